Context: an optimization exercise on an open-source flow, tuned for small area, a short achievable clock period and few clock cycles per item. The choices shown serve that exercise and are no tape-out recipe.
RTL that was checked went through simulation tests only; none was proved equivalent to the original.
The runs stand in the order in which they began. Some may have run side by side, so a run need not build on the results above it, and the first need not be the original design.
Some runs may be left out. An edit can pass the tests and still lose a function that they never use.
For runs 4 to 12, 16 to 18, 21 and 22, only the layout was checked, not whether the RTL still works.
No activity file was given, so power comes from the tool's default toggle rates.

## flow/config.mk

```make
export PLATFORM = sky130hd
export DESIGN_NAME = conv_acc
export DESIGN_NICKNAME = conv_acc
export VERILOG_FILES = /design/flow/design.v
export SDC_FILE = /design/flow/constraint.sdc
export NUM_CORES = 4
export LEC_CHECK = 0
export CAP_MARGIN = 20
export CORE_MARGIN = 2
export CORE_UTILIZATION = 40
export SLEW_MARGIN = 20
```

## flow/constraint.sdc

```tcl
create_clock -name core_clock -period 7.0 [get_ports {clk}]
set_input_delay 1.4000 -clock core_clock [delete_from_list [all_inputs] [get_ports {clk}]]
set_output_delay 1.4000 -clock core_clock [all_outputs]
set_load 0.01 [all_outputs]
```

## flow/design.v

```verilog
package conv_pkg;
    localparam int RES_DEPTH = 16;
    localparam logic [1:0] ADR_OPERAND = 2'd0;
    localparam logic [1:0] ADR_RESULT  = 2'd1;
    localparam logic [1:0] ADR_STATUS  = 2'd2;
    localparam logic [1:0] ADR_CLEAR   = 2'd3;
    typedef struct packed {
        logic signed [15:0] psum;
        logic signed [7:0]  fltr;
        logic signed [7:0]  ifmap;
    } operand_t;
endpackage
module conv_acc
(
    input  logic        clk,
    input  logic        arst_n,
    input  logic        wb_cyc,
    input  logic        wb_stb,
    input  logic        wb_we,
    input  logic [1:0]  wb_adr,
    input  logic [31:0] wb_dat_i,
    output logic        wb_ack,
    output logic [31:0] wb_dat_o
);
    localparam int DEPTH = conv_pkg::RES_DEPTH;
    logic              req;
    logic              wr_operand;
    logic              rd_result;
    logic              wr_clear;
    logic              accept;
    logic              pop;
    logic              hit;
    logic              stage_v;
    conv_pkg::operand_t stage_op;
    logic signed [15:0] mac;
    logic [15:0]       mem [DEPTH];
    logic [3:0]        wptr;
    logic [3:0]        rptr;
    logic [4:0]        cnt;
    logic              overflow;
    logic              underflow;
    logic [15:0]       head;
    logic [3:0]        status;
    assign req        = wb_cyc && wb_stb;
    assign wb_ack     = req;
    assign wr_operand = req &&  wb_we && (wb_adr == conv_pkg::ADR_OPERAND);
    assign rd_result  = req && !wb_we && (wb_adr == conv_pkg::ADR_RESULT);
    assign wr_clear   = req &&  wb_we && (wb_adr == conv_pkg::ADR_CLEAR);
    assign accept = wr_operand && !cnt[4];
    assign hit    = (cnt > {4'd0, stage_v});
    assign pop    = rd_result && hit;
    always_ff @(posedge clk or negedge arst_n) begin
        if (!arst_n) begin
            stage_v   <= 1'b0;
            wptr      <= '0;
            rptr      <= '0;
            cnt       <= '0;
            overflow  <= 1'b0;
            underflow <= 1'b0;
        end else begin
            stage_v <= accept;
            if (stage_v) wptr <= wptr + 1'b1;
            if (pop)     rptr <= rptr + 1'b1;
            case ({accept, pop})
                2'b10:   cnt <= cnt + 1'b1;
                2'b01:   cnt <= cnt - 1'b1;
                default: cnt <= cnt;
            endcase
            if (wr_clear) begin
                overflow  <= 1'b0;
                underflow <= 1'b0;
            end else begin
                if (wr_operand && cnt[4]) overflow  <= 1'b1;
                if (rd_result && !hit)    underflow <= 1'b1;
            end
        end
    end
    always_ff @(posedge clk) begin
        stage_op <= conv_pkg::operand_t'(wb_dat_i);
    end
    assign mac = stage_op.psum + stage_op.ifmap * stage_op.fltr;
    always_ff @(posedge clk) begin
        if (stage_v) mem[wptr] <= mac;
    end
    assign head   = mem[rptr];
    assign status = {cnt != 5'd0, cnt == 5'd0, underflow, overflow};
    always_comb begin
        wb_dat_o = '0;
        case (wb_adr)
            conv_pkg::ADR_RESULT: wb_dat_o[15:0] = hit ? head : 16'd0;
            conv_pkg::ADR_STATUS: wb_dat_o[3:0]  = status;
            default:              wb_dat_o       = '0;
        endcase
    end
endmodule
```

## flow/run.sh

```bash
#!/bin/bash
# synth_recipe.tcl (not shown) runs the flow's synth.tcl, then flattens the netlist and writes it again
# the make line also repeats each setting of config.mk as NAME=value (left out here)
make -C /OpenROAD-flow-scripts/flow DESIGN_CONFIG=/design/flow/config.mk WORK_HOME=/design/flow/orfs CLKGATE_MAP_FILE= SYNTH_SCRIPT=/design/flow/synth_recipe.tcl finish
```

==> insert_results.sql, run 1 <==
INSERT INTO impl_metrics (metric_group, metric, value, unit) VALUES
('status', 'status', 'finished clean', ''),
('detailed_routing', 'detailedRoute.firstIterationViolations', '522', ''),
('clock_network', 'cts_hold_buf', '0', ''),
('placement', 'dpl-instance-area', '15600', 'sq um'),
('power', 'power', '7950', 'uW'),
('global_routing', 'antenna_found_initial', '0', ''),
('synth', 'distinct_cell_type_count_of_the_synthesized_netlist', '44', ''),
('global_routing', 'met2_usage', '26.0', '%'),
('power', 'net-switching-power', '2690', 'uW'),
('power', 'sw_frac_of_total', '33.8', '%'),
('synth', 'yosys.area_share.simple', '5.12', '%'),
('setup_path', 'worstSetupPathType', 'flip-flop to flip-flop', ''),
('synth', 'synth.area.mux_share', '12.6', '%'),
('setup_path', 'critical-path-max-stage-delay', '0.81', 'ns'),
('flow_run', 'max_cap_violations', '0', ''),
('synth', 'synth_comb_area_leader', 'adder cells', ''),
('synth', 'post_synth_fa_ha_maj_area_fraction', '14.4', '%'),
('power', 'int_pwr', '5260', 'uW'),
('setup_path', 'crit_path_start_kind', 'flip-flop', ''),
('sta', 'rsz0062_at_grt', 'no', ''),
('detailed_routing', 'route.detailed.wl_per_inst', '19.7', 'um'),
('global_routing', 'global_route.usage.total', '15.5', '%'),
('finish', 'syn_to_final_growth', '14.5', '%'),
('finish', 'fin_area', '16600', 'sq um'),
('synth', 'netlist_instances', '862', ''),
('sta', 'worst-slew-pin-transition', '1.10', 'ns'),
('synth', 'number_of_flops_mapped_to_enable_cells_by_yosys', '256', ''),
('clock_network', 'cts_inserted_buffers', '31', ''),
('hold_path', 'launch_point_of_the_worst_hold_path', 'cnt[0]', ''),
('global_routing', 'grt_start_max_net_pins', '45', ''),
('synth', 'yosys.area_share.xor_xnor', '1.75', '%'),
('hold_path', 'hold_path_class', 'flip-flop to flip-flop', ''),
('placement', 'dp_hpwl', '18500', 'um'),
('sta', 'max_freq', '170', 'MHz'),
('setup_path', 'reg2reg_from', 'stage_op[8]', ''),
('detailed_routing', 'detail_route.drc_violations', '0', ''),
('power', 'seq_power_share', '42.1', '%'),
('clock_network', 'clock-root-buffer', 'sky130_fd_sc_hd__clkbuf_16', ''),
('floorplanning', 'initial_core_util', '40.6', '%'),
('synth', 'synth_top_area_cell', 'sky130_fd_sc_hd__edfxtp_1', ''),
('power', 'clockPowerShare', '20.1', '%'),
('clock_network', 'clk_latency', '0.57', 'ns'),
('floorplanning', 'dieHeight', '194', 'um'),
('synth', 'synth.ff_latch_count', '304', ''),
('floorplanning', 'die_outline_area', '37800', 'sq um'),
('setup_path', 'timing.critical_path.required', '7.21', 'ns'),
('synth', 'syn-cell-area', '14500', 'sq um'),
('detailed_routing', 'via_count', '7148', ''),
('clock_network', 'cts.htree.levels', '1', ''),
('synth', 'synth_common_cells', 'sky130_fd_sc_hd__edfxtp_1, sky130_fd_sc_hd__inv_1, sky130_fd_sc_hd__mux4_2', ''),
('sta', 'clock-skew-final', '0.0213', 'ns'),
('sta', 'headroom_to_the_max_slew_limit', '26.3', '%'),
('floorplanning', 'design.portCount', '72', ''),
('finish', 'multiInputGateArea', '5230', 'sq um'),
('synth', 'synth-compound-area-share', '1.60', '%'),
('synth', 'post_synth.cell_area_avg', '16.8', 'sq um'),
('power', 'leakagePower', '0.00606', 'uW'),
('clock_network', 'cts.sink_count', '304', ''),
('floorplanning', 'die_x', '194', 'um'),
('setup_path', 'critPathBufInv', '2', ''),
('sta', 'layout_min_cycle_time', '5.87', 'ns'),
('placement', 'io_buffers', '55', ''),
('power', 'power.density_cell_area', '479', 'nW/um^2'),
('setup_path', 'crit_path_max_fanout', '16', ''),
('finish', 'antennaDiodeCount', '0', ''),
('setup_path', 'timing.critical_path.max_delay_family', 'adder cells', ''),
('detailed_routing', 'dr.pass1.iters', '24', ''),
('clock_network', 'cts_resized', '0', ''),
('placement', 'globalplace.congestion', '0.760', ''),
('finish', 'seqCellArea', '8730', 'sq um'),
('synth', 'synthTopCellsByArea', 'sky130_fd_sc_hd__edfxtp_1, sky130_fd_sc_hd__mux4_2, sky130_fd_sc_hd__fa_1', '');
[kinds of logic after synthesis]
kind of cell	count (synthesis)
xor+xnor	29
buf+inv	140
simple gates	146
mux	82
other cells	1
compound gates	37
flops	304
fa+ha+maj	123
[flip-flops by register name, indices dropped and copies added, names as in the netlist]
name / count
stage_op: 32
stage_v: 1
mem: 256
underflow: 1
cnt: 5
rptr: 4
overflow: 1
wptr: 4
[power by group through the flow]
| stage | Combinational, uW | Clock [uW] | Sequential, uW |
|---|---|---|---|
| 5_1_grt | 3390 | 1720 | 3380 |
| 3_5_place_dp | 3020 | 0 | 3400 |
| 4_1_cts | 3020 | 1640 | 3370 |
| 2_1_floorplan | 2160 | 0 | 3260 |
| 3_3_place_gp | 2930 | 0 | 3400 |
| 6_report | 3000 | 1600 | 3350 |
[worst reg2reg max path: cells and delay by family, from the launching register on]
family,cells,cell delay (ns)
XOR/XNOR,1,0.81
adder cells (fa/ha/maj),6,2.74
buffers and inverters,2,0.17
AND/OR/NAND/NOR,2,0.63
flip-flops,1,0.46
AO/OA/AOI/OAI,3,0.71
[worst paths after layout]
| path | to | slack [ns] | cells after the start |
|---|---|---|---|
| min | cnt[0] | 0.50 | 1 |
| max in group asynchronous | rptr[0] | 5.25 | 1 |
| max | mem[15][15] | 1.13 | 14 |
| max reg2reg | mem[15][15] | 1.13 | 14 |
| min reg2reg | cnt[0] | 0.50 | 1 |
| min in group asynchronous | cnt[3] | 1.24 | 1 |
[cell type report]
cell class                 instances  share of cell area [%]
sequential                       304                    52.6
multi-input combinational        433                    31.5
clock inverter                    24                    1.27
timing repair buffer              73                    4.13
clock buffer                      34                    4.74
tap                              461                    3.48
inverter                          98                    2.22
[per-stage QoR]
stage | hold WS [ns] | util, % | instances | worst slack (ns)
floorplan | 0.468 | - | 877 | 1.76
global placement | 0.493 | 43.7 | 1369 | 1.22
detailed placement | 0.489 | 43.7 | 1369 | 1.08
CTS | 0.505 | 46.5 | 1427 | 1.04
global route | 0.545 | 46.5 | 1427 | 0.617
finish | 0.501 | 46.5 | 1427 | 1.13
[placed cells by master, fill, tap and decap left out, types with 4 or more instances in the layout]
cell                              count
sky130_fd_sc_hd__a21oi_1              6
sky130_fd_sc_hd__and2_1              37
sky130_fd_sc_hd__and3_1               4
sky130_fd_sc_hd__buf_4               18
sky130_fd_sc_hd__clkbuf_16           31
sky130_fd_sc_hd__clkdlybuf4s50_1     55
sky130_fd_sc_hd__clkinv_1            11
sky130_fd_sc_hd__conb_1              16
sky130_fd_sc_hd__dfrtp_1             14
sky130_fd_sc_hd__dfxtp_1             32
sky130_fd_sc_hd__edfxtp_1           256
sky130_fd_sc_hd__fa_1                72
sky130_fd_sc_hd__ha_1                51
sky130_fd_sc_hd__inv_1               98
sky130_fd_sc_hd__mux4_2              80
sky130_fd_sc_hd__nand2_1             47
sky130_fd_sc_hd__nand2b_1             4
sky130_fd_sc_hd__nand3_1              5
sky130_fd_sc_hd__nor2_1              15
sky130_fd_sc_hd__nor2b_1             15
sky130_fd_sc_hd__o21ai_0              6
sky130_fd_sc_hd__o21ai_1              7
sky130_fd_sc_hd__xnor2_1             19
sky130_fd_sc_hd__xor2_1               8
[layer usage]
layer / up-vias / share of wire (%) / routed length (um)
li1: 3258 / - / -
met1: 3701 / 45 / 12600
met2: 155 / 49 / 13800
met3: 34 / 4.7 / 1330
met4: 0 / 1.7 / 471
met5: - / 0 / 0
Testbench counts, summed over its fixed seeds: cycles 9,600, items 3,200.
==> run 2, diff against run 1 <==
--- a/flow/config.mk
+++ b/flow/config.mk
@@ -9,3 +9,5 @@
 export CORE_MARGIN = 2
 export CORE_UTILIZATION = 40
+export SETUP_SLACK_MARGIN = 3.8
 export SLEW_MARGIN = 20
+export TNS_END_PERCENT = 100
==> run 2 against run 1 <==
  * Final area is 13% higher
  * Power is 40% higher
  * Largest cell class unchanged
  * Via count is 8.1% higher
  * Cell count is 7.0% higher
  * Still clean on timing, DRC and antenna
  * Sequential power is 2% lower
  * Clock power hardly changed
==> insert_results.sql, run 2 <==
INSERT INTO impl_metrics (metric_group, metric, value, unit) VALUES
('detailed_routing', 'route.detailed.wl_per_inst', '21.1', 'um'),
('sta', 'layout_min_cycle_time', '4.61', 'ns'),
('floorplanning', 'initial_core_util', '40.6', '%'),
('setup_path', 'crit_path_start_kind', 'flip-flop', ''),
('clock_network', 'clk_pin_slew', '0.06', 'ns'),
('power', 'seq_power_share', '29.3', '%'),
('clock_network', 'clk_latency', '0.58', 'ns'),
('floorplanning', 'floorplan.rows', '69', ''),
('clock_network', 'cts.sink_count', '304', ''),
('power', 'power.density_cell_area', '596', 'nW/um^2'),
('synth', 'distinct_cell_type_count_of_the_synthesized_netlist', '44', ''),
('synth', 'netlist_instances', '862', ''),
('setup_path', 'worstSetupPathType', 'flip-flop to flip-flop', ''),
('placement', 'dp_hpwl', '18600', 'um'),
('floorplanning', 'die_outline_area', '37800', 'sq um'),
('setup_path', 'reg2reg_from', 'stage_op[3]', ''),
('power', 'clockPowerShare', '14.6', '%'),
('floorplanning', 'die_x', '194', 'um'),
('clock_network', 'cts_inserted_buffers', '31', ''),
('global_routing', 'grt_start_max_net_pins', '24', ''),
('finish', 'reg.largest.list', 'mem x256, stage_op x32, cnt x5', ''),
('sta', 'drv_slew', '0', ''),
('placement', 'globalplace.congestion', '0.797', ''),
('sta', 'hold_violations', '0', ''),
('finish', 'drive_above_1_share', '36.2', '%'),
('power', 'int_pwr', '7540', 'uW'),
('synth', 'syn-cell-area', '14500', 'sq um'),
('power', 'power.combinational.fraction', '56.1', '%'),
('synth', 'fraction_of_the_yosys_area_taken_by_sequential_cells', '60.2', '%'),
('power', 'leakagePower', '0.00703', 'uW'),
('global_routing', 'global_route.usage.total', '17.4', '%'),
('clock_network', 'clock_tree_buf_depth', '3', ''),
('synth', 'synth.ff_latch_count', '304', ''),
('hold_path', 'worst_hold_path.endpoint', 'cnt[0]', ''),
('power', 'sw_frac_of_total', '32.4', '%'),
('sta', 'period_utilization_post_route', '65.8', '%'),
('placement', 'placed_cells', '1371', ''),
('clock_network', 'clock-root-buffer', 'sky130_fd_sc_hd__clkbuf_16', ''),
('finish', 'regMostFlops', 'mem', ''),
('placement', 'io_buffers', '55', ''),
('hold_path', 'launch_point_of_the_worst_hold_path', 'cnt[0]', ''),
('setup_path', 'crit-reg2reg-capture', 'mem[4][9]', ''),
('finish', 'nets', '1205', ''),
('synth', 'synth_top_area_share', '53.1', '%'),
('sta', 'rsz0062_at_grt', 'yes', ''),
('setup_path', 'critPathCaptureType', 'flip-flop', ''),
('finish', 'syn_to_final_growth', '29.3', '%'),
('global_routing', 'antenna_found_initial', '0', ''),
('detailed_routing', 'detail_route.drc_violations', '0', ''),
('status', 'status', 'finished clean', ''),
('detailed_routing', 'dr.pass1.iters', '4', ''),
('synth', 'number_of_flops_mapped_to_enable_cells_by_yosys', '256', ''),
('setup_path', 'worstPathArrival', '5.05', 'ns'),
('finish', 'finish.cell_count_without_fillers', '1527', ''),
('synth', 'synth_top_area_cell', 'sky130_fd_sc_hd__edfxtp_1', ''),
('setup_path', 'timing.critical_path.required', '7.44', 'ns'),
('synth', 'synth.yosys.warnings', '1', ''),
('floorplanning', 'design.portCount', '72', ''),
('sta', 'headroom_to_the_max_slew_limit', '47.6', '%'),
('detailed_routing', 'routed_via_density', '5.06', ''),
('synth', 'synth_common_cells', 'sky130_fd_sc_hd__edfxtp_1, sky130_fd_sc_hd__inv_1, sky130_fd_sc_hd__mux4_2', ''),
('synth', 'synthTopCellsByArea', 'sky130_fd_sc_hd__edfxtp_1, sky130_fd_sc_hd__mux4_2, sky130_fd_sc_hd__fa_1', ''),
('setup_path', 'crit_path_max_fanout', '8', ''),
('setup_path', 'worst_r2r_path_depth', '15', ''),
('global_routing', 'groute.layer.met3.usage', '2.57', '%'),
('floorplanning', 'core_region_area', '35700', 'sq um'),
('finish', 'layout_common_cells', 'sky130_fd_sc_hd__edfxtp_1, sky130_fd_sc_hd__inv_1, sky130_fd_sc_hd__mux4_2, sky130_fd_sc_hd__fa_1, sky130_fd_sc_hd__buf_4', ''),
('synth', 'synthFlopType', 'sky130_fd_sc_hd__edfxtp_1', ''),
('clock_network', 'clock_tree_from_tritoncts', 'built', ''),
('global_routing', 'met2_usage', '31.3', '%'),
('detailed_routing', 'detailedRoute.firstIterationViolations', '491', ''),
('synth', 'synth_async_sr_flop_share', '5.26', '%'),
('global_routing', 'grt_busiest_layer', 'met2', ''),
('global_routing', 'via_count_of_the_first_global_routing_pass', '8250', ''),
('sta', 'clock-skew-final', '0.0184', 'ns'),
('global_routing', 'gr-total-overflow', '0', ''),
('clock_network', 'cts_hold_buf', '0', ''),
('floorplanning', 'dieHeight', '194', 'um'),
('clock_network', 'cts.htree.levels', '1', ''),
('global_routing', 'grt_pass1_wl', '49500', 'um'),
('finish', 'antennaDiodeCount', '0', ''),
('hold_path', 'hold_depth', '1', ''),
('power', 'worst_ir_drop_on_vdd', '0.733', 'mV'),
('flow_run', 'max_cap_violations', '0', ''),
('synth', 'post_synth.cell_area_avg', '16.8', 'sq um'),
('detailed_routing', 'drt_wl_total', '32200', 'um'),
('global_routing', 'use_met1', '22.5', '%'),
('sta', 'report.final.setup_viol', '0', ''),
('detailed_routing', 'antenna_left', '0', ''),
('sta', 'max_freq', '217', 'MHz'),
('sta', 'fin_tns_setup', '0', 'ns'),
('sta', 'worst-slew-pin-transition', '0.786', 'ns'),
('setup_path', 'rrSetupSlack', '2.39', 'ns'),
('finish', 'largest_register_ffs', '256', ''),
('finish', 'layout.cells.most_common', 'sky130_fd_sc_hd__edfxtp_1', ''),
('detailed_routing', 'via_count', '7727', ''),
('hold_path', 'hold_path_class', 'flip-flop to flip-flop', ''),
('sta', 'whs', '0.508', 'ns'),
('power', 'net-switching-power', '3610', 'uW'),
('synth', 'synthMostInstantiatedCell', 'sky130_fd_sc_hd__edfxtp_1', '');
-- run 2: cell counts after synthesis --
No cell type changed its count.
-- run 2: kinds of logic after synthesis --
| family | Yosys count | synth area share (%) |
|---|---|---|
| other | 1 | 0.0259 |
| AOI/OAI and AO/OA | 37 | 1.60 |
| xor gates and xnor gates | 29 | 1.75 |
| buffers and inverters | 140 | 4.32 |
| and+or+nand+nor | 146 | 5.12 |
| muxes | 82 | 12.6 |
| DFF | 304 | 60.2 |
| adders and majority gates | 123 | 14.4 |
-- run 2: worst max-delay path, cell delays in order, from the launching register on --
cell and delay [ns]:
sky130_fd_sc_hd__dfxtp_4 0.40, sky130_fd_sc_hd__nand2_4 0.06, sky130_fd_sc_hd__fa_1 0.51, sky130_fd_sc_hd__fa_1 0.54, sky130_fd_sc_hd__inv_1 0.05, sky130_fd_sc_hd__fa_1 0.54
sky130_fd_sc_hd__fa_1 0.43, sky130_fd_sc_hd__fa_1 0.49, sky130_fd_sc_hd__ha_4 0.35, sky130_fd_sc_hd__nand2_4 0.06, sky130_fd_sc_hd__o21ai_4 0.18, sky130_fd_sc_hd__buf_6 0.14
sky130_fd_sc_hd__o21a_1 0.18, sky130_fd_sc_hd__nor2_4 0.06, sky130_fd_sc_hd__xnor2_4 0.27, sky130_fd_sc_hd__clkbuf_16 0.21
-- run 2: worst max path at each step --
stage	from	endpoint	depth (start not counted)
floorplan	stage_op[7]	mem[0][15]	14
global placement	stage_op[3]	mem[0][15]	13
detailed placement	stage_op[3]	mem[1][15]	13
CTS	stage_op[8]	mem[6][10]	16
global route	stage_op[3]	mem[12][9]	15
finish	stage_op[3]	mem[4][9]	15
-- run 2: cell type report --
| class | instances | area (sq um) |
|---|---|---|
| clock buffers | 44 | 885 |
| clock inverters | 12 | 133 |
| fillers | 2889 | 16900 |
| inverters | 98 | 372 |
| multi-input cells | 434 | 5970 |
| flip-flops and latches | 304 | 8780 |
| well taps | 461 | 577 |
| repair buffers | 174 | 2020 |
-- run 2: what timing repair did --
action,CTS,global route
resized for setup,164,61
setup buffers,69,22
cloned,7,2
setup endpoints to repair,210,225
pin swaps,33,32
hold endpoints to repair,0,0
-- run 2: layer usage --
layer | wire [um] | share of wire, %
met5 | 0 | 0
met4 | 655 | 2.0
met3 | 2340 | 7.3
met2 | 16800 | 52
met1 | 12400 | 38
-- run 2: power groups by stage --
stage                     Sequential (uW)  Clock, uW  Combinational [uW]
after global placement               3410          0                3280
after CTS                            3270       1660                5820
after floorplan                      3250          0                2620
final                                3270       1630                6260
after global routing                 3270       1730                6750
after detailed placement             3420          0                3350
-- run 2: through the flow --
step / setup WS (ns) / utilization [%] / cell area [sq um] / total power, uW
2_1_floorplan: 2.53 / - / 15000 / 5870
4_1_cts: 2.33 / 51.4 / 18300 / 10700
6_report: 2.39 / 52.5 / 18700 / 11200
3_5_place_dp: 2.04 / 44.7 / 15900 / 6770
3_3_place_gp: 2.10 / 44.7 / 15900 / 6700
5_1_grt: 2.24 / 52.5 / 18700 / 11800
==> run 3, diff against run 2 <==
--- a/flow/config.mk
+++ b/flow/config.mk
@@ -6,4 +6,5 @@
 export NUM_CORES = 4
 export LEC_CHECK = 0
+export ABC_CLOCK_PERIOD_IN_PS = 3000
 export CAP_MARGIN = 20
 export CORE_MARGIN = 2
==> run 3 against run 2 <==
  * Critical path depth is the same
  * Cell count unchanged
  * Register-to-register slack barely moved
  * First-iteration DRC count stayed put
  * Still clean
  * Critical endpoint unchanged
  * Critical path type unchanged
  * Sequential cell count unchanged
  * Global-route usage stayed put
==> insert_results.sql, run 3 <==
INSERT INTO impl_metrics (metric_group, metric, value, unit) VALUES
('sta', 'layout_min_cycle_time', '4.61', 'ns'),
('global_routing', 'antenna_found_initial', '0', ''),
('synth', 'synth_top_area_cell', 'sky130_fd_sc_hd__edfxtp_1', ''),
('detailed_routing', 'routed_via_density', '5.06', ''),
('sta', 'max_freq', '217', 'MHz'),
('clock_network', 'clk_pin_slew', '0.06', 'ns'),
('setup_path', 'reg2reg_from', 'stage_op[3]', ''),
('synth', 'post_synth.cell_area_avg', '16.8', 'sq um'),
('placement', 'dpl-instance-area', '15900', 'sq um'),
('finish', 'antennaDiodeCount', '0', ''),
('sta', 'drv_slew', '0', ''),
('clock_network', 'clock_tree_buf_depth', '3', ''),
('global_routing', 'gr-total-overflow', '0', ''),
('finish', 'utilization_of_the_core_after_routing', '52.5', '%'),
('detailed_routing', 'detailedRoute.firstIterationViolations', '491', ''),
('finish', 'layout_common_cells', 'sky130_fd_sc_hd__edfxtp_1, sky130_fd_sc_hd__inv_1, sky130_fd_sc_hd__mux4_2, sky130_fd_sc_hd__fa_1, sky130_fd_sc_hd__buf_4', ''),
('setup_path', 'worst_r2r_path_depth', '15', ''),
('floorplanning', 'dieHeight', '194', 'um'),
('synth', 'fraction_of_the_yosys_area_taken_by_sequential_cells', '60.2', '%'),
('synth', 'synth_top_area_share', '53.1', '%'),
('sta', 'clock-skew-final', '0.0184', 'ns'),
('detailed_routing', 'drt_wl_total', '32200', 'um'),
('setup_path', 'worst_setup_path_startpoint', 'stage_op[3]', ''),
('detailed_routing', 'antenna_left', '0', ''),
('sta', 'fin_tns_setup', '0', 'ns'),
('finish', 'num-fill-cells', '2889', ''),
('setup_path', 'crit_path_max_fanout', '8', ''),
('global_routing', 'via_count_of_the_first_global_routing_pass', '8250', ''),
('floorplanning', 'design.portCount', '72', ''),
('sta', 'worst-slew-pin-transition', '0.786', 'ns'),
('synth', 'synthMostInstantiatedCell', 'sky130_fd_sc_hd__edfxtp_1', ''),
('clock_network', 'cts.sink_count', '304', ''),
('synth', 'number_of_flops_mapped_to_enable_cells_by_yosys', '256', ''),
('detailed_routing', 'dr.pass1.iters', '4', ''),
('hold_path', 'hold_depth', '1', ''),
('power', 'leakagePower', '0.00703', 'uW'),
('finish', 'fin_area', '18700', 'sq um'),
('clock_network', 'cts_hold_buf', '0', ''),
('finish', 'finish.cell_count_without_fillers', '1527', ''),
('setup_path', 'worstSetupPathType', 'flip-flop to flip-flop', ''),
('synth', 'synthTopCellsByArea', 'sky130_fd_sc_hd__edfxtp_1, sky130_fd_sc_hd__mux4_2, sky130_fd_sc_hd__fa_1', ''),
('finish', 'reg.largest.list', 'mem x256, stage_op x32, cnt x5', ''),
('setup_path', 'worstPathArrival', '5.05', 'ns'),
('placement', 'placed_cells', '1371', ''),
('sta', 'hold_violations', '0', ''),
('hold_path', 'launch_point_of_the_worst_hold_path', 'cnt[0]', ''),
('placement', 'dp_hpwl', '18600', 'um'),
('finish', 'regMostFlops', 'mem', ''),
('clock_network', 'cts_inserted_buffers', '31', ''),
('finish', 'largest_register_ffs', '256', ''),
('sta', 'period_utilization_post_route', '65.8', '%'),
('finish', 'syn_to_final_growth', '29.3', '%'),
('hold_path', 'hold_path_class', 'flip-flop to flip-flop', ''),
('synth', 'synth_common_cells', 'sky130_fd_sc_hd__edfxtp_1, sky130_fd_sc_hd__inv_1, sky130_fd_sc_hd__mux4_2', ''),
('global_routing', 'grt_pass1_wl', '49500', 'um'),
('floorplanning', 'floorplan.rows', '69', ''),
('floorplanning', 'die_outline_area', '37800', 'sq um'),
('detailed_routing', 'detail_route.drc_violations', '0', ''),
('power', 'power.density_cell_area', '596', 'nW/um^2'),
('sta', 'whs', '0.508', 'ns'),
('global_routing', 'global_route.usage.total', '17.4', '%'),
('setup_path', 'timing.critical_path.required', '7.44', 'ns'),
('status', 'status', 'finished clean', ''),
('synth', 'distinct_cell_type_count_of_the_synthesized_netlist', '44', ''),
('finish', 'nets', '1205', ''),
('finish', 'drive_above_1_share', '36.2', '%'),
('clock_network', 'clock-root-buffer', 'sky130_fd_sc_hd__clkbuf_16', ''),
('synth', 'synthFlopType', 'sky130_fd_sc_hd__edfxtp_1', ''),
('placement', 'globalplace.congestion', '0.797', ''),
('global_routing', 'grt_start_max_net_pins', '24', ''),
('synth', 'syn-cell-area', '14500', 'sq um'),
('synth', 'synth.yosys.warnings', '1', ''),
('floorplanning', 'core_region_area', '35700', 'sq um'),
('flow_run', 'max_cap_violations', '0', ''),
('synth', 'synth_async_sr_flop_share', '5.26', '%'),
('floorplanning', 'die_x', '194', 'um'),
('power', 'worst_ir_drop_on_vdd', '0.733', 'mV'),
('detailed_routing', 'route.detailed.wl_per_inst', '21.1', 'um'),
('clock_network', 'clock_tree_from_tritoncts', 'built', ''),
('sta', 'rsz0062_at_grt', 'yes', ''),
('finish', 'layout.cells.most_common', 'sky130_fd_sc_hd__edfxtp_1', ''),
('synth', 'netlist_instances', '862', ''),
('synth', 'synth.ff_latch_count', '304', ''),
('clock_network', 'clk_latency', '0.58', 'ns'),
('floorplanning', 'initial_core_util', '40.6', '%'),
('setup_path', 'critPathCaptureType', 'flip-flop', ''),
('sta', 'report.final.setup_viol', '0', ''),
('sta', 'headroom_to_the_max_slew_limit', '47.6', '%'),
('clock_network', 'cts.htree.levels', '1', ''),
('detailed_routing', 'via_count', '7727', ''),
('placement', 'io_buffers', '55', ''),
('setup_path', 'crit_path_start_kind', 'flip-flop', '');
[run 3: cell counts in the layout (fill, tap and decap cells not counted)]
Identical to the previous run, type by type.
[run 3: critical path: stages (launching register included)]
cell and delay (ns):
sky130_fd_sc_hd__dfxtp_4 0.40, sky130_fd_sc_hd__nand2_4 0.06, sky130_fd_sc_hd__fa_1 0.51, sky130_fd_sc_hd__fa_1 0.54, sky130_fd_sc_hd__inv_1 0.05, sky130_fd_sc_hd__fa_1 0.54, sky130_fd_sc_hd__fa_1 0.43, sky130_fd_sc_hd__fa_1 0.49
sky130_fd_sc_hd__ha_4 0.35, sky130_fd_sc_hd__nand2_4 0.06, sky130_fd_sc_hd__o21ai_4 0.18, sky130_fd_sc_hd__buf_6 0.14, sky130_fd_sc_hd__o21a_1 0.18, sky130_fd_sc_hd__nor2_4 0.06, sky130_fd_sc_hd__xnor2_4 0.27, sky130_fd_sc_hd__clkbuf_16 0.21
[run 3: logic make-up after synthesis]
family,Yosys count,synth area share (%)
AOI/OAI and AO/OA,37,1.60
xor gates and xnor gates,29,1.75
other,1,0.0259
and+or+nand+nor,146,5.12
adders and majority gates,123,14.4
muxes,82,12.6
DFF,304,60.2
buffers and inverters,140,4.32
[run 3: metrics by stage]
step	setup slack (ns)	power, uW
after floorplan	2.53	5870
after global placement	2.10	6700
after detailed placement	2.04	6770
after CTS	2.33	10700
after global routing	2.24	11800
final	2.39	11200
[run 3: path summary, 6_finish.rpt]
check / endpoint / slack [ns]
setup reg to reg: mem[4][9] / 2.39
max in group asynchronous: rptr[2] / 5.22
setup / recovery: mem[4][9] / 2.39
hold reg to reg: cnt[0] / 0.51
hold / removal: cnt[0] / 0.51
min in group asynchronous: wptr[2] / 1.26
[run 3: power by group]
part | internal, uW | switching (uW) | total (uW)
Combinational | 3410 | 2850 | 6260
Sequential | 3180 | 88.4 | 3270
Clock | 954 | 675 | 1630
[run 3: timing repair]
action,CTS,global route
setup endpoints to repair,210,225
resized for setup,164,61
setup buffers,69,22
endpoints found under the hold margin,0,0
pin swaps,33,32
cloned,7,2
[run 3: final cells by class]
type                            count  area, sq um  area share, %
Multi-Input combinational cell    434         5970           31.8
Sequential cell                   304         8780           46.9
Timing Repair Buffer              174         2020           10.8
Tap cell                          461          577           3.08
Clock buffer                       44          885           4.72
Inverter                           98          372           1.98
Clock inverter                     12          133          0.708
[run 3: per-layer routing]
layer  track usage (%)  wire, um
met1              22.5     12400
met2              31.3     16800
met3              2.57      2340
met4              3.79       655
met5                 0         0
==> run 4, diff against run 3 <==
==> flow/design.v (replaced) <==
package conv_pkg;
    localparam int RES_DEPTH = 16;
    localparam logic [1:0] ADR_OPERAND = 2'd0;
    localparam logic [1:0] ADR_RESULT  = 2'd1;
    localparam logic [1:0] ADR_STATUS  = 2'd2;
    localparam logic [1:0] ADR_CLEAR   = 2'd3;
    typedef struct packed {
        logic signed [15:0] psum;
        logic signed [7:0]  fltr;
        logic signed [7:0]  ifmap;
    } operand_t;
endpackage
module conv_mac
(
    input  logic [3:0]  one,
    input  logic [3:0]  two,
    input  logic [3:0]  neg,
    input  logic [7:0]  x,
    input  logic [15:0] psum,
    output logic [15:0] sum
);
    function automatic logic bsel(input logic o, input logic t, input logic a, input logic b);
        bsel = (o & a) | (t & b);
    endfunction
    logic [8:0]  x9;
    logic [15:0] row_a;
    logic [15:0] row_b;
    assign x9 = {x[7], x};
    wire pp0_0 = (bsel(one[0], two[0], x9[0], 1'b0) ^ neg[0]);
    wire pp0_1 = (bsel(one[0], two[0], x9[1], x9[0]) ^ neg[0]);
    wire pp0_2 = (bsel(one[0], two[0], x9[2], x9[1]) ^ neg[0]);
    wire pp0_3 = (bsel(one[0], two[0], x9[3], x9[2]) ^ neg[0]);
    wire pp0_4 = (bsel(one[0], two[0], x9[4], x9[3]) ^ neg[0]);
    wire pp0_5 = (bsel(one[0], two[0], x9[5], x9[4]) ^ neg[0]);
    wire pp0_6 = (bsel(one[0], two[0], x9[6], x9[5]) ^ neg[0]);
    wire pp0_7 = (bsel(one[0], two[0], x9[7], x9[6]) ^ neg[0]);
    wire pp0_8 = ~(bsel(one[0], two[0], x9[8], x9[7]) ^ neg[0]);
    wire pp1_0 = (bsel(one[1], two[1], x9[0], 1'b0) ^ neg[1]);
    wire pp1_1 = (bsel(one[1], two[1], x9[1], x9[0]) ^ neg[1]);
    wire pp1_2 = (bsel(one[1], two[1], x9[2], x9[1]) ^ neg[1]);
    wire pp1_3 = (bsel(one[1], two[1], x9[3], x9[2]) ^ neg[1]);
    wire pp1_4 = (bsel(one[1], two[1], x9[4], x9[3]) ^ neg[1]);
    wire pp1_5 = (bsel(one[1], two[1], x9[5], x9[4]) ^ neg[1]);
    wire pp1_6 = (bsel(one[1], two[1], x9[6], x9[5]) ^ neg[1]);
    wire pp1_7 = (bsel(one[1], two[1], x9[7], x9[6]) ^ neg[1]);
    wire pp1_8 = ~(bsel(one[1], two[1], x9[8], x9[7]) ^ neg[1]);
    wire pp2_0 = (bsel(one[2], two[2], x9[0], 1'b0) ^ neg[2]);
    wire pp2_1 = (bsel(one[2], two[2], x9[1], x9[0]) ^ neg[2]);
    wire pp2_2 = (bsel(one[2], two[2], x9[2], x9[1]) ^ neg[2]);
    wire pp2_3 = (bsel(one[2], two[2], x9[3], x9[2]) ^ neg[2]);
    wire pp2_4 = (bsel(one[2], two[2], x9[4], x9[3]) ^ neg[2]);
    wire pp2_5 = (bsel(one[2], two[2], x9[5], x9[4]) ^ neg[2]);
    wire pp2_6 = (bsel(one[2], two[2], x9[6], x9[5]) ^ neg[2]);
    wire pp2_7 = (bsel(one[2], two[2], x9[7], x9[6]) ^ neg[2]);
    wire pp2_8 = ~(bsel(one[2], two[2], x9[8], x9[7]) ^ neg[2]);
    wire pp3_0 = (bsel(one[3], two[3], x9[0], 1'b0) ^ neg[3]);
    wire pp3_1 = (bsel(one[3], two[3], x9[1], x9[0]) ^ neg[3]);
    wire pp3_2 = (bsel(one[3], two[3], x9[2], x9[1]) ^ neg[3]);
    wire pp3_3 = (bsel(one[3], two[3], x9[3], x9[2]) ^ neg[3]);
    wire pp3_4 = (bsel(one[3], two[3], x9[4], x9[3]) ^ neg[3]);
    wire pp3_5 = (bsel(one[3], two[3], x9[5], x9[4]) ^ neg[3]);
    wire pp3_6 = (bsel(one[3], two[3], x9[6], x9[5]) ^ neg[3]);
    wire pp3_7 = (bsel(one[3], two[3], x9[7], x9[6]) ^ neg[3]);
    wire pp3_8 = ~(bsel(one[3], two[3], x9[8], x9[7]) ^ neg[3]);
    wire s1 = pp0_4 ^ pp1_2;
    wire c2 = pp0_4 & pp1_2;
    wire s3 = pp0_5 ^ pp1_3;
    wire c4 = pp0_5 & pp1_3;
    wire s5 = pp0_6 ^ pp1_4 ^ pp2_2;
    wire c6 = (pp0_6 & pp1_4) | (pp0_6 & pp2_2) | (pp1_4 & pp2_2);
    wire s7 = pp3_0 ^ neg[3];
    wire c8 = pp3_0 & neg[3];
    wire s9 = pp0_7 ^ pp1_5 ^ pp2_3;
    wire c10 = (pp0_7 & pp1_5) | (pp0_7 & pp2_3) | (pp1_5 & pp2_3);
    wire s11 = pp3_1 ^ psum[7];
    wire c12 = pp3_1 & psum[7];
    wire s13 = pp0_8 ^ pp1_6 ^ pp2_4;
    wire c14 = (pp0_8 & pp1_6) | (pp0_8 & pp2_4) | (pp1_6 & pp2_4);
    wire s15 = pp3_2 ^ psum[8] ^ 1'b1;
    wire c16 = (pp3_2 & psum[8]) | (pp3_2 & 1'b1) | (psum[8] & 1'b1);
    wire s17 = pp1_7 ^ pp2_5 ^ pp3_3;
    wire c18 = (pp1_7 & pp2_5) | (pp1_7 & pp3_3) | (pp2_5 & pp3_3);
    wire s19 = psum[9] ^ 1'b1;
    wire c20 = psum[9] & 1'b1;
    wire s21 = pp1_8 ^ pp2_6 ^ pp3_4;
    wire c22 = (pp1_8 & pp2_6) | (pp1_8 & pp3_4) | (pp2_6 & pp3_4);
    wire s23 = pp2_7 ^ pp3_5;
    wire c24 = pp2_7 & pp3_5;
    wire s25 = pp0_2 ^ pp1_0;
    wire c26 = pp0_2 & pp1_0;
    wire s27 = pp0_3 ^ pp1_1;
    wire c28 = pp0_3 & pp1_1;
    wire s29 = s1 ^ pp2_0 ^ neg[2];
    wire c30 = (s1 & pp2_0) | (s1 & neg[2]) | (pp2_0 & neg[2]);
    wire s31 = c2 ^ s3 ^ pp2_1;
    wire c32 = (c2 & s3) | (c2 & pp2_1) | (s3 & pp2_1);
    wire s33 = c4 ^ s5 ^ s7;
    wire c34 = (c4 & s5) | (c4 & s7) | (s5 & s7);
    wire s35 = c6 ^ c8 ^ s9;
    wire c36 = (c6 & c8) | (c6 & s9) | (c8 & s9);
    wire s37 = c10 ^ c12 ^ s13;
    wire c38 = (c10 & c12) | (c10 & s13) | (c12 & s13);
    wire s39 = c14 ^ c16 ^ s17;
    wire c40 = (c14 & c16) | (c14 & s17) | (c16 & s17);
    wire s41 = c18 ^ c20 ^ s21;
    wire c42 = (c18 & c20) | (c18 & s21) | (c20 & s21);
    wire s43 = c22 ^ s23 ^ psum[11];
    wire c44 = (c22 & s23) | (c22 & psum[11]) | (s23 & psum[11]);
    wire s45 = c24 ^ pp2_8 ^ pp3_6;
    wire c46 = (c24 & pp2_8) | (c24 & pp3_6) | (pp2_8 & pp3_6);
    wire s47 = pp3_7 ^ psum[13];
    wire c48 = pp3_7 & psum[13];
    wire s49 = pp0_0 ^ neg[0];
    wire c50 = pp0_0 & neg[0];
    wire s51 = pp0_1 ^ psum[1];
    wire c52 = pp0_1 & psum[1];
    wire s53 = s25 ^ neg[1] ^ psum[2];
    wire c54 = (s25 & neg[1]) | (s25 & psum[2]) | (neg[1] & psum[2]);
    wire s55 = c26 ^ s27 ^ psum[3];
    wire c56 = (c26 & s27) | (c26 & psum[3]) | (s27 & psum[3]);
    wire s57 = c28 ^ s29 ^ psum[4];
    wire c58 = (c28 & s29) | (c28 & psum[4]) | (s29 & psum[4]);
    wire s59 = c30 ^ s31 ^ psum[5];
    wire c60 = (c30 & s31) | (c30 & psum[5]) | (s31 & psum[5]);
    wire s61 = c32 ^ s33 ^ psum[6];
    wire c62 = (c32 & s33) | (c32 & psum[6]) | (s33 & psum[6]);
    wire s63 = c34 ^ s35 ^ s11;
    wire c64 = (c34 & s35) | (c34 & s11) | (s35 & s11);
    wire s65 = c36 ^ s37 ^ s15;
    wire c66 = (c36 & s37) | (c36 & s15) | (s37 & s15);
    wire s67 = c38 ^ s39 ^ s19;
    wire c68 = (c38 & s39) | (c38 & s19) | (s39 & s19);
    wire s69 = c40 ^ s41 ^ psum[10];
    wire c70 = (c40 & s41) | (c40 & psum[10]) | (s41 & psum[10]);
    wire s71 = c42 ^ s43 ^ 1'b1;
    wire c72 = (c42 & s43) | (c42 & 1'b1) | (s43 & 1'b1);
    wire s73 = c44 ^ s45 ^ psum[12];
    wire c74 = (c44 & s45) | (c44 & psum[12]) | (s45 & psum[12]);
    wire s75 = c46 ^ s47 ^ 1'b1;
    wire c76 = (c46 & s47) | (c46 & 1'b1) | (s47 & 1'b1);
    wire s77 = c48 ^ pp3_8 ^ psum[14];
    wire c78 = (c48 & pp3_8) | (c48 & psum[14]) | (pp3_8 & psum[14]);
    wire s79 = psum[15] ^ 1'b1;
    assign row_a = {c78, c76, c74, c72, c70, c68, c66, c64, c62, c60, c58, c56, c54, c52, c50, s49};
    assign row_b = {s79, s77, s75, s73, s71, s69, s67, s65, s63, s61, s59, s57, s55, s53, s51, psum[0]};
    assign sum   = row_a + row_b;
endmodule
module conv_acc
(
    input  logic        clk,
    input  logic        arst_n,
    input  logic        wb_cyc,
    input  logic        wb_stb,
    input  logic        wb_we,
    input  logic [1:0]  wb_adr,
    input  logic [31:0] wb_dat_i,
    output logic        wb_ack,
    output logic [31:0] wb_dat_o
);
    localparam int DEPTH = conv_pkg::RES_DEPTH;
    logic               req;
    logic               wr_operand;
    logic               rd_result;
    logic               wr_clear;
    logic               accept;
    logic               pop;
    logic               hit;
    logic               full;
    conv_pkg::operand_t op;
    logic [8:0]         fb;
    logic [3:0]         b_one;
    logic [3:0]         b_two;
    logic               stage_v;
    logic [3:0]         st_one;
    logic [3:0]         st_two;
    logic [3:0]         st_neg;
    logic [7:0]         st_x;
    logic [15:0]        st_psum;
    logic [15:0]        mac;
    logic [15:0]        mem [DEPTH];
    logic [4:0]         rsel;
    logic [4:0]         cnt;
    logic               overflow;
    logic               underflow;
    logic [15:0]        head;
    logic [3:0]         status;
    assign req        = wb_cyc && wb_stb;
    assign wb_ack     = req;
    assign wr_operand = req &&  wb_we && (wb_adr == conv_pkg::ADR_OPERAND);
    assign rd_result  = req && !wb_we && (wb_adr == conv_pkg::ADR_RESULT);
    assign wr_clear   = req &&  wb_we && (wb_adr == conv_pkg::ADR_CLEAR);
    assign full   = cnt[4];
    assign accept = wr_operand && !full;
    assign hit    = !rsel[4];
    assign pop    = rd_result && hit;
    always_ff @(posedge clk or negedge arst_n) begin
        if (!arst_n) begin
            stage_v   <= 1'b0;
            rsel      <= '1;
            cnt       <= '0;
            overflow  <= 1'b0;
            underflow <= 1'b0;
        end else begin
            stage_v <= accept;
            case ({stage_v, pop})
                2'b10:   rsel <= rsel + 1'b1;
                2'b01:   rsel <= rsel - 1'b1;
                default: rsel <= rsel;
            endcase
            case ({accept, pop})
                2'b10:   cnt <= cnt + 1'b1;
                2'b01:   cnt <= cnt - 1'b1;
                default: cnt <= cnt;
            endcase
            if (wr_clear) begin
                overflow  <= 1'b0;
                underflow <= 1'b0;
            end else begin
                if (wr_operand && full) overflow  <= 1'b1;
                if (rd_result && !hit)  underflow <= 1'b1;
            end
        end
    end
    assign op = conv_pkg::operand_t'(wb_dat_i);
    assign fb = {op.fltr, 1'b0};
    always_comb begin
        for (int i = 0; i < 4; i++) begin
            b_one[i] = fb[2*i+1] ^ fb[2*i];
            b_two[i] = (fb[2*i+2] & !fb[2*i+1] & !fb[2*i]) | (!fb[2*i+2] & fb[2*i+1] & fb[2*i]);
        end
    end
    always_ff @(posedge clk) begin
        st_one  <= b_one;
        st_two  <= b_two;
        st_neg  <= {op.fltr[7], op.fltr[5], op.fltr[3], op.fltr[1]};
        st_x    <= op.ifmap;
        st_psum <= op.psum;
    end
    conv_mac u_mac (
        .one  (st_one),
        .two  (st_two),
        .neg  (st_neg),
        .x    (st_x),
        .psum (st_psum),
        .sum  (mac)
    );
    always_ff @(posedge clk) begin
        if (stage_v) begin
            mem[0] <= mac;
            for (int i = 1; i < DEPTH; i++) begin
                mem[i] <= mem[i-1];
            end
        end
    end
    assign head   = mem[rsel[3:0]];
    assign status = {cnt != 5'd0, cnt == 5'd0, underflow, overflow};
    always_comb begin
        wb_dat_o = '0;
        case (wb_adr)
            conv_pkg::ADR_RESULT: wb_dat_o[15:0] = hit ? head : 16'd0;
            conv_pkg::ADR_STATUS: wb_dat_o[3:0]  = status;
            default:              wb_dat_o       = '0;
        endcase
    end
endmodule
--- a/flow/config.mk
+++ b/flow/config.mk
@@ -6,9 +6,8 @@
 export NUM_CORES = 4
 export LEC_CHECK = 0
-export ABC_CLOCK_PERIOD_IN_PS = 3000
 export CAP_MARGIN = 20
 export CORE_MARGIN = 2
-export CORE_UTILIZATION = 40
-export SETUP_SLACK_MARGIN = 3.8
+export CORE_UTILIZATION = 60
+export SETUP_SLACK_MARGIN = 3.5
 export SLEW_MARGIN = 20
 export TNS_END_PERCENT = 100
==> run 4 against run 3 <==
  * Final area down 6.1%
  * Via count rose by 20%
  * Non-clock buffer count shrank 10
  * Critical endpoint is now wb_dat_o[1]
  * Largest power group unchanged
  * Highest routed layer unchanged
==> insert_results.sql, run 4 <==
INSERT INTO impl_metrics (metric_group, metric, value, unit) VALUES
('status', 'status', 'finished clean', ''),
('clock_network', 'clock_tree_buf_depth', '3', ''),
('sta', 'layout_min_cycle_time', '4.06', 'ns'),
('setup_path', 'timing.critical_path.required', '5.60', 'ns'),
('synth', 'syn-cell-area', '14200', 'sq um'),
('setup_path', 'crit_path_start_kind', 'input pin', ''),
('setup_path', 'cp_slowest_cell', 'sky130_fd_sc_hd__and4b_1', ''),
('setup_path', 'critPathCaptureType', 'primary output', ''),
('sta', 'fin_tns_setup', '0', 'ns'),
('detailed_routing', 'antenna_left', '0', ''),
('finish', 'drive_above_1_share', '27.0', '%'),
('power', 'leakagePower', '0.00639', 'uW'),
('synth', 'synth_top_area_share', '54.0', '%'),
('finish', 'layout.cells.most_common', 'sky130_fd_sc_hd__edfxtp_1', ''),
('setup_path', 'critical_path.cell_chain', 'buf_12 > inv_12 > ha_4 > nor2b_4 > buf_12 > and2_4 > and4b_1 > a31oi_1 > o21ai_1 > buf_2', ''),
('sta', 'drv_slew', '0', ''),
('setup_path', 'crit_path_max_fanout', '5', ''),
('clock_network', 'cts.htree.levels', '2', ''),
('finish', 'layout_common_cells', 'sky130_fd_sc_hd__edfxtp_1, sky130_fd_sc_hd__buf_4, sky130_fd_sc_hd__inv_1, sky130_fd_sc_hd__nand2_1, sky130_fd_sc_hd__o21ai_0', ''),
('finish', 'syn_to_final_growth', '23.7', '%'),
('setup_path', 'timing.critical_path.max_delay_family', 'simple AND/OR/NAND/NOR gates', ''),
('synth', 'distinct_cell_type_count_of_the_synthesized_netlist', '77', ''),
('setup_path', 'worstPathArrival', '2.66', 'ns'),
('finish', 'nets', '1277', ''),
('finish', 'utilization_of_the_core_after_routing', '75.2', '%'),
('finish', 'largest_register_ffs', '256', ''),
('synth', 'netlist_instances', '1038', ''),
('sta', 'clock-skew-final', '0.0146', 'ns'),
('synth', 'synth_top_area_cell', 'sky130_fd_sc_hd__edfxtp_1', ''),
('hold_path', 'launch_point_of_the_worst_hold_path', 'mem[8][1]', ''),
('synth', 'fraction_of_the_yosys_area_taken_by_sequential_cells', '61.4', '%'),
('global_routing', 'antenna_found_initial', '0', ''),
('global_routing', 'grt_pass1_wl', '52800', 'um'),
('detailed_routing', 'routed_via_density', '6.14', ''),
('synth', 'synth.ff_latch_count', '305', ''),
('synth', 'synthMostInstantiatedCell', 'sky130_fd_sc_hd__edfxtp_1', ''),
('synth', 'number_of_flops_mapped_to_enable_cells_by_yosys', '256', ''),
('synth', 'synthTopCellsByArea', 'sky130_fd_sc_hd__edfxtp_1, sky130_fd_sc_hd__dfxtp_1, sky130_fd_sc_hd__fa_1', ''),
('setup_path', 'reg2reg_from', 'st_two[2]', ''),
('finish', 'antennaDiodeCount', '0', ''),
('synth', 'synth_async_sr_flop_share', '4.26', '%'),
('floorplanning', 'floorplan.rows', '56', ''),
('detailed_routing', 'detailedRoute.firstIterationViolations', '1042', ''),
('floorplanning', 'core_region_area', '23400', 'sq um'),
('detailed_routing', 'routed_length_on_met2', '16400', 'um'),
('power', 'power', '7750', 'uW'),
('setup_path', 'worstSetupPathType', 'input pin to primary output', ''),
('finish', 'num-fill-cells', '1504', ''),
('placement', 'dp_hpwl', '20300', 'um'),
('setup_path', 'critical-path-max-stage-delay', '0.20', 'ns'),
('sta', 'report.final.setup_viol', '0', ''),
('sta', 'headroom_to_the_max_slew_limit', '50.5', '%'),
('sta', 'period_utilization_post_route', '57.9', '%'),
('synth', 'synth.yosys.warnings', '3', ''),
('sta', 'max_freq', '247', 'MHz'),
('global_routing', 'global_route.usage.total', '28.5', '%'),
('flow_run', 'max_cap_violations', '0', ''),
('setup_path', 'most_prevalent_standard_cell_on_the_critical_path', 'sky130_fd_sc_hd__buf_12', ''),
('clock_network', 'cts.sink_count', '305', ''),
('global_routing', 'gr-total-overflow', '0', ''),
('placement', 'globalplace.congestion', '0.823', ''),
('clock_network', 'clock_tree_from_tritoncts', 'built', ''),
('floorplanning', 'die_x', '158', 'um'),
('sta', 'worst-slew-pin-transition', '0.743', 'ns'),
('power', 'worst_ir_drop_on_vdd', '0.260', 'mV'),
('global_routing', 'via_count_of_the_first_global_routing_pass', '9114', ''),
('clock_network', 'clk_latency', '0.51', 'ns'),
('detailed_routing', 'detail_route.drc_violations', '0', ''),
('finish', 'reg.largest.list', 'mem x256, st_psum x16, st_x x8', ''),
('detailed_routing', 'route.detailed.wl_per_inst', '23.2', 'um'),
('sta', 'rsz0062_at_grt', 'yes', ''),
('setup_path', 'worst_setup_path_startpoint', 'wb_adr[1]', ''),
('finish', 'regMostFlops', 'mem', ''),
('synth', 'post_synth.cell_area_avg', '13.7', 'sq um'),
('detailed_routing', 'via_count', '9303', ''),
('placement', 'io_buffers', '55', ''),
('power', 'power.density_cell_area', '441', 'nW/um^2'),
('clock_network', 'clock-root-buffer', 'sky130_fd_sc_hd__clkbuf_16', ''),
('detailed_routing', 'dr.pass1.iters', '5', ''),
('synth', 'synthFlopType', 'sky130_fd_sc_hd__edfxtp_1', ''),
('setup_path', 'critPathBufInv', '4', ''),
('detailed_routing', 'dr_wl_met3', '2680', 'um'),
('hold_path', 'hold_path_class', 'flip-flop to flip-flop', ''),
('synth', 'synth_common_cells', 'sky130_fd_sc_hd__edfxtp_1, sky130_fd_sc_hd__o21ai_0, sky130_fd_sc_hd__inv_1', ''),
('detailed_routing', 'drt_wl_total', '35100', 'um'),
('clock_network', 'cts_inserted_buffers', '34', ''),
('floorplanning', 'dieHeight', '158', 'um'),
('floorplanning', 'design.portCount', '72', ''),
('detailed_routing', 'm1WireLength', '14400', 'um'),
('floorplanning', 'initial_core_util', '60.8', '%'),
('clock_network', 'clk_pin_slew', '0.06', 'ns'),
('detailed_routing', 'topRoutingLayerUsed', 'met4', ''),
('floorplanning', 'die_outline_area', '25000', 'sq um'),
('setup_path', 'rrSetupSlack', '3.23', 'ns'),
('sta', 'hold_violations', '0', ''),
('global_routing', 'grt_start_max_net_pins', '214', '');
run 4: per-layer routing:
| metal | global-route usage (%) | vias to the layer above |
|---|---|---|
| met1 | 39.2 | 4608 |
| li1 | - | 4177 |
| met5 | 0 | - |
| met3 | 4.54 | 86 |
| met2 | 45.1 | 432 |
| met4 | 12.5 | 0 |
run 4: path summary, 6_finish.rpt:
| check | end | depth (start not counted) |
|---|---|---|
| worst max-delay path | wb_dat_o[1] | 10 |
| worst min-delay path | mem[9][1] | 0 |
| worst max register to register | mem[0][15] | 14 |
| worst min register to register | mem[9][1] | 0 |
| max in group asynchronous | stage_v | 1 |
| min in group asynchronous | cnt[0] | 1 |
run 4: cells by family (layout without fill, tap and decap cells):
| kind of cell | Yosys count | count (layout) | share of synthesized area [%] |
|---|---|---|---|
| flops | 305 | 305 | 61.4 |
| fa+ha+maj | 66 | 66 | 7.23 |
| xor+xnor | 59 | 59 | 3.63 |
| mux | 48 | 48 | 3.77 |
| other cells | 1 | 16 | 0.0264 |
| buf+inv | 136 | 277 | 4.98 |
| simple gates | 158 | 159 | 5.96 |
| compound gates | 265 | 265 | 13.0 |
run 4: cell type report:
class	instances	area [sq um]	share of cell area [%]
Clock buffer	45	923	5.25
Clock inverter	14	128	0.725
Inverter	54	223	1.27
Multi-Input combinational cell	613	5430	30.9
Sequential cell	305	8810	50.1
Tap cell	319	399	2.27
Timing Repair Buffer	164	1670	9.51
run 4: power breakdown:
part	internal (uW)	switching, uW	total [uW]
Clock	1000	696	1700
Sequential	2110	106	2210
Combinational	1830	2010	3840
run 4: timing repair:
item	4_1_cts	5_1_grt
cloned	5	0
endpoints found under the setup margin	32	28
pin swaps	51	35
setup buffers	74	17
resized for setup	217	54
hold buffers	0	0
run 4: stage by stage:
step                      worst slack, ns  cells  cell area [sq um]  hold WS, ns
after floorplan                      3.36   1053              14500        0.417
after global placement               1.72   1358              15000        0.422
after detailed placement             1.72   1358              15000        0.428
after CTS                            2.94   1496              17200        0.438
after global routing                 2.91   1514              17600        0.446
final                                2.94   1514              17600        0.437
==> run 5, diff against run 4 <==
--- a/flow/config.mk
+++ b/flow/config.mk
@@ -9,5 +9,5 @@
 export CORE_MARGIN = 2
 export CORE_UTILIZATION = 60
-export SETUP_SLACK_MARGIN = 3.5
+export SETUP_SLACK_MARGIN = 3.8
 export SLEW_MARGIN = 20
 export TNS_END_PERCENT = 100
==> run 5 against run 4 <==
  * Still clean on timing, DRC and antenna
  * Cell count is 4.2% higher
  * Sequential share of layout area fell by 2.9 points
  * Register-to-register slack improved by 0.03 ns
  * Global-route usage rose by 1.3 points
  * Fmax is 1.5% lower
  * Synthesized cell count is the same
==> insert_results.sql, run 5 <==
INSERT INTO impl_metrics (metric_group, metric, value, unit) VALUES
('synth', 'synthFlopType', 'sky130_fd_sc_hd__edfxtp_1', ''),
('power', 'clockPowerShare', '22.7', '%'),
('setup_path', 'worst_setup_path_startpoint', 'wb_adr[1]', ''),
('floorplanning', 'core_region_area', '23400', 'sq um'),
('finish', 'syn_to_final_growth', '31.2', '%'),
('detailed_routing', 'm1WireLength', '14400', 'um'),
('detailed_routing', 'dr.pass1.iters', '6', ''),
('setup_path', 'timing.critical_path.required', '5.60', 'ns'),
('hold_path', 'launch_point_of_the_worst_hold_path', 'mem[2][1]', ''),
('sta', 'fin_tns_setup', '0', 'ns'),
('sta', 'worst_slack', '2.88', 'ns'),
('sta', 'headroom_to_the_max_slew_limit', '34.3', '%'),
('setup_path', 'reg2reg_from', 'st_one[2]', ''),
('placement', 'dp_hpwl', '20300', 'um'),
('detailed_routing', 'route.detailed.wl_per_inst', '23.5', 'um'),
('floorplanning', 'die_x', '158', 'um'),
('setup_path', 'timing.critical_path.max_delay_family', 'buffers and inverters', ''),
('detailed_routing', 'detail_route.drc_violations', '0', ''),
('detailed_routing', 'topRoutingLayerUsed', 'met4', ''),
('status', 'status', 'finished clean', ''),
('clock_network', 'cts_inserted_buffers', '35', ''),
('sta', 'drv_slew', '0', ''),
('detailed_routing', 'routed_via_density', '6.15', ''),
('setup_path', 'rrSetupSlack', '3.26', 'ns'),
('clock_network', 'clk_latency', '0.53', 'ns'),
('power', 'power.combinational.fraction', '51.1', '%'),
('synth', 'distinct_cell_type_count_of_the_synthesized_netlist', '77', ''),
('clock_network', 'cts.sink_count', '305', ''),
('detailed_routing', 'antenna_left', '0', ''),
('sta', 'hold_violations', '0', ''),
('sta', 'report.final.setup_viol', '0', ''),
('detailed_routing', 'routed_length_on_met2', '17700', 'um'),
('sta', 'layout_min_cycle_time', '4.12', 'ns'),
('global_routing', 'global_route.usage.total', '29.7', '%'),
('synth', 'synth.yosys.warnings', '3', ''),
('power', 'int_pwr', '5360', 'uW'),
('placement', 'dp_worst_setup_slack', '1.62', 'ns'),
('clock_network', 'clock_tree_buf_depth', '3', ''),
('finish', 'regMostFlops', 'mem', ''),
('power', 'power.density_cell_area', '448', 'nW/um^2'),
('setup_path', 'crit_path_max_fanout', '4', ''),
('detailed_routing', 'dr_wl_met3', '3360', 'um'),
('clock_network', 'clk_pin_slew', '0.06', 'ns'),
('global_routing', 'grt_start_max_net_pins', '80', ''),
('finish', 'reg.largest.list', 'mem x256, st_psum x16, st_x x8', ''),
('global_routing', 'via_count_of_the_first_global_routing_pass', '9616', ''),
('sta', 'rsz0062_at_grt', 'yes', ''),
('setup_path', 'critPathBufInv', '8', ''),
('synth', 'synth_top_area_cell', 'sky130_fd_sc_hd__edfxtp_1', ''),
('setup_path', 'cp_slowest_cell', 'sky130_fd_sc_hd__a31o_1', ''),
('power', 'seq_power_share', '26.2', '%'),
('synth', 'synth_common_cells', 'sky130_fd_sc_hd__edfxtp_1, sky130_fd_sc_hd__o21ai_0, sky130_fd_sc_hd__inv_1', ''),
('global_routing', 'grt_pass1_wl', '55200', 'um'),
('sta', 'period_utilization_post_route', '58.8', '%'),
('detailed_routing', 'drt_wl_total', '37100', 'um'),
('finish', 'largest_register_ffs', '256', ''),
('setup_path', 'critical_path.cell_chain', 'buf_12 > inv_12 > ha_4 > nor2b_4 > buf_12 > buf_8 > buf_16 > buf_8 > buf_6 > a31o_1 > buf_2', ''),
('sta', 'max_freq', '243', 'MHz'),
('synth', 'syn-cell-area', '14200', 'sq um'),
('power', 'worst_ir_drop_on_vdd', '0.279', 'mV'),
('setup_path', 'crit_path_start_kind', 'input pin', ''),
('synth', 'synthTopCellsByArea', 'sky130_fd_sc_hd__edfxtp_1, sky130_fd_sc_hd__dfxtp_1, sky130_fd_sc_hd__fa_1', ''),
('global_routing', 'antenna_found_initial', '0', ''),
('synth', 'netlist_instances', '1038', ''),
('hold_path', 'hold_path_class', 'flip-flop to flip-flop', ''),
('finish', 'antennaDiodeCount', '0', ''),
('setup_path', 'critPathCaptureType', 'primary output', ''),
('flow_run', 'max_cap_violations', '0', ''),
('floorplanning', 'dieHeight', '158', 'um'),
('floorplanning', 'initial_core_util', '60.8', '%'),
('setup_path', 'critical-path-max-stage-delay', '0.16', 'ns'),
('setup_path', 'worstSetupPathType', 'input pin to primary output', ''),
('placement', 'io_buffers', '55', ''),
('clock_network', 'cts_hold_buf', '0', ''),
('setup_path', 'worstPathArrival', '2.72', 'ns'),
('sta', 'worst-slew-pin-transition', '0.985', 'ns'),
('power', 'sw_frac_of_total', '36.0', '%'),
('synth', 'fraction_of_the_yosys_area_taken_by_sequential_cells', '61.4', '%'),
('floorplanning', 'design.portCount', '72', ''),
('synth', 'number_of_flops_mapped_to_enable_cells_by_yosys', '256', ''),
('global_routing', 'gr-total-overflow', '0', ''),
('finish', 'layout_common_cells', 'sky130_fd_sc_hd__edfxtp_1, sky130_fd_sc_hd__buf_4, sky130_fd_sc_hd__buf_6, sky130_fd_sc_hd__nand2_1, sky130_fd_sc_hd__inv_1', ''),
('placement', 'globalplace.congestion', '0.817', ''),
('synth', 'synth_async_sr_flop_share', '4.26', '%'),
('power', 'net-switching-power', '3010', 'uW'),
('floorplanning', 'floorplan.rows', '56', ''),
('clock_network', 'clock_tree_from_tritoncts', 'built', ''),
('power', 'leakagePower', '0.00689', 'uW'),
('finish', 'layout.cells.most_common', 'sky130_fd_sc_hd__edfxtp_1', ''),
('sta', 'clock-skew-final', '0.0327', 'ns'),
('synth', 'synth.ff_latch_count', '305', ''),
('clock_network', 'clock-root-buffer', 'sky130_fd_sc_hd__clkbuf_16', ''),
('floorplanning', 'die_outline_area', '25000', 'sq um'),
('finish', 'drive_above_1_share', '36.3', '%'),
('clock_network', 'cts.htree.levels', '2', ''),
('synth', 'post_synth.cell_area_avg', '13.7', 'sq um'),
('synth', 'synth_top_area_share', '54.0', '%'),
('detailed_routing', 'detailedRoute.firstIterationViolations', '1042', ''),
('finish', 'nets', '1336', ''),
('synth', 'synthMostInstantiatedCell', 'sky130_fd_sc_hd__edfxtp_1', ''),
('detailed_routing', 'via_count', '9692', '');
-- run 5: area by class of cell --
cell class                      count  area [sq um]
Sequential cell                   305          8820
Clock buffer                       45           970
Multi-Input combinational cell    612          5740
Clock inverter                     19           240
Timing Repair Buffer              223          2270
Fill cell                        1354          4730
Inverter                           54           238
Tap cell                          319           399
-- run 5: kinds of logic after synthesis --
logic type | count (synthesis) | synth area share (%)
fa+ha+maj | 66 | 7.23
simple gates | 158 | 5.96
xor+xnor | 59 | 3.63
mux | 48 | 3.77
buf+inv | 136 | 4.98
other cells | 1 | 0.0264
flops | 305 | 61.4
compound gates | 265 | 13.0
-- run 5: path summary, 6_finish.rpt --
kind / depth (start not counted) / endpoint
setup / recovery: 11 / wb_dat_o[15]
hold / removal: 0 / mem[3][1]
setup reg to reg: 15 / mem[0][15]
hold reg to reg: 0 / mem[3][1]
max in group asynchronous: 1 / stage_v
min in group asynchronous: 1 / cnt[0]
-- run 5: power by group through the flow --
stage / combinational (uW) / sequential [uW] / clock [uW]
2_1_floorplan: 2120 / 2180 / 0
3_3_place_gp: 2640 / 2280 / 0
3_5_place_dp: 2680 / 2270 / 0
4_1_cts: 3730 / 2210 / 1920
5_1_grt: 4510 / 2200 / 1990
6_report: 4280 / 2200 / 1900
-- run 5: stage by stage --
step                      hold slack (ns)  util, %  power (uW)  area, sq um  instances
final                               0.430     79.8        8380        18700       1577
after floorplan                     0.417        -        4300        14600       1053
after global routing                0.447     79.8        8710        18700       1577
after CTS                           0.425     76.3        7850        17900       1535
after global placement              0.421     64.5        4920        15100       1361
after detailed placement            0.424     64.5        4960        15100       1361
-- run 5: routing by layer --
metal	global-route usage, %	vias up
li1	-	4300
met1	38.7	4798
met4	14.3	0
met5	0	-
met3	5.37	87
met2	48.6	507
-- run 5: what timing repair did --
action	in CTS	in global routing
pin swaps	68	74
cloned	7	0
gates resized for setup	278	109
setup endpoints to repair	35	29
setup buffers	103	42
==> run 6, diff against run 5 <==
==> flow/design.v (replaced) <==
package conv_pkg;
    localparam int RES_DEPTH = 16;
    localparam logic [1:0] ADR_OPERAND = 2'd0;
    localparam logic [1:0] ADR_RESULT  = 2'd1;
    localparam logic [1:0] ADR_STATUS  = 2'd2;
    localparam logic [1:0] ADR_CLEAR   = 2'd3;
    typedef struct packed {
        logic signed [15:0] psum;
        logic signed [7:0]  fltr;
        logic signed [7:0]  ifmap;
    } operand_t;
endpackage
module conv_mac_cs
(
    input  logic [7:0]  f,
    input  logic [7:0]  x,
    input  logic [15:0] psum,
    output logic [15:0] row_a,
    output logic [15:0] row_b
);
    logic [8:0] fb;
    logic [8:0] x9;
    logic [3:0] one;
    logic [3:0] two;
    logic [3:0] neg;
    logic c2;
    logic c4;
    logic c6;
    logic c8;
    logic c10;
    logic c12;
    logic c14;
    logic c16;
    logic c18;
    logic c20;
    logic c22;
    logic c24;
    logic c26;
    logic c28;
    logic c30;
    logic c32;
    logic c34;
    logic c36;
    logic c38;
    logic c40;
    logic c42;
    logic c44;
    logic c46;
    logic c48;
    logic c50;
    logic c52;
    logic c54;
    logic c56;
    logic c58;
    logic c60;
    logic c62;
    logic c64;
    logic c66;
    logic c68;
    logic c70;
    logic c72;
    logic c74;
    logic c76;
    logic c78;
    logic pp0_0;
    logic pp0_1;
    logic pp0_2;
    logic pp0_3;
    logic pp0_4;
    logic pp0_5;
    logic pp0_6;
    logic pp0_7;
    logic pp0_8;
    logic pp1_0;
    logic pp1_1;
    logic pp1_2;
    logic pp1_3;
    logic pp1_4;
    logic pp1_5;
    logic pp1_6;
    logic pp1_7;
    logic pp1_8;
    logic pp2_0;
    logic pp2_1;
    logic pp2_2;
    logic pp2_3;
    logic pp2_4;
    logic pp2_5;
    logic pp2_6;
    logic pp2_7;
    logic pp2_8;
    logic pp3_0;
    logic pp3_1;
    logic pp3_2;
    logic pp3_3;
    logic pp3_4;
    logic pp3_5;
    logic pp3_6;
    logic pp3_7;
    logic pp3_8;
    logic s1;
    logic s3;
    logic s5;
    logic s7;
    logic s9;
    logic s11;
    logic s13;
    logic s15;
    logic s17;
    logic s19;
    logic s21;
    logic s23;
    logic s25;
    logic s27;
    logic s29;
    logic s31;
    logic s33;
    logic s35;
    logic s37;
    logic s39;
    logic s41;
    logic s43;
    logic s45;
    logic s47;
    logic s49;
    logic s51;
    logic s53;
    logic s55;
    logic s57;
    logic s59;
    logic s61;
    logic s63;
    logic s65;
    logic s67;
    logic s69;
    logic s71;
    logic s73;
    logic s75;
    logic s77;
    logic s79;
    assign fb = {f, 1'b0};
    assign x9 = {x[7], x};
    always_comb begin
        for (int i = 0; i < 4; i++) begin
            one[i] = fb[2*i+1] ^ fb[2*i];
            two[i] = (fb[2*i+2] & !fb[2*i+1] & !fb[2*i]) | (!fb[2*i+2] & fb[2*i+1] & fb[2*i]);
            neg[i] = fb[2*i+2];
        end
    end
    assign pp0_0 = (((one[0] & x9[0]) | (two[0] & 1'b0)) ^ neg[0]);
    assign pp0_1 = (((one[0] & x9[1]) | (two[0] & x9[0])) ^ neg[0]);
    assign pp0_2 = (((one[0] & x9[2]) | (two[0] & x9[1])) ^ neg[0]);
    assign pp0_3 = (((one[0] & x9[3]) | (two[0] & x9[2])) ^ neg[0]);
    assign pp0_4 = (((one[0] & x9[4]) | (two[0] & x9[3])) ^ neg[0]);
    assign pp0_5 = (((one[0] & x9[5]) | (two[0] & x9[4])) ^ neg[0]);
    assign pp0_6 = (((one[0] & x9[6]) | (two[0] & x9[5])) ^ neg[0]);
    assign pp0_7 = (((one[0] & x9[7]) | (two[0] & x9[6])) ^ neg[0]);
    assign pp0_8 = ~(((one[0] & x9[8]) | (two[0] & x9[7])) ^ neg[0]);
    assign pp1_0 = (((one[1] & x9[0]) | (two[1] & 1'b0)) ^ neg[1]);
    assign pp1_1 = (((one[1] & x9[1]) | (two[1] & x9[0])) ^ neg[1]);
    assign pp1_2 = (((one[1] & x9[2]) | (two[1] & x9[1])) ^ neg[1]);
    assign pp1_3 = (((one[1] & x9[3]) | (two[1] & x9[2])) ^ neg[1]);
    assign pp1_4 = (((one[1] & x9[4]) | (two[1] & x9[3])) ^ neg[1]);
    assign pp1_5 = (((one[1] & x9[5]) | (two[1] & x9[4])) ^ neg[1]);
    assign pp1_6 = (((one[1] & x9[6]) | (two[1] & x9[5])) ^ neg[1]);
    assign pp1_7 = (((one[1] & x9[7]) | (two[1] & x9[6])) ^ neg[1]);
    assign pp1_8 = ~(((one[1] & x9[8]) | (two[1] & x9[7])) ^ neg[1]);
    assign pp2_0 = (((one[2] & x9[0]) | (two[2] & 1'b0)) ^ neg[2]);
    assign pp2_1 = (((one[2] & x9[1]) | (two[2] & x9[0])) ^ neg[2]);
    assign pp2_2 = (((one[2] & x9[2]) | (two[2] & x9[1])) ^ neg[2]);
    assign pp2_3 = (((one[2] & x9[3]) | (two[2] & x9[2])) ^ neg[2]);
    assign pp2_4 = (((one[2] & x9[4]) | (two[2] & x9[3])) ^ neg[2]);
    assign pp2_5 = (((one[2] & x9[5]) | (two[2] & x9[4])) ^ neg[2]);
    assign pp2_6 = (((one[2] & x9[6]) | (two[2] & x9[5])) ^ neg[2]);
    assign pp2_7 = (((one[2] & x9[7]) | (two[2] & x9[6])) ^ neg[2]);
    assign pp2_8 = ~(((one[2] & x9[8]) | (two[2] & x9[7])) ^ neg[2]);
    assign pp3_0 = (((one[3] & x9[0]) | (two[3] & 1'b0)) ^ neg[3]);
    assign pp3_1 = (((one[3] & x9[1]) | (two[3] & x9[0])) ^ neg[3]);
    assign pp3_2 = (((one[3] & x9[2]) | (two[3] & x9[1])) ^ neg[3]);
    assign pp3_3 = (((one[3] & x9[3]) | (two[3] & x9[2])) ^ neg[3]);
    assign pp3_4 = (((one[3] & x9[4]) | (two[3] & x9[3])) ^ neg[3]);
    assign pp3_5 = (((one[3] & x9[5]) | (two[3] & x9[4])) ^ neg[3]);
    assign pp3_6 = (((one[3] & x9[6]) | (two[3] & x9[5])) ^ neg[3]);
    assign pp3_7 = (((one[3] & x9[7]) | (two[3] & x9[6])) ^ neg[3]);
    assign pp3_8 = ~(((one[3] & x9[8]) | (two[3] & x9[7])) ^ neg[3]);
    assign s1 = pp0_4 ^ pp1_2;
    assign c2 = pp0_4 & pp1_2;
    assign s3 = pp0_5 ^ pp1_3;
    assign c4 = pp0_5 & pp1_3;
    assign s5 = pp0_6 ^ pp1_4 ^ pp2_2;
    assign c6 = (pp0_6 & pp1_4) | (pp0_6 & pp2_2) | (pp1_4 & pp2_2);
    assign s7 = pp3_0 ^ neg[3];
    assign c8 = pp3_0 & neg[3];
    assign s9 = pp0_7 ^ pp1_5 ^ pp2_3;
    assign c10 = (pp0_7 & pp1_5) | (pp0_7 & pp2_3) | (pp1_5 & pp2_3);
    assign s11 = pp3_1 ^ psum[7];
    assign c12 = pp3_1 & psum[7];
    assign s13 = pp0_8 ^ pp1_6 ^ pp2_4;
    assign c14 = (pp0_8 & pp1_6) | (pp0_8 & pp2_4) | (pp1_6 & pp2_4);
    assign s15 = pp3_2 ^ psum[8] ^ 1'b1;
    assign c16 = (pp3_2 & psum[8]) | (pp3_2 & 1'b1) | (psum[8] & 1'b1);
    assign s17 = pp1_7 ^ pp2_5 ^ pp3_3;
    assign c18 = (pp1_7 & pp2_5) | (pp1_7 & pp3_3) | (pp2_5 & pp3_3);
    assign s19 = psum[9] ^ 1'b1;
    assign c20 = psum[9] & 1'b1;
    assign s21 = pp1_8 ^ pp2_6 ^ pp3_4;
    assign c22 = (pp1_8 & pp2_6) | (pp1_8 & pp3_4) | (pp2_6 & pp3_4);
    assign s23 = pp2_7 ^ pp3_5;
    assign c24 = pp2_7 & pp3_5;
    assign s25 = pp0_2 ^ pp1_0;
    assign c26 = pp0_2 & pp1_0;
    assign s27 = pp0_3 ^ pp1_1;
    assign c28 = pp0_3 & pp1_1;
    assign s29 = s1 ^ pp2_0 ^ neg[2];
    assign c30 = (s1 & pp2_0) | (s1 & neg[2]) | (pp2_0 & neg[2]);
    assign s31 = c2 ^ s3 ^ pp2_1;
    assign c32 = (c2 & s3) | (c2 & pp2_1) | (s3 & pp2_1);
    assign s33 = c4 ^ s5 ^ s7;
    assign c34 = (c4 & s5) | (c4 & s7) | (s5 & s7);
    assign s35 = c6 ^ c8 ^ s9;
    assign c36 = (c6 & c8) | (c6 & s9) | (c8 & s9);
    assign s37 = c10 ^ c12 ^ s13;
    assign c38 = (c10 & c12) | (c10 & s13) | (c12 & s13);
    assign s39 = c14 ^ c16 ^ s17;
    assign c40 = (c14 & c16) | (c14 & s17) | (c16 & s17);
    assign s41 = c18 ^ c20 ^ s21;
    assign c42 = (c18 & c20) | (c18 & s21) | (c20 & s21);
    assign s43 = c22 ^ s23 ^ psum[11];
    assign c44 = (c22 & s23) | (c22 & psum[11]) | (s23 & psum[11]);
    assign s45 = c24 ^ pp2_8 ^ pp3_6;
    assign c46 = (c24 & pp2_8) | (c24 & pp3_6) | (pp2_8 & pp3_6);
    assign s47 = pp3_7 ^ psum[13];
    assign c48 = pp3_7 & psum[13];
    assign s49 = pp0_0 ^ neg[0];
    assign c50 = pp0_0 & neg[0];
    assign s51 = pp0_1 ^ psum[1];
    assign c52 = pp0_1 & psum[1];
    assign s53 = s25 ^ neg[1] ^ psum[2];
    assign c54 = (s25 & neg[1]) | (s25 & psum[2]) | (neg[1] & psum[2]);
    assign s55 = c26 ^ s27 ^ psum[3];
    assign c56 = (c26 & s27) | (c26 & psum[3]) | (s27 & psum[3]);
    assign s57 = c28 ^ s29 ^ psum[4];
    assign c58 = (c28 & s29) | (c28 & psum[4]) | (s29 & psum[4]);
    assign s59 = c30 ^ s31 ^ psum[5];
    assign c60 = (c30 & s31) | (c30 & psum[5]) | (s31 & psum[5]);
    assign s61 = c32 ^ s33 ^ psum[6];
    assign c62 = (c32 & s33) | (c32 & psum[6]) | (s33 & psum[6]);
    assign s63 = c34 ^ s35 ^ s11;
    assign c64 = (c34 & s35) | (c34 & s11) | (s35 & s11);
    assign s65 = c36 ^ s37 ^ s15;
    assign c66 = (c36 & s37) | (c36 & s15) | (s37 & s15);
    assign s67 = c38 ^ s39 ^ s19;
    assign c68 = (c38 & s39) | (c38 & s19) | (s39 & s19);
    assign s69 = c40 ^ s41 ^ psum[10];
    assign c70 = (c40 & s41) | (c40 & psum[10]) | (s41 & psum[10]);
    assign s71 = c42 ^ s43 ^ 1'b1;
    assign c72 = (c42 & s43) | (c42 & 1'b1) | (s43 & 1'b1);
    assign s73 = c44 ^ s45 ^ psum[12];
    assign c74 = (c44 & s45) | (c44 & psum[12]) | (s45 & psum[12]);
    assign s75 = c46 ^ s47 ^ 1'b1;
    assign c76 = (c46 & s47) | (c46 & 1'b1) | (s47 & 1'b1);
    assign s77 = c48 ^ pp3_8 ^ psum[14];
    assign c78 = (c48 & pp3_8) | (c48 & psum[14]) | (pp3_8 & psum[14]);
    assign s79 = psum[15] ^ 1'b1;
    assign row_a = {c78, c76, c74, c72, c70, c68, c66, c64, c62, c60, c58, c56, c54, c52, c50, s49};
    assign row_b = {s79, s77, s75, s73, s71, s69, s67, s65, s63, s61, s59, s57, s55, s53, s51, psum[0]};
endmodule
module conv_acc
(
    input  logic        clk,
    input  logic        arst_n,
    input  logic        wb_cyc,
    input  logic        wb_stb,
    input  logic        wb_we,
    input  logic [1:0]  wb_adr,
    input  logic [31:0] wb_dat_i,
    output logic        wb_ack,
    output logic [31:0] wb_dat_o
);
    localparam int DEPTH = conv_pkg::RES_DEPTH - 1;
    logic               req;
    logic               wr_operand;
    logic               rd_result;
    logic               wr_clear;
    logic               accept;
    logic               pop;
    logic               full;
    conv_pkg::operand_t op;
    logic [15:0]        cs_a;
    logic [15:0]        cs_b;
    logic               stage_v;
    logic [15:0]        st_a;
    logic [15:0]        st_b;
    logic [15:0]        mac;
    logic               head_v;
    logic [15:0]        head;
    logic [15:0]        mem [DEPTH];
    logic [4:0]         rsel;
    logic               more;
    logic               shift;
    logic               take;
    logic               head_en;
    logic [15:0]        head_d;
    logic               overflow;
    logic               underflow;
    logic               busy;
    logic [3:0]         status;
    assign req        = wb_cyc && wb_stb;
    assign wb_ack     = req;
    assign wr_operand = req &&  wb_we && (wb_adr == conv_pkg::ADR_OPERAND);
    assign rd_result  = req && !wb_we && (wb_adr == conv_pkg::ADR_RESULT);
    assign wr_clear   = req &&  wb_we && (wb_adr == conv_pkg::ADR_CLEAR);
    assign more   = !rsel[4];
    assign full   = head_v && ((rsel == 5'd14) || (stage_v && (rsel == 5'd13)));
    assign accept = wr_operand && !full;
    assign pop    = rd_result && head_v;
    assign shift   = stage_v && head_v && (more || !pop);
    assign take    = pop && more;
    assign head_en = take || (stage_v && (!head_v || pop));
    assign head_d  = take ? mem[rsel[3:0]] : mac;
    always_ff @(posedge clk or negedge arst_n) begin
        if (!arst_n) begin
            stage_v   <= 1'b0;
            head_v    <= 1'b0;
            rsel      <= '1;
            overflow  <= 1'b0;
            underflow <= 1'b0;
        end else begin
            stage_v <= accept;
            if (pop && !more && !stage_v) begin
                head_v <= 1'b0;
            end else if (stage_v) begin
                head_v <= 1'b1;
            end
            case ({shift, take})
                2'b10:   rsel <= rsel + 1'b1;
                2'b01:   rsel <= rsel - 1'b1;
                default: rsel <= rsel;
            endcase
            if (wr_clear) begin
                overflow  <= 1'b0;
                underflow <= 1'b0;
            end else begin
                if (wr_operand && full)   overflow  <= 1'b1;
                if (rd_result && !head_v) underflow <= 1'b1;
            end
        end
    end
    assign op = conv_pkg::operand_t'(wb_dat_i);
    conv_mac_cs u_mac (
        .f     (op.fltr),
        .x     (op.ifmap),
        .psum  (op.psum),
        .row_a (cs_a),
        .row_b (cs_b)
    );
    always_ff @(posedge clk) begin
        st_a <= cs_a;
        st_b <= cs_b;
    end
    assign mac = st_a + st_b;
    always_ff @(posedge clk) begin
        if (head_en) begin
            head <= head_d;
        end
    end
    always_ff @(posedge clk) begin
        if (shift) begin
            mem[0] <= mac;
            for (int i = 1; i < DEPTH; i++) begin
                mem[i] <= mem[i-1];
            end
        end
    end
    assign busy   = head_v || stage_v;
    assign status = {busy, !busy, underflow, overflow};
    always_comb begin
        wb_dat_o = '0;
        case (wb_adr)
            conv_pkg::ADR_RESULT: wb_dat_o[15:0] = head_v ? head : 16'd0;
            conv_pkg::ADR_STATUS: wb_dat_o[3:0]  = status;
            default:              wb_dat_o       = '0;
        endcase
    end
endmodule
--- a/flow/config.mk
+++ b/flow/config.mk
@@ -9,5 +9,5 @@
 export CORE_MARGIN = 2
 export CORE_UTILIZATION = 60
-export SETUP_SLACK_MARGIN = 3.8
+export SETUP_SLACK_MARGIN = 2.0
 export SLEW_MARGIN = 20
 export TNS_END_PERCENT = 100
==> run 6 against run 5 <==
  * Sequential cell count down 8
  * Non-clock buffer count shrank 152
  * Critical path depth shrank 5
  * Synthesized cell count is 6.9% higher
  * Die area shrank 1.3%
  * Register-to-register slack improved by 0.28 ns
  * Sequential power up 2%
  * Clock power fell by 16%
==> insert_results.sql, run 6 <==
INSERT INTO impl_metrics (metric_group, metric, value, unit) VALUES
('finish', 'antennaDiodeCount', '0', ''),
('floorplanning', 'design.portCount', '72', ''),
('clock_network', 'clk_pin_slew', '0.06', 'ns'),
('detailed_routing', 'drt_wl_total', '30900', 'um'),
('synth', 'post_synth.cell_area_avg', '12.6', 'sq um'),
('clock_network', 'clock-root-buffer', 'sky130_fd_sc_hd__clkbuf_16', ''),
('synth', 'synth_top_area_cell', 'sky130_fd_sc_hd__edfxtp_1', ''),
('floorplanning', 'initial_core_util', '61.6', '%'),
('finish', 'nets', '1243', ''),
('clock_network', 'cts_resized', '0', ''),
('detailed_routing', 'dr_wl_met3', '2440', 'um'),
('floorplanning', 'dieHeight', '157', 'um'),
('detailed_routing', 'topRoutingLayerUsed', 'met4', ''),
('global_routing', 'grt_start_max_net_pins', '90', ''),
('detailed_routing', 'detailedRoute.firstIterationViolations', '896', ''),
('setup_path', 'worstSetupPathType', 'input pin to primary output', ''),
('placement', 'placed_cells', '1423', ''),
('synth', 'synth.yosys.warnings', '3', ''),
('clock_network', 'clock_tree_buf_depth', '3', ''),
('setup_path', 'critical_path.endpoint', 'wb_dat_o[3]', ''),
('hold_path', 'hold_path_class', 'flip-flop to flip-flop', ''),
('synth', 'synthFlopType', 'sky130_fd_sc_hd__edfxtp_1', ''),
('setup_path', 'crit-reg2reg-capture', 'rsel[4]', ''),
('global_routing', 'grt_pass1_wl', '47500', 'um'),
('setup_path', 'worst_setup_path_startpoint', 'wb_adr[1]', ''),
('detailed_routing', 'route.detailed.wl_per_inst', '20.9', 'um'),
('sta', 'worst-slew-pin-transition', '1.11', 'ns'),
('finish', 'syn_to_final_growth', '12.6', '%'),
('synth', 'synth_common_cells', 'sky130_fd_sc_hd__edfxtp_1, sky130_fd_sc_hd__inv_1, sky130_fd_sc_hd__nand2_1', ''),
('finish', 'largest_register_ffs', '240', ''),
('clock_network', 'cts.sink_count', '297', ''),
('synth', 'synthMostInstantiatedCell', 'sky130_fd_sc_hd__edfxtp_1', ''),
('placement', 'dp_hpwl', '20000', 'um'),
('sta', 'fin_tns_setup', '0', 'ns'),
('sta', 'clock-skew-final', '0.0263', 'ns'),
('sta', 'period_utilization_post_route', '68.0', '%'),
('global_routing', 'gr-total-overflow', '0', ''),
('synth', 'fraction_of_the_yosys_area_taken_by_sequential_cells', '61.0', '%'),
('finish', 'utilization_of_the_core_after_routing', '69.4', '%'),
('clock_network', 'cts_inserted_buffers', '30', ''),
('synth', 'netlist_instances', '1110', ''),
('power', 'seq_power_share', '41.4', '%'),
('flow_run', 'max_cap_violations', '0', ''),
('power', 'power.combinational.fraction', '29.4', '%'),
('power', 'clockPowerShare', '29.3', '%'),
('detailed_routing', 'via_count', '9101', ''),
('setup_path', 'worstPathArrival', '3.36', 'ns'),
('clock_network', 'clk_latency', '0.56', 'ns'),
('clock_network', 'post_cts_setup_inserts', '0', ''),
('sta', 'max_freq', '210', 'MHz'),
('power', 'power', '5430', 'uW'),
('finish', 'regMostFlops', 'mem', ''),
('sta', 'hold_violations', '0', ''),
('synth', 'synth_async_sr_flop_share', '3.03', '%'),
('global_routing', 'via_count_of_the_first_global_routing_pass', '8493', ''),
('clock_network', 'cts_hold_buf', '0', ''),
('power', 'worst_ir_drop_on_vdd', '0.198', 'mV'),
('synth', 'synth_top_area_share', '54.8', '%'),
('sta', 'rsz0062_at_grt', 'no', ''),
('synth', 'distinct_cell_type_count_of_the_synthesized_netlist', '74', ''),
('sta', 'layout_min_cycle_time', '4.76', 'ns'),
('floorplanning', 'die_outline_area', '24600', 'sq um'),
('floorplanning', 'die_x', '157', 'um'),
('floorplanning', 'core_region_area', '22800', 'sq um'),
('synth', 'syn-cell-area', '14000', 'sq um'),
('synth', 'number_of_flops_mapped_to_enable_cells_by_yosys', '256', ''),
('finish', 'layout_common_cells', 'sky130_fd_sc_hd__edfxtp_1, sky130_fd_sc_hd__inv_1, sky130_fd_sc_hd__nand2_1, sky130_fd_sc_hd__clkdlybuf4s50_1, sky130_fd_sc_hd__a21oi_1', ''),
('setup_path', 'rrSetupSlack', '3.54', 'ns'),
('detailed_routing', 'm1WireLength', '13900', 'um'),
('finish', 'finish.cell_count_without_fillers', '1479', ''),
('power', 'power.density_cell_area', '344', 'nW/um^2'),
('setup_path', 'reg2reg_from', 'head_v', ''),
('power', 'sw_frac_of_total', '31.4', '%'),
('synth', 'synth.ff_latch_count', '297', ''),
('global_routing', 'antenna_found_initial', '0', ''),
('finish', 'drive_above_1_share', '7.55', '%'),
('power', 'leakagePower', '0.00566', 'uW'),
('synth', 'synthTopCellsByArea', 'sky130_fd_sc_hd__edfxtp_1, sky130_fd_sc_hd__dfxtp_1, sky130_fd_sc_hd__fa_1', ''),
('global_routing', 'global_route.usage.total', '25.0', '%'),
('clock_network', 'clock_tree_from_tritoncts', 'built', ''),
('detailed_routing', 'detail_route.drc_violations', '0', ''),
('setup_path', 'critPathCaptureType', 'primary output', ''),
('setup_path', 'crit_path_max_fanout', '5', ''),
('placement', 'io_buffers', '55', ''),
('floorplanning', 'floorplan.rows', '55', ''),
('power', 'int_pwr', '3730', 'uW'),
('sta', 'headroom_to_the_max_slew_limit', '25.1', '%'),
('sta', 'report.final.setup_viol', '0', ''),
('power', 'net-switching-power', '1700', 'uW'),
('clock_network', 'cts.htree.levels', '1', ''),
('finish', 'layout.cells.most_common', 'sky130_fd_sc_hd__edfxtp_1', ''),
('setup_path', 'worst_r2r_path_depth', '10', ''),
('sta', 'drv_slew', '0', ''),
('detailed_routing', 'routed_via_density', '6.15', ''),
('placement', 'globalplace.congestion', '0.862', ''),
('detailed_routing', 'antenna_left', '0', ''),
('detailed_routing', 'routed_length_on_met2', '14000', 'um'),
('detailed_routing', 'dr.pass1.iters', '5', ''),
('setup_path', 'crit_path_start_kind', 'input pin', ''),
('status', 'status', 'finished clean', ''),
('setup_path', 'timing.critical_path.required', '5.60', 'ns');
run 6: changes by cell type after synthesis, moves of 11 or more:
cell,previous run,this run
sky130_fd_sc_hd__a21oi_1,34,54
sky130_fd_sc_hd__maj3_1,0,11
sky130_fd_sc_hd__mux2i_1,27,11
sky130_fd_sc_hd__nand2_1,46,74
sky130_fd_sc_hd__inv_1,53,76
sky130_fd_sc_hd__xnor2_1,38,17
sky130_fd_sc_hd__nor2_1,17,38
sky130_fd_sc_hd__o21ai_0,59,48
sky130_fd_sc_hd__nand4_1,0,17
run 6: worst min path at each step:
stage                      from     endpoint  slack, ns  depth (start not counted)
floorplan            mem[8][14]   mem[9][14]       0.42                          0
global placement    mem[11][11]  mem[12][11]       0.43                          0
detailed placement   mem[2][13]   mem[3][13]       0.43                          0
CTS                  mem[0][13]   mem[1][13]       0.43                          0
global route          mem[0][7]    mem[1][7]       0.45                          0
finish               mem[0][13]   mem[1][13]       0.43                          0
run 6: metrics by stage:
step / hold WS [ns] / area (sq um) / worst slack (ns)
finish: 0.431 / 15800 / 2.24
global route: 0.446 / 15800 / 2.17
CTS: 0.427 / 15800 / 2.24
detailed placement: 0.431 / 14800 / 1.90
global placement: 0.427 / 14800 / 2.03
floorplan: 0.417 / 14100 / 1.03
run 6: logic make-up after synthesis:
kind of cell | share of synthesized area [%]
buffers and inverters | 5.19
multiplexers | 1.27
AO/OA/AOI/OAI | 14.2
AND/OR/NAND/NOR | 8.57
adder cells (fa/ha/maj) | 7.70
other | 0.0267
flip-flops | 61.0
XOR/XNOR | 2.06
run 6: area by class of cell:
type	count	area (sq um)
Tap cell	313	392
Multi-Input combinational cell	663	4860
Timing Repair Buffer	71	696
Sequential cell	297	8560
Fill cell	1621	6970
Clock buffer	36	773
Clock inverter	20	214
Inverter	79	313
run 6: per-layer routing:
metal	vias to the layer above	track usage, %
met3	44	3.74
li1	4232	-
met1	4455	38.4
met2	370	38.3
met5	-	0
met4	0	5.16
run 6: power by group through the flow:
| stage | combinational [uW] | clock (uW) | sequential, uW |
|---|---|---|---|
| after floorplan | 1210 | 0 | 2200 |
| after global placement | 1560 | 0 | 2280 |
| final | 1590 | 1590 | 2250 |
| after CTS | 1590 | 1620 | 2250 |
| after global routing | 1760 | 1680 | 2260 |
| after detailed placement | 1580 | 0 | 2280 |
run 6: critical path: stages:
cell and delay, ns:
sky130_fd_sc_hd__clkdlybuf4s50_1 0.73, sky130_fd_sc_hd__ha_1 0.32, sky130_fd_sc_hd__a21o_1 0.10, sky130_fd_sc_hd__a22oi_1 0.07
sky130_fd_sc_hd__nor2b_1 0.18, sky130_fd_sc_hd__clkdlybuf4s50_1 0.55
==> run 7, diff against run 6 <==
--- a/flow/config.mk
+++ b/flow/config.mk
@@ -9,5 +9,5 @@
 export CORE_MARGIN = 2
 export CORE_UTILIZATION = 60
-export SETUP_SLACK_MARGIN = 2.0
+export SETUP_SLACK_MARGIN = 3.6
 export SLEW_MARGIN = 20
 export TNS_END_PERCENT = 100
==> run 7 against run 6 <==
  * Still clean
  * Clock power is 8% lower
  * Final area up 3.0%
  * Critical path depth increased by 1
  * Clock skew down 0.011 ns
  * Synthesized cell count is the same
  * Sequential share of layout area shrank 1.6 points
  * Largest power group unchanged
==> insert_results.sql, run 7 <==
INSERT INTO impl_metrics (metric_group, metric, value, unit) VALUES
('clock_network', 'clock_tree_from_tritoncts', 'built', ''),
('clock_network', 'clk_latency', '0.55', 'ns'),
('synth', 'synthFlopType', 'sky130_fd_sc_hd__edfxtp_1', ''),
('synth', 'netlist_instances', '1110', ''),
('synth', 'post_synth.cell_area_avg', '12.6', 'sq um'),
('detailed_routing', 'route.detailed.wl_per_inst', '21.1', 'um'),
('floorplanning', 'floorplan.rows', '55', ''),
('setup_path', 'crit_path_start_kind', 'input pin', ''),
('setup_path', 'crit_path_max_fanout', '5', ''),
('finish', 'nets', '1268', ''),
('floorplanning', 'die_x', '157', 'um'),
('finish', 'layout.cells.most_common', 'sky130_fd_sc_hd__edfxtp_1', ''),
('finish', 'antennaDiodeCount', '0', ''),
('power', 'power.density_cell_area', '329', 'nW/um^2'),
('flow_run', 'max_cap_violations', '0', ''),
('sta', 'rsz0062_at_grt', 'yes', ''),
('synth', 'synth.yosys.warnings', '3', ''),
('placement', 'globalplace.congestion', '0.885', ''),
('setup_path', 'critical_path.cell_chain', 'buf_12 > inv_12 > ha_4 > buf_12 > a32oi_2 > nor2b_2 > buf_2', ''),
('sta', 'worst-slew-pin-transition', '0.954', 'ns'),
('setup_path', 'critPathCaptureType', 'primary output', ''),
('clock_network', 'clock-root-buffer', 'sky130_fd_sc_hd__clkbuf_16', ''),
('finish', 'seqCellArea', '8560', 'sq um'),
('placement', 'dp_hpwl', '19900', 'um'),
('floorplanning', 'initial_core_util', '61.6', '%'),
('finish', 'num-fill-cells', '1616', ''),
('global_routing', 'via_count_of_the_first_global_routing_pass', '8428', ''),
('finish', 'largest_register_ffs', '240', ''),
('clock_network', 'clock_tree_buf_depth', '3', ''),
('sta', 'hold_violations', '0', ''),
('clock_network', 'cts.htree.levels', '1', ''),
('power', 'worst_ir_drop_on_vdd', '0.243', 'mV'),
('synth', 'synthMostInstantiatedCell', 'sky130_fd_sc_hd__edfxtp_1', ''),
('synth', 'synthTopCellsByArea', 'sky130_fd_sc_hd__edfxtp_1, sky130_fd_sc_hd__dfxtp_1, sky130_fd_sc_hd__fa_1', ''),
('floorplanning', 'design.portCount', '72', ''),
('synth', 'synth_common_cells', 'sky130_fd_sc_hd__edfxtp_1, sky130_fd_sc_hd__inv_1, sky130_fd_sc_hd__nand2_1', ''),
('synth', 'synth_async_sr_flop_share', '3.03', '%'),
('clock_network', 'clk_pin_slew', '0.06', 'ns'),
('placement', 'io_buffers', '55', ''),
('clock_network', 'cts.sink_count', '297', ''),
('floorplanning', 'die_outline_area', '24600', 'sq um'),
('hold_path', 'hold_path_class', 'flip-flop to flip-flop', ''),
('placement', 'placed_cells', '1421', ''),
('finish', 'multiInputGateArea', '5130', 'sq um'),
('setup_path', 'timing.critical_path.required', '5.60', 'ns'),
('detailed_routing', 'dr.pass1.iters', '6', ''),
('detailed_routing', 'via_count', '9139', ''),
('power', 'leakagePower', '0.00589', 'uW'),
('sta', 'report.final.setup_viol', '0', ''),
('floorplanning', 'core_region_area', '22800', 'sq um'),
('global_routing', 'global_route.usage.total', '25.3', '%'),
('clock_network', 'cts_hold_buf', '0', ''),
('finish', 'regMostFlops', 'mem', ''),
('finish', 'utilization_of_the_core_after_routing', '71.5', '%'),
('global_routing', 'gr-total-overflow', '0', ''),
('sta', 'clock-skew-final', '0.0156', 'ns'),
('synth', 'fraction_of_the_yosys_area_taken_by_sequential_cells', '61.0', '%'),
('detailed_routing', 'drt_wl_total', '31700', 'um'),
('setup_path', 'critPathBufInv', '4', ''),
('setup_path', 'cp_slowest_cell', 'sky130_fd_sc_hd__nor2b_2', ''),
('floorplanning', 'dieHeight', '157', 'um'),
('global_routing', 'grt_start_max_net_pins', '166', ''),
('clock_network', 'cts_inserted_buffers', '30', ''),
('setup_path', 'worstSetupPathType', 'input pin to primary output', ''),
('sta', 'layout_min_cycle_time', '3.70', 'ns'),
('sta', 'fin_tns_setup', '0', 'ns'),
('synth', 'synth_top_area_cell', 'sky130_fd_sc_hd__edfxtp_1', ''),
('setup_path', 'most_prevalent_standard_cell_on_the_critical_path', 'sky130_fd_sc_hd__buf_12', ''),
('status', 'status', 'finished clean', ''),
('synth', 'number_of_flops_mapped_to_enable_cells_by_yosys', '256', ''),
('detailed_routing', 'antenna_left', '0', ''),
('finish', 'drive_above_1_share', '17.8', '%'),
('sta', 'headroom_to_the_max_slew_limit', '36.4', '%'),
('detailed_routing', 'detail_route.drc_violations', '0', ''),
('global_routing', 'antenna_found_initial', '0', ''),
('setup_path', 'worstPathArrival', '2.30', 'ns'),
('setup_path', 'timing.critical_path.max_delay_family', 'buffers and inverters', ''),
('synth', 'syn-cell-area', '14000', 'sq um'),
('detailed_routing', 'routed_via_density', '6.10', ''),
('sta', 'period_utilization_post_route', '52.8', '%'),
('setup_path', 'critical-path-max-stage-delay', '0.18', 'ns'),
('sta', 'drv_slew', '0', ''),
('finish', 'layout_common_cells', 'sky130_fd_sc_hd__edfxtp_1, sky130_fd_sc_hd__nand2_1, sky130_fd_sc_hd__inv_1, sky130_fd_sc_hd__a21oi_1, sky130_fd_sc_hd__a22oi_1', ''),
('detailed_routing', 'detailedRoute.firstIterationViolations', '938', ''),
('synth', 'distinct_cell_type_count_of_the_synthesized_netlist', '74', ''),
('synth', 'synth_top_area_share', '54.8', '%'),
('synth', 'synth.ff_latch_count', '297', ''),
('sta', 'max_freq', '270', 'MHz'),
('finish', 'finish.cell_count_without_fillers', '1499', ''),
('finish', 'syn_to_final_growth', '16.0', '%'),
('global_routing', 'grt_pass1_wl', '47800', 'um');
## run 7: power by group
| part | total, uW | switching, uW | internal, uW |
|---|---|---|---|
| Sequential | 2250 | 121 | 2130 |
| Clock | 1460 | 642 | 817 |
| Combinational | 1650 | 952 | 699 |
## run 7: stage by stage
stage	total power (uW)	setup slack [ns]	cell area, sq um	hold WS (ns)
6_report	5360	3.30	16300	0.446
5_1_grt	5640	3.26	16300	0.452
4_1_cts	5340	3.31	16000	0.441
3_5_place_dp	3870	1.95	14900	0.427
3_3_place_gp	3850	2.07	14900	0.428
2_1_floorplan	3430	1.03	14400	0.417
## run 7: layout make-up
class / count / share of cell area (%)
clock inverter: 16 / 0.699
timing repair buffer: 96 / 6.04
clock buffer: 35 / 4.73
tap: 313 / 2.40
multi-input combinational: 663 / 31.5
sequential: 297 / 52.6
inverter: 79 / 2.07
## run 7: path summary, 6_finish.rpt
check	startpoint	to	slack [ns]	depth (start not counted)
worst max-delay path	wb_adr[1]	wb_dat_o[1]	3.30	7
worst min-delay path	mem[8][0]	mem[9][0]	0.45	0
worst max register to register	rsel[0]	head[9]	3.86	6
worst min register to register	mem[8][0]	mem[9][0]	0.45	0
max in group asynchronous	arst_n	rsel[4]	5.47	1
min in group asynchronous	arst_n	head_v	1.18	1
## run 7: layer usage
| metal | share of wire (%) | global-route usage, % | wire [um] |
|---|---|---|---|
| met1 | 44 | 37.1 | 13900 |
| met2 | 46 | 39.2 | 14600 |
| met3 | 7.9 | 5.48 | 2510 |
| met4 | 2.2 | 5.85 | 686 |
| met5 | 0 | 0 | 0 |
## run 7: cell families (layout without fill, tap and decap cells)
| family | count (synthesis) | in the layout | synth area share, % |
|---|---|---|---|
| fa+ha+maj | 73 | 73 | 7.70 |
| xor+xnor | 33 | 33 | 2.06 |
| buf+inv | 165 | 226 | 5.19 |
| simple gates | 235 | 235 | 8.57 |
| mux | 17 | 17 | 1.27 |
| other cells | 1 | 16 | 0.0267 |
| flops | 297 | 297 | 61.0 |
| compound gates | 289 | 289 | 14.2 |
## run 7: repair_timing
action                     in CTS  in global routing
resized for setup             202                 40
setup endpoints to repair     287                 24
gates cloned                    3                  1
setup buffers                   9                 14
pin swaps                       8                 16
==> run 8, diff against run 7 <==
--- a/flow/design.v
+++ b/flow/design.v
@@ -305,10 +305,12 @@
     logic               underflow;
     logic               busy;
+    logic [15:0]        rd_res;
+    logic [3:0]         rd_st;
     logic [3:0]         status;
     assign req        = wb_cyc && wb_stb;
     assign wb_ack     = req;
-    assign wr_operand = req &&  wb_we && (wb_adr == conv_pkg::ADR_OPERAND);
-    assign rd_result  = req && !wb_we && (wb_adr == conv_pkg::ADR_RESULT);
-    assign wr_clear   = req &&  wb_we && (wb_adr == conv_pkg::ADR_CLEAR);
+    assign wr_operand = req &&  wb_we && !wb_adr[1] && !wb_adr[0];
+    assign rd_result  = req && !wb_we && !wb_adr[1] &&  wb_adr[0];
+    assign wr_clear   = req &&  wb_we &&  wb_adr[1] &&  wb_adr[0];
     assign more   = !rsel[4];
     assign full   = head_v && ((rsel == 5'd14) || (stage_v && (rsel == 5'd13)));
@@ -375,11 +377,6 @@
     assign busy   = head_v || stage_v;
     assign status = {busy, !busy, underflow, overflow};
-    always_comb begin
-        wb_dat_o = '0;
-        case (wb_adr)
-            conv_pkg::ADR_RESULT: wb_dat_o[15:0] = head_v ? head : 16'd0;
-            conv_pkg::ADR_STATUS: wb_dat_o[3:0]  = status;
-            default:              wb_dat_o       = '0;
-        endcase
-    end
+    assign rd_res   = {16{wb_adr[0] && !wb_adr[1]}} & {16{head_v}} & head;
+    assign rd_st    = {4{wb_adr[1] && !wb_adr[0]}} & status;
+    assign wb_dat_o = {16'd0, rd_res[15:4], rd_res[3:0] | rd_st};
 endmodule
==> run 8 against run 7 <==
  * Register-to-register slack worse by 0.14 ns
  * Sequential power barely moved
  * Clock power rose by about 10%
  * Sequential share of layout area decreased by 0.25 points
  * Combinational power is 9% higher
  * Largest cell class unchanged
  * Highest routed layer unchanged
==> insert_results.sql, run 8 <==
INSERT INTO impl_metrics (metric_group, metric, value, unit) VALUES
('power', 'worst_ir_drop_on_vdd', '0.198', 'mV'),
('clock_network', 'clock_tree_from_tritoncts', 'built', ''),
('finish', 'layout_common_cells', 'sky130_fd_sc_hd__edfxtp_1, sky130_fd_sc_hd__nand2_1, sky130_fd_sc_hd__inv_1, sky130_fd_sc_hd__a21oi_1, sky130_fd_sc_hd__a22oi_1', ''),
('clock_network', 'clk_latency', '0.55', 'ns'),
('detailed_routing', 'via_count', '9449', ''),
('clock_network', 'cts_hold_buf', '0', ''),
('sta', 'layout_min_cycle_time', '3.62', 'ns'),
('setup_path', 'timing.critical_path.max_delay_family', 'buffers and inverters', ''),
('sta', 'drv_slew', '0', ''),
('setup_path', 'reg2reg_from', 'rsel[3]', ''),
('finish', 'fin_area', '16400', 'sq um'),
('placement', 'globalplace.congestion', '0.861', ''),
('finish', 'syn_to_final_growth', '17.3', '%'),
('sta', 'whs', '0.430', 'ns'),
('setup_path', 'critical_path.endpoint', 'wb_dat_o[9]', ''),
('clock_network', 'clock-root-buffer', 'sky130_fd_sc_hd__clkbuf_16', ''),
('synth', 'netlist_instances', '1110', ''),
('setup_path', 'cp_slowest_cell', 'sky130_fd_sc_hd__nand2b_4', ''),
('synth', 'synth_top_area_share', '55.1', '%'),
('floorplanning', 'core_region_area', '22700', 'sq um'),
('global_routing', 'grt_pass1_wl', '51300', 'um'),
('setup_path', 'worstSetupPathType', 'input pin to primary output', ''),
('floorplanning', 'die_outline_area', '24500', 'sq um'),
('clock_network', 'cts.htree.levels', '1', ''),
('synth', 'synth_top_area_cell', 'sky130_fd_sc_hd__edfxtp_1', ''),
('detailed_routing', 'routed_via_density', '6.38', ''),
('finish', 'drive_above_1_share', '19.0', '%'),
('global_routing', 'global_route.usage.total', '27.6', '%'),
('detailed_routing', 'route.detailed.wl_per_inst', '22.5', 'um'),
('detailed_routing', 'detailedRoute.firstIterationViolations', '1010', ''),
('power', 'seq_power_share', '40.0', '%'),
('synth', 'distinct_cell_type_count_of_the_synthesized_netlist', '80', ''),
('power', 'clockPowerShare', '28.3', '%'),
('sta', 'fin_tns_setup', '0', 'ns'),
('global_routing', 'via_count_of_the_first_global_routing_pass', '8985', ''),
('setup_path', 'timing.critical_path.required', '5.60', 'ns'),
('status', 'status', 'finished clean', ''),
('synth', 'fraction_of_the_yosys_area_taken_by_sequential_cells', '61.4', '%'),
('synth', 'synthTopCellsByArea', 'sky130_fd_sc_hd__edfxtp_1, sky130_fd_sc_hd__dfxtp_1, sky130_fd_sc_hd__fa_1', ''),
('finish', 'largest_register_ffs', '240', ''),
('clock_network', 'clock_tree_buf_depth', '3', ''),
('synth', 'synth.ff_latch_count', '297', ''),
('power', 'net-switching-power', '1910', 'uW'),
('placement', 'io_buffers', '55', ''),
('synth', 'post_synth.cell_area_avg', '12.6', 'sq um'),
('finish', 'utilization_of_the_core_after_routing', '72.1', '%'),
('setup_path', 'critical-path-max-stage-delay', '0.14', 'ns'),
('power', 'sw_frac_of_total', '33.6', '%'),
('setup_path', 'worst_setup_path_startpoint', 'wb_adr[1]', ''),
('sta', 'worst-slew-pin-transition', '1.13', 'ns'),
('sta', 'clock-skew-final', '0.0256', 'ns'),
('clock_network', 'cts.sink_count', '297', ''),
('hold_path', 'hold_path_class', 'flip-flop to flip-flop', ''),
('floorplanning', 'floorplan.rows', '55', ''),
('setup_path', 'worst_r2r_path_depth', '5', ''),
('global_routing', 'gr-total-overflow', '0', ''),
('power', 'power', '5680', 'uW'),
('setup_path', 'critPathCaptureType', 'primary output', ''),
('setup_path', 'critical_path.cell_chain', 'buf_8 > nand2b_4 > nor2_4 > buf_6 > buf_12 > and2_1 > buf_2', ''),
('detailed_routing', 'detail_route.drc_violations', '0', ''),
('floorplanning', 'design.portCount', '72', ''),
('global_routing', 'antenna_found_initial', '0', ''),
('setup_path', 'crit_path_start_kind', 'input pin', ''),
('power', 'power.combinational.fraction', '31.6', '%'),
('sta', 'rsz0062_at_grt', 'yes', ''),
('floorplanning', 'die_x', '156', 'um'),
('setup_path', 'critPathBufInv', '4', ''),
('synth', 'number_of_flops_mapped_to_enable_cells_by_yosys', '256', ''),
('setup_path', 'crit-reg2reg-capture', 'head[9]', ''),
('placement', 'dpl-instance-area', '14700', 'sq um'),
('power', 'int_pwr', '3770', 'uW'),
('detailed_routing', 'drt_wl_total', '33400', 'um'),
('detailed_routing', 'antenna_left', '0', ''),
('floorplanning', 'initial_core_util', '61.4', '%'),
('setup_path', 'rrSetupSlack', '3.72', 'ns'),
('detailed_routing', 'dr.pass1.iters', '5', ''),
('finish', 'nets', '1271', ''),
('sta', 'max_freq', '276', 'MHz'),
('flow_run', 'max_cap_violations', '0', ''),
('floorplanning', 'dieHeight', '156', 'um'),
('sta', 'headroom_to_the_max_slew_limit', '24.3', '%'),
('sta', 'report.final.setup_viol', '0', ''),
('finish', 'layout.cells.most_common', 'sky130_fd_sc_hd__edfxtp_1', ''),
('global_routing', 'grt_start_max_net_pins', '92', ''),
('synth', 'synthFlopType', 'sky130_fd_sc_hd__edfxtp_1', ''),
('sta', 'period_utilization_post_route', '51.7', '%'),
('finish', 'regMostFlops', 'mem', ''),
('finish', 'antennaDiodeCount', '0', ''),
('finish', 'num-fill-cells', '1564', ''),
('power', 'leakagePower', '0.00592', 'uW'),
('setup_path', 'worstPathArrival', '2.22', 'ns'),
('synth', 'synth_common_cells', 'sky130_fd_sc_hd__edfxtp_1, sky130_fd_sc_hd__nand2_1, sky130_fd_sc_hd__inv_1', ''),
('power', 'power.density_cell_area', '347', 'nW/um^2'),
('synth', 'synth_async_sr_flop_share', '3.03', '%'),
('clock_network', 'cts_inserted_buffers', '30', ''),
('placement', 'dp_hpwl', '20300', 'um'),
('setup_path', 'path_depth', '7', ''),
('synth', 'syn-cell-area', '14000', 'sq um'),
('clock_network', 'clk_pin_slew', '0.06', 'ns'),
('setup_path', 'crit_path_max_fanout', '4', ''),
('synth', 'synth.yosys.warnings', '3', ''),
('sta', 'hold_violations', '0', ''),
('synth', 'synthMostInstantiatedCell', 'sky130_fd_sc_hd__edfxtp_1', '');
==> run 8: stage by stage <==
stage | cells | setup slack, ns
2_1_floorplan | 1125 | 1.07
3_3_place_gp | 1390 | 2.14
3_5_place_dp | 1390 | 2.07
4_1_cts | 1475 | 3.36
5_1_grt | 1482 | 3.32
6_report | 1482 | 3.38
==> run 8: cell families after synthesis <==
logic type               count (synthesis)  synth area share, %
buffers and inverters                  165                 5.13
XOR/XNOR                                35                 2.20
multiplexers                             9                0.673
other                                    1               0.0269
AO/OA/AOI/OAI                          296                 14.5
flip-flops                             297                 61.4
adder cells (fa/ha/maj)                 68                 7.23
AND/OR/NAND/NOR                        239                 8.88
==> run 8: worst min path at each step <==
stage	startpoint	endpoint	slack (ns)	cells after the start
detailed placement	mem[4][14]	mem[5][14]	0.43	0
global placement	mem[2][14]	mem[3][14]	0.42	0
floorplan	mem[2][11]	mem[3][11]	0.42	0
global route	mem[3][15]	mem[4][15]	0.44	0
CTS	mem[7][1]	mem[8][1]	0.43	0
finish	mem[3][15]	mem[4][15]	0.43	0
==> run 8: cell type report <==
| type | count | area [sq um] | area share [%] |
|---|---|---|---|
| clock buffer | 35 | 791 | 4.83 |
| clock inverter | 18 | 198 | 1.21 |
| inverter | 76 | 317 | 1.93 |
| multi-input combinational | 664 | 5030 | 30.7 |
| sequential | 297 | 8560 | 52.3 |
| tap | 285 | 357 | 2.18 |
| timing repair buffer | 107 | 1110 | 6.79 |
==> run 8: layer usage <==
| layer | routed length, um | track usage, % |
|---|---|---|
| met3 | 2600 | 4.93 |
| met2 | 15900 | 44.5 |
| met4 | 752 | 6.33 |
| met5 | 0 | 0 |
| met1 | 14200 | 39.5 |
==> run 8: power by group through the flow <==
| stage | combinational [uW] | clock, uW | sequential, uW |
|---|---|---|---|
| after CTS | 1760 | 1630 | 2260 |
| after global routing | 1980 | 1690 | 2290 |
| final | 1800 | 1610 | 2270 |
| after floorplan | 1320 | 0 | 2160 |
| after detailed placement | 1720 | 0 | 2300 |
| after global placement | 1710 | 0 | 2300 |
==> run 8: what timing repair did <==
item / 4_1_cts / 5_1_grt
gates resized for setup: 203 / 52
pin swaps: 29 / 15
gates cloned: 5 / 1
endpoints found under the setup margin: 226 / 116
setup buffers: 27 / 6
==> run 9, diff against run 8 <==
--- a/flow/config.mk
+++ b/flow/config.mk
@@ -9,4 +9,6 @@
 export CORE_MARGIN = 2
 export CORE_UTILIZATION = 60
+export CTS_BUF_LIST = sky130_fd_sc_hd__clkbuf_8
+export CTS_CLUSTER_SIZE = 30
 export SETUP_SLACK_MARGIN = 3.6
 export SLEW_MARGIN = 20
==> run 9 against run 8 <==
  * Global-route usage is 0.28 points higher
  * Highest routed layer unchanged
  * Critical endpoint unchanged
  * Still clean on timing, DRC and antenna
  * Register-to-register slack hardly changed
  * First-iteration DRC count is 0.20% higher
  * Sequential power hardly changed
  * Critical path depth stayed put
  * Synthesized cell count stayed put
  * Synthesized area stayed put
  * Fmax is 0.50% lower
  * Die area stayed put
==> insert_results.sql, run 9 <==
INSERT INTO impl_metrics (metric_group, metric, value, unit) VALUES
('synth', 'synthTopCellsByArea', 'sky130_fd_sc_hd__edfxtp_1, sky130_fd_sc_hd__dfxtp_1, sky130_fd_sc_hd__fa_1', ''),
('sta', 'report.final.setup_viol', '0', ''),
('synth', 'netlist_instances', '1110', ''),
('clock_network', 'clk_latency', '0.58', 'ns'),
('synth', 'synthFlopType', 'sky130_fd_sc_hd__edfxtp_1', ''),
('finish', 'largest_register_ffs', '240', ''),
('clock_network', 'clock_tree_from_tritoncts', 'built', ''),
('synth', 'synth_top_area_cell', 'sky130_fd_sc_hd__edfxtp_1', ''),
('detailed_routing', 'route.detailed.wl_per_inst', '22.1', 'um'),
('synth', 'distinct_cell_type_count_of_the_synthesized_netlist', '80', ''),
('sta', 'period_utilization_post_route', '52.0', '%'),
('finish', 'nets', '1289', ''),
('finish', 'num-fill-cells', '1612', ''),
('setup_path', 'critPathCaptureType', 'primary output', ''),
('placement', 'dp_hpwl', '20300', 'um'),
('synth', 'synth_async_sr_flop_share', '3.03', '%'),
('floorplanning', 'die_outline_area', '24500', 'sq um'),
('placement', 'io_buffers', '55', ''),
('hold_path', 'hold_path_class', 'flip-flop to flip-flop', ''),
('detailed_routing', 'via_count', '9465', ''),
('sta', 'drv_slew', '0', ''),
('finish', 'syn_to_final_growth', '16.2', '%'),
('detailed_routing', 'routed_via_density', '6.25', ''),
('sta', 'whs', '0.415', 'ns'),
('sta', 'clock-skew-final', '0.0389', 'ns'),
('clock_network', 'cts.sink_count', '297', ''),
('finish', 'layout_common_cells', 'sky130_fd_sc_hd__edfxtp_1, sky130_fd_sc_hd__inv_1, sky130_fd_sc_hd__nand2_1, sky130_fd_sc_hd__clkbuf_8, sky130_fd_sc_hd__a21oi_1', ''),
('sta', 'layout_min_cycle_time', '3.64', 'ns'),
('global_routing', 'grt_pass1_wl', '51600', 'um'),
('clock_network', 'clk_pin_slew', '0.06', 'ns'),
('detailed_routing', 'dr.pass1.iters', '5', ''),
('setup_path', 'critical-path-max-stage-delay', '0.14', 'ns'),
('finish', 'regMostFlops', 'mem', ''),
('setup_path', 'timing.critical_path.max_delay_family', 'buffers and inverters', ''),
('detailed_routing', 'antenna_left', '0', ''),
('sta', 'rsz0062_at_grt', 'yes', ''),
('setup_path', 'critical_path.cell_chain', 'buf_8 > nand2b_4 > nor2_4 > buf_6 > buf_12 > and2_1 > buf_2', ''),
('clock_network', 'cts.htree.levels', '2', ''),
('synth', 'synth.ff_latch_count', '297', ''),
('setup_path', 'crit_path_start_kind', 'input pin', ''),
('global_routing', 'global_route.usage.total', '27.9', '%'),
('floorplanning', 'design.portCount', '72', ''),
('synth', 'synthMostInstantiatedCell', 'sky130_fd_sc_hd__edfxtp_1', ''),
('sta', 'fin_tns_setup', '0', 'ns'),
('synth', 'synth.yosys.warnings', '3', ''),
('finish', 'antennaDiodeCount', '0', ''),
('status', 'status', 'finished clean', ''),
('sta', 'worst-slew-pin-transition', '1.12', 'ns'),
('clock_network', 'cts_inserted_buffers', '48', ''),
('flow_run', 'max_cap_violations', '0', ''),
('finish', 'drive_above_1_share', '19.9', '%'),
('synth', 'number_of_flops_mapped_to_enable_cells_by_yosys', '256', ''),
('power', 'leakagePower', '0.00595', 'uW'),
('floorplanning', 'floorplan.rows', '55', ''),
('clock_network', 'cts_hold_buf', '0', ''),
('setup_path', 'worstPathArrival', '2.24', 'ns'),
('clock_network', 'clock_tree_buf_depth', '3', ''),
('finish', 'layout.cells.most_common', 'sky130_fd_sc_hd__edfxtp_1', ''),
('setup_path', 'rrSetupSlack', '3.73', 'ns'),
('synth', 'syn-cell-area', '14000', 'sq um'),
('finish', 'multiInputGateArea', '5000', 'sq um'),
('synth', 'fraction_of_the_yosys_area_taken_by_sequential_cells', '61.4', '%'),
('sta', 'hold_violations', '0', ''),
('power', 'power.density_cell_area', '336', 'nW/um^2'),
('setup_path', 'cp_slowest_cell', 'sky130_fd_sc_hd__nand2b_4', ''),
('global_routing', 'via_count_of_the_first_global_routing_pass', '9060', ''),
('global_routing', 'antenna_found_initial', '0', ''),
('finish', 'seqCellArea', '8560', 'sq um'),
('floorplanning', 'die_x', '156', 'um'),
('detailed_routing', 'drt_wl_total', '33400', 'um'),
('power', 'worst_ir_drop_on_vdd', '0.166', 'mV'),
('synth', 'synth_common_cells', 'sky130_fd_sc_hd__edfxtp_1, sky130_fd_sc_hd__nand2_1, sky130_fd_sc_hd__inv_1', ''),
('detailed_routing', 'detailedRoute.firstIterationViolations', '1012', ''),
('placement', 'globalplace.congestion', '0.861', ''),
('global_routing', 'grt_start_max_net_pins', '92', ''),
('sta', 'max_freq', '275', 'MHz'),
('setup_path', 'timing.critical_path.required', '5.60', 'ns'),
('floorplanning', 'initial_core_util', '61.4', '%'),
('detailed_routing', 'detail_route.drc_violations', '0', ''),
('setup_path', 'crit_path_max_fanout', '4', ''),
('sta', 'headroom_to_the_max_slew_limit', '25.1', '%'),
('synth', 'post_synth.cell_area_avg', '12.6', 'sq um'),
('global_routing', 'gr-total-overflow', '0', ''),
('floorplanning', 'core_region_area', '22700', 'sq um'),
('synth', 'synth_top_area_share', '55.1', '%'),
('clock_network', 'clock-root-buffer', 'sky130_fd_sc_hd__clkbuf_8', ''),
('setup_path', 'worstSetupPathType', 'input pin to primary output', ''),
('setup_path', 'critPathBufInv', '4', ''),
('floorplanning', 'dieHeight', '156', 'um');
-- run 9: cell counts after synthesis --
Identical to the previous run, type by type.
-- run 9: logic make-up (layout without fill, tap and decap cells) --
logic type	after synthesis	after routing	synth area share (%)
simple gates	239	240	8.88
compound gates	296	296	14.5
fa+ha+maj	68	68	7.23
other cells	1	16	0.0269
xor+xnor	35	35	2.20
flops	297	297	61.4
buf+inv	165	268	5.13
mux	9	9	0.673
-- run 9: power breakdown --
group | switching [uW] | leakage, uW | internal [uW]
logic | 1070 | 0.00274 | 717
clock network | 682 | 0.000531 | 714
registers | 168 | 0.00268 | 2100
-- run 9: cell type report --
class                      instances  area share [%]
clock inverter                    31           0.996
clock buffer                      54            4.59
tap                              285            2.20
timing repair buffer             107            6.60
multi-input combinational        664            30.8
sequential                       297            52.8
inverter                          76            1.95
-- run 9: path summary, 6_finish.rpt --
kind | cells past startpoint | startpoint | to
worst max-delay path | 7 | wb_adr[1] | wb_dat_o[9]
worst min-delay path | 0 | mem[0][2] | mem[1][2]
worst max register to register | 7 | rsel[1] | head[0]
worst min register to register | 0 | mem[0][2] | mem[1][2]
max in group asynchronous | 1 | arst_n | rsel[4]
min in group asynchronous | 1 | arst_n | underflow
-- run 9: through the flow --
step	total power (uW)	utilization (%)	instance area (sq um)	cells	setup WS [ns]
3_3_place_gp	4000	64.9	14700	1390	2.14
5_1_grt	5760	71.4	16200	1514	3.31
3_5_place_dp	4020	64.9	14700	1390	2.07
2_1_floorplan	3490	-	14300	1125	1.07
6_report	5450	71.4	16200	1514	3.36
4_1_cts	5430	70.6	16000	1505	3.35
-- run 9: per-layer routing --
layer	GRT usage [%]	share of wire (%)	vias to the layer above
li1	-	-	4340
met1	40.0	42	4630
met2	44.3	47	433
met3	4.96	8.4	62
met4	7.65	2.4	0
met5	0	0	-
-- run 9: what timing repair did --
action / in CTS / in global routing
pin swaps: 29 / 19
setup endpoints to repair: 227 / 117
cloned: 4 / 0
setup buffers: 26 / 9
resized for setup: 188 / 56
==> run 10, diff against run 9 <==
--- a/flow/design.v
+++ b/flow/design.v
@@ -266,4 +266,20 @@
     assign row_b = {s79, s77, s75, s73, s71, s69, s67, s65, s63, s61, s59, s57, s55, s53, s51, psum[0]};
 endmodule
+module conv_rd_bit #(
+    parameter bit HAS_ST = 1'b0
+)
+(
+    input  logic [1:0] adr,
+    input  logic       head_v,
+    input  logic       res,
+    input  logic       st,
+    output logic       dat
+);
+    if (HAS_ST) begin : g_st
+        assign dat = (adr[0] && !adr[1] && head_v && res) || (adr[1] && !adr[0] && st);
+    end else begin : g_res
+        assign dat = adr[0] && !adr[1] && head_v && res;
+    end
+endmodule
 module conv_acc
 (
@@ -296,4 +312,5 @@
     logic [15:0]        head;
     logic [15:0]        mem [DEPTH];
+    logic [4:0]         nrsel;
     logic [4:0]         rsel;
     logic               more;
@@ -305,6 +322,4 @@
     logic               underflow;
     logic               busy;
-    logic [15:0]        rd_res;
-    logic [3:0]         rd_st;
     logic [3:0]         status;
     assign req        = wb_cyc && wb_stb;
@@ -313,4 +328,5 @@
     assign rd_result  = req && !wb_we && !wb_adr[1] &&  wb_adr[0];
     assign wr_clear   = req &&  wb_we &&  wb_adr[1] &&  wb_adr[0];
+    assign rsel   = ~nrsel;
     assign more   = !rsel[4];
     assign full   = head_v && ((rsel == 5'd14) || (stage_v && (rsel == 5'd13)));
@@ -325,5 +341,5 @@
             stage_v   <= 1'b0;
             head_v    <= 1'b0;
-            rsel      <= '1;
+            nrsel     <= '0;
             overflow  <= 1'b0;
             underflow <= 1'b0;
@@ -336,7 +352,7 @@
             end
             case ({shift, take})
-                2'b10:   rsel <= rsel + 1'b1;
-                2'b01:   rsel <= rsel - 1'b1;
-                default: rsel <= rsel;
+                2'b10:   nrsel <= nrsel - 1'b1;
+                2'b01:   nrsel <= nrsel + 1'b1;
+                default: nrsel <= nrsel;
             endcase
             if (wr_clear) begin
@@ -377,6 +393,13 @@
     assign busy   = head_v || stage_v;
     assign status = {busy, !busy, underflow, overflow};
-    assign rd_res   = {16{wb_adr[0] && !wb_adr[1]}} & {16{head_v}} & head;
-    assign rd_st    = {4{wb_adr[1] && !wb_adr[0]}} & status;
-    assign wb_dat_o = {16'd0, rd_res[15:4], rd_res[3:0] | rd_st};
+    for (genvar b = 0; b < 16; b++) begin : g_rd
+        conv_rd_bit #(.HAS_ST(b < 4)) u_rd (
+            .adr    (wb_adr),
+            .head_v (head_v),
+            .res    (head[b]),
+            .st     ((b < 4) ? status[b % 4] : 1'b0),
+            .dat    (wb_dat_o[b])
+        );
+    end
+    assign wb_dat_o[31:16] = '0;
 endmodule
--- a/flow/config.mk
+++ b/flow/config.mk
@@ -11,5 +11,6 @@
 export CTS_BUF_LIST = sky130_fd_sc_hd__clkbuf_8
 export CTS_CLUSTER_SIZE = 30
-export SETUP_SLACK_MARGIN = 3.6
+export SETUP_SLACK_MARGIN = 3.8
 export SLEW_MARGIN = 20
+export SYNTH_HIERARCHICAL = 1
 export TNS_END_PERCENT = 100
==> run 10 against run 9 <==
  * Sequential share of layout area is 0.66 points lower
  * Largest cell class unchanged
  * Still clean on timing, DRC and antenna
  * Critical path type unchanged
  * Cell count is 0.20% lower
  * Non-clock buffer count is 5 higher
  * Power is 4.4% higher
  * Register-to-register slack better by 0.24 ns
  * Clock power hardly changed
  * Sequential power is 4% lower
  * Synthesized area is 1.9% higher
==> insert_results.sql, run 10 <==
INSERT INTO impl_metrics (metric_group, metric, value, unit) VALUES
('setup_path', 'rrSetupSlack', '3.97', 'ns'),
('setup_path', 'crit_path_start_kind', 'input pin', ''),
('setup_path', 'worstPathArrival', '2.12', 'ns'),
('finish', 'layout_common_cells', 'sky130_fd_sc_hd__edfxtp_1, sky130_fd_sc_hd__inv_1, sky130_fd_sc_hd__nand2_1, sky130_fd_sc_hd__clkbuf_8, sky130_fd_sc_hd__buf_4', ''),
('setup_path', 'critical_path.endpoint', 'wb_dat_o[1]', ''),
('status', 'status', 'finished clean', ''),
('clock_network', 'clk_pin_slew', '0.07', 'ns'),
('sta', 'headroom_to_the_max_slew_limit', '28.4', '%'),
('detailed_routing', 'detail_route.drc_violations', '0', ''),
('placement', 'dp_hpwl', '20600', 'um'),
('floorplanning', 'design.portCount', '72', ''),
('finish', 'largest_register_ffs', '240', ''),
('sta', 'report.final.setup_viol', '0', ''),
('synth', 'synthTopCellsByArea', 'sky130_fd_sc_hd__edfxtp_1, sky130_fd_sc_hd__dfxtp_1, sky130_fd_sc_hd__fa_1', ''),
('synth', 'synth_async_sr_flop_share', '3.03', '%'),
('sta', 'clock-skew-final', '0.0175', 'ns'),
('placement', 'globalplace.congestion', '0.849', ''),
('sta', 'drv_slew', '0', ''),
('placement', 'io_buffers', '55', ''),
('synth', 'synth.yosys.warnings', '9', ''),
('synth', 'synthFlopType', 'sky130_fd_sc_hd__edfxtp_1', ''),
('detailed_routing', 'm1WireLength', '13700', 'um'),
('placement', 'dp_worst_setup_slack', '1.84', 'ns'),
('power', 'worst_ir_drop_on_vdd', '0.182', 'mV'),
('synth', 'yosys.area_share.simple', '8.47', '%'),
('power', 'leakagePower', '0.00611', 'uW'),
('detailed_routing', 'dr_wl_met3', '2750', 'um'),
('setup_path', 'worst_setup_path_startpoint', 'wb_adr[1]', ''),
('setup_path', 'reg2reg_from', 'nrsel[1]', ''),
('finish', 'regMostFlops', 'mem', ''),
('detailed_routing', 'drt_wl_total', '33400', 'um'),
('sta', 'layout_min_cycle_time', '3.52', 'ns'),
('synth', 'syn-cell-area', '14200', 'sq um'),
('floorplanning', 'dieHeight', '158', 'um'),
('setup_path', 'timing.critical_path.required', '5.60', 'ns'),
('clock_network', 'clock_tree_buf_depth', '3', ''),
('floorplanning', 'initial_core_util', '60.8', '%'),
('synth', 'synth-compound-area-share', '14.6', '%'),
('synth', 'synth_comb_area_leader', 'compound AO/OA/AOI/OAI gates', ''),
('clock_network', 'cts_inserted_buffers', '48', ''),
('synth', 'number_of_flops_mapped_to_enable_cells_by_yosys', '256', ''),
('synth', 'synth_top_area_share', '54.1', '%'),
('sta', 'worst-slew-pin-transition', '1.07', 'ns'),
('finish', 'drive_above_1_share', '19.1', '%'),
('synth', 'synth_common_cells', 'sky130_fd_sc_hd__edfxtp_1, sky130_fd_sc_hd__inv_1, sky130_fd_sc_hd__buf_4', ''),
('detailed_routing', 'via_count', '9307', ''),
('setup_path', 'critPathCaptureType', 'primary output', ''),
('hold_path', 'hold_path_class', 'flip-flop to flip-flop', ''),
('finish', 'utilization_of_the_core_after_routing', '70.1', '%'),
('floorplanning', 'floorplan.rows', '56', ''),
('synth', 'netlist_instances', '1087', ''),
('synth', 'fraction_of_the_yosys_area_taken_by_sequential_cells', '60.1', '%'),
('placement', 'placed_cells', '1381', ''),
('detailed_routing', 'topRoutingLayerUsed', 'met4', ''),
('global_routing', 'global_route.usage.total', '27.0', '%'),
('sta', 'fin_tns_setup', '0', 'ns'),
('floorplanning', 'core_region_area', '23400', 'sq um'),
('synth', 'post_synth.cell_area_avg', '13.1', 'sq um'),
('finish', 'num-fill-cells', '1676', ''),
('detailed_routing', 'route.detailed.wl_per_inst', '22.1', 'um'),
('finish', 'syn_to_final_growth', '15.3', '%'),
('global_routing', 'grt_pass1_wl', '50700', 'um'),
('synth', 'synth.ff_latch_count', '297', ''),
('sta', 'max_freq', '284', 'MHz'),
('setup_path', 'crit-reg2reg-capture', 'head[13]', ''),
('setup_path', 'worstSetupPathType', 'input pin to primary output', ''),
('synth', 'distinct_cell_type_count_of_the_synthesized_netlist', '78', ''),
('global_routing', 'via_count_of_the_first_global_routing_pass', '8980', ''),
('flow_run', 'max_cap_violations', '0', ''),
('detailed_routing', 'routed_via_density', '6.16', ''),
('synth', 'synth.area.mux_share', '0.941', '%'),
('synth', 'post_synth_fa_ha_maj_area_fraction', '6.76', '%'),
('synth', 'yosys.area_share.xor_xnor', '2.02', '%'),
('global_routing', 'gr-total-overflow', '0', ''),
('setup_path', 'worst_r2r_path_depth', '8', ''),
('detailed_routing', 'dr.pass1.iters', '6', ''),
('setup_path', 'crit_path_max_fanout', '8', ''),
('sta', 'period_utilization_post_route', '50.3', '%'),
('detailed_routing', 'detailedRoute.firstIterationViolations', '1034', ''),
('synth', 'synthMostInstantiatedCell', 'sky130_fd_sc_hd__edfxtp_1', ''),
('sta', 'hold_violations', '0', ''),
('power', 'power.density_cell_area', '347', 'nW/um^2'),
('detailed_routing', 'routed_length_on_met2', '15800', 'um'),
('finish', 'finish.cell_count_without_fillers', '1511', ''),
('floorplanning', 'die_x', '158', 'um'),
('detailed_routing', 'antenna_left', '0', ''),
('clock_network', 'clk_latency', '0.56', 'ns'),
('clock_network', 'cts.htree.levels', '2', ''),
('global_routing', 'antenna_found_initial', '1', ''),
('synth', 'synth_top_area_cell', 'sky130_fd_sc_hd__edfxtp_1', ''),
('global_routing', 'grt_start_max_net_pins', '112', ''),
('finish', 'nets', '1250', ''),
('clock_network', 'cts.sink_count', '297', ''),
('finish', 'layout.cells.most_common', 'sky130_fd_sc_hd__edfxtp_1', ''),
('sta', 'rsz0062_at_grt', 'yes', ''),
('sta', 'worst_slack', '3.48', 'ns'),
('floorplanning', 'die_outline_area', '25000', 'sq um'),
('clock_network', 'clock-root-buffer', 'sky130_fd_sc_hd__clkbuf_8', ''),
('clock_network', 'clock_tree_from_tritoncts', 'built', '');
==> run 10: cell types whose count changed after synthesis, sizes merged, moves of 11 or more <==
cell and delta:
buf +42, nand2 -25, clkbuf -17, nor2 -13
a21o +19, o22ai -11, a21oi -22, and4b +11
==> run 10: layer usage <==
| layer | GRT usage (%) | vias up |
|---|---|---|
| met2 | 43.3 | 431 |
| met4 | 9.95 | 0 |
| met1 | 36.5 | 4558 |
| li1 | - | 4236 |
| met5 | 0 | - |
| met3 | 5.97 | 82 |
==> run 10: worst min-delay path by stage <==
stage | start | endpoint | slack, ns | cells past startpoint
finish | mem[2][8] | mem[3][8] | 0.43 | 0
global route | mem[11][9] | mem[12][9] | 0.44 | 0
CTS | mem[2][8] | mem[3][8] | 0.43 | 0
detailed placement | mem[0][11] | mem[1][11] | 0.43 | 0
global placement | mem[0][11] | mem[1][11] | 0.42 | 0
floorplan | mem[10][13] | mem[11][13] | 0.42 | 0
==> run 10: cell type report <==
cell class	count	area [sq um]	area share (%)
sequential	297	8550	52.2
multi-input combinational	617	4960	30.3
timing repair buffer	112	1250	7.63
clock buffer	53	729	4.45
tap	319	399	2.43
inverter	76	295	1.80
clock inverter	35	195	1.19
timing repair inverter	1	5.00	0.0305
antenna	1	2.50	0.0153
==> run 10: timing repair <==
action | in CTS | in global routing
pin swaps | 30 | 18
gates resized for setup | 238 | 22
hold buffers | 0 | 0
setup buffers | 23 | 6
endpoints found under the setup margin | 306 | 32
gates cloned | 11 | 1
==> run 10: critical path, cell delays in order <==
cell and delay (ns):
sky130_fd_sc_hd__buf_12 0.11, sky130_fd_sc_hd__buf_8 0.13, sky130_fd_sc_hd__nand4b_1 0.18, sky130_fd_sc_hd__o21ai_2 0.13, sky130_fd_sc_hd__buf_2 0.16
==> run 10: cell families (layout without fill, tap and decap cells) <==
logic type,after synthesis,after routing
flops,297,297
buf+inv,189,277
mux,11,11
fa+ha+maj,62,62
compound gates,285,285
xor+xnor,32,32
other cells,1,17
simple gates,210,211
==> run 10: where the power goes <==
group | switching [uW] | internal, uW | leakage (uW)
Combinational | 1280 | 794 | 0.00287
Clock | 667 | 767 | 0.000544
Sequential | 63.2 | 2120 | 0.00269
Total | 2010 | 3680 | 0.00611
==> run 10: stage by stage <==
| step | cell area [sq um] | hold slack, ns | power [uW] |
|---|---|---|---|
| 3_3_place_gp | 14800 | 0.424 | 4180 |
| 4_1_cts | 16300 | 0.427 | 5680 |
| 2_1_floorplan | 14400 | 0.418 | 3720 |
| 6_report | 16400 | 0.433 | 5690 |
| 3_5_place_dp | 14800 | 0.427 | 4200 |
| 5_1_grt | 16400 | 0.443 | 6000 |
==> run 10: Yosys stat by module (local to each module, per instance), excerpt <==
module       times used  flops+latches
conv_acc              1            297
conv_mac_cs           1              0
==> run 11, diff against run 10 <==
--- a/flow/config.mk
+++ b/flow/config.mk
@@ -6,4 +6,5 @@
 export NUM_CORES = 4
 export LEC_CHECK = 0
+export ABC_CLOCK_PERIOD_IN_PS = 300
 export CAP_MARGIN = 20
 export CORE_MARGIN = 2
@@ -13,4 +14,3 @@
 export SETUP_SLACK_MARGIN = 3.8
 export SLEW_MARGIN = 20
-export SYNTH_HIERARCHICAL = 1
 export TNS_END_PERCENT = 100
==> run 11 against run 10 <==
  * Critical path type unchanged
  * Clock-buffer cell count up 1
  * Setup slack lost 0.066 ns
  * Die area is 0.41% higher
  * Highest routed layer unchanged
==> insert_results.sql, run 11 <==
INSERT INTO impl_metrics (metric_group, metric, value, unit) VALUES
('setup_path', 'worstSetupPathType', 'input pin to primary output', ''),
('sta', 'hold_violations', '0', ''),
('finish', 'nets', '1295', ''),
('hold_path', 'worst_hold_path.endpoint', 'mem[3][9]', ''),
('floorplanning', 'die_outline_area', '25100', 'sq um'),
('setup_path', 'critical_path.cell_chain', 'buf_12 > clkinv_8 > buf_4 > nor2_4 > nand2_1 > o21ai_2 > buf_2', ''),
('detailed_routing', 'antenna_left', '0', ''),
('finish', 'drive_above_1_share', '22.8', '%'),
('floorplanning', 'die_x', '158', 'um'),
('setup_path', 'crit_path_max_fanout', '3', ''),
('clock_network', 'cts.htree.levels', '2', ''),
('floorplanning', 'dieHeight', '158', 'um'),
('synth', 'synth_common_cells', 'sky130_fd_sc_hd__edfxtp_1, sky130_fd_sc_hd__inv_1, sky130_fd_sc_hd__a22oi_1', ''),
('synth', 'synthFlopType', 'sky130_fd_sc_hd__edfxtp_1', ''),
('detailed_routing', 'detailedRoute.firstIterationViolations', '1139', ''),
('global_routing', 'met2_usage', '39.9', '%'),
('finish', 'multiInputGateArea', '5330', 'sq um'),
('clock_network', 'clock_tree_from_tritoncts', 'built', ''),
('floorplanning', 'core_region_area', '23400', 'sq um'),
('synth', 'synth_top_area_share', '53.8', '%'),
('setup_path', 'worst_r2r_path_depth', '8', ''),
('hold_path', 'hold_path_class', 'flip-flop to flip-flop', ''),
('synth', 'distinct_cell_type_count_of_the_synthesized_netlist', '70', ''),
('finish', 'finish.cell_count_without_fillers', '1552', ''),
('placement', 'io_buffers', '55', ''),
('sta', 'report.final.setup_viol', '0', ''),
('detailed_routing', 'dr.pass1.iters', '5', ''),
('finish', 'regMostFlops', 'mem', ''),
('detailed_routing', 'routed_via_density', '6.21', ''),
('global_routing', 'grt_pass1_wl', '51000', 'um'),
('sta', 'max_freq', '279', 'MHz'),
('sta', 'clock-skew-final', '0.0540', 'ns'),
('setup_path', 'cp_slowest_cell', 'sky130_fd_sc_hd__buf_2', ''),
('setup_path', 'timing.critical_path.required', '5.60', 'ns'),
('global_routing', 'gr-total-overflow', '0', ''),
('sta', 'layout_min_cycle_time', '3.59', 'ns'),
('global_routing', 'grt_start_max_net_pins', '140', ''),
('floorplanning', 'initial_core_util', '61.0', '%'),
('clock_network', 'clk_latency', '0.59', 'ns'),
('sta', 'headroom_to_the_max_slew_limit', '25.7', '%'),
('setup_path', 'worst_setup_path_startpoint', 'wb_adr[1]', ''),
('power', 'leakagePower', '0.00599', 'uW'),
('flow_run', 'max_cap_violations', '0', ''),
('global_routing', 'grt_busiest_layer', 'met1', ''),
('sta', 'rsz0062_at_grt', 'yes', ''),
('global_routing', 'global_route.usage.total', '27.1', '%'),
('power', 'worst_ir_drop_on_vdd', '0.160', 'mV'),
('synth', 'synthMostInstantiatedCell', 'sky130_fd_sc_hd__edfxtp_1', ''),
('setup_path', 'critPathCaptureType', 'primary output', ''),
('setup_path', 'crit-reg2reg-capture', 'head[12]', ''),
('setup_path', 'crit_path_start_kind', 'input pin', ''),
('synth', 'synth.ff_latch_count', '297', ''),
('finish', 'num-fill-cells', '1682', ''),
('power', 'power.density_cell_area', '332', 'nW/um^2'),
('detailed_routing', 'detail_route.drc_violations', '0', ''),
('setup_path', 'timing.critical_path.max_delay_family', 'buffers and inverters', ''),
('sta', 'worst-slew-pin-transition', '1.11', 'ns'),
('synth', 'number_of_flops_mapped_to_enable_cells_by_yosys', '256', ''),
('setup_path', 'worstPathArrival', '2.19', 'ns'),
('synth', 'fraction_of_the_yosys_area_taken_by_sequential_cells', '59.9', '%'),
('global_routing', 'antenna_found_initial', '0', ''),
('detailed_routing', 'route.detailed.wl_per_inst', '22.0', 'um'),
('hold_path', 'launch_point_of_the_worst_hold_path', 'mem[2][9]', ''),
('clock_network', 'cts_hold_buf', '0', ''),
('finish', 'layout.cells.most_common', 'sky130_fd_sc_hd__edfxtp_1', ''),
('detailed_routing', 'via_count', '9641', ''),
('finish', 'seqCellArea', '8550', 'sq um'),
('synth', 'netlist_instances', '1136', ''),
('sta', 'drv_slew', '0', ''),
('global_routing', 'use_met1', '40.0', '%'),
('finish', 'layout_common_cells', 'sky130_fd_sc_hd__edfxtp_1, sky130_fd_sc_hd__inv_1, sky130_fd_sc_hd__a22oi_1, sky130_fd_sc_hd__nand2_1, sky130_fd_sc_hd__clkbuf_8', ''),
('synth', 'syn-cell-area', '14300', 'sq um'),
('detailed_routing', 'drt_wl_total', '34100', 'um'),
('setup_path', 'critPathBufInv', '4', ''),
('sta', 'fin_tns_setup', '0', 'ns'),
('placement', 'dp_hpwl', '21400', 'um'),
('global_routing', 'groute.layer.met3.usage', '6.42', '%'),
('synth', 'synth.yosys.warnings', '3', ''),
('clock_network', 'clk_pin_slew', '0.06', 'ns'),
('clock_network', 'clock-root-buffer', 'sky130_fd_sc_hd__clkbuf_8', ''),
('floorplanning', 'design.portCount', '72', ''),
('status', 'status', 'finished clean', ''),
('synth', 'post_synth.cell_area_avg', '12.6', 'sq um'),
('synth', 'synthTopCellsByArea', 'sky130_fd_sc_hd__edfxtp_1, sky130_fd_sc_hd__dfxtp_1, sky130_fd_sc_hd__fa_1', ''),
('sta', 'whs', '0.440', 'ns'),
('synth', 'synth_top_area_cell', 'sky130_fd_sc_hd__edfxtp_1', ''),
('setup_path', 'rrSetupSlack', '3.95', 'ns'),
('sta', 'period_utilization_post_route', '51.2', '%'),
('floorplanning', 'floorplan.rows', '56', ''),
('placement', 'globalplace.congestion', '0.871', ''),
('finish', 'largest_register_ffs', '240', ''),
('hold_path', 'hold_depth', '0', ''),
('global_routing', 'via_count_of_the_first_global_routing_pass', '8884', ''),
('placement', 'placed_cells', '1435', ''),
('clock_network', 'cts.sink_count', '297', ''),
('setup_path', 'reg2reg_from', 'nrsel[0]', ''),
('setup_path', 'critical-path-max-stage-delay', '0.17', 'ns'),
('synth', 'synth_async_sr_flop_share', '3.03', '%'),
('finish', 'syn_to_final_growth', '15.7', '%'),
('clock_network', 'cts_inserted_buffers', '47', ''),
('clock_network', 'clock_tree_buf_depth', '3', ''),
('finish', 'antennaDiodeCount', '0', '');
[run 11: cell types whose count changed after synthesis, moves of 8 or more]
cell	change
sky130_fd_sc_hd__a22oi_1	+29
sky130_fd_sc_hd__buf_4	-23
sky130_fd_sc_hd__clkbuf_1	+20
sky130_fd_sc_hd__a211oi_1	+18
sky130_fd_sc_hd__a21o_1	-16
sky130_fd_sc_hd__a21oi_1	+16
sky130_fd_sc_hd__o21ai_0	+14
sky130_fd_sc_hd__nor2_1	+13
sky130_fd_sc_hd__and2_1	+12
sky130_fd_sc_hd__a22o_1	-9
sky130_fd_sc_hd__a222oi_1	-8
[run 11: final cells by class]
class,count,share of cell area [%]
Sequential cell,297,51.7
Multi-Input combinational cell,672,32.3
Timing Repair Buffer,102,6.22
Clock buffer,54,4.50
Tap cell,319,2.41
Inverter,77,2.04
Clock inverter,30,0.787
Timing Repair inverter,1,0.0303
[run 11: worst max-delay path by stage]
| stage | endpoint | slack (ns) | depth (start not counted) |
|---|---|---|---|
| global placement | nrsel[4] | 1.86 | 12 |
| CTS | wb_dat_o[14] | 3.46 | 6 |
| global route | wb_dat_o[1] | 3.41 | 7 |
| detailed placement | nrsel[4] | 1.74 | 12 |
| finish | wb_dat_o[1] | 3.41 | 7 |
| floorplan | mem[0][0] | 0.84 | 6 |
[run 11: logic make-up after synthesis]
group	synth area share, %
flip-flops	59.9
AO/OA/AOI/OAI	15.1
AND/OR/NAND/NOR	9.29
buffers and inverters	5.90
multiplexers	0.762
adder cells (fa/ha/maj)	7.22
other	0.0263
XOR/XNOR	1.78
[run 11: what timing repair did]
action,4_1_cts,5_1_grt
setup buffers,21,9
resized for setup,266,55
cloned,2,1
pin swaps,40,29
setup endpoints to repair,316,167
[run 11: power breakdown]
part	switching [uW]	internal [uW]	leakage, uW
combinational	1170	787	0.00278
clock	665	702	0.000525
sequential	63.7	2100	0.00268
[run 11: per-layer routing]
metal	vias to the layer above	part of all wire, %
met1	4682	43
met3	66	10
met4	0	2.2
met2	483	45
li1	4410	-
met5	-	0
[run 11: through the flow]
step / setup WS [ns] / cell area [sq um] / power (uW) / utilization [%]
floorplan: 0.836 / 14600 / 3550 / -
global placement: 1.86 / 15000 / 4030 / 64.0
detailed placement: 1.74 / 15000 / 4050 / 64.0
CTS: 3.46 / 16300 / 5460 / 69.7
global route: 3.41 / 16500 / 5780 / 70.6
finish: 3.41 / 16500 / 5490 / 70.6
==> run 12, diff against run 11 <==
--- a/flow/config.mk
+++ b/flow/config.mk
@@ -6,11 +6,12 @@
 export NUM_CORES = 4
 export LEC_CHECK = 0
-export ABC_CLOCK_PERIOD_IN_PS = 300
 export CAP_MARGIN = 20
 export CORE_MARGIN = 2
 export CORE_UTILIZATION = 60
-export CTS_BUF_LIST = sky130_fd_sc_hd__clkbuf_8
+export CTS_BUF_LIST = sky130_fd_sc_hd__clkbuf_16
+export CTS_CLUSTER_DIAMETER = 120
 export CTS_CLUSTER_SIZE = 30
 export SETUP_SLACK_MARGIN = 3.8
 export SLEW_MARGIN = 20
+export SYNTH_HIERARCHICAL = 1
 export TNS_END_PERCENT = 100
==> run 12 against run 11 <==
  * Still clean on timing, DRC and antenna
  * Non-clock buffer count rose by 14
  * Fmax rose by 1.2%
  * Clock-buffer cell count fell by 41
  * Combinational power rose by 7%
  * First-iteration DRC count fell by 3.0%
  * Sequential share of layout area rose by 1.8 points
  * Power fell by 6.3%
  * Die area fell by 0.41%
  * Core utilization fell by 2.4 points
  * Critical path depth fell by 2
  * Critical path type unchanged
  * Critical endpoint unchanged
  * Largest power group unchanged
==> insert_results.sql, run 12 <==
INSERT INTO impl_metrics (metric_group, metric, value, unit) VALUES
('synth', 'distinct_cell_type_count_of_the_synthesized_netlist', '78', ''),
('sta', 'max_freq', '282', 'MHz'),
('detailed_routing', 'detail_route.drc_violations', '0', ''),
('sta', 'clock-skew-final', '0.0252', 'ns'),
('floorplanning', 'dieHeight', '158', 'um'),
('placement', 'globalplace.congestion', '0.849', ''),
('global_routing', 'via_count_of_the_first_global_routing_pass', '8712', ''),
('power', 'power', '5150', 'uW'),
('detailed_routing', 'routed_via_density', '6.34', ''),
('synth', 'synthTopCellsByArea', 'sky130_fd_sc_hd__edfxtp_1, sky130_fd_sc_hd__dfxtp_1, sky130_fd_sc_hd__fa_1', ''),
('finish', 'regMostFlops', 'mem', ''),
('synth', 'yosys.area_share.simple', '8.47', '%'),
('hold_path', 'hold_path_class', 'flip-flop to flip-flop', ''),
('setup_path', 'worstSetupPathType', 'input pin to primary output', ''),
('detailed_routing', 'via_count', '9182', ''),
('synth', 'fraction_of_the_yosys_area_taken_by_sequential_cells', '60.1', '%'),
('power', 'worst_ir_drop_on_vdd', '0.224', 'mV'),
('placement', 'io_buffers', '55', ''),
('global_routing', 'global_route.usage.total', '26.4', '%'),
('synth', 'synth_common_cells', 'sky130_fd_sc_hd__edfxtp_1, sky130_fd_sc_hd__inv_1, sky130_fd_sc_hd__buf_4', ''),
('setup_path', 'crit_path_start_kind', 'input pin', ''),
('synth', 'number_of_flops_mapped_to_enable_cells_by_yosys', '256', ''),
('status', 'status', 'finished clean', ''),
('global_routing', 'grt_start_max_net_pins', '112', ''),
('sta', 'headroom_to_the_max_slew_limit', '27.2', '%'),
('floorplanning', 'die_outline_area', '25000', 'sq um'),
('sta', 'fin_tns_setup', '0', 'ns'),
('synth', 'synth_top_area_cell', 'sky130_fd_sc_hd__edfxtp_1', ''),
('placement', 'dp_hpwl', '20600', 'um'),
('clock_network', 'cts_inserted_buffers', '13', ''),
('finish', 'layout_common_cells', 'sky130_fd_sc_hd__edfxtp_1, sky130_fd_sc_hd__inv_1, sky130_fd_sc_hd__nand2_1, sky130_fd_sc_hd__a22oi_1, sky130_fd_sc_hd__buf_4', ''),
('synth', 'synth.yosys.warnings', '9', ''),
('power', 'leakagePower', '0.00580', 'uW'),
('synth', 'synth.ff_latch_count', '297', ''),
('floorplanning', 'design.portCount', '72', ''),
('finish', 'largest_register_ffs', '240', ''),
('synth', 'post_synth.cell_area_avg', '13.1', 'sq um'),
('setup_path', 'worstPathArrival', '2.14', 'ns'),
('placement', 'placed_cells', '1381', ''),
('clock_network', 'cts.sink_count', '297', ''),
('synth', 'synth_top_area_share', '54.1', '%'),
('synth', 'yosys.area_share.xor_xnor', '2.02', '%'),
('setup_path', 'critPathBufInv', '3', ''),
('sta', 'hold_violations', '0', ''),
('clock_network', 'clock_tree_buf_depth', '3', ''),
('setup_path', 'timing.critical_path.required', '5.60', 'ns'),
('finish', 'syn_to_final_growth', '12.3', '%'),
('synth', 'netlist_instances', '1087', ''),
('setup_path', 'cp_slowest_cell', 'sky130_fd_sc_hd__nand4b_1', ''),
('finish', 'finish.cell_count_without_fillers', '1449', ''),
('detailed_routing', 'detailedRoute.firstIterationViolations', '1105', ''),
('synth', 'syn-cell-area', '14200', 'sq um'),
('setup_path', 'crit_path_max_fanout', '8', ''),
('setup_path', 'timing.critical_path.max_delay_family', 'buffers and inverters', ''),
('setup_path', 'critical-path-max-stage-delay', '0.19', 'ns'),
('sta', 'period_utilization_post_route', '50.6', '%'),
('global_routing', 'antenna_found_initial', '1', ''),
('floorplanning', 'core_region_area', '23400', 'sq um'),
('detailed_routing', 'dr.pass1.iters', '7', ''),
('sta', 'rsz0062_at_grt', 'yes', ''),
('floorplanning', 'floorplan.rows', '56', ''),
('flow_run', 'max_cap_violations', '0', ''),
('sta', 'drv_slew', '0', ''),
('finish', 'drive_above_1_share', '17.7', '%'),
('synth', 'synthFlopType', 'sky130_fd_sc_hd__edfxtp_1', ''),
('global_routing', 'grt_pass1_wl', '49800', 'um'),
('finish', 'num-fill-cells', '1707', ''),
('detailed_routing', 'drt_wl_total', '33100', 'um'),
('setup_path', 'critPathCaptureType', 'primary output', ''),
('clock_network', 'cts.htree.levels', '1', ''),
('finish', 'nets', '1219', ''),
('clock_network', 'clock-root-buffer', 'sky130_fd_sc_hd__clkbuf_16', ''),
('synth', 'post_synth_fa_ha_maj_area_fraction', '6.76', '%'),
('clock_network', 'clock_tree_from_tritoncts', 'built', ''),
('finish', 'layout.cells.most_common', 'sky130_fd_sc_hd__edfxtp_1', ''),
('sta', 'layout_min_cycle_time', '3.54', 'ns'),
('synth', 'synth_async_sr_flop_share', '3.03', '%'),
('clock_network', 'clk_pin_slew', '0.12', 'ns'),
('floorplanning', 'initial_core_util', '60.8', '%'),
('global_routing', 'gr-total-overflow', '0', ''),
('sta', 'report.final.setup_viol', '0', ''),
('sta', 'worst-slew-pin-transition', '1.09', 'ns'),
('detailed_routing', 'route.detailed.wl_per_inst', '22.9', 'um'),
('setup_path', 'critical_path.cell_chain', 'buf_12 > buf_8 > nand4b_1 > o21ai_2 > buf_2', ''),
('detailed_routing', 'antenna_left', '0', ''),
('clock_network', 'clk_latency', '0.51', 'ns'),
('synth', 'synth.area.mux_share', '0.941', '%'),
('synth', 'synthMostInstantiatedCell', 'sky130_fd_sc_hd__edfxtp_1', ''),
('synth', 'synth-compound-area-share', '14.6', '%'),
('power', 'power.density_cell_area', '322', 'nW/um^2'),
('synth', 'synth_comb_area_leader', 'compound AO/OA/AOI/OAI gates', ''),
('floorplanning', 'die_x', '158', 'um');
==> run 12: cell types whose count changed after synthesis, sizes merged, moves of 10 or more <==
cell / change
a21o: +16
buf: +27
and2: -10
a22oi: -29
clkbuf: -20
nor2: -13
a211oi: -18
a21oi: -16
==> run 12: path summary, 6_finish.rpt <==
| check | startpoint | end | slack [ns] | depth (start not counted) |
|---|---|---|---|---|
| min | mem[0][14] | mem[1][14] | 0.45 | 0 |
| max in group asynchronous | arst_n | nrsel[1] | 5.44 | 1 |
| min reg2reg | mem[0][14] | mem[1][14] | 0.45 | 0 |
| max | wb_adr[1] | wb_dat_o[1] | 3.46 | 5 |
| min in group asynchronous | arst_n | head_v | 1.22 | 1 |
| max reg2reg | nrsel[1] | head[13] | 3.90 | 8 |
==> run 12: final cells by class <==
| class | instances | area (sq um) | area share, % |
|---|---|---|---|
| antenna | 1 | 2.50 | 0.0157 |
| clock buffer | 13 | 325 | 2.04 |
| clock inverter | 9 | 40.0 | 0.251 |
| inverter | 76 | 295 | 1.85 |
| multi-input combinational | 617 | 5020 | 31.5 |
| sequential | 297 | 8550 | 53.6 |
| tap | 319 | 399 | 2.50 |
| timing repair buffer | 116 | 1330 | 8.31 |
| timing repair inverter | 1 | 5.00 | 0.0313 |
==> run 12: cells by family after synthesis <==
group,Yosys count
other,1
AOI/OAI and AO/OA,285
adders and majority gates,62
buffers and inverters,189
and+or+nand+nor,210
muxes,11
DFF,297
xor gates and xnor gates,32
==> run 12: per-module statistics from Yosys, one instance, submodules excluded, a selection <==
module	area, sq um	flops+latches	copies in the design
conv_acc	11700	297	1
conv_mac_cs	2290	0	1
==> run 12: report_power, final <==
part	switching [uW]	internal (uW)	total [uW]
Sequential	64.8	2120	2180
Combinational	1290	809	2100
Clock	522	348	870
Total	1870	3280	5150
==> run 12: per-stage QoR <==
step	area [sq um]	setup WS, ns	hold slack (ns)	utilization, %
4_1_cts	15800	3.48	0.448	67.4
3_5_place_dp	14800	1.84	0.427	63.2
5_1_grt	16000	3.42	0.461	68.2
6_report	16000	3.46	0.453	68.2
2_1_floorplan	14400	0.968	0.418	-
3_3_place_gp	14800	1.84	0.424	63.2
==> run 12: what timing repair did <==
action / CTS / global route
endpoints found under the setup margin: 314 / 267
gates resized for setup: 242 / 41
hold buffers: 0 / 0
pin swaps: 33 / 29
cloned: 12 / 2
setup buffers: 26 / 5
==> run 12: metal layers <==
| metal | up-vias | wire length, um | GRT usage (%) |
|---|---|---|---|
| li1 | 4152 | - | - |
| met1 | 4587 | 13800 | 36.7 |
| met2 | 386 | 16100 | 43.8 |
| met3 | 57 | 2360 | 3.83 |
| met4 | 0 | 792 | 7.21 |
| met5 | - | 0 | 0 |
==> run 13, diff against run 12 <==
==> flow/design.v (replaced) <==
package conv_pkg;
    localparam int RES_DEPTH = 16;
    localparam logic [1:0] ADR_OPERAND = 2'd0;
    localparam logic [1:0] ADR_RESULT  = 2'd1;
    localparam logic [1:0] ADR_STATUS  = 2'd2;
    localparam logic [1:0] ADR_CLEAR   = 2'd3;
    typedef struct packed {
        logic signed [15:0] psum;
        logic signed [7:0]  fltr;
        logic signed [7:0]  ifmap;
    } operand_t;
endpackage
module conv_mac_cs (input logic [7:0] f, input logic [7:0] x, input logic [15:0] psum, output logic [15:0] row_a, output logic [15:0] row_b);
    logic c10;
    logic c100;
    logic c102;
    logic c104;
    logic c106;
    logic c108;
    logic c110;
    logic c112;
    logic c114;
    logic c12;
    logic c14;
    logic c16;
    logic c18;
    logic c2;
    logic c20;
    logic c22;
    logic c24;
    logic c26;
    logic c28;
    logic c30;
    logic c32;
    logic c34;
    logic c36;
    logic c38;
    logic c4;
    logic c40;
    logic c42;
    logic c44;
    logic c46;
    logic c48;
    logic c50;
    logic c52;
    logic c54;
    logic c56;
    logic c58;
    logic c6;
    logic c60;
    logic c62;
    logic c64;
    logic c66;
    logic c68;
    logic c70;
    logic c72;
    logic c74;
    logic c76;
    logic c78;
    logic c8;
    logic c80;
    logic c82;
    logic c84;
    logic c86;
    logic c88;
    logic c90;
    logic c92;
    logic c94;
    logic c96;
    logic c98;
    logic pp0_0;
    logic pp0_1;
    logic pp0_2;
    logic pp0_3;
    logic pp0_4;
    logic pp0_5;
    logic pp0_6;
    logic pp0_7;
    logic pp1_0;
    logic pp1_1;
    logic pp1_2;
    logic pp1_3;
    logic pp1_4;
    logic pp1_5;
    logic pp1_6;
    logic pp1_7;
    logic pp2_0;
    logic pp2_1;
    logic pp2_2;
    logic pp2_3;
    logic pp2_4;
    logic pp2_5;
    logic pp2_6;
    logic pp2_7;
    logic pp3_0;
    logic pp3_1;
    logic pp3_2;
    logic pp3_3;
    logic pp3_4;
    logic pp3_5;
    logic pp3_6;
    logic pp3_7;
    logic pp4_0;
    logic pp4_1;
    logic pp4_2;
    logic pp4_3;
    logic pp4_4;
    logic pp4_5;
    logic pp4_6;
    logic pp4_7;
    logic pp5_0;
    logic pp5_1;
    logic pp5_2;
    logic pp5_3;
    logic pp5_4;
    logic pp5_5;
    logic pp5_6;
    logic pp5_7;
    logic pp6_0;
    logic pp6_1;
    logic pp6_2;
    logic pp6_3;
    logic pp6_4;
    logic pp6_5;
    logic pp6_6;
    logic pp6_7;
    logic pp7_0;
    logic pp7_1;
    logic pp7_2;
    logic pp7_3;
    logic pp7_4;
    logic pp7_5;
    logic pp7_6;
    logic pp7_7;
    logic s1;
    logic s101;
    logic s103;
    logic s105;
    logic s107;
    logic s109;
    logic s11;
    logic s111;
    logic s113;
    logic s13;
    logic s15;
    logic s17;
    logic s19;
    logic s21;
    logic s23;
    logic s25;
    logic s27;
    logic s29;
    logic s3;
    logic s31;
    logic s33;
    logic s35;
    logic s37;
    logic s39;
    logic s41;
    logic s43;
    logic s45;
    logic s47;
    logic s49;
    logic s5;
    logic s51;
    logic s53;
    logic s55;
    logic s57;
    logic s59;
    logic s61;
    logic s63;
    logic s65;
    logic s67;
    logic s69;
    logic s7;
    logic s71;
    logic s73;
    logic s75;
    logic s77;
    logic s79;
    logic s81;
    logic s83;
    logic s85;
    logic s87;
    logic s89;
    logic s9;
    logic s91;
    logic s93;
    logic s95;
    logic s97;
    logic s99;
    assign pp0_0 = x[0] & f[0];
    assign pp0_1 = x[0] & f[1];
    assign pp0_2 = x[0] & f[2];
    assign pp0_3 = x[0] & f[3];
    assign pp0_4 = x[0] & f[4];
    assign pp0_5 = x[0] & f[5];
    assign pp0_6 = x[0] & f[6];
    assign pp0_7 = ~(x[0] & f[7]);
    assign pp1_0 = x[1] & f[0];
    assign pp1_1 = x[1] & f[1];
    assign pp1_2 = x[1] & f[2];
    assign pp1_3 = x[1] & f[3];
    assign pp1_4 = x[1] & f[4];
    assign pp1_5 = x[1] & f[5];
    assign pp1_6 = x[1] & f[6];
    assign pp1_7 = ~(x[1] & f[7]);
    assign pp2_0 = x[2] & f[0];
    assign pp2_1 = x[2] & f[1];
    assign pp2_2 = x[2] & f[2];
    assign pp2_3 = x[2] & f[3];
    assign pp2_4 = x[2] & f[4];
    assign pp2_5 = x[2] & f[5];
    assign pp2_6 = x[2] & f[6];
    assign pp2_7 = ~(x[2] & f[7]);
    assign pp3_0 = x[3] & f[0];
    assign pp3_1 = x[3] & f[1];
    assign pp3_2 = x[3] & f[2];
    assign pp3_3 = x[3] & f[3];
    assign pp3_4 = x[3] & f[4];
    assign pp3_5 = x[3] & f[5];
    assign pp3_6 = x[3] & f[6];
    assign pp3_7 = ~(x[3] & f[7]);
    assign pp4_0 = x[4] & f[0];
    assign pp4_1 = x[4] & f[1];
    assign pp4_2 = x[4] & f[2];
    assign pp4_3 = x[4] & f[3];
    assign pp4_4 = x[4] & f[4];
    assign pp4_5 = x[4] & f[5];
    assign pp4_6 = x[4] & f[6];
    assign pp4_7 = ~(x[4] & f[7]);
    assign pp5_0 = x[5] & f[0];
    assign pp5_1 = x[5] & f[1];
    assign pp5_2 = x[5] & f[2];
    assign pp5_3 = x[5] & f[3];
    assign pp5_4 = x[5] & f[4];
    assign pp5_5 = x[5] & f[5];
    assign pp5_6 = x[5] & f[6];
    assign pp5_7 = ~(x[5] & f[7]);
    assign pp6_0 = x[6] & f[0];
    assign pp6_1 = x[6] & f[1];
    assign pp6_2 = x[6] & f[2];
    assign pp6_3 = x[6] & f[3];
    assign pp6_4 = x[6] & f[4];
    assign pp6_5 = x[6] & f[5];
    assign pp6_6 = x[6] & f[6];
    assign pp6_7 = ~(x[6] & f[7]);
    assign pp7_0 = ~(x[7] & f[0]);
    assign pp7_1 = ~(x[7] & f[1]);
    assign pp7_2 = ~(x[7] & f[2]);
    assign pp7_3 = ~(x[7] & f[3]);
    assign pp7_4 = ~(x[7] & f[4]);
    assign pp7_5 = ~(x[7] & f[5]);
    assign pp7_6 = ~(x[7] & f[6]);
    assign pp7_7 = x[7] & f[7];
    conv_ha u_s1 (.a(pp0_5), .b(pp1_4), .s(s1), .co(c2));
    conv_fa u_s3 (.a(pp0_6), .b(pp1_5), .ci(pp2_4), .s(s3), .co(c4));
    conv_ha u_s5 (.a(pp3_3), .b(pp4_2), .s(s5), .co(c6));
    conv_fa u_s7 (.a(pp0_7), .b(pp1_6), .ci(pp2_5), .s(s7), .co(c8));
    conv_fa u_s9 (.a(pp3_4), .b(pp4_3), .ci(pp5_2), .s(s9), .co(c10));
    conv_ha u_s11 (.a(pp6_1), .b(pp7_0), .s(s11), .co(c12));
    conv_fa u_s13 (.a(pp1_7), .b(pp2_6), .ci(pp3_5), .s(s13), .co(c14));
    conv_fa u_s15 (.a(pp4_4), .b(pp5_3), .ci(pp6_2), .s(s15), .co(c16));
    conv_fa u_s17 (.a(pp7_1), .b(psum[8]), .ci(1'b1), .s(s17), .co(c18));
    conv_fa u_s19 (.a(pp2_7), .b(pp3_6), .ci(pp4_5), .s(s19), .co(c20));
    conv_fa u_s21 (.a(pp5_4), .b(pp6_3), .ci(pp7_2), .s(s21), .co(c22));
    conv_fa u_s23 (.a(pp3_7), .b(pp4_6), .ci(pp5_5), .s(s23), .co(c24));
    conv_ha u_s25 (.a(pp0_3), .b(pp1_2), .s(s25), .co(c26));
    conv_fa u_s27 (.a(pp0_4), .b(pp1_3), .ci(pp2_2), .s(s27), .co(c28));
    conv_ha u_s29 (.a(pp3_1), .b(pp4_0), .s(s29), .co(c30));
    conv_fa u_s31 (.a(s1), .b(pp2_3), .ci(pp3_2), .s(s31), .co(c32));
    conv_fa u_s33 (.a(pp4_1), .b(pp5_0), .ci(psum[5]), .s(s33), .co(c34));
    conv_fa u_s35 (.a(c2), .b(s3), .ci(s5), .s(s35), .co(c36));
    conv_fa u_s37 (.a(pp5_1), .b(pp6_0), .ci(psum[6]), .s(s37), .co(c38));
    conv_fa u_s39 (.a(c4), .b(c6), .ci(s7), .s(s39), .co(c40));
    conv_fa u_s41 (.a(s9), .b(s11), .ci(psum[7]), .s(s41), .co(c42));
    conv_fa u_s43 (.a(c8), .b(c10), .ci(c12), .s(s43), .co(c44));
    conv_fa u_s45 (.a(s13), .b(s15), .ci(s17), .s(s45), .co(c46));
    conv_fa u_s47 (.a(c14), .b(c16), .ci(c18), .s(s47), .co(c48));
    conv_fa u_s49 (.a(s19), .b(s21), .ci(psum[9]), .s(s49), .co(c50));
    conv_fa u_s51 (.a(c20), .b(c22), .ci(s23), .s(s51), .co(c52));
    conv_fa u_s53 (.a(pp6_4), .b(pp7_3), .ci(psum[10]), .s(s53), .co(c54));
    conv_fa u_s55 (.a(c24), .b(pp4_7), .ci(pp5_6), .s(s55), .co(c56));
    conv_fa u_s57 (.a(pp6_5), .b(pp7_4), .ci(psum[11]), .s(s57), .co(c58));
    conv_fa u_s59 (.a(pp5_7), .b(pp6_6), .ci(pp7_5), .s(s59), .co(c60));
    conv_ha u_s61 (.a(pp0_2), .b(pp1_1), .s(s61), .co(c62));
    conv_fa u_s63 (.a(s25), .b(pp2_1), .ci(pp3_0), .s(s63), .co(c64));
    conv_fa u_s65 (.a(c26), .b(s27), .ci(s29), .s(s65), .co(c66));
    conv_fa u_s67 (.a(c28), .b(c30), .ci(s31), .s(s67), .co(c68));
    conv_fa u_s69 (.a(c32), .b(c34), .ci(s35), .s(s69), .co(c70));
    conv_fa u_s71 (.a(c36), .b(c38), .ci(s39), .s(s71), .co(c72));
    conv_fa u_s73 (.a(c40), .b(c42), .ci(s43), .s(s73), .co(c74));
    conv_fa u_s75 (.a(c44), .b(c46), .ci(s47), .s(s75), .co(c76));
    conv_fa u_s77 (.a(c48), .b(c50), .ci(s51), .s(s77), .co(c78));
    conv_fa u_s79 (.a(c52), .b(c54), .ci(s55), .s(s79), .co(c80));
    conv_fa u_s81 (.a(c56), .b(c58), .ci(s59), .s(s81), .co(c82));
    conv_fa u_s83 (.a(c60), .b(pp6_7), .ci(pp7_6), .s(s83), .co(c84));
    conv_ha u_s85 (.a(pp0_1), .b(pp1_0), .s(s85), .co(c86));
    conv_fa u_s87 (.a(s61), .b(pp2_0), .ci(psum[2]), .s(s87), .co(c88));
    conv_fa u_s89 (.a(c62), .b(s63), .ci(psum[3]), .s(s89), .co(c90));
    conv_fa u_s91 (.a(c64), .b(s65), .ci(psum[4]), .s(s91), .co(c92));
    conv_fa u_s93 (.a(c66), .b(s67), .ci(s33), .s(s93), .co(c94));
    conv_fa u_s95 (.a(c68), .b(s69), .ci(s37), .s(s95), .co(c96));
    conv_fa u_s97 (.a(c70), .b(s71), .ci(s41), .s(s97), .co(c98));
    conv_fa u_s99 (.a(c72), .b(s73), .ci(s45), .s(s99), .co(c100));
    conv_fa u_s101 (.a(c74), .b(s75), .ci(s49), .s(s101), .co(c102));
    conv_fa u_s103 (.a(c76), .b(s77), .ci(s53), .s(s103), .co(c104));
    conv_fa u_s105 (.a(c78), .b(s79), .ci(s57), .s(s105), .co(c106));
    conv_fa u_s107 (.a(c80), .b(s81), .ci(psum[12]), .s(s107), .co(c108));
    conv_fa u_s109 (.a(c82), .b(s83), .ci(psum[13]), .s(s109), .co(c110));
    conv_fa u_s111 (.a(c84), .b(pp7_7), .ci(psum[14]), .s(s111), .co(c112));
    conv_ha u_s113 (.a(psum[15]), .b(1'b1), .s(s113), .co(c114));
    assign row_a = {c112, c110, c108, c106, c104, c102, c100, c98, c96, c94, c92, c90, c88, c86, s85, pp0_0};
    assign row_b = {s113, s111, s109, s107, s105, s103, s101, s99, s97, s95, s93, s91, s89, s87, psum[1], psum[0]};
endmodule
module conv_fa (input logic a, input logic b, input logic ci, output logic s, output logic co);
    assign s = a ^ b ^ ci;
    assign co = (a & b) | (a & ci) | (b & ci);
endmodule
module conv_ha (input logic a, input logic b, output logic s, output logic co);
    assign s = a ^ b;
    assign co = a & b;
endmodule
module conv_rd_bit #(
    parameter bit HAS_ST = 1'b0
)
(
    input  logic [1:0] adr,
    input  logic       head_v,
    input  logic       res,
    input  logic       st,
    output logic       dat
);
    if (HAS_ST) begin : g_st
        assign dat = (adr[0] && !adr[1] && head_v && res) || (adr[1] && !adr[0] && st);
    end else begin : g_res
        assign dat = adr[0] && !adr[1] && head_v && res;
    end
endmodule
module conv_pick #(
    parameter int N = 15
)
(
    input  logic [N-1:0] sel,
    input  logic [N-1:0] d,
    output logic         q
);
    assign q = |(sel & d);
endmodule
module conv_acc
(
    input  logic        clk,
    input  logic        arst_n,
    input  logic        wb_cyc,
    input  logic        wb_stb,
    input  logic        wb_we,
    input  logic [1:0]  wb_adr,
    input  logic [31:0] wb_dat_i,
    output logic        wb_ack,
    output logic [31:0] wb_dat_o
);
    localparam int DEPTH = conv_pkg::RES_DEPTH - 1;
    logic               req;
    logic               wr_operand;
    logic               rd_result;
    logic               wr_clear;
    logic               accept;
    logic               pop;
    logic               full;
    conv_pkg::operand_t op;
    logic [15:0]        cs_a;
    logic [15:0]        cs_b;
    logic               stage_v;
    logic [15:0]        st_a;
    logic [15:0]        st_b;
    logic [15:0]        mac;
    logic               head_v;
    logic [15:0]        head;
    logic [15:0]        mem [DEPTH];
    logic [4:0]         nrsel;
    logic [4:0]         rsel;
    logic               more;
    logic               shift;
    logic               take;
    logic               head_en;
    logic [15:0]        head_d;
    logic [DEPTH-1:0]   rsel_oh;
    logic [15:0]        oldest;
    logic               overflow;
    logic               underflow;
    logic               busy;
    logic [3:0]         status;
    assign req        = wb_cyc && wb_stb;
    assign wb_ack     = req;
    assign wr_operand = req &&  wb_we && !wb_adr[1] && !wb_adr[0];
    assign rd_result  = req && !wb_we && !wb_adr[1] &&  wb_adr[0];
    assign wr_clear   = req &&  wb_we &&  wb_adr[1] &&  wb_adr[0];
    assign rsel   = ~nrsel;
    assign more   = !rsel[4];
    assign full   = head_v && ((rsel == 5'd14) || (stage_v && (rsel == 5'd13)));
    assign accept = wr_operand && !full;
    assign pop    = rd_result && head_v;
    assign shift   = stage_v && head_v && (more || !pop);
    assign take    = pop && more;
    assign head_en = take || (stage_v && (!head_v || pop));
    assign head_d  = take ? oldest : mac;
    always_ff @(posedge clk or negedge arst_n) begin
        if (!arst_n) begin
            stage_v   <= 1'b0;
            head_v    <= 1'b0;
            nrsel     <= '0;
            overflow  <= 1'b0;
            underflow <= 1'b0;
        end else begin
            stage_v <= accept;
            if (pop && !more && !stage_v) begin
                head_v <= 1'b0;
            end else if (stage_v) begin
                head_v <= 1'b1;
            end
            case ({shift, take})
                2'b10:   nrsel <= nrsel - 1'b1;
                2'b01:   nrsel <= nrsel + 1'b1;
                default: nrsel <= nrsel;
            endcase
            if (wr_clear) begin
                overflow  <= 1'b0;
                underflow <= 1'b0;
            end else begin
                if (wr_operand && full)   overflow  <= 1'b1;
                if (rd_result && !head_v) underflow <= 1'b1;
            end
        end
    end
    assign op = conv_pkg::operand_t'(wb_dat_i);
    conv_mac_cs u_mac (
        .f     (op.fltr),
        .x     (op.ifmap),
        .psum  (op.psum),
        .row_a (cs_a),
        .row_b (cs_b)
    );
    always_ff @(posedge clk) begin
        st_a <= cs_a;
        st_b <= cs_b;
    end
    assign mac = st_a + st_b;
    always_ff @(posedge clk) begin
        if (head_en) begin
            head <= head_d;
        end
    end
    always_comb begin
        for (int i = 0; i < DEPTH; i++) begin
            rsel_oh[i] = (rsel[3:0] == i);
        end
    end
    for (genvar b = 0; b < 16; b++) begin : g_pick
        logic [DEPTH-1:0] col;
        for (genvar i = 0; i < DEPTH; i++) begin : g_col
            assign col[i] = mem[i][b];
        end
        conv_pick #(.N(DEPTH)) u_pick (
            .sel (rsel_oh),
            .d   (col),
            .q   (oldest[b])
        );
    end
    always_ff @(posedge clk) begin
        if (shift) begin
            mem[0] <= mac;
            for (int i = 1; i < DEPTH; i++) begin
                mem[i] <= mem[i-1];
            end
        end
    end
    assign busy   = head_v || stage_v;
    assign status = {busy, !busy, underflow, overflow};
    for (genvar b = 0; b < 16; b++) begin : g_rd
        conv_rd_bit #(.HAS_ST(b < 4)) u_rd (
            .adr    (wb_adr),
            .head_v (head_v),
            .res    (head[b]),
            .st     ((b < 4) ? status[b % 4] : 1'b0),
            .dat    (wb_dat_o[b])
        );
    end
    assign wb_dat_o[31:16] = '0;
endmodule
==> run 13 against run 12 <==
  * Still clean on timing, DRC and antenna
  * Power down 7.3%
  * Worst hold slack better by 0.0034 ns
  * Sequential share of layout area rose by 4.4 points
  * Synthesized cell count decreased by 20%
  * Cell count is 16% lower
  * Synthesized area is 7.2% lower
  * First-iteration DRC count shrank 28%
  * Critical path type unchanged
  * Clock skew is 0.010 ns lower
  * Final area decreased by 7.6%
  * Via count fell by 14%
==> insert_results.sql, run 13 <==
INSERT INTO impl_metrics (metric_group, metric, value, unit) VALUES
('global_routing', 'global_route.usage.total', '26.7', '%'),
('clock_network', 'clock_tree_buf_depth', '3', ''),
('detailed_routing', 'via_count', '7930', ''),
('synth', 'synthMostInstantiatedCell', 'sky130_fd_sc_hd__edfxtp_1', ''),
('synth', 'synth_top_area_cell', 'sky130_fd_sc_hd__edfxtp_1', ''),
('detailed_routing', 'route.detailed.wl_per_inst', '25.5', 'um'),
('placement', 'dp_hpwl', '20400', 'um'),
('global_routing', 'gr-total-overflow', '0', ''),
('global_routing', 'antenna_found_initial', '0', ''),
('synth', 'synthTopCellsByArea', 'sky130_fd_sc_hd__edfxtp_1, sky130_fd_sc_hd__fa_1, sky130_fd_sc_hd__dfxtp_1', ''),
('synth', 'synth.area.mux_share', '0.512', '%'),
('finish', 'num-fill-cells', '1528', ''),
('finish', 'regMostFlops', 'mem', ''),
('synth', 'yosys.area_share.xor_xnor', '1.19', '%'),
('sta', 'fin_tns_setup', '0', 'ns'),
('synth', 'post_synth_fa_ha_maj_area_fraction', '10.3', '%'),
('setup_path', 'crit_path_max_fanout', '7', ''),
('synth', 'fraction_of_the_yosys_area_taken_by_sequential_cells', '64.8', '%'),
('synth', 'synth_common_cells', 'sky130_fd_sc_hd__edfxtp_1, sky130_fd_sc_hd__a22oi_1, sky130_fd_sc_hd__nand2_1', ''),
('setup_path', 'critPathCaptureType', 'primary output', ''),
('sta', 'max_freq', '296', 'MHz'),
('status', 'status', 'finished clean', ''),
('sta', 'headroom_to_the_max_slew_limit', '16.7', '%'),
('clock_network', 'clock-root-buffer', 'sky130_fd_sc_hd__clkbuf_16', ''),
('clock_network', 'cts.htree.levels', '1', ''),
('detailed_routing', 'antenna_left', '0', ''),
('floorplanning', 'design.portCount', '72', ''),
('setup_path', 'worstSetupPathType', 'input pin to primary output', ''),
('finish', 'finish.cell_count_without_fillers', '1222', ''),
('synth', 'synth_async_sr_flop_share', '3.03', '%'),
('synth', 'synth.ff_latch_count', '297', ''),
('synth', 'netlist_instances', '872', ''),
('synth', 'distinct_cell_type_count_of_the_synthesized_netlist', '54', ''),
('clock_network', 'clock_tree_from_tritoncts', 'built', ''),
('finish', 'syn_to_final_growth', '11.7', '%'),
('power', 'worst_ir_drop_on_vdd', '0.167', 'mV'),
('sta', 'period_utilization_post_route', '48.2', '%'),
('finish', 'largest_register_ffs', '240', ''),
('synth', 'synth-compound-area-share', '10.2', '%'),
('synth', 'syn-cell-area', '13200', 'sq um'),
('setup_path', 'worstPathArrival', '1.98', 'ns'),
('detailed_routing', 'routed_via_density', '6.49', ''),
('global_routing', 'grt_start_max_net_pins', '90', ''),
('floorplanning', 'initial_core_util', '60.9', '%'),
('detailed_routing', 'detailedRoute.firstIterationViolations', '801', ''),
('setup_path', 'rrSetupSlack', '3.88', 'ns'),
('hold_path', 'hold_path_class', 'flip-flop to flip-flop', ''),
('synth', 'synth.yosys.warnings', '8', ''),
('synth', 'synth_top_area_share', '58.2', '%'),
('finish', 'layout_common_cells', 'sky130_fd_sc_hd__edfxtp_1, sky130_fd_sc_hd__a22oi_1, sky130_fd_sc_hd__nand2_1, sky130_fd_sc_hd__and2_1, sky130_fd_sc_hd__fa_2', ''),
('detailed_routing', 'drt_wl_total', '31100', 'um'),
('sta', 'drv_slew', '0', ''),
('clock_network', 'cts.sink_count', '297', ''),
('synth', 'synth_comb_area_leader', 'adder cells', ''),
('floorplanning', 'dieHeight', '152', 'um'),
('finish', 'antennaDiodeCount', '0', ''),
('detailed_routing', 'dr.pass1.iters', '5', ''),
('placement', 'placed_cells', '1179', ''),
('sta', 'layout_min_cycle_time', '3.38', 'ns'),
('clock_network', 'cts_inserted_buffers', '13', ''),
('global_routing', 'via_count_of_the_first_global_routing_pass', '7894', ''),
('clock_network', 'cts_hold_buf', '0', ''),
('synth', 'post_synth.cell_area_avg', '15.1', 'sq um'),
('synth', 'synthFlopType', 'sky130_fd_sc_hd__edfxtp_1', ''),
('floorplanning', 'die_x', '152', 'um'),
('floorplanning', 'core_region_area', '21700', 'sq um'),
('placement', 'globalplace.congestion', '0.891', ''),
('power', 'power.density_cell_area', '323', 'nW/um^2'),
('clock_network', 'clk_latency', '0.49', 'ns'),
('synth', 'yosys.area_share.simple', '9.35', '%'),
('detailed_routing', 'detail_route.drc_violations', '0', ''),
('sta', 'rsz0062_at_grt', 'yes', ''),
('sta', 'hold_violations', '0', ''),
('finish', 'drive_above_1_share', '19.7', '%'),
('flow_run', 'max_cap_violations', '0', ''),
('clock_network', 'clk_pin_slew', '0.12', 'ns'),
('floorplanning', 'floorplan.rows', '54', ''),
('power', 'leakagePower', '0.00512', 'uW'),
('floorplanning', 'die_outline_area', '23200', 'sq um'),
('finish', 'nets', '1053', ''),
('sta', 'clock-skew-final', '0.0148', 'ns'),
('global_routing', 'grt_pass1_wl', '47300', 'um'),
('setup_path', 'crit_path_start_kind', 'input pin', ''),
('placement', 'io_buffers', '55', ''),
('setup_path', 'timing.critical_path.required', '5.60', 'ns'),
('finish', 'layout.cells.most_common', 'sky130_fd_sc_hd__edfxtp_1', ''),
('sta', 'report.final.setup_viol', '0', ''),
('sta', 'worst-slew-pin-transition', '1.25', 'ns'),
('synth', 'number_of_flops_mapped_to_enable_cells_by_yosys', '256', '');
==> run 13: cell types whose count changed after synthesis, moves of 13 or more <==
cell / change
sky130_fd_sc_hd__a21o_1: -13
sky130_fd_sc_hd__a21oi_1: -19
sky130_fd_sc_hd__a22oi_1: +25
sky130_fd_sc_hd__and2_1: +45
sky130_fd_sc_hd__buf_2: -22
sky130_fd_sc_hd__clkbuf_1: -16
sky130_fd_sc_hd__fa_1: +25
sky130_fd_sc_hd__inv_1: -65
sky130_fd_sc_hd__nand3_1: -22
sky130_fd_sc_hd__o21ai_0: -26
==> run 13: stage by stage <==
stage	power [uW]	hold WS [ns]	utilization (%)	instance area [sq um]	worst slack [ns]
after floorplan	3390	0.425	-	13400	0.849
after global placement	3860	0.428	64.8	14100	2.09
after detailed placement	3900	0.435	65.1	14100	1.92
after CTS	4750	0.458	67.5	14600	3.63
after global routing	5010	0.469	68.0	14800	3.63
final	4770	0.457	68.0	14800	3.62
==> run 13: cells by family after synthesis <==
logic type | after synthesis
mux | 6
flops | 297
compound gates | 177
buf+inv | 73
simple gates | 221
xor+xnor | 18
other cells | 2
fa+ha+maj | 78
==> run 13: final timing paths <==
kind                            start      endpoint  cells past startpoint
hold / removal             mem[3][15]    mem[4][15]                      0
max in group asynchronous      arst_n        head_v                      1
hold reg to reg            mem[3][15]    mem[4][15]                      0
setup reg to reg             nrsel[2]      head[13]                      7
min in group asynchronous      arst_n      nrsel[3]                      1
setup / recovery            wb_adr[1]  wb_dat_o[10]                      3
==> run 13: routing by layer <==
metal  up-vias  track usage (%)  part of all wire [%]
li1       3465                -                     -
met1      4032             38.0                    40
met2       368             43.4                    49
met3        65             4.29                   8.2
met4         0             7.92                   3.1
met5         -                0                     0
==> run 13: critical path, stage by stage <==
cell and delay (ns):
sky130_fd_sc_hd__buf_12 0.11, sky130_fd_sc_hd__and4b_1 0.30, sky130_fd_sc_hd__buf_2 0.16
==> run 13: where the power goes <==
group          total, uW  internal (uW)  switching (uW)
sequential          2210           2100             105
clock                846            345             502
combinational       1720            683            1030
total               4770           3130            1640
==> run 13: Yosys stat by module (local to each module, per instance), a selection <==
module       flops+latches  cell area (sq um)  cells  copies in the design
conv_mac_cs              0                614     98                     1
conv_fa                  0               20.0      1                    49
conv_ha                  0               12.5      1                     8
conv_acc               297              10200    549                     1
==> run 13: timing repair <==
action                     4_1_cts  5_1_grt
pin swaps                       35       19
cloned                           4        2
setup endpoints to repair      298      194
gates resized for setup        220       19
setup buffers                   14        2
==> run 13: final cells by class <==
class	instances	area, sq um	share of cell area [%]
repair buffers	91	888	6.02
repair inverters	2	12.5	0.0848
inverters	12	58.8	0.399
clock buffers	13	325	2.20
well taps	280	350	2.37
multi-input cells	519	4540	30.7
flip-flops and latches	297	8550	58.0
clock inverters	8	31.3	0.212
Testbench counts for the RTL of run 13, summed over its fixed seeds: cycles 9,600, items 3,200.
==> run 14, diff against run 13 <==
--- a/flow/config.mk
+++ b/flow/config.mk
@@ -8,5 +8,5 @@
 export CAP_MARGIN = 20
 export CORE_MARGIN = 2
-export CORE_UTILIZATION = 60
+export CORE_UTILIZATION = 70
 export CTS_BUF_LIST = sky130_fd_sc_hd__clkbuf_16
 export CTS_CLUSTER_DIAMETER = 120
==> run 14 against run 13 <==
  * Cell count shrank 4.5%
  * Clock power barely moved
  * Setup slack better by 0.052 ns
  * Die area is 14% lower
  * Largest power group unchanged
  * Sequential cell count did not move
==> insert_results.sql, run 14 <==
INSERT INTO impl_metrics (metric_group, metric, value, unit) VALUES
('hold_path', 'hold_path_class', 'flip-flop to flip-flop', ''),
('power', 'power', '4760', 'uW'),
('synth', 'synth_async_sr_flop_share', '3.03', '%'),
('setup_path', 'critical_path.cell_chain', 'buf_12 > nand4b_1 > o21ai_1 > buf_2', ''),
('finish', 'nets', '1044', ''),
('setup_path', 'critPathBufInv', '2', ''),
('synth', 'yosys.area_share.xor_xnor', '1.19', '%'),
('placement', 'dp_hpwl', '19800', 'um'),
('placement', 'io_buffers', '55', ''),
('power', 'net-switching-power', '1650', 'uW'),
('floorplanning', 'die_x', '141', 'um'),
('synth', 'synthFlopType', 'sky130_fd_sc_hd__edfxtp_1', ''),
('finish', 'num-fill-cells', '1073', ''),
('synth', 'post_synth.cell_area_avg', '15.1', 'sq um'),
('global_routing', 'antenna_found_initial', '0', ''),
('floorplanning', 'design.portCount', '72', ''),
('setup_path', 'timing.critical_path.max_delay_family', 'buffers and inverters', ''),
('clock_network', 'cts.sink_count', '297', ''),
('setup_path', 'timing.critical_path.required', '5.60', 'ns'),
('power', 'worst_ir_drop_on_vdd', '0.333', 'mV'),
('synth', 'synth_top_area_share', '58.2', '%'),
('sta', 'drv_slew', '0', ''),
('synth', 'synth_top_area_cell', 'sky130_fd_sc_hd__edfxtp_1', ''),
('synth', 'synth_common_cells', 'sky130_fd_sc_hd__edfxtp_1, sky130_fd_sc_hd__a22oi_1, sky130_fd_sc_hd__nand2_1', ''),
('synth', 'syn-cell-area', '13200', 'sq um'),
('finish', 'largest_register_ffs', '240', ''),
('global_routing', 'via_count_of_the_first_global_routing_pass', '7993', ''),
('floorplanning', 'core_region_area', '18600', 'sq um'),
('synth', 'post_synth_fa_ha_maj_area_fraction', '10.3', '%'),
('floorplanning', 'initial_core_util', '71.1', '%'),
('setup_path', 'crit_path_max_fanout', '7', ''),
('global_routing', 'global_route.usage.total', '30.3', '%'),
('detailed_routing', 'drt_wl_total', '29900', 'um'),
('sta', 'fin_tns_setup', '0', 'ns'),
('sta', 'layout_min_cycle_time', '3.32', 'ns'),
('clock_network', 'cts_hold_buf', '0', ''),
('setup_path', 'crit_path_start_kind', 'input pin', ''),
('setup_path', 'worstPathArrival', '1.92', 'ns'),
('synth', 'synth.yosys.warnings', '8', ''),
('floorplanning', 'floorplan.rows', '50', ''),
('global_routing', 'grt_pass1_wl', '45500', 'um'),
('clock_network', 'clock_tree_buf_depth', '3', ''),
('synth', 'number_of_flops_mapped_to_enable_cells_by_yosys', '256', ''),
('detailed_routing', 'via_count', '7946', ''),
('finish', 'antennaDiodeCount', '0', ''),
('setup_path', 'cp_slowest_cell', 'sky130_fd_sc_hd__nand4b_1', ''),
('power', 'leakagePower', '0.00507', 'uW'),
('sta', 'max_freq', '301', 'MHz'),
('finish', 'layout.cells.most_common', 'sky130_fd_sc_hd__edfxtp_1', ''),
('global_routing', 'gr-total-overflow', '0', ''),
('finish', 'regMostFlops', 'mem', ''),
('detailed_routing', 'antenna_left', '0', ''),
('sta', 'report.final.setup_viol', '0', ''),
('sta', 'rsz0062_at_grt', 'yes', ''),
('finish', 'multiInputGateArea', '4520', 'sq um'),
('sta', 'headroom_to_the_max_slew_limit', '12.5', '%'),
('synth', 'synthTopCellsByArea', 'sky130_fd_sc_hd__edfxtp_1, sky130_fd_sc_hd__fa_1, sky130_fd_sc_hd__dfxtp_1', ''),
('power', 'power.density_cell_area', '325', 'nW/um^2'),
('finish', 'syn_to_final_growth', '10.6', '%'),
('setup_path', 'worstSetupPathType', 'input pin to primary output', ''),
('sta', 'worst_slack', '3.68', 'ns'),
('placement', 'globalplace.congestion', '0.905', ''),
('clock_network', 'clock-root-buffer', 'sky130_fd_sc_hd__clkbuf_16', ''),
('clock_network', 'cts_inserted_buffers', '13', ''),
('synth', 'yosys.area_share.simple', '9.35', '%'),
('finish', 'fin_area', '14600', 'sq um'),
('power', 'sw_frac_of_total', '34.6', '%'),
('clock_network', 'clock_tree_from_tritoncts', 'built', ''),
('detailed_routing', 'detail_route.drc_violations', '0', ''),
('synth', 'netlist_instances', '872', ''),
('global_routing', 'grt_start_max_net_pins', '90', ''),
('synth', 'synth-compound-area-share', '10.2', '%'),
('finish', 'seqCellArea', '8550', 'sq um'),
('status', 'status', 'finished clean', ''),
('detailed_routing', 'routed_via_density', '6.81', ''),
('placement', 'dpl-instance-area', '14000', 'sq um'),
('synth', 'synth_comb_area_leader', 'adder cells', ''),
('clock_network', 'clk_pin_slew', '0.11', 'ns'),
('sta', 'hold_violations', '0', ''),
('synth', 'synth.area.mux_share', '0.512', '%'),
('detailed_routing', 'dr.pass1.iters', '6', ''),
('clock_network', 'clk_latency', '0.49', 'ns'),
('sta', 'period_utilization_post_route', '47.5', '%'),
('finish', 'drive_above_1_share', '18.3', '%'),
('power', 'int_pwr', '3110', 'uW'),
('synth', 'fraction_of_the_yosys_area_taken_by_sequential_cells', '64.8', '%'),
('power', 'seq_power_share', '46.5', '%'),
('clock_network', 'cts.htree.levels', '1', ''),
('detailed_routing', 'route.detailed.wl_per_inst', '25.6', 'um'),
('sta', 'clock-skew-final', '0.0250', 'ns'),
('setup_path', 'critical-path-max-stage-delay', '0.17', 'ns'),
('power', 'power.combinational.fraction', '35.8', '%'),
('finish', 'layout_common_cells', 'sky130_fd_sc_hd__edfxtp_1, sky130_fd_sc_hd__a22oi_1, sky130_fd_sc_hd__nand2_1, sky130_fd_sc_hd__and2_1, sky130_fd_sc_hd__fa_2', ''),
('power', 'clockPowerShare', '17.7', '%'),
('placement', 'dp_worst_setup_slack', '2.03', 'ns'),
('setup_path', 'critPathCaptureType', 'primary output', ''),
('floorplanning', 'dieHeight', '141', 'um'),
('synth', 'synth.ff_latch_count', '297', ''),
('synth', 'distinct_cell_type_count_of_the_synthesized_netlist', '54', ''),
('finish', 'utilization_of_the_core_after_routing', '78.6', '%'),
('synth', 'synthMostInstantiatedCell', 'sky130_fd_sc_hd__edfxtp_1', ''),
('sta', 'worst-slew-pin-transition', '1.31', 'ns'),
('detailed_routing', 'detailedRoute.firstIterationViolations', '865', ''),
('floorplanning', 'die_outline_area', '20000', 'sq um'),
('flow_run', 'max_cap_violations', '0', '');
run 14: layout make-up:
class,count,share of cell area [%]
clock buffer,13,2.23
timing repair buffer,83,5.65
timing repair inverter,1,0.0343
sequential,297,58.6
clock inverter,8,0.214
inverter,12,0.385
tap,234,2.00
multi-input combinational,519,30.9
run 14: repair_timing:
action                                  in CTS  in global routing
endpoints found under the hold margin        0                  0
setup buffers                                9                  5
gates resized for setup                    221                 11
pin swaps                                   19                 20
cloned                                       4                  1
endpoints found under the setup margin     292                 23
run 14: worst paths after layout:
path                            startpoint          end  slack (ns)  cells past startpoint
worst max register to register    nrsel[3]     head[11]        3.86                      7
min in group asynchronous           arst_n     overflow        1.21                      1
worst min-delay path            mem[10][3]   mem[11][3]        0.45                      0
worst max-delay path             wb_adr[1]  wb_dat_o[1]        3.68                      4
max in group asynchronous           arst_n       head_v        5.44                      1
worst min register to register  mem[10][3]   mem[11][3]        0.45                      0
run 14: worst reg2reg max path: stages (launching register included):
cell	delay (ns)
sky130_fd_sc_hd__dfrtp_1	0.68
sky130_fd_sc_hd__nand2b_1	0.31
sky130_fd_sc_hd__nor3_4	1.05
sky130_fd_sc_hd__a222oi_1	0.24
sky130_fd_sc_hd__and3_1	0.21
sky130_fd_sc_hd__nand4_1	0.09
sky130_fd_sc_hd__nor2_1	0.07
sky130_fd_sc_hd__nor3_1	0.28
run 14: per-module statistics from Yosys (local to each module, per instance), a selection:
module       times used  cells inside
conv_ha               8             1
conv_mac_cs           1            98
conv_acc              1           549
conv_fa              49             1
run 14: logic make-up (layout without fill, tap and decap cells):
| group | count (synthesis) | count (layout) |
|---|---|---|
| adder cells (fa/ha/maj) | 78 | 78 |
| flip-flops | 297 | 297 |
| AO/OA/AOI/OAI | 177 | 177 |
| other | 2 | 18 |
| AND/OR/NAND/NOR | 221 | 222 |
| buffers and inverters | 73 | 117 |
| XOR/XNOR | 18 | 18 |
| multiplexers | 6 | 6 |
run 14: power by group through the flow:
stage,registers [uW],logic (uW),clock network [uW]
5_1_grt,2230,1820,905
3_5_place_dp,2250,1630,0
2_1_floorplan,2200,1190,0
4_1_cts,2210,1650,854
3_3_place_gp,2240,1590,0
6_report,2210,1700,844
run 14: layer usage:
layer	part of all wire, %	up-vias	wire (um)	GRT usage [%]
met5	0	-	0	0
met3	9.7	86	2910	5.10
li1	-	3431	-	-
met2	49	451	14700	51.1
met1	37	3978	11200	40.6
met4	3.7	0	1120	10.9
run 14: through the flow:
stage	hold WS [ns]	cells
after floorplan	0.425	888
after global placement	0.430	1125
after detailed placement	0.432	1126
after CTS	0.452	1160
after global routing	0.466	1167
final	0.451	1167
==> run 15, diff against run 14 <==
--- a/flow/config.mk
+++ b/flow/config.mk
@@ -12,5 +12,5 @@
 export CTS_CLUSTER_DIAMETER = 120
 export CTS_CLUSTER_SIZE = 30
-export SETUP_SLACK_MARGIN = 3.8
+export SETUP_SLACK_MARGIN = 3.7
 export SLEW_MARGIN = 20
 export SYNTH_HIERARCHICAL = 1
==> run 15 against run 14 <==
  * Global-route usage decreased by 0.17 points
  * Via count increased by 0.57%
  * Sequential share of layout area increased by 0.49 points
  * Sequential power about the same
  * Power decreased by 0.27%
  * Register-to-register slack improved by 0.07 ns
  * Wire length increased by 1.3%
  * Fmax decreased by 0.84%
  * Still clean
  * Highest routed layer unchanged
  * Synthesized area unchanged
  * First-iteration DRC count increased by 17%
  * Critical path depth increased by 8
==> insert_results.sql, run 15 <==
INSERT INTO impl_metrics (metric_group, metric, value, unit) VALUES
('global_routing', 'grt_start_max_net_pins', '175', ''),
('hold_path', 'worst_hold_path.endpoint', 'mem[7][13]', ''),
('placement', 'placed_cells', '1126', ''),
('status', 'status', 'finished clean', ''),
('hold_path', 'hold_depth', '0', ''),
('detailed_routing', 'route.detailed.wl_per_inst', '26.1', 'um'),
('synth', 'synth_top_area_cell', 'sky130_fd_sc_hd__edfxtp_1', ''),
('sta', 'headroom_to_the_max_slew_limit', '13.9', '%'),
('finish', 'antennaDiodeCount', '0', ''),
('setup_path', 'crit_path_max_fanout', '5', ''),
('global_routing', 'global_route.usage.total', '30.2', '%'),
('finish', 'regMostFlops', 'mem', ''),
('placement', 'dp_hpwl', '19500', 'um'),
('synth', 'synth_common_cells', 'sky130_fd_sc_hd__edfxtp_1, sky130_fd_sc_hd__a22oi_1, sky130_fd_sc_hd__nand2_1', ''),
('detailed_routing', 'detail_route.drc_violations', '0', ''),
('setup_path', 'cp_slowest_cell', 'sky130_fd_sc_hd__or3_4', ''),
('detailed_routing', 'antenna_left', '0', ''),
('synth', 'distinct_cell_type_count_of_the_synthesized_netlist', '54', ''),
('synth', 'synthMostInstantiatedCell', 'sky130_fd_sc_hd__edfxtp_1', ''),
('floorplanning', 'die_x', '141', 'um'),
('setup_path', 'crit_path_start_kind', 'input pin', ''),
('finish', 'layout_common_cells', 'sky130_fd_sc_hd__edfxtp_1, sky130_fd_sc_hd__a22oi_1, sky130_fd_sc_hd__nand2_1, sky130_fd_sc_hd__and2_1, sky130_fd_sc_hd__dfxtp_1', ''),
('floorplanning', 'initial_core_util', '71.1', '%'),
('hold_path', 'hold_path_class', 'flip-flop to flip-flop', ''),
('sta', 'layout_min_cycle_time', '3.35', 'ns'),
('synth', 'synth.ff_latch_count', '297', ''),
('global_routing', 'gr-total-overflow', '0', ''),
('clock_network', 'clock_tree_buf_depth', '3', ''),
('global_routing', 'via_count_of_the_first_global_routing_pass', '7964', ''),
('sta', 'worst-slew-pin-transition', '1.29', 'ns'),
('clock_network', 'clock-root-buffer', 'sky130_fd_sc_hd__clkbuf_16', ''),
('setup_path', 'rrSetupSlack', '3.93', 'ns'),
('finish', 'drive_above_1_share', '16.8', '%'),
('clock_network', 'clock_tree_from_tritoncts', 'built', ''),
('global_routing', 'antenna_found_initial', '0', ''),
('power', 'worst_ir_drop_on_vdd', '0.218', 'mV'),
('finish', 'finish.cell_count_without_fillers', '1160', ''),
('synth', 'synth.yosys.warnings', '8', ''),
('setup_path', 'worstSetupPathType', 'input pin to flip-flop', ''),
('floorplanning', 'core_region_area', '18600', 'sq um'),
('synth', 'syn-cell-area', '13200', 'sq um'),
('power', 'power.density_cell_area', '327', 'nW/um^2'),
('finish', 'syn_to_final_growth', '9.76', '%'),
('sta', 'fin_tns_setup', '0', 'ns'),
('synth', 'number_of_flops_mapped_to_enable_cells_by_yosys', '256', ''),
('placement', 'io_buffers', '55', ''),
('floorplanning', 'floorplan.rows', '50', ''),
('detailed_routing', 'dr.pass1.iters', '6', ''),
('sta', 'rsz0062_at_grt', 'yes', ''),
('detailed_routing', 'drt_wl_total', '30300', 'um'),
('hold_path', 'launch_point_of_the_worst_hold_path', 'mem[6][13]', ''),
('clock_network', 'cts.sink_count', '297', ''),
('synth', 'synth_async_sr_flop_share', '3.03', '%'),
('synth', 'synthFlopType', 'sky130_fd_sc_hd__edfxtp_1', ''),
('detailed_routing', 'routed_via_density', '6.89', ''),
('setup_path', 'worst_r2r_path_depth', '7', ''),
('clock_network', 'cts.htree.levels', '1', ''),
('floorplanning', 'design.portCount', '72', ''),
('setup_path', 'worstPathArrival', '3.76', 'ns'),
('setup_path', 'timing.critical_path.required', '7.40', 'ns'),
('setup_path', 'crit-reg2reg-capture', 'head[10]', ''),
('synth', 'synthTopCellsByArea', 'sky130_fd_sc_hd__edfxtp_1, sky130_fd_sc_hd__fa_1, sky130_fd_sc_hd__dfxtp_1', ''),
('synth', 'post_synth.cell_area_avg', '15.1', 'sq um'),
('setup_path', 'critPathCaptureType', 'flip-flop', ''),
('sta', 'hold_violations', '0', ''),
('synth', 'fraction_of_the_yosys_area_taken_by_sequential_cells', '64.8', '%'),
('sta', 'period_utilization_post_route', '47.9', '%'),
('sta', 'drv_slew', '0', ''),
('clock_network', 'clk_latency', '0.51', 'ns'),
('finish', 'largest_register_ffs', '240', ''),
('sta', 'max_freq', '298', 'MHz'),
('detailed_routing', 'via_count', '7991', ''),
('synth', 'synth_top_area_share', '58.2', '%'),
('power', 'leakagePower', '0.00504', 'uW'),
('detailed_routing', 'detailedRoute.firstIterationViolations', '1015', ''),
('clock_network', 'cts_hold_buf', '0', ''),
('sta', 'report.final.setup_viol', '0', ''),
('floorplanning', 'dieHeight', '141', 'um'),
('finish', 'layout.cells.most_common', 'sky130_fd_sc_hd__edfxtp_1', ''),
('floorplanning', 'die_outline_area', '20000', 'sq um'),
('synth', 'netlist_instances', '872', ''),
('finish', 'nets', '1036', ''),
('placement', 'globalplace.congestion', '0.976', ''),
('setup_path', 'critical_path.cell_chain', 'dlygate4sd2_1 > or3_4 > o21ai_2 > or2_4 > ha_2 > inv_2 > fa_2 > a21o_1 > a21oi_2 > xnor2_1 > nor2_1 > xor2_1', ''),
('setup_path', 'critical-path-max-stage-delay', '0.41', 'ns'),
('clock_network', 'clk_pin_slew', '0.12', 'ns'),
('flow_run', 'max_cap_violations', '0', ''),
('sta', 'clock-skew-final', '0.0406', 'ns'),
('setup_path', 'reg2reg_from', 'nrsel[2]', ''),
('global_routing', 'grt_pass1_wl', '45300', 'um'),
('clock_network', 'cts_inserted_buffers', '13', '');
-- run 15: repair_timing --
item,in CTS,in global routing
gates cloned,3,3
pin swaps,10,17
setup endpoints to repair,288,154
gates resized for setup,194,13
setup buffers,3,3
-- run 15: cell families after synthesis --
group	after synthesis	share of synthesized area [%]
flip-flops	297	64.8
AND/OR/NAND/NOR	221	9.35
AO/OA/AOI/OAI	177	10.2
adder cells (fa/ha/maj)	78	10.3
buffers and inverters	73	3.61
XOR/XNOR	18	1.19
multiplexers	6	0.512
other	2	0.0569
-- run 15: cell type report --
| class | count | area, sq um |
|---|---|---|
| repair buffers | 76 | 728 |
| inverters | 12 | 56.3 |
| flip-flops and latches | 297 | 8560 |
| multi-input cells | 519 | 4490 |
| clock buffers | 13 | 325 |
| fillers | 1074 | 4090 |
| clock inverters | 9 | 40.0 |
| well taps | 234 | 293 |
-- run 15: routing by layer --
layer  up-vias  wire, um  GRT usage, %
li1       3424         -             -
met1      3981     11300          41.5
met2       510     14900          50.3
met3        76      3060          4.45
met4         0      1000          10.5
met5         -         0             0
-- run 15: power by group --
| group | total, uW | switching [uW] | leakage, uW | internal, uW |
|---|---|---|---|---|
| Clock | 856 | 509 | 0.000206 | 347 |
| Sequential | 2220 | 111 | 0.00268 | 2100 |
| Combinational | 1670 | 1010 | 0.00215 | 662 |
-- run 15: worst max path at each step --
stage	slack, ns	from	cells after the start	end
3_5_place_dp	1.97	wb_adr[1]	12	nrsel[4]
4_1_cts	3.65	wb_adr[1]	4	wb_dat_o[2]
2_1_floorplan	0.85	wb_adr[1]	5	mem[0][0]
6_report	3.65	wb_we	12	nrsel[4]
3_3_place_gp	2.08	wb_adr[1]	12	nrsel[4]
5_1_grt	3.60	wb_we	11	nrsel[3]
-- run 15: worst max-delay path: cells and delay by family --
kind	cells	cell delay, ns
AND/OR/NAND/NOR	3	0.63
AO/OA/AOI/OAI	3	0.47
adder cells (fa/ha/maj)	2	0.59
XOR/XNOR	2	0.28
buffers and inverters	2	0.38
-- run 15: through the flow --
step / hold WS (ns) / power (uW) / setup WS (ns) / instance area (sq um) / util (%)
2_1_floorplan: 0.425 / 3390 / 0.849 / 13400 / -
3_3_place_gp: 0.429 / 3780 / 2.08 / 14000 / 75.2
3_5_place_dp: 0.438 / 3840 / 1.97 / 14000 / 75.2
4_1_cts: 0.447 / 4680 / 3.65 / 14400 / 77.4
5_1_grt: 0.469 / 4940 / 3.60 / 14500 / 78.0
6_report: 0.439 / 4740 / 3.65 / 14500 / 78.0
-- run 15: modules after synthesis, one instance, submodules excluded, a selection --
module | area, sq um | cells | flops+latches
conv_acc | 10200 | 549 | 297
conv_fa | 20.0 | 1 | 0
conv_ha | 12.5 | 1 | 0
conv_mac_cs | 614 | 98 | 0
==> run 16, diff against run 15 <==
--- a/flow/design.v
+++ b/flow/design.v
@@ -11,62 +11,12 @@
     } operand_t;
 endpackage
-module conv_mac_cs (input logic [7:0] f, input logic [7:0] x, input logic [15:0] psum, output logic [15:0] row_a, output logic [15:0] row_b);
-    logic c10;
-    logic c100;
-    logic c102;
-    logic c104;
-    logic c106;
-    logic c108;
-    logic c110;
-    logic c112;
-    logic c114;
-    logic c12;
-    logic c14;
-    logic c16;
-    logic c18;
-    logic c2;
-    logic c20;
-    logic c22;
-    logic c24;
-    logic c26;
-    logic c28;
-    logic c30;
-    logic c32;
-    logic c34;
-    logic c36;
-    logic c38;
-    logic c4;
-    logic c40;
-    logic c42;
-    logic c44;
-    logic c46;
-    logic c48;
-    logic c50;
-    logic c52;
-    logic c54;
-    logic c56;
-    logic c58;
-    logic c6;
-    logic c60;
-    logic c62;
-    logic c64;
-    logic c66;
-    logic c68;
-    logic c70;
-    logic c72;
-    logic c74;
-    logic c76;
-    logic c78;
-    logic c8;
-    logic c80;
-    logic c82;
-    logic c84;
-    logic c86;
-    logic c88;
-    logic c90;
-    logic c92;
-    logic c94;
-    logic c96;
-    logic c98;
+module conv_mac_cs
+(
+    input  logic [7:0]  f,
+    input  logic [7:0]  x,
+    input  logic [15:0] psum,
+    output logic [15:0] row_a,
+    output logic [15:0] row_b
+);
     logic pp0_0;
     logic pp0_1;
@@ -134,60 +84,117 @@
     logic pp7_7;
     logic s1;
-    logic s101;
-    logic s103;
-    logic s105;
-    logic s107;
-    logic s109;
+    logic c2;
+    logic s3;
+    logic c4;
+    logic s5;
+    logic c6;
+    logic s7;
+    logic c8;
+    logic s9;
+    logic c10;
     logic s11;
-    logic s111;
-    logic s113;
+    logic c12;
     logic s13;
+    logic c14;
     logic s15;
+    logic c16;
     logic s17;
+    logic c18;
     logic s19;
+    logic c20;
     logic s21;
+    logic c22;
     logic s23;
+    logic c24;
     logic s25;
+    logic c26;
     logic s27;
+    logic c28;
     logic s29;
-    logic s3;
+    logic c30;
     logic s31;
+    logic c32;
     logic s33;
+    logic c34;
     logic s35;
+    logic c36;
     logic s37;
+    logic c38;
     logic s39;
+    logic c40;
     logic s41;
+    logic c42;
     logic s43;
+    logic c44;
     logic s45;
+    logic c46;
     logic s47;
+    logic c48;
     logic s49;
-    logic s5;
+    logic c50;
     logic s51;
+    logic c52;
     logic s53;
+    logic c54;
     logic s55;
+    logic c56;
     logic s57;
+    logic c58;
     logic s59;
+    logic c60;
     logic s61;
+    logic c62;
     logic s63;
+    logic c64;
     logic s65;
+    logic c66;
     logic s67;
+    logic c68;
     logic s69;
-    logic s7;
+    logic c70;
     logic s71;
+    logic c72;
     logic s73;
+    logic c74;
     logic s75;
+    logic c76;
     logic s77;
+    logic c78;
     logic s79;
+    logic c80;
     logic s81;
+    logic c82;
     logic s83;
+    logic c84;
     logic s85;
+    logic c86;
     logic s87;
+    logic c88;
     logic s89;
-    logic s9;
+    logic c90;
     logic s91;
+    logic c92;
     logic s93;
+    logic c94;
     logic s95;
+    logic c96;
     logic s97;
+    logic c98;
     logic s99;
+    logic c100;
+    logic s101;
+    logic c102;
+    logic s103;
+    logic c104;
+    logic s105;
+    logic c106;
+    logic s107;
+    logic c108;
+    logic s109;
+    logic c110;
+    logic s111;
+    logic c112;
+    logic s113;
+    logic c114;
     assign pp0_0 = x[0] & f[0];
     assign pp0_1 = x[0] & f[1];
@@ -314,10 +321,139 @@
     assign row_b = {s113, s111, s109, s107, s105, s103, s101, s99, s97, s95, s93, s91, s89, s87, psum[1], psum[0]};
 endmodule
-module conv_fa (input logic a, input logic b, input logic ci, output logic s, output logic co);
-    assign s = a ^ b ^ ci;
+module conv_add16
+(
+    input  logic [15:0] a,
+    input  logic [15:0] b,
+    output logic [15:0] s
+);
+    logic [15:0] g;
+    logic [15:0] p;
+    logic gg1;
+    logic pp1;
+    logic gg2;
+    logic pp2;
+    logic gg3;
+    logic pp3;
+    logic gg4;
+    logic pp4;
+    logic gg5;
+    logic pp5;
+    logic gg6;
+    logic pp6;
+    logic gg7;
+    logic pp7;
+    logic gg8;
+    logic pp8;
+    logic gg9;
+    logic pp9;
+    logic gg10;
+    logic pp10;
+    logic gg11;
+    logic pp11;
+    logic gg12;
+    logic pp12;
+    logic gg13;
+    logic pp13;
+    logic gg14;
+    logic pp14;
+    logic gg15;
+    logic pp15;
+    logic gg16;
+    logic pp16;
+    logic gg17;
+    logic pp17;
+    logic gg18;
+    logic pp18;
+    logic gg19;
+    logic pp19;
+    logic gg20;
+    logic pp20;
+    logic gg21;
+    logic pp21;
+    logic gg22;
+    logic pp22;
+    logic gg23;
+    logic pp23;
+    logic gg24;
+    logic pp24;
+    logic gg25;
+    logic pp25;
+    logic gg26;
+    logic pp26;
+    assign g = a & b;
+    assign p = a ^ b;
+    assign gg1 = g[1] | (p[1] & g[0]);
+    assign pp1 = p[1] & p[0];
+    assign gg2 = g[3] | (p[3] & g[2]);
+    assign pp2 = p[3] & p[2];
+    assign gg3 = g[5] | (p[5] & g[4]);
+    assign pp3 = p[5] & p[4];
+    assign gg4 = g[7] | (p[7] & g[6]);
+    assign pp4 = p[7] & p[6];
+    assign gg5 = g[9] | (p[9] & g[8]);
+    assign pp5 = p[9] & p[8];
+    assign gg6 = g[11] | (p[11] & g[10]);
+    assign pp6 = p[11] & p[10];
+    assign gg7 = g[13] | (p[13] & g[12]);
+    assign pp7 = p[13] & p[12];
+    assign gg8 = g[15] | (p[15] & g[14]);
+    assign pp8 = p[15] & p[14];
+    assign gg9 = gg2 | (pp2 & gg1);
+    assign pp9 = pp2 & pp1;
+    assign gg10 = gg4 | (pp4 & gg3);
+    assign pp10 = pp4 & pp3;
+    assign gg11 = gg6 | (pp6 & gg5);
+    assign pp11 = pp6 & pp5;
+    assign gg12 = gg8 | (pp8 & gg7);
+    assign pp12 = pp8 & pp7;
+    assign gg13 = gg10 | (pp10 & gg9);
+    assign pp13 = pp10 & pp9;
+    assign gg14 = gg12 | (pp12 & gg11);
+    assign pp14 = pp12 & pp11;
+    assign gg15 = gg14 | (pp14 & gg13);
+    assign pp15 = pp14 & pp13;
+    assign gg16 = gg11 | (pp11 & gg13);
+    assign pp16 = pp11 & pp13;
+    assign gg17 = gg3 | (pp3 & gg9);
+    assign pp17 = pp3 & pp9;
+    assign gg18 = gg5 | (pp5 & gg13);
+    assign pp18 = pp5 & pp13;
+    assign gg19 = gg7 | (pp7 & gg16);
+    assign pp19 = pp7 & pp16;
+    assign gg20 = g[2] | (p[2] & gg1);
+    assign pp20 = p[2] & pp1;
+    assign gg21 = g[4] | (p[4] & gg9);
+    assign pp21 = p[4] & pp9;
+    assign gg22 = g[6] | (p[6] & gg17);
+    assign pp22 = p[6] & pp17;
+    assign gg23 = g[8] | (p[8] & gg13);
+    assign pp23 = p[8] & pp13;
+    assign gg24 = g[10] | (p[10] & gg18);
+    assign pp24 = p[10] & pp18;
+    assign gg25 = g[12] | (p[12] & gg16);
+    assign pp25 = p[12] & pp16;
+    assign gg26 = g[14] | (p[14] & gg19);
+    assign pp26 = p[14] & pp19;
+    assign s = p ^ {gg26, gg19, gg25, gg16, gg24, gg18, gg23, gg13, gg22, gg17, gg21, gg9, gg20, gg1, g[0], 1'b0};
+endmodule
+module conv_fa
+(
+    input  logic a,
+    input  logic b,
+    input  logic ci,
+    output logic s,
+    output logic co
+);
+    assign s  = a ^ b ^ ci;
     assign co = (a & b) | (a & ci) | (b & ci);
 endmodule
-module conv_ha (input logic a, input logic b, output logic s, output logic co);
-    assign s = a ^ b;
+module conv_ha
+(
+    input  logic a,
+    input  logic b,
+    output logic s,
+    output logic co
+);
+    assign s  = a ^ b;
     assign co = a & b;
 endmodule
@@ -384,7 +520,7 @@
     logic               take;
     logic               head_en;
-    logic [15:0]        head_d;
-    logic [DEPTH-1:0]   rsel_oh;
+    logic [DEPTH-1:0]   pick;
     logic [15:0]        oldest;
+    logic [15:0]        head_d;
     logic               overflow;
     logic               underflow;
@@ -403,6 +539,5 @@
     assign shift   = stage_v && head_v && (more || !pop);
     assign take    = pop && more;
-    assign head_en = take || (stage_v && (!head_v || pop));
-    assign head_d  = take ? oldest : mac;
+    assign head_en = pop || (stage_v && !head_v);
     always_ff @(posedge clk or negedge arst_n) begin
         if (!arst_n) begin
@@ -445,13 +580,12 @@
         st_b <= cs_b;
     end
-    assign mac = st_a + st_b;
-    always_ff @(posedge clk) begin
-        if (head_en) begin
-            head <= head_d;
-        end
-    end
+    conv_add16 u_add (
+        .a (st_a),
+        .b (st_b),
+        .s (mac)
+    );
     always_comb begin
         for (int i = 0; i < DEPTH; i++) begin
-            rsel_oh[i] = (rsel[3:0] == i);
+            pick[i] = (rsel[3:0] == i);
         end
     end
@@ -462,9 +596,15 @@
         end
         conv_pick #(.N(DEPTH)) u_pick (
-            .sel (rsel_oh),
+            .sel (pick),
             .d   (col),
             .q   (oldest[b])
         );
     end
+    assign head_d = more ? oldest : mac;
+    always_ff @(posedge clk) begin
+        if (head_en) begin
+            head <= head_d;
+        end
+    end
     always_ff @(posedge clk) begin
         if (shift) begin
--- a/flow/config.mk
+++ b/flow/config.mk
@@ -12,5 +12,5 @@
 export CTS_CLUSTER_DIAMETER = 120
 export CTS_CLUSTER_SIZE = 30
-export SETUP_SLACK_MARGIN = 3.7
+export SETUP_SLACK_MARGIN = 3.8
 export SLEW_MARGIN = 20
 export SYNTH_HIERARCHICAL = 1
==> run 16 against run 15 <==
  * Critical path depth decreased by 9
  * Global-route usage decreased by 2.3 points
  * Die area shrank 1.6%
  * Synthesized cell count decreased by 8.3%
  * Power shrank 4.4%
  * Wire length down 8.4%
  * Cell count down 6.2%
  * Sequential power barely moved
  * Still clean on timing, DRC and antenna
  * Clock power decreased by 2%
==> insert_results.sql, run 16 <==
INSERT INTO impl_metrics (metric_group, metric, value, unit) VALUES
('finish', 'layout.cells.most_common', 'sky130_fd_sc_hd__edfxtp_1', ''),
('detailed_routing', 'detailedRoute.firstIterationViolations', '1019', ''),
('setup_path', 'timing.critical_path.required', '5.60', 'ns'),
('global_routing', 'grt_start_max_net_pins', '123', ''),
('detailed_routing', 'antenna_left', '0', ''),
('detailed_routing', 'routed_via_density', '6.80', ''),
('setup_path', 'critPathCaptureType', 'primary output', ''),
('clock_network', 'clk_pin_slew', '0.11', 'ns'),
('finish', 'seqCellArea', '8560', 'sq um'),
('floorplanning', 'initial_core_util', '71.8', '%'),
('detailed_routing', 'via_count', '7401', ''),
('synth', 'syn-cell-area', '13000', 'sq um'),
('placement', 'globalplace.congestion', '0.873', ''),
('power', 'power.density_cell_area', '315', 'nW/um^2'),
('synth', 'fraction_of_the_yosys_area_taken_by_sequential_cells', '65.8', '%'),
('flow_run', 'max_cap_violations', '0', ''),
('sta', 'layout_min_cycle_time', '3.38', 'ns'),
('power', 'power', '4530', 'uW'),
('global_routing', 'via_count_of_the_first_global_routing_pass', '7363', ''),
('clock_network', 'cts.sink_count', '297', ''),
('finish', 'nets', '975', ''),
('setup_path', 'reg2reg_from', 'st_a[0]', ''),
('finish', 'antennaDiodeCount', '0', ''),
('synth', 'synth_common_cells', 'sky130_fd_sc_hd__edfxtp_1, sky130_fd_sc_hd__a22oi_1, sky130_fd_sc_hd__fa_1', ''),
('floorplanning', 'core_region_area', '18100', 'sq um'),
('synth', 'synth_top_area_cell', 'sky130_fd_sc_hd__edfxtp_1', ''),
('sta', 'headroom_to_the_max_slew_limit', '21.1', '%'),
('synth', 'synthMostInstantiatedCell', 'sky130_fd_sc_hd__edfxtp_1', ''),
('setup_path', 'crit_path_max_fanout', '6', ''),
('detailed_routing', 'route.detailed.wl_per_inst', '25.5', 'um'),
('clock_network', 'cts.htree.levels', '1', ''),
('synth', 'synth.yosys.warnings', '8', ''),
('placement', 'dp_hpwl', '16800', 'um'),
('detailed_routing', 'drt_wl_total', '27800', 'um'),
('global_routing', 'grt_pass1_wl', '41100', 'um'),
('synth', 'netlist_instances', '800', ''),
('floorplanning', 'floorplan.rows', '49', ''),
('synth', 'synthTopCellsByArea', 'sky130_fd_sc_hd__edfxtp_1, sky130_fd_sc_hd__fa_1, sky130_fd_sc_hd__dfxtp_1', ''),
('synth', 'post_synth.cell_area_avg', '16.2', 'sq um'),
('finish', 'largest_register_ffs', '240', ''),
('finish', 'drive_above_1_share', '20.7', '%'),
('setup_path', 'worst_setup_path_startpoint', 'wb_adr[1]', ''),
('clock_network', 'clock_tree_from_tritoncts', 'built', ''),
('global_routing', 'gr-total-overflow', '0', ''),
('sta', 'drv_slew', '0', ''),
('placement', 'io_buffers', '55', ''),
('synth', 'synth_async_sr_flop_share', '3.03', '%'),
('finish', 'syn_to_final_growth', '10.7', '%'),
('sta', 'max_freq', '296', 'MHz'),
('status', 'status', 'finished clean', ''),
('finish', 'multiInputGateArea', '4350', 'sq um'),
('synth', 'distinct_cell_type_count_of_the_synthesized_netlist', '50', ''),
('floorplanning', 'die_outline_area', '19700', 'sq um'),
('placement', 'placed_cells', '1050', ''),
('finish', 'num-fill-cells', '938', ''),
('finish', 'regMostFlops', 'mem', ''),
('sta', 'report.final.setup_viol', '0', ''),
('setup_path', 'worstSetupPathType', 'input pin to primary output', ''),
('detailed_routing', 'detail_route.drc_violations', '0', ''),
('power', 'leakagePower', '0.00495', 'uW'),
('clock_network', 'clock-root-buffer', 'sky130_fd_sc_hd__clkbuf_16', ''),
('floorplanning', 'die_x', '140', 'um'),
('clock_network', 'clk_latency', '0.49', 'ns'),
('sta', 'rsz0062_at_grt', 'yes', ''),
('setup_path', 'worstPathArrival', '1.98', 'ns'),
('detailed_routing', 'dr.pass1.iters', '7', ''),
('finish', 'finish.cell_count_without_fillers', '1088', ''),
('setup_path', 'crit_path_start_kind', 'input pin', ''),
('hold_path', 'launch_point_of_the_worst_hold_path', 'mem[6][12]', ''),
('global_routing', 'antenna_found_initial', '0', ''),
('sta', 'hold_violations', '0', ''),
('sta', 'period_utilization_post_route', '48.2', '%'),
('synth', 'synthFlopType', 'sky130_fd_sc_hd__edfxtp_1', ''),
('finish', 'layout_common_cells', 'sky130_fd_sc_hd__edfxtp_1, sky130_fd_sc_hd__a22oi_1, sky130_fd_sc_hd__and2_1, sky130_fd_sc_hd__fa_2, sky130_fd_sc_hd__dfxtp_1', ''),
('synth', 'number_of_flops_mapped_to_enable_cells_by_yosys', '256', ''),
('global_routing', 'global_route.usage.total', '27.9', '%'),
('hold_path', 'hold_path_class', 'flip-flop to flip-flop', ''),
('power', 'worst_ir_drop_on_vdd', '0.253', 'mV'),
('finish', 'utilization_of_the_core_after_routing', '79.5', '%'),
('placement', 'dpl-instance-area', '13700', 'sq um'),
('sta', 'worst-slew-pin-transition', '1.18', 'ns'),
('sta', 'clock-skew-final', '0.0147', 'ns'),
('finish', 'fin_area', '14400', 'sq um'),
('synth', 'synth_top_area_share', '59.2', '%'),
('clock_network', 'cts_inserted_buffers', '13', ''),
('setup_path', 'rrSetupSlack', '3.95', 'ns'),
('floorplanning', 'dieHeight', '140', 'um'),
('floorplanning', 'design.portCount', '72', ''),
('clock_network', 'clock_tree_buf_depth', '3', ''),
('sta', 'fin_tns_setup', '0', 'ns'),
('synth', 'synth.ff_latch_count', '297', '');
[run 16: through the flow]
stage / hold slack [ns] / worst slack [ns]
finish: 0.451 / 3.62
global route: 0.466 / 3.62
CTS: 0.458 / 3.64
detailed placement: 0.431 / 2.24
global placement: 0.429 / 2.35
floorplan: 0.425 / 1.10
[run 16: critical path, stage by stage]
cell                      delay [ns]
sky130_fd_sc_hd__buf_12         0.12
sky130_fd_sc_hd__and4b_1        0.30
sky130_fd_sc_hd__buf_2          0.15
[run 16: cells by family after synthesis]
logic type,count (synthesis),synth area share (%)
DFF,297,65.8
and+or+nand+nor,165,7.63
AOI/OAI and AO/OA,148,9.07
adders and majority gates,83,11.3
buffers and inverters,76,3.78
muxes,18,1.55
xor gates and xnor gates,11,0.741
other,2,0.0578
[run 16: per-module statistics from Yosys (local to each module, per instance), a selection]
module | copies in the design | cell area [sq um] | flip-flops and latches | cells inside
conv_fa | 49 | 20.0 | 0 | 1
conv_mac_cs | 1 | 614 | 0 | 98
conv_acc | 1 | 9410 | 297 | 413
conv_ha | 8 | 12.5 | 0 | 1
conv_add16 | 1 | 581 | 0 | 64
[run 16: power by group]
| group | internal [uW] | switching (uW) | total, uW |
|---|---|---|---|
| sequential | 2100 | 147 | 2250 |
| clock | 344 | 497 | 842 |
| combinational | 634 | 812 | 1450 |
| total | 3080 | 1460 | 4530 |
[run 16: final cells by class]
type	count	share of cell area [%]
repair buffers	74	5.06
clock buffers	13	2.26
repair inverters	2	0.0870
clock inverters	8	0.218
well taps	229	1.99
flip-flops and latches	297	59.5
multi-input cells	443	30.2
inverters	22	0.627
[run 16: worst paths after layout]
path,cells past startpoint,endpoint
setup / recovery,3,wb_dat_o[4]
hold / removal,0,mem[7][12]
setup reg to reg,9,head[15]
hold reg to reg,0,mem[7][12]
max in group asynchronous,1,nrsel[4]
min in group asynchronous,1,nrsel[0]
[run 16: routing by layer]
layer | vias to the layer above | share of wire [%] | track usage [%]
li1 | 3151 | - | -
met1 | 3700 | 38 | 38.0
met2 | 462 | 49 | 46.6
met3 | 88 | 9.7 | 5.03
met4 | 0 | 3.8 | 9.20
met5 | - | 0 | 0
[run 16: timing repair]
| action | in CTS | in global routing |
|---|---|---|
| hold endpoints to repair | 0 | 0 |
| pin swaps | 19 | 26 |
| resized for setup | 207 | 36 |
| setup endpoints to repair | 296 | 247 |
| cloned | 3 | 2 |
| setup buffers | 6 | 6 |
| hold buffers | 0 | 0 |
==> run 17, diff against run 16 <==
==> flow/flow/run.sh (new file) <==
#!/bin/bash
# The standard layout, with power recovery (downsizing cells off the
# critical paths) after global routing and plain buffers on the ports.
set -e
cat >> config.mk <<'EOC'
export RECOVER_POWER = 100
export BUFFER_PORTS_ARGS = -buffer_cell sky130_fd_sc_hd__buf_2
EOC
bash standard.sh > standard.log 2>&1
==> flow/standard.sh (new file) <==
#!/bin/bash
# synth_recipe.tcl (not shown) runs the flow's synth.tcl, then flattens the netlist and writes it again
# the make line also repeats each setting of config.mk as NAME=value (left out here)
make -C /OpenROAD-flow-scripts/flow DESIGN_CONFIG=/design/flow/config.mk WORK_HOME=/design/flow/orfs CLKGATE_MAP_FILE= SYNTH_SCRIPT=/design/flow/synth_recipe.tcl "${@:-finish}"
--- a/flow/config.mk
+++ b/flow/config.mk
@@ -16,2 +16,4 @@
 export SYNTH_HIERARCHICAL = 1
 export TNS_END_PERCENT = 100
+export RECOVER_POWER = 100
+export BUFFER_PORTS_ARGS = -buffer_cell sky130_fd_sc_hd__buf_2
removed: flow/run.sh
==> run 17 against run 16 <==
  * The layout now fails its checks (capacitance limit, slew limit)
  * Highest routed layer unchanged
  * Worst hold slack got worse by 0.0015 ns
  * Combinational power decreased by 5%
  * Via count decreased by 1.9%
  * Register-to-register slack got worse by 1.7 ns
  * Die area unchanged
  * Largest power group unchanged
==> insert_results.sql, run 17 <==
INSERT INTO impl_metrics (metric_group, metric, value, unit) VALUES
('flow_run', 'max_cap_violations', '3', ''),
('finish', 'finish.cell_count_without_fillers', '1085', ''),
('sta', 'max_freq', '210', 'MHz'),
('hold_path', 'launch_point_of_the_worst_hold_path', 'mem[5][9]', ''),
('sta', 'clock-skew-final', '0.0126', 'ns'),
('synth', 'synth_top_area_share', '59.2', '%'),
('synth', 'synthMostInstantiatedCell', 'sky130_fd_sc_hd__edfxtp_1', ''),
('synth', 'netlist_instances', '800', ''),
('global_routing', 'antenna_found_initial', '0', ''),
('sta', 'report.final.setup_viol', '0', ''),
('sta', 'drv_slew', '104', ''),
('setup_path', 'reg2reg_from', 'nrsel[0]', ''),
('synth', 'distinct_cell_type_count_of_the_synthesized_netlist', '50', ''),
('detailed_routing', 'dr.pass1.iters', '6', ''),
('finish', 'seqCellArea', '8560', 'sq um'),
('finish', 'multiInputGateArea', '4200', 'sq um'),
('clock_network', 'cts.htree.levels', '1', ''),
('setup_path', 'crit_path_max_fanout', '47', ''),
('finish', 'largest_register_ffs', '240', ''),
('setup_path', 'worst_r2r_path_depth', '6', ''),
('sta', 'worst-slew-pin-transition', '3.42', 'ns'),
('clock_network', 'cts.sink_count', '297', ''),
('detailed_routing', 'routed_via_density', '6.69', ''),
('setup_path', 'rrSetupSlack', '2.29', 'ns'),
('power', 'power.density_cell_area', '319', 'nW/um^2'),
('finish', 'layout_common_cells', 'sky130_fd_sc_hd__edfxtp_1, sky130_fd_sc_hd__a22oi_1, sky130_fd_sc_hd__fa_1, sky130_fd_sc_hd__and2_1, sky130_fd_sc_hd__dfxtp_1', ''),
('sta', 'layout_min_cycle_time', '4.77', 'ns'),
('floorplanning', 'die_outline_area', '19700', 'sq um'),
('placement', 'dp_hpwl', '17100', 'um'),
('detailed_routing', 'detail_route.drc_violations', '0', ''),
('setup_path', 'worstPathArrival', '4.83', 'ns'),
('clock_network', 'cts_inserted_buffers', '13', ''),
('clock_network', 'clk_latency', '0.49', 'ns'),
('synth', 'synth_top_area_cell', 'sky130_fd_sc_hd__edfxtp_1', ''),
('synth', 'fraction_of_the_yosys_area_taken_by_sequential_cells', '65.8', '%'),
('hold_path', 'hold_path_class', 'flip-flop to flip-flop', ''),
('detailed_routing', 'route.detailed.wl_per_inst', '24.9', 'um'),
('finish', 'nets', '971', ''),
('global_routing', 'global_route.usage.total', '27.4', '%'),
('clock_network', 'clock-root-buffer', 'sky130_fd_sc_hd__clkbuf_16', ''),
('global_routing', 'via_count_of_the_first_global_routing_pass', '7186', ''),
('power', 'worst_ir_drop_on_vdd', '0.219', 'mV'),
('synth', 'synthTopCellsByArea', 'sky130_fd_sc_hd__edfxtp_1, sky130_fd_sc_hd__fa_1, sky130_fd_sc_hd__dfxtp_1', ''),
('status', 'status', 'complete, but fails checks', ''),
('synth', 'synthFlopType', 'sky130_fd_sc_hd__edfxtp_1', ''),
('global_routing', 'gr-total-overflow', '0', ''),
('detailed_routing', 'drt_wl_total', '27100', 'um'),
('synth', 'syn-cell-area', '13000', 'sq um'),
('sta', 'hold_violations', '0', ''),
('detailed_routing', 'antenna_left', '0', ''),
('synth', 'synth_common_cells', 'sky130_fd_sc_hd__edfxtp_1, sky130_fd_sc_hd__a22oi_1, sky130_fd_sc_hd__fa_1', ''),
('clock_network', 'clk_pin_slew', '0.11', 'ns'),
('setup_path', 'worst_setup_path_startpoint', 'wb_adr[1]', ''),
('floorplanning', 'die_x', '140', 'um'),
('placement', 'io_buffers', '55', ''),
('clock_network', 'clock_tree_buf_depth', '3', ''),
('synth', 'synth.yosys.warnings', '8', ''),
('detailed_routing', 'via_count', '7260', ''),
('finish', 'regMostFlops', 'mem', ''),
('placement', 'globalplace.congestion', '0.869', ''),
('sta', 'period_utilization_post_route', '68.2', '%'),
('setup_path', 'crit_path_start_kind', 'input pin', ''),
('floorplanning', 'design.portCount', '72', ''),
('synth', 'synth.ff_latch_count', '297', ''),
('placement', 'placed_cells', '1051', ''),
('floorplanning', 'core_region_area', '18100', 'sq um'),
('power', 'leakagePower', '0.00477', 'uW'),
('finish', 'antennaDiodeCount', '0', ''),
('setup_path', 'worstSetupPathType', 'input pin to flip-flop', ''),
('setup_path', 'timing.critical_path.required', '7.06', 'ns'),
('finish', 'num-fill-cells', '1070', ''),
('hold_path', 'worst_hold_path.endpoint', 'mem[6][9]', ''),
('synth', 'post_synth.cell_area_avg', '16.2', 'sq um'),
('setup_path', 'crit-reg2reg-capture', 'head[1]', ''),
('finish', 'drive_above_1_share', '15.8', '%'),
('finish', 'layout.cells.most_common', 'sky130_fd_sc_hd__edfxtp_1', ''),
('sta', 'fin_tns_setup', '0', 'ns'),
('finish', 'utilization_of_the_core_after_routing', '77.3', '%'),
('sta', 'whs', '0.449', 'ns'),
('sta', 'rsz0062_at_grt', 'yes', ''),
('sta', 'headroom_to_the_max_slew_limit', '-130', '%'),
('finish', 'syn_to_final_growth', '7.61', '%'),
('global_routing', 'grt_pass1_wl', '40800', 'um'),
('status', 'failed_checks', 'capacitance limit, slew limit', ''),
('floorplanning', 'floorplan.rows', '49', ''),
('floorplanning', 'initial_core_util', '71.8', '%'),
('synth', 'number_of_flops_mapped_to_enable_cells_by_yosys', '256', ''),
('floorplanning', 'dieHeight', '140', 'um'),
('detailed_routing', 'detailedRoute.firstIterationViolations', '749', ''),
('synth', 'synth_async_sr_flop_share', '3.03', '%'),
('hold_path', 'hold_depth', '0', ''),
('global_routing', 'grt_start_max_net_pins', '53', ''),
('clock_network', 'clock_tree_from_tritoncts', 'built', ''),
('setup_path', 'critPathCaptureType', 'flip-flop', '');
run 17: report_power, final:
part           total [uW]  internal, uW  leakage (uW)  switching (uW)
Combinational        1380           588       0.00188             795
Clock                 843           347      0.000206             496
Sequential           2230          2100       0.00269             129
Total                4460          3040       0.00477            1420
run 17: per-module statistics from Yosys (local to each module, per instance), excerpt:
module / cell area, sq um / flip-flops and latches / cells / times used
conv_acc: 9410 / 297 / 413 / 1
conv_mac_cs: 614 / 0 / 98 / 1
conv_add16: 581 / 0 / 64 / 1
conv_fa: 20.0 / 0 / 1 / 49
conv_ha: 12.5 / 0 / 1 / 8
run 17: layer usage:
layer	track usage [%]	vias to the layer above	wire length, um	share of wire (%)
met5	0	-	0	0
met4	9.46	0	834	3.1
met3	4.03	62	2600	9.6
met2	44.9	400	13200	49
met1	38.6	3654	10500	39
li1	-	3144	-	-
run 17: layout make-up:
| class | instances | share of cell area, % |
|---|---|---|
| flip-flops and latches | 297 | 61.2 |
| multi-input cells | 443 | 30.0 |
| repair buffers | 71 | 3.46 |
| clock buffers | 13 | 2.33 |
| well taps | 229 | 2.05 |
| inverters | 22 | 0.600 |
| clock inverters | 9 | 0.286 |
| repair inverters | 1 | 0.0358 |
run 17: through the flow:
| step | area, sq um | setup slack, ns | total power [uW] |
|---|---|---|---|
| floorplan | 13200 | 1.10 | 3270 |
| global placement | 13500 | 2.84 | 3570 |
| finish | 14000 | 2.23 | 4460 |
| global route | 14000 | 1.97 | 4670 |
| detailed placement | 13500 | 2.69 | 3640 |
| CTS | 14000 | 3.63 | 4470 |
run 17: timing repair:
| action | CTS | global route |
|---|---|---|
| setup endpoints to repair | 264 | 162 |
| setup buffers | 2 | 4 |
| gates cloned | 3 | 1 |
| resized for setup | 38 | 15 |
| hold buffers | 0 | 0 |
| pin swaps | 13 | 19 |
run 17: logic make-up after synthesis:
group / after synthesis / share of synthesized area (%)
XOR/XNOR: 11 / 0.741
AND/OR/NAND/NOR: 165 / 7.63
buffers and inverters: 76 / 3.78
AO/OA/AOI/OAI: 148 / 9.07
multiplexers: 18 / 1.55
adder cells (fa/ha/maj): 83 / 11.3
flip-flops: 297 / 65.8
other: 2 / 0.0578
run 17: worst max-delay path, cell delays in order:
cell and delay, ns:
sky130_fd_sc_hd__clkbuf_1 0.30, sky130_fd_sc_hd__nand4b_1 0.22, sky130_fd_sc_hd__nor2_1 0.11, sky130_fd_sc_hd__a21o_4 0.22, sky130_fd_sc_hd__clkinvlp_2 0.78, sky130_fd_sc_hd__clkbuf_1 1.76
run 17: worst max-delay path by stage:
stage                        to  slack (ns)  cells past startpoint
floorplan             mem[0][0]        1.10                      4
global placement      mem[7][3]        2.84                      6
detailed placement  mem[14][10]        2.69                      6
CTS                 wb_dat_o[4]        3.63                      3
global route          mem[2][4]        1.97                      6
finish                mem[7][4]        2.23                      6
==> run 18, diff against run 17 <==
==> flow/run.sh (new file) <==
#!/bin/bash
# synth_recipe.tcl (not shown) runs the flow's synth.tcl, then flattens the netlist and writes it again
# the make line also repeats each setting of config.mk as NAME=value (left out here)
make -C /OpenROAD-flow-scripts/flow DESIGN_CONFIG=/design/flow/config.mk WORK_HOME=/design/flow/orfs CLKGATE_MAP_FILE= SYNTH_SCRIPT=/design/flow/synth_recipe.tcl finish
--- a/flow/config.mk
+++ b/flow/config.mk
@@ -8,5 +8,5 @@
 export CAP_MARGIN = 20
 export CORE_MARGIN = 2
-export CORE_UTILIZATION = 70
+export CORE_UTILIZATION = 65
 export CTS_BUF_LIST = sky130_fd_sc_hd__clkbuf_16
 export CTS_CLUSTER_DIAMETER = 120
@@ -16,4 +16,2 @@
 export SYNTH_HIERARCHICAL = 1
 export TNS_END_PERCENT = 100
-export RECOVER_POWER = 100
-export BUFFER_PORTS_ARGS = -buffer_cell sky130_fd_sc_hd__buf_2
removed: flow/flow/run.sh
removed: flow/standard.sh
==> run 18 against run 17 <==
  * The run now finishes clean
  * Non-clock buffer count is 2 lower
  * Setup slack better by 1.4 ns
  * Via count hardly changed
  * Highest routed layer unchanged
  * Sequential cell count stayed put
==> insert_results.sql, run 18 <==
INSERT INTO impl_metrics (metric_group, metric, value, unit) VALUES
('detailed_routing', 'route.detailed.wl_per_inst', '25.0', 'um'),
('floorplanning', 'dieHeight', '145', 'um'),
('finish', 'layout.cells.most_common', 'sky130_fd_sc_hd__edfxtp_1', ''),
('power', 'clockPowerShare', '18.6', '%'),
('finish', 'largest_register_ffs', '240', ''),
('setup_path', 'critical-path-max-stage-delay', '0.29', 'ns'),
('synth', 'synthMostInstantiatedCell', 'sky130_fd_sc_hd__edfxtp_1', ''),
('finish', 'drive_above_1_share', '19.6', '%'),
('synth', 'fraction_of_the_yosys_area_taken_by_sequential_cells', '65.8', '%'),
('synth', 'netlist_instances', '800', ''),
('placement', 'io_buffers', '55', ''),
('floorplanning', 'floorplan.rows', '51', ''),
('power', 'worst_ir_drop_on_vdd', '0.273', 'mV'),
('sta', 'fin_tns_setup', '0', 'ns'),
('finish', 'nets', '968', ''),
('synth', 'synth_common_cells', 'sky130_fd_sc_hd__edfxtp_1, sky130_fd_sc_hd__a22oi_1, sky130_fd_sc_hd__fa_1', ''),
('sta', 'max_freq', '297', 'MHz'),
('global_routing', 'gr-total-overflow', '0', ''),
('power', 'power.combinational.fraction', '31.9', '%'),
('synth', 'syn-cell-area', '13000', 'sq um'),
('detailed_routing', 'detailedRoute.firstIterationViolations', '912', ''),
('finish', 'fin_area', '14300', 'sq um'),
('global_routing', 'grt_start_max_net_pins', '130', ''),
('setup_path', 'crit_path_start_kind', 'input pin', ''),
('sta', 'report.final.setup_viol', '0', ''),
('clock_network', 'clock_tree_from_tritoncts', 'built', ''),
('hold_path', 'hold_path_class', 'flip-flop to flip-flop', ''),
('floorplanning', 'die_outline_area', '21100', 'sq um'),
('synth', 'synthFlopType', 'sky130_fd_sc_hd__edfxtp_1', ''),
('hold_path', 'launch_point_of_the_worst_hold_path', 'mem[3][6]', ''),
('synth', 'synth_top_area_share', '59.2', '%'),
('floorplanning', 'core_region_area', '19500', 'sq um'),
('finish', 'syn_to_final_growth', '9.74', '%'),
('detailed_routing', 'detail_route.drc_violations', '0', ''),
('detailed_routing', 'dr.pass1.iters', '8', ''),
('power', 'sw_frac_of_total', '32.2', '%'),
('setup_path', 'reg2reg_from', 'st_a[0]', ''),
('setup_path', 'worst_setup_path_startpoint', 'wb_adr[1]', ''),
('detailed_routing', 'drt_wl_total', '27900', 'um'),
('placement', 'dp_hpwl', '17100', 'um'),
('finish', 'antennaDiodeCount', '0', ''),
('placement', 'dpl-instance-area', '13800', 'sq um'),
('clock_network', 'cts.htree.levels', '1', ''),
('setup_path', 'crit_path_max_fanout', '6', ''),
('setup_path', 'worstPathArrival', '1.97', 'ns'),
('synth', 'synth.ff_latch_count', '297', ''),
('detailed_routing', 'routed_via_density', '6.52', ''),
('global_routing', 'via_count_of_the_first_global_routing_pass', '7448', ''),
('power', 'int_pwr', '3070', 'uW'),
('sta', 'drv_slew', '0', ''),
('clock_network', 'cts_inserted_buffers', '13', ''),
('clock_network', 'cts.sink_count', '297', ''),
('setup_path', 'timing.critical_path.required', '5.60', 'ns'),
('power', 'power.density_cell_area', '317', 'nW/um^2'),
('clock_network', 'clock-root-buffer', 'sky130_fd_sc_hd__clkbuf_16', ''),
('synth', 'number_of_flops_mapped_to_enable_cells_by_yosys', '256', ''),
('setup_path', 'cp_slowest_cell', 'sky130_fd_sc_hd__and4b_1', ''),
('clock_network', 'clk_latency', '0.50', 'ns'),
('global_routing', 'global_route.usage.total', '26.6', '%'),
('finish', 'regMostFlops', 'mem', ''),
('floorplanning', 'die_x', '145', 'um'),
('power', 'net-switching-power', '1460', 'uW'),
('setup_path', 'critPathCaptureType', 'primary output', ''),
('synth', 'synth_async_sr_flop_share', '3.03', '%'),
('sta', 'period_utilization_post_route', '48.1', '%'),
('finish', 'layout_common_cells', 'sky130_fd_sc_hd__edfxtp_1, sky130_fd_sc_hd__a22oi_1, sky130_fd_sc_hd__and2_1, sky130_fd_sc_hd__fa_2, sky130_fd_sc_hd__dfxtp_1', ''),
('power', 'seq_power_share', '49.5', '%'),
('synth', 'distinct_cell_type_count_of_the_synthesized_netlist', '50', ''),
('detailed_routing', 'via_count', '7261', ''),
('flow_run', 'max_cap_violations', '0', ''),
('synth', 'synth.yosys.warnings', '8', ''),
('floorplanning', 'initial_core_util', '66.5', '%'),
('placement', 'globalplace.congestion', '0.853', ''),
('global_routing', 'grt_pass1_wl', '42900', 'um'),
('sta', 'clock-skew-final', '0.0229', 'ns'),
('sta', 'worst-slew-pin-transition', '1.24', 'ns'),
('sta', 'rsz0062_at_grt', 'yes', ''),
('synth', 'synth_top_area_cell', 'sky130_fd_sc_hd__edfxtp_1', ''),
('synth', 'synthTopCellsByArea', 'sky130_fd_sc_hd__edfxtp_1, sky130_fd_sc_hd__fa_1, sky130_fd_sc_hd__dfxtp_1', ''),
('synth', 'post_synth.cell_area_avg', '16.2', 'sq um'),
('status', 'status', 'finished clean', ''),
('setup_path', 'worstSetupPathType', 'input pin to primary output', ''),
('setup_path', 'critical_path.cell_chain', 'buf_16 > and4b_1 > buf_2', ''),
('detailed_routing', 'antenna_left', '0', ''),
('clock_network', 'cts_hold_buf', '0', ''),
('floorplanning', 'design.portCount', '72', ''),
('sta', 'headroom_to_the_max_slew_limit', '17.0', '%'),
('sta', 'hold_violations', '0', ''),
('clock_network', 'clk_pin_slew', '0.11', 'ns'),
('power', 'leakagePower', '0.00487', 'uW'),
('global_routing', 'antenna_found_initial', '0', ''),
('sta', 'layout_min_cycle_time', '3.37', 'ns'),
('clock_network', 'clock_tree_buf_depth', '3', '');
-- run 18: cell counts after synthesis --
Identical to the previous run, type by type.
-- run 18: through the flow --
stage	total power, uW	cells	setup slack, ns	hold slack [ns]	util [%]
6_report	4520	1114	3.63	0.448	73.0
5_1_grt	4750	1114	3.61	0.469	73.0
4_1_cts	4500	1109	3.63	0.459	72.6
3_5_place_dp	3680	1086	2.23	0.434	70.6
3_3_place_gp	3620	1085	2.29	0.428	70.5
2_1_floorplan	3270	816	1.10	0.425	-
-- run 18: logic make-up after synthesis --
logic type / count (synthesis) / share of synthesized area, %
adder cells (fa/ha/maj): 83 / 11.3
AND/OR/NAND/NOR: 165 / 7.63
buffers and inverters: 76 / 3.78
AO/OA/AOI/OAI: 148 / 9.07
multiplexers: 18 / 1.55
XOR/XNOR: 11 / 0.741
flip-flops: 297 / 65.8
other: 2 / 0.0578
-- run 18: modules after synthesis, one instance, submodules excluded, excerpt --
module | times used | area, sq um | cells
conv_acc | 1 | 9410 | 413
conv_fa | 49 | 20.0 | 1
conv_mac_cs | 1 | 614 | 98
conv_ha | 8 | 12.5 | 1
conv_add16 | 1 | 581 | 64
-- run 18: final timing paths --
kind	end	slack (ns)	cells past startpoint
worst max-delay path	wb_dat_o[4]	3.63	3
worst min-delay path	mem[4][6]	0.45	0
worst max register to register	head[15]	3.91	9
worst min register to register	mem[4][6]	0.45	0
max in group asynchronous	head_v	5.49	1
min in group asynchronous	underflow	1.19	1
-- run 18: layout make-up --
type | count | area [sq um]
sequential | 297 | 8560
multi-input combinational | 443 | 4300
clock buffer | 13 | 325
fill | 1260 | 5270
clock inverter | 5 | 20.0
tap | 265 | 332
timing repair buffer | 69 | 642
inverter | 22 | 86.3
-- run 18: routing by layer --
layer | vias up | global-route usage (%) | wire length (um)
met5 | - | 0 | 0
met4 | 0 | 8.14 | 924
met3 | 60 | 4.04 | 2560
met2 | 406 | 44.0 | 13600
met1 | 3659 | 37.4 | 10800
li1 | 3136 | - | -
-- run 18: repair_timing --
item	in CTS	in global routing
setup buffers	3	5
cloned	2	0
endpoints found under the setup margin	299	25
gates resized for setup	207	14
pin swaps	26	12
-- run 18: worst max-delay path: cells and delay by family --
family	cells	cell delay, ns
buffers and inverters	2	0.27
AND/OR/NAND/NOR	1	0.29
-- run 18: power by group through the flow --
stage / Combinational, uW / Sequential, uW / Clock [uW]
2_1_floorplan: 1070 / 2200 / 0
4_1_cts: 1410 / 2240 / 853
3_5_place_dp: 1400 / 2280 / 0
3_3_place_gp: 1350 / 2270 / 0
5_1_grt: 1580 / 2250 / 913
6_report: 1440 / 2240 / 841
==> run 19, diff against run 18 <==
--- a/flow/design.v
+++ b/flow/design.v
@@ -463,5 +463,4 @@
 (
     input  logic [1:0] adr,
-    input  logic       head_v,
     input  logic       res,
     input  logic       st,
@@ -469,7 +468,7 @@
 );
     if (HAS_ST) begin : g_st
-        assign dat = (adr[0] && !adr[1] && head_v && res) || (adr[1] && !adr[0] && st);
+        assign dat = (adr[0] && !adr[1] && res) || (adr[1] && !adr[0] && st);
     end else begin : g_res
-        assign dat = adr[0] && !adr[1] && head_v && res;
+        assign dat = adr[0] && !adr[1] && res;
     end
 endmodule
@@ -601,7 +600,9 @@
         );
     end
-    assign head_d = more ? oldest : mac;
-    always_ff @(posedge clk) begin
-        if (head_en) begin
+    assign head_d = more ? oldest : (stage_v ? mac : 16'd0);
+    always_ff @(posedge clk or negedge arst_n) begin
+        if (!arst_n) begin
+            head <= '0;
+        end else if (head_en) begin
             head <= head_d;
         end
@@ -620,5 +621,4 @@
         conv_rd_bit #(.HAS_ST(b < 4)) u_rd (
             .adr    (wb_adr),
-            .head_v (head_v),
             .res    (head[b]),
             .st     ((b < 4) ? status[b % 4] : 1'b0),
--- a/flow/config.mk
+++ b/flow/config.mk
@@ -8,5 +8,5 @@
 export CAP_MARGIN = 20
 export CORE_MARGIN = 2
-export CORE_UTILIZATION = 65
+export CORE_UTILIZATION = 70
 export CTS_BUF_LIST = sky130_fd_sc_hd__clkbuf_16
 export CTS_CLUSTER_DIAMETER = 120
==> run 19 against run 18 <==
  * Still clean
  * Sequential cell count unchanged
  * Sequential share of layout area fell by 1.0 points
  * Clock skew down 0.0024 ns
  * Critical path type unchanged
  * Critical endpoint is now wb_dat_o[1]
==> insert_results.sql, run 19 <==
INSERT INTO impl_metrics (metric_group, metric, value, unit) VALUES
('status', 'status', 'finished clean', ''),
('sta', 'max_freq', '304', 'MHz'),
('placement', 'io_buffers', '55', ''),
('global_routing', 'grt_start_max_net_pins', '241', ''),
('power', 'net-switching-power', '1490', 'uW'),
('clock_network', 'clock_tree_from_tritoncts', 'built', ''),
('synth', 'synth_async_sr_flop_share', '8.42', '%'),
('sta', 'fin_tns_setup', '0', 'ns'),
('clock_network', 'cts_hold_buf', '0', ''),
('finish', 'syn_to_final_growth', '9.87', '%'),
('placement', 'globalplace.congestion', '0.868', ''),
('clock_network', 'clock_tree_buf_depth', '3', ''),
('floorplanning', 'die_x', '141', 'um'),
('finish', 'layout_common_cells', 'sky130_fd_sc_hd__edfxtp_1, sky130_fd_sc_hd__a22oi_1, sky130_fd_sc_hd__and2_1, sky130_fd_sc_hd__fa_2, sky130_fd_sc_hd__dfxtp_1', ''),
('floorplanning', 'initial_core_util', '72.1', '%'),
('synth', 'synth_top_area_share', '55.1', '%'),
('sta', 'clock-skew-final', '0.0205', 'ns'),
('setup_path', 'worstSetupPathType', 'input pin to primary output', ''),
('synth', 'distinct_cell_type_count_of_the_synthesized_netlist', '55', ''),
('floorplanning', 'floorplan.rows', '49', ''),
('floorplanning', 'die_outline_area', '19800', 'sq um'),
('global_routing', 'antenna_found_initial', '0', ''),
('detailed_routing', 'antenna_left', '0', ''),
('finish', 'drive_above_1_share', '17.8', '%'),
('sta', 'report.final.setup_viol', '0', ''),
('global_routing', 'grt_busiest_layer', 'met2', ''),
('synth', 'syn-cell-area', '13100', 'sq um'),
('clock_network', 'cts.sink_count', '297', ''),
('floorplanning', 'dieHeight', '141', 'um'),
('power', 'power.density_cell_area', '313', 'nW/um^2'),
('clock_network', 'cts.htree.levels', '1', ''),
('synth', 'synthTopCellsByArea', 'sky130_fd_sc_hd__edfxtp_1, sky130_fd_sc_hd__fa_1, sky130_fd_sc_hd__dfxtp_1', ''),
('finish', 'nets', '1003', ''),
('finish', 'regMostFlops', 'mem', ''),
('global_routing', 'global_route.usage.total', '28.6', '%'),
('synth', 'netlist_instances', '838', ''),
('detailed_routing', 'dr.pass1.iters', '7', ''),
('finish', 'largest_register_ffs', '240', ''),
('finish', 'antennaDiodeCount', '0', ''),
('setup_path', 'timing.critical_path.required', '5.60', 'ns'),
('floorplanning', 'core_region_area', '18100', 'sq um'),
('setup_path', 'crit_path_start_kind', 'input pin', ''),
('synth', 'fraction_of_the_yosys_area_taken_by_sequential_cells', '64.8', '%'),
('placement', 'dp_hpwl', '17200', 'um'),
('synth', 'synthMostInstantiatedCell', 'sky130_fd_sc_hd__edfxtp_1', ''),
('sta', 'worst-slew-pin-transition', '1.23', 'ns'),
('power', 'power.combinational.fraction', '31.1', '%'),
('sta', 'headroom_to_the_max_slew_limit', '18.0', '%'),
('global_routing', 'gr-total-overflow', '0', ''),
('power', 'clockPowerShare', '18.8', '%'),
('sta', 'layout_min_cycle_time', '3.29', 'ns'),
('synth', 'synth_common_cells', 'sky130_fd_sc_hd__edfxtp_1, sky130_fd_sc_hd__a22oi_1, sky130_fd_sc_hd__fa_1', ''),
('detailed_routing', 'detailedRoute.firstIterationViolations', '936', ''),
('hold_path', 'hold_path_class', 'flip-flop to flip-flop', ''),
('synth', 'number_of_flops_mapped_to_enable_cells_by_yosys', '240', ''),
('clock_network', 'clock-root-buffer', 'sky130_fd_sc_hd__clkbuf_16', ''),
('detailed_routing', 'drt_wl_total', '28100', 'um'),
('synth', 'synth_top_area_cell', 'sky130_fd_sc_hd__edfxtp_1', ''),
('finish', 'utilization_of_the_core_after_routing', '79.2', '%'),
('synth', 'synth.yosys.warnings', '8', ''),
('synth', 'synth.ff_latch_count', '297', ''),
('global_routing', 'met2_usage', '48.3', '%'),
('clock_network', 'clk_latency', '0.50', 'ns'),
('detailed_routing', 'via_count', '7509', ''),
('sta', 'hold_violations', '0', ''),
('global_routing', 'grt_pass1_wl', '42300', 'um'),
('setup_path', 'critPathCaptureType', 'primary output', ''),
('synth', 'post_synth.cell_area_avg', '15.6', 'sq um'),
('power', 'worst_ir_drop_on_vdd', '0.200', 'mV'),
('clock_network', 'clk_pin_slew', '0.10', 'ns'),
('power', 'seq_power_share', '50.1', '%'),
('detailed_routing', 'detail_route.drc_violations', '0', ''),
('clock_network', 'cts_inserted_buffers', '13', ''),
('setup_path', 'worstPathArrival', '1.89', 'ns'),
('setup_path', 'crit_path_max_fanout', '6', ''),
('power', 'leakagePower', '0.00501', 'uW'),
('sta', 'period_utilization_post_route', '47.1', '%'),
('power', 'sw_frac_of_total', '33.2', '%'),
('global_routing', 'via_count_of_the_first_global_routing_pass', '7525', ''),
('sta', 'rsz0062_at_grt', 'yes', ''),
('synth', 'synthFlopType', 'sky130_fd_sc_hd__edfxtp_1', ''),
('flow_run', 'max_cap_violations', '0', ''),
('global_routing', 'groute.layer.met3.usage', '3.94', '%'),
('global_routing', 'use_met1', '39.3', '%'),
('power', 'int_pwr', '3000', 'uW'),
('detailed_routing', 'routed_via_density', '6.73', ''),
('sta', 'drv_slew', '0', ''),
('detailed_routing', 'route.detailed.wl_per_inst', '25.2', 'um'),
('finish', 'layout.cells.most_common', 'sky130_fd_sc_hd__edfxtp_1', ''),
('floorplanning', 'design.portCount', '72', '');
run 19: cell types whose count changed in the layout (fill, tap and decap cells not counted), moves of 16 or more:
cell / previous run / this run
sky130_fd_sc_hd__dfrtp_1: 8 / 25
sky130_fd_sc_hd__mux2_2: 17 / 0
sky130_fd_sc_hd__a22oi_1: 64 / 80
sky130_fd_sc_hd__edfxtp_1: 256 / 240
sky130_fd_sc_hd__nor2_1: 5 / 21
run 19: per-layer routing:
layer / wire length, um / up-vias
li1: - / 3244
met1: 10800 / 3813
met2: 13900 / 401
met3: 2510 / 51
met4: 867 / 0
met5: 0 / -
run 19: critical path, cell delays in order:
cell and delay [ns]:
sky130_fd_sc_hd__buf_16 0.12, sky130_fd_sc_hd__nand3b_1 0.16, sky130_fd_sc_hd__o21ai_2 0.06, sky130_fd_sc_hd__buf_2 0.14
run 19: cell type report:
cell class | instances | area, sq um
fillers | 1021 | 3780
repair buffers | 70 | 732
inverters | 22 | 82.6
multi-input cells | 477 | 4440
flip-flops and latches | 297 | 8470
clock buffers | 13 | 325
well taps | 229 | 287
clock inverters | 8 | 31.3
run 19: modules after synthesis (local to each module, per instance), excerpt:
module,flip-flops and latches,cell area [sq um],cells inside,copies in the design
conv_acc,297,9490,451,1
conv_mac_cs,0,614,98,1
conv_add16,0,581,64,1
conv_fa,0,20.0,1,49
conv_ha,0,12.5,1,8
run 19: cell families after synthesis:
kind of cell,after synthesis,synth area share (%)
XOR/XNOR,11,0.737
buffers and inverters,80,3.99
adder cells (fa/ha/maj),83,11.3
other,2,0.0574
AO/OA/AOI/OAI,180,10.9
multiplexers,1,0.0766
AND/OR/NAND/NOR,184,8.21
flip-flops,297,64.8
run 19: power groups by stage:
stage                     combinational [uW]  sequential (uW)  clock [uW]
after CTS                               1370             2250         853
after floorplan                         1060             2200           0
final                                   1400             2250         844
after global routing                    1530             2260         900
after global placement                  1310             2280           0
after detailed placement                1360             2290           0
run 19: path summary, 6_finish.rpt:
check                           start     endpoint  slack [ns]  cells after the start
min in group asynchronous      arst_n      head[7]        1.28                      2
max in group asynchronous      arst_n     nrsel[2]        5.45                      2
hold / removal             mem[10][9]   mem[11][9]        0.46                      0
setup / recovery            wb_adr[0]  wb_dat_o[1]        3.71                      4
setup reg to reg             nrsel[3]      head[8]        3.88                      7
hold reg to reg            mem[10][9]   mem[11][9]        0.46                      0
run 19: timing repair:
| action | CTS | global route |
|---|---|---|
| resized for setup | 199 | 15 |
| setup buffers | 3 | 4 |
| cloned | 4 | 0 |
| pin swaps | 19 | 13 |
| endpoints found under the setup margin | 298 | 32 |
run 19: per-stage QoR:
stage | instances | setup slack [ns] | power (uW) | area (sq um) | hold slack (ns)
floorplan | 854 | 1.27 | 3260 | 13300 | 0.425
global placement | 1083 | 2.25 | 3590 | 13800 | 0.430
detailed placement | 1083 | 2.17 | 3650 | 13800 | 0.434
CTS | 1111 | 3.70 | 4470 | 14300 | 0.459
global route | 1116 | 3.67 | 4700 | 14400 | 0.466
finish | 1116 | 3.71 | 4490 | 14400 | 0.460
Testbench counts for the RTL of run 19, summed over its fixed seeds: cycles 9,600, items 3,200.
==> run 20, diff against run 19 <==
--- a/flow/config.mk
+++ b/flow/config.mk
@@ -8,5 +8,5 @@
 export CAP_MARGIN = 20
 export CORE_MARGIN = 2
-export CORE_UTILIZATION = 70
+export CORE_UTILIZATION = 65
 export CTS_BUF_LIST = sky130_fd_sc_hd__clkbuf_16
 export CTS_CLUSTER_DIAMETER = 120
==> run 20 against run 19 <==
  * Setup slack worse by 0.018 ns
  * Cell count is 3.5% higher
  * Worst hold slack worse by 0.00093 ns
  * First-iteration DRC count is 5.9% lower
  * Still clean
  * Clock skew is 0.0097 ns lower
  * Wire length is 0.24% higher
  * Core utilization is 4.9 points lower
  * Non-clock buffer count is 3 higher
  * Clock-buffer cell count stayed put
  * Critical endpoint is now wb_dat_o[0]
  * Combinational power is 4% higher
  * Sequential power hardly changed
  * Fmax is 0.55% lower
==> insert_results.sql, run 20 <==
INSERT INTO impl_metrics (metric_group, metric, value, unit) VALUES
('status', 'status', 'finished clean', ''),
('finish', 'num-fill-cells', '1260', ''),
('synth', 'synth_top_area_share', '55.1', '%'),
('detailed_routing', 'antenna_left', '0', ''),
('synth', 'fraction_of_the_yosys_area_taken_by_sequential_cells', '64.8', '%'),
('sta', 'fin_tns_setup', '0', 'ns'),
('finish', 'layout_common_cells', 'sky130_fd_sc_hd__edfxtp_1, sky130_fd_sc_hd__a22oi_1, sky130_fd_sc_hd__and2_1, sky130_fd_sc_hd__fa_2, sky130_fd_sc_hd__dfxtp_1', ''),
('finish', 'nets', '1006', ''),
('finish', 'seqCellArea', '8470', 'sq um'),
('sta', 'worst-slew-pin-transition', '1.19', 'ns'),
('setup_path', 'crit_path_max_fanout', '6', ''),
('sta', 'report.final.setup_viol', '0', ''),
('synth', 'synth.area.mux_share', '0.0765', '%'),
('global_routing', 'antenna_found_initial', '0', ''),
('synth', 'synth.yosys.warnings', '8', ''),
('finish', 'antennaDiodeCount', '0', ''),
('finish', 'syn_to_final_growth', '11.2', '%'),
('floorplanning', 'core_region_area', '19600', 'sq um'),
('synth', 'synth_async_sr_flop_share', '8.42', '%'),
('setup_path', 'timing.critical_path.required', '5.60', 'ns'),
('placement', 'globalplace.congestion', '0.847', ''),
('setup_path', 'critPathCaptureType', 'primary output', ''),
('power', 'seq_power_share', '49.6', '%'),
('synth', 'number_of_flops_mapped_to_enable_cells_by_yosys', '240', ''),
('floorplanning', 'initial_core_util', '66.7', '%'),
('finish', 'multiInputGateArea', '4550', 'sq um'),
('synth', 'synth.ff_latch_count', '297', ''),
('synth', 'distinct_cell_type_count_of_the_synthesized_netlist', '55', ''),
('power', 'power.density_cell_area', '312', 'nW/um^2'),
('synth', 'synth_common_cells', 'sky130_fd_sc_hd__edfxtp_1, sky130_fd_sc_hd__a22oi_1, sky130_fd_sc_hd__fa_1', ''),
('floorplanning', 'floorplan.rows', '51', ''),
('global_routing', 'global_route.usage.total', '26.6', '%'),
('sta', 'layout_min_cycle_time', '3.31', 'ns'),
('setup_path', 'worstPathArrival', '1.91', 'ns'),
('finish', 'drive_above_1_share', '20.0', '%'),
('synth', 'post_synth.cell_area_avg', '15.6', 'sq um'),
('global_routing', 'grt_start_max_net_pins', '239', ''),
('floorplanning', 'dieHeight', '146', 'um'),
('detailed_routing', 'detail_route.drc_violations', '0', ''),
('global_routing', 'via_count_of_the_first_global_routing_pass', '7646', ''),
('clock_network', 'clock_tree_buf_depth', '3', ''),
('floorplanning', 'die_x', '146', 'um'),
('synth', 'synthTopCellsByArea', 'sky130_fd_sc_hd__edfxtp_1, sky130_fd_sc_hd__fa_1, sky130_fd_sc_hd__dfxtp_1', ''),
('clock_network', 'cts_hold_buf', '0', ''),
('sta', 'rsz0062_at_grt', 'yes', ''),
('synth', 'yosys.area_share.xor_xnor', '0.737', '%'),
('synth', 'netlist_instances', '838', ''),
('detailed_routing', 'via_count', '7477', ''),
('sta', 'period_utilization_post_route', '47.3', '%'),
('detailed_routing', 'route.detailed.wl_per_inst', '24.4', 'um'),
('placement', 'placed_cells', '1119', ''),
('finish', 'largest_register_ffs', '240', ''),
('clock_network', 'cts.htree.levels', '1', ''),
('clock_network', 'cts.sink_count', '297', ''),
('synth', 'synth_top_area_cell', 'sky130_fd_sc_hd__edfxtp_1', ''),
('clock_network', 'cts_inserted_buffers', '13', ''),
('placement', 'dp_hpwl', '17400', 'um'),
('finish', 'layout.cells.most_common', 'sky130_fd_sc_hd__edfxtp_1', ''),
('power', 'power.combinational.fraction', '31.9', '%'),
('setup_path', 'reg2reg_from', 'nrsel[2]', ''),
('sta', 'clock-skew-final', '0.0108', 'ns'),
('detailed_routing', 'routed_via_density', '6.47', ''),
('global_routing', 'grt_pass1_wl', '43300', 'um'),
('synth', 'synth-compound-area-share', '10.9', '%'),
('synth', 'yosys.area_share.simple', '8.21', '%'),
('floorplanning', 'die_outline_area', '21300', 'sq um'),
('clock_network', 'clock_tree_from_tritoncts', 'built', ''),
('sta', 'drv_slew', '0', ''),
('detailed_routing', 'dr.pass1.iters', '7', ''),
('floorplanning', 'design.portCount', '72', ''),
('detailed_routing', 'detailedRoute.firstIterationViolations', '881', ''),
('global_routing', 'gr-total-overflow', '0', ''),
('power', 'net-switching-power', '1510', 'uW'),
('setup_path', 'crit_path_start_kind', 'input pin', ''),
('detailed_routing', 'drt_wl_total', '28100', 'um'),
('power', 'clockPowerShare', '18.6', '%'),
('clock_network', 'clock-root-buffer', 'sky130_fd_sc_hd__clkbuf_16', ''),
('placement', 'io_buffers', '55', ''),
('flow_run', 'max_cap_violations', '0', ''),
('synth', 'synth_comb_area_leader', 'adder cells', ''),
('finish', 'regMostFlops', 'mem', ''),
('sta', 'max_freq', '302', 'MHz'),
('finish', 'finish.cell_count_without_fillers', '1155', ''),
('synth', 'synthMostInstantiatedCell', 'sky130_fd_sc_hd__edfxtp_1', ''),
('power', 'leakagePower', '0.00504', 'uW'),
('clock_network', 'clk_pin_slew', '0.11', 'ns'),
('power', 'worst_ir_drop_on_vdd', '0.176', 'mV'),
('setup_path', 'worstSetupPathType', 'input pin to primary output', ''),
('hold_path', 'hold_path_class', 'flip-flop to flip-flop', ''),
('power', 'power', '4540', 'uW'),
('hold_path', 'launch_point_of_the_worst_hold_path', 'mem[1][7]', ''),
('synth', 'post_synth_fa_ha_maj_area_fraction', '11.3', '%'),
('synth', 'synthFlopType', 'sky130_fd_sc_hd__edfxtp_1', ''),
('setup_path', 'worst_setup_path_startpoint', 'wb_adr[0]', ''),
('power', 'int_pwr', '3030', 'uW'),
('clock_network', 'clk_latency', '0.48', 'ns'),
('sta', 'hold_violations', '0', ''),
('synth', 'syn-cell-area', '13100', 'sq um'),
('sta', 'headroom_to_the_max_slew_limit', '20.3', '%'),
('power', 'sw_frac_of_total', '33.2', '%');
-- run 20: cell families after synthesis --
group	count (synthesis)
adder cells (fa/ha/maj)	83
XOR/XNOR	11
buffers and inverters	80
AO/OA/AOI/OAI	180
multiplexers	1
other	2
flip-flops	297
AND/OR/NAND/NOR	184
-- run 20: through the flow --
stage	util, %	hold WS (ns)	area, sq um	setup slack, ns
2_1_floorplan	-	0.425	13300	1.27
3_3_place_gp	70.7	0.429	13900	2.36
3_5_place_dp	70.7	0.437	13900	2.22
4_1_cts	73.1	0.461	14300	3.69
5_1_grt	74.3	0.465	14500	3.66
6_report	74.3	0.459	14500	3.69
-- run 20: cell type report --
cell class,count,share of cell area [%]
Timing Repair Buffer,73,5.18
Clock inverter,8,0.215
Sequential cell,297,58.2
Multi-Input combinational cell,477,31.3
Inverter,22,0.568
Tap cell,265,2.28
Clock buffer,13,2.24
-- run 20: path summary, 6_finish.rpt --
| kind | endpoint | slack, ns | depth (start not counted) |
|---|---|---|---|
| setup / recovery | wb_dat_o[0] | 3.69 | 4 |
| hold / removal | mem[2][7] | 0.46 | 0 |
| setup reg to reg | head[9] | 3.90 | 7 |
| hold reg to reg | mem[2][7] | 0.46 | 0 |
| max in group asynchronous | head[12] | 5.43 | 2 |
| min in group asynchronous | head[3] | 1.30 | 2 |
-- run 20: modules after synthesis (local to each module, per instance), a selection --
module | flip-flops and latches | copies in the design | cells inside | cell area [sq um]
conv_acc | 297 | 1 | 451 | 9490
conv_ha | 0 | 8 | 1 | 12.5
conv_add16 | 0 | 1 | 64 | 581
conv_mac_cs | 0 | 1 | 98 | 614
conv_fa | 0 | 49 | 1 | 20.0
-- run 20: power by group through the flow --
stage | Sequential (uW) | Combinational [uW] | Clock (uW)
global placement | 2280 | 1320 | 0
CTS | 2250 | 1390 | 852
global route | 2270 | 1590 | 922
detailed placement | 2280 | 1360 | 0
floorplan | 2200 | 1060 | 0
finish | 2250 | 1450 | 842
-- run 20: timing repair --
item | in CTS | in global routing
resized for setup | 213 | 20
gates cloned | 3 | 1
pin swaps | 18 | 8
setup buffers | 4 | 5
endpoints found under the setup margin | 296 | 29
-- run 20: layer usage --
metal	wire length (um)	share of wire, %	vias up	GRT usage (%)
met1	11300	40	3833	37.5
met3	2250	8.0	48	4.45
met2	13900	49	343	43.0
li1	-	-	3253	-
met5	0	0	-	0
met4	706	2.5	0	8.77
-- run 20: worst max-delay path, cell delays in order --
cell and delay, ns:
sky130_fd_sc_hd__buf_16 0.11, sky130_fd_sc_hd__nand3b_1 0.18, sky130_fd_sc_hd__o21ai_2 0.07, sky130_fd_sc_hd__buf_2 0.14
==> run 21, diff against run 20 <==
--- a/flow/design.v
+++ b/flow/design.v
@@ -17,5 +17,6 @@
     input  logic [15:0] psum,
     output logic [15:0] row_a,
-    output logic [15:0] row_b
+    output logic [15:0] row_b,
+    output logic        cin
 );
     logic pp0_0;
@@ -197,4 +198,12 @@
     logic s113;
     logic c114;
+    logic s115;
+    logic c116;
+    logic s117;
+    logic c118;
+    logic s119;
+    logic c120;
+    logic s121;
+    logic c122;
     assign pp0_0 = x[0] & f[0];
     assign pp0_1 = x[0] & f[1];
@@ -318,6 +327,11 @@
     conv_fa u_s111 (.a(c84), .b(pp7_7), .ci(psum[14]), .s(s111), .co(c112));
     conv_ha u_s113 (.a(psum[15]), .b(1'b1), .s(s113), .co(c114));
-    assign row_a = {c112, c110, c108, c106, c104, c102, c100, c98, c96, c94, c92, c90, c88, c86, s85, pp0_0};
-    assign row_b = {s113, s111, s109, s107, s105, s103, s101, s99, s97, s95, s93, s91, s89, s87, psum[1], psum[0]};
+    conv_ha u_s115 (.a(pp0_0), .b(psum[0]), .s(s115), .co(c116));
+    conv_fa u_s117 (.a(s85), .b(psum[1]), .ci(c116), .s(s117), .co(c118));
+    conv_fa u_s119 (.a(c86), .b(s87), .ci(c118), .s(s119), .co(c120));
+    conv_fa u_s121 (.a(c88), .b(s89), .ci(c120), .s(s121), .co(c122));
+    assign row_a = {c112, c110, c108, c106, c104, c102, c100, c98, c96, c94, c92, c90, s121, s119, s117, s115};
+    assign row_b = {s113, s111, s109, s107, s105, s103, s101, s99, s97, s95, s93, s91, 1'b0, 1'b0, 1'b0, 1'b0};
+    assign cin   = c122;
 endmodule
 module conv_add16
@@ -325,8 +339,10 @@
     input  logic [15:0] a,
     input  logic [15:0] b,
+    input  logic        ci,
     output logic [15:0] s
 );
     logic [15:0] g;
     logic [15:0] p;
+    logic gc;
     logic gg1;
     logic pp1;
@@ -365,75 +381,45 @@
     logic gg18;
     logic pp18;
-    logic gg19;
-    logic pp19;
-    logic gg20;
-    logic pp20;
-    logic gg21;
-    logic pp21;
-    logic gg22;
-    logic pp22;
-    logic gg23;
-    logic pp23;
-    logic gg24;
-    logic pp24;
-    logic gg25;
-    logic pp25;
-    logic gg26;
-    logic pp26;
     assign g = a & b;
     assign p = a ^ b;
-    assign gg1 = g[1] | (p[1] & g[0]);
-    assign pp1 = p[1] & p[0];
-    assign gg2 = g[3] | (p[3] & g[2]);
-    assign pp2 = p[3] & p[2];
-    assign gg3 = g[5] | (p[5] & g[4]);
-    assign pp3 = p[5] & p[4];
-    assign gg4 = g[7] | (p[7] & g[6]);
-    assign pp4 = p[7] & p[6];
-    assign gg5 = g[9] | (p[9] & g[8]);
-    assign pp5 = p[9] & p[8];
-    assign gg6 = g[11] | (p[11] & g[10]);
-    assign pp6 = p[11] & p[10];
-    assign gg7 = g[13] | (p[13] & g[12]);
-    assign pp7 = p[13] & p[12];
-    assign gg8 = g[15] | (p[15] & g[14]);
-    assign pp8 = p[15] & p[14];
-    assign gg9 = gg2 | (pp2 & gg1);
-    assign pp9 = pp2 & pp1;
-    assign gg10 = gg4 | (pp4 & gg3);
-    assign pp10 = pp4 & pp3;
-    assign gg11 = gg6 | (pp6 & gg5);
-    assign pp11 = pp6 & pp5;
-    assign gg12 = gg8 | (pp8 & gg7);
-    assign pp12 = pp8 & pp7;
-    assign gg13 = gg10 | (pp10 & gg9);
-    assign pp13 = pp10 & pp9;
-    assign gg14 = gg12 | (pp12 & gg11);
-    assign pp14 = pp12 & pp11;
-    assign gg15 = gg14 | (pp14 & gg13);
-    assign pp15 = pp14 & pp13;
-    assign gg16 = gg11 | (pp11 & gg13);
-    assign pp16 = pp11 & pp13;
-    assign gg17 = gg3 | (pp3 & gg9);
-    assign pp17 = pp3 & pp9;
-    assign gg18 = gg5 | (pp5 & gg13);
-    assign pp18 = pp5 & pp13;
-    assign gg19 = gg7 | (pp7 & gg16);
-    assign pp19 = pp7 & pp16;
-    assign gg20 = g[2] | (p[2] & gg1);
-    assign pp20 = p[2] & pp1;
-    assign gg21 = g[4] | (p[4] & gg9);
-    assign pp21 = p[4] & pp9;
-    assign gg22 = g[6] | (p[6] & gg17);
-    assign pp22 = p[6] & pp17;
-    assign gg23 = g[8] | (p[8] & gg13);
-    assign pp23 = p[8] & pp13;
-    assign gg24 = g[10] | (p[10] & gg18);
-    assign pp24 = p[10] & pp18;
-    assign gg25 = g[12] | (p[12] & gg16);
-    assign pp25 = p[12] & pp16;
-    assign gg26 = g[14] | (p[14] & gg19);
-    assign pp26 = p[14] & pp19;
-    assign s = p ^ {gg26, gg19, gg25, gg16, gg24, gg18, gg23, gg13, gg22, gg17, gg21, gg9, gg20, gg1, g[0], 1'b0};
+    assign gc = g[4] | (p[4] & ci);
+    assign gg1 = g[5] | (p[5] & gc);
+    assign pp1 = p[5] & p[4];
+    assign gg2 = g[7] | (p[7] & g[6]);
+    assign pp2 = p[7] & p[6];
+    assign gg3 = g[9] | (p[9] & g[8]);
+    assign pp3 = p[9] & p[8];
+    assign gg4 = g[11] | (p[11] & g[10]);
+    assign pp4 = p[11] & p[10];
+    assign gg5 = g[13] | (p[13] & g[12]);
+    assign pp5 = p[13] & p[12];
+    assign gg6 = g[15] | (p[15] & g[14]);
+    assign pp6 = p[15] & p[14];
+    assign gg7 = gg2 | (pp2 & gg1);
+    assign pp7 = pp2 & pp1;
+    assign gg8 = gg4 | (pp4 & gg3);
+    assign pp8 = pp4 & pp3;
+    assign gg9 = gg6 | (pp6 & gg5);
+    assign pp9 = pp6 & pp5;
+    assign gg10 = gg8 | (pp8 & gg7);
+    assign pp10 = pp8 & pp7;
+    assign gg11 = gg9 | (pp9 & gg10);
+    assign pp11 = pp9 & pp10;
+    assign gg12 = gg3 | (pp3 & gg7);
+    assign pp12 = pp3 & pp7;
+    assign gg13 = gg5 | (pp5 & gg10);
+    assign pp13 = pp5 & pp10;
+    assign gg14 = g[6] | (p[6] & gg1);
+    assign pp14 = p[6] & pp1;
+    assign gg15 = g[8] | (p[8] & gg7);
+    assign pp15 = p[8] & pp7;
+    assign gg16 = g[10] | (p[10] & gg12);
+    assign pp16 = p[10] & pp12;
+    assign gg17 = g[12] | (p[12] & gg10);
+    assign pp17 = p[12] & pp10;
+    assign gg18 = g[14] | (p[14] & gg13);
+    assign pp18 = p[14] & pp13;
+    assign s[3:0] = a[3:0];
+    assign s[15:4] = p[15:4] ^ {gg18, gg13, gg17, gg10, gg16, gg12, gg15, gg7, gg14, gg1, gc, ci};
 endmodule
 module conv_fa
@@ -506,7 +492,9 @@
     logic [15:0]        cs_a;
     logic [15:0]        cs_b;
+    logic               cs_c;
     logic               stage_v;
     logic [15:0]        st_a;
     logic [15:0]        st_b;
+    logic               st_c;
     logic [15:0]        mac;
     logic               head_v;
@@ -573,14 +561,17 @@
         .psum  (op.psum),
         .row_a (cs_a),
-        .row_b (cs_b)
+        .row_b (cs_b),
+        .cin   (cs_c)
     );
     always_ff @(posedge clk) begin
         st_a <= cs_a;
         st_b <= cs_b;
+        st_c <= cs_c;
     end
     conv_add16 u_add (
-        .a (st_a),
-        .b (st_b),
-        .s (mac)
+        .a  (st_a),
+        .b  (st_b),
+        .ci (st_c),
+        .s  (mac)
     );
     always_comb begin
--- a/flow/config.mk
+++ b/flow/config.mk
@@ -8,5 +8,5 @@
 export CAP_MARGIN = 20
 export CORE_MARGIN = 2
-export CORE_UTILIZATION = 65
+export CORE_UTILIZATION = 70
 export CTS_BUF_LIST = sky130_fd_sc_hd__clkbuf_16
 export CTS_CLUSTER_DIAMETER = 120
==> run 21 against run 20 <==
  * Power shrank 1.6%
  * Final area fell by 1.9%
  * Still clean
  * Core utilization is 4.6 points higher
  * Synthesized cell count shrank 1.6%
  * Via count fell by 1.4%
  * Die area down 7.8%
  * Global-route usage rose by 2.0 points
  * Combinational power shrank 5%
==> insert_results.sql, run 21 <==
INSERT INTO impl_metrics (metric_group, metric, value, unit) VALUES
('floorplanning', 'initial_core_util', '71.6', '%'),
('hold_path', 'worst_hold_path.endpoint', 'mem[0][0]', ''),
('setup_path', 'most_prevalent_standard_cell_on_the_critical_path', 'sky130_fd_sc_hd__fa_2', ''),
('power', 'power.density_cell_area', '313', 'nW/um^2'),
('finish', 'antennaDiodeCount', '0', ''),
('detailed_routing', 'detail_route.drc_violations', '0', ''),
('setup_path', 'rrSetupSlack', '3.93', 'ns'),
('sta', 'period_utilization_post_route', '47.7', '%'),
('detailed_routing', 'drt_wl_total', '28500', 'um'),
('setup_path', 'cp_slowest_cell', 'sky130_fd_sc_hd__fa_2', ''),
('clock_network', 'clock_tree_buf_depth', '3', ''),
('sta', 'headroom_to_the_max_slew_limit', '20.7', '%'),
('detailed_routing', 'antenna_left', '0', ''),
('sta', 'rsz0062_at_grt', 'yes', ''),
('power', 'worst_ir_drop_on_vdd', '0.297', 'mV'),
('power', 'int_pwr', '2980', 'uW'),
('synth', 'post_synth.cell_area_avg', '15.7', 'sq um'),
('setup_path', 'crit-reg2reg-capture', 'head[6]', ''),
('setup_path', 'crit_path_max_fanout', '7', ''),
('global_routing', 'grt_pass1_wl', '42500', 'um'),
('clock_network', 'cts.htree.levels', '1', ''),
('finish', 'regMostFlops', 'mem', ''),
('setup_path', 'reg2reg_from', 'nrsel[2]', ''),
('clock_network', 'clk_latency', '0.49', 'ns'),
('power', 'power.combinational.fraction', '31.0', '%'),
('sta', 'report.final.setup_viol', '0', ''),
('setup_path', 'worstSetupPathType', 'input pin to flip-flop', ''),
('sta', 'max_freq', '299', 'MHz'),
('power', 'clockPowerShare', '18.7', '%'),
('floorplanning', 'design.portCount', '72', ''),
('synth', 'synth.yosys.warnings', '8', ''),
('flow_run', 'max_cap_violations', '0', ''),
('global_routing', 'grt_start_max_net_pins', '150', ''),
('hold_path', 'hold_path_class', 'flip-flop to flip-flop', ''),
('finish', 'syn_to_final_growth', '10.2', '%'),
('placement', 'globalplace.congestion', '0.869', ''),
('sta', 'whs', '0.455', 'ns'),
('hold_path', 'launch_point_of_the_worst_hold_path', 'st_a[0]', ''),
('power', 'net-switching-power', '1490', 'uW'),
('setup_path', 'critical-path-max-stage-delay', '0.59', 'ns'),
('detailed_routing', 'route.detailed.wl_per_inst', '25.9', 'um'),
('global_routing', 'via_count_of_the_first_global_routing_pass', '7568', ''),
('floorplanning', 'dieHeight', '140', 'um'),
('finish', 'drive_above_1_share', '19.7', '%'),
('finish', 'layout.cells.most_common', 'sky130_fd_sc_hd__edfxtp_1', ''),
('clock_network', 'cts.sink_count', '294', ''),
('floorplanning', 'floorplan.rows', '49', ''),
('floorplanning', 'die_x', '140', 'um'),
('clock_network', 'cts_hold_buf', '0', ''),
('detailed_routing', 'dr.pass1.iters', '5', ''),
('setup_path', 'timing.critical_path.required', '7.37', 'ns'),
('setup_path', 'critPathCaptureType', 'flip-flop', ''),
('finish', 'reg.largest.list', 'mem x240, head x16, st_a x16', ''),
('finish', 'layout_common_cells', 'sky130_fd_sc_hd__edfxtp_1, sky130_fd_sc_hd__a22oi_1, sky130_fd_sc_hd__fa_2, sky130_fd_sc_hd__and2_1, sky130_fd_sc_hd__dfxtp_1', ''),
('setup_path', 'critical_path.cell_chain', 'buf_8 > and2_4 > fa_2 > fa_2 > fa_2 > fa_2', ''),
('placement', 'io_buffers', '55', ''),
('sta', 'layout_min_cycle_time', '3.34', 'ns'),
('floorplanning', 'core_region_area', '18100', 'sq um'),
('placement', 'dp_hpwl', '17700', 'um'),
('status', 'status', 'finished clean', ''),
('clock_network', 'clock_tree_from_tritoncts', 'built', ''),
('setup_path', 'worst_r2r_path_depth', '7', ''),
('global_routing', 'global_route.usage.total', '28.6', '%'),
('detailed_routing', 'routed_via_density', '6.71', ''),
('synth', 'netlist_instances', '825', ''),
('power', 'sw_frac_of_total', '33.3', '%'),
('detailed_routing', 'detailedRoute.firstIterationViolations', '805', ''),
('sta', 'fin_tns_setup', '0', 'ns'),
('global_routing', 'gr-total-overflow', '0', ''),
('detailed_routing', 'via_count', '7376', ''),
('clock_network', 'cts_inserted_buffers', '13', ''),
('hold_path', 'hold_depth', '0', ''),
('synth', 'syn-cell-area', '12900', 'sq um'),
('sta', 'clock-skew-final', '0.0204', 'ns'),
('finish', 'num-fill-cells', '1016', ''),
('clock_network', 'clock-root-buffer', 'sky130_fd_sc_hd__clkbuf_16', ''),
('global_routing', 'antenna_found_initial', '0', ''),
('finish', 'largest_register_ffs', '240', ''),
('setup_path', 'worstPathArrival', '3.71', 'ns'),
('power', 'leakagePower', '0.00493', 'uW'),
('sta', 'hold_violations', '0', ''),
('power', 'seq_power_share', '50.2', '%'),
('setup_path', 'crit_path_start_kind', 'input pin', ''),
('sta', 'worst-slew-pin-transition', '1.19', 'ns'),
('sta', 'drv_slew', '0', ''),
('clock_network', 'clk_pin_slew', '0.12', 'ns'),
('floorplanning', 'die_outline_area', '19600', 'sq um'),
('finish', 'nets', '987', '');
-- run 21: cell count changes in the layout (fill, tap and decap cells not counted), sizes merged, moves of 2 or more --
cell | before | now
xnor2 | 7 | 5
inv | 29 | 27
dfxtp | 32 | 29
buf | 52 | 47
ha | 25 | 21
fa | 58 | 60
-- run 21: how the worst max path moves through the flow --
stage | startpoint | to | slack (ns) | depth (start not counted)
detailed placement | wb_adr[1] | nrsel[4] | 2.13 | 11
CTS | wb_dat_i[14] | st_b[10] | 3.67 | 6
global placement | wb_adr[1] | wb_dat_o[2] | 2.31 | 4
global route | wb_adr[0] | wb_dat_o[0] | 3.64 | 4
floorplan | wb_adr[1] | mem[0][0] | 1.27 | 4
finish | wb_dat_i[14] | st_b[10] | 3.66 | 6
-- run 21: power groups by stage --
stage / registers [uW] / logic [uW] / clock network, uW
floorplan: 2180 / 1050 / 0
global placement: 2260 / 1280 / 0
detailed placement: 2270 / 1340 / 0
CTS: 2240 / 1350 / 845
global route: 2260 / 1510 / 897
finish: 2240 / 1380 / 836
-- run 21: final cells by class --
type                    instances  area, sq um  area share, %
flip-flops and latches        294         8410           59.0
repair buffers                 69          712           4.99
clock inverters                 6         26.3          0.184
multi-input cells             467         4420           31.0
clock buffers                  13          325           2.28
inverters                      22         82.6          0.579
well taps                     229          287           2.01
-- run 21: critical path, delay by kind of cell --
family | cells | cell delay, ns
adders and majority gates | 4 | 2.04
and+or+nand+nor | 1 | 0.15
buffers and inverters | 1 | 0.11
-- run 21: routing by layer --
layer,wire [um],global-route usage [%]
met5,0,0
met4,901,9.25
met3,2450,5.50
met2,14000,46.9
met1,11200,39.8
-- run 21: repair_timing --
action	CTS	global route
endpoints found under the setup margin	295	25
gates cloned	1	4
resized for setup	204	19
pin swaps	20	14
setup buffers	4	2
-- run 21: metrics by stage --
step / total power, uW / utilization [%] / setup slack (ns) / cells / instance area, sq um
2_1_floorplan: 3230 / - / 1.27 / 841 / 13200
3_3_place_gp: 3550 / 75.8 / 2.31 / 1070 / 13700
3_5_place_dp: 3610 / 75.8 / 2.13 / 1070 / 13700
4_1_cts: 4430 / 77.9 / 3.67 / 1094 / 14100
5_1_grt: 4660 / 78.9 / 3.64 / 1100 / 14300
6_report: 4460 / 78.9 / 3.66 / 1100 / 14300
==> run 22, diff against run 21 <==
--- a/flow/design.v
+++ b/flow/design.v
@@ -206,4 +206,8 @@
     logic s121;
     logic c122;
+    logic s123;
+    logic c124;
+    logic s125;
+    logic c126;
     assign pp0_0 = x[0] & f[0];
     assign pp0_1 = x[0] & f[1];
@@ -331,7 +335,9 @@
     conv_fa u_s119 (.a(c86), .b(s87), .ci(c118), .s(s119), .co(c120));
     conv_fa u_s121 (.a(c88), .b(s89), .ci(c120), .s(s121), .co(c122));
-    assign row_a = {c112, c110, c108, c106, c104, c102, c100, c98, c96, c94, c92, c90, s121, s119, s117, s115};
-    assign row_b = {s113, s111, s109, s107, s105, s103, s101, s99, s97, s95, s93, s91, 1'b0, 1'b0, 1'b0, 1'b0};
-    assign cin   = c122;
+    conv_fa u_s123 (.a(c90), .b(s91), .ci(c122), .s(s123), .co(c124));
+    conv_fa u_s125 (.a(c92), .b(s93), .ci(c124), .s(s125), .co(c126));
+    assign row_a = {c112, c110, c108, c106, c104, c102, c100, c98, c96, c94, s125, s123, s121, s119, s117, s115};
+    assign row_b = {s113, s111, s109, s107, s105, s103, s101, s99, s97, s95, 1'b0, 1'b0, 1'b0, 1'b0, 1'b0, 1'b0};
+    assign cin   = c126;
 endmodule
 module conv_add16
@@ -373,53 +379,37 @@
     logic gg14;
     logic pp14;
-    logic gg15;
-    logic pp15;
-    logic gg16;
-    logic pp16;
-    logic gg17;
-    logic pp17;
-    logic gg18;
-    logic pp18;
     assign g = a & b;
     assign p = a ^ b;
-    assign gc = g[4] | (p[4] & ci);
-    assign gg1 = g[5] | (p[5] & gc);
-    assign pp1 = p[5] & p[4];
-    assign gg2 = g[7] | (p[7] & g[6]);
-    assign pp2 = p[7] & p[6];
-    assign gg3 = g[9] | (p[9] & g[8]);
-    assign pp3 = p[9] & p[8];
-    assign gg4 = g[11] | (p[11] & g[10]);
-    assign pp4 = p[11] & p[10];
-    assign gg5 = g[13] | (p[13] & g[12]);
-    assign pp5 = p[13] & p[12];
-    assign gg6 = g[15] | (p[15] & g[14]);
-    assign pp6 = p[15] & p[14];
-    assign gg7 = gg2 | (pp2 & gg1);
-    assign pp7 = pp2 & pp1;
-    assign gg8 = gg4 | (pp4 & gg3);
-    assign pp8 = pp4 & pp3;
-    assign gg9 = gg6 | (pp6 & gg5);
-    assign pp9 = pp6 & pp5;
-    assign gg10 = gg8 | (pp8 & gg7);
-    assign pp10 = pp8 & pp7;
-    assign gg11 = gg9 | (pp9 & gg10);
-    assign pp11 = pp9 & pp10;
-    assign gg12 = gg3 | (pp3 & gg7);
-    assign pp12 = pp3 & pp7;
-    assign gg13 = gg5 | (pp5 & gg10);
-    assign pp13 = pp5 & pp10;
-    assign gg14 = g[6] | (p[6] & gg1);
-    assign pp14 = p[6] & pp1;
-    assign gg15 = g[8] | (p[8] & gg7);
-    assign pp15 = p[8] & pp7;
-    assign gg16 = g[10] | (p[10] & gg12);
-    assign pp16 = p[10] & pp12;
-    assign gg17 = g[12] | (p[12] & gg10);
-    assign pp17 = p[12] & pp10;
-    assign gg18 = g[14] | (p[14] & gg13);
-    assign pp18 = p[14] & pp13;
-    assign s[3:0] = a[3:0];
-    assign s[15:4] = p[15:4] ^ {gg18, gg13, gg17, gg10, gg16, gg12, gg15, gg7, gg14, gg1, gc, ci};
+    assign gc = g[6] | (p[6] & ci);
+    assign gg1 = g[7] | (p[7] & gc);
+    assign pp1 = p[7] & p[6];
+    assign gg2 = g[9] | (p[9] & g[8]);
+    assign pp2 = p[9] & p[8];
+    assign gg3 = g[11] | (p[11] & g[10]);
+    assign pp3 = p[11] & p[10];
+    assign gg4 = g[13] | (p[13] & g[12]);
+    assign pp4 = p[13] & p[12];
+    assign gg5 = g[15] | (p[15] & g[14]);
+    assign pp5 = p[15] & p[14];
+    assign gg6 = gg2 | (pp2 & gg1);
+    assign pp6 = pp2 & pp1;
+    assign gg7 = gg4 | (pp4 & gg3);
+    assign pp7 = pp4 & pp3;
+    assign gg8 = gg7 | (pp7 & gg6);
+    assign pp8 = pp7 & pp6;
+    assign gg9 = gg3 | (pp3 & gg6);
+    assign pp9 = pp3 & pp6;
+    assign gg10 = gg5 | (pp5 & gg8);
+    assign pp10 = pp5 & pp8;
+    assign gg11 = g[8] | (p[8] & gg1);
+    assign pp11 = p[8] & pp1;
+    assign gg12 = g[10] | (p[10] & gg6);
+    assign pp12 = p[10] & pp6;
+    assign gg13 = g[12] | (p[12] & gg9);
+    assign pp13 = p[12] & pp9;
+    assign gg14 = g[14] | (p[14] & gg8);
+    assign pp14 = p[14] & pp8;
+    assign s[5:0] = a[5:0];
+    assign s[15:6] = p[15:6] ^ {gg14, gg8, gg13, gg9, gg12, gg6, gg11, gg1, gc, ci};
 endmodule
 module conv_fa
==> run 22 against run 21 <==
  * Still clean on timing, DRC and antenna
  * Via count increased by 3.0%
  * Critical path depth increased by 2
  * Core utilization grew 1.4 points
  * Sequential power is essentially flat
  * Non-clock buffer count increased by 12
  * Synthesized area shrank 0.72%
  * Largest cell class unchanged
  * Largest power group unchanged
==> insert_results.sql, run 22 <==
INSERT INTO impl_metrics (metric_group, metric, value, unit) VALUES
('clock_network', 'cts_hold_buf', '0', ''),
('detailed_routing', 'routed_via_density', '6.89', ''),
('clock_network', 'clock_tree_from_tritoncts', 'built', ''),
('floorplanning', 'floorplan.rows', '49', ''),
('global_routing', 'met2_usage', '49.5', '%'),
('global_routing', 'via_count_of_the_first_global_routing_pass', '7805', ''),
('global_routing', 'grt_pass1_wl', '44500', 'um'),
('finish', 'num-fill-cells', '906', ''),
('floorplanning', 'core_region_area', '18000', 'sq um'),
('placement', 'globalplace.congestion', '0.857', ''),
('finish', 'antennaDiodeCount', '0', ''),
('power', 'leakagePower', '0.00501', 'uW'),
('setup_path', 'crit_path_start_kind', 'input pin', ''),
('placement', 'dpl-instance-area', '13700', 'sq um'),
('floorplanning', 'die_outline_area', '19500', 'sq um'),
('synth', 'syn-cell-area', '12900', 'sq um'),
('sta', 'drv_slew', '0', ''),
('floorplanning', 'dieHeight', '140', 'um'),
('global_routing', 'global_route.usage.total', '30.3', '%'),
('finish', 'layout.cells.most_common', 'sky130_fd_sc_hd__edfxtp_1', ''),
('global_routing', 'grt_start_max_net_pins', '88', ''),
('detailed_routing', 'detailedRoute.firstIterationViolations', '1006', ''),
('clock_network', 'clk_pin_slew', '0.11', 'ns'),
('detailed_routing', 'dr.pass1.iters', '8', ''),
('clock_network', 'clock_tree_buf_depth', '3', ''),
('finish', 'drive_above_1_share', '22.1', '%'),
('clock_network', 'clk_latency', '0.49', 'ns'),
('detailed_routing', 'detail_route.drc_violations', '0', ''),
('sta', 'headroom_to_the_max_slew_limit', '16.8', '%'),
('power', 'power', '4520', 'uW'),
('finish', 'utilization_of_the_core_after_routing', '80.3', '%'),
('floorplanning', 'initial_core_util', '71.6', '%'),
('detailed_routing', 'via_count', '7600', ''),
('global_routing', 'antenna_found_initial', '0', ''),
('placement', 'dp_hpwl', '18100', 'um'),
('clock_network', 'cts_inserted_buffers', '13', ''),
('sta', 'layout_min_cycle_time', '3.67', 'ns'),
('clock_network', 'cts.sink_count', '292', ''),
('flow_run', 'max_cap_violations', '0', ''),
('sta', 'worst-slew-pin-transition', '1.25', 'ns'),
('finish', 'largest_register_ffs', '240', ''),
('sta', 'report.final.setup_viol', '0', ''),
('floorplanning', 'design.portCount', '72', ''),
('status', 'status', 'finished clean', ''),
('global_routing', 'use_met1', '41.7', '%'),
('placement', 'io_buffers', '55', ''),
('setup_path', 'worstPathArrival', '4.10', 'ns'),
('clock_network', 'clock-root-buffer', 'sky130_fd_sc_hd__clkbuf_16', ''),
('global_routing', 'groute.layer.met3.usage', '5.82', '%'),
('detailed_routing', 'antenna_left', '0', ''),
('setup_path', 'worstSetupPathType', 'input pin to flip-flop', ''),
('power', 'worst_ir_drop_on_vdd', '0.370', 'mV'),
('setup_path', 'timing.critical_path.required', '7.43', 'ns'),
('global_routing', 'gr-total-overflow', '0', ''),
('synth', 'synth.yosys.warnings', '8', ''),
('sta', 'fin_tns_setup', '0', 'ns'),
('detailed_routing', 'drt_wl_total', '29800', 'um'),
('setup_path', 'crit_path_max_fanout', '3', ''),
('finish', 'fin_area', '14400', 'sq um'),
('power', 'power.density_cell_area', '313', 'nW/um^2'),
('sta', 'clock-skew-final', '0.0164', 'ns'),
('hold_path', 'hold_path_class', 'flip-flop to flip-flop', ''),
('finish', 'syn_to_final_growth', '12.2', '%'),
('clock_network', 'cts.htree.levels', '1', ''),
('placement', 'placed_cells', '1061', ''),
('global_routing', 'grt_busiest_layer', 'met2', ''),
('finish', 'reg.largest.list', 'mem x240, head x16, st_a x16', ''),
('synth', 'netlist_instances', '813', ''),
('finish', 'regMostFlops', 'mem', ''),
('detailed_routing', 'route.detailed.wl_per_inst', '27.0', 'um'),
('finish', 'nets', '987', ''),
('sta', 'max_freq', '272', 'MHz'),
('finish', 'finish.cell_count_without_fillers', '1103', ''),
('sta', 'hold_violations', '0', ''),
('finish', 'layout_common_cells', 'sky130_fd_sc_hd__edfxtp_1, sky130_fd_sc_hd__a22oi_1, sky130_fd_sc_hd__fa_2, sky130_fd_sc_hd__and2_1, sky130_fd_sc_hd__dfxtp_1', ''),
('sta', 'rsz0062_at_grt', 'yes', ''),
('synth', 'post_synth.cell_area_avg', '15.8', 'sq um'),
('sta', 'period_utilization_post_route', '52.5', '%'),
('setup_path', 'critPathCaptureType', 'flip-flop', ''),
('floorplanning', 'die_x', '140', 'um');
-- run 22: changes by cell type in the layout (fill, tap and decap cells not counted), moves of 3 or more --
cell and delta:
sky130_fd_sc_hd__ha_1 -3, sky130_fd_sc_hd__and2_1 -4, sky130_fd_sc_hd__buf_16 +3, sky130_fd_sc_hd__buf_4 +9, sky130_fd_sc_hd__fa_2 +5, sky130_fd_sc_hd__and2_4 +4
sky130_fd_sc_hd__fa_1 -4
-- run 22: worst max-delay path, cell delays in order --
cell and delay [ns]:
sky130_fd_sc_hd__buf_12 0.10, sky130_fd_sc_hd__and2_4 0.15, sky130_fd_sc_hd__ha_4 0.23, sky130_fd_sc_hd__fa_1 0.49, sky130_fd_sc_hd__fa_1 0.45, sky130_fd_sc_hd__fa_2 0.38
sky130_fd_sc_hd__fa_2 0.38, sky130_fd_sc_hd__fa_2 0.52
-- run 22: final cells by class --
type | count | area, sq um | share of cell area, %
clock buffer | 13 | 325 | 2.26
clock inverter | 8 | 35.0 | 0.243
inverter | 20 | 77.6 | 0.538
multi-input combinational | 460 | 4440 | 30.8
sequential | 292 | 8370 | 58.1
tap | 229 | 287 | 1.99
timing repair buffer | 81 | 886 | 6.14
-- run 22: stage by stage --
stage	hold WS (ns)	setup WS, ns
after floorplan	0.425	1.27
after global placement	0.413	2.28
after detailed placement	0.416	2.13
after CTS	0.439	3.29
after global routing	0.456	3.30
final	0.452	3.33
-- run 22: power breakdown --
| group | leakage (uW) | switching [uW] | internal [uW] | total [uW] |
|---|---|---|---|---|
| logic | 0.00213 | 848 | 597 | 1450 |
| registers | 0.00268 | 171 | 2060 | 2230 |
| clock network | 0.000202 | 500 | 346 | 846 |
| total | 0.00501 | 1520 | 3000 | 4520 |
-- run 22: final timing paths --
| check | from | endpoint | slack (ns) | cells after the start |
|---|---|---|---|---|
| worst max-delay path | wb_dat_i[11] | st_a[5] | 3.33 | 8 |
| worst min-delay path | mem[10][4] | mem[11][4] | 0.45 | 0 |
| worst max register to register | nrsel[0] | head[8] | 3.90 | 8 |
| worst min register to register | mem[10][4] | mem[11][4] | 0.45 | 0 |
| max in group asynchronous | arst_n | head[14] | 5.45 | 2 |
| min in group asynchronous | arst_n | nrsel[3] | 1.27 | 2 |
-- run 22: repair_timing --
item | 4_1_cts | 5_1_grt
gates cloned | 6 | 1
pin swaps | 28 | 35
setup buffers | 6 | 8
endpoints found under the setup margin | 300 | 31
resized for setup | 211 | 33
endpoints found under the hold margin | 0 | 0
-- run 22: routing by layer --
layer	vias up	routed length, um
met5	-	0
met4	0	1130
met3	87	3250
met2	554	14500
met1	3772	10900
li1	3187	-
==> run 23, diff against run 22 <==
--- a/flow/design.v
+++ b/flow/design.v
@@ -206,8 +206,4 @@
     logic s121;
     logic c122;
-    logic s123;
-    logic c124;
-    logic s125;
-    logic c126;
     assign pp0_0 = x[0] & f[0];
     assign pp0_1 = x[0] & f[1];
@@ -274,70 +270,68 @@
     assign pp7_6 = ~(x[7] & f[6]);
     assign pp7_7 = x[7] & f[7];
-    conv_ha u_s1 (.a(pp0_5), .b(pp1_4), .s(s1), .co(c2));
-    conv_fa u_s3 (.a(pp0_6), .b(pp1_5), .ci(pp2_4), .s(s3), .co(c4));
-    conv_ha u_s5 (.a(pp3_3), .b(pp4_2), .s(s5), .co(c6));
-    conv_fa u_s7 (.a(pp0_7), .b(pp1_6), .ci(pp2_5), .s(s7), .co(c8));
-    conv_fa u_s9 (.a(pp3_4), .b(pp4_3), .ci(pp5_2), .s(s9), .co(c10));
-    conv_ha u_s11 (.a(pp6_1), .b(pp7_0), .s(s11), .co(c12));
-    conv_fa u_s13 (.a(pp1_7), .b(pp2_6), .ci(pp3_5), .s(s13), .co(c14));
-    conv_fa u_s15 (.a(pp4_4), .b(pp5_3), .ci(pp6_2), .s(s15), .co(c16));
-    conv_fa u_s17 (.a(pp7_1), .b(psum[8]), .ci(1'b1), .s(s17), .co(c18));
-    conv_fa u_s19 (.a(pp2_7), .b(pp3_6), .ci(pp4_5), .s(s19), .co(c20));
-    conv_fa u_s21 (.a(pp5_4), .b(pp6_3), .ci(pp7_2), .s(s21), .co(c22));
-    conv_fa u_s23 (.a(pp3_7), .b(pp4_6), .ci(pp5_5), .s(s23), .co(c24));
-    conv_ha u_s25 (.a(pp0_3), .b(pp1_2), .s(s25), .co(c26));
-    conv_fa u_s27 (.a(pp0_4), .b(pp1_3), .ci(pp2_2), .s(s27), .co(c28));
-    conv_ha u_s29 (.a(pp3_1), .b(pp4_0), .s(s29), .co(c30));
-    conv_fa u_s31 (.a(s1), .b(pp2_3), .ci(pp3_2), .s(s31), .co(c32));
-    conv_fa u_s33 (.a(pp4_1), .b(pp5_0), .ci(psum[5]), .s(s33), .co(c34));
-    conv_fa u_s35 (.a(c2), .b(s3), .ci(s5), .s(s35), .co(c36));
-    conv_fa u_s37 (.a(pp5_1), .b(pp6_0), .ci(psum[6]), .s(s37), .co(c38));
-    conv_fa u_s39 (.a(c4), .b(c6), .ci(s7), .s(s39), .co(c40));
-    conv_fa u_s41 (.a(s9), .b(s11), .ci(psum[7]), .s(s41), .co(c42));
-    conv_fa u_s43 (.a(c8), .b(c10), .ci(c12), .s(s43), .co(c44));
+    conv_ha u_s1 (.a(psum[5]), .b(pp0_5), .s(s1), .co(c2));
+    conv_fa u_s3 (.a(psum[6]), .b(pp0_6), .ci(pp1_5), .s(s3), .co(c4));
+    conv_ha u_s5 (.a(pp2_4), .b(pp3_3), .s(s5), .co(c6));
+    conv_fa u_s7 (.a(psum[7]), .b(pp0_7), .ci(pp1_6), .s(s7), .co(c8));
+    conv_fa u_s9 (.a(pp2_5), .b(pp3_4), .ci(pp4_3), .s(s9), .co(c10));
+    conv_ha u_s11 (.a(pp5_2), .b(pp6_1), .s(s11), .co(c12));
+    conv_fa u_s13 (.a(1'b1), .b(psum[8]), .ci(pp1_7), .s(s13), .co(c14));
+    conv_fa u_s15 (.a(pp2_6), .b(pp3_5), .ci(pp4_4), .s(s15), .co(c16));
+    conv_fa u_s17 (.a(pp5_3), .b(pp6_2), .ci(pp7_1), .s(s17), .co(c18));
+    conv_fa u_s19 (.a(psum[9]), .b(pp2_7), .ci(pp3_6), .s(s19), .co(c20));
+    conv_fa u_s21 (.a(pp4_5), .b(pp5_4), .ci(pp6_3), .s(s21), .co(c22));
+    conv_fa u_s23 (.a(psum[10]), .b(pp3_7), .ci(pp4_6), .s(s23), .co(c24));
+    conv_ha u_s25 (.a(psum[3]), .b(pp0_3), .s(s25), .co(c26));
+    conv_fa u_s27 (.a(psum[4]), .b(pp0_4), .ci(pp1_3), .s(s27), .co(c28));
+    conv_ha u_s29 (.a(pp2_2), .b(pp3_1), .s(s29), .co(c30));
+    conv_fa u_s31 (.a(pp1_4), .b(pp2_3), .ci(pp3_2), .s(s31), .co(c32));
+    conv_fa u_s33 (.a(pp4_1), .b(pp5_0), .ci(s1), .s(s33), .co(c34));
+    conv_fa u_s35 (.a(pp4_2), .b(pp5_1), .ci(pp6_0), .s(s35), .co(c36));
+    conv_fa u_s37 (.a(c2), .b(s5), .ci(s3), .s(s37), .co(c38));
+    conv_fa u_s39 (.a(pp7_0), .b(c6), .ci(s11), .s(s39), .co(c40));
+    conv_fa u_s41 (.a(c4), .b(s7), .ci(s9), .s(s41), .co(c42));
+    conv_fa u_s43 (.a(c12), .b(c8), .ci(c10), .s(s43), .co(c44));
     conv_fa u_s45 (.a(s13), .b(s15), .ci(s17), .s(s45), .co(c46));
-    conv_fa u_s47 (.a(c14), .b(c16), .ci(c18), .s(s47), .co(c48));
-    conv_fa u_s49 (.a(s19), .b(s21), .ci(psum[9]), .s(s49), .co(c50));
-    conv_fa u_s51 (.a(c20), .b(c22), .ci(s23), .s(s51), .co(c52));
-    conv_fa u_s53 (.a(pp6_4), .b(pp7_3), .ci(psum[10]), .s(s53), .co(c54));
-    conv_fa u_s55 (.a(c24), .b(pp4_7), .ci(pp5_6), .s(s55), .co(c56));
-    conv_fa u_s57 (.a(pp6_5), .b(pp7_4), .ci(psum[11]), .s(s57), .co(c58));
-    conv_fa u_s59 (.a(pp5_7), .b(pp6_6), .ci(pp7_5), .s(s59), .co(c60));
-    conv_ha u_s61 (.a(pp0_2), .b(pp1_1), .s(s61), .co(c62));
-    conv_fa u_s63 (.a(s25), .b(pp2_1), .ci(pp3_0), .s(s63), .co(c64));
-    conv_fa u_s65 (.a(c26), .b(s27), .ci(s29), .s(s65), .co(c66));
-    conv_fa u_s67 (.a(c28), .b(c30), .ci(s31), .s(s67), .co(c68));
-    conv_fa u_s69 (.a(c32), .b(c34), .ci(s35), .s(s69), .co(c70));
-    conv_fa u_s71 (.a(c36), .b(c38), .ci(s39), .s(s71), .co(c72));
+    conv_fa u_s47 (.a(pp7_2), .b(c14), .ci(c16), .s(s47), .co(c48));
+    conv_fa u_s49 (.a(c18), .b(s19), .ci(s21), .s(s49), .co(c50));
+    conv_fa u_s51 (.a(pp5_5), .b(pp6_4), .ci(pp7_3), .s(s51), .co(c52));
+    conv_fa u_s53 (.a(c20), .b(c22), .ci(s23), .s(s53), .co(c54));
+    conv_fa u_s55 (.a(psum[11]), .b(pp4_7), .ci(pp5_6), .s(s55), .co(c56));
+    conv_fa u_s57 (.a(pp6_5), .b(pp7_4), .ci(c24), .s(s57), .co(c58));
+    conv_fa u_s59 (.a(psum[12]), .b(pp5_7), .ci(pp6_6), .s(s59), .co(c60));
+    conv_ha u_s61 (.a(psum[2]), .b(pp0_2), .s(s61), .co(c62));
+    conv_fa u_s63 (.a(pp1_2), .b(pp2_1), .ci(pp3_0), .s(s63), .co(c64));
+    conv_fa u_s65 (.a(pp4_0), .b(c26), .ci(s29), .s(s65), .co(c66));
+    conv_fa u_s67 (.a(c30), .b(c28), .ci(s31), .s(s67), .co(c68));
+    conv_fa u_s69 (.a(c32), .b(s35), .ci(c34), .s(s69), .co(c70));
+    conv_fa u_s71 (.a(c36), .b(s39), .ci(c38), .s(s71), .co(c72));
     conv_fa u_s73 (.a(c40), .b(c42), .ci(s43), .s(s73), .co(c74));
-    conv_fa u_s75 (.a(c44), .b(c46), .ci(s47), .s(s75), .co(c76));
-    conv_fa u_s77 (.a(c48), .b(c50), .ci(s51), .s(s77), .co(c78));
-    conv_fa u_s79 (.a(c52), .b(c54), .ci(s55), .s(s79), .co(c80));
-    conv_fa u_s81 (.a(c56), .b(c58), .ci(s59), .s(s81), .co(c82));
-    conv_fa u_s83 (.a(c60), .b(pp6_7), .ci(pp7_6), .s(s83), .co(c84));
-    conv_ha u_s85 (.a(pp0_1), .b(pp1_0), .s(s85), .co(c86));
-    conv_fa u_s87 (.a(s61), .b(pp2_0), .ci(psum[2]), .s(s87), .co(c88));
-    conv_fa u_s89 (.a(c62), .b(s63), .ci(psum[3]), .s(s89), .co(c90));
-    conv_fa u_s91 (.a(c64), .b(s65), .ci(psum[4]), .s(s91), .co(c92));
-    conv_fa u_s93 (.a(c66), .b(s67), .ci(s33), .s(s93), .co(c94));
-    conv_fa u_s95 (.a(c68), .b(s69), .ci(s37), .s(s95), .co(c96));
-    conv_fa u_s97 (.a(c70), .b(s71), .ci(s41), .s(s97), .co(c98));
-    conv_fa u_s99 (.a(c72), .b(s73), .ci(s45), .s(s99), .co(c100));
-    conv_fa u_s101 (.a(c74), .b(s75), .ci(s49), .s(s101), .co(c102));
-    conv_fa u_s103 (.a(c76), .b(s77), .ci(s53), .s(s103), .co(c104));
-    conv_fa u_s105 (.a(c78), .b(s79), .ci(s57), .s(s105), .co(c106));
-    conv_fa u_s107 (.a(c80), .b(s81), .ci(psum[12]), .s(s107), .co(c108));
-    conv_fa u_s109 (.a(c82), .b(s83), .ci(psum[13]), .s(s109), .co(c110));
-    conv_fa u_s111 (.a(c84), .b(pp7_7), .ci(psum[14]), .s(s111), .co(c112));
-    conv_ha u_s113 (.a(psum[15]), .b(1'b1), .s(s113), .co(c114));
-    conv_ha u_s115 (.a(pp0_0), .b(psum[0]), .s(s115), .co(c116));
-    conv_fa u_s117 (.a(s85), .b(psum[1]), .ci(c116), .s(s117), .co(c118));
-    conv_fa u_s119 (.a(c86), .b(s87), .ci(c118), .s(s119), .co(c120));
+    conv_fa u_s75 (.a(c44), .b(s47), .ci(c46), .s(s75), .co(c76));
+    conv_fa u_s77 (.a(s51), .b(c48), .ci(c50), .s(s77), .co(c78));
+    conv_fa u_s79 (.a(c52), .b(s55), .ci(c54), .s(s79), .co(c80));
+    conv_fa u_s81 (.a(pp7_5), .b(c56), .ci(s59), .s(s81), .co(c82));
+    conv_fa u_s83 (.a(psum[13]), .b(pp6_7), .ci(pp7_6), .s(s83), .co(c84));
+    conv_ha u_s85 (.a(psum[1]), .b(pp0_1), .s(s85), .co(c86));
+    conv_fa u_s87 (.a(pp1_1), .b(pp2_0), .ci(s61), .s(s87), .co(c88));
+    conv_fa u_s89 (.a(c62), .b(s25), .ci(s63), .s(s89), .co(c90));
+    conv_fa u_s91 (.a(c64), .b(s27), .ci(s65), .s(s91), .co(c92));
+    conv_fa u_s93 (.a(c66), .b(s33), .ci(s67), .s(s93), .co(c94));
+    conv_fa u_s95 (.a(c68), .b(s37), .ci(s69), .s(s95), .co(c96));
+    conv_fa u_s97 (.a(s41), .b(c70), .ci(s71), .s(s97), .co(c98));
+    conv_fa u_s99 (.a(s45), .b(c72), .ci(s73), .s(s99), .co(c100));
+    conv_fa u_s101 (.a(s49), .b(c74), .ci(s75), .s(s101), .co(c102));
+    conv_fa u_s103 (.a(s53), .b(c76), .ci(s77), .s(s103), .co(c104));
+    conv_fa u_s105 (.a(s57), .b(c78), .ci(s79), .s(s105), .co(c106));
+    conv_fa u_s107 (.a(c58), .b(s81), .ci(c80), .s(s107), .co(c108));
+    conv_fa u_s109 (.a(c60), .b(s83), .ci(c82), .s(s109), .co(c110));
+    conv_fa u_s111 (.a(psum[14]), .b(pp7_7), .ci(c84), .s(s111), .co(c112));
+    conv_ha u_s113 (.a(1'b1), .b(psum[15]), .s(s113), .co(c114));
+    conv_ha u_s115 (.a(psum[0]), .b(pp0_0), .s(s115), .co(c116));
+    conv_fa u_s117 (.a(pp1_0), .b(c116), .ci(s85), .s(s117), .co(c118));
+    conv_fa u_s119 (.a(c86), .b(c118), .ci(s87), .s(s119), .co(c120));
     conv_fa u_s121 (.a(c88), .b(s89), .ci(c120), .s(s121), .co(c122));
-    conv_fa u_s123 (.a(c90), .b(s91), .ci(c122), .s(s123), .co(c124));
-    conv_fa u_s125 (.a(c92), .b(s93), .ci(c124), .s(s125), .co(c126));
-    assign row_a = {c112, c110, c108, c106, c104, c102, c100, c98, c96, c94, s125, s123, s121, s119, s117, s115};
-    assign row_b = {s113, s111, s109, s107, s105, s103, s101, s99, s97, s95, 1'b0, 1'b0, 1'b0, 1'b0, 1'b0, 1'b0};
-    assign cin   = c126;
+    assign row_a = {c112, c110, c108, c106, c104, c102, c100, c98, c96, c94, c92, c90, s121, s119, s117, s115};
+    assign row_b = {s113, s111, s109, s107, s105, s103, s101, s99, s97, s95, s93, s91, 1'b0, 1'b0, 1'b0, 1'b0};
+    assign cin   = c122;
 endmodule
 module conv_add16
@@ -379,37 +373,53 @@
     logic gg14;
     logic pp14;
+    logic gg15;
+    logic pp15;
+    logic gg16;
+    logic pp16;
+    logic gg17;
+    logic pp17;
+    logic gg18;
+    logic pp18;
     assign g = a & b;
     assign p = a ^ b;
-    assign gc = g[6] | (p[6] & ci);
-    assign gg1 = g[7] | (p[7] & gc);
-    assign pp1 = p[7] & p[6];
-    assign gg2 = g[9] | (p[9] & g[8]);
-    assign pp2 = p[9] & p[8];
-    assign gg3 = g[11] | (p[11] & g[10]);
-    assign pp3 = p[11] & p[10];
-    assign gg4 = g[13] | (p[13] & g[12]);
-    assign pp4 = p[13] & p[12];
-    assign gg5 = g[15] | (p[15] & g[14]);
-    assign pp5 = p[15] & p[14];
-    assign gg6 = gg2 | (pp2 & gg1);
-    assign pp6 = pp2 & pp1;
-    assign gg7 = gg4 | (pp4 & gg3);
-    assign pp7 = pp4 & pp3;
-    assign gg8 = gg7 | (pp7 & gg6);
-    assign pp8 = pp7 & pp6;
-    assign gg9 = gg3 | (pp3 & gg6);
-    assign pp9 = pp3 & pp6;
-    assign gg10 = gg5 | (pp5 & gg8);
-    assign pp10 = pp5 & pp8;
-    assign gg11 = g[8] | (p[8] & gg1);
-    assign pp11 = p[8] & pp1;
-    assign gg12 = g[10] | (p[10] & gg6);
-    assign pp12 = p[10] & pp6;
-    assign gg13 = g[12] | (p[12] & gg9);
-    assign pp13 = p[12] & pp9;
-    assign gg14 = g[14] | (p[14] & gg8);
-    assign pp14 = p[14] & pp8;
-    assign s[5:0] = a[5:0];
-    assign s[15:6] = p[15:6] ^ {gg14, gg8, gg13, gg9, gg12, gg6, gg11, gg1, gc, ci};
+    assign gc = g[4] | (p[4] & ci);
+    assign gg1 = g[5] | (p[5] & gc);
+    assign pp1 = p[5] & p[4];
+    assign gg2 = g[7] | (p[7] & g[6]);
+    assign pp2 = p[7] & p[6];
+    assign gg3 = g[9] | (p[9] & g[8]);
+    assign pp3 = p[9] & p[8];
+    assign gg4 = g[11] | (p[11] & g[10]);
+    assign pp4 = p[11] & p[10];
+    assign gg5 = g[13] | (p[13] & g[12]);
+    assign pp5 = p[13] & p[12];
+    assign gg6 = g[15] | (p[15] & g[14]);
+    assign pp6 = p[15] & p[14];
+    assign gg7 = gg2 | (pp2 & gg1);
+    assign pp7 = pp2 & pp1;
+    assign gg8 = gg4 | (pp4 & gg3);
+    assign pp8 = pp4 & pp3;
+    assign gg9 = gg6 | (pp6 & gg5);
+    assign pp9 = pp6 & pp5;
+    assign gg10 = gg8 | (pp8 & gg7);
+    assign pp10 = pp8 & pp7;
+    assign gg11 = gg9 | (pp9 & gg10);
+    assign pp11 = pp9 & pp10;
+    assign gg12 = gg3 | (pp3 & gg7);
+    assign pp12 = pp3 & pp7;
+    assign gg13 = gg5 | (pp5 & gg10);
+    assign pp13 = pp5 & pp10;
+    assign gg14 = g[6] | (p[6] & gg1);
+    assign pp14 = p[6] & pp1;
+    assign gg15 = g[8] | (p[8] & gg7);
+    assign pp15 = p[8] & pp7;
+    assign gg16 = g[10] | (p[10] & gg12);
+    assign pp16 = p[10] & pp12;
+    assign gg17 = g[12] | (p[12] & gg10);
+    assign pp17 = p[12] & pp10;
+    assign gg18 = g[14] | (p[14] & gg13);
+    assign pp18 = p[14] & pp13;
+    assign s[3:0] = a[3:0];
+    assign s[15:4] = p[15:4] ^ {gg18, gg13, gg17, gg10, gg16, gg12, gg15, gg7, gg14, gg1, gc, ci};
 endmodule
 module conv_fa
--- a/flow/config.mk
+++ b/flow/config.mk
@@ -8,5 +8,5 @@
 export CAP_MARGIN = 20
 export CORE_MARGIN = 2
-export CORE_UTILIZATION = 70
+export CORE_UTILIZATION = 60
 export CTS_BUF_LIST = sky130_fd_sc_hd__clkbuf_16
 export CTS_CLUSTER_DIAMETER = 120
==> run 23 against run 22 <==
  * Non-clock buffer count shrank 9
  * Clock-buffer cell count unchanged
  * Die area increased by 17%
  * Sequential cell count increased by 2
  * Largest cell class unchanged
  * Clock power barely moved
  * Combinational power decreased by 6%
  * Highest routed layer is now met5
  * Sequential power is essentially flat
  * Power is 1.8% lower
  * Setup slack better by 0.39 ns
==> insert_results.sql, run 23 <==
INSERT INTO impl_metrics (metric_group, metric, value, unit) VALUES
('status', 'status', 'finished clean', ''),
('floorplanning', 'die_x', '151', 'um'),
('placement', 'placed_cells', '1119', ''),
('global_routing', 'global_route.usage.total', '25.8', '%'),
('sta', 'period_utilization_post_route', '46.9', '%'),
('synth', 'netlist_instances', '825', ''),
('clock_network', 'cts.htree.levels', '1', ''),
('setup_path', 'crit_path_max_fanout', '6', ''),
('global_routing', 'via_count_of_the_first_global_routing_pass', '7552', ''),
('sta', 'rsz0062_at_grt', 'yes', ''),
('setup_path', 'critPathCaptureType', 'primary output', ''),
('synth', 'synth.yosys.warnings', '8', ''),
('placement', 'io_buffers', '55', ''),
('clock_network', 'cts_inserted_buffers', '13', ''),
('finish', 'reg.largest.list', 'mem x240, head x16, st_a x16', ''),
('power', 'worst_ir_drop_on_vdd', '0.163', 'mV'),
('sta', 'drv_slew', '0', ''),
('floorplanning', 'die_outline_area', '22800', 'sq um'),
('detailed_routing', 'via_count', '7389', ''),
('global_routing', 'gr-total-overflow', '0', ''),
('detailed_routing', 'dr.pass1.iters', '8', ''),
('floorplanning', 'design.portCount', '72', ''),
('setup_path', 'worstPathArrival', '1.88', 'ns'),
('finish', 'largest_register_ffs', '240', ''),
('clock_network', 'clock-root-buffer', 'sky130_fd_sc_hd__clkbuf_16', ''),
('finish', 'syn_to_final_growth', '10.0', '%'),
('sta', 'worst-slew-pin-transition', '1.17', 'ns'),
('detailed_routing', 'antenna_left', '0', ''),
('sta', 'report.final.setup_viol', '0', ''),
('placement', 'globalplace.congestion', '0.899', ''),
('finish', 'finish.cell_count_without_fillers', '1151', ''),
('clock_network', 'clock_tree_buf_depth', '3', ''),
('detailed_routing', 'drt_wl_total', '28900', 'um'),
('detailed_routing', 'detailedRoute.firstIterationViolations', '804', ''),
('finish', 'layout.cells.most_common', 'sky130_fd_sc_hd__edfxtp_1', ''),
('hold_path', 'hold_path_class', 'flip-flop to flip-flop', ''),
('clock_network', 'clk_latency', '0.49', 'ns'),
('synth', 'syn-cell-area', '12900', 'sq um'),
('setup_path', 'timing.critical_path.required', '5.60', 'ns'),
('sta', 'fin_tns_setup', '0', 'ns'),
('sta', 'clock-skew-final', '0.0201', 'ns'),
('finish', 'nets', '990', ''),
('finish', 'multiInputGateArea', '4340', 'sq um'),
('finish', 'regMostFlops', 'mem', ''),
('sta', 'max_freq', '305', 'MHz'),
('detailed_routing', 'route.detailed.wl_per_inst', '25.1', 'um'),
('detailed_routing', 'detail_route.drc_violations', '0', ''),
('flow_run', 'max_cap_violations', '0', ''),
('clock_network', 'clk_pin_slew', '0.11', 'ns'),
('detailed_routing', 'routed_via_density', '6.42', ''),
('placement', 'dp_hpwl', '18200', 'um'),
('sta', 'layout_min_cycle_time', '3.28', 'ns'),
('floorplanning', 'dieHeight', '151', 'um'),
('floorplanning', 'core_region_area', '21100', 'sq um'),
('clock_network', 'cts.sink_count', '294', ''),
('setup_path', 'crit_path_start_kind', 'input pin', ''),
('setup_path', 'worst_r2r_path_depth', '7', ''),
('setup_path', 'worstSetupPathType', 'input pin to primary output', ''),
('hold_path', 'hold_depth', '0', ''),
('finish', 'num-fill-cells', '1468', ''),
('sta', 'headroom_to_the_max_slew_limit', '21.7', '%'),
('finish', 'seqCellArea', '8410', 'sq um'),
('finish', 'layout_common_cells', 'sky130_fd_sc_hd__edfxtp_1, sky130_fd_sc_hd__a22oi_1, sky130_fd_sc_hd__and2_1, sky130_fd_sc_hd__fa_1, sky130_fd_sc_hd__dfxtp_1', ''),
('power', 'power', '4440', 'uW'),
('global_routing', 'grt_pass1_wl', '43500', 'um'),
('global_routing', 'antenna_found_initial', '1', ''),
('power', 'leakagePower', '0.00497', 'uW'),
('finish', 'antennaDiodeCount', '0', ''),
('global_routing', 'grt_start_max_net_pins', '152', ''),
('finish', 'drive_above_1_share', '17.4', '%'),
('clock_network', 'cts_hold_buf', '0', ''),
('synth', 'post_synth.cell_area_avg', '15.7', 'sq um'),
('clock_network', 'clock_tree_from_tritoncts', 'built', ''),
('floorplanning', 'initial_core_util', '61.4', '%'),
('floorplanning', 'floorplan.rows', '53', ''),
('sta', 'hold_violations', '0', ''),
('power', 'power.density_cell_area', '312', 'nW/um^2');
run 23: area by class of cell:
cell class	count	share of cell area, %
flip-flops and latches	294	59.0
multi-input cells	467	30.4
repair buffers	72	4.98
well taps	275	2.42
clock buffers	13	2.28
inverters	22	0.580
clock inverters	8	0.246
run 23: path summary, 6_finish.rpt:
kind                       startpoint           to  slack [ns]
min                        mem[6][11]   mem[7][11]        0.46
max reg2reg                  nrsel[3]      head[1]        3.95
max                         wb_adr[0]  wb_dat_o[0]        3.72
min in group asynchronous      arst_n      stage_v        1.27
min reg2reg                mem[6][11]   mem[7][11]        0.46
max in group asynchronous      arst_n      head[8]        5.45
run 23: power breakdown:
| group | internal, uW | switching (uW) |
|---|---|---|
| Sequential | 2070 | 166 |
| Combinational | 552 | 807 |
| Clock | 346 | 501 |
| Total | 2960 | 1470 |
run 23: per-layer routing:
metal  global-route usage (%)  vias up  share of wire (%)
met1                     36.7     3773                 41
met5                        0        -              0.045
li1                         -     3206                  -
met4                     4.95        2                1.7
met3                     3.95       47                8.0
met2                     43.3      361                 50
run 23: critical path, cell delays in order:
cell and delay [ns]:
sky130_fd_sc_hd__buf_16 0.11, sky130_fd_sc_hd__nand3b_1 0.16, sky130_fd_sc_hd__o21ai_2 0.07, sky130_fd_sc_hd__buf_2 0.14
run 23: timing repair:
item | 4_1_cts | 5_1_grt
gates resized for setup | 215 | 8
setup buffers | 3 | 3
pin swaps | 23 | 14
cloned | 4 | 0
setup endpoints to repair | 297 | 27
run 23: stage by stage:
| step | setup WS [ns] | util, % | hold slack (ns) | instance area, sq um |
|---|---|---|---|---|
| after floorplan | 1.27 | - | 0.425 | 13200 |
| after global placement | 2.28 | 65.1 | 0.430 | 13700 |
| after detailed placement | 2.12 | 65.1 | 0.434 | 13700 |
| after CTS | 3.71 | 67.2 | 0.454 | 14200 |
| after global routing | 3.68 | 67.6 | 0.468 | 14200 |
| final | 3.72 | 67.6 | 0.458 | 14200 |
Testbench counts for the RTL of run 23, summed over its fixed seeds: cycles 9,600, items 3,200.
==> run 24, diff against run 23 <==
--- a/flow/config.mk
+++ b/flow/config.mk
@@ -8,5 +8,5 @@
 export CAP_MARGIN = 20
 export CORE_MARGIN = 2
-export CORE_UTILIZATION = 60
+export CORE_UTILIZATION = 70
 export CTS_BUF_LIST = sky130_fd_sc_hd__clkbuf_16
 export CTS_CLUSTER_DIAMETER = 120
==> run 24 against run 23 <==
  * Synthesized area is the same
  * Clock power is 0.5% higher
  * Fmax is 0.30% lower
  * Die area is 14% lower
  * First-iteration DRC count grew 24%
  * Core utilization up 10 points
  * Sequential power is essentially flat
  * Via count down 0.60%
  * Worst hold slack worse by 0.015 ns
  * Power decreased by 0.26%
  * Synthesized cell count stayed put
==> insert_results.sql, run 24 <==
INSERT INTO impl_metrics (metric_group, metric, value, unit) VALUES
('setup_path', 'timing.critical_path.required', '5.60', 'ns'),
('global_routing', 'antenna_found_initial', '0', ''),
('power', 'leakagePower', '0.00491', 'uW'),
('clock_network', 'cts_hold_buf', '0', ''),
('placement', 'dp_hpwl', '17100', 'um'),
('sta', 'drv_slew', '0', ''),
('setup_path', 'crit_path_max_fanout', '6', ''),
('clock_network', 'clock-root-buffer', 'sky130_fd_sc_hd__clkbuf_16', ''),
('setup_path', 'critPathCaptureType', 'primary output', ''),
('detailed_routing', 'antenna_left', '0', ''),
('placement', 'io_buffers', '55', ''),
('setup_path', 'worstSetupPathType', 'input pin to primary output', ''),
('global_routing', 'grt_pass1_wl', '42600', 'um'),
('finish', 'finish.cell_count_without_fillers', '1097', ''),
('synth', 'syn-cell-area', '12900', 'sq um'),
('flow_run', 'max_cap_violations', '0', ''),
('sta', 'period_utilization_post_route', '47.0', '%'),
('floorplanning', 'floorplan.rows', '49', ''),
('finish', 'layout_common_cells', 'sky130_fd_sc_hd__edfxtp_1, sky130_fd_sc_hd__a22oi_1, sky130_fd_sc_hd__and2_1, sky130_fd_sc_hd__fa_1, sky130_fd_sc_hd__dfxtp_1', ''),
('clock_network', 'cts.htree.levels', '1', ''),
('detailed_routing', 'dr.pass1.iters', '5', ''),
('power', 'power.density_cell_area', '315', 'nW/um^2'),
('detailed_routing', 'via_count', '7345', ''),
('sta', 'fin_tns_setup', '0', 'ns'),
('global_routing', 'via_count_of_the_first_global_routing_pass', '7458', ''),
('placement', 'globalplace.congestion', '0.885', ''),
('clock_network', 'clock_tree_from_tritoncts', 'built', ''),
('finish', 'antennaDiodeCount', '0', ''),
('synth', 'netlist_instances', '825', ''),
('global_routing', 'global_route.usage.total', '28.9', '%'),
('sta', 'hold_violations', '0', ''),
('sta', 'worst-slew-pin-transition', '1.24', 'ns'),
('finish', 'nets', '982', ''),
('detailed_routing', 'detailedRoute.firstIterationViolations', '995', ''),
('setup_path', 'crit_path_start_kind', 'input pin', ''),
('status', 'status', 'finished clean', ''),
('power', 'worst_ir_drop_on_vdd', '0.212', 'mV'),
('floorplanning', 'die_x', '140', 'um'),
('finish', 'regMostFlops', 'mem', ''),
('finish', 'num-fill-cells', '1014', ''),
('clock_network', 'clk_pin_slew', '0.11', 'ns'),
('sta', 'layout_min_cycle_time', '3.29', 'ns'),
('sta', 'report.final.setup_viol', '0', ''),
('floorplanning', 'initial_core_util', '71.6', '%'),
('finish', 'syn_to_final_growth', '8.70', '%'),
('clock_network', 'cts.sink_count', '294', ''),
('setup_path', 'timing.critical_path.max_delay_family', 'buffers and inverters', ''),
('clock_network', 'clk_latency', '0.49', 'ns'),
('hold_path', 'hold_path_class', 'flip-flop to flip-flop', ''),
('sta', 'max_freq', '304', 'MHz'),
('sta', 'clock-skew-final', '0.0117', 'ns'),
('detailed_routing', 'drt_wl_total', '28100', 'um'),
('power', 'power', '4430', 'uW'),
('finish', 'reg.largest.list', 'mem x240, head x16, st_a x16', ''),
('clock_network', 'clock_tree_buf_depth', '3', ''),
('setup_path', 'critPathBufInv', '2', ''),
('setup_path', 'critical-path-max-stage-delay', '0.16', 'ns'),
('detailed_routing', 'detail_route.drc_violations', '0', ''),
('floorplanning', 'dieHeight', '140', 'um'),
('floorplanning', 'design.portCount', '72', ''),
('sta', 'whs', '0.443', 'ns'),
('global_routing', 'grt_start_max_net_pins', '152', ''),
('finish', 'layout.cells.most_common', 'sky130_fd_sc_hd__edfxtp_1', ''),
('setup_path', 'cp_slowest_cell', 'sky130_fd_sc_hd__nand3b_1', ''),
('finish', 'drive_above_1_share', '16.5', '%'),
('placement', 'placed_cells', '1070', ''),
('synth', 'post_synth.cell_area_avg', '15.7', 'sq um'),
('sta', 'headroom_to_the_max_slew_limit', '17.3', '%'),
('synth', 'synth.yosys.warnings', '8', ''),
('finish', 'largest_register_ffs', '240', ''),
('floorplanning', 'core_region_area', '18100', 'sq um'),
('clock_network', 'cts_inserted_buffers', '13', ''),
('detailed_routing', 'route.detailed.wl_per_inst', '25.6', 'um'),
('detailed_routing', 'routed_via_density', '6.70', ''),
('setup_path', 'critical_path.cell_chain', 'buf_16 > nand3b_1 > o21ai_2 > buf_2', ''),
('floorplanning', 'die_outline_area', '19600', 'sq um'),
('global_routing', 'gr-total-overflow', '0', ''),
('setup_path', 'worstPathArrival', '1.89', 'ns'),
('sta', 'rsz0062_at_grt', 'yes', '');
-- run 24: power by group --
part	switching [uW]	leakage, uW	internal (uW)	total, uW
registers	168	0.00269	2070	2240
logic	799	0.00201	543	1340
clock network	504	0.000202	346	850
-- run 24: repair_timing --
item,in CTS,in global routing
setup endpoints to repair,298,24
setup buffers,1,1
pin swaps,16,9
cloned,4,0
resized for setup,198,13
-- run 24: through the flow --
step | cell area (sq um) | worst slack [ns] | util [%]
after detailed placement | 13600 | 2.20 | 75.5
final | 14100 | 3.71 | 77.8
after global routing | 14100 | 3.67 | 77.8
after CTS | 14000 | 3.70 | 77.6
after floorplan | 13200 | 1.27 | -
after global placement | 13600 | 2.31 | 75.5
-- run 24: final timing paths --
check	cells past startpoint	from	slack (ns)	endpoint
worst max-delay path	4	wb_adr[0]	3.71	wb_dat_o[1]
worst min-delay path	0	st_a[3]	0.44	mem[0][3]
worst max register to register	7	nrsel[3]	3.88	head[1]
worst min register to register	0	st_a[3]	0.44	mem[0][3]
max in group asynchronous	2	arst_n	5.44	head[11]
min in group asynchronous	2	arst_n	1.29	head[4]
-- run 24: cell type report --
type                    count  area (sq um)  share of cell area (%)
flip-flops and latches    294          8410                    59.8
repair buffers             64           607                    4.31
well taps                 229           287                    2.04
clock buffers              13           325                    2.31
clock inverters             8          35.0                   0.249
inverters                  22          82.6                   0.587
multi-input cells         467          4320                    30.7
-- run 24: layer usage --
metal	vias to the layer above	global-route usage, %	wire, um
met3	56	5.47	2680
met2	407	48.0	13600
met5	-	0	0
li1	3178	-	-
met1	3704	41.0	11200
met4	0	6.54	652
==> run 25, diff against run 24 <==
==> flow/flow/run.sh (new file) <==
#!/bin/bash
# The standard layout, with plain buffers (resized later as timing needs)
# on the ports instead of the delay cells port buffering picks by default.
set -e
cat >> config.mk <<'EOC'
export BUFFER_PORTS_ARGS = -buffer_cell sky130_fd_sc_hd__buf_1
EOC
bash standard.sh > standard.log 2>&1
==> flow/standard.sh (new file) <==
#!/bin/bash
# synth_recipe.tcl (not shown) runs the flow's synth.tcl, then flattens the netlist and writes it again
# the make line also repeats each setting of config.mk as NAME=value (left out here)
make -C /OpenROAD-flow-scripts/flow DESIGN_CONFIG=/design/flow/config.mk WORK_HOME=/design/flow/orfs CLKGATE_MAP_FILE= SYNTH_SCRIPT=/design/flow/synth_recipe.tcl "${@:-finish}"
--- a/flow/config.mk
+++ b/flow/config.mk
@@ -16,2 +16,3 @@
 export SYNTH_HIERARCHICAL = 1
 export TNS_END_PERCENT = 100
+export BUFFER_PORTS_ARGS = -buffer_cell sky130_fd_sc_hd__buf_1
removed: flow/run.sh
==> run 25 against run 24 <==
  * Still clean on timing, DRC and antenna
  * Final area hardly changed
  * Non-clock buffer count rose by 4
  * First-iteration DRC count decreased by 31%
  * Wire length fell by 0.18%
  * Combinational power about the same
  * Cell count barely moved
  * Register-to-register slack gained 0.13 ns
  * Sequential cell count did not move
  * Critical path depth decreased by 1
  * Largest power group unchanged
==> insert_results.sql, run 25 <==
INSERT INTO impl_metrics (metric_group, metric, value, unit) VALUES
('floorplanning', 'dieHeight', '140', 'um'),
('status', 'status', 'finished clean', ''),
('setup_path', 'cp_slowest_cell', 'sky130_fd_sc_hd__and3b_1', ''),
('placement', 'placed_cells', '1071', ''),
('detailed_routing', 'detailedRoute.firstIterationViolations', '690', ''),
('finish', 'nets', '986', ''),
('power', 'int_pwr', '2960', 'uW'),
('power', 'leakagePower', '0.00487', 'uW'),
('global_routing', 'via_count_of_the_first_global_routing_pass', '7603', ''),
('power', 'clockPowerShare', '18.7', '%'),
('clock_network', 'clock-root-buffer', 'sky130_fd_sc_hd__clkbuf_16', ''),
('setup_path', 'timing.critical_path.required', '5.60', 'ns'),
('floorplanning', 'die_x', '140', 'um'),
('setup_path', 'critical-path-max-stage-delay', '0.23', 'ns'),
('clock_network', 'clock_tree_from_tritoncts', 'built', ''),
('finish', 'largest_register_ffs', '240', ''),
('global_routing', 'grt_start_max_net_pins', '105', ''),
('sta', 'rsz0062_at_grt', 'yes', ''),
('floorplanning', 'core_region_area', '18100', 'sq um'),
('detailed_routing', 'route.detailed.wl_per_inst', '25.6', 'um'),
('sta', 'fin_tns_setup', '0', 'ns'),
('flow_run', 'max_cap_violations', '0', ''),
('floorplanning', 'floorplan.rows', '49', ''),
('setup_path', 'critPathBufInv', '2', ''),
('sta', 'hold_violations', '0', ''),
('sta', 'layout_min_cycle_time', '3.30', 'ns'),
('clock_network', 'clock_tree_buf_depth', '3', ''),
('finish', 'utilization_of_the_core_after_routing', '77.8', '%'),
('finish', 'num-fill-cells', '1027', ''),
('placement', 'io_buffers', '55', ''),
('clock_network', 'clk_pin_slew', '0.10', 'ns'),
('detailed_routing', 'dr.pass1.iters', '7', ''),
('setup_path', 'crit_path_start_kind', 'input pin', ''),
('setup_path', 'worstSetupPathType', 'input pin to primary output', ''),
('finish', 'seqCellArea', '8410', 'sq um'),
('power', 'power.combinational.fraction', '30.7', '%'),
('hold_path', 'hold_path_class', 'flip-flop to flip-flop', ''),
('floorplanning', 'die_outline_area', '19600', 'sq um'),
('finish', 'drive_above_1_share', '16.9', '%'),
('clock_network', 'cts_inserted_buffers', '13', ''),
('setup_path', 'crit_path_max_fanout', '6', ''),
('clock_network', 'cts.htree.levels', '1', ''),
('detailed_routing', 'detail_route.drc_violations', '0', ''),
('setup_path', 'timing.critical_path.max_delay_family', 'buffers and inverters', ''),
('clock_network', 'clk_latency', '0.48', 'ns'),
('synth', 'post_synth.cell_area_avg', '15.7', 'sq um'),
('detailed_routing', 'antenna_left', '0', ''),
('detailed_routing', 'via_count', '7345', ''),
('placement', 'dp_worst_setup_slack', '2.39', 'ns'),
('clock_network', 'cts.sink_count', '294', ''),
('power', 'seq_power_share', '50.6', '%'),
('finish', 'regMostFlops', 'mem', ''),
('setup_path', 'critical_path.cell_chain', 'buf_16 > and3b_1 > buf_2', ''),
('synth', 'synth.yosys.warnings', '8', ''),
('finish', 'finish.cell_count_without_fillers', '1098', ''),
('sta', 'drv_slew', '0', ''),
('placement', 'dp_hpwl', '17500', 'um'),
('finish', 'reg.largest.list', 'mem x240, head x16, st_a x16', ''),
('synth', 'netlist_instances', '825', ''),
('sta', 'headroom_to_the_max_slew_limit', '21.6', '%'),
('power', 'net-switching-power', '1450', 'uW'),
('power', 'sw_frac_of_total', '32.9', '%'),
('finish', 'layout.cells.most_common', 'sky130_fd_sc_hd__edfxtp_1', ''),
('sta', 'period_utilization_post_route', '47.1', '%'),
('detailed_routing', 'routed_via_density', '6.69', ''),
('global_routing', 'global_route.usage.total', '29.1', '%'),
('sta', 'worst_slack', '3.70', 'ns'),
('power', 'worst_ir_drop_on_vdd', '0.233', 'mV'),
('placement', 'globalplace.congestion', '0.873', ''),
('detailed_routing', 'drt_wl_total', '28100', 'um'),
('synth', 'syn-cell-area', '12900', 'sq um'),
('finish', 'syn_to_final_growth', '8.65', '%'),
('finish', 'layout_common_cells', 'sky130_fd_sc_hd__edfxtp_1, sky130_fd_sc_hd__a22oi_1, sky130_fd_sc_hd__and2_1, sky130_fd_sc_hd__fa_1, sky130_fd_sc_hd__dfxtp_1', ''),
('sta', 'clock-skew-final', '0.0103', 'ns'),
('global_routing', 'antenna_found_initial', '0', ''),
('finish', 'multiInputGateArea', '4350', 'sq um'),
('sta', 'max_freq', '303', 'MHz'),
('sta', 'report.final.setup_viol', '0', ''),
('floorplanning', 'initial_core_util', '71.6', '%'),
('power', 'power.density_cell_area', '314', 'nW/um^2'),
('global_routing', 'grt_pass1_wl', '43200', 'um'),
('sta', 'worst-slew-pin-transition', '1.18', 'ns'),
('finish', 'antennaDiodeCount', '0', ''),
('setup_path', 'worstPathArrival', '1.90', 'ns'),
('setup_path', 'critPathCaptureType', 'primary output', ''),
('global_routing', 'gr-total-overflow', '0', ''),
('floorplanning', 'design.portCount', '72', '');
==> run 25: final timing paths <==
| kind | from | endpoint | slack (ns) | cells after the start |
|---|---|---|---|---|
| min in group asynchronous | arst_n | head[4] | 0.90 | 2 |
| worst max-delay path | wb_adr[1] | wb_dat_o[11] | 3.70 | 3 |
| worst min-delay path | mem[13][7] | mem[14][7] | 0.46 | 0 |
| worst max register to register | nrsel[0] | head[4] | 4.01 | 8 |
| max in group asynchronous | arst_n | head[10] | 5.82 | 2 |
| worst min register to register | mem[13][7] | mem[14][7] | 0.46 | 0 |
==> run 25: metal layers <==
| layer | vias to the layer above | wire length (um) | global-route usage (%) |
|---|---|---|---|
| li1 | 3190 | - | - |
| met5 | - | 0 | 0 |
| met4 | 0 | 622 | 7.81 |
| met1 | 3677 | 10900 | 40.9 |
| met3 | 48 | 2770 | 4.65 |
| met2 | 430 | 13800 | 48.6 |
==> run 25: power by group through the flow <==
stage	Clock, uW	Sequential [uW]	Combinational [uW]
floorplan	0	2180	1030
global placement	0	2260	1230
detailed placement	0	2270	1280
CTS	841	2230	1310
global route	896	2250	1480
finish	826	2230	1350
==> run 25: what timing repair did <==
item,CTS,global route
cloned,4,0
hold buffers,0,0
gates resized for setup,68,34
setup buffers,0,5
setup endpoints to repair,272,24
pin swaps,5,13
==> run 25: final cells by class <==
type	instances	area share, %
clock buffer	13	2.31
sequential	294	59.8
clock inverter	5	0.169
timing repair buffer	68	4.14
tap	229	2.04
inverter	22	0.587
multi-input combinational	467	30.9
==> run 25: through the flow <==
| step | hold slack (ns) | cell area, sq um | total power, uW |
|---|---|---|---|
| floorplan | 0.425 | 13200 | 3200 |
| global placement | 0.424 | 13300 | 3490 |
| finish | 0.457 | 14100 | 4410 |
| detailed placement | 0.433 | 13300 | 3550 |
| global route | 0.465 | 14100 | 4630 |
| CTS | 0.456 | 13900 | 4380 |
==> run 26, diff against run 25 <==
==> flow/run.sh (new file) <==
#!/bin/bash
# synth_recipe.tcl (not shown) runs the flow's synth.tcl, then flattens the netlist and writes it again
# the make line also repeats each setting of config.mk as NAME=value (left out here)
make -C /OpenROAD-flow-scripts/flow DESIGN_CONFIG=/design/flow/config.mk WORK_HOME=/design/flow/orfs CLKGATE_MAP_FILE= SYNTH_SCRIPT=/design/flow/synth_recipe.tcl finish
--- a/flow/config.mk
+++ b/flow/config.mk
@@ -12,7 +12,6 @@
 export CTS_CLUSTER_DIAMETER = 120
 export CTS_CLUSTER_SIZE = 30
-export SETUP_SLACK_MARGIN = 3.8
+export SETUP_SLACK_MARGIN = 3.72
 export SLEW_MARGIN = 20
 export SYNTH_HIERARCHICAL = 1
 export TNS_END_PERCENT = 100
-export BUFFER_PORTS_ARGS = -buffer_cell sky130_fd_sc_hd__buf_1
removed: flow/flow/run.sh
removed: flow/standard.sh
==> run 26 against run 25 <==
  * Still clean
  * Non-clock buffer count fell by 4
  * Setup slack better by 0.0024 ns
  * Critical path depth up 1
  * Fmax about the same
  * Combinational power is essentially flat
  * Via count grew 0.34%
  * Synthesized cell count unchanged
  * Sequential cell count stayed put
  * Cell count is essentially flat
  * Final area grew 0.19%
  * Core utilization increased by 0.15 points
  * Critical path type unchanged
  * Largest cell class unchanged
  * Highest routed layer unchanged
==> insert_results.sql, run 26 <==
INSERT INTO impl_metrics (metric_group, metric, value, unit) VALUES
('floorplanning', 'core_region_area', '18100', 'sq um'),
('placement', 'io_buffers', '55', ''),
('clock_network', 'clock_tree_from_tritoncts', 'built', ''),
('clock_network', 'clock-root-buffer', 'sky130_fd_sc_hd__clkbuf_16', ''),
('finish', 'drive_above_1_share', '16.5', '%'),
('finish', 'regMostFlops', 'mem', ''),
('detailed_routing', 'detail_route.drc_violations', '0', ''),
('setup_path', 'critical_path.cell_chain', 'buf_16 > nand3b_1 > o21ai_2 > buf_2', ''),
('sta', 'clock-skew-final', '0.0169', 'ns'),
('sta', 'layout_min_cycle_time', '3.29', 'ns'),
('placement', 'dp_worst_setup_slack', '2.20', 'ns'),
('clock_network', 'cts.sink_count', '294', ''),
('global_routing', 'antenna_found_initial', '0', ''),
('setup_path', 'worstPathArrival', '1.89', 'ns'),
('hold_path', 'launch_point_of_the_worst_hold_path', 'st_a[0]', ''),
('power', 'worst_ir_drop_on_vdd', '0.246', 'mV'),
('hold_path', 'worst_hold_path.endpoint', 'mem[0][0]', ''),
('sta', 'hold_violations', '0', ''),
('setup_path', 'rrSetupSlack', '3.91', 'ns'),
('floorplanning', 'design.portCount', '72', ''),
('finish', 'antennaDiodeCount', '0', ''),
('status', 'status', 'finished clean', ''),
('power', 'power.density_cell_area', '312', 'nW/um^2'),
('clock_network', 'cts_hold_buf', '0', ''),
('floorplanning', 'die_outline_area', '19600', 'sq um'),
('finish', 'largest_register_ffs', '240', ''),
('synth', 'syn-cell-area', '12900', 'sq um'),
('power', 'power', '4400', 'uW'),
('placement', 'dp_hpwl', '17600', 'um'),
('setup_path', 'critPathCaptureType', 'primary output', ''),
('clock_network', 'clock_tree_buf_depth', '3', ''),
('floorplanning', 'dieHeight', '140', 'um'),
('power', 'leakagePower', '0.00492', 'uW'),
('finish', 'layout_common_cells', 'sky130_fd_sc_hd__edfxtp_1, sky130_fd_sc_hd__a22oi_1, sky130_fd_sc_hd__and2_1, sky130_fd_sc_hd__fa_1, sky130_fd_sc_hd__buf_2', ''),
('detailed_routing', 'drt_wl_total', '27700', 'um'),
('global_routing', 'via_count_of_the_first_global_routing_pass', '7669', ''),
('placement', 'globalplace.congestion', '0.891', ''),
('setup_path', 'crit-reg2reg-capture', 'head[7]', ''),
('finish', 'layout.cells.most_common', 'sky130_fd_sc_hd__edfxtp_1', ''),
('hold_path', 'hold_path_class', 'flip-flop to flip-flop', ''),
('setup_path', 'timing.critical_path.required', '5.60', 'ns'),
('sta', 'max_freq', '304', 'MHz'),
('setup_path', 'critPathBufInv', '2', ''),
('global_routing', 'gr-total-overflow', '0', ''),
('synth', 'post_synth.cell_area_avg', '15.7', 'sq um'),
('setup_path', 'timing.critical_path.max_delay_family', 'buffers and inverters', ''),
('floorplanning', 'floorplan.rows', '49', ''),
('clock_network', 'cts.htree.levels', '1', ''),
('floorplanning', 'initial_core_util', '71.6', '%'),
('setup_path', 'reg2reg_from', 'nrsel[1]', ''),
('global_routing', 'grt_pass1_wl', '42400', 'um'),
('sta', 'headroom_to_the_max_slew_limit', '19.6', '%'),
('flow_run', 'max_cap_violations', '0', ''),
('clock_network', 'clk_latency', '0.49', 'ns'),
('finish', 'syn_to_final_growth', '8.85', '%'),
('sta', 'drv_slew', '0', ''),
('sta', 'rsz0062_at_grt', 'yes', ''),
('detailed_routing', 'antenna_left', '0', ''),
('setup_path', 'worstSetupPathType', 'input pin to primary output', ''),
('clock_network', 'cts_inserted_buffers', '13', ''),
('sta', 'report.final.setup_viol', '0', ''),
('floorplanning', 'die_x', '140', 'um'),
('sta', 'period_utilization_post_route', '47.1', '%'),
('finish', 'seqCellArea', '8410', 'sq um'),
('clock_network', 'post_cts_setup_inserts', '0', ''),
('detailed_routing', 'detailedRoute.firstIterationViolations', '849', ''),
('global_routing', 'global_route.usage.total', '28.6', '%'),
('setup_path', 'critical-path-max-stage-delay', '0.17', 'ns'),
('setup_path', 'worst_r2r_path_depth', '7', ''),
('detailed_routing', 'dr.pass1.iters', '6', ''),
('detailed_routing', 'route.detailed.wl_per_inst', '25.2', 'um'),
('setup_path', 'worst_setup_path_startpoint', 'wb_adr[0]', ''),
('finish', 'num-fill-cells', '1031', ''),
('setup_path', 'cp_slowest_cell', 'sky130_fd_sc_hd__nand3b_1', ''),
('hold_path', 'hold_depth', '0', ''),
('sta', 'worst-slew-pin-transition', '1.20', 'ns'),
('setup_path', 'crit_path_max_fanout', '6', ''),
('finish', 'nets', '982', ''),
('clock_network', 'clk_pin_slew', '0.10', 'ns'),
('detailed_routing', 'routed_via_density', '6.72', ''),
('finish', 'multiInputGateArea', '4350', 'sq um'),
('setup_path', 'crit_path_start_kind', 'input pin', ''),
('synth', 'netlist_instances', '825', ''),
('sta', 'worst_slack', '3.71', 'ns'),
('sta', 'fin_tns_setup', '0', 'ns'),
('global_routing', 'grt_start_max_net_pins', '100', ''),
('synth', 'synth.yosys.warnings', '8', ''),
('finish', 'reg.largest.list', 'mem x240, head x16, st_a x16', ''),
('detailed_routing', 'via_count', '7370', '');
run 26: routing by layer:
metal | wire length, um | GRT usage, % | vias up
li1 | - | - | 3185
met1 | 10800 | 40.0 | 3675
met2 | 13200 | 46.2 | 444
met3 | 2710 | 5.64 | 66
met4 | 913 | 9.68 | 0
met5 | 0 | 0 | -
run 26: metrics by stage:
stage | instances | instance area (sq um) | util, % | hold slack, ns
after floorplan | 841 | 13200 | - | 0.425
after global placement | 1072 | 13700 | 75.6 | 0.415
after detailed placement | 1072 | 13700 | 75.6 | 0.415
after CTS | 1096 | 14000 | 77.6 | 0.441
after global routing | 1097 | 14100 | 77.9 | 0.465
final | 1097 | 14100 | 77.9 | 0.440
run 26: repair_timing:
item,CTS,global route
endpoints found under the setup margin,281,14
resized for setup,179,14
pin swaps,9,4
cloned,3,1
run 26: layout make-up:
cell class	instances	area share, %
multi-input combinational	467	30.9
timing repair buffer	64	4.26
tap	229	2.03
inverter	22	0.586
sequential	294	59.7
clock inverter	8	0.249
clock buffer	13	2.31
run 26: how the worst max path moves through the flow:
stage	endpoint	slack (ns)	cells after the start
2_1_floorplan	mem[0][0]	1.27	4
3_3_place_gp	wb_dat_o[3]	2.31	4
3_5_place_dp	nrsel[4]	2.20	11
4_1_cts	wb_dat_o[3]	3.65	4
5_1_grt	wb_dat_o[1]	3.68	4
6_report	wb_dat_o[3]	3.71	4
run 26: power breakdown:
group | internal [uW] | leakage [uW] | switching, uW
Sequential | 2070 | 0.00269 | 162
Combinational | 543 | 0.00203 | 792
Clock | 345 | 0.000202 | 489
Total | 2960 | 0.00492 | 1440
==> run 27, diff against run 26 <==
--- a/flow/config.mk
+++ b/flow/config.mk
@@ -8,9 +8,9 @@
 export CAP_MARGIN = 20
 export CORE_MARGIN = 2
-export CORE_UTILIZATION = 70
+export CORE_UTILIZATION = 75
 export CTS_BUF_LIST = sky130_fd_sc_hd__clkbuf_16
 export CTS_CLUSTER_DIAMETER = 120
 export CTS_CLUSTER_SIZE = 30
-export SETUP_SLACK_MARGIN = 3.72
+export SETUP_SLACK_MARGIN = 3.8
 export SLEW_MARGIN = 20
 export SYNTH_HIERARCHICAL = 1
==> run 27 against run 26 <==
  * Sequential power about the same
  * Highest routed layer unchanged
  * Sequential share of layout area is 0.51 points lower
  * Via count up 5.1%
  * Clock-buffer cell count unchanged
  * Wire length grew 11%
  * Die area down 6.5%
  * Still clean
  * Fmax decreased by 0.14%
  * Core utilization is 5.4 points higher
==> insert_results.sql, run 27 <==
INSERT INTO impl_metrics (metric_group, metric, value, unit) VALUES
('status', 'status', 'finished clean', ''),
('detailed_routing', 'via_count', '7744', ''),
('floorplanning', 'die_outline_area', '18300', 'sq um'),
('power', 'clockPowerShare', '19.3', '%'),
('power', 'power.combinational.fraction', '30.5', '%'),
('detailed_routing', 'detailedRoute.firstIterationViolations', '953', ''),
('clock_network', 'clk_pin_slew', '0.12', 'ns'),
('floorplanning', 'design.portCount', '72', ''),
('synth', 'synth.yosys.warnings', '8', ''),
('finish', 'largest_register_ffs', '240', ''),
('floorplanning', 'initial_core_util', '75.9', '%'),
('sta', 'clock-skew-final', '0.0154', 'ns'),
('detailed_routing', 'detail_route.drc_violations', '0', ''),
('power', 'net-switching-power', '1490', 'uW'),
('finish', 'regMostFlops', 'mem', ''),
('finish', 'drive_above_1_share', '17.3', '%'),
('power', 'power', '4450', 'uW'),
('clock_network', 'clk_latency', '0.49', 'ns'),
('finish', 'finish.cell_count_without_fillers', '1100', ''),
('global_routing', 'antenna_found_initial', '0', ''),
('clock_network', 'cts.sink_count', '294', ''),
('placement', 'globalplace.congestion', '0.914', ''),
('power', 'seq_power_share', '50.2', '%'),
('clock_network', 'clock-root-buffer', 'sky130_fd_sc_hd__clkbuf_16', ''),
('power', 'leakagePower', '0.00497', 'uW'),
('detailed_routing', 'dr.pass1.iters', '5', ''),
('floorplanning', 'die_x', '135', 'um'),
('finish', 'antennaDiodeCount', '0', ''),
('placement', 'io_buffers', '55', ''),
('hold_path', 'hold_path_class', 'flip-flop to flip-flop', ''),
('sta', 'hold_violations', '0', ''),
('floorplanning', 'dieHeight', '135', 'um'),
('floorplanning', 'floorplan.rows', '48', ''),
('sta', 'report.final.setup_viol', '0', ''),
('setup_path', 'crit_path_max_fanout', '6', ''),
('placement', 'dpl-instance-area', '13700', 'sq um'),
('placement', 'dp_hpwl', '18800', 'um'),
('setup_path', 'worstPathArrival', '1.90', 'ns'),
('synth', 'syn-cell-area', '12900', 'sq um'),
('setup_path', 'critPathCaptureType', 'primary output', ''),
('sta', 'rsz0062_at_grt', 'yes', ''),
('sta', 'worst-slew-pin-transition', '1.19', 'ns'),
('sta', 'whs', '0.460', 'ns'),
('detailed_routing', 'drt_wl_total', '30600', 'um'),
('setup_path', 'timing.critical_path.required', '5.60', 'ns'),
('synth', 'post_synth.cell_area_avg', '15.7', 'sq um'),
('placement', 'placed_cells', '1069', ''),
('finish', 'syn_to_final_growth', '9.79', '%'),
('sta', 'fin_tns_setup', '0', 'ns'),
('detailed_routing', 'routed_via_density', '7.04', ''),
('detailed_routing', 'route.detailed.wl_per_inst', '27.8', 'um'),
('clock_network', 'cts_inserted_buffers', '13', ''),
('setup_path', 'crit_path_start_kind', 'input pin', ''),
('clock_network', 'clock_tree_buf_depth', '3', ''),
('clock_network', 'cts.htree.levels', '1', ''),
('sta', 'layout_min_cycle_time', '3.30', 'ns'),
('synth', 'netlist_instances', '825', ''),
('detailed_routing', 'antenna_left', '0', ''),
('sta', 'headroom_to_the_max_slew_limit', '20.9', '%'),
('global_routing', 'grt_pass1_wl', '46600', 'um'),
('power', 'power.density_cell_area', '313', 'nW/um^2'),
('global_routing', 'global_route.usage.total', '34.6', '%'),
('global_routing', 'gr-total-overflow', '0', ''),
('finish', 'reg.largest.list', 'mem x240, head x16, st_a x16', ''),
('setup_path', 'worstSetupPathType', 'input pin to primary output', ''),
('floorplanning', 'core_region_area', '17100', 'sq um'),
('sta', 'max_freq', '303', 'MHz'),
('clock_network', 'clock_tree_from_tritoncts', 'built', ''),
('finish', 'layout_common_cells', 'sky130_fd_sc_hd__edfxtp_1, sky130_fd_sc_hd__a22oi_1, sky130_fd_sc_hd__and2_1, sky130_fd_sc_hd__fa_1, sky130_fd_sc_hd__dfxtp_1', ''),
('finish', 'fin_area', '14200', 'sq um'),
('finish', 'layout.cells.most_common', 'sky130_fd_sc_hd__edfxtp_1', ''),
('flow_run', 'max_cap_violations', '0', ''),
('sta', 'drv_slew', '0', ''),
('global_routing', 'via_count_of_the_first_global_routing_pass', '8108', ''),
('finish', 'nets', '989', ''),
('sta', 'period_utilization_post_route', '47.1', '%'),
('power', 'sw_frac_of_total', '33.5', '%'),
('finish', 'num-fill-cells', '836', ''),
('power', 'int_pwr', '2960', 'uW'),
('power', 'worst_ir_drop_on_vdd', '0.284', 'mV'),
('global_routing', 'grt_start_max_net_pins', '61', '');
==> run 27: worst max-delay path: stages <==
cell,delay (ns)
sky130_fd_sc_hd__buf_16,0.12
sky130_fd_sc_hd__nand3b_1,0.17
sky130_fd_sc_hd__o21ai_2,0.06
sky130_fd_sc_hd__buf_2,0.14
==> run 27: timing repair <==
action | CTS | global route
gates resized for setup | 216 | 8
setup buffers | 2 | 2
endpoints found under the setup margin | 298 | 23
pin swaps | 20 | 13
hold buffers | 0 | 0
gates cloned | 5 | 0
==> run 27: layout make-up <==
class | instances | area [sq um] | area share [%]
Sequential cell | 294 | 8410 | 59.2
Multi-Input combinational cell | 468 | 4330 | 30.4
Timing Repair Buffer | 70 | 752 | 5.29
Clock buffer | 13 | 325 | 2.29
Tap cell | 225 | 282 | 1.98
Inverter | 22 | 82.6 | 0.581
Clock inverter | 8 | 35.0 | 0.246
==> run 27: power by group through the flow <==
stage | sequential, uW | clock [uW] | combinational (uW)
floorplan | 2180 | 0 | 1030
global placement | 2260 | 0 | 1250
detailed placement | 2270 | 0 | 1310
CTS | 2230 | 853 | 1340
global route | 2250 | 905 | 1470
finish | 2240 | 858 | 1360
==> run 27: worst paths after layout <==
kind / from / end / slack [ns] / cells after the start
setup / recovery: wb_adr[0] / wb_dat_o[3] / 3.70 / 4
hold / removal: mem[12][4] / mem[13][4] / 0.46 / 0
setup reg to reg: nrsel[1] / head[5] / 3.88 / 7
hold reg to reg: mem[12][4] / mem[13][4] / 0.46 / 0
max in group asynchronous: arst_n / head[7] / 5.46 / 2
min in group asynchronous: arst_n / underflow / 1.27 / 2
==> run 27: metal layers <==
metal / wire, um / global-route usage [%] / part of all wire [%]
met1: 10600 / 45.9 / 35
met2: 15100 / 57.7 / 49
met3: 3440 / 6.58 / 11
met4: 1520 / 13.9 / 5.0
met5: 0 / 0 / 0
==> run 27: through the flow <==
step	setup slack [ns]	utilization, %
final	3.70	83.3
after global routing	3.66	83.3
after CTS	3.64	83.0
after detailed placement	2.16	80.3
after global placement	2.32	80.3
after floorplan	1.27	-
==> run 28, diff against run 27 <==
--- a/flow/config.mk
+++ b/flow/config.mk
@@ -6,7 +6,8 @@
 export NUM_CORES = 4
 export LEC_CHECK = 0
+export ABC_AREA = 1
 export CAP_MARGIN = 20
 export CORE_MARGIN = 2
-export CORE_UTILIZATION = 75
+export CORE_UTILIZATION = 70
 export CTS_BUF_LIST = sky130_fd_sc_hd__clkbuf_16
 export CTS_CLUSTER_DIAMETER = 120
==> run 28 against run 27 <==
  * Still clean on timing, DRC and antenna
  * Critical endpoint is now wb_dat_o[0]
  * Clock-buffer cell count stayed put
  * Combinational power is 9% higher
  * Power is 0.89% higher
  * Sequential power is 4% lower
  * Synthesized cell count is 68% higher
  * Clock skew is 0.0054 ns higher
  * Critical path type unchanged
  * Die area is 17% higher
  * Via count is 18% higher
==> insert_results.sql, run 28 <==
INSERT INTO impl_metrics (metric_group, metric, value, unit) VALUES
('sta', 'headroom_to_the_max_slew_limit', '21.0', '%'),
('detailed_routing', 'detail_route.drc_violations', '0', ''),
('placement', 'dp_worst_setup_slack', '2.22', 'ns'),
('sta', 'period_utilization_post_route', '47.6', '%'),
('synth', 'post_synth.cell_area_avg', '10.2', 'sq um'),
('power', 'worst_ir_drop_on_vdd', '0.161', 'mV'),
('sta', 'report.final.setup_viol', '0', ''),
('finish', 'drive_above_1_share', '12.0', '%'),
('placement', 'globalplace.congestion', '0.881', ''),
('sta', 'max_freq', '300', 'MHz'),
('detailed_routing', 'antenna_left', '0', ''),
('global_routing', 'grt_pass1_wl', '48100', 'um'),
('clock_network', 'clk_latency', '0.49', 'ns'),
('clock_network', 'cts_inserted_buffers', '13', ''),
('clock_network', 'cts.htree.levels', '1', ''),
('finish', 'layout_common_cells', 'sky130_fd_sc_hd__nand2_1, sky130_fd_sc_hd__edfxtp_1, sky130_fd_sc_hd__inv_1, sky130_fd_sc_hd__nand3_1, sky130_fd_sc_hd__nor2_1', ''),
('detailed_routing', 'via_count', '9125', ''),
('power', 'power.combinational.fraction', '33.0', '%'),
('clock_network', 'cts.sink_count', '294', ''),
('setup_path', 'timing.critical_path.required', '5.60', 'ns'),
('clock_network', 'clock-root-buffer', 'sky130_fd_sc_hd__clkbuf_16', ''),
('finish', 'layout.cells.most_common', 'sky130_fd_sc_hd__nand2_1', ''),
('power', 'clockPowerShare', '19.2', '%'),
('detailed_routing', 'dr.pass1.iters', '7', ''),
('power', 'leakagePower', '0.00677', 'uW'),
('floorplanning', 'core_region_area', '20000', 'sq um'),
('finish', 'nets', '1537', ''),
('synth', 'syn-cell-area', '14200', 'sq um'),
('detailed_routing', 'detailedRoute.firstIterationViolations', '767', ''),
('placement', 'placed_cells', '1663', ''),
('detailed_routing', 'routed_via_density', '5.39', ''),
('global_routing', 'gr-total-overflow', '0', ''),
('floorplanning', 'dieHeight', '146', 'um'),
('clock_network', 'clock_tree_from_tritoncts', 'built', ''),
('power', 'sw_frac_of_total', '35.4', '%'),
('setup_path', 'worstPathArrival', '1.93', 'ns'),
('finish', 'regMostFlops', 'mem', ''),
('floorplanning', 'design.portCount', '72', ''),
('setup_path', 'crit_path_start_kind', 'input pin', ''),
('sta', 'clock-skew-final', '0.0208', 'ns'),
('clock_network', 'clk_pin_slew', '0.11', 'ns'),
('detailed_routing', 'drt_wl_total', '30700', 'um'),
('status', 'status', 'finished clean', ''),
('power', 'net-switching-power', '1590', 'uW'),
('global_routing', 'grt_start_max_net_pins', '165', ''),
('power', 'int_pwr', '2900', 'uW'),
('setup_path', 'worst_setup_path_startpoint', 'wb_adr[1]', ''),
('finish', 'finish.cell_count_without_fillers', '1693', ''),
('sta', 'hold_violations', '0', ''),
('power', 'power.density_cell_area', '291', 'nW/um^2'),
('finish', 'largest_register_ffs', '240', ''),
('synth', 'synth.yosys.warnings', '8', ''),
('finish', 'antennaDiodeCount', '0', ''),
('sta', 'fin_tns_setup', '0', 'ns'),
('finish', 'num-fill-cells', '1366', ''),
('sta', 'layout_min_cycle_time', '3.33', 'ns'),
('setup_path', 'worst_r2r_path_depth', '15', ''),
('finish', 'reg.largest.list', 'mem x240, head x16, st_a x16', ''),
('sta', 'rsz0062_at_grt', 'yes', ''),
('sta', 'worst_slack', '3.67', 'ns'),
('setup_path', 'crit-reg2reg-capture', 'head[14]', ''),
('global_routing', 'via_count_of_the_first_global_routing_pass', '8958', ''),
('setup_path', 'rrSetupSlack', '4.29', 'ns'),
('sta', 'drv_slew', '0', ''),
('placement', 'io_buffers', '55', ''),
('finish', 'syn_to_final_growth', '9.14', '%'),
('sta', 'worst-slew-pin-transition', '1.18', 'ns'),
('global_routing', 'global_route.usage.total', '29.3', '%'),
('setup_path', 'critical_path.endpoint', 'wb_dat_o[0]', ''),
('floorplanning', 'die_outline_area', '21400', 'sq um'),
('setup_path', 'crit_path_max_fanout', '6', ''),
('global_routing', 'antenna_found_initial', '0', ''),
('floorplanning', 'initial_core_util', '70.7', '%'),
('power', 'seq_power_share', '47.8', '%'),
('finish', 'utilization_of_the_core_after_routing', '77.1', '%'),
('setup_path', 'reg2reg_from', 'st_a[4]', ''),
('placement', 'dp_hpwl', '19700', 'um'),
('synth', 'netlist_instances', '1390', ''),
('flow_run', 'max_cap_violations', '0', ''),
('clock_network', 'clock_tree_buf_depth', '3', ''),
('floorplanning', 'floorplan.rows', '52', ''),
('setup_path', 'worstSetupPathType', 'input pin to primary output', ''),
('hold_path', 'hold_path_class', 'flip-flop to flip-flop', ''),
('floorplanning', 'die_x', '146', 'um'),
('detailed_routing', 'route.detailed.wl_per_inst', '18.1', 'um'),
('setup_path', 'critPathCaptureType', 'primary output', '');
## run 28: cell type report
cell class                      count  area (sq um)  area share (%)
Tap cell                          270           338            2.19
Clock buffer                       13           325            2.10
Timing Repair Buffer               70           756            4.89
Multi-Input combinational cell    845          4840            31.3
Clock inverter                      8          35.0           0.227
Inverter                          193           748            4.84
Sequential cell                   294          8410            54.4
## run 28: power by group through the flow
| stage | registers, uW | logic [uW] | clock network (uW) |
|---|---|---|---|
| finish | 2150 | 1480 | 861 |
| global route | 2160 | 1680 | 924 |
| CTS | 2150 | 1460 | 868 |
| detailed placement | 2180 | 1450 | 0 |
| global placement | 2180 | 1400 | 0 |
| floorplan | 2150 | 1110 | 0 |
## run 28: repair_timing
action	in CTS	in global routing
setup buffers	3	1
cloned	4	1
setup endpoints to repair	280	22
pin swaps	27	15
resized for setup	218	30
hold buffers	0	0
## run 28: worst min path at each step
| stage | startpoint | end | cells after the start |
|---|---|---|---|
| 2_1_floorplan | mem[9][0] | mem[10][0] | 0 |
| 3_3_place_gp | st_a[3] | mem[0][3] | 0 |
| 3_5_place_dp | st_a[3] | mem[0][3] | 0 |
| 4_1_cts | mem[11][14] | mem[12][14] | 0 |
| 5_1_grt | st_a[3] | mem[0][3] | 0 |
| 6_report | mem[11][14] | mem[12][14] | 0 |
## run 28: through the flow
step	area, sq um	power, uW	hold slack [ns]
floorplan	14500	3260	0.426
global placement	14800	3580	0.414
detailed placement	14800	3630	0.431
CTS	15300	4480	0.450
global route	15500	4770	0.463
finish	15500	4490	0.454
## run 28: critical path, stage by stage
cell and delay [ns]:
sky130_fd_sc_hd__buf_16 0.12, sky130_fd_sc_hd__buf_12 0.14, sky130_fd_sc_hd__clkinv_4 0.04, sky130_fd_sc_hd__nand3_2 0.05, sky130_fd_sc_hd__nand2_1 0.05, sky130_fd_sc_hd__buf_2 0.12
## run 28: layer usage
| metal | wire length (um) | GRT usage, % | vias to the layer above |
|---|---|---|---|
| li1 | - | - | 4304 |
| met2 | 15000 | 49.1 | 374 |
| met5 | 0 | 0 | - |
| met4 | 864 | 7.72 | 0 |
| met3 | 2510 | 4.28 | 59 |
| met1 | 12300 | 41.2 | 4388 |
==> run 29, diff against run 28 <==
--- a/flow/config.mk
+++ b/flow/config.mk
@@ -6,5 +6,4 @@
 export NUM_CORES = 4
 export LEC_CHECK = 0
-export ABC_AREA = 1
 export CAP_MARGIN = 20
 export CORE_MARGIN = 2
@@ -13,4 +12,5 @@
 export CTS_CLUSTER_DIAMETER = 120
 export CTS_CLUSTER_SIZE = 30
+export PLACE_DENSITY = 0.75
 export SETUP_SLACK_MARGIN = 3.8
 export SLEW_MARGIN = 20
==> run 29 against run 28 <==
  * Clock power is 1% lower
  * Sequential power is 4% higher
  * Sequential share of layout area is 5.3 points higher
  * Register-to-register slack worse by 0.41 ns
  * First-iteration DRC count is 30% higher
  * Still clean on timing, DRC and antenna
  * Die area is 8.3% lower
  * Sequential cell count stayed put
  * Highest routed layer unchanged
  * Clock skew is 0.0091 ns lower
==> insert_results.sql, run 29 <==
INSERT INTO impl_metrics (metric_group, metric, value, unit) VALUES
('hold_path', 'hold_path_class', 'flip-flop to flip-flop', ''),
('detailed_routing', 'route.detailed.wl_per_inst', '25.6', 'um'),
('clock_network', 'cts.htree.levels', '1', ''),
('global_routing', 'grt_start_max_net_pins', '152', ''),
('setup_path', 'crit_path_start_kind', 'input pin', ''),
('finish', 'finish.cell_count_without_fillers', '1097', ''),
('clock_network', 'clk_latency', '0.49', 'ns'),
('global_routing', 'grt_pass1_wl', '42600', 'um'),
('floorplanning', 'die_x', '140', 'um'),
('power', 'worst_ir_drop_on_vdd', '0.212', 'mV'),
('floorplanning', 'dieHeight', '140', 'um'),
('sta', 'worst_slack', '3.71', 'ns'),
('finish', 'drive_above_1_share', '16.5', '%'),
('clock_network', 'clock_tree_from_tritoncts', 'built', ''),
('finish', 'layout.cells.most_common', 'sky130_fd_sc_hd__edfxtp_1', ''),
('floorplanning', 'floorplan.rows', '49', ''),
('sta', 'max_freq', '304', 'MHz'),
('floorplanning', 'initial_core_util', '71.6', '%'),
('setup_path', 'timing.critical_path.required', '5.60', 'ns'),
('sta', 'headroom_to_the_max_slew_limit', '17.3', '%'),
('detailed_routing', 'dr.pass1.iters', '5', ''),
('synth', 'syn-cell-area', '12900', 'sq um'),
('setup_path', 'crit_path_max_fanout', '6', ''),
('finish', 'layout_common_cells', 'sky130_fd_sc_hd__edfxtp_1, sky130_fd_sc_hd__a22oi_1, sky130_fd_sc_hd__and2_1, sky130_fd_sc_hd__fa_1, sky130_fd_sc_hd__dfxtp_1', ''),
('placement', 'globalplace.congestion', '0.885', ''),
('sta', 'layout_min_cycle_time', '3.29', 'ns'),
('floorplanning', 'core_region_area', '18100', 'sq um'),
('global_routing', 'gr-total-overflow', '0', ''),
('sta', 'whs', '0.443', 'ns'),
('clock_network', 'clock-root-buffer', 'sky130_fd_sc_hd__clkbuf_16', ''),
('setup_path', 'worst_r2r_path_depth', '7', ''),
('finish', 'multiInputGateArea', '4320', 'sq um'),
('detailed_routing', 'detailedRoute.firstIterationViolations', '995', ''),
('sta', 'drv_slew', '0', ''),
('sta', 'rsz0062_at_grt', 'yes', ''),
('clock_network', 'cts.sink_count', '294', ''),
('finish', 'num-fill-cells', '1014', ''),
('sta', 'fin_tns_setup', '0', 'ns'),
('setup_path', 'worstPathArrival', '1.89', 'ns'),
('placement', 'dp_hpwl', '17100', 'um'),
('synth', 'synth.yosys.warnings', '8', ''),
('clock_network', 'cts_inserted_buffers', '13', ''),
('placement', 'placed_cells', '1070', ''),
('detailed_routing', 'via_count', '7345', ''),
('finish', 'regMostFlops', 'mem', ''),
('finish', 'largest_register_ffs', '240', ''),
('synth', 'post_synth.cell_area_avg', '15.7', 'sq um'),
('floorplanning', 'design.portCount', '72', ''),
('synth', 'netlist_instances', '825', ''),
('finish', 'antennaDiodeCount', '0', ''),
('clock_network', 'clock_tree_buf_depth', '3', ''),
('sta', 'report.final.setup_viol', '0', ''),
('sta', 'hold_violations', '0', ''),
('detailed_routing', 'drt_wl_total', '28100', 'um'),
('clock_network', 'clk_pin_slew', '0.11', 'ns'),
('global_routing', 'global_route.usage.total', '28.9', '%'),
('placement', 'io_buffers', '55', ''),
('placement', 'dp_worst_setup_slack', '2.20', 'ns'),
('floorplanning', 'die_outline_area', '19600', 'sq um'),
('finish', 'nets', '982', ''),
('detailed_routing', 'routed_via_density', '6.70', ''),
('sta', 'clock-skew-final', '0.0117', 'ns'),
('sta', 'worst-slew-pin-transition', '1.24', 'ns'),
('detailed_routing', 'antenna_left', '0', ''),
('flow_run', 'max_cap_violations', '0', ''),
('setup_path', 'worstSetupPathType', 'input pin to primary output', ''),
('sta', 'period_utilization_post_route', '47.0', '%'),
('global_routing', 'via_count_of_the_first_global_routing_pass', '7458', ''),
('hold_path', 'hold_depth', '0', ''),
('global_routing', 'antenna_found_initial', '0', ''),
('detailed_routing', 'detail_route.drc_violations', '0', ''),
('setup_path', 'critPathCaptureType', 'primary output', ''),
('finish', 'seqCellArea', '8410', 'sq um'),
('power', 'leakagePower', '0.00491', 'uW'),
('finish', 'reg.largest.list', 'mem x240, head x16, st_a x16', ''),
('power', 'power.density_cell_area', '315', 'nW/um^2'),
('status', 'status', 'finished clean', ''),
('finish', 'syn_to_final_growth', '8.70', '%');
run 29: report_power, final:
part | internal [uW] | total [uW] | switching [uW] | leakage (uW)
Combinational | 543 | 1340 | 799 | 0.00201
Sequential | 2070 | 2240 | 168 | 0.00269
Clock | 346 | 850 | 504 | 0.000202
Total | 2960 | 4430 | 1470 | 0.00491
run 29: per-stage QoR:
stage                     power (uW)  util (%)  instance area [sq um]
after detailed placement        3590      75.5                  13600
final                           4430      77.8                  14100
after global routing            4630      77.8                  14100
after global placement          3520      75.5                  13600
after floorplan                 3200         -                  13200
after CTS                       4400      77.6                  14000
run 29: final cells by class:
| class | instances | area share (%) |
|---|---|---|
| clock buffer | 13 | 2.31 |
| clock inverter | 8 | 0.249 |
| inverter | 22 | 0.587 |
| multi-input combinational | 467 | 30.7 |
| sequential | 294 | 59.8 |
| tap | 229 | 2.04 |
| timing repair buffer | 64 | 4.31 |
run 29: path summary, 6_finish.rpt:
| check | from | endpoint | slack, ns |
|---|---|---|---|
| setup / recovery | wb_adr[0] | wb_dat_o[1] | 3.71 |
| hold / removal | st_a[3] | mem[0][3] | 0.44 |
| setup reg to reg | nrsel[3] | head[1] | 3.88 |
| hold reg to reg | st_a[3] | mem[0][3] | 0.44 |
| max in group asynchronous | arst_n | head[11] | 5.44 |
| min in group asynchronous | arst_n | head[4] | 1.29 |
run 29: critical path, stage by stage:
cell and delay [ns]:
sky130_fd_sc_hd__buf_16 0.12, sky130_fd_sc_hd__nand3b_1 0.16, sky130_fd_sc_hd__o21ai_2 0.07, sky130_fd_sc_hd__buf_2 0.14
run 29: repair_timing:
| action | 4_1_cts | 5_1_grt |
|---|---|---|
| setup buffers | 1 | 1 |
| endpoints found under the hold margin | 0 | 0 |
| resized for setup | 198 | 13 |
| pin swaps | 16 | 9 |
| cloned | 4 | 0 |
| hold buffers | 0 | 0 |
| endpoints found under the setup margin | 298 | 24 |
run 29: layer usage:
metal | up-vias | part of all wire, % | GRT usage (%)
li1 | 3178 | - | -
met1 | 3704 | 40 | 41.0
met2 | 407 | 48 | 48.0
met3 | 56 | 9.5 | 5.47
met4 | 0 | 2.3 | 6.54
met5 | - | 0 | 0

==> port drivers added, routing unchanged <==
The results above use ideal ports. As a check the final layouts listed here were re-extracted and re-timed, cells and wires unchanged. Step 1 (the two cells are an assumption about what drives the block):
set clk [get_ports {clk}]
set_driving_cell -lib_cell sky130_fd_sc_hd__clkbuf_16 $clk
set_driving_cell -lib_cell sky130_fd_sc_hd__buf_2 [delete_from_list [all_inputs] $clk]
Step 2 also shifts input and output timing later by t, the mid clock arrival at the registers, as if the neighbouring blocks saw the same clock. Three values: no drivers, after step 1, after step 2; two values: the first two.
| run | t (ns) | setup WS [ns] | worst setup path after step 2 | cell pins on the clock port's net |
|---|---|---|---|---|
| run 1 | 0.613 | 1.127 / 1.127 / 1.127 | register to register | 1 |
| run 2 | 0.616 | 2.395 / 2.395 / 2.395 | register to register | 1 |
| run 3 | 0.616 | 2.395 / 2.395 / 2.395 | register to register | 1 |
| run 4 | 0.551 | 2.945 / 2.885 / 2.885 | input to output | 1 |
| run 5 | 0.559 | 2.881 / 2.817 / 2.817 | input to output | 1 |
| run 6 | 0.595 | 2.240 / 2.210 / 1.871 | input to register | 1 |
| run 7 | 0.594 | 3.301 / 3.248 / 2.970 | input to register | 1 |
| run 8 | 0.587 | 3.381 / 3.343 / 3.017 | input to register | 1 |
| run 9 | 0.605 | 3.363 / 3.325 / 3.018 | input to register | 1 |
| run 10 | 0.597 | 3.480 / 3.415 / 2.943 | input to register | 1 |
| run 11 | 0.612 | 3.415 / 3.338 / 3.021 | input to register | 1 |
| run 12 | 0.544 | 3.459 / 3.365 / 2.917 | input to register | 1 |
| run 13 | 0.540 | 3.624 / 3.467 / 3.175 | input to register | 1 |
| run 14 | 0.532 | 3.676 / 3.532 / 3.195 | input to register | 1 |
| run 15 | 0.540 | 3.648 / 3.505 / 3.069 | input to register | 1 |
| run 16 | 0.531 | 3.624 / 3.456 / 3.133 | input to register | 1 |
| run 17 | 0.527 | 2.228 / 2.044 / 1.517 | input to register | 1 |
| run 18 | 0.535 | 3.632 / 3.445 / 3.162 | input to register | 1 |
| run 19 | 0.538 | 3.706 / 3.484 / 3.203 | input to register | 1 |
| run 20 | 0.524 | 3.688 / 3.452 / 3.167 | input to register | 1 |
| run 21 | 0.528 | 3.659 / 3.500 / 3.142 | input to register | 1 |
| run 22 | 0.531 | 3.328 / 3.328 / 2.797 | input to register | 1 |
| run 23 | 0.525 | 3.717 / 3.484 / 3.126 | input to register | 1 |
| run 24 | 0.529 | 3.708 / 3.487 / 3.223 | input to register | 1 |
| run 25 | 0.518 | 3.703 / 3.457 / 3.066 | input to register | 1 |
| run 26 | 0.522 | 3.706 / 3.501 / 3.170 | input to register | 1 |
| run 27 | 0.526 | 3.701 / 3.504 / 3.216 | input to register | 1 |
| run 28 | 0.530 | 3.670 / 3.438 / 3.324 | input to register | 1 |
| run 29 | 0.529 | 3.708 / 3.487 / 3.223 | input to register | 1 |
For run 17, which loses most, drivers alone change the setup slack by -0.184 ns; drivers and shift together by -0.711 ns.
